This is an optimization exercise on Yosys and OpenROAD, whose aim is a short achievable clock period and few clock cycles, not a production implementation. Where RTL was checked, it was by simulation tests only, not by an equivalence proof against the original. Runs are listed by start time; runs that overlapped did not see each other's results, and the first one shown may already differ from the original design. Not every run is shown, and edits may drop behaviour that the tests do not exercise. Function not checked in runs 2 to 4, 7 and 8: the RTL went through the layout flow alone.

--- design/flow/config.mk ---
export PLATFORM = sky130hd
export DESIGN_NAME = MipsCore
export DESIGN_NICKNAME = MipsCore
export VERILOG_FILES = /design/flow/design.v
export SDC_FILE = /design/flow/constraint.sdc
export NUM_CORES = 4
export LEC_CHECK = 0
export CAP_MARGIN = 30
export CELL_PAD_IN_SITES_DETAIL_PLACEMENT = 1
export CELL_PAD_IN_SITES_GLOBAL_PLACEMENT = 2
export CORE_MARGIN = 2
export CORE_UTILIZATION = 30
export SLEW_MARGIN = 30
--- design/flow/constraint.sdc ---
create_clock -name core_clock -period 22.0 [get_ports {clk}]
set_input_delay 4.4000 -clock core_clock [delete_from_list [all_inputs] [get_ports {clk}]]
set_output_delay 4.4000 -clock core_clock [all_outputs]
set_load 0.01 [all_outputs]
--- design/flow/design.v ---
`default_nettype none
package mipsIsaPkg;
    typedef enum logic [5:0] {
        opSpecial  = 6'h00,
        opRegimm   = 6'h01,
        opJ        = 6'h02,
        opJal      = 6'h03,
        opBeq      = 6'h04,
        opBne      = 6'h05,
        opBlez     = 6'h06,
        opBgtz     = 6'h07,
        opAddi     = 6'h08,
        opSlti     = 6'h0A,
        opOri      = 6'h0D,
        opXori     = 6'h0E,
        opSpecial2 = 6'h1C,
        opLb       = 6'h20,
        opLh       = 6'h21,
        opLw       = 6'h23,
        opSb       = 6'h28,
        opSh       = 6'h29,
        opSw       = 6'h2B
    } opcode_t;
    typedef enum logic [5:0] {
        fnSll  = 6'h00,
        fnSrl  = 6'h02,
        fnJr   = 6'h08,
        fnAddu = 6'h21,
        fnSubu = 6'h23,
        fnAnd  = 6'h24,
        fnOr   = 6'h25,
        fnXor  = 6'h26,
        fnSlt  = 6'h2A
    } funct_t;
    localparam funct_t fnMul = funct_t'(6'h02);
    localparam logic [4:0] rtBltz = 5'd0;
    localparam logic [4:0] rtBgez = 5'd1;
    typedef union packed {
        struct packed {
            opcode_t    opcode;
            logic [4:0] rs;
            logic [4:0] rt;
            logic [4:0] rd;
            logic [4:0] shamt;
            funct_t     funct;
        } rFormat;
        struct packed {
            opcode_t     opcode;
            logic [4:0]  rs;
            logic [4:0]  rt;
            logic [15:0] imm;
        } iFormat;
        struct packed {
            opcode_t     opcode;
            logic [25:0] target;
        } jFormat;
    } instrWord_t;
endpackage
`default_nettype wire
`default_nettype none
package mipsCtrlPkg;
    typedef enum logic [3:0] {
        brBgez     = 4'd0,
        brBeq      = 4'd1,
        brBne      = 4'd2,
        brBgtz     = 4'd3,
        brBlez     = 4'd4,
        brBltz     = 4'd5,
        brJump     = 4'd6,
        brJumpReg  = 4'd7,
        brJumpLink = 4'd8,
        brNone     = 4'd10
    } branchKind_t;
    typedef enum logic [1:0] {
        accWord = 2'd0,
        accHalf = 2'd1,
        accByte = 2'd2
    } accessWidth_t;
    typedef enum logic [3:0] {
        aluAdd,
        aluSub,
        aluAnd,
        aluOr,
        aluXor,
        aluSlt,
        aluSll,
        aluSrl,
        aluMul
    } aluOp_t;
    typedef enum logic [1:0] {
        wbAlu  = 2'd0,
        wbLoad = 2'd1,
        wbLink = 2'd2
    } wbSel_t;
endpackage
`default_nettype wire
`timescale 1ns/10ps
`default_nettype none
module Controller (
    input  mipsIsaPkg::opcode_t         opcode,
    input  mipsIsaPkg::funct_t          funct,
    input  logic [5-1:0]       rtField,
    output mipsCtrlPkg::branchKind_t    branchKind,
    output mipsCtrlPkg::aluOp_t         aluOp,
    output logic                        aluSrcShamt,
    output logic                        aluSrcImm,
    output logic                        signExt,
    output logic                        regDst,
    output logic                        regWrite,
    output mipsCtrlPkg::wbSel_t         wbSel,
    output logic                        readEn,
    output logic                        writeEn,
    output mipsCtrlPkg::accessWidth_t   accessWidth
);
    always_comb begin
        branchKind  = mipsCtrlPkg::brNone;
        aluOp       = mipsCtrlPkg::aluAdd;
        aluSrcShamt = 1'b0;
        aluSrcImm   = 1'b0;
        signExt     = 1'b0;
        regDst      = 1'b0;
        regWrite    = 1'b0;
        wbSel       = mipsCtrlPkg::wbAlu;
        readEn      = 1'b0;
        writeEn     = 1'b0;
        accessWidth = mipsCtrlPkg::accWord;
        case (opcode)
            mipsIsaPkg::opSpecial: begin
                regDst   = 1'b1;
                regWrite = 1'b1;
                case (funct)
                    mipsIsaPkg::fnAddu: aluOp = mipsCtrlPkg::aluAdd;
                    mipsIsaPkg::fnSubu: aluOp = mipsCtrlPkg::aluSub;
                    mipsIsaPkg::fnAnd:  aluOp = mipsCtrlPkg::aluAnd;
                    mipsIsaPkg::fnOr:   aluOp = mipsCtrlPkg::aluOr;
                    mipsIsaPkg::fnXor:  aluOp = mipsCtrlPkg::aluXor;
                    mipsIsaPkg::fnSlt:  aluOp = mipsCtrlPkg::aluSlt;
                    mipsIsaPkg::fnSll: begin
                        aluOp       = mipsCtrlPkg::aluSll;
                        aluSrcShamt = 1'b1;
                    end
                    mipsIsaPkg::fnSrl: begin
                        aluOp       = mipsCtrlPkg::aluSrl;
                        aluSrcShamt = 1'b1;
                    end
                    mipsIsaPkg::fnJr: begin
                        regWrite   = 1'b0;
                        branchKind = mipsCtrlPkg::brJumpReg;
                    end
                    default: regWrite = 1'b0;
                endcase
            end
            mipsIsaPkg::opSpecial2: begin
                if (funct == mipsIsaPkg::fnMul) begin
                    aluOp    = mipsCtrlPkg::aluMul;
                    regDst   = 1'b1;
                    regWrite = 1'b1;
                end
            end
            mipsIsaPkg::opRegimm: begin
                signExt = 1'b1;
                case (rtField)
                    mipsIsaPkg::rtBltz:  branchKind = mipsCtrlPkg::brBltz;
                    mipsIsaPkg::rtBgez:  branchKind = mipsCtrlPkg::brBgez;
                    default: branchKind = mipsCtrlPkg::brNone;
                endcase
            end
            mipsIsaPkg::opBeq: begin
                signExt    = 1'b1;
                branchKind = mipsCtrlPkg::brBeq;
            end
            mipsIsaPkg::opBne: begin
                signExt    = 1'b1;
                branchKind = mipsCtrlPkg::brBne;
            end
            mipsIsaPkg::opBgtz: begin
                signExt    = 1'b1;
                branchKind = mipsCtrlPkg::brBgtz;
            end
            mipsIsaPkg::opBlez: begin
                signExt    = 1'b1;
                branchKind = mipsCtrlPkg::brBlez;
            end
            mipsIsaPkg::opJ: branchKind = mipsCtrlPkg::brJump;
            mipsIsaPkg::opJal: begin
                branchKind = mipsCtrlPkg::brJumpLink;
                regWrite   = 1'b1;
                wbSel      = mipsCtrlPkg::wbLink;
            end
            mipsIsaPkg::opAddi, mipsIsaPkg::opSlti: begin
                aluOp     = (opcode == mipsIsaPkg::opSlti) ? mipsCtrlPkg::aluSlt : mipsCtrlPkg::aluAdd;
                aluSrcImm = 1'b1;
                signExt   = 1'b1;
                regWrite  = 1'b1;
            end
            mipsIsaPkg::opOri, mipsIsaPkg::opXori: begin
                aluOp     = (opcode == mipsIsaPkg::opOri) ? mipsCtrlPkg::aluOr : mipsCtrlPkg::aluXor;
                aluSrcImm = 1'b1;
                regWrite  = 1'b1;
            end
            mipsIsaPkg::opLw, mipsIsaPkg::opLh, mipsIsaPkg::opLb: begin
                aluSrcImm = 1'b1;
                signExt   = 1'b1;
                readEn    = 1'b1;
                regWrite  = 1'b1;
                wbSel     = mipsCtrlPkg::wbLoad;
                case (opcode)
                    mipsIsaPkg::opLh:    accessWidth = mipsCtrlPkg::accHalf;
                    mipsIsaPkg::opLb:    accessWidth = mipsCtrlPkg::accByte;
                    default: accessWidth = mipsCtrlPkg::accWord;
                endcase
            end
            mipsIsaPkg::opSw, mipsIsaPkg::opSh, mipsIsaPkg::opSb: begin
                aluSrcImm = 1'b1;
                signExt   = 1'b1;
                writeEn   = 1'b1;
                case (opcode)
                    mipsIsaPkg::opSh:    accessWidth = mipsCtrlPkg::accHalf;
                    mipsIsaPkg::opSb:    accessWidth = mipsCtrlPkg::accByte;
                    default: accessWidth = mipsCtrlPkg::accWord;
                endcase
            end
            default: ;
        endcase
    end
endmodule
`default_nettype wire
`timescale 1ns/10ps
`default_nettype none
module RegisterFile (
    input  logic                  clk,
    input  logic                  arstN,
    input  logic [5-1:0] rsAddr,
    input  logic [5-1:0] rtAddr,
    input  logic [5-1:0] writeAddr,
    input  logic                  writeEn,
    input  logic [32-1:0]    writeData,
    output logic [32-1:0]    rsData,
    output logic [32-1:0]    rtData
);
    logic [32-1:0] regs [32];
    always_ff @(posedge clk or negedge arstN) begin
        if (!arstN) begin
            for (int i = 0; i < 32; i++) begin
                regs[i] <= '0;
            end
        end else if (writeEn && (writeAddr != '0)) begin
            regs[writeAddr] <= writeData;
        end
    end
    assign rsData = (rsAddr == '0) ? '0 : regs[rsAddr];
    assign rtData = (rtAddr == '0) ? '0 : regs[rtAddr];
endmodule
`default_nettype wire
`timescale 1ns/10ps
`default_nettype none
module Alu (
    input  mipsCtrlPkg::aluOp_t  op,
    input  logic [32-1:0]   a,
    input  logic [32-1:0]   b,
    output logic [32-1:0]   result
);
    logic [4:0] shiftAmt;
    assign shiftAmt = a[4:0];
    always_comb begin
        result = '0;
        case (op)
            mipsCtrlPkg::aluAdd: result = a + b;
            mipsCtrlPkg::aluSub: result = a - b;
            mipsCtrlPkg::aluAnd: result = a & b;
            mipsCtrlPkg::aluOr:  result = a | b;
            mipsCtrlPkg::aluXor: result = a ^ b;
            mipsCtrlPkg::aluSlt: result[0] = ($signed(a) < $signed(b));
            mipsCtrlPkg::aluSll: result = b << shiftAmt;
            mipsCtrlPkg::aluSrl: result = b >> shiftAmt;
            mipsCtrlPkg::aluMul: result = $signed(a) * $signed(b);
            default: result = '0;
        endcase
    end
endmodule
`default_nettype wire
`timescale 1ns/10ps
`default_nettype none
module NextPcUnit (
    input  logic [32-1:0]       pc,
    input  logic [32-1:0]       rsData,
    input  logic [32-1:0]       rtData,
    input  logic [32-1:0]       offset,
    input  logic [25:0]              target,
    input  mipsCtrlPkg::branchKind_t kind,
    output logic [32-1:0]       nextPc,
    output logic [32-1:0]       linkAddr
);
    logic [32-1:0] pcPlus4;
    logic [32-1:0] branchTarget;
    logic [32-1:0] jumpTarget;
    logic               taken;
    assign pcPlus4      = pc + 32'(4);
    assign branchTarget = pcPlus4 + {offset[32-3:0], 2'b00};
    assign jumpTarget   = {pcPlus4[32-1 -: 4], target, 2'b00};
    assign linkAddr     = pcPlus4;
    always_comb begin
        case (kind)
            mipsCtrlPkg::brBgez:  taken = ($signed(rsData) >= 0);
            mipsCtrlPkg::brBltz:  taken = ($signed(rsData) < 0);
            mipsCtrlPkg::brBgtz:  taken = ($signed(rsData) > 0);
            mipsCtrlPkg::brBlez:  taken = ($signed(rsData) <= 0);
            mipsCtrlPkg::brBeq:   taken = (rsData == rtData);
            mipsCtrlPkg::brBne:   taken = (rsData != rtData);
            default: taken = 1'b0;
        endcase
    end
    always_comb begin
        case (kind)
            mipsCtrlPkg::brJump, mipsCtrlPkg::brJumpLink: nextPc = jumpTarget;
            mipsCtrlPkg::brJumpReg:          nextPc = rsData;
            default:            nextPc = taken ? branchTarget : pcPlus4;
        endcase
    end
endmodule
`default_nettype wire
`timescale 1ns/10ps
`default_nettype none
module LoadStoreUnit (
    input  logic [32-1:0]        addr,
    input  logic [32-1:0]        storeData,
    input  logic                      readEn,
    input  logic                      writeEn,
    input  mipsCtrlPkg::accessWidth_t width,
    input  logic [32-1:0]        dmemRData,
    output logic [32-1:0]        dmemAddr,
    output logic [32-1:0]        dmemWData,
    output logic [3:0]                dmemByteEn,
    output logic                      dmemWe,
    output logic                      dmemRe,
    output logic [32-1:0]        loadData
);
    logic [3:0]  laneMask;
    logic [7:0]  loadByte;
    logic [15:0] loadHalf;
    assign dmemAddr = {addr[32-1:2], 2'b00};
    assign dmemWe   = writeEn;
    assign dmemRe   = readEn;
    always_comb begin
        case (width)
            mipsCtrlPkg::accByte: begin
                laneMask  = 4'b1000 >> addr[1:0];
                dmemWData = {4{storeData[7:0]}};
            end
            mipsCtrlPkg::accHalf: begin
                laneMask  = addr[1] ? 4'b0011 : 4'b1100;
                dmemWData = {2{storeData[15:0]}};
            end
            default: begin
                laneMask  = 4'b1111;
                dmemWData = storeData;
            end
        endcase
    end
    assign dmemByteEn = (readEn || writeEn) ? laneMask : 4'b0000;
    assign loadByte = dmemRData[(3 - addr[1:0]) * 8 +: 8];
    assign loadHalf = addr[1] ? dmemRData[15:0] : dmemRData[31:16];
    always_comb begin
        case (width)
            mipsCtrlPkg::accByte: loadData = {{(32-8){loadByte[7]}}, loadByte};
            mipsCtrlPkg::accHalf: loadData = {{(32-16){loadHalf[15]}}, loadHalf};
            default: loadData = dmemRData;
        endcase
    end
endmodule
`default_nettype wire
`timescale 1ns/10ps
`default_nettype none
module MipsCore (
    input  logic               clk,
    input  logic               arstN,
    input  logic [32-1:0] instr,
    input  logic [32-1:0] dmemRData,
    output logic [32-1:0] pc,
    output logic [32-1:0] dmemAddr,
    output logic [32-1:0] dmemWData,
    output logic [3:0]         dmemByteEn,
    output logic               dmemWe,
    output logic               dmemRe
);
    mipsIsaPkg::instrWord_t instrWord;
    mipsCtrlPkg::branchKind_t  branchKind;
    mipsCtrlPkg::aluOp_t       aluOp;
    mipsCtrlPkg::wbSel_t       wbSel;
    mipsCtrlPkg::accessWidth_t accessWidth;
    logic         aluSrcShamt;
    logic         aluSrcImm;
    logic         signExt;
    logic         regDst;
    logic         regWrite;
    logic         readEn;
    logic         writeEn;
    logic [5-1:0] writeAddr;
    logic [32-1:0]    writeData;
    logic [32-1:0]    rsData;
    logic [32-1:0]    rtData;
    logic [32-1:0]    immExt;
    logic [32-1:0]    aluA;
    logic [32-1:0]    aluB;
    logic [32-1:0]    aluResult;
    logic [32-1:0]    loadData;
    logic [32-1:0]    nextPc;
    logic [32-1:0]    linkAddr;
    assign instrWord = instr;
    always_ff @(posedge clk or negedge arstN) begin
        if (!arstN) begin
            pc <= 32'h0000_0000;
        end else begin
            pc <= nextPc;
        end
    end
    Controller uController (
        .opcode      (instrWord.rFormat.opcode),
        .funct       (instrWord.rFormat.funct),
        .rtField     (instrWord.rFormat.rt),
        .branchKind  (branchKind),
        .aluOp       (aluOp),
        .aluSrcShamt (aluSrcShamt),
        .aluSrcImm   (aluSrcImm),
        .signExt     (signExt),
        .regDst      (regDst),
        .regWrite    (regWrite),
        .wbSel       (wbSel),
        .readEn      (readEn),
        .writeEn     (writeEn),
        .accessWidth (accessWidth)
    );
    assign immExt = signExt
        ? {{(32-16){instrWord.iFormat.imm[15]}}, instrWord.iFormat.imm}
        : {{(32-16){1'b0}}, instrWord.iFormat.imm};
    assign aluA = aluSrcShamt ? {{(32-5){1'b0}}, instrWord.rFormat.shamt} : rsData;
    assign aluB = aluSrcImm ? immExt : rtData;
    Alu uAlu (
        .op     (aluOp),
        .a      (aluA),
        .b      (aluB),
        .result (aluResult)
    );
    NextPcUnit uNextPc (
        .pc       (pc),
        .rsData   (rsData),
        .rtData   (rtData),
        .offset   (immExt),
        .target   (instrWord.jFormat.target),
        .kind     (branchKind),
        .nextPc   (nextPc),
        .linkAddr (linkAddr)
    );
    LoadStoreUnit uLsu (
        .addr       (aluResult),
        .storeData  (rtData),
        .readEn     (readEn && arstN),
        .writeEn    (writeEn && arstN),
        .width      (accessWidth),
        .dmemRData  (dmemRData),
        .dmemAddr   (dmemAddr),
        .dmemWData  (dmemWData),
        .dmemByteEn (dmemByteEn),
        .dmemWe     (dmemWe),
        .dmemRe     (dmemRe),
        .loadData   (loadData)
    );
    always_comb begin
        if (wbSel == mipsCtrlPkg::wbLink) begin
            writeAddr = {5{1'b1}};
        end else begin
            writeAddr = regDst ? instrWord.rFormat.rd : instrWord.rFormat.rt;
        end
        case (wbSel)
            mipsCtrlPkg::wbLoad:  writeData = loadData;
            mipsCtrlPkg::wbLink:  writeData = linkAddr;
            default: writeData = aluResult;
        endcase
    end
    RegisterFile uRegFile (
        .clk       (clk),
        .arstN     (arstN),
        .rsAddr    (instrWord.rFormat.rs),
        .rtAddr    (instrWord.rFormat.rt),
        .writeAddr (writeAddr),
        .writeEn   (regWrite),
        .writeData (writeData),
        .rsData    (rsData),
        .rtData    (rtData)
    );
endmodule
`default_nettype wire
--- design/flow/run.sh ---
#!/bin/bash
# synth_recipe.tcl (not shown) runs the flow's synth.tcl, then flattens the netlist and writes it again
# the make line also repeats each setting of config.mk as NAME=value (left out here)
make -C /OpenROAD-flow-scripts/flow DESIGN_CONFIG=/design/flow/config.mk WORK_HOME=/design/flow/orfs CLKGATE_MAP_FILE= SYNTH_SCRIPT=/design/flow/synth_recipe.tcl finish
==> run summary, run 1 <==
----------------------------------------------------
[Status]
  Outcome ... complete, no violations

[CTS]
  Latest clock arrival within the worst-skew pair ... 0.85 ns
  Number of sinks driven by the clock tree ... 1024
  Post-CTS resize count ... 0
  Post-CTS setup buffers ... 0
  Buffer levels on the longest clock path ... 3
  H-tree levels ... 4
  CTS tree ... built
  CTS clock-pin slew for the worst setup and hold paths ... approximately 0.060 ns
  Clock root buffer ... sky130_fd_sc_hd__clkbuf_16
  Total clock buffers created by CTS ... 132
  # hold bufs at CTS ... 0

[Drt]
  Antenna Nets Post-Route ... 0
  Number of remaining DRC errors ... 0
  Total via count after detailed routing ... 90000
  Detailed-route wire length per cell ... 45.5 um
  Initial drt markers ... 12800
  DRT Wirelength ... around 600000 um
  Iteration count of the initial detailed-routing pass ... 9
  Detailed-route vias per instance ... 6.72

[Floorplanning]
  Initial Utilization ... 0.302
  Number of top-level design ports ... 168
  Horizontal die dimension ... 532 um
  Row count ... 193
  Placeable core region ... ~280000 sq um
  Die span in y ... 532 um
  Overall die area ... 283000 sq um

[Synth]
  Share of the synthesized area in the top cell type ... 0.307
  Gate count after technology mapping ... 9564
  Cell types occupying the most area after synthesis ... sky130_fd_sc_hd__dfrtp_1, sky130_fd_sc_hd__fa_1, sky130_fd_sc_hd__mux2_2
  Combined area of all synthesized cells ... roughly 84000 sq um
  Proportion of synthesized chip area in sequential cells ... 0.307
  Post-Synthesis Mean Instance Area ... 8.73 sq um
  Cell accounting for the most synthesized area ... sky130_fd_sc_hd__dfrtp_1
  Ys flop type ... sky130_fd_sc_hd__dfrtp_1
  Number of storage elements in the synthesis netlist ... 1024
  Fraction of synthesis flops using an asynchronous set or reset pin ... 1.00
  Number of enable-type register cells in the synthesized netlist ... 0
  Count of distinct cell types in the synthesized netlist ... 124
  Number of warning messages in the yosys log ... 7
  Most used standard cells in the synthesized netlist ... sky130_fd_sc_hd__dfrtp_1, sky130_fd_sc_hd__nand2_1, sky130_fd_sc_hd__nor2_1
  Count leader, synth ... sky130_fd_sc_hd__dfrtp_1

[STA]
  Slew at the pin closest to its max-slew limit ... between 1 and 1.5 ns
  Unrepaired setup endpoints after global routing ... false
  Max Clk Rate ... ~46 MHz
  Final setup skew ... 0.0598 ns
  Final hold vios ... 0
  Final setup TNS ... 0 ns
  Slew headroom ... 0.181
  Tcrit/Tclk final ... 0.978
  Clock period minus final worst setup slack ... 21.52 ns
  Number of setup violations in the final report ... 0
  Total count of max-transition violations in the final report ... 0

[Flow run]
  Total of max-cap violations ... 0

[Placement]
  Placer Congestion ... ~1.0
  HPWL after DPL ... 444000 um
  IO Port Bufs ... 165

[Critical path]
  Critical path capture point type ... output port
  Worst Setup SP ... instr[20]
  Worst Setup Start Kind ... primary input
  Crit-path max FO ... 30
  Highest-delay cell along the critical path ... sky130_fd_sc_hd__or3_1
  Delay of the slowest critical-path stage ... 0.89 ns
  Endpoint required time on the critical path ... 17.60 ns
  Arr. time, crit path ... 17.12 ns
  Kind of critical path ... primary input to output port
  RR Startpoint ... uRegFile.regs[23][4]

[GRT]
  All-layer global routing usage ... 0.418
  Number of antenna violations at the first check in global routing ... 60
  Pin count of the biggest net entering global routing ... 119
  First-pass GRT wire length ... about 820000 um
  Total congestion overflow after global routing ... 0
  Number of global-route vias before repair ... 89000

[Layout]
  Layout overhead on the synthesized area ... 15.2%
  Final #Nets ... 10300
  Share of layout cells above drive strength 1 ... 0.156

[Min path]
  Hold/Removal Path Class ... flip-flop to flip-flop
  Start point of the worst hold path ... uRegFile.regs[4][4]

----------------------------------------------------
-- per-stage QoR --
| step | utilization | instance area [sq um] | hold slack (ns) | instances | setup slack, ns |
|---|---|---|---|---|---|
| 6_report | 0.348 | 96200 | 0.491 | 13400 | 0.480 |
| 5_1_grt | 0.347 | 96100 | 0.506 | 13400 | 0.526 |
| 4_1_cts | 0.347 | 96000 | 0.490 | 13400 | 0.993 |
| 3_5_place_dp | 0.331 | 91700 | 0.476 | 13100 | 1.02 |
| 3_3_place_gp | 0.331 | 91500 | 0.462 | 13100 | 0.927 |
| 2_1_floorplan | - | 83500 | 0.450 | 9565 | 3.69 |
-- layer usage --
metal	routed length (um)	up-vias	GRT usage	part of all wire
li1	-	34600	-	-
met1	238000	46800	0.526	0.39
met2	253000	6569	0.606	0.42
met3	66000	1978	0.125	0.11
met4	52900	18	0.302	0.087
met5	130	-	0	0.00021
-- worst max-delay path, delay by kind of cell --
| kind | cells | cell delay, ns |
|---|---|---|
| adders and majority gates | 9 | 3.87 |
| AOI/OAI and AO/OA | 13 | 3.56 |
| buffers and inverters | 12 | 3.09 |
| and+or+nand+nor | 6 | 1.72 |
| xor gates and xnor gates | 1 | 0.41 |
-- logic make-up after synthesis --
group,share of synthesized area
AO/OA/AOI/OAI,0.194
XOR/XNOR,0.0212
adder cells (fa/ha/maj),0.140
buffers and inverters,0.0702
flip-flops,0.307
multiplexers,0.0775
other,0.0000449
AND/OR/NAND/NOR,0.190
-- sequential cells by signal (all words and copies together), names as in the netlist --
register / cells
uRegFile.regs: 992
pc: 32
-- cells in the final DEF, fill, tap and decap left out, types with 84 or more instances in the layout --
cell type	instances
sky130_fd_sc_hd__a21oi_1	362
sky130_fd_sc_hd__a22o_1	84
sky130_fd_sc_hd__a22oi_1	285
sky130_fd_sc_hd__a31oi_1	218
sky130_fd_sc_hd__and3_1	323
sky130_fd_sc_hd__buf_4	537
sky130_fd_sc_hd__clkbuf_16	134
sky130_fd_sc_hd__clkdlybuf4s50_1	154
sky130_fd_sc_hd__dfrtp_1	1024
sky130_fd_sc_hd__fa_1	411
sky130_fd_sc_hd__ha_1	277
sky130_fd_sc_hd__inv_1	549
sky130_fd_sc_hd__mux2_2	418
sky130_fd_sc_hd__mux2i_1	142
sky130_fd_sc_hd__nand2_1	891
sky130_fd_sc_hd__nand3_1	628
sky130_fd_sc_hd__nand4_1	218
sky130_fd_sc_hd__nor2_1	572
sky130_fd_sc_hd__o21ai_0	491
sky130_fd_sc_hd__o22ai_1	272
sky130_fd_sc_hd__xnor2_1	132
-- area by class of cell --
cell class | instances | area (sq um)
fill | 31900 | 181000
multi-input combinational | 7104 | 53300
sequential | 1024 | 25600
timing repair buffer | 722 | 6070
tap | 3705 | 4640
clock buffer | 193 | 3860
inverter | 573 | 2160
clock inverter | 44 | 499
antenna | 33 | 82.6
-- path summary, 6_finish.rpt --
path | endpoint | slack [ns] | cells past startpoint
worst max-delay path | dmemAddr[31] | 0.48 | 41
worst min register to register | uRegFile.regs[4][4] | 0.49 | 2
min in group asynchronous | uRegFile.regs[4][21] | 3.49 | 1
max in group asynchronous | uRegFile.regs[1][20] | 15.69 | 4
worst min-delay path | uRegFile.regs[4][4] | 0.49 | 2
worst max register to register | uRegFile.regs[23][31] | 10.46 | 39
Testbench counts, summed over its fixed seeds: cycles 177,598.
Power of run 1 is not shown: the default activity estimate is doubtful for this run.
==> inputs of run 2 (changes only) <==
==> design/flow/design.v (replaced) <==
`default_nettype none
package mipsIsaPkg;
    typedef enum logic [5:0] {
        opSpecial  = 6'h00,
        opRegimm   = 6'h01,
        opJ        = 6'h02,
        opJal      = 6'h03,
        opBeq      = 6'h04,
        opBne      = 6'h05,
        opBlez     = 6'h06,
        opBgtz     = 6'h07,
        opAddi     = 6'h08,
        opSlti     = 6'h0A,
        opOri      = 6'h0D,
        opXori     = 6'h0E,
        opSpecial2 = 6'h1C,
        opLb       = 6'h20,
        opLh       = 6'h21,
        opLw       = 6'h23,
        opSb       = 6'h28,
        opSh       = 6'h29,
        opSw       = 6'h2B
    } opcode_t;
    typedef enum logic [5:0] {
        fnSll  = 6'h00,
        fnSrl  = 6'h02,
        fnJr   = 6'h08,
        fnAddu = 6'h21,
        fnSubu = 6'h23,
        fnAnd  = 6'h24,
        fnOr   = 6'h25,
        fnXor  = 6'h26,
        fnSlt  = 6'h2A
    } funct_t;
    localparam funct_t fnMul = funct_t'(6'h02);
    localparam logic [4:0] rtBltz = 5'd0;
    localparam logic [4:0] rtBgez = 5'd1;
    typedef union packed {
        struct packed {
            opcode_t    opcode;
            logic [4:0] rs;
            logic [4:0] rt;
            logic [4:0] rd;
            logic [4:0] shamt;
            funct_t     funct;
        } rFormat;
        struct packed {
            opcode_t     opcode;
            logic [4:0]  rs;
            logic [4:0]  rt;
            logic [15:0] imm;
        } iFormat;
        struct packed {
            opcode_t     opcode;
            logic [25:0] target;
        } jFormat;
    } instrWord_t;
endpackage
`default_nettype wire
`default_nettype none
package mipsCtrlPkg;
    typedef enum logic [3:0] {
        brBgez     = 4'd0,
        brBeq      = 4'd1,
        brBne      = 4'd2,
        brBgtz     = 4'd3,
        brBlez     = 4'd4,
        brBltz     = 4'd5,
        brJump     = 4'd6,
        brJumpReg  = 4'd7,
        brJumpLink = 4'd8,
        brNone     = 4'd10
    } branchKind_t;
    typedef enum logic [1:0] {
        accWord = 2'd0,
        accHalf = 2'd1,
        accByte = 2'd2
    } accessWidth_t;
    typedef enum logic [3:0] {
        aluAdd,
        aluSub,
        aluAnd,
        aluOr,
        aluXor,
        aluSlt,
        aluSll,
        aluSrl,
        aluMul
    } aluOp_t;
    typedef enum logic [1:0] {
        wbAlu  = 2'd0,
        wbLoad = 2'd1,
        wbLink = 2'd2
    } wbSel_t;
endpackage
`default_nettype wire
`default_nettype none
module MulStage0 (input logic [31:0] a, input logic [31:0] b, output logic [6*32-1:0] rows);
    logic [31:0] pp [32];
    always_comb for (int i = 0; i < 32; i++) pp[i] = a & {32{b[i]}};
    wire m0_1 = pp[0][28] ^ pp[1][27];
    wire m0_2 = pp[0][28] & pp[1][27];
    wire m0_3 = pp[0][29] ^ pp[1][28] ^ pp[2][27];
    wire m0_4 = (pp[0][29] & pp[1][28]) | (pp[0][29] & pp[2][27]) | (pp[1][28] & pp[2][27]);
    wire m0_5 = pp[3][26] ^ pp[4][25];
    wire m0_6 = pp[3][26] & pp[4][25];
    wire m0_7 = pp[0][30] ^ pp[1][29] ^ pp[2][28];
    wire m0_8 = (pp[0][30] & pp[1][29]) | (pp[0][30] & pp[2][28]) | (pp[1][29] & pp[2][28]);
    wire m0_9 = pp[3][27] ^ pp[4][26] ^ pp[5][25];
    wire m0_10 = (pp[3][27] & pp[4][26]) | (pp[3][27] & pp[5][25]) | (pp[4][26] & pp[5][25]);
    wire m0_11 = pp[6][24] ^ pp[7][23];
    wire m0_12 = pp[6][24] & pp[7][23];
    wire m0_13 = pp[0][31] ^ pp[1][30] ^ pp[2][29];
    wire m0_15 = pp[3][28] ^ pp[4][27] ^ pp[5][26];
    wire m0_17 = pp[6][25] ^ pp[7][24] ^ pp[8][23];
    wire m0_19 = pp[9][22] ^ pp[10][21];
    wire m0_21 = pp[0][19] ^ pp[1][18];
    wire m0_22 = pp[0][19] & pp[1][18];
    wire m0_23 = pp[0][20] ^ pp[1][19] ^ pp[2][18];
    wire m0_24 = (pp[0][20] & pp[1][19]) | (pp[0][20] & pp[2][18]) | (pp[1][19] & pp[2][18]);
    wire m0_25 = pp[3][17] ^ pp[4][16];
    wire m0_26 = pp[3][17] & pp[4][16];
    wire m0_27 = pp[0][21] ^ pp[1][20] ^ pp[2][19];
    wire m0_28 = (pp[0][21] & pp[1][20]) | (pp[0][21] & pp[2][19]) | (pp[1][20] & pp[2][19]);
    wire m0_29 = pp[3][18] ^ pp[4][17] ^ pp[5][16];
    wire m0_30 = (pp[3][18] & pp[4][17]) | (pp[3][18] & pp[5][16]) | (pp[4][17] & pp[5][16]);
    wire m0_31 = pp[6][15] ^ pp[7][14];
    wire m0_32 = pp[6][15] & pp[7][14];
    wire m0_33 = pp[0][22] ^ pp[1][21] ^ pp[2][20];
    wire m0_34 = (pp[0][22] & pp[1][21]) | (pp[0][22] & pp[2][20]) | (pp[1][21] & pp[2][20]);
    wire m0_35 = pp[3][19] ^ pp[4][18] ^ pp[5][17];
    wire m0_36 = (pp[3][19] & pp[4][18]) | (pp[3][19] & pp[5][17]) | (pp[4][18] & pp[5][17]);
    wire m0_37 = pp[6][16] ^ pp[7][15] ^ pp[8][14];
    wire m0_38 = (pp[6][16] & pp[7][15]) | (pp[6][16] & pp[8][14]) | (pp[7][15] & pp[8][14]);
    wire m0_39 = pp[9][13] ^ pp[10][12];
    wire m0_40 = pp[9][13] & pp[10][12];
    wire m0_41 = pp[0][23] ^ pp[1][22] ^ pp[2][21];
    wire m0_42 = (pp[0][23] & pp[1][22]) | (pp[0][23] & pp[2][21]) | (pp[1][22] & pp[2][21]);
    wire m0_43 = pp[3][20] ^ pp[4][19] ^ pp[5][18];
    wire m0_44 = (pp[3][20] & pp[4][19]) | (pp[3][20] & pp[5][18]) | (pp[4][19] & pp[5][18]);
    wire m0_45 = pp[6][17] ^ pp[7][16] ^ pp[8][15];
    wire m0_46 = (pp[6][17] & pp[7][16]) | (pp[6][17] & pp[8][15]) | (pp[7][16] & pp[8][15]);
    wire m0_47 = pp[9][14] ^ pp[10][13] ^ pp[11][12];
    wire m0_48 = (pp[9][14] & pp[10][13]) | (pp[9][14] & pp[11][12]) | (pp[10][13] & pp[11][12]);
    wire m0_49 = pp[12][11] ^ pp[13][10];
    wire m0_50 = pp[12][11] & pp[13][10];
    wire m0_51 = pp[0][24] ^ pp[1][23] ^ pp[2][22];
    wire m0_52 = (pp[0][24] & pp[1][23]) | (pp[0][24] & pp[2][22]) | (pp[1][23] & pp[2][22]);
    wire m0_53 = pp[3][21] ^ pp[4][20] ^ pp[5][19];
    wire m0_54 = (pp[3][21] & pp[4][20]) | (pp[3][21] & pp[5][19]) | (pp[4][20] & pp[5][19]);
    wire m0_55 = pp[6][18] ^ pp[7][17] ^ pp[8][16];
    wire m0_56 = (pp[6][18] & pp[7][17]) | (pp[6][18] & pp[8][16]) | (pp[7][17] & pp[8][16]);
    wire m0_57 = pp[9][15] ^ pp[10][14] ^ pp[11][13];
    wire m0_58 = (pp[9][15] & pp[10][14]) | (pp[9][15] & pp[11][13]) | (pp[10][14] & pp[11][13]);
    wire m0_59 = pp[12][12] ^ pp[13][11] ^ pp[14][10];
    wire m0_60 = (pp[12][12] & pp[13][11]) | (pp[12][12] & pp[14][10]) | (pp[13][11] & pp[14][10]);
    wire m0_61 = pp[15][9] ^ pp[16][8];
    wire m0_62 = pp[15][9] & pp[16][8];
    wire m0_63 = pp[0][25] ^ pp[1][24] ^ pp[2][23];
    wire m0_64 = (pp[0][25] & pp[1][24]) | (pp[0][25] & pp[2][23]) | (pp[1][24] & pp[2][23]);
    wire m0_65 = pp[3][22] ^ pp[4][21] ^ pp[5][20];
    wire m0_66 = (pp[3][22] & pp[4][21]) | (pp[3][22] & pp[5][20]) | (pp[4][21] & pp[5][20]);
    wire m0_67 = pp[6][19] ^ pp[7][18] ^ pp[8][17];
    wire m0_68 = (pp[6][19] & pp[7][18]) | (pp[6][19] & pp[8][17]) | (pp[7][18] & pp[8][17]);
    wire m0_69 = pp[9][16] ^ pp[10][15] ^ pp[11][14];
    wire m0_70 = (pp[9][16] & pp[10][15]) | (pp[9][16] & pp[11][14]) | (pp[10][15] & pp[11][14]);
    wire m0_71 = pp[12][13] ^ pp[13][12] ^ pp[14][11];
    wire m0_72 = (pp[12][13] & pp[13][12]) | (pp[12][13] & pp[14][11]) | (pp[13][12] & pp[14][11]);
    wire m0_73 = pp[15][10] ^ pp[16][9] ^ pp[17][8];
    wire m0_74 = (pp[15][10] & pp[16][9]) | (pp[15][10] & pp[17][8]) | (pp[16][9] & pp[17][8]);
    wire m0_75 = pp[18][7] ^ pp[19][6];
    wire m0_76 = pp[18][7] & pp[19][6];
    wire m0_77 = pp[0][26] ^ pp[1][25] ^ pp[2][24];
    wire m0_78 = (pp[0][26] & pp[1][25]) | (pp[0][26] & pp[2][24]) | (pp[1][25] & pp[2][24]);
    wire m0_79 = pp[3][23] ^ pp[4][22] ^ pp[5][21];
    wire m0_80 = (pp[3][23] & pp[4][22]) | (pp[3][23] & pp[5][21]) | (pp[4][22] & pp[5][21]);
    wire m0_81 = pp[6][20] ^ pp[7][19] ^ pp[8][18];
    wire m0_82 = (pp[6][20] & pp[7][19]) | (pp[6][20] & pp[8][18]) | (pp[7][19] & pp[8][18]);
    wire m0_83 = pp[9][17] ^ pp[10][16] ^ pp[11][15];
    wire m0_84 = (pp[9][17] & pp[10][16]) | (pp[9][17] & pp[11][15]) | (pp[10][16] & pp[11][15]);
    wire m0_85 = pp[12][14] ^ pp[13][13] ^ pp[14][12];
    wire m0_86 = (pp[12][14] & pp[13][13]) | (pp[12][14] & pp[14][12]) | (pp[13][13] & pp[14][12]);
    wire m0_87 = pp[15][11] ^ pp[16][10] ^ pp[17][9];
    wire m0_88 = (pp[15][11] & pp[16][10]) | (pp[15][11] & pp[17][9]) | (pp[16][10] & pp[17][9]);
    wire m0_89 = pp[18][8] ^ pp[19][7] ^ pp[20][6];
    wire m0_90 = (pp[18][8] & pp[19][7]) | (pp[18][8] & pp[20][6]) | (pp[19][7] & pp[20][6]);
    wire m0_91 = pp[21][5] ^ pp[22][4];
    wire m0_92 = pp[21][5] & pp[22][4];
    wire m0_93 = pp[0][27] ^ pp[1][26] ^ pp[2][25];
    wire m0_94 = (pp[0][27] & pp[1][26]) | (pp[0][27] & pp[2][25]) | (pp[1][26] & pp[2][25]);
    wire m0_95 = pp[3][24] ^ pp[4][23] ^ pp[5][22];
    wire m0_96 = (pp[3][24] & pp[4][23]) | (pp[3][24] & pp[5][22]) | (pp[4][23] & pp[5][22]);
    wire m0_97 = pp[6][21] ^ pp[7][20] ^ pp[8][19];
    wire m0_98 = (pp[6][21] & pp[7][20]) | (pp[6][21] & pp[8][19]) | (pp[7][20] & pp[8][19]);
    wire m0_99 = pp[9][18] ^ pp[10][17] ^ pp[11][16];
    wire m0_100 = (pp[9][18] & pp[10][17]) | (pp[9][18] & pp[11][16]) | (pp[10][17] & pp[11][16]);
    wire m0_101 = pp[12][15] ^ pp[13][14] ^ pp[14][13];
    wire m0_102 = (pp[12][15] & pp[13][14]) | (pp[12][15] & pp[14][13]) | (pp[13][14] & pp[14][13]);
    wire m0_103 = pp[15][12] ^ pp[16][11] ^ pp[17][10];
    wire m0_104 = (pp[15][12] & pp[16][11]) | (pp[15][12] & pp[17][10]) | (pp[16][11] & pp[17][10]);
    wire m0_105 = pp[18][9] ^ pp[19][8] ^ pp[20][7];
    wire m0_106 = (pp[18][9] & pp[19][8]) | (pp[18][9] & pp[20][7]) | (pp[19][8] & pp[20][7]);
    wire m0_107 = pp[21][6] ^ pp[22][5] ^ pp[23][4];
    wire m0_108 = (pp[21][6] & pp[22][5]) | (pp[21][6] & pp[23][4]) | (pp[22][5] & pp[23][4]);
    wire m0_109 = pp[24][3] ^ pp[25][2];
    wire m0_110 = pp[24][3] & pp[25][2];
    wire m0_111 = pp[2][26] ^ pp[3][25] ^ pp[4][24];
    wire m0_112 = (pp[2][26] & pp[3][25]) | (pp[2][26] & pp[4][24]) | (pp[3][25] & pp[4][24]);
    wire m0_113 = pp[5][23] ^ pp[6][22] ^ pp[7][21];
    wire m0_114 = (pp[5][23] & pp[6][22]) | (pp[5][23] & pp[7][21]) | (pp[6][22] & pp[7][21]);
    wire m0_115 = pp[8][20] ^ pp[9][19] ^ pp[10][18];
    wire m0_116 = (pp[8][20] & pp[9][19]) | (pp[8][20] & pp[10][18]) | (pp[9][19] & pp[10][18]);
    wire m0_117 = pp[11][17] ^ pp[12][16] ^ pp[13][15];
    wire m0_118 = (pp[11][17] & pp[12][16]) | (pp[11][17] & pp[13][15]) | (pp[12][16] & pp[13][15]);
    wire m0_119 = pp[14][14] ^ pp[15][13] ^ pp[16][12];
    wire m0_120 = (pp[14][14] & pp[15][13]) | (pp[14][14] & pp[16][12]) | (pp[15][13] & pp[16][12]);
    wire m0_121 = pp[17][11] ^ pp[18][10] ^ pp[19][9];
    wire m0_122 = (pp[17][11] & pp[18][10]) | (pp[17][11] & pp[19][9]) | (pp[18][10] & pp[19][9]);
    wire m0_123 = pp[20][8] ^ pp[21][7] ^ pp[22][6];
    wire m0_124 = (pp[20][8] & pp[21][7]) | (pp[20][8] & pp[22][6]) | (pp[21][7] & pp[22][6]);
    wire m0_125 = pp[23][5] ^ pp[24][4] ^ pp[25][3];
    wire m0_126 = (pp[23][5] & pp[24][4]) | (pp[23][5] & pp[25][3]) | (pp[24][4] & pp[25][3]);
    wire m0_127 = pp[26][2] ^ pp[27][1] ^ pp[28][0];
    wire m0_128 = (pp[26][2] & pp[27][1]) | (pp[26][2] & pp[28][0]) | (pp[27][1] & pp[28][0]);
    wire m0_129 = pp[5][24] ^ pp[6][23] ^ pp[7][22];
    wire m0_130 = (pp[5][24] & pp[6][23]) | (pp[5][24] & pp[7][22]) | (pp[6][23] & pp[7][22]);
    wire m0_131 = pp[8][21] ^ pp[9][20] ^ pp[10][19];
    wire m0_132 = (pp[8][21] & pp[9][20]) | (pp[8][21] & pp[10][19]) | (pp[9][20] & pp[10][19]);
    wire m0_133 = pp[11][18] ^ pp[12][17] ^ pp[13][16];
    wire m0_134 = (pp[11][18] & pp[12][17]) | (pp[11][18] & pp[13][16]) | (pp[12][17] & pp[13][16]);
    wire m0_135 = pp[14][15] ^ pp[15][14] ^ pp[16][13];
    wire m0_136 = (pp[14][15] & pp[15][14]) | (pp[14][15] & pp[16][13]) | (pp[15][14] & pp[16][13]);
    wire m0_137 = pp[17][12] ^ pp[18][11] ^ pp[19][10];
    wire m0_138 = (pp[17][12] & pp[18][11]) | (pp[17][12] & pp[19][10]) | (pp[18][11] & pp[19][10]);
    wire m0_139 = pp[20][9] ^ pp[21][8] ^ pp[22][7];
    wire m0_140 = (pp[20][9] & pp[21][8]) | (pp[20][9] & pp[22][7]) | (pp[21][8] & pp[22][7]);
    wire m0_141 = pp[23][6] ^ pp[24][5] ^ pp[25][4];
    wire m0_142 = (pp[23][6] & pp[24][5]) | (pp[23][6] & pp[25][4]) | (pp[24][5] & pp[25][4]);
    wire m0_143 = pp[26][3] ^ pp[27][2] ^ pp[28][1];
    wire m0_144 = (pp[26][3] & pp[27][2]) | (pp[26][3] & pp[28][1]) | (pp[27][2] & pp[28][1]);
    wire m0_145 = pp[29][0] ^ m0_2 ^ m0_3;
    wire m0_146 = (pp[29][0] & m0_2) | (pp[29][0] & m0_3) | (m0_2 & m0_3);
    wire m0_147 = pp[8][22] ^ pp[9][21] ^ pp[10][20];
    wire m0_148 = (pp[8][22] & pp[9][21]) | (pp[8][22] & pp[10][20]) | (pp[9][21] & pp[10][20]);
    wire m0_149 = pp[11][19] ^ pp[12][18] ^ pp[13][17];
    wire m0_150 = (pp[11][19] & pp[12][18]) | (pp[11][19] & pp[13][17]) | (pp[12][18] & pp[13][17]);
    wire m0_151 = pp[14][16] ^ pp[15][15] ^ pp[16][14];
    wire m0_152 = (pp[14][16] & pp[15][15]) | (pp[14][16] & pp[16][14]) | (pp[15][15] & pp[16][14]);
    wire m0_153 = pp[17][13] ^ pp[18][12] ^ pp[19][11];
    wire m0_154 = (pp[17][13] & pp[18][12]) | (pp[17][13] & pp[19][11]) | (pp[18][12] & pp[19][11]);
    wire m0_155 = pp[20][10] ^ pp[21][9] ^ pp[22][8];
    wire m0_156 = (pp[20][10] & pp[21][9]) | (pp[20][10] & pp[22][8]) | (pp[21][9] & pp[22][8]);
    wire m0_157 = pp[23][7] ^ pp[24][6] ^ pp[25][5];
    wire m0_158 = (pp[23][7] & pp[24][6]) | (pp[23][7] & pp[25][5]) | (pp[24][6] & pp[25][5]);
    wire m0_159 = pp[26][4] ^ pp[27][3] ^ pp[28][2];
    wire m0_160 = (pp[26][4] & pp[27][3]) | (pp[26][4] & pp[28][2]) | (pp[27][3] & pp[28][2]);
    wire m0_161 = pp[29][1] ^ pp[30][0] ^ m0_4;
    wire m0_162 = (pp[29][1] & pp[30][0]) | (pp[29][1] & m0_4) | (pp[30][0] & m0_4);
    wire m0_163 = m0_6 ^ m0_7 ^ m0_9;
    wire m0_164 = (m0_6 & m0_7) | (m0_6 & m0_9) | (m0_7 & m0_9);
    wire m0_165 = pp[11][20] ^ pp[12][19] ^ pp[13][18];
    wire m0_167 = pp[14][17] ^ pp[15][16] ^ pp[16][15];
    wire m0_169 = pp[17][14] ^ pp[18][13] ^ pp[19][12];
    wire m0_171 = pp[20][11] ^ pp[21][10] ^ pp[22][9];
    wire m0_173 = pp[23][8] ^ pp[24][7] ^ pp[25][6];
    wire m0_175 = pp[26][5] ^ pp[27][4] ^ pp[28][3];
    wire m0_177 = pp[29][2] ^ pp[30][1] ^ pp[31][0];
    wire m0_179 = m0_8 ^ m0_10 ^ m0_12;
    wire m0_181 = m0_13 ^ m0_15 ^ m0_17;
    wire m0_183 = pp[0][13] ^ pp[1][12];
    wire m0_184 = pp[0][13] & pp[1][12];
    wire m0_185 = pp[0][14] ^ pp[1][13] ^ pp[2][12];
    wire m0_186 = (pp[0][14] & pp[1][13]) | (pp[0][14] & pp[2][12]) | (pp[1][13] & pp[2][12]);
    wire m0_187 = pp[3][11] ^ pp[4][10];
    wire m0_188 = pp[3][11] & pp[4][10];
    wire m0_189 = pp[0][15] ^ pp[1][14] ^ pp[2][13];
    wire m0_190 = (pp[0][15] & pp[1][14]) | (pp[0][15] & pp[2][13]) | (pp[1][14] & pp[2][13]);
    wire m0_191 = pp[3][12] ^ pp[4][11] ^ pp[5][10];
    wire m0_192 = (pp[3][12] & pp[4][11]) | (pp[3][12] & pp[5][10]) | (pp[4][11] & pp[5][10]);
    wire m0_193 = pp[6][9] ^ pp[7][8];
    wire m0_194 = pp[6][9] & pp[7][8];
    wire m0_195 = pp[0][16] ^ pp[1][15] ^ pp[2][14];
    wire m0_196 = (pp[0][16] & pp[1][15]) | (pp[0][16] & pp[2][14]) | (pp[1][15] & pp[2][14]);
    wire m0_197 = pp[3][13] ^ pp[4][12] ^ pp[5][11];
    wire m0_198 = (pp[3][13] & pp[4][12]) | (pp[3][13] & pp[5][11]) | (pp[4][12] & pp[5][11]);
    wire m0_199 = pp[6][10] ^ pp[7][9] ^ pp[8][8];
    wire m0_200 = (pp[6][10] & pp[7][9]) | (pp[6][10] & pp[8][8]) | (pp[7][9] & pp[8][8]);
    wire m0_201 = pp[9][7] ^ pp[10][6];
    wire m0_202 = pp[9][7] & pp[10][6];
    wire m0_203 = pp[0][17] ^ pp[1][16] ^ pp[2][15];
    wire m0_204 = (pp[0][17] & pp[1][16]) | (pp[0][17] & pp[2][15]) | (pp[1][16] & pp[2][15]);
    wire m0_205 = pp[3][14] ^ pp[4][13] ^ pp[5][12];
    wire m0_206 = (pp[3][14] & pp[4][13]) | (pp[3][14] & pp[5][12]) | (pp[4][13] & pp[5][12]);
    wire m0_207 = pp[6][11] ^ pp[7][10] ^ pp[8][9];
    wire m0_208 = (pp[6][11] & pp[7][10]) | (pp[6][11] & pp[8][9]) | (pp[7][10] & pp[8][9]);
    wire m0_209 = pp[9][8] ^ pp[10][7] ^ pp[11][6];
    wire m0_210 = (pp[9][8] & pp[10][7]) | (pp[9][8] & pp[11][6]) | (pp[10][7] & pp[11][6]);
    wire m0_211 = pp[12][5] ^ pp[13][4];
    wire m0_212 = pp[12][5] & pp[13][4];
    wire m0_213 = pp[0][18] ^ pp[1][17] ^ pp[2][16];
    wire m0_214 = (pp[0][18] & pp[1][17]) | (pp[0][18] & pp[2][16]) | (pp[1][17] & pp[2][16]);
    wire m0_215 = pp[3][15] ^ pp[4][14] ^ pp[5][13];
    wire m0_216 = (pp[3][15] & pp[4][14]) | (pp[3][15] & pp[5][13]) | (pp[4][14] & pp[5][13]);
    wire m0_217 = pp[6][12] ^ pp[7][11] ^ pp[8][10];
    wire m0_218 = (pp[6][12] & pp[7][11]) | (pp[6][12] & pp[8][10]) | (pp[7][11] & pp[8][10]);
    wire m0_219 = pp[9][9] ^ pp[10][8] ^ pp[11][7];
    wire m0_220 = (pp[9][9] & pp[10][8]) | (pp[9][9] & pp[11][7]) | (pp[10][8] & pp[11][7]);
    wire m0_221 = pp[12][6] ^ pp[13][5] ^ pp[14][4];
    wire m0_222 = (pp[12][6] & pp[13][5]) | (pp[12][6] & pp[14][4]) | (pp[13][5] & pp[14][4]);
    wire m0_223 = pp[15][3] ^ pp[16][2];
    wire m0_224 = pp[15][3] & pp[16][2];
    wire m0_225 = pp[2][17] ^ pp[3][16] ^ pp[4][15];
    wire m0_226 = (pp[2][17] & pp[3][16]) | (pp[2][17] & pp[4][15]) | (pp[3][16] & pp[4][15]);
    wire m0_227 = pp[5][14] ^ pp[6][13] ^ pp[7][12];
    wire m0_228 = (pp[5][14] & pp[6][13]) | (pp[5][14] & pp[7][12]) | (pp[6][13] & pp[7][12]);
    wire m0_229 = pp[8][11] ^ pp[9][10] ^ pp[10][9];
    wire m0_230 = (pp[8][11] & pp[9][10]) | (pp[8][11] & pp[10][9]) | (pp[9][10] & pp[10][9]);
    wire m0_231 = pp[11][8] ^ pp[12][7] ^ pp[13][6];
    wire m0_232 = (pp[11][8] & pp[12][7]) | (pp[11][8] & pp[13][6]) | (pp[12][7] & pp[13][6]);
    wire m0_233 = pp[14][5] ^ pp[15][4] ^ pp[16][3];
    wire m0_234 = (pp[14][5] & pp[15][4]) | (pp[14][5] & pp[16][3]) | (pp[15][4] & pp[16][3]);
    wire m0_235 = pp[17][2] ^ pp[18][1] ^ pp[19][0];
    wire m0_236 = (pp[17][2] & pp[18][1]) | (pp[17][2] & pp[19][0]) | (pp[18][1] & pp[19][0]);
    wire m0_237 = pp[5][15] ^ pp[6][14] ^ pp[7][13];
    wire m0_238 = (pp[5][15] & pp[6][14]) | (pp[5][15] & pp[7][13]) | (pp[6][14] & pp[7][13]);
    wire m0_239 = pp[8][12] ^ pp[9][11] ^ pp[10][10];
    wire m0_240 = (pp[8][12] & pp[9][11]) | (pp[8][12] & pp[10][10]) | (pp[9][11] & pp[10][10]);
    wire m0_241 = pp[11][9] ^ pp[12][8] ^ pp[13][7];
    wire m0_242 = (pp[11][9] & pp[12][8]) | (pp[11][9] & pp[13][7]) | (pp[12][8] & pp[13][7]);
    wire m0_243 = pp[14][6] ^ pp[15][5] ^ pp[16][4];
    wire m0_244 = (pp[14][6] & pp[15][5]) | (pp[14][6] & pp[16][4]) | (pp[15][5] & pp[16][4]);
    wire m0_245 = pp[17][3] ^ pp[18][2] ^ pp[19][1];
    wire m0_246 = (pp[17][3] & pp[18][2]) | (pp[17][3] & pp[19][1]) | (pp[18][2] & pp[19][1]);
    wire m0_247 = pp[20][0] ^ m0_22 ^ m0_23;
    wire m0_248 = (pp[20][0] & m0_22) | (pp[20][0] & m0_23) | (m0_22 & m0_23);
    wire m0_249 = pp[8][13] ^ pp[9][12] ^ pp[10][11];
    wire m0_250 = (pp[8][13] & pp[9][12]) | (pp[8][13] & pp[10][11]) | (pp[9][12] & pp[10][11]);
    wire m0_251 = pp[11][10] ^ pp[12][9] ^ pp[13][8];
    wire m0_252 = (pp[11][10] & pp[12][9]) | (pp[11][10] & pp[13][8]) | (pp[12][9] & pp[13][8]);
    wire m0_253 = pp[14][7] ^ pp[15][6] ^ pp[16][5];
    wire m0_254 = (pp[14][7] & pp[15][6]) | (pp[14][7] & pp[16][5]) | (pp[15][6] & pp[16][5]);
    wire m0_255 = pp[17][4] ^ pp[18][3] ^ pp[19][2];
    wire m0_256 = (pp[17][4] & pp[18][3]) | (pp[17][4] & pp[19][2]) | (pp[18][3] & pp[19][2]);
    wire m0_257 = pp[20][1] ^ pp[21][0] ^ m0_24;
    wire m0_258 = (pp[20][1] & pp[21][0]) | (pp[20][1] & m0_24) | (pp[21][0] & m0_24);
    wire m0_259 = m0_26 ^ m0_27 ^ m0_29;
    wire m0_260 = (m0_26 & m0_27) | (m0_26 & m0_29) | (m0_27 & m0_29);
    wire m0_261 = pp[11][11] ^ pp[12][10] ^ pp[13][9];
    wire m0_262 = (pp[11][11] & pp[12][10]) | (pp[11][11] & pp[13][9]) | (pp[12][10] & pp[13][9]);
    wire m0_263 = pp[14][8] ^ pp[15][7] ^ pp[16][6];
    wire m0_264 = (pp[14][8] & pp[15][7]) | (pp[14][8] & pp[16][6]) | (pp[15][7] & pp[16][6]);
    wire m0_265 = pp[17][5] ^ pp[18][4] ^ pp[19][3];
    wire m0_266 = (pp[17][5] & pp[18][4]) | (pp[17][5] & pp[19][3]) | (pp[18][4] & pp[19][3]);
    wire m0_267 = pp[20][2] ^ pp[21][1] ^ pp[22][0];
    wire m0_268 = (pp[20][2] & pp[21][1]) | (pp[20][2] & pp[22][0]) | (pp[21][1] & pp[22][0]);
    wire m0_269 = m0_28 ^ m0_30 ^ m0_32;
    wire m0_270 = (m0_28 & m0_30) | (m0_28 & m0_32) | (m0_30 & m0_32);
    wire m0_271 = m0_33 ^ m0_35 ^ m0_37;
    wire m0_272 = (m0_33 & m0_35) | (m0_33 & m0_37) | (m0_35 & m0_37);
    wire m0_273 = pp[14][9] ^ pp[15][8] ^ pp[16][7];
    wire m0_274 = (pp[14][9] & pp[15][8]) | (pp[14][9] & pp[16][7]) | (pp[15][8] & pp[16][7]);
    wire m0_275 = pp[17][6] ^ pp[18][5] ^ pp[19][4];
    wire m0_276 = (pp[17][6] & pp[18][5]) | (pp[17][6] & pp[19][4]) | (pp[18][5] & pp[19][4]);
    wire m0_277 = pp[20][3] ^ pp[21][2] ^ pp[22][1];
    wire m0_278 = (pp[20][3] & pp[21][2]) | (pp[20][3] & pp[22][1]) | (pp[21][2] & pp[22][1]);
    wire m0_279 = pp[23][0] ^ m0_34 ^ m0_36;
    wire m0_280 = (pp[23][0] & m0_34) | (pp[23][0] & m0_36) | (m0_34 & m0_36);
    wire m0_281 = m0_38 ^ m0_40 ^ m0_41;
    wire m0_282 = (m0_38 & m0_40) | (m0_38 & m0_41) | (m0_40 & m0_41);
    wire m0_283 = m0_43 ^ m0_45 ^ m0_47;
    wire m0_284 = (m0_43 & m0_45) | (m0_43 & m0_47) | (m0_45 & m0_47);
    wire m0_285 = pp[17][7] ^ pp[18][6] ^ pp[19][5];
    wire m0_286 = (pp[17][7] & pp[18][6]) | (pp[17][7] & pp[19][5]) | (pp[18][6] & pp[19][5]);
    wire m0_287 = pp[20][4] ^ pp[21][3] ^ pp[22][2];
    wire m0_288 = (pp[20][4] & pp[21][3]) | (pp[20][4] & pp[22][2]) | (pp[21][3] & pp[22][2]);
    wire m0_289 = pp[23][1] ^ pp[24][0] ^ m0_42;
    wire m0_290 = (pp[23][1] & pp[24][0]) | (pp[23][1] & m0_42) | (pp[24][0] & m0_42);
    wire m0_291 = m0_44 ^ m0_46 ^ m0_48;
    wire m0_292 = (m0_44 & m0_46) | (m0_44 & m0_48) | (m0_46 & m0_48);
    wire m0_293 = m0_50 ^ m0_51 ^ m0_53;
    wire m0_294 = (m0_50 & m0_51) | (m0_50 & m0_53) | (m0_51 & m0_53);
    wire m0_295 = m0_55 ^ m0_57 ^ m0_59;
    wire m0_296 = (m0_55 & m0_57) | (m0_55 & m0_59) | (m0_57 & m0_59);
    wire m0_297 = pp[20][5] ^ pp[21][4] ^ pp[22][3];
    wire m0_298 = (pp[20][5] & pp[21][4]) | (pp[20][5] & pp[22][3]) | (pp[21][4] & pp[22][3]);
    wire m0_299 = pp[23][2] ^ pp[24][1] ^ pp[25][0];
    wire m0_300 = (pp[23][2] & pp[24][1]) | (pp[23][2] & pp[25][0]) | (pp[24][1] & pp[25][0]);
    wire m0_301 = m0_52 ^ m0_54 ^ m0_56;
    wire m0_302 = (m0_52 & m0_54) | (m0_52 & m0_56) | (m0_54 & m0_56);
    wire m0_303 = m0_58 ^ m0_60 ^ m0_62;
    wire m0_304 = (m0_58 & m0_60) | (m0_58 & m0_62) | (m0_60 & m0_62);
    wire m0_305 = m0_63 ^ m0_65 ^ m0_67;
    wire m0_306 = (m0_63 & m0_65) | (m0_63 & m0_67) | (m0_65 & m0_67);
    wire m0_307 = m0_69 ^ m0_71 ^ m0_73;
    wire m0_308 = (m0_69 & m0_71) | (m0_69 & m0_73) | (m0_71 & m0_73);
    wire m0_309 = pp[23][3] ^ pp[24][2] ^ pp[25][1];
    wire m0_310 = (pp[23][3] & pp[24][2]) | (pp[23][3] & pp[25][1]) | (pp[24][2] & pp[25][1]);
    wire m0_311 = pp[26][0] ^ m0_64 ^ m0_66;
    wire m0_312 = (pp[26][0] & m0_64) | (pp[26][0] & m0_66) | (m0_64 & m0_66);
    wire m0_313 = m0_68 ^ m0_70 ^ m0_72;
    wire m0_314 = (m0_68 & m0_70) | (m0_68 & m0_72) | (m0_70 & m0_72);
    wire m0_315 = m0_74 ^ m0_76 ^ m0_77;
    wire m0_316 = (m0_74 & m0_76) | (m0_74 & m0_77) | (m0_76 & m0_77);
    wire m0_317 = m0_79 ^ m0_81 ^ m0_83;
    wire m0_318 = (m0_79 & m0_81) | (m0_79 & m0_83) | (m0_81 & m0_83);
    wire m0_319 = m0_85 ^ m0_87 ^ m0_89;
    wire m0_320 = (m0_85 & m0_87) | (m0_85 & m0_89) | (m0_87 & m0_89);
    wire m0_321 = pp[26][1] ^ pp[27][0] ^ m0_78;
    wire m0_322 = (pp[26][1] & pp[27][0]) | (pp[26][1] & m0_78) | (pp[27][0] & m0_78);
    wire m0_323 = m0_80 ^ m0_82 ^ m0_84;
    wire m0_324 = (m0_80 & m0_82) | (m0_80 & m0_84) | (m0_82 & m0_84);
    wire m0_325 = m0_86 ^ m0_88 ^ m0_90;
    wire m0_326 = (m0_86 & m0_88) | (m0_86 & m0_90) | (m0_88 & m0_90);
    wire m0_327 = m0_92 ^ m0_93 ^ m0_95;
    wire m0_328 = (m0_92 & m0_93) | (m0_92 & m0_95) | (m0_93 & m0_95);
    wire m0_329 = m0_97 ^ m0_99 ^ m0_101;
    wire m0_330 = (m0_97 & m0_99) | (m0_97 & m0_101) | (m0_99 & m0_101);
    wire m0_331 = m0_103 ^ m0_105 ^ m0_107;
    wire m0_332 = (m0_103 & m0_105) | (m0_103 & m0_107) | (m0_105 & m0_107);
    wire m0_333 = m0_1 ^ m0_94 ^ m0_96;
    wire m0_334 = (m0_1 & m0_94) | (m0_1 & m0_96) | (m0_94 & m0_96);
    wire m0_335 = m0_98 ^ m0_100 ^ m0_102;
    wire m0_336 = (m0_98 & m0_100) | (m0_98 & m0_102) | (m0_100 & m0_102);
    wire m0_337 = m0_104 ^ m0_106 ^ m0_108;
    wire m0_338 = (m0_104 & m0_106) | (m0_104 & m0_108) | (m0_106 & m0_108);
    wire m0_339 = m0_110 ^ m0_111 ^ m0_113;
    wire m0_340 = (m0_110 & m0_111) | (m0_110 & m0_113) | (m0_111 & m0_113);
    wire m0_341 = m0_115 ^ m0_117 ^ m0_119;
    wire m0_342 = (m0_115 & m0_117) | (m0_115 & m0_119) | (m0_117 & m0_119);
    wire m0_343 = m0_121 ^ m0_123 ^ m0_125;
    wire m0_344 = (m0_121 & m0_123) | (m0_121 & m0_125) | (m0_123 & m0_125);
    wire m0_345 = m0_5 ^ m0_112 ^ m0_114;
    wire m0_346 = (m0_5 & m0_112) | (m0_5 & m0_114) | (m0_112 & m0_114);
    wire m0_347 = m0_116 ^ m0_118 ^ m0_120;
    wire m0_348 = (m0_116 & m0_118) | (m0_116 & m0_120) | (m0_118 & m0_120);
    wire m0_349 = m0_122 ^ m0_124 ^ m0_126;
    wire m0_350 = (m0_122 & m0_124) | (m0_122 & m0_126) | (m0_124 & m0_126);
    wire m0_351 = m0_128 ^ m0_129 ^ m0_131;
    wire m0_352 = (m0_128 & m0_129) | (m0_128 & m0_131) | (m0_129 & m0_131);
    wire m0_353 = m0_133 ^ m0_135 ^ m0_137;
    wire m0_354 = (m0_133 & m0_135) | (m0_133 & m0_137) | (m0_135 & m0_137);
    wire m0_355 = m0_139 ^ m0_141 ^ m0_143;
    wire m0_356 = (m0_139 & m0_141) | (m0_139 & m0_143) | (m0_141 & m0_143);
    wire m0_357 = m0_11 ^ m0_130 ^ m0_132;
    wire m0_358 = (m0_11 & m0_130) | (m0_11 & m0_132) | (m0_130 & m0_132);
    wire m0_359 = m0_134 ^ m0_136 ^ m0_138;
    wire m0_360 = (m0_134 & m0_136) | (m0_134 & m0_138) | (m0_136 & m0_138);
    wire m0_361 = m0_140 ^ m0_142 ^ m0_144;
    wire m0_362 = (m0_140 & m0_142) | (m0_140 & m0_144) | (m0_142 & m0_144);
    wire m0_363 = m0_146 ^ m0_147 ^ m0_149;
    wire m0_364 = (m0_146 & m0_147) | (m0_146 & m0_149) | (m0_147 & m0_149);
    wire m0_365 = m0_151 ^ m0_153 ^ m0_155;
    wire m0_366 = (m0_151 & m0_153) | (m0_151 & m0_155) | (m0_153 & m0_155);
    wire m0_367 = m0_157 ^ m0_159 ^ m0_161;
    wire m0_368 = (m0_157 & m0_159) | (m0_157 & m0_161) | (m0_159 & m0_161);
    wire m0_369 = m0_19 ^ m0_148 ^ m0_150;
    wire m0_371 = m0_152 ^ m0_154 ^ m0_156;
    wire m0_373 = m0_158 ^ m0_160 ^ m0_162;
    wire m0_375 = m0_164 ^ m0_165 ^ m0_167;
    wire m0_377 = m0_169 ^ m0_171 ^ m0_173;
    wire m0_379 = m0_175 ^ m0_177 ^ m0_179;
    wire m0_381 = pp[0][9] ^ pp[1][8];
    wire m0_382 = pp[0][9] & pp[1][8];
    wire m0_383 = pp[0][10] ^ pp[1][9] ^ pp[2][8];
    wire m0_384 = (pp[0][10] & pp[1][9]) | (pp[0][10] & pp[2][8]) | (pp[1][9] & pp[2][8]);
    wire m0_385 = pp[3][7] ^ pp[4][6];
    wire m0_386 = pp[3][7] & pp[4][6];
    wire m0_387 = pp[0][11] ^ pp[1][10] ^ pp[2][9];
    wire m0_388 = (pp[0][11] & pp[1][10]) | (pp[0][11] & pp[2][9]) | (pp[1][10] & pp[2][9]);
    wire m0_389 = pp[3][8] ^ pp[4][7] ^ pp[5][6];
    wire m0_390 = (pp[3][8] & pp[4][7]) | (pp[3][8] & pp[5][6]) | (pp[4][7] & pp[5][6]);
    wire m0_391 = pp[6][5] ^ pp[7][4];
    wire m0_392 = pp[6][5] & pp[7][4];
    wire m0_393 = pp[0][12] ^ pp[1][11] ^ pp[2][10];
    wire m0_394 = (pp[0][12] & pp[1][11]) | (pp[0][12] & pp[2][10]) | (pp[1][11] & pp[2][10]);
    wire m0_395 = pp[3][9] ^ pp[4][8] ^ pp[5][7];
    wire m0_396 = (pp[3][9] & pp[4][8]) | (pp[3][9] & pp[5][7]) | (pp[4][8] & pp[5][7]);
    wire m0_397 = pp[6][6] ^ pp[7][5] ^ pp[8][4];
    wire m0_398 = (pp[6][6] & pp[7][5]) | (pp[6][6] & pp[8][4]) | (pp[7][5] & pp[8][4]);
    wire m0_399 = pp[9][3] ^ pp[10][2];
    wire m0_400 = pp[9][3] & pp[10][2];
    wire m0_401 = pp[2][11] ^ pp[3][10] ^ pp[4][9];
    wire m0_402 = (pp[2][11] & pp[3][10]) | (pp[2][11] & pp[4][9]) | (pp[3][10] & pp[4][9]);
    wire m0_403 = pp[5][8] ^ pp[6][7] ^ pp[7][6];
    wire m0_404 = (pp[5][8] & pp[6][7]) | (pp[5][8] & pp[7][6]) | (pp[6][7] & pp[7][6]);
    wire m0_405 = pp[8][5] ^ pp[9][4] ^ pp[10][3];
    wire m0_406 = (pp[8][5] & pp[9][4]) | (pp[8][5] & pp[10][3]) | (pp[9][4] & pp[10][3]);
    wire m0_407 = pp[11][2] ^ pp[12][1] ^ pp[13][0];
    wire m0_408 = (pp[11][2] & pp[12][1]) | (pp[11][2] & pp[13][0]) | (pp[12][1] & pp[13][0]);
    wire m0_409 = pp[5][9] ^ pp[6][8] ^ pp[7][7];
    wire m0_410 = (pp[5][9] & pp[6][8]) | (pp[5][9] & pp[7][7]) | (pp[6][8] & pp[7][7]);
    wire m0_411 = pp[8][6] ^ pp[9][5] ^ pp[10][4];
    wire m0_412 = (pp[8][6] & pp[9][5]) | (pp[8][6] & pp[10][4]) | (pp[9][5] & pp[10][4]);
    wire m0_413 = pp[11][3] ^ pp[12][2] ^ pp[13][1];
    wire m0_414 = (pp[11][3] & pp[12][2]) | (pp[11][3] & pp[13][1]) | (pp[12][2] & pp[13][1]);
    wire m0_415 = pp[14][0] ^ m0_184 ^ m0_185;
    wire m0_416 = (pp[14][0] & m0_184) | (pp[14][0] & m0_185) | (m0_184 & m0_185);
    wire m0_417 = pp[8][7] ^ pp[9][6] ^ pp[10][5];
    wire m0_418 = (pp[8][7] & pp[9][6]) | (pp[8][7] & pp[10][5]) | (pp[9][6] & pp[10][5]);
    wire m0_419 = pp[11][4] ^ pp[12][3] ^ pp[13][2];
    wire m0_420 = (pp[11][4] & pp[12][3]) | (pp[11][4] & pp[13][2]) | (pp[12][3] & pp[13][2]);
    wire m0_421 = pp[14][1] ^ pp[15][0] ^ m0_186;
    wire m0_422 = (pp[14][1] & pp[15][0]) | (pp[14][1] & m0_186) | (pp[15][0] & m0_186);
    wire m0_423 = m0_188 ^ m0_189 ^ m0_191;
    wire m0_424 = (m0_188 & m0_189) | (m0_188 & m0_191) | (m0_189 & m0_191);
    wire m0_425 = pp[11][5] ^ pp[12][4] ^ pp[13][3];
    wire m0_426 = (pp[11][5] & pp[12][4]) | (pp[11][5] & pp[13][3]) | (pp[12][4] & pp[13][3]);
    wire m0_427 = pp[14][2] ^ pp[15][1] ^ pp[16][0];
    wire m0_428 = (pp[14][2] & pp[15][1]) | (pp[14][2] & pp[16][0]) | (pp[15][1] & pp[16][0]);
    wire m0_429 = m0_190 ^ m0_192 ^ m0_194;
    wire m0_430 = (m0_190 & m0_192) | (m0_190 & m0_194) | (m0_192 & m0_194);
    wire m0_431 = m0_195 ^ m0_197 ^ m0_199;
    wire m0_432 = (m0_195 & m0_197) | (m0_195 & m0_199) | (m0_197 & m0_199);
    wire m0_433 = pp[14][3] ^ pp[15][2] ^ pp[16][1];
    wire m0_434 = (pp[14][3] & pp[15][2]) | (pp[14][3] & pp[16][1]) | (pp[15][2] & pp[16][1]);
    wire m0_435 = pp[17][0] ^ m0_196 ^ m0_198;
    wire m0_436 = (pp[17][0] & m0_196) | (pp[17][0] & m0_198) | (m0_196 & m0_198);
    wire m0_437 = m0_200 ^ m0_202 ^ m0_203;
    wire m0_438 = (m0_200 & m0_202) | (m0_200 & m0_203) | (m0_202 & m0_203);
    wire m0_439 = m0_205 ^ m0_207 ^ m0_209;
    wire m0_440 = (m0_205 & m0_207) | (m0_205 & m0_209) | (m0_207 & m0_209);
    wire m0_441 = pp[17][1] ^ pp[18][0] ^ m0_204;
    wire m0_442 = (pp[17][1] & pp[18][0]) | (pp[17][1] & m0_204) | (pp[18][0] & m0_204);
    wire m0_443 = m0_206 ^ m0_208 ^ m0_210;
    wire m0_444 = (m0_206 & m0_208) | (m0_206 & m0_210) | (m0_208 & m0_210);
    wire m0_445 = m0_212 ^ m0_213 ^ m0_215;
    wire m0_446 = (m0_212 & m0_213) | (m0_212 & m0_215) | (m0_213 & m0_215);
    wire m0_447 = m0_217 ^ m0_219 ^ m0_221;
    wire m0_448 = (m0_217 & m0_219) | (m0_217 & m0_221) | (m0_219 & m0_221);
    wire m0_449 = m0_21 ^ m0_214 ^ m0_216;
    wire m0_450 = (m0_21 & m0_214) | (m0_21 & m0_216) | (m0_214 & m0_216);
    wire m0_451 = m0_218 ^ m0_220 ^ m0_222;
    wire m0_452 = (m0_218 & m0_220) | (m0_218 & m0_222) | (m0_220 & m0_222);
    wire m0_453 = m0_224 ^ m0_225 ^ m0_227;
    wire m0_454 = (m0_224 & m0_225) | (m0_224 & m0_227) | (m0_225 & m0_227);
    wire m0_455 = m0_229 ^ m0_231 ^ m0_233;
    wire m0_456 = (m0_229 & m0_231) | (m0_229 & m0_233) | (m0_231 & m0_233);
    wire m0_457 = m0_25 ^ m0_226 ^ m0_228;
    wire m0_458 = (m0_25 & m0_226) | (m0_25 & m0_228) | (m0_226 & m0_228);
    wire m0_459 = m0_230 ^ m0_232 ^ m0_234;
    wire m0_460 = (m0_230 & m0_232) | (m0_230 & m0_234) | (m0_232 & m0_234);
    wire m0_461 = m0_236 ^ m0_237 ^ m0_239;
    wire m0_462 = (m0_236 & m0_237) | (m0_236 & m0_239) | (m0_237 & m0_239);
    wire m0_463 = m0_241 ^ m0_243 ^ m0_245;
    wire m0_464 = (m0_241 & m0_243) | (m0_241 & m0_245) | (m0_243 & m0_245);
    wire m0_465 = m0_31 ^ m0_238 ^ m0_240;
    wire m0_466 = (m0_31 & m0_238) | (m0_31 & m0_240) | (m0_238 & m0_240);
    wire m0_467 = m0_242 ^ m0_244 ^ m0_246;
    wire m0_468 = (m0_242 & m0_244) | (m0_242 & m0_246) | (m0_244 & m0_246);
    wire m0_469 = m0_248 ^ m0_249 ^ m0_251;
    wire m0_470 = (m0_248 & m0_249) | (m0_248 & m0_251) | (m0_249 & m0_251);
    wire m0_471 = m0_253 ^ m0_255 ^ m0_257;
    wire m0_472 = (m0_253 & m0_255) | (m0_253 & m0_257) | (m0_255 & m0_257);
    wire m0_473 = m0_39 ^ m0_250 ^ m0_252;
    wire m0_474 = (m0_39 & m0_250) | (m0_39 & m0_252) | (m0_250 & m0_252);
    wire m0_475 = m0_254 ^ m0_256 ^ m0_258;
    wire m0_476 = (m0_254 & m0_256) | (m0_254 & m0_258) | (m0_256 & m0_258);
    wire m0_477 = m0_260 ^ m0_261 ^ m0_263;
    wire m0_478 = (m0_260 & m0_261) | (m0_260 & m0_263) | (m0_261 & m0_263);
    wire m0_479 = m0_265 ^ m0_267 ^ m0_269;
    wire m0_480 = (m0_265 & m0_267) | (m0_265 & m0_269) | (m0_267 & m0_269);
    wire m0_481 = m0_49 ^ m0_262 ^ m0_264;
    wire m0_482 = (m0_49 & m0_262) | (m0_49 & m0_264) | (m0_262 & m0_264);
    wire m0_483 = m0_266 ^ m0_268 ^ m0_270;
    wire m0_484 = (m0_266 & m0_268) | (m0_266 & m0_270) | (m0_268 & m0_270);
    wire m0_485 = m0_272 ^ m0_273 ^ m0_275;
    wire m0_486 = (m0_272 & m0_273) | (m0_272 & m0_275) | (m0_273 & m0_275);
    wire m0_487 = m0_277 ^ m0_279 ^ m0_281;
    wire m0_488 = (m0_277 & m0_279) | (m0_277 & m0_281) | (m0_279 & m0_281);
    wire m0_489 = m0_61 ^ m0_274 ^ m0_276;
    wire m0_490 = (m0_61 & m0_274) | (m0_61 & m0_276) | (m0_274 & m0_276);
    wire m0_491 = m0_278 ^ m0_280 ^ m0_282;
    wire m0_492 = (m0_278 & m0_280) | (m0_278 & m0_282) | (m0_280 & m0_282);
    wire m0_493 = m0_284 ^ m0_285 ^ m0_287;
    wire m0_494 = (m0_284 & m0_285) | (m0_284 & m0_287) | (m0_285 & m0_287);
    wire m0_495 = m0_289 ^ m0_291 ^ m0_293;
    wire m0_496 = (m0_289 & m0_291) | (m0_289 & m0_293) | (m0_291 & m0_293);
    wire m0_497 = m0_75 ^ m0_286 ^ m0_288;
    wire m0_498 = (m0_75 & m0_286) | (m0_75 & m0_288) | (m0_286 & m0_288);
    wire m0_499 = m0_290 ^ m0_292 ^ m0_294;
    wire m0_500 = (m0_290 & m0_292) | (m0_290 & m0_294) | (m0_292 & m0_294);
    wire m0_501 = m0_296 ^ m0_297 ^ m0_299;
    wire m0_502 = (m0_296 & m0_297) | (m0_296 & m0_299) | (m0_297 & m0_299);
    wire m0_503 = m0_301 ^ m0_303 ^ m0_305;
    wire m0_504 = (m0_301 & m0_303) | (m0_301 & m0_305) | (m0_303 & m0_305);
    wire m0_505 = m0_91 ^ m0_298 ^ m0_300;
    wire m0_506 = (m0_91 & m0_298) | (m0_91 & m0_300) | (m0_298 & m0_300);
    wire m0_507 = m0_302 ^ m0_304 ^ m0_306;
    wire m0_508 = (m0_302 & m0_304) | (m0_302 & m0_306) | (m0_304 & m0_306);
    wire m0_509 = m0_308 ^ m0_309 ^ m0_311;
    wire m0_510 = (m0_308 & m0_309) | (m0_308 & m0_311) | (m0_309 & m0_311);
    wire m0_511 = m0_313 ^ m0_315 ^ m0_317;
    wire m0_512 = (m0_313 & m0_315) | (m0_313 & m0_317) | (m0_315 & m0_317);
    wire m0_513 = m0_109 ^ m0_310 ^ m0_312;
    wire m0_514 = (m0_109 & m0_310) | (m0_109 & m0_312) | (m0_310 & m0_312);
    wire m0_515 = m0_314 ^ m0_316 ^ m0_318;
    wire m0_516 = (m0_314 & m0_316) | (m0_314 & m0_318) | (m0_316 & m0_318);
    wire m0_517 = m0_320 ^ m0_321 ^ m0_323;
    wire m0_518 = (m0_320 & m0_321) | (m0_320 & m0_323) | (m0_321 & m0_323);
    wire m0_519 = m0_325 ^ m0_327 ^ m0_329;
    wire m0_520 = (m0_325 & m0_327) | (m0_325 & m0_329) | (m0_327 & m0_329);
    wire m0_521 = m0_127 ^ m0_322 ^ m0_324;
    wire m0_522 = (m0_127 & m0_322) | (m0_127 & m0_324) | (m0_322 & m0_324);
    wire m0_523 = m0_326 ^ m0_328 ^ m0_330;
    wire m0_524 = (m0_326 & m0_328) | (m0_326 & m0_330) | (m0_328 & m0_330);
    wire m0_525 = m0_332 ^ m0_333 ^ m0_335;
    wire m0_526 = (m0_332 & m0_333) | (m0_332 & m0_335) | (m0_333 & m0_335);
    wire m0_527 = m0_337 ^ m0_339 ^ m0_341;
    wire m0_528 = (m0_337 & m0_339) | (m0_337 & m0_341) | (m0_339 & m0_341);
    wire m0_529 = m0_145 ^ m0_334 ^ m0_336;
    wire m0_530 = (m0_145 & m0_334) | (m0_145 & m0_336) | (m0_334 & m0_336);
    wire m0_531 = m0_338 ^ m0_340 ^ m0_342;
    wire m0_532 = (m0_338 & m0_340) | (m0_338 & m0_342) | (m0_340 & m0_342);
    wire m0_533 = m0_344 ^ m0_345 ^ m0_347;
    wire m0_534 = (m0_344 & m0_345) | (m0_344 & m0_347) | (m0_345 & m0_347);
    wire m0_535 = m0_349 ^ m0_351 ^ m0_353;
    wire m0_536 = (m0_349 & m0_351) | (m0_349 & m0_353) | (m0_351 & m0_353);
    wire m0_537 = m0_163 ^ m0_346 ^ m0_348;
    wire m0_538 = (m0_163 & m0_346) | (m0_163 & m0_348) | (m0_346 & m0_348);
    wire m0_539 = m0_350 ^ m0_352 ^ m0_354;
    wire m0_540 = (m0_350 & m0_352) | (m0_350 & m0_354) | (m0_352 & m0_354);
    wire m0_541 = m0_356 ^ m0_357 ^ m0_359;
    wire m0_542 = (m0_356 & m0_357) | (m0_356 & m0_359) | (m0_357 & m0_359);
    wire m0_543 = m0_361 ^ m0_363 ^ m0_365;
    wire m0_544 = (m0_361 & m0_363) | (m0_361 & m0_365) | (m0_363 & m0_365);
    wire m0_545 = m0_181 ^ m0_358 ^ m0_360;
    wire m0_547 = m0_362 ^ m0_364 ^ m0_366;
    wire m0_549 = m0_368 ^ m0_369 ^ m0_371;
    wire m0_551 = m0_373 ^ m0_375 ^ m0_377;
    wire m0_553 = pp[0][6] ^ pp[1][5];
    wire m0_554 = pp[0][6] & pp[1][5];
    wire m0_555 = pp[0][7] ^ pp[1][6] ^ pp[2][5];
    wire m0_556 = (pp[0][7] & pp[1][6]) | (pp[0][7] & pp[2][5]) | (pp[1][6] & pp[2][5]);
    wire m0_557 = pp[3][4] ^ pp[4][3];
    wire m0_558 = pp[3][4] & pp[4][3];
    wire m0_559 = pp[0][8] ^ pp[1][7] ^ pp[2][6];
    wire m0_560 = (pp[0][8] & pp[1][7]) | (pp[0][8] & pp[2][6]) | (pp[1][7] & pp[2][6]);
    wire m0_561 = pp[3][5] ^ pp[4][4] ^ pp[5][3];
    wire m0_562 = (pp[3][5] & pp[4][4]) | (pp[3][5] & pp[5][3]) | (pp[4][4] & pp[5][3]);
    wire m0_563 = pp[6][2] ^ pp[7][1];
    wire m0_564 = pp[6][2] & pp[7][1];
    wire m0_565 = pp[2][7] ^ pp[3][6] ^ pp[4][5];
    wire m0_566 = (pp[2][7] & pp[3][6]) | (pp[2][7] & pp[4][5]) | (pp[3][6] & pp[4][5]);
    wire m0_567 = pp[5][4] ^ pp[6][3] ^ pp[7][2];
    wire m0_568 = (pp[5][4] & pp[6][3]) | (pp[5][4] & pp[7][2]) | (pp[6][3] & pp[7][2]);
    wire m0_569 = pp[8][1] ^ pp[9][0] ^ m0_381;
    wire m0_570 = (pp[8][1] & pp[9][0]) | (pp[8][1] & m0_381) | (pp[9][0] & m0_381);
    wire m0_571 = pp[5][5] ^ pp[6][4] ^ pp[7][3];
    wire m0_572 = (pp[5][5] & pp[6][4]) | (pp[5][5] & pp[7][3]) | (pp[6][4] & pp[7][3]);
    wire m0_573 = pp[8][2] ^ pp[9][1] ^ pp[10][0];
    wire m0_574 = (pp[8][2] & pp[9][1]) | (pp[8][2] & pp[10][0]) | (pp[9][1] & pp[10][0]);
    wire m0_575 = m0_382 ^ m0_383 ^ m0_385;
    wire m0_576 = (m0_382 & m0_383) | (m0_382 & m0_385) | (m0_383 & m0_385);
    wire m0_577 = pp[8][3] ^ pp[9][2] ^ pp[10][1];
    wire m0_578 = (pp[8][3] & pp[9][2]) | (pp[8][3] & pp[10][1]) | (pp[9][2] & pp[10][1]);
    wire m0_579 = pp[11][0] ^ m0_384 ^ m0_386;
    wire m0_580 = (pp[11][0] & m0_384) | (pp[11][0] & m0_386) | (m0_384 & m0_386);
    wire m0_581 = m0_387 ^ m0_389 ^ m0_391;
    wire m0_582 = (m0_387 & m0_389) | (m0_387 & m0_391) | (m0_389 & m0_391);
    wire m0_583 = pp[11][1] ^ pp[12][0] ^ m0_388;
    wire m0_584 = (pp[11][1] & pp[12][0]) | (pp[11][1] & m0_388) | (pp[12][0] & m0_388);
    wire m0_585 = m0_390 ^ m0_392 ^ m0_393;
    wire m0_586 = (m0_390 & m0_392) | (m0_390 & m0_393) | (m0_392 & m0_393);
    wire m0_587 = m0_395 ^ m0_397 ^ m0_399;
    wire m0_588 = (m0_395 & m0_397) | (m0_395 & m0_399) | (m0_397 & m0_399);
    wire m0_589 = m0_183 ^ m0_394 ^ m0_396;
    wire m0_590 = (m0_183 & m0_394) | (m0_183 & m0_396) | (m0_394 & m0_396);
    wire m0_591 = m0_398 ^ m0_400 ^ m0_401;
    wire m0_592 = (m0_398 & m0_400) | (m0_398 & m0_401) | (m0_400 & m0_401);
    wire m0_593 = m0_403 ^ m0_405 ^ m0_407;
    wire m0_594 = (m0_403 & m0_405) | (m0_403 & m0_407) | (m0_405 & m0_407);
    wire m0_595 = m0_187 ^ m0_402 ^ m0_404;
    wire m0_596 = (m0_187 & m0_402) | (m0_187 & m0_404) | (m0_402 & m0_404);
    wire m0_597 = m0_406 ^ m0_408 ^ m0_409;
    wire m0_598 = (m0_406 & m0_408) | (m0_406 & m0_409) | (m0_408 & m0_409);
    wire m0_599 = m0_411 ^ m0_413 ^ m0_415;
    wire m0_600 = (m0_411 & m0_413) | (m0_411 & m0_415) | (m0_413 & m0_415);
    wire m0_601 = m0_193 ^ m0_410 ^ m0_412;
    wire m0_602 = (m0_193 & m0_410) | (m0_193 & m0_412) | (m0_410 & m0_412);
    wire m0_603 = m0_414 ^ m0_416 ^ m0_417;
    wire m0_604 = (m0_414 & m0_416) | (m0_414 & m0_417) | (m0_416 & m0_417);
    wire m0_605 = m0_419 ^ m0_421 ^ m0_423;
    wire m0_606 = (m0_419 & m0_421) | (m0_419 & m0_423) | (m0_421 & m0_423);
    wire m0_607 = m0_201 ^ m0_418 ^ m0_420;
    wire m0_608 = (m0_201 & m0_418) | (m0_201 & m0_420) | (m0_418 & m0_420);
    wire m0_609 = m0_422 ^ m0_424 ^ m0_425;
    wire m0_610 = (m0_422 & m0_424) | (m0_422 & m0_425) | (m0_424 & m0_425);
    wire m0_611 = m0_427 ^ m0_429 ^ m0_431;
    wire m0_612 = (m0_427 & m0_429) | (m0_427 & m0_431) | (m0_429 & m0_431);
    wire m0_613 = m0_211 ^ m0_426 ^ m0_428;
    wire m0_614 = (m0_211 & m0_426) | (m0_211 & m0_428) | (m0_426 & m0_428);
    wire m0_615 = m0_430 ^ m0_432 ^ m0_433;
    wire m0_616 = (m0_430 & m0_432) | (m0_430 & m0_433) | (m0_432 & m0_433);
    wire m0_617 = m0_435 ^ m0_437 ^ m0_439;
    wire m0_618 = (m0_435 & m0_437) | (m0_435 & m0_439) | (m0_437 & m0_439);
    wire m0_619 = m0_223 ^ m0_434 ^ m0_436;
    wire m0_620 = (m0_223 & m0_434) | (m0_223 & m0_436) | (m0_434 & m0_436);
    wire m0_621 = m0_438 ^ m0_440 ^ m0_441;
    wire m0_622 = (m0_438 & m0_440) | (m0_438 & m0_441) | (m0_440 & m0_441);
    wire m0_623 = m0_443 ^ m0_445 ^ m0_447;
    wire m0_624 = (m0_443 & m0_445) | (m0_443 & m0_447) | (m0_445 & m0_447);
    wire m0_625 = m0_235 ^ m0_442 ^ m0_444;
    wire m0_626 = (m0_235 & m0_442) | (m0_235 & m0_444) | (m0_442 & m0_444);
    wire m0_627 = m0_446 ^ m0_448 ^ m0_449;
    wire m0_628 = (m0_446 & m0_448) | (m0_446 & m0_449) | (m0_448 & m0_449);
    wire m0_629 = m0_451 ^ m0_453 ^ m0_455;
    wire m0_630 = (m0_451 & m0_453) | (m0_451 & m0_455) | (m0_453 & m0_455);
    wire m0_631 = m0_247 ^ m0_450 ^ m0_452;
    wire m0_632 = (m0_247 & m0_450) | (m0_247 & m0_452) | (m0_450 & m0_452);
    wire m0_633 = m0_454 ^ m0_456 ^ m0_457;
    wire m0_634 = (m0_454 & m0_456) | (m0_454 & m0_457) | (m0_456 & m0_457);
    wire m0_635 = m0_459 ^ m0_461 ^ m0_463;
    wire m0_636 = (m0_459 & m0_461) | (m0_459 & m0_463) | (m0_461 & m0_463);
    wire m0_637 = m0_259 ^ m0_458 ^ m0_460;
    wire m0_638 = (m0_259 & m0_458) | (m0_259 & m0_460) | (m0_458 & m0_460);
    wire m0_639 = m0_462 ^ m0_464 ^ m0_465;
    wire m0_640 = (m0_462 & m0_464) | (m0_462 & m0_465) | (m0_464 & m0_465);
    wire m0_641 = m0_467 ^ m0_469 ^ m0_471;
    wire m0_642 = (m0_467 & m0_469) | (m0_467 & m0_471) | (m0_469 & m0_471);
    wire m0_643 = m0_271 ^ m0_466 ^ m0_468;
    wire m0_644 = (m0_271 & m0_466) | (m0_271 & m0_468) | (m0_466 & m0_468);
    wire m0_645 = m0_470 ^ m0_472 ^ m0_473;
    wire m0_646 = (m0_470 & m0_472) | (m0_470 & m0_473) | (m0_472 & m0_473);
    wire m0_647 = m0_475 ^ m0_477 ^ m0_479;
    wire m0_648 = (m0_475 & m0_477) | (m0_475 & m0_479) | (m0_477 & m0_479);
    wire m0_649 = m0_283 ^ m0_474 ^ m0_476;
    wire m0_650 = (m0_283 & m0_474) | (m0_283 & m0_476) | (m0_474 & m0_476);
    wire m0_651 = m0_478 ^ m0_480 ^ m0_481;
    wire m0_652 = (m0_478 & m0_480) | (m0_478 & m0_481) | (m0_480 & m0_481);
    wire m0_653 = m0_483 ^ m0_485 ^ m0_487;
    wire m0_654 = (m0_483 & m0_485) | (m0_483 & m0_487) | (m0_485 & m0_487);
    wire m0_655 = m0_295 ^ m0_482 ^ m0_484;
    wire m0_656 = (m0_295 & m0_482) | (m0_295 & m0_484) | (m0_482 & m0_484);
    wire m0_657 = m0_486 ^ m0_488 ^ m0_489;
    wire m0_658 = (m0_486 & m0_488) | (m0_486 & m0_489) | (m0_488 & m0_489);
    wire m0_659 = m0_491 ^ m0_493 ^ m0_495;
    wire m0_660 = (m0_491 & m0_493) | (m0_491 & m0_495) | (m0_493 & m0_495);
    wire m0_661 = m0_307 ^ m0_490 ^ m0_492;
    wire m0_662 = (m0_307 & m0_490) | (m0_307 & m0_492) | (m0_490 & m0_492);
    wire m0_663 = m0_494 ^ m0_496 ^ m0_497;
    wire m0_664 = (m0_494 & m0_496) | (m0_494 & m0_497) | (m0_496 & m0_497);
    wire m0_665 = m0_499 ^ m0_501 ^ m0_503;
    wire m0_666 = (m0_499 & m0_501) | (m0_499 & m0_503) | (m0_501 & m0_503);
    wire m0_667 = m0_319 ^ m0_498 ^ m0_500;
    wire m0_668 = (m0_319 & m0_498) | (m0_319 & m0_500) | (m0_498 & m0_500);
    wire m0_669 = m0_502 ^ m0_504 ^ m0_505;
    wire m0_670 = (m0_502 & m0_504) | (m0_502 & m0_505) | (m0_504 & m0_505);
    wire m0_671 = m0_507 ^ m0_509 ^ m0_511;
    wire m0_672 = (m0_507 & m0_509) | (m0_507 & m0_511) | (m0_509 & m0_511);
    wire m0_673 = m0_331 ^ m0_506 ^ m0_508;
    wire m0_674 = (m0_331 & m0_506) | (m0_331 & m0_508) | (m0_506 & m0_508);
    wire m0_675 = m0_510 ^ m0_512 ^ m0_513;
    wire m0_676 = (m0_510 & m0_512) | (m0_510 & m0_513) | (m0_512 & m0_513);
    wire m0_677 = m0_515 ^ m0_517 ^ m0_519;
    wire m0_678 = (m0_515 & m0_517) | (m0_515 & m0_519) | (m0_517 & m0_519);
    wire m0_679 = m0_343 ^ m0_514 ^ m0_516;
    wire m0_680 = (m0_343 & m0_514) | (m0_343 & m0_516) | (m0_514 & m0_516);
    wire m0_681 = m0_518 ^ m0_520 ^ m0_521;
    wire m0_682 = (m0_518 & m0_520) | (m0_518 & m0_521) | (m0_520 & m0_521);
    wire m0_683 = m0_523 ^ m0_525 ^ m0_527;
    wire m0_684 = (m0_523 & m0_525) | (m0_523 & m0_527) | (m0_525 & m0_527);
    wire m0_685 = m0_355 ^ m0_522 ^ m0_524;
    wire m0_686 = (m0_355 & m0_522) | (m0_355 & m0_524) | (m0_522 & m0_524);
    wire m0_687 = m0_526 ^ m0_528 ^ m0_529;
    wire m0_688 = (m0_526 & m0_528) | (m0_526 & m0_529) | (m0_528 & m0_529);
    wire m0_689 = m0_531 ^ m0_533 ^ m0_535;
    wire m0_690 = (m0_531 & m0_533) | (m0_531 & m0_535) | (m0_533 & m0_535);
    wire m0_691 = m0_367 ^ m0_530 ^ m0_532;
    wire m0_692 = (m0_367 & m0_530) | (m0_367 & m0_532) | (m0_530 & m0_532);
    wire m0_693 = m0_534 ^ m0_536 ^ m0_537;
    wire m0_694 = (m0_534 & m0_536) | (m0_534 & m0_537) | (m0_536 & m0_537);
    wire m0_695 = m0_539 ^ m0_541 ^ m0_543;
    wire m0_696 = (m0_539 & m0_541) | (m0_539 & m0_543) | (m0_541 & m0_543);
    wire m0_697 = m0_379 ^ m0_538 ^ m0_540;
    wire m0_699 = m0_542 ^ m0_544 ^ m0_545;
    wire m0_701 = m0_547 ^ m0_549 ^ m0_551;
    assign rows[0*32 +: 32] = {m0_692, m0_686, m0_680, m0_674, m0_668, m0_662, m0_656, m0_650, m0_644, m0_638, m0_632, m0_626, m0_620, m0_614, m0_608, m0_602, m0_596, m0_590, m0_584, m0_578, m0_572, m0_566, m0_560, pp[8][0], pp[5][2], pp[2][4], pp[0][5], pp[0][4], pp[0][3], pp[0][2], pp[0][1], pp[0][0]};
    assign rows[1*32 +: 32] = {m0_694, m0_688, m0_682, m0_676, m0_670, m0_664, m0_658, m0_652, m0_646, m0_640, m0_634, m0_628, m0_622, m0_616, m0_610, m0_604, m0_598, m0_592, m0_586, m0_580, m0_574, m0_568, m0_562, m0_556, pp[6][1], pp[3][3], pp[1][4], pp[1][3], pp[1][2], pp[1][1], pp[1][0], 1'b0};
    assign rows[2*32 +: 32] = {m0_696, m0_690, m0_684, m0_678, m0_672, m0_666, m0_660, m0_654, m0_648, m0_642, m0_636, m0_630, m0_624, m0_618, m0_612, m0_606, m0_600, m0_594, m0_588, m0_582, m0_576, m0_570, m0_564, m0_558, pp[7][0], pp[4][2], pp[2][3], pp[2][2], pp[2][1], pp[2][0], 1'b0, 1'b0};
    assign rows[3*32 +: 32] = {m0_697, m0_691, m0_685, m0_679, m0_673, m0_667, m0_661, m0_655, m0_649, m0_643, m0_637, m0_631, m0_625, m0_619, m0_613, m0_607, m0_601, m0_595, m0_589, m0_583, m0_577, m0_571, m0_565, m0_559, m0_554, pp[5][1], pp[3][2], pp[3][1], pp[3][0], 1'b0, 1'b0, 1'b0};
    assign rows[4*32 +: 32] = {m0_699, m0_693, m0_687, m0_681, m0_675, m0_669, m0_663, m0_657, m0_651, m0_645, m0_639, m0_633, m0_627, m0_621, m0_615, m0_609, m0_603, m0_597, m0_591, m0_585, m0_579, m0_573, m0_567, m0_561, m0_555, pp[6][0], pp[4][1], pp[4][0], 1'b0, 1'b0, 1'b0, 1'b0};
    assign rows[5*32 +: 32] = {m0_701, m0_695, m0_689, m0_683, m0_677, m0_671, m0_665, m0_659, m0_653, m0_647, m0_641, m0_635, m0_629, m0_623, m0_617, m0_611, m0_605, m0_599, m0_593, m0_587, m0_581, m0_575, m0_569, m0_563, m0_557, m0_553, pp[5][0], 1'b0, 1'b0, 1'b0, 1'b0, 1'b0};
endmodule
module MulStage1 (input logic [6*32-1:0] rows, output logic [31:0] p);
    wire m1_1 = rows[0] ^ rows[32] ^ rows[64];
    wire m1_2 = (rows[0] & rows[32]) | (rows[0] & rows[64]) | (rows[32] & rows[64]);
    wire m1_3 = rows[1] ^ rows[33] ^ rows[65];
    wire m1_4 = (rows[1] & rows[33]) | (rows[1] & rows[65]) | (rows[33] & rows[65]);
    wire m1_5 = rows[97] ^ rows[129];
    wire m1_6 = rows[97] & rows[129];
    wire m1_7 = rows[2] ^ rows[34] ^ rows[66];
    wire m1_8 = (rows[2] & rows[34]) | (rows[2] & rows[66]) | (rows[34] & rows[66]);
    wire m1_9 = rows[98] ^ rows[130] ^ rows[162];
    wire m1_10 = (rows[98] & rows[130]) | (rows[98] & rows[162]) | (rows[130] & rows[162]);
    wire m1_11 = rows[3] ^ rows[35] ^ rows[67];
    wire m1_12 = (rows[3] & rows[35]) | (rows[3] & rows[67]) | (rows[35] & rows[67]);
    wire m1_13 = rows[99] ^ rows[131] ^ rows[163];
    wire m1_14 = (rows[99] & rows[131]) | (rows[99] & rows[163]) | (rows[131] & rows[163]);
    wire m1_15 = rows[4] ^ rows[36] ^ rows[68];
    wire m1_16 = (rows[4] & rows[36]) | (rows[4] & rows[68]) | (rows[36] & rows[68]);
    wire m1_17 = rows[100] ^ rows[132] ^ rows[164];
    wire m1_18 = (rows[100] & rows[132]) | (rows[100] & rows[164]) | (rows[132] & rows[164]);
    wire m1_19 = rows[5] ^ rows[37] ^ rows[69];
    wire m1_20 = (rows[5] & rows[37]) | (rows[5] & rows[69]) | (rows[37] & rows[69]);
    wire m1_21 = rows[101] ^ rows[133] ^ rows[165];
    wire m1_22 = (rows[101] & rows[133]) | (rows[101] & rows[165]) | (rows[133] & rows[165]);
    wire m1_23 = rows[6] ^ rows[38] ^ rows[70];
    wire m1_24 = (rows[6] & rows[38]) | (rows[6] & rows[70]) | (rows[38] & rows[70]);
    wire m1_25 = rows[102] ^ rows[134] ^ rows[166];
    wire m1_26 = (rows[102] & rows[134]) | (rows[102] & rows[166]) | (rows[134] & rows[166]);
    wire m1_27 = rows[7] ^ rows[39] ^ rows[71];
    wire m1_28 = (rows[7] & rows[39]) | (rows[7] & rows[71]) | (rows[39] & rows[71]);
    wire m1_29 = rows[103] ^ rows[135] ^ rows[167];
    wire m1_30 = (rows[103] & rows[135]) | (rows[103] & rows[167]) | (rows[135] & rows[167]);
    wire m1_31 = rows[8] ^ rows[40] ^ rows[72];
    wire m1_32 = (rows[8] & rows[40]) | (rows[8] & rows[72]) | (rows[40] & rows[72]);
    wire m1_33 = rows[104] ^ rows[136] ^ rows[168];
    wire m1_34 = (rows[104] & rows[136]) | (rows[104] & rows[168]) | (rows[136] & rows[168]);
    wire m1_35 = rows[9] ^ rows[41] ^ rows[73];
    wire m1_36 = (rows[9] & rows[41]) | (rows[9] & rows[73]) | (rows[41] & rows[73]);
    wire m1_37 = rows[105] ^ rows[137] ^ rows[169];
    wire m1_38 = (rows[105] & rows[137]) | (rows[105] & rows[169]) | (rows[137] & rows[169]);
    wire m1_39 = rows[10] ^ rows[42] ^ rows[74];
    wire m1_40 = (rows[10] & rows[42]) | (rows[10] & rows[74]) | (rows[42] & rows[74]);
    wire m1_41 = rows[106] ^ rows[138] ^ rows[170];
    wire m1_42 = (rows[106] & rows[138]) | (rows[106] & rows[170]) | (rows[138] & rows[170]);
    wire m1_43 = rows[11] ^ rows[43] ^ rows[75];
    wire m1_44 = (rows[11] & rows[43]) | (rows[11] & rows[75]) | (rows[43] & rows[75]);
    wire m1_45 = rows[107] ^ rows[139] ^ rows[171];
    wire m1_46 = (rows[107] & rows[139]) | (rows[107] & rows[171]) | (rows[139] & rows[171]);
    wire m1_47 = rows[12] ^ rows[44] ^ rows[76];
    wire m1_48 = (rows[12] & rows[44]) | (rows[12] & rows[76]) | (rows[44] & rows[76]);
    wire m1_49 = rows[108] ^ rows[140] ^ rows[172];
    wire m1_50 = (rows[108] & rows[140]) | (rows[108] & rows[172]) | (rows[140] & rows[172]);
    wire m1_51 = rows[13] ^ rows[45] ^ rows[77];
    wire m1_52 = (rows[13] & rows[45]) | (rows[13] & rows[77]) | (rows[45] & rows[77]);
    wire m1_53 = rows[109] ^ rows[141] ^ rows[173];
    wire m1_54 = (rows[109] & rows[141]) | (rows[109] & rows[173]) | (rows[141] & rows[173]);
    wire m1_55 = rows[14] ^ rows[46] ^ rows[78];
    wire m1_56 = (rows[14] & rows[46]) | (rows[14] & rows[78]) | (rows[46] & rows[78]);
    wire m1_57 = rows[110] ^ rows[142] ^ rows[174];
    wire m1_58 = (rows[110] & rows[142]) | (rows[110] & rows[174]) | (rows[142] & rows[174]);
    wire m1_59 = rows[15] ^ rows[47] ^ rows[79];
    wire m1_60 = (rows[15] & rows[47]) | (rows[15] & rows[79]) | (rows[47] & rows[79]);
    wire m1_61 = rows[111] ^ rows[143] ^ rows[175];
    wire m1_62 = (rows[111] & rows[143]) | (rows[111] & rows[175]) | (rows[143] & rows[175]);
    wire m1_63 = rows[16] ^ rows[48] ^ rows[80];
    wire m1_64 = (rows[16] & rows[48]) | (rows[16] & rows[80]) | (rows[48] & rows[80]);
    wire m1_65 = rows[112] ^ rows[144] ^ rows[176];
    wire m1_66 = (rows[112] & rows[144]) | (rows[112] & rows[176]) | (rows[144] & rows[176]);
    wire m1_67 = rows[17] ^ rows[49] ^ rows[81];
    wire m1_68 = (rows[17] & rows[49]) | (rows[17] & rows[81]) | (rows[49] & rows[81]);
    wire m1_69 = rows[113] ^ rows[145] ^ rows[177];
    wire m1_70 = (rows[113] & rows[145]) | (rows[113] & rows[177]) | (rows[145] & rows[177]);
    wire m1_71 = rows[18] ^ rows[50] ^ rows[82];
    wire m1_72 = (rows[18] & rows[50]) | (rows[18] & rows[82]) | (rows[50] & rows[82]);
    wire m1_73 = rows[114] ^ rows[146] ^ rows[178];
    wire m1_74 = (rows[114] & rows[146]) | (rows[114] & rows[178]) | (rows[146] & rows[178]);
    wire m1_75 = rows[19] ^ rows[51] ^ rows[83];
    wire m1_76 = (rows[19] & rows[51]) | (rows[19] & rows[83]) | (rows[51] & rows[83]);
    wire m1_77 = rows[115] ^ rows[147] ^ rows[179];
    wire m1_78 = (rows[115] & rows[147]) | (rows[115] & rows[179]) | (rows[147] & rows[179]);
    wire m1_79 = rows[20] ^ rows[52] ^ rows[84];
    wire m1_80 = (rows[20] & rows[52]) | (rows[20] & rows[84]) | (rows[52] & rows[84]);
    wire m1_81 = rows[116] ^ rows[148] ^ rows[180];
    wire m1_82 = (rows[116] & rows[148]) | (rows[116] & rows[180]) | (rows[148] & rows[180]);
    wire m1_83 = rows[21] ^ rows[53] ^ rows[85];
    wire m1_84 = (rows[21] & rows[53]) | (rows[21] & rows[85]) | (rows[53] & rows[85]);
    wire m1_85 = rows[117] ^ rows[149] ^ rows[181];
    wire m1_86 = (rows[117] & rows[149]) | (rows[117] & rows[181]) | (rows[149] & rows[181]);
    wire m1_87 = rows[22] ^ rows[54] ^ rows[86];
    wire m1_88 = (rows[22] & rows[54]) | (rows[22] & rows[86]) | (rows[54] & rows[86]);
    wire m1_89 = rows[118] ^ rows[150] ^ rows[182];
    wire m1_90 = (rows[118] & rows[150]) | (rows[118] & rows[182]) | (rows[150] & rows[182]);
    wire m1_91 = rows[23] ^ rows[55] ^ rows[87];
    wire m1_92 = (rows[23] & rows[55]) | (rows[23] & rows[87]) | (rows[55] & rows[87]);
    wire m1_93 = rows[119] ^ rows[151] ^ rows[183];
    wire m1_94 = (rows[119] & rows[151]) | (rows[119] & rows[183]) | (rows[151] & rows[183]);
    wire m1_95 = rows[24] ^ rows[56] ^ rows[88];
    wire m1_96 = (rows[24] & rows[56]) | (rows[24] & rows[88]) | (rows[56] & rows[88]);
    wire m1_97 = rows[120] ^ rows[152] ^ rows[184];
    wire m1_98 = (rows[120] & rows[152]) | (rows[120] & rows[184]) | (rows[152] & rows[184]);
    wire m1_99 = rows[25] ^ rows[57] ^ rows[89];
    wire m1_100 = (rows[25] & rows[57]) | (rows[25] & rows[89]) | (rows[57] & rows[89]);
    wire m1_101 = rows[121] ^ rows[153] ^ rows[185];
    wire m1_102 = (rows[121] & rows[153]) | (rows[121] & rows[185]) | (rows[153] & rows[185]);
    wire m1_103 = rows[26] ^ rows[58] ^ rows[90];
    wire m1_104 = (rows[26] & rows[58]) | (rows[26] & rows[90]) | (rows[58] & rows[90]);
    wire m1_105 = rows[122] ^ rows[154] ^ rows[186];
    wire m1_106 = (rows[122] & rows[154]) | (rows[122] & rows[186]) | (rows[154] & rows[186]);
    wire m1_107 = rows[27] ^ rows[59] ^ rows[91];
    wire m1_108 = (rows[27] & rows[59]) | (rows[27] & rows[91]) | (rows[59] & rows[91]);
    wire m1_109 = rows[123] ^ rows[155] ^ rows[187];
    wire m1_110 = (rows[123] & rows[155]) | (rows[123] & rows[187]) | (rows[155] & rows[187]);
    wire m1_111 = rows[28] ^ rows[60] ^ rows[92];
    wire m1_112 = (rows[28] & rows[60]) | (rows[28] & rows[92]) | (rows[60] & rows[92]);
    wire m1_113 = rows[124] ^ rows[156] ^ rows[188];
    wire m1_114 = (rows[124] & rows[156]) | (rows[124] & rows[188]) | (rows[156] & rows[188]);
    wire m1_115 = rows[29] ^ rows[61] ^ rows[93];
    wire m1_116 = (rows[29] & rows[61]) | (rows[29] & rows[93]) | (rows[61] & rows[93]);
    wire m1_117 = rows[125] ^ rows[157] ^ rows[189];
    wire m1_118 = (rows[125] & rows[157]) | (rows[125] & rows[189]) | (rows[157] & rows[189]);
    wire m1_119 = rows[30] ^ rows[62] ^ rows[94];
    wire m1_120 = (rows[30] & rows[62]) | (rows[30] & rows[94]) | (rows[62] & rows[94]);
    wire m1_121 = rows[126] ^ rows[158] ^ rows[190];
    wire m1_122 = (rows[126] & rows[158]) | (rows[126] & rows[190]) | (rows[158] & rows[190]);
    wire m1_123 = rows[31] ^ rows[63] ^ rows[95];
    wire m1_125 = rows[127] ^ rows[159] ^ rows[191];
    wire m1_127 = rows[96] ^ rows[128];
    wire m1_128 = rows[96] & rows[128];
    wire m1_129 = rows[161] ^ m1_2 ^ m1_3;
    wire m1_130 = (rows[161] & m1_2) | (rows[161] & m1_3) | (m1_2 & m1_3);
    wire m1_131 = m1_4 ^ m1_6 ^ m1_7;
    wire m1_132 = (m1_4 & m1_6) | (m1_4 & m1_7) | (m1_6 & m1_7);
    wire m1_133 = m1_8 ^ m1_10 ^ m1_11;
    wire m1_134 = (m1_8 & m1_10) | (m1_8 & m1_11) | (m1_10 & m1_11);
    wire m1_135 = m1_12 ^ m1_14 ^ m1_15;
    wire m1_136 = (m1_12 & m1_14) | (m1_12 & m1_15) | (m1_14 & m1_15);
    wire m1_137 = m1_16 ^ m1_18 ^ m1_19;
    wire m1_138 = (m1_16 & m1_18) | (m1_16 & m1_19) | (m1_18 & m1_19);
    wire m1_139 = m1_20 ^ m1_22 ^ m1_23;
    wire m1_140 = (m1_20 & m1_22) | (m1_20 & m1_23) | (m1_22 & m1_23);
    wire m1_141 = m1_24 ^ m1_26 ^ m1_27;
    wire m1_142 = (m1_24 & m1_26) | (m1_24 & m1_27) | (m1_26 & m1_27);
    wire m1_143 = m1_28 ^ m1_30 ^ m1_31;
    wire m1_144 = (m1_28 & m1_30) | (m1_28 & m1_31) | (m1_30 & m1_31);
    wire m1_145 = m1_32 ^ m1_34 ^ m1_35;
    wire m1_146 = (m1_32 & m1_34) | (m1_32 & m1_35) | (m1_34 & m1_35);
    wire m1_147 = m1_36 ^ m1_38 ^ m1_39;
    wire m1_148 = (m1_36 & m1_38) | (m1_36 & m1_39) | (m1_38 & m1_39);
    wire m1_149 = m1_40 ^ m1_42 ^ m1_43;
    wire m1_150 = (m1_40 & m1_42) | (m1_40 & m1_43) | (m1_42 & m1_43);
    wire m1_151 = m1_44 ^ m1_46 ^ m1_47;
    wire m1_152 = (m1_44 & m1_46) | (m1_44 & m1_47) | (m1_46 & m1_47);
    wire m1_153 = m1_48 ^ m1_50 ^ m1_51;
    wire m1_154 = (m1_48 & m1_50) | (m1_48 & m1_51) | (m1_50 & m1_51);
    wire m1_155 = m1_52 ^ m1_54 ^ m1_55;
    wire m1_156 = (m1_52 & m1_54) | (m1_52 & m1_55) | (m1_54 & m1_55);
    wire m1_157 = m1_56 ^ m1_58 ^ m1_59;
    wire m1_158 = (m1_56 & m1_58) | (m1_56 & m1_59) | (m1_58 & m1_59);
    wire m1_159 = m1_60 ^ m1_62 ^ m1_63;
    wire m1_160 = (m1_60 & m1_62) | (m1_60 & m1_63) | (m1_62 & m1_63);
    wire m1_161 = m1_64 ^ m1_66 ^ m1_67;
    wire m1_162 = (m1_64 & m1_66) | (m1_64 & m1_67) | (m1_66 & m1_67);
    wire m1_163 = m1_68 ^ m1_70 ^ m1_71;
    wire m1_164 = (m1_68 & m1_70) | (m1_68 & m1_71) | (m1_70 & m1_71);
    wire m1_165 = m1_72 ^ m1_74 ^ m1_75;
    wire m1_166 = (m1_72 & m1_74) | (m1_72 & m1_75) | (m1_74 & m1_75);
    wire m1_167 = m1_76 ^ m1_78 ^ m1_79;
    wire m1_168 = (m1_76 & m1_78) | (m1_76 & m1_79) | (m1_78 & m1_79);
    wire m1_169 = m1_80 ^ m1_82 ^ m1_83;
    wire m1_170 = (m1_80 & m1_82) | (m1_80 & m1_83) | (m1_82 & m1_83);
    wire m1_171 = m1_84 ^ m1_86 ^ m1_87;
    wire m1_172 = (m1_84 & m1_86) | (m1_84 & m1_87) | (m1_86 & m1_87);
    wire m1_173 = m1_88 ^ m1_90 ^ m1_91;
    wire m1_174 = (m1_88 & m1_90) | (m1_88 & m1_91) | (m1_90 & m1_91);
    wire m1_175 = m1_92 ^ m1_94 ^ m1_95;
    wire m1_176 = (m1_92 & m1_94) | (m1_92 & m1_95) | (m1_94 & m1_95);
    wire m1_177 = m1_96 ^ m1_98 ^ m1_99;
    wire m1_178 = (m1_96 & m1_98) | (m1_96 & m1_99) | (m1_98 & m1_99);
    wire m1_179 = m1_100 ^ m1_102 ^ m1_103;
    wire m1_180 = (m1_100 & m1_102) | (m1_100 & m1_103) | (m1_102 & m1_103);
    wire m1_181 = m1_104 ^ m1_106 ^ m1_107;
    wire m1_182 = (m1_104 & m1_106) | (m1_104 & m1_107) | (m1_106 & m1_107);
    wire m1_183 = m1_108 ^ m1_110 ^ m1_111;
    wire m1_184 = (m1_108 & m1_110) | (m1_108 & m1_111) | (m1_110 & m1_111);
    wire m1_185 = m1_112 ^ m1_114 ^ m1_115;
    wire m1_186 = (m1_112 & m1_114) | (m1_112 & m1_115) | (m1_114 & m1_115);
    wire m1_187 = m1_116 ^ m1_118 ^ m1_119;
    wire m1_188 = (m1_116 & m1_118) | (m1_116 & m1_119) | (m1_118 & m1_119);
    wire m1_189 = m1_120 ^ m1_122 ^ m1_123;
    wire m1_191 = rows[160] ^ m1_1;
    wire m1_192 = rows[160] & m1_1;
    wire m1_193 = m1_5 ^ m1_128 ^ m1_129;
    wire m1_194 = (m1_5 & m1_128) | (m1_5 & m1_129) | (m1_128 & m1_129);
    wire m1_195 = m1_9 ^ m1_130 ^ m1_131;
    wire m1_196 = (m1_9 & m1_130) | (m1_9 & m1_131) | (m1_130 & m1_131);
    wire m1_197 = m1_13 ^ m1_132 ^ m1_133;
    wire m1_198 = (m1_13 & m1_132) | (m1_13 & m1_133) | (m1_132 & m1_133);
    wire m1_199 = m1_17 ^ m1_134 ^ m1_135;
    wire m1_200 = (m1_17 & m1_134) | (m1_17 & m1_135) | (m1_134 & m1_135);
    wire m1_201 = m1_21 ^ m1_136 ^ m1_137;
    wire m1_202 = (m1_21 & m1_136) | (m1_21 & m1_137) | (m1_136 & m1_137);
    wire m1_203 = m1_25 ^ m1_138 ^ m1_139;
    wire m1_204 = (m1_25 & m1_138) | (m1_25 & m1_139) | (m1_138 & m1_139);
    wire m1_205 = m1_29 ^ m1_140 ^ m1_141;
    wire m1_206 = (m1_29 & m1_140) | (m1_29 & m1_141) | (m1_140 & m1_141);
    wire m1_207 = m1_33 ^ m1_142 ^ m1_143;
    wire m1_208 = (m1_33 & m1_142) | (m1_33 & m1_143) | (m1_142 & m1_143);
    wire m1_209 = m1_37 ^ m1_144 ^ m1_145;
    wire m1_210 = (m1_37 & m1_144) | (m1_37 & m1_145) | (m1_144 & m1_145);
    wire m1_211 = m1_41 ^ m1_146 ^ m1_147;
    wire m1_212 = (m1_41 & m1_146) | (m1_41 & m1_147) | (m1_146 & m1_147);
    wire m1_213 = m1_45 ^ m1_148 ^ m1_149;
    wire m1_214 = (m1_45 & m1_148) | (m1_45 & m1_149) | (m1_148 & m1_149);
    wire m1_215 = m1_49 ^ m1_150 ^ m1_151;
    wire m1_216 = (m1_49 & m1_150) | (m1_49 & m1_151) | (m1_150 & m1_151);
    wire m1_217 = m1_53 ^ m1_152 ^ m1_153;
    wire m1_218 = (m1_53 & m1_152) | (m1_53 & m1_153) | (m1_152 & m1_153);
    wire m1_219 = m1_57 ^ m1_154 ^ m1_155;
    wire m1_220 = (m1_57 & m1_154) | (m1_57 & m1_155) | (m1_154 & m1_155);
    wire m1_221 = m1_61 ^ m1_156 ^ m1_157;
    wire m1_222 = (m1_61 & m1_156) | (m1_61 & m1_157) | (m1_156 & m1_157);
    wire m1_223 = m1_65 ^ m1_158 ^ m1_159;
    wire m1_224 = (m1_65 & m1_158) | (m1_65 & m1_159) | (m1_158 & m1_159);
    wire m1_225 = m1_69 ^ m1_160 ^ m1_161;
    wire m1_226 = (m1_69 & m1_160) | (m1_69 & m1_161) | (m1_160 & m1_161);
    wire m1_227 = m1_73 ^ m1_162 ^ m1_163;
    wire m1_228 = (m1_73 & m1_162) | (m1_73 & m1_163) | (m1_162 & m1_163);
    wire m1_229 = m1_77 ^ m1_164 ^ m1_165;
    wire m1_230 = (m1_77 & m1_164) | (m1_77 & m1_165) | (m1_164 & m1_165);
    wire m1_231 = m1_81 ^ m1_166 ^ m1_167;
    wire m1_232 = (m1_81 & m1_166) | (m1_81 & m1_167) | (m1_166 & m1_167);
    wire m1_233 = m1_85 ^ m1_168 ^ m1_169;
    wire m1_234 = (m1_85 & m1_168) | (m1_85 & m1_169) | (m1_168 & m1_169);
    wire m1_235 = m1_89 ^ m1_170 ^ m1_171;
    wire m1_236 = (m1_89 & m1_170) | (m1_89 & m1_171) | (m1_170 & m1_171);
    wire m1_237 = m1_93 ^ m1_172 ^ m1_173;
    wire m1_238 = (m1_93 & m1_172) | (m1_93 & m1_173) | (m1_172 & m1_173);
    wire m1_239 = m1_97 ^ m1_174 ^ m1_175;
    wire m1_240 = (m1_97 & m1_174) | (m1_97 & m1_175) | (m1_174 & m1_175);
    wire m1_241 = m1_101 ^ m1_176 ^ m1_177;
    wire m1_242 = (m1_101 & m1_176) | (m1_101 & m1_177) | (m1_176 & m1_177);
    wire m1_243 = m1_105 ^ m1_178 ^ m1_179;
    wire m1_244 = (m1_105 & m1_178) | (m1_105 & m1_179) | (m1_178 & m1_179);
    wire m1_245 = m1_109 ^ m1_180 ^ m1_181;
    wire m1_246 = (m1_109 & m1_180) | (m1_109 & m1_181) | (m1_180 & m1_181);
    wire m1_247 = m1_113 ^ m1_182 ^ m1_183;
    wire m1_248 = (m1_113 & m1_182) | (m1_113 & m1_183) | (m1_182 & m1_183);
    wire m1_249 = m1_117 ^ m1_184 ^ m1_185;
    wire m1_250 = (m1_117 & m1_184) | (m1_117 & m1_185) | (m1_184 & m1_185);
    wire m1_251 = m1_121 ^ m1_186 ^ m1_187;
    wire m1_252 = (m1_121 & m1_186) | (m1_121 & m1_187) | (m1_186 & m1_187);
    wire m1_253 = m1_125 ^ m1_188 ^ m1_189;
    wire [31:0] s0 = {m1_252, m1_250, m1_248, m1_246, m1_244, m1_242, m1_240, m1_238, m1_236, m1_234, m1_232, m1_230, m1_228, m1_226, m1_224, m1_222, m1_220, m1_218, m1_216, m1_214, m1_212, m1_210, m1_208, m1_206, m1_204, m1_202, m1_200, m1_198, m1_196, m1_194, m1_192, m1_127};
    wire [31:0] s1 = {m1_253, m1_251, m1_249, m1_247, m1_245, m1_243, m1_241, m1_239, m1_237, m1_235, m1_233, m1_231, m1_229, m1_227, m1_225, m1_223, m1_221, m1_219, m1_217, m1_215, m1_213, m1_211, m1_209, m1_207, m1_205, m1_203, m1_201, m1_199, m1_197, m1_195, m1_193, m1_191};
    assign p = s0 + s1;
endmodule
`default_nettype wire
`timescale 1ns/10ps
`default_nettype none
module MipsCore (
    input  logic        clk,
    input  logic        arstN,
    input  logic [31:0] instr,
    input  logic [31:0] dmemRData,
    output logic [31:0] pc,
    output logic [31:0] dmemAddr,
    output logic [31:0] dmemWData,
    output logic [3:0]  dmemByteEn,
    output logic        dmemWe,
    output logic        dmemRe
);
    localparam int NB  = 16;
    localparam int NBW = 4;
    localparam int MROWS = 6;
    logic [31:0] pcF;
    logic        vD;
    logic [31:0] irD, pcD, pc4D;
    logic        ptD;            
    logic [31:0] pnD;            
    logic        hitD;
    logic [NBW-1:0] hitIdxD;
    logic        vE;
    logic [31:0] aE, bE;
    logic        fwdAE, fwdBE;
    logic        opAddE, opSubE, opAndE, opOrE, opXorE, opSltE, opSllE, opSrlE, opMulE;
    logic [4:0]  shE;
    logic        wrE;            
    logic [4:0]  dstE;
    logic        isCondE, isJrE, isJE;
    logic [2:0]  condE;          
    logic        ptE;
    logic [31:0] pnE, pc4E, btE, pcE;
    logic        hitE;
    logic [NBW-1:0] hitIdxE;
    logic        reE, weE;
    logic [31:0] addrE, wdataE;
    logic [3:0]  beE;
    logic        ldE;
    logic [1:0]  lselE;
    logic [1:0]  lwidE;          
    logic        mphE;
    logic [MROWS*32-1:0] mrowsE;
    logic        wEnW;
    logic [4:0]  wDstW;
    logic [31:0] resW, rawW;
    logic        ldW;
    logic [1:0]  lselW, lwidW;
    logic [31:0] rf [32];
    logic [31:0] rfV;
    logic        btbV   [NB];
    logic [31:0] btbTag [NB];
    logic [31:0] btbTgt [NB];
    logic [1:0]  btbCtr [NB];
    logic [NBW-1:0] rrPtr;
    logic [NB-1:0]  hitVec;
    logic           hitF;
    logic [NBW-1:0] hitIdxF;
    logic [31:0]    tgtF;
    logic [1:0]     ctrF;
    logic [31:0]    pc4F, npF;
    logic           ptF;
    always_comb begin
        hitIdxF = '0;
        tgtF    = '0;
        ctrF    = '0;
        for (int i = 0; i < NB; i++) begin
            hitVec[i] = btbV[i] && (btbTag[i] == pcF);
            if (hitVec[i]) begin
                hitIdxF = hitIdxF | NBW'(i);
                tgtF    = tgtF | btbTgt[i];
                ctrF    = ctrF | btbCtr[i];
            end
        end
        hitF = |hitVec;
        ptF  = hitF && ctrF[1];
        pc4F = pcF + 32'd4;
        npF  = ptF ? tgtF : pc4F;
    end
    assign pc = pcF;
    logic [5:0]  op, fn;
    logic [4:0]  rs, rt, rd, sh;
    logic [15:0] imm;
    assign op  = irD[31:26];
    assign rs  = irD[25:21];
    assign rt  = irD[20:16];
    assign rd  = irD[15:11];
    assign sh  = irD[10:6];
    assign fn  = irD[5:0];
    assign imm = irD[15:0];
    logic isSp, isSll, isSrl, isJr, isAddu, isSubu, isAnd, isOr, isXor, isSlt, isMul;
    logic isBltz, isBgez, isJ, isJal, isBeq, isBne, isBlez, isBgtz;
    logic isAddi, isSlti, isOri, isXori, isLb, isLh, isLw, isSb, isSh, isSw;
    logic isLoad, isStore, isCond, isJump, isRAlu;
    logic wrD;
    logic [4:0] dstD;
    logic useRsE, useRtE;
    always_comb begin
        isSp   = (op == 6'h00);
        isSll  = isSp && (fn == 6'h00);
        isSrl  = isSp && (fn == 6'h02);
        isJr   = isSp && (fn == 6'h08);
        isAddu = isSp && (fn == 6'h21);
        isSubu = isSp && (fn == 6'h23);
        isAnd  = isSp && (fn == 6'h24);
        isOr   = isSp && (fn == 6'h25);
        isXor  = isSp && (fn == 6'h26);
        isSlt  = isSp && (fn == 6'h2A);
        isMul  = (op == 6'h1C) && (fn == 6'h02);
        isBltz = (op == 6'h01) && (rt == 5'd0);
        isBgez = (op == 6'h01) && (rt == 5'd1);
        isJ    = (op == 6'h02);
        isJal  = (op == 6'h03);
        isBeq  = (op == 6'h04);
        isBne  = (op == 6'h05);
        isBlez = (op == 6'h06);
        isBgtz = (op == 6'h07);
        isAddi = (op == 6'h08);
        isSlti = (op == 6'h0A);
        isOri  = (op == 6'h0D);
        isXori = (op == 6'h0E);
        isLb   = (op == 6'h20);
        isLh   = (op == 6'h21);
        isLw   = (op == 6'h23);
        isSb   = (op == 6'h28);
        isSh   = (op == 6'h29);
        isSw   = (op == 6'h2B);
        isLoad  = isLb || isLh || isLw;
        isStore = isSb || isSh || isSw;
        isCond  = isBltz || isBgez || isBeq || isBne || isBlez || isBgtz;
        isJump  = isJ || isJal;
        isRAlu  = isAddu || isSubu || isAnd || isOr || isXor || isSlt;
        if (isRAlu || isSll || isSrl || isMul) dstD = rd;
        else if (isJal)                         dstD = 5'd31;
        else                                    dstD = rt;
        wrD = (isRAlu || isSll || isSrl || isMul || isJal || isAddi || isSlti ||
               isOri || isXori || isLoad) && (dstD != 5'd0);
        useRsE = isRAlu || isMul || isJr || isCond || isAddi || isSlti || isOri || isXori;
        useRtE = isRAlu || isSll || isSrl || isMul || isBeq || isBne;
    end
    logic [31:0] wValW;
    logic [31:0] rsD, rtD;
    always_comb begin
        rsD = rfV[rs] ? rf[rs] : 32'd0;
        rtD = rfV[rt] ? rf[rt] : 32'd0;
        if (wEnW && wDstW == rs) rsD = wValW;
        if (wEnW && wDstW == rt) rtD = wValW;
    end
    logic eWr;
    logic hazD;
    assign eWr  = vE && wrE;
    assign hazD = vD && eWr && (((isLoad || isStore) && dstE == rs) || (isStore && dstE == rt));
    logic [31:0] immS, immZ, addrD;
    logic [3:0]  beD;
    logic [31:0] wdataD;
    assign immS  = {{16{imm[15]}}, imm};
    assign immZ  = {16'd0, imm};
    assign addrD = rsD + immS;
    always_comb begin
        if (isSb) begin
            beD    = 4'b1000 >> addrD[1:0];
            wdataD = {4{rtD[7:0]}};
        end else if (isSh) begin
            beD    = addrD[1] ? 4'b0011 : 4'b1100;
            wdataD = {2{rtD[15:0]}};
        end else begin
            beD    = 4'b1111;
            wdataD = rtD;
        end
    end
    logic [31:0] btD, jtD;
    assign btD = pc4D + {immS[29:0], 2'b00};
    assign jtD = {pc4D[31:28], irD[25:0], 2'b00};
    logic redirD;
    logic [31:0] tgtD;
    assign redirD = vD && ((isJump && !ptD) || (!isJump && !isCond && !isJr && ptD));
    assign tgtD   = isJump ? jtD : pc4D;
    logic [31:0] A, B;
    assign A = fwdAE ? wValW : aE;
    assign B = fwdBE ? wValW : bE;
    logic [31:0] sum, diff, resE, shl, shr;
    logic        lt;
    logic [31:0] prodE;
    logic [MROWS*32-1:0] mrowsD;
    MulStage0 uMul0 (.a(A), .b(B), .rows(mrowsD));
    MulStage1 uMul1 (.rows(mrowsE), .p(prodE));
    assign sum  = A + B;
    assign diff = A - B;
    assign lt   = (A[31] != B[31]) ? A[31] : diff[31];
    assign shl  = B << shE;
    assign shr  = B >> shE;
    always_comb begin
        resE = '0;
        if (opAddE) resE = resE | sum;
        if (opSubE) resE = resE | diff;
        if (opAndE) resE = resE | (A & B);
        if (opOrE)  resE = resE | (A | B);
        if (opXorE) resE = resE | (A ^ B);
        if (opSltE) resE = resE | {31'd0, lt};
        if (opSllE) resE = resE | shl;
        if (opSrlE) resE = resE | shr;
        if (opMulE) resE = resE | prodE;
    end
    logic eq, zero, takenE, mispE;
    logic [31:0] redirE;
    always_comb begin
        eq   = (A == B);
        zero = (A == 32'd0);
        case (condE)
            3'd0:    takenE = eq;
            3'd1:    takenE = !eq;
            3'd2:    takenE = A[31] || zero;
            3'd3:    takenE = !A[31] && !zero;
            3'd4:    takenE = A[31];
            default: takenE = !A[31];
        endcase
        mispE  = vE && ((isCondE && (takenE != ptE)) || (isJrE && (A != pnE)));
        redirE = isCondE ? (takenE ? btE : pc4E) : A;
    end
    logic mulHold;
    assign mulHold = vE && opMulE && !mphE;
    always_comb begin
        logic [7:0]  lb;
        logic [15:0] lh;
        case (lselW)
            2'd0:    lb = rawW[31:24];
            2'd1:    lb = rawW[23:16];
            2'd2:    lb = rawW[15:8];
            default: lb = rawW[7:0];
        endcase
        lh = lselW[1] ? rawW[15:0] : rawW[31:16];
        if (!ldW)              wValW = resW;
        else if (lwidW == 2'd0) wValW = rawW;
        else if (lwidW == 2'd1) wValW = {{16{lh[15]}}, lh};
        else                    wValW = {{24{lb[7]}}, lb};
    end
    logic advD;      
    assign advD = !mispE && !mulHold && !hazD;
    always_ff @(posedge clk or negedge arstN) begin
        if (!arstN) begin
            pcF <= 32'd0;
            vD  <= 1'b0;
        end else begin
            if (mispE) begin
                pcF <= redirE;
                vD  <= 1'b0;
            end else if (mulHold || hazD) begin
            end else if (redirD) begin
                pcF <= tgtD;
                vD  <= 1'b0;
            end else begin
                pcF <= npF;
                vD  <= 1'b1;
            end
        end
    end
    always_ff @(posedge clk) begin
        if (!mispE && !mulHold && !hazD && !redirD) begin
            irD     <= instr;
            pcD     <= pcF;
            pc4D    <= pc4F;
            ptD     <= ptF;
            pnD     <= npF;
            hitD    <= hitF;
            hitIdxD <= hitIdxF;
        end
    end
    always_ff @(posedge clk or negedge arstN) begin
        if (!arstN) begin
            vE   <= 1'b0;
            reE  <= 1'b0;
            weE  <= 1'b0;
            mphE <= 1'b0;
        end else begin
            if (mulHold) begin
                mphE <= 1'b1;
            end else begin
                mphE <= 1'b0;
                vE   <= vD && advD;
                reE  <= vD && advD && isLoad;
                weE  <= vD && advD && isStore;
            end
        end
    end
    always_ff @(posedge clk) begin
        if (mulHold) begin
            mrowsE <= mrowsD;
        end else begin
            aE      <= isJal ? pc4D : rsD;
            if (isAddi || isSlti)     bE <= immS;
            else if (isOri || isXori) bE <= immZ;
            else if (isJal)           bE <= 32'd0;
            else                      bE <= rtD;
            fwdAE   <= useRsE && eWr && (dstE == rs);
            fwdBE   <= useRtE && eWr && (dstE == rt);
            opAddE  <= isAddu || isAddi || isJal;
            opSubE  <= isSubu;
            opAndE  <= isAnd;
            opOrE   <= isOr || isOri;
            opXorE  <= isXor || isXori;
            opSltE  <= isSlt || isSlti;
            opSllE  <= isSll;
            opSrlE  <= isSrl;
            opMulE  <= isMul;
            shE     <= sh;
            wrE     <= wrD;
            dstE    <= dstD;
            isCondE <= isCond;
            isJrE   <= isJr;
            isJE    <= isJump;
            if (isBeq)       condE <= 3'd0;
            else if (isBne)  condE <= 3'd1;
            else if (isBlez) condE <= 3'd2;
            else if (isBgtz) condE <= 3'd3;
            else if (isBltz) condE <= 3'd4;
            else             condE <= 3'd5;
            ptE     <= ptD;
            pnE     <= redirD ? tgtD : pnD;
            pc4E    <= pc4D;
            btE     <= isJump ? jtD : btD;
            pcE     <= pcD;
            hitE    <= hitD;
            hitIdxE <= hitIdxD;
            addrE   <= {addrD[31:2], 2'b00};
            wdataE  <= wdataD;
            beE     <= beD;
            ldE     <= isLoad;
            lselE   <= addrD[1:0];
            lwidE   <= isLw ? 2'd0 : (isLh ? 2'd1 : 2'd2);
        end
    end
    assign dmemAddr   = addrE;
    assign dmemWData  = wdataE;
    assign dmemByteEn = beE;
    assign dmemWe     = weE;
    assign dmemRe     = reE;
    always_ff @(posedge clk or negedge arstN) begin
        if (!arstN) begin
            wEnW <= 1'b0;
        end else begin
            wEnW <= vE && wrE && !mulHold;
        end
    end
    always_ff @(posedge clk) begin
        wDstW <= dstE;
        resW  <= resE;
        rawW  <= dmemRData;
        ldW   <= ldE;
        lselW <= lselE;
        lwidW <= lwidE;
    end
    always_ff @(posedge clk) begin
        if (wEnW) rf[wDstW] <= wValW;
    end
    always_ff @(posedge clk or negedge arstN) begin
        if (!arstN) begin
            rfV <= '0;
        end else if (wEnW) begin
            rfV[wDstW] <= 1'b1;
        end
    end
    logic        updE, actTkE;
    logic [31:0] actTgtE;
    logic [NBW-1:0] updIdx;
    logic [1:0]  newCtr;
    always_comb begin
        actTkE  = isJE || isJrE || (isCondE && takenE);
        actTgtE = isJrE ? A : btE;
        updE    = vE && (isCondE || isJrE || isJE) && (hitE || actTkE);
        updIdx  = hitE ? hitIdxE : rrPtr;
        if (!isCondE)        newCtr = 2'd3;
        else if (!hitE)      newCtr = 2'd2;
        else if (takenE)     newCtr = (btbCtr[hitIdxE] == 2'd3) ? 2'd3 : btbCtr[hitIdxE] + 2'd1;
        else                 newCtr = (btbCtr[hitIdxE] == 2'd0) ? 2'd0 : btbCtr[hitIdxE] - 2'd1;
    end
    always_ff @(posedge clk or negedge arstN) begin
        if (!arstN) begin
            for (int i = 0; i < NB; i++) btbV[i] <= 1'b0;
            rrPtr <= '0;
        end else if (updE) begin
            btbV[updIdx] <= 1'b1;
            if (!hitE) rrPtr <= rrPtr + 1'b1;
        end
    end
    always_ff @(posedge clk) begin
        if (updE) begin
            btbTag[updIdx] <= pcE;
            if (actTkE) btbTgt[updIdx] <= actTgtE;
            btbCtr[updIdx] <= newCtr;
        end
    end
endmodule
`default_nettype wire
==> run 2 against run 1 <==
  * Critical path depth is 15 lower
  * Global-route usage is 17 points lower
  * Register-to-register slack improved by 2.7 ns
  * Cell area up 76%
  * Critical path type is now flip-flop to flip-flop
  * Non-clock buffer count shrank 137
  * Still clean
  * First-iteration DRC count decreased by 12%
  * Highest routed layer unchanged
  * Count of clock-buffer cells in the layout increased by 223
  * Largest cell class is now flip-flops and latches
  * Sequential share of layout area increased by 23 points
  * Clock skew rose by 0.020 ns
==> run summary, run 2 <==
----------------------------------------------------
[Status]
  Outcome ... complete, no violations

[CTS]
  # hold bufs at CTS ... 0 (unchanged)
  Total clock buffers created by CTS ... 332 (+150%)
  CTS clock-pin slew for the worst setup and hold paths ... 0.06 ns (about the same)
  Buffer levels on the longest clock path ... 4 (+1)
  Post-CTS resize count ... 0 (unchanged)
  Number of sinks driven by the clock tree ... 2862 (+180%)
  Post-CTS setup buffers ... 0 (unchanged)
  CTS tree ... built
  Clock root buffer ... sky130_fd_sc_hd__clkbuf_16
  Latest clock arrival within the worst-skew pair ... 0.98 ns (+0.13 ns)
  H-tree levels ... 5 (+1)

[STA]
  Unrepaired setup endpoints after global routing ... false
  Final setup TNS ... 0 ns (unchanged)
  Worst hold slack after final layout ... 0.347 ns (-0.144 ns)
  Slew headroom ... 0.237 (+0.0563)
  Clock period minus final worst setup slack ... 8.83 ns (-12.69 ns)
  Number of setup violations in the final report ... 0 (unchanged)
  Max Clk Rate ... 113 MHz (+140%)
  Tcrit/Tclk final ... 0.402 (-0.577)
  Final setup skew ... 0.0798 ns (+0.0200 ns)
  Final hold vios ... 0 (unchanged)
  Final worst-path setup slack ... 13.17 ns (+12.69 ns)
  Total count of max-transition violations in the final report ... 0 (unchanged)
  Slew at the pin closest to its max-slew limit ... 1.14 ns (-0.0831 ns)

[Min path]
  Cells on Worst Hold Path ... 0 (-2)
  Hold/Removal Path Class ... flip-flop to flip-flop

[Synth]
  Count of distinct cell types in the synthesized netlist ... 105 (-15%)
  Proportion of synthesized chip area in sequential cells ... 0.577 (+0.270)
  Fraction of synthesis flops using an asynchronous set or reset pin ... 0.0314 (-0.969)
  Cell types occupying the most area after synthesis ... sky130_fd_sc_hd__edfxtp_1, sky130_fd_sc_hd__mux4_2, sky130_fd_sc_hd__fa_1
  Number of storage elements in the synthesis netlist ... 2862 (+180%)
  Gate count after technology mapping ... 10200 (+6.4%)
  Number of enable-type register cells in the synthesized netlist ... 2684 (+2684)
  Number of warning messages in the yosys log ... 4 (-3)
  Combined area of all synthesized cells ... 147000 sq um (+76%)
  Post-Synthesis Mean Instance Area ... 14.4 sq um (+65%)
  Cell accounting for the most synthesized area ... sky130_fd_sc_hd__edfxtp_1
  Count leader, synth ... sky130_fd_sc_hd__edfxtp_1
  Share of the synthesized area in the top cell type ... 0.549 (+0.242)
  Most used standard cells in the synthesized netlist ... sky130_fd_sc_hd__edfxtp_1, sky130_fd_sc_hd__nor2_1, sky130_fd_sc_hd__inv_1
  Ys flop type ... sky130_fd_sc_hd__edfxtp_1

[Drt]
  Top layer in use ... met5
  Met2 routed WL ... 297000 um (+17%)
  Iteration count of the initial detailed-routing pass ... 5 (-4)
  Metal3 WL ... 42000 um (-36%)
  Antenna Nets Post-Route ... 0 (unchanged)
  Routed metal-1 wire length ... 261000 um (+9.9%)
  Detailed-route wire length per cell ... 36.6 um (-20%)
  Initial drt markers ... 11200 (-12%)
  Total via count after detailed routing ... 97000 (+7.8%)
  Detailed-route vias per instance ... 5.64 (-16%)
  DRT Wirelength ... 630000 um (+3.2%)
  Number of remaining DRC errors ... 0 (unchanged)

[Critical path]
  Crit-path max FO ... 60 (+100%)
  Arr. time, crit path ... 9.67 ns (-7.45 ns)
  Endpoint required time on the critical path ... 22.83 ns (+5.23 ns)
  Kind of critical path ... flip-flop to flip-flop
  Cell occurring most often along the worst timing path ... sky130_fd_sc_hd__buf_4
  Delay of the slowest critical-path stage ... 0.61 ns (-0.28 ns)
  R2r worst-path depth ... 26 (-33%)
  Family with the most delay on the worst path ... compound AO/OA/AOI/OAI gates
  Levels on crit path ... 26 (-37%)
  Highest-delay cell along the critical path ... sky130_fd_sc_hd__a2111oi_0
  Critical path capture point type ... flip-flop
  Buffers & Inverters on Critical Path ... 6 (-6)
  Worst Setup Start Kind ... flip-flop

[Layout]
  Most frequent cells in the layout ... sky130_fd_sc_hd__edfxtp_1, sky130_fd_sc_hd__nor2_1, sky130_fd_sc_hd__mux4_2
  Total area of multi-input combinational cells ... 57800 sq um (+8.5%)
  Sequential cell area in the final layout ... 84700 sq um (+230%)
  Layout overhead on the synthesized area ... 15.5%
  Largest Register ... rf
  Most common cell after layout, fill and taps aside ... sky130_fd_sc_hd__edfxtp_1
  Final #Nets ... 11200 (+8.2%)
  Number of fill cells in the layout ... 50000 (+57%)
  Share of layout cells above drive strength 1 ... 0.187 (+0.0308)
  Largest registers ... rf (1024), btbTag (512), btbTgt (512)
  Number of flip-flops in the largest register ... 1024 (+3.2%)
  Final cell count without fillers ... 17200 (+28%)

[Placement]
  Setup Slack @ Placement ... 12.80 ns (+11.78 ns)
  Placer Congestion ... 0.950 (-6.7%)
  Placed instance count ... 16600 (+26%)
  IO Port Bufs ... 165 (unchanged)
  HPWL after DPL ... 413000 um (-7.0%)

[Floorplanning]
  Die span in y ... 703 um (+32%)
  Row count ... 256 (+33%)
  Overall die area ... 495000 sq um (+75%)
  Placeable core region ... 487000 sq um (+76%)
  Initial Utilization ... 0.302 (about the same)
  Number of top-level design ports ... 168 (unchanged)
  Horizontal die dimension ... 703 um (+32%)

[GRT]
  Number of global-route vias before repair ... 99900 (+12%)
  Total congestion overflow after global routing ... 0 (unchanged)
  Pin count of the biggest net entering global routing ... 145 (+22%)
  All-layer global routing usage ... 0.250 (-0.168)
  Number of antenna violations at the first check in global routing ... 43 (-28%)
  First-pass GRT wire length ... 857000 um (+5.1%)

[Flow run]
  Total of max-cap violations ... 0 (unchanged)

----------------------------------------------------
[run 2: cell types whose count changed in the layout (fill, tap and decap cells not counted), moves of 289 or more]
cell	previous run	this run
sky130_fd_sc_hd__nor2_1	572	861
sky130_fd_sc_hd__nand3_1	628	131
sky130_fd_sc_hd__edfxtp_1	0	2684
sky130_fd_sc_hd__xor2_1	57	470
sky130_fd_sc_hd__nand2_1	891	421
sky130_fd_sc_hd__dfrtp_1	1024	61
sky130_fd_sc_hd__mux2_2	418	104
sky130_fd_sc_hd__mux4_2	10	723
sky130_fd_sc_hd__o21ai_0	491	193
[run 2: final timing paths]
check / end / start / slack (ns)
worst max-delay path: resW[31] / ldW / 13.17
worst min-delay path: lselW[1] / lselE[1] / 0.35
worst max register to register: resW[31] / ldW / 13.17
worst min register to register: lselW[1] / lselE[1] / 0.35
max in group asynchronous: pcF[22] / arstN / 17.10
min in group asynchronous: btbV[2] / arstN / 3.50
[run 2: kinds of logic after synthesis]
family                   Yosys count  share of synthesized area
adder cells (fa/ha/maj)          634                     0.0753
multiplexers                     970                      0.129
other                              1                  0.0000256
flip-flops                      2862                      0.577
AND/OR/NAND/NOR                 2100                     0.0658
buffers and inverters           1398                     0.0367
AO/OA/AOI/OAI                   1460                     0.0716
XOR/XNOR                         754                     0.0450
[run 2: area by class of cell]
| type | instances | area share |
|---|---|---|
| tap | 6450 | 0.0476 |
| clock inverter | 185 | 0.0120 |
| inverter | 761 | 0.0169 |
| multi-input combinational | 5920 | 0.341 |
| sequential | 2862 | 0.500 |
| antenna | 15 | 0.000221 |
| clock buffer | 416 | 0.0526 |
| timing repair buffer | 585 | 0.0301 |
[run 2: metrics by stage]
stage	cell area, sq um	utilization
2_1_floorplan	147000	-
4_1_cts	169000	0.348
6_report	170000	0.348
3_5_place_dp	158000	0.325
3_3_place_gp	158000	0.325
5_1_grt	169000	0.348
[run 2: routing by layer]
layer	vias up	track usage
li1	39000	-
met1	52700	0.335
met2	4343	0.409
met3	979	0.0356
met4	8	0.0996
met5	-	0
[run 2: worst register-to-register path, cell delays in order (launching register included)]
cell                        delay (ns)
sky130_fd_sc_hd__dfxtp_2          0.31
sky130_fd_sc_hd__buf_4            0.55
sky130_fd_sc_hd__inv_1            0.57
sky130_fd_sc_hd__a2111oi_0        0.61
sky130_fd_sc_hd__a22oi_1          0.15
sky130_fd_sc_hd__buf_4            0.24
sky130_fd_sc_hd__a21oi_2          0.17
sky130_fd_sc_hd__buf_4            0.34
sky130_fd_sc_hd__inv_1            0.09
sky130_fd_sc_hd__buf_4            0.30
sky130_fd_sc_hd__ha_1             0.58
sky130_fd_sc_hd__nor3_1           0.32
sky130_fd_sc_hd__o31ai_1          0.18
sky130_fd_sc_hd__a31oi_1          0.53
sky130_fd_sc_hd__a211oi_1         0.22
sky130_fd_sc_hd__o31ai_1          0.29
sky130_fd_sc_hd__a21oi_1          0.21
sky130_fd_sc_hd__o21ai_0          0.54
sky130_fd_sc_hd__a311oi_1         0.33
sky130_fd_sc_hd__o21a_1           0.29
sky130_fd_sc_hd__o31a_1           0.27
sky130_fd_sc_hd__fa_1             0.54
sky130_fd_sc_hd__a2bb2oi_1        0.16
sky130_fd_sc_hd__o2111ai_1        0.14
sky130_fd_sc_hd__a311o_1          0.36
sky130_fd_sc_hd__a31o_2           0.21
sky130_fd_sc_hd__a211o_1          0.23
Power of run 2 is not shown: the default activity estimate is doubtful for this run.
==> inputs of run 3 (changes only) <==
--- a/design/flow/design.v
+++ b/design/flow/design.v
@@ -1054,6 +1054,9 @@
     localparam int NB  = 16;
     localparam int NBW = 4;
     localparam int MROWS = 6;
+    localparam int HW  = 7;
+    localparam int NR  = 16;
+    localparam int NRW = 4;
     logic [31:0] pcF;
     logic        vD;
     logic [31:0] irD, pcD, pc4D;
@@ -1072,7 +1075,7 @@
     logic [2:0]  condE;          
     logic        ptE;
     logic [31:0] pnE, pc4E, btE, pcE;
-    logic        hitE;
+    logic        hitE, isRetE;
     logic [NBW-1:0] hitIdxE;
     logic        reE, weE;
     logic [31:0] addrE, wdataE;
@@ -1084,39 +1087,50 @@
     logic [MROWS*32-1:0] mrowsE;
     logic        wEnW;
     logic [4:0]  wDstW;
-    logic [31:0] resW, rawW;
-    logic        ldW;
-    logic [1:0]  lselW, lwidW;
+    logic [31:0] wValW;          
     logic [31:0] rf [32];
     logic [31:0] rfV;
     logic        btbV   [NB];
     logic [31:0] btbTag [NB];
     logic [31:0] btbTgt [NB];
-    logic [1:0]  btbCtr [NB];
+    logic        btbP   [NB];    
+    logic        btbRet [NB];    
+    logic [HW-1:0] btbH [NB];    
     logic [NBW-1:0] rrPtr;
+    logic [1:0]  pht [1<<HW];
+    logic        rstQ;           
+    logic [31:0] ras  [NR];
+    logic        rasV [NR];
+    logic [NRW-1:0] rasPtr;
     logic [NB-1:0]  hitVec;
     logic           hitF;
     logic [NBW-1:0] hitIdxF;
     logic [31:0]    tgtF;
-    logic [1:0]     ctrF;
-    logic [31:0]    pc4F, npF;
-    logic           ptF;
+    logic           pF, retF;
+    logic [31:0]    pc4F, npF, rasTop;
+    logic           ptF, rasTopV;
     always_comb begin
         hitIdxF = '0;
         tgtF    = '0;
-        ctrF    = '0;
+        pF      = 1'b0;
+        retF    = 1'b0;
         for (int i = 0; i < NB; i++) begin
             hitVec[i] = btbV[i] && (btbTag[i] == pcF);
             if (hitVec[i]) begin
                 hitIdxF = hitIdxF | NBW'(i);
                 tgtF    = tgtF | btbTgt[i];
-                ctrF    = ctrF | btbCtr[i];
+                pF      = pF | btbP[i];
+                retF    = retF | btbRet[i];
             end
         end
-        hitF = |hitVec;
-        ptF  = hitF && ctrF[1];
-        pc4F = pcF + 32'd4;
-        npF  = ptF ? tgtF : pc4F;
+        hitF    = |hitVec;
+        ptF     = hitF && pF;
+        rasTop  = ras[rasPtr];
+        rasTopV = rasV[rasPtr];
+        pc4F    = pcF + 32'd4;
+        if (!ptF)                  npF = pc4F;
+        else if (retF && rasTopV)  npF = rasTop;
+        else                       npF = tgtF;
     end
     assign pc = pcF;
     logic [5:0]  op, fn;
@@ -1179,7 +1193,8 @@
         useRsE = isRAlu || isMul || isJr || isCond || isAddi || isSlti || isOri || isXori;
         useRtE = isRAlu || isSll || isSrl || isMul || isBeq || isBne;
     end
-    logic [31:0] wValW;
+    logic        lt;
+    logic [31:0] A, B, valE;
     logic [31:0] rsD, rtD;
     always_comb begin
         rsD = rfV[rs] ? rf[rs] : 32'd0;
@@ -1190,13 +1205,20 @@
     logic eWr;
     logic hazD;
     assign eWr  = vE && wrE;
-    assign hazD = vD && eWr && (((isLoad || isStore) && dstE == rs) || (isStore && dstE == rt));
+    logic baseFwd;
+    assign baseFwd = eWr && opAddE && (dstE == rs);
+    assign hazD = vD && eWr && (isLoad || isStore) && (dstE == rs) && !opAddE;
+    logic sdFwd;
+    assign sdFwd = eWr && (dstE == rt);
     logic [31:0] immS, immZ, addrD;
     logic [3:0]  beD;
     logic [31:0] wdataD;
     assign immS  = {{16{imm[15]}}, imm};
     assign immZ  = {16'd0, imm};
-    assign addrD = rsD + immS;
+    logic [31:0] csS, csC;
+    assign csS   = A ^ B ^ immS;
+    assign csC   = {(A[30:0] & B[30:0]) | (A[30:0] & immS[30:0]) | (B[30:0] & immS[30:0]), 1'b0};
+    assign addrD = baseFwd ? (csS + csC) : (rsD + immS);
     always_comb begin
         if (isSb) begin
             beD    = 4'b1000 >> addrD[1:0];
@@ -1212,15 +1234,22 @@
     logic [31:0] btD, jtD;
     assign btD = pc4D + {immS[29:0], 2'b00};
     assign jtD = {pc4D[31:28], irD[25:0], 2'b00};
+    logic fuseD, fuseTk;
+    assign fuseD  = (isBeq || isBne) && (rt == 5'd0) && (rs != 5'd0) &&
+                    eWr && opSltE && (dstE == rs);
+    assign fuseTk = isBne ? lt : !lt;
     logic redirD;
     logic [31:0] tgtD;
-    assign redirD = vD && ((isJump && !ptD) || (!isJump && !isCond && !isJr && ptD));
-    assign tgtD   = isJump ? jtD : pc4D;
-    logic [31:0] A, B;
+    assign redirD = vD && ((isJump && !ptD) || (!isJump && !isCond && !isJr && ptD) ||
+                           (fuseD && (fuseTk != ptD)));
+    always_comb begin
+        if (isJump)      tgtD = jtD;
+        else if (isCond) tgtD = fuseTk ? btD : pc4D;
+        else             tgtD = pc4D;
+    end
     assign A = fwdAE ? wValW : aE;
     assign B = fwdBE ? wValW : bE;
     logic [31:0] sum, diff, resE, shl, shr;
-    logic        lt;
     logic [31:0] prodE;
     logic [MROWS*32-1:0] mrowsD;
     MulStage0 uMul0 (.a(A), .b(B), .rows(mrowsD));
@@ -1260,20 +1289,21 @@
     end
     logic mulHold;
     assign mulHold = vE && opMulE && !mphE;
+    logic [31:0] ldValE;
+    assign valE = ldE ? ldValE : resE;
     always_comb begin
         logic [7:0]  lb;
         logic [15:0] lh;
-        case (lselW)
-            2'd0:    lb = rawW[31:24];
-            2'd1:    lb = rawW[23:16];
-            2'd2:    lb = rawW[15:8];
-            default: lb = rawW[7:0];
+        case (lselE)
+            2'd0:    lb = dmemRData[31:24];
+            2'd1:    lb = dmemRData[23:16];
+            2'd2:    lb = dmemRData[15:8];
+            default: lb = dmemRData[7:0];
         endcase
-        lh = lselW[1] ? rawW[15:0] : rawW[31:16];
-        if (!ldW)              wValW = resW;
-        else if (lwidW == 2'd0) wValW = rawW;
-        else if (lwidW == 2'd1) wValW = {{16{lh[15]}}, lh};
-        else                    wValW = {{24{lb[7]}}, lb};
+        lh = lselE[1] ? dmemRData[15:0] : dmemRData[31:16];
+        if (lwidE == 2'd0)      ldValE = dmemRData;
+        else if (lwidE == 2'd1) ldValE = {{16{lh[15]}}, lh};
+        else                    ldValE = {{24{lb[7]}}, lb};
     end
     logic advD;      
     assign advD = !mispE && !mulHold && !hazD;
@@ -1296,7 +1326,7 @@
         end
     end
     always_ff @(posedge clk) begin
-        if (!mispE && !mulHold && !hazD && !redirD) begin
+        if (!mulHold && !hazD) begin
             irD     <= instr;
             pcD     <= pcF;
             pc4D    <= pc4F;
@@ -1324,16 +1354,39 @@
         end
     end
     always_ff @(posedge clk) begin
-        if (mulHold) begin
-            mrowsE <= mrowsD;
-        end else begin
-            aE      <= isJal ? pc4D : rsD;
-            if (isAddi || isSlti)     bE <= immS;
-            else if (isOri || isXori) bE <= immZ;
-            else if (isJal)           bE <= 32'd0;
-            else                      bE <= rtD;
-            fwdAE   <= useRsE && eWr && (dstE == rs);
-            fwdBE   <= useRtE && eWr && (dstE == rt);
+        mrowsE  <= mrowsD;
+        aE      <= isJal ? pc4D : rsD;
+        if (isAddi || isSlti)     bE <= immS;
+        else if (isOri || isXori) bE <= immZ;
+        else if (isJal)           bE <= 32'd0;
+        else                      bE <= rtD;
+        fwdAE   <= useRsE && eWr && (dstE == rs);
+        fwdBE   <= useRtE && eWr && (dstE == rt);
+        shE     <= sh;
+        if (isBeq)       condE <= 3'd0;
+        else if (isBne)  condE <= 3'd1;
+        else if (isBlez) condE <= 3'd2;
+        else if (isBgtz) condE <= 3'd3;
+        else if (isBltz) condE <= 3'd4;
+        else             condE <= 3'd5;
+        ptE     <= fuseD ? fuseTk : ptD;
+        pnE     <= redirD ? tgtD : pnD;
+        pc4E    <= pc4D;
+        btE     <= isJump ? jtD : btD;
+        pcE     <= pcD;
+        hitE    <= hitD;
+        hitIdxE <= hitIdxD;
+        addrE   <= {addrD[31:2], 2'b00};
+        if (!sdFwd)     wdataE <= wdataD;
+        else if (isSb)  wdataE <= {4{valE[7:0]}};
+        else if (isSh)  wdataE <= {2{valE[15:0]}};
+        else            wdataE <= valE;
+        beE     <= beD;
+        lselE   <= addrD[1:0];
+        lwidE   <= isLw ? 2'd0 : (isLh ? 2'd1 : 2'd2);
+    end
+    always_ff @(posedge clk) begin
+        if (!mulHold) begin
             opAddE  <= isAddu || isAddi || isJal;
             opSubE  <= isSubu;
             opAndE  <= isAnd;
@@ -1343,31 +1396,13 @@
             opSllE  <= isSll;
             opSrlE  <= isSrl;
             opMulE  <= isMul;
-            shE     <= sh;
             wrE     <= wrD;
             dstE    <= dstD;
             isCondE <= isCond;
             isJrE   <= isJr;
+            isRetE  <= isJr && (rs == 5'd31);
             isJE    <= isJump;
-            if (isBeq)       condE <= 3'd0;
-            else if (isBne)  condE <= 3'd1;
-            else if (isBlez) condE <= 3'd2;
-            else if (isBgtz) condE <= 3'd3;
-            else if (isBltz) condE <= 3'd4;
-            else             condE <= 3'd5;
-            ptE     <= ptD;
-            pnE     <= redirD ? tgtD : pnD;
-            pc4E    <= pc4D;
-            btE     <= isJump ? jtD : btD;
-            pcE     <= pcD;
-            hitE    <= hitD;
-            hitIdxE <= hitIdxD;
-            addrE   <= {addrD[31:2], 2'b00};
-            wdataE  <= wdataD;
-            beE     <= beD;
             ldE     <= isLoad;
-            lselE   <= addrD[1:0];
-            lwidE   <= isLw ? 2'd0 : (isLh ? 2'd1 : 2'd2);
         end
     end
     assign dmemAddr   = addrE;
@@ -1384,11 +1419,7 @@
     end
     always_ff @(posedge clk) begin
         wDstW <= dstE;
-        resW  <= resE;
-        rawW  <= dmemRData;
-        ldW   <= ldE;
-        lselW <= lselE;
-        lwidW <= lwidE;
+        wValW <= valE;
     end
     always_ff @(posedge clk) begin
         if (wEnW) rf[wDstW] <= wValW;
@@ -1400,35 +1431,83 @@
             rfV[wDstW] <= 1'b1;
         end
     end
-    logic        updE, actTkE;
-    logic [31:0] actTgtE;
-    logic [NBW-1:0] updIdx;
-    logic [1:0]  newCtr;
+    logic           uV, uHit, uTk, uCond, uRet;
+    logic [NBW-1:0] uIdx;
+    logic [31:0]    uPc, uTgt;
+    always_ff @(posedge clk or negedge arstN) begin
+        if (!arstN) uV <= 1'b0;
+        else        uV <= vE && (isCondE || isJrE || isJE) && (hitE || isJE || isJrE || takenE);
+    end
+    always_ff @(posedge clk) begin
+        uHit  <= hitE;
+        uIdx  <= hitIdxE;
+        uTk   <= isJE || isJrE || (isCondE && takenE);
+        uCond <= isCondE;
+        uRet  <= isRetE;
+        uPc   <= pcE;
+        uTgt  <= isJrE ? A : btE;
+    end
+    logic [NBW-1:0] wIdx;
+    logic [HW-1:0]  hOld, hNew, pIdx, pIdx2;
+    logic [1:0]     cOld, cNew;
+    logic           pNew;
     always_comb begin
-        actTkE  = isJE || isJrE || (isCondE && takenE);
-        actTgtE = isJrE ? A : btE;
-        updE    = vE && (isCondE || isJrE || isJE) && (hitE || actTkE);
-        updIdx  = hitE ? hitIdxE : rrPtr;
-        if (!isCondE)        newCtr = 2'd3;
-        else if (!hitE)      newCtr = 2'd2;
-        else if (takenE)     newCtr = (btbCtr[hitIdxE] == 2'd3) ? 2'd3 : btbCtr[hitIdxE] + 2'd1;
-        else                 newCtr = (btbCtr[hitIdxE] == 2'd0) ? 2'd0 : btbCtr[hitIdxE] - 2'd1;
+        wIdx  = uHit ? uIdx : rrPtr;
+        hOld  = uHit ? btbH[uIdx] : '0;
+        hNew  = {hOld[HW-2:0], uTk};
+        pIdx  = hOld ^ uPc[HW+1:2];
+        pIdx2 = hNew ^ uPc[HW+1:2];
+        cOld  = pht[pIdx];
+        if (uTk) cNew = (cOld == 2'd3) ? 2'd3 : cOld + 2'd1;
+        else     cNew = (cOld == 2'd0) ? 2'd0 : cOld - 2'd1;
+        if (!uCond)              pNew = 1'b1;
+        else if (pIdx2 == pIdx)  pNew = cNew[1];
+        else                     pNew = pht[pIdx2][1];
     end
     always_ff @(posedge clk or negedge arstN) begin
         if (!arstN) begin
             for (int i = 0; i < NB; i++) btbV[i] <= 1'b0;
             rrPtr <= '0;
-        end else if (updE) begin
-            btbV[updIdx] <= 1'b1;
-            if (!hitE) rrPtr <= rrPtr + 1'b1;
+        end else if (uV) begin
+            btbV[wIdx] <= 1'b1;
+            if (!uHit) rrPtr <= rrPtr + 1'b1;
+        end
+    end
+    always_ff @(posedge clk) begin
+        if (uV) begin
+            btbTag[wIdx] <= uPc;
+            if (uTk) btbTgt[wIdx] <= uTgt;
+            btbP[wIdx]   <= pNew;
+            btbRet[wIdx] <= uRet;
+            btbH[wIdx]   <= hNew;
         end
     end
+    always_ff @(posedge clk or negedge arstN) begin
+        if (!arstN) rstQ <= 1'b0;
+        else        rstQ <= 1'b1;
+    end
     always_ff @(posedge clk) begin
-        if (updE) begin
-            btbTag[updIdx] <= pcE;
-            if (actTkE) btbTgt[updIdx] <= actTgtE;
-            btbCtr[updIdx] <= newCtr;
+        if (!rstQ) begin
+            for (int i = 0; i < (1 << HW); i++) pht[i] <= 2'd2;
+        end else if (uV && uCond) begin
+            pht[pIdx] <= cNew;
         end
     end
+    always_ff @(posedge clk or negedge arstN) begin
+        if (!arstN) begin
+            rasPtr <= '0;
+            for (int i = 0; i < NR; i++) rasV[i] <= 1'b0;
+        end else if (vD && advD) begin
+            if (isJal) begin
+                rasPtr <= rasPtr + 1'b1;
+                rasV[rasPtr + 1'b1] <= 1'b1;
+            end else if (isJr && rs == 5'd31) begin
+                rasPtr <= rasPtr - 1'b1;
+            end
+        end
+    end
+    always_ff @(posedge clk) begin
+        if (vD && advD && isJal) ras[rasPtr + 1'b1] <= pc4D;
+    end
 endmodule
 `default_nettype wire
==> design/flow/flow/run.sh (new file) <==
#!/bin/bash
# Standard synthesis, then the standard layout steps with a larger setup
# margin for ORFS's timing repair, so it optimises toward a ~6 ns period.
# The SDC (clock period, IO delays) is the standard flow's, unchanged.
set -uo pipefail
MARGIN=${MARGIN:-16}
bash standard.sh synth > synth.log 2>&1 || { tail -50 synth.log; exit 1; }
bash standard.sh finish SETUP_SLACK_MARGIN=$MARGIN > layout.log 2>&1 || { tail -50 layout.log; exit 1; }
==> design/flow/standard.sh (new file) <==
#!/bin/bash
# synth_recipe.tcl (not shown) runs the flow's synth.tcl, then flattens the netlist and writes it again
# the make line also repeats each setting of config.mk as NAME=value (left out here)
make -C /OpenROAD-flow-scripts/flow DESIGN_CONFIG=/design/flow/config.mk WORK_HOME=/design/flow/orfs CLKGATE_MAP_FILE= SYNTH_SCRIPT=/design/flow/synth_recipe.tcl "${@:-finish}"
--- a/design/flow/config.mk
+++ b/design/flow/config.mk
@@ -5,9 +5,11 @@
 export SDC_FILE = /design/flow/constraint.sdc
 export NUM_CORES = 4
 export LEC_CHECK = 0
+export ABC_CLOCK_PERIOD_IN_PS = 5000
 export CAP_MARGIN = 30
 export CELL_PAD_IN_SITES_DETAIL_PLACEMENT = 1
 export CELL_PAD_IN_SITES_GLOBAL_PLACEMENT = 2
 export CORE_MARGIN = 2
-export CORE_UTILIZATION = 30
+export CORE_UTILIZATION = 40
+export SETUP_SLACK_MARGIN = 5
 export SLEW_MARGIN = 30
removed: design/flow/run.sh
==> run 3 against run 2 <==
  * Still clean on timing, DRC and antenna
  * Global-route usage up 8.5 points
  * Via count up 26%
  * Cell area up 26%
  * Count of clock-buffer cells in the layout up 150
  * Non-clock buffer count up 361
  * Routed wire length up 25%
  * Critical path depth down 24
  * Maximum frequency up 41%
  * Worst hold slack worse by 0.027 ns
  * Synthesized cell count up 27%
==> run summary, run 3 <==
----------------------------------------------------
[STA]
  Final setup skew ... 0.102 ns (+0.0221 ns)
  Slew at the pin closest to its max-slew limit ... 1.16 ns (+0.0126 ns)
  Clock period minus final worst setup slack ... 6.26 ns (-2.57 ns)
  Slew headroom ... 0.229 (-0.00838)
  Tcrit/Tclk final ... 0.285 (-0.117)
  Number of setup violations in the final report ... 0 (unchanged)
  Final hold vios ... 0 (unchanged)
  Final setup TNS ... 0 ns (unchanged)
  Unrepaired setup endpoints after global routing ... true
  Worst hold slack after final layout ... 0.320 ns (-0.0268 ns)
  Total count of max-transition violations in the final report ... 0 (unchanged)
  Max Clk Rate ... 160 MHz (+41%)

[Synth]
  Number of warning messages in the yosys log ... 5 (+1)
  Share of the synthesized area in the top cell type ... 0.510 (-0.0394)
  Count leader, synth ... sky130_fd_sc_hd__edfxtp_1
  Post-Synthesis Mean Instance Area ... 14.2 sq um (-1.8%)
  Gate count after technology mapping ... 12900 (+27%)
  Count of distinct cell types in the synthesized netlist ... 106 (+0.95%)
  Number of storage elements in the synthesis netlist ... 3796 (+33%)
  Proportion of synthesized chip area in sequential cells ... 0.588 (+0.0110)
  Combined area of all synthesized cells ... 183000 sq um (+25%)
  Cell types occupying the most area after synthesis ... sky130_fd_sc_hd__edfxtp_1, sky130_fd_sc_hd__mux4_2, sky130_fd_sc_hd__dfxtp_1
  Number of enable-type register cells in the synthesized netlist ... 3112 (+16%)
  Most used standard cells in the synthesized netlist ... sky130_fd_sc_hd__edfxtp_1, sky130_fd_sc_hd__nor2_1, sky130_fd_sc_hd__nand2_1
  Fraction of synthesis flops using an asynchronous set or reset pin ... 0.0295 (-0.00194)
  Cell accounting for the most synthesized area ... sky130_fd_sc_hd__edfxtp_1
  Ys flop type ... sky130_fd_sc_hd__edfxtp_1

[Layout]
  Sequential cell area in the final layout ... 108000 sq um (+27%)
  Layout overhead on the synthesized area ... 17.0%
  Largest Register ... rf
  Final cell count without fillers ... 19900 (+16%)
  Final #Nets ... 14300 (+28%)
  Most frequent cells in the layout ... sky130_fd_sc_hd__edfxtp_1, sky130_fd_sc_hd__nand2_1, sky130_fd_sc_hd__nor2_1
  Most common cell after layout, fill and taps aside ... sky130_fd_sc_hd__edfxtp_1
  Number of flip-flops in the largest register ... 1024 (unchanged)
  Total area of multi-input combinational cells ... 72300 sq um (+25%)
  Number of fill cells in the layout ... 44600 (-11%)
  Share of layout cells above drive strength 1 ... 0.221 (+0.0345)

[Critical path]
  Worst Setup SP ... pcF[3]
  Critical path capture point type ... output port
  Arr. time, crit path ... 1.86 ns (-7.81 ns)
  RR Startpoint ... fwdBE
  Kind of critical path ... flip-flop to output port
  Endpoint required time on the critical path ... 17.60 ns (-5.23 ns)
  Crit-path max FO ... 2 (-97%)
  Worst Setup Start Kind ... flip-flop

[Floorplanning]
  Placeable core region ... 456000 sq um (-6.3%)
  Horizontal die dimension ... 681 um (-3.2%)
  Row count ... 248 (-3.1%)
  Die span in y ... 681 um (-3.2%)
  Initial Utilization ... 0.402 (+0.100)
  Overall die area ... 464000 sq um (-6.3%)
  Number of top-level design ports ... 168 (unchanged)

[Drt]
  Detailed-route vias per instance ... 6.15 (+9.0%)
  Antenna Nets Post-Route ... 0 (unchanged)
  Total via count after detailed routing ... 122000 (+26%)
  Detailed-route wire length per cell ... 39.6 um (+8.0%)
  Initial drt markers ... 13000 (+15%)
  DRT Wirelength ... 788000 um (+25%)
  Number of remaining DRC errors ... 0 (unchanged)
  Iteration count of the initial detailed-routing pass ... 6 (+1)

[GRT]
  Total congestion overflow after global routing ... 0 (unchanged)
  Number of antenna violations at the first check in global routing ... 63 (+47%)
  First-pass GRT wire length ... 1070000 um (+25%)
  All-layer global routing usage ... 0.335 (+0.0849)
  Pin count of the biggest net entering global routing ... 102 (-30%)
  Number of global-route vias before repair ... 126000 (+27%)

[CTS]
  # hold bufs at CTS ... 0 (unchanged)
  H-tree levels ... 5 (unchanged)
  CTS clock-pin slew for the worst setup and hold paths ... 0.07 ns (about the same)
  CTS tree ... built
  Number of sinks driven by the clock tree ... 3796 (+33%)
  Latest clock arrival within the worst-skew pair ... 1.05 ns (+0.07 ns)
  Clock root buffer ... sky130_fd_sc_hd__clkbuf_16
  Total clock buffers created by CTS ... 424 (+28%)
  Buffer levels on the longest clock path ... 4 (unchanged)

[Placement]
  Placer Congestion ... 0.941 (-0.97%)
  HPWL after DPL ... 507000 um (+23%)
  IO Port Bufs ... 165 (unchanged)
  Placed instance count ... 18800 (+14%)

[Min path]
  Hold/Removal Path Class ... flip-flop to flip-flop
  Start point of the worst hold path ... pcE[21]

[Flow run]
  Total of max-cap violations ... 0 (unchanged)

[Status]
  Outcome ... complete, no violations

----------------------------------------------------
run 3: layer usage:
layer	GRT usage	vias to the layer above	share of wire
met5	0	-	0.00021
met4	0.153	24	0.055
met3	0.0516	1311	0.067
met2	0.536	5210	0.47
met1	0.451	66200	0.41
li1	-	49700	-
run 3: timing repair:
action	in CTS	in global routing
pin swaps	30	58
cloned	24	12
endpoints found under the setup margin	1063	318
setup buffers	145	94
resized for setup	883	138
run 3: cell families (layout without fill, tap and decap cells):
logic type	after synthesis	count (layout)	synth area share
buf+inv	1527	2464	0.0323
fa+ha+maj	704	705	0.0663
other cells	2	26	0.0000410
simple gates	2989	2994	0.0725
xor+xnor	826	826	0.0395
compound gates	1793	1794	0.0671
flops	3796	3796	0.588
mux	1306	1306	0.135
run 3: critical path: stages, from the launching register on:
cell	delay, ns
sky130_fd_sc_hd__dfrtp_4	0.57
sky130_fd_sc_hd__buf_12	0.17
sky130_fd_sc_hd__buf_6	0.11
run 3: layout make-up:
| class | instances | area share |
|---|---|---|
| inverters | 726 | 0.0130 |
| repair buffers | 946 | 0.0455 |
| flip-flops and latches | 3796 | 0.504 |
| multi-input cells | 7628 | 0.337 |
| clock inverters | 226 | 0.0116 |
| diodes | 23 | 0.000268 |
| well taps | 6000 | 0.0350 |
| clock buffers | 566 | 0.0541 |
run 3: per-stage QoR:
stage	setup WS, ns	utilization	cell area [sq um]
finish	15.74	0.470	214000
global route	15.72	0.470	214000
CTS	15.69	0.466	213000
detailed placement	13.59	0.428	195000
global placement	13.41	0.426	194000
floorplan	15.80	-	184000
run 3: worst paths after layout:
path / endpoint / slack [ns] / cells past startpoint
min: uPc[21] / 0.32 / 0
min reg2reg: uPc[21] / 0.32 / 0
max: pc[3] / 15.74 / 2
max reg2reg: pcF[31] / 15.99 / 27
min in group asynchronous: rstQ / 3.39 / 1
max in group asynchronous: pcF[10] / 17.19 / 2
Power of run 3 is not shown: the default activity estimate is doubtful for this run.
==> inputs of run 4 (changes only) <==
==> design/flow/run.sh (new file) <==
#!/bin/bash
# synth_recipe.tcl (not shown) runs the flow's synth.tcl, then flattens the netlist and writes it again
# the make line also repeats each setting of config.mk as NAME=value (left out here)
make -C /OpenROAD-flow-scripts/flow DESIGN_CONFIG=/design/flow/config.mk WORK_HOME=/design/flow/orfs CLKGATE_MAP_FILE= SYNTH_SCRIPT=/design/flow/synth_recipe.tcl finish
removed: design/flow/flow/run.sh
removed: design/flow/standard.sh
==> run 4 against run 3 <==
  * Core utilization decreased by 1.1 points
  * Cell count decreased by 1.3%
  * Register-to-register slack got worse by 2.1 ns
  * First-iteration DRC count increased by 18%
  * Largest cell class unchanged
  * Highest routed layer unchanged
==> run summary, run 4 <==
----------------------------------------------------
[STA]
  Tcrit/Tclk final ... 0.370 (+0.0858)
  Slew headroom ... 0.233 (+0.00402)
  Final setup skew ... 0.0983 ns (-0.00354 ns)
  Number of setup violations in the final report ... 0 (unchanged)
  Unrepaired setup endpoints after global routing ... false
  Max Clk Rate ... 123 MHz (-23%)
  Final setup TNS ... 0 ns (unchanged)
  Worst hold slack after final layout ... 0.313 ns (-0.00635 ns)
  Final hold vios ... 0 (unchanged)
  Clock period minus final worst setup slack ... 8.15 ns (+1.89 ns)
  Total count of max-transition violations in the final report ... 0 (unchanged)
  Slew at the pin closest to its max-slew limit ... 1.12 ns (-0.0380 ns)

[Drt]
  DRT Wirelength ... 773000 um (-1.9%)
  Antenna Nets Post-Route ... 0 (unchanged)
  Detailed-route wire length per cell ... 39.3 um (-0.59%)
  Iteration count of the initial detailed-routing pass ... 5 (-1)
  Total via count after detailed routing ... 122000 (-0.032%)
  Detailed-route vias per instance ... 6.23 (+1.3%)
  Initial drt markers ... 15300 (+18%)
  Number of remaining DRC errors ... 0 (unchanged)

[Critical path]
  Worst Setup Start Kind ... flip-flop
  Capture point of the worst path ... pcF[4]
  Worst-case register-to-register setup slack ... 13.85 ns (-2.14 ns)
  Highest-delay cell along the critical path ... sky130_fd_sc_hd__buf_4
  Crit-path max FO ... 80 (+78)
  Delay of the slowest critical-path stage ... 0.74 ns (+0.17 ns)
  Worst Setup SP ... fwdAE
  RR Startpoint ... fwdAE
  Levels on crit path ... 26 (+24)
  Endpoint required time on the critical path ... 22.85 ns (+5.25 ns)
  Arr. time, crit path ... 9.00 ns (+7.14 ns)
  R2r worst-path depth ... 26 (-3.7%)
  Critical path capture point type ... flip-flop
  Terminus of the critical flop-to-flop path ... pcF[4]
  Family with the most delay on the worst path ... buffers and inverters
  Buffers & Inverters on Critical Path ... 5 (+3)
  Cell occurring most often along the worst timing path ... sky130_fd_sc_hd__a21oi_1
  Kind of critical path ... flip-flop to flip-flop

[CTS]
  Total clock buffers created by CTS ... 416 (-1.9%)
  Clock root buffer ... sky130_fd_sc_hd__clkbuf_16
  H-tree levels ... 5 (unchanged)
  Post-CTS resize count ... 0 (-100%)
  Latest clock arrival within the worst-skew pair ... 1.04 ns (about the same)
  # hold bufs at CTS ... 0 (unchanged)
  Post-CTS setup buffers ... 0 (-100%)
  CTS clock-pin slew for the worst setup and hold paths ... 0.06 ns (about the same)
  Buffer levels on the longest clock path ... 4 (unchanged)
  Number of sinks driven by the clock tree ... 3796 (unchanged)
  CTS tree ... built

[Floorplanning]
  Initial Utilization ... 0.402 (unchanged)
  Horizontal die dimension ... 681 um (unchanged)
  Die span in y ... 681 um (unchanged)
  Row count ... 248 (unchanged)
  Overall die area ... 464000 sq um (unchanged)
  Placeable core region ... 456000 sq um (unchanged)
  Number of top-level design ports ... 168 (unchanged)

[Synth]
  Count of distinct cell types in the synthesized netlist ... 106 (unchanged)
  Number of enable-type register cells in the synthesized netlist ... 3112 (unchanged)
  Cell types occupying the most area after synthesis ... sky130_fd_sc_hd__edfxtp_1, sky130_fd_sc_hd__mux4_2, sky130_fd_sc_hd__dfxtp_1
  Post-Synthesis Mean Instance Area ... 14.2 sq um (unchanged)
  Number of storage elements in the synthesis netlist ... 3796 (unchanged)
  Most used standard cells in the synthesized netlist ... sky130_fd_sc_hd__edfxtp_1, sky130_fd_sc_hd__nor2_1, sky130_fd_sc_hd__nand2_1
  Count leader, synth ... sky130_fd_sc_hd__edfxtp_1
  Combined area of all synthesized cells ... 183000 sq um (unchanged)
  Fraction of synthesis flops using an asynchronous set or reset pin ... 0.0295 (unchanged)
  Cell accounting for the most synthesized area ... sky130_fd_sc_hd__edfxtp_1
  Share of the synthesized area in the top cell type ... 0.510 (unchanged)
  Ys flop type ... sky130_fd_sc_hd__edfxtp_1
  Proportion of synthesized chip area in sequential cells ... 0.588 (unchanged)
  Gate count after technology mapping ... 12900 (unchanged)
  Number of warning messages in the yosys log ... 5 (unchanged)

[Placement]
  IO Port Bufs ... 165 (unchanged)
  Placer Congestion ... 0.940 (about the same)
  HPWL after DPL ... 518000 um (+2.0%)

[Layout]
  Number of flip-flops in the largest register ... 1024 (unchanged)
  Layout overhead on the synthesized area ... 14.1%
  Share of layout cells above drive strength 1 ... 0.187 (-0.0348)
  Most frequent cells in the layout ... sky130_fd_sc_hd__edfxtp_1, sky130_fd_sc_hd__nand2_1, sky130_fd_sc_hd__nor2_1
  Most common cell after layout, fill and taps aside ... sky130_fd_sc_hd__edfxtp_1
  Largest Register ... rf
  Final #Nets ... 14000 (-1.8%)

[Min path]
  Hold/Removal Path Class ... flip-flop to flip-flop

[GRT]
  Number of antenna violations at the first check in global routing ... 92 (+46%)
  Number of global-route vias before repair ... 124000 (-1.5%)
  All-layer global routing usage ... 0.329 (-0.00559)
  Pin count of the biggest net entering global routing ... 116 (+14%)
  First-pass GRT wire length ... 1050000 um (-1.7%)
  Total congestion overflow after global routing ... 0 (unchanged)

[Status]
  Outcome ... complete, no violations

[Flow run]
  Total of max-cap violations ... 0 (unchanged)

----------------------------------------------------
-- run 4: worst min path at each step --
stage                     slack [ns]  cells past startpoint          to  startpoint
after floorplan                 0.31                      0     uIdx[0]  hitIdxE[0]
after global placement          0.31                      0     uPc[18]     pcE[18]
after detailed placement        0.31                      0     uPc[26]     pcE[26]
after CTS                       0.33                      0      uPc[3]      pcE[3]
after global routing            0.32                      0  hitIdxE[3]  hitIdxD[3]
final                           0.31                      0  hitIdxE[3]  hitIdxD[3]
-- run 4: stage by stage --
stage                      util  cells  worst slack (ns)  cell area, sq um
after floorplan               -  12900             14.44            183000
after global placement    0.427  18800             13.48            195000
after detailed placement  0.428  18800             13.72            195000
after CTS                 0.458  19600             13.68            209000
after global routing      0.458  19600             13.49            209000
final                     0.459  19600             13.85            209000
-- run 4: cell type report --
class                      instances  area [sq um]
antenna                           29          72.6
clock buffer                     582         11800
clock inverter                   191          2080
fill                           44600        247000
inverter                         726          2730
multi-input combinational       7621         71200
sequential                      3796        108000
tap                             6000          7510
timing repair buffer             703          5990
-- run 4: logic make-up (layout without fill, tap and decap cells) --
| family | count (synthesis) | after routing | share of synthesized area |
|---|---|---|---|
| DFF | 3796 | 3796 | 0.588 |
| and+or+nand+nor | 2989 | 2989 | 0.0725 |
| AOI/OAI and AO/OA | 1793 | 1793 | 0.0671 |
| buffers and inverters | 1527 | 2202 | 0.0323 |
| muxes | 1306 | 1306 | 0.135 |
| xor gates and xnor gates | 826 | 826 | 0.0395 |
| adders and majority gates | 704 | 704 | 0.0663 |
| other | 2 | 32 | 0.0000410 |
-- run 4: routing by layer --
layer | vias to the layer above | track usage | part of all wire
li1 | 49200 | - | -
met1 | 66400 | 0.490 | 0.44
met2 | 5711 | 0.491 | 0.44
met3 | 1091 | 0.0556 | 0.081
met4 | 22 | 0.104 | 0.037
met5 | - | 0 | 0.00024
Power of run 4 is not shown: the default activity estimate is doubtful for this run.
==> inputs of run 5 (changes only) <==
--- a/design/flow/design.v
+++ b/design/flow/design.v
@@ -1051,12 +1051,12 @@
     output logic        dmemWe,
     output logic        dmemRe
 );
-    localparam int NB  = 16;
-    localparam int NBW = 4;
+    localparam int NB  = 8;
+    localparam int NBW = 3;
     localparam int MROWS = 6;
     localparam int HW  = 7;
-    localparam int NR  = 16;
-    localparam int NRW = 4;
+    localparam int NR  = 8;
+    localparam int NRW = 3;
     logic [31:0] pcF;
     logic        vD;
     logic [31:0] irD, pcD, pc4D;
@@ -1132,7 +1132,7 @@
         else if (retF && rasTopV)  npF = rasTop;
         else                       npF = tgtF;
     end
-    assign pc = pcF;
+    assign pc = pcOut;
     logic [5:0]  op, fn;
     logic [4:0]  rs, rt, rd, sh;
     logic [15:0] imm;
@@ -1307,24 +1307,28 @@
     end
     logic advD;      
     assign advD = !mispE && !mulHold && !hazD;
+    logic [31:0] pcNext;
+    always_comb begin
+        if (mispE)                 pcNext = redirE;
+        else if (mulHold || hazD)  pcNext = pcF;
+        else if (redirD)           pcNext = tgtD;
+        else                       pcNext = npF;
+    end
     always_ff @(posedge clk or negedge arstN) begin
         if (!arstN) begin
             pcF <= 32'd0;
             vD  <= 1'b0;
         end else begin
-            if (mispE) begin
-                pcF <= redirE;
-                vD  <= 1'b0;
-            end else if (mulHold || hazD) begin
-            end else if (redirD) begin
-                pcF <= tgtD;
-                vD  <= 1'b0;
-            end else begin
-                pcF <= npF;
-                vD  <= 1'b1;
-            end
+            pcF <= pcNext;
+            if (mispE)                     vD <= 1'b0;
+            else if (mulHold || hazD)      vD <= vD;
+            else                           vD <= !redirD;
         end
     end
+    logic [31:0] pcOut;
+    always_ff @(posedge clk) begin
+        pcOut <= arstN ? pcNext : 32'd0;
+    end
     always_ff @(posedge clk) begin
         if (!mulHold && !hazD) begin
             irD     <= instr;
@@ -1339,21 +1343,22 @@
     always_ff @(posedge clk or negedge arstN) begin
         if (!arstN) begin
             vE   <= 1'b0;
-            reE  <= 1'b0;
             weE  <= 1'b0;
             mphE <= 1'b0;
         end else begin
+            weE  <= vD && advD && isStore;
             if (mulHold) begin
                 mphE <= 1'b1;
             end else begin
                 mphE <= 1'b0;
                 vE   <= vD && advD;
-                reE  <= vD && advD && isLoad;
-                weE  <= vD && advD && isStore;
             end
         end
     end
     always_ff @(posedge clk) begin
+        reE <= vD && advD && isLoad;
+    end
+    always_ff @(posedge clk) begin
         mrowsE  <= mrowsD;
         aE      <= isJal ? pc4D : rsD;
         if (isAddi || isSlti)     bE <= immS;
@@ -1507,7 +1512,7 @@
         end
     end
     always_ff @(posedge clk) begin
-        if (vD && advD && isJal) ras[rasPtr + 1'b1] <= pc4D;
+        if (isJal) ras[rasPtr + 1'b1] <= pc4D;
     end
 endmodule
 `default_nettype wire
==> design/flow/flow/run.sh (new file) <==
#!/bin/bash
# Standard synthesis, then the standard layout steps with a larger setup
# margin for ORFS's timing repair, so it optimises toward a ~6 ns period.
# The SDC (clock period, IO delays) is the standard flow's, unchanged.
set -uo pipefail
MARGIN=${MARGIN:-16}
bash standard.sh synth > synth.log 2>&1 || { tail -50 synth.log; exit 1; }
bash standard.sh finish SETUP_SLACK_MARGIN=$MARGIN > layout.log 2>&1 || { tail -50 layout.log; exit 1; }
==> design/flow/standard.sh (new file) <==
#!/bin/bash
# synth_recipe.tcl (not shown) runs the flow's synth.tcl, then flattens the netlist and writes it again
# the make line also repeats each setting of config.mk as NAME=value (left out here)
make -C /OpenROAD-flow-scripts/flow DESIGN_CONFIG=/design/flow/config.mk WORK_HOME=/design/flow/orfs CLKGATE_MAP_FILE= SYNTH_SCRIPT=/design/flow/synth_recipe.tcl "${@:-finish}"
--- a/design/flow/config.mk
+++ b/design/flow/config.mk
@@ -10,6 +10,8 @@
 export CELL_PAD_IN_SITES_DETAIL_PLACEMENT = 1
 export CELL_PAD_IN_SITES_GLOBAL_PLACEMENT = 2
 export CORE_MARGIN = 2
-export CORE_UTILIZATION = 40
+export CORE_UTILIZATION = 55
+export CTS_CLUSTER_DIAMETER = 80
+export CTS_CLUSTER_SIZE = 30
 export SETUP_SLACK_MARGIN = 5
 export SLEW_MARGIN = 30
removed: design/flow/run.sh
==> run 5 against run 4 <==
  * Largest cell class unchanged
  * Worst hold slack worse by 0.0019 ns
  * The layout now fails its checks (capacitance limit, slew limit)
  * Sequential cell count decreased by 829
  * Worst setup slack gained 2.1 ns
  * Cell count is 21% lower
==> run summary, run 5 <==
----------------------------------------------------
[Placement]
  HPWL after DPL ... 422000 um (-18%)
  Placer Congestion ... 1.02 (+8.8%)
  IO Port Bufs ... 165 (unchanged)

[Critical path]
  Cell-by-cell listing of the critical path ... buf_2
  Buffers & Inverters on Critical Path ... 1 (-4)
  Kind of critical path ... flip-flop to output port
  Delay of the slowest critical-path stage ... 0.47 ns (-0.27 ns)
  Arr. time, crit path ... 1.62 ns (-7.38 ns)
  R2r worst-path depth ... 28 (+7.7%)
  Critical path capture point type ... output port
  Terminus of the critical flop-to-flop path ... pcOut[23]
  Highest-delay cell along the critical path ... sky130_fd_sc_hd__dfxtp_4
  Family with the most delay on the worst path ... flip-flops
  RR Startpoint ... fwdAE
  Levels on crit path ... 1 (-96%)
  Crit-path max FO ... 1 (-99%)
  Worst-case register-to-register setup slack ... 16.00 ns (+2.15 ns)
  Capture point of the worst path ... dmemWData[28]
  Worst Setup SP ... wdataE[28]
  Worst Setup Start Kind ... flip-flop
  Endpoint required time on the critical path ... 17.60 ns (-5.25 ns)

[STA]
  Unrepaired setup endpoints after global routing ... true
  Final setup skew ... 0.0865 ns (-0.0118 ns)
  Total count of max-transition violations in the final report ... 1 (+1)
  Final hold vios ... 0 (unchanged)
  Final setup TNS ... 0 ns (unchanged)
  Tcrit/Tclk final ... 0.274 (-0.0970)
  Number of setup violations in the final report ... 0 (unchanged)
  Clock period minus final worst setup slack ... 6.02 ns (-2.13 ns)
  Slew at the pin closest to its max-slew limit ... 1.47 ns (+0.354 ns)
  Max Clk Rate ... 166 MHz (+35%)
  Slew headroom ... -0.00734 (-0.240)

[Synth]
  Xor and xnor area share after synthesis ... 0.0320 (-0.00747)
  Post-synthesis share of cell area spent on full adders, half adders and majority gates ... 0.0804 (+0.0141)
  Combined area of all synthesized cells ... 152000 sq um (-17%)
  Compound-cell area share of the yosys netlist ... 0.0756 (+0.00848)
  Share of the synthesized area in the top cell type ... 0.448 (-0.0614)
  Count leader, synth ... sky130_fd_sc_hd__edfxtp_1
  Cell types occupying the most area after synthesis ... sky130_fd_sc_hd__edfxtp_1, sky130_fd_sc_hd__mux4_2, sky130_fd_sc_hd__dfxtp_1
  Most used standard cells in the synthesized netlist ... sky130_fd_sc_hd__edfxtp_1, sky130_fd_sc_hd__nor2_1, sky130_fd_sc_hd__nand2_1
  Number of storage elements in the synthesis netlist ... 2967 (-22%)
  Count of distinct cell types in the synthesized netlist ... 99 (-6.6%)
  Largest family of logic cells by synthesized area ... multiplexers
  Gate count after technology mapping ... 11600 (-10%)
  Post-Synthesis Mean Instance Area ... 13.1 sq um (-7.4%)
  Proportion of synthesized chip area in sequential cells ... 0.543 (-0.0444)
  Number of warning messages in the yosys log ... 5 (unchanged)
  Multiplexer fraction of the synthesized cell area ... 0.141 (+0.00678)
  Cell accounting for the most synthesized area ... sky130_fd_sc_hd__edfxtp_1
  Fraction of the mapped netlist area in simple logic gates ... 0.0891 (+0.0166)
  Ys flop type ... sky130_fd_sc_hd__edfxtp_1
  Fraction of synthesis flops using an asynchronous set or reset pin ... 0.0313 (+0.00184)
  Number of enable-type register cells in the synthesized netlist ... 2271 (-27%)

[Layout]
  Most common cell after layout, fill and taps aside ... sky130_fd_sc_hd__edfxtp_1
  Final #Nets ... 12500 (-11%)
  Share of layout cells above drive strength 1 ... 0.188 (+0.00151)
  Layout overhead on the synthesized area ... 10.6%
  Largest Register ... rf
  Number of flip-flops in the largest register ... 1024 (unchanged)
  Most frequent cells in the layout ... sky130_fd_sc_hd__edfxtp_1, sky130_fd_sc_hd__nor2_1, sky130_fd_sc_hd__nand2_1

[CTS]
  Total clock buffers created by CTS ... 151 (-64%)
  CTS clock-pin slew for the worst setup and hold paths ... 0.12 ns (+0.06 ns)
  Latest clock arrival within the worst-skew pair ... 0.95 ns (-0.09 ns)
  Buffer levels on the longest clock path ... 4 (unchanged)
  # hold bufs at CTS ... 0 (unchanged)
  H-tree levels ... 4 (-1)
  Clock root buffer ... sky130_fd_sc_hd__clkbuf_16
  CTS tree ... built
  Number of sinks driven by the clock tree ... 2967 (-22%)

[Floorplanning]
  Initial Utilization ... 0.551 (+0.150)
  Overall die area ... 281000 sq um (-39%)
  Number of top-level design ports ... 168 (unchanged)
  Die span in y ... 530 um (-22%)
  Row count ... 193 (-22%)
  Horizontal die dimension ... 530 um (-22%)
  Placeable core region ... 276000 sq um (-40%)

[Drt]
  Iteration count of the initial detailed-routing pass ... 8 (+3)
  Detailed-route wire length per cell ... 40.9 um (+3.9%)
  Detailed-route vias per instance ... 7.09 (+14%)
  Total via count after detailed routing ... 111000 (-9.6%)
  Antenna Nets Post-Route ... 0 (unchanged)
  Initial drt markers ... 17000 (+11%)
  DRT Wirelength ... 638000 um (-17%)
  Number of remaining DRC errors ... 0 (unchanged)

[GRT]
  Number of global-route vias before repair ... 110000 (-12%)
  All-layer global routing usage ... 0.444 (+0.115)
  Pin count of the biggest net entering global routing ... 144 (+24%)
  Total congestion overflow after global routing ... 0 (unchanged)
  First-pass GRT wire length ... 869000 um (-18%)
  Number of antenna violations at the first check in global routing ... 43 (-53%)

[Flow run]
  Total of max-cap violations ... 1 (+1)

[Min path]
  Hold/Removal Path Class ... flip-flop to flip-flop

[Status]
  Outcome ... complete, but fails checks
  Failed Checks ... capacitance limit, slew limit

----------------------------------------------------
-- run 5: kinds of logic after synthesis --
logic type | after synthesis
fa+ha+maj | 710
buf+inv | 1478
other cells | 2
simple gates | 2968
compound gates | 1786
mux | 1136
xor+xnor | 553
flops | 2967
-- run 5: worst min-delay path by stage --
| stage | start | end | cells past startpoint | slack [ns] |
|---|---|---|---|---|
| after global placement | pcE[26] | uPc[26] | 0 | 0.31 |
| final | pcE[20] | uPc[20] | 0 | 0.31 |
| after detailed placement | pcE[20] | uPc[20] | 0 | 0.31 |
| after CTS | pcE[20] | uPc[20] | 0 | 0.31 |
| after floorplan | hitIdxE[0] | uIdx[0] | 0 | 0.31 |
| after global routing | pcE[20] | uPc[20] | 0 | 0.33 |
-- run 5: layout make-up --
type                       instances  area [sq um]
antenna                           27          67.6
clock buffer                     193          4080
clock inverter                    76           976
fill                           26200        108000
inverter                         744          2840
multi-input combinational       7161         65500
sequential                      2967         82800
tap                             3705          4640
timing repair buffer             731          7190
timing repair inverter             1          5.00
-- run 5: per-layer routing --
| layer | wire length [um] | up-vias | GRT usage |
|---|---|---|---|
| met2 | 276000 | 8786 | 0.648 |
| met1 | 226000 | 57100 | 0.592 |
| met3 | 82200 | 1896 | 0.116 |
| met4 | 53400 | 22 | 0.289 |
| met5 | 164 | - | 0 |
| li1 | - | 42900 | - |
-- run 5: timing repair --
item | CTS | global route
endpoints found under the setup margin | 550 | 286
setup buffers | 49 | 61
gates resized for setup | 511 | 200
pin swaps | 8 | 28
cloned | 14 | 23
-- run 5: per-stage QoR --
| step | hold WS (ns) | area [sq um] | worst slack [ns] | instances | util |
|---|---|---|---|---|---|
| final | 0.312 | 168000 | 15.98 | 15600 | 0.610 |
| after global routing | 0.327 | 168000 | 15.88 | 15600 | 0.610 |
| after CTS | 0.313 | 166000 | 15.90 | 15500 | 0.603 |
| after detailed placement | 0.314 | 160000 | 13.58 | 15200 | 0.579 |
| after global placement | 0.310 | 160000 | 13.85 | 15200 | 0.579 |
| after floorplan | 0.310 | 152000 | 15.83 | 11600 | - |
Testbench counts for the RTL of run 5, summed over its fixed seeds: cycles 185,432.
Power of run 5 is not shown: the default activity estimate is doubtful for this run.
==> inputs of run 6 (changes only) <==
--- a/design/flow/config.mk
+++ b/design/flow/config.mk
@@ -11,7 +11,5 @@
 export CELL_PAD_IN_SITES_GLOBAL_PLACEMENT = 2
 export CORE_MARGIN = 2
 export CORE_UTILIZATION = 55
-export CTS_CLUSTER_DIAMETER = 80
-export CTS_CLUSTER_SIZE = 30
 export SETUP_SLACK_MARGIN = 5
 export SLEW_MARGIN = 30
==> run 6 against run 5 <==
  * The run now finishes clean
  * Non-clock buffer count increased by 15
  * Synthesized area unchanged
  * Global-route usage increased by 2.6 points
  * Count of clock-buffer cells in the layout increased by 226
==> run summary, run 6 <==
----------------------------------------------------
[Status]
  Outcome ... complete, no violations

[GRT]
  Pin count of the biggest net entering global routing ... 144 (unchanged)
  Number of antenna violations at the first check in global routing ... 40 (-7.0%)
  Total congestion overflow after global routing ... 0 (unchanged)
  Number of global-route vias before repair ... 115000 (+4.3%)
  All-layer global routing usage ... 0.471 (+0.0261)
  First-pass GRT wire length ... 917000 um (+5.6%)

[STA]
  Slew headroom ... 0.105 (+0.112)
  Final setup TNS ... 0 ns (unchanged)
  Max Clk Rate ... 162 MHz (-2.4%)
  Unrepaired setup endpoints after global routing ... true
  Final hold vios ... 0 (unchanged)
  Slew at the pin closest to its max-slew limit ... 1.31 ns (-0.164 ns)
  Number of setup violations in the final report ... 0 (unchanged)
  Clock period minus final worst setup slack ... 6.16 ns (+0.146 ns)
  Final setup skew ... 0.0527 ns (-0.0338 ns)
  Tcrit/Tclk final ... 0.280 (+0.00664)
  Total count of max-transition violations in the final report ... 0 (-1)

[Synth]
  Cell accounting for the most synthesized area ... sky130_fd_sc_hd__edfxtp_1
  Cell types occupying the most area after synthesis ... sky130_fd_sc_hd__edfxtp_1, sky130_fd_sc_hd__mux4_2, sky130_fd_sc_hd__dfxtp_1
  Number of warning messages in the yosys log ... 5 (unchanged)
  Proportion of synthesized chip area in sequential cells ... 0.543 (unchanged)
  Fraction of the mapped netlist area in simple logic gates ... 0.0891 (unchanged)
  Ys flop type ... sky130_fd_sc_hd__edfxtp_1
  Number of storage elements in the synthesis netlist ... 2967 (unchanged)
  Combined area of all synthesized cells ... 152000 sq um (unchanged)
  Share of the synthesized area in the top cell type ... 0.448 (unchanged)
  Post-synthesis share of cell area spent on full adders, half adders and majority gates ... 0.0804 (unchanged)
  Compound-cell area share of the yosys netlist ... 0.0756 (unchanged)
  Count of distinct cell types in the synthesized netlist ... 99 (unchanged)
  Multiplexer fraction of the synthesized cell area ... 0.141 (unchanged)
  Post-Synthesis Mean Instance Area ... 13.1 sq um (unchanged)
  Fraction of synthesis flops using an asynchronous set or reset pin ... 0.0313 (unchanged)
  Largest family of logic cells by synthesized area ... multiplexers
  Number of enable-type register cells in the synthesized netlist ... 2271 (unchanged)
  Count leader, synth ... sky130_fd_sc_hd__edfxtp_1
  Xor and xnor area share after synthesis ... 0.0320 (unchanged)
  Most used standard cells in the synthesized netlist ... sky130_fd_sc_hd__edfxtp_1, sky130_fd_sc_hd__nor2_1, sky130_fd_sc_hd__nand2_1
  Gate count after technology mapping ... 11600 (unchanged)

[Critical path]
  Endpoint required time on the critical path ... 22.87 ns (+5.27 ns)
  Worst-case register-to-register setup slack ... 15.94 ns (-0.06 ns)
  RR Startpoint ... wDstW[4]
  Terminus of the critical flop-to-flop path ... addrE[30]
  Crit-path max FO ... 5 (+4)
  Critical path capture point type ... flip-flop
  Arr. time, crit path ... 7.03 ns (+5.41 ns)
  R2r worst-path depth ... 20 (-29%)
  Worst Setup Start Kind ... primary input
  Cell-by-cell listing of the critical path ... clkdlybuf4s50_1 -> mux2_2 -> a21oi_1 -> a22oi_1 -> a21o_1 -> nor2_1 -> a21oi_1 -> o21a_1
  Highest-delay cell along the critical path ... sky130_fd_sc_hd__a22oi_1
  Kind of critical path ... primary input to flip-flop
  Delay of the slowest critical-path stage ... 1.08 ns (+0.61 ns)
  Cell occurring most often along the worst timing path ... sky130_fd_sc_hd__a21oi_1

[Min path]
  Hold path endpoint ... uPc[10]
  Hold/Removal Path Class ... flip-flop to flip-flop
  Cells on Worst Hold Path ... 0 (unchanged)
  Start point of the worst hold path ... pcE[10]

[CTS]
  Number of sinks driven by the clock tree ... 2967 (unchanged)
  Buffer levels on the longest clock path ... 4 (unchanged)
  CTS clock-pin slew for the worst setup and hold paths ... 0.06 ns (-0.06 ns)
  H-tree levels ... 5 (+1)
  # hold bufs at CTS ... 0 (unchanged)
  Latest clock arrival within the worst-skew pair ... 0.97 ns (+0.02 ns)
  Clock root buffer ... sky130_fd_sc_hd__clkbuf_16
  CTS tree ... built
  Total clock buffers created by CTS ... 315 (+110%)

[Drt]
  Iteration count of the initial detailed-routing pass ... 8 (unchanged)
  Detailed-route wire length per cell ... 42.5 um (+4.0%)
  DRT Wirelength ... 678000 um (+6.2%)
  Initial drt markers ... 18500 (+9.0%)
  Detailed-route vias per instance ... 7.24 (+2.0%)
  Number of remaining DRC errors ... 0 (unchanged)
  Antenna Nets Post-Route ... 0 (unchanged)
  Total via count after detailed routing ... 115000 (+4.2%)

[Flow run]
  Total of max-cap violations ... 0 (-1)

[Layout]
  Number of flip-flops in the largest register ... 1024 (unchanged)
  Most common cell after layout, fill and taps aside ... sky130_fd_sc_hd__edfxtp_1
  Share of layout cells above drive strength 1 ... 0.205 (+0.0165)
  Most frequent cells in the layout ... sky130_fd_sc_hd__edfxtp_1, sky130_fd_sc_hd__nor2_1, sky130_fd_sc_hd__nand2_1
  Number of fill cells in the layout ... 26000 (-1.0%)
  Largest Register ... rf
  Layout overhead on the synthesized area ... 14.4%
  Final #Nets ... 12700 (+1.4%)

[Placement]
  IO Port Bufs ... 165 (unchanged)
  Placer Congestion ... 1.02 (unchanged)
  HPWL after DPL ... 422000 um (unchanged)

[Floorplanning]
  Initial Utilization ... 0.551 (unchanged)
  Placeable core region ... 276000 sq um (unchanged)
  Number of top-level design ports ... 168 (unchanged)
  Row count ... 193 (unchanged)
  Horizontal die dimension ... 530 um (unchanged)
  Overall die area ... 281000 sq um (unchanged)
  Die span in y ... 530 um (unchanged)

----------------------------------------------------
-- run 6: how the worst max path moves through the flow --
stage                              from    endpoint  slack [ns]
final                     dmemRData[30]  wdataE[30]       15.84
after floorplan            dmemRData[7]  wdataE[31]       15.83
after CTS                       uIdx[1]  pht[85][1]       15.86
after global placement            fwdBE   pcOut[23]       13.85
after global routing            irD[21]   addrE[30]       15.79
after detailed placement          fwdBE   pcOut[23]       13.58
-- run 6: kinds of logic (layout without fill, tap and decap cells) --
family	count (synthesis)	count (layout)
other	2	28
and+or+nand+nor	2968	2969
muxes	1136	1136
AOI/OAI and AO/OA	1786	1786
buffers and inverters	1478	2077
DFF	2967	2967
adders and majority gates	710	713
xor gates and xnor gates	553	553
-- run 6: worst max-delay path: cells and delay by family --
| family | cells | cell delay (ns) |
|---|---|---|
| buf+inv | 1 | 0.50 |
| mux | 1 | 0.17 |
| compound gates | 5 | 1.89 |
| simple gates | 1 | 0.07 |
-- run 6: layout make-up --
type                    instances  area (sq um)  area share
flip-flops and latches       2967         82800       0.476
clock buffers                 419          8710      0.0501
diodes                         25          62.6    0.000360
multi-input cells            7160         65500       0.377
inverters                     744          2840      0.0163
clock inverters               167          1930      0.0111
well taps                    3705          4640      0.0267
repair inverters                1          5.00   0.0000288
repair buffers                746          7370      0.0424
-- run 6: routing by layer --
metal  global-route usage  up-vias  part of all wire  routed length, um
li1                     -    43500                 -                  -
met1                0.604    58800              0.34             231000
met2                0.681    10400              0.43             289000
met3                0.137     2703              0.14              92200
met4                0.350       28             0.096              65300
met5                    0        -           0.00027                181
-- run 6: timing repair --
| item | CTS | global route |
|---|---|---|
| endpoints found under the setup margin | 555 | 315 |
| pin swaps | 10 | 18 |
| cloned | 14 | 25 |
| gates resized for setup | 462 | 216 |
| setup buffers | 55 | 67 |
-- run 6: through the flow --
stage	std cells	cell area [sq um]	util	hold slack, ns	setup WS, ns
after floorplan	11600	152000	-	0.310	15.83
after global placement	15200	160000	0.579	0.310	13.85
after detailed placement	15200	160000	0.579	0.314	13.58
after CTS	15800	172000	0.624	0.329	15.86
after global routing	15900	174000	0.630	0.332	15.79
final	15900	174000	0.631	0.332	15.84
Power of run 6 is not shown: the default activity estimate is doubtful for this run.
==> inputs of run 7 (changes only) <==
--- a/design/flow/design.v
+++ b/design/flow/design.v
@@ -1215,10 +1215,20 @@
     logic [31:0] wdataD;
     assign immS  = {{16{imm[15]}}, imm};
     assign immZ  = {16'd0, imm};
-    logic [31:0] csS, csC;
-    assign csS   = A ^ B ^ immS;
-    assign csC   = {(A[30:0] & B[30:0]) | (A[30:0] & immS[30:0]) | (B[30:0] & immS[30:0]), 1'b0};
-    assign addrD = baseFwd ? (csS + csC) : (rsD + immS);
+    logic [31:0] agu00, agu10, agu01, agu11, aguFwd;
+    Add3 uAgu00 (.x(aE),    .y(bE),    .z(immS), .s(agu00));
+    Add3 uAgu10 (.x(wValW), .y(bE),    .z(immS), .s(agu10));
+    Add3 uAgu01 (.x(aE),    .y(wValW), .z(immS), .s(agu01));
+    Add3 uAgu11 (.x(wValW), .y(wValW), .z(immS), .s(agu11));
+    always_comb begin
+        case ({fwdAE, fwdBE})
+            2'b00:   aguFwd = agu00;
+            2'b10:   aguFwd = agu10;
+            2'b01:   aguFwd = agu01;
+            default: aguFwd = agu11;
+        endcase
+    end
+    assign addrD = baseFwd ? aguFwd : (rsD + immS);
     always_comb begin
         if (isSb) begin
             beD    = 4'b1000 >> addrD[1:0];
@@ -1256,7 +1266,25 @@
     MulStage1 uMul1 (.rows(mrowsE), .p(prodE));
     assign sum  = A + B;
     assign diff = A - B;
-    assign lt   = (A[31] != B[31]) ? A[31] : diff[31];
+    logic eq00, eq10, eq01, lt00, lt10, lt01, zA, zW, neA, neW;
+    assign eq00 = (aE == bE);
+    assign eq10 = (wValW == bE);
+    assign eq01 = (aE == wValW);
+    assign lt00 = ($signed(aE) < $signed(bE));
+    assign lt10 = ($signed(wValW) < $signed(bE));
+    assign lt01 = ($signed(aE) < $signed(wValW));
+    assign zA   = (aE == 32'd0);
+    assign zW   = (wValW == 32'd0);
+    assign neA  = (aE != pnE);
+    assign neW  = (wValW != pnE);
+    always_comb begin
+        case ({fwdAE, fwdBE})
+            2'b00:   lt = lt00;
+            2'b10:   lt = lt10;
+            2'b01:   lt = lt01;
+            default: lt = 1'b0;
+        endcase
+    end
     assign shl  = B << shE;
     assign shr  = B >> shE;
     always_comb begin
@@ -1274,8 +1302,13 @@
     logic eq, zero, takenE, mispE;
     logic [31:0] redirE;
     always_comb begin
-        eq   = (A == B);
-        zero = (A == 32'd0);
+        case ({fwdAE, fwdBE})
+            2'b00:   eq = eq00;
+            2'b10:   eq = eq10;
+            2'b01:   eq = eq01;
+            default: eq = 1'b1;
+        endcase
+        zero = fwdAE ? zW : zA;
         case (condE)
             3'd0:    takenE = eq;
             3'd1:    takenE = !eq;
@@ -1284,7 +1317,7 @@
             3'd4:    takenE = A[31];
             default: takenE = !A[31];
         endcase
-        mispE  = vE && ((isCondE && (takenE != ptE)) || (isJrE && (A != pnE)));
+        mispE  = vE && ((isCondE && (takenE != ptE)) || (isJrE && (fwdAE ? neW : neA)));
         redirE = isCondE ? (takenE ? btE : pc4E) : A;
     end
     logic mulHold;
@@ -1515,4 +1548,15 @@
         if (isJal) ras[rasPtr + 1'b1] <= pc4D;
     end
 endmodule
+module Add3 (
+    input  logic [31:0] x,
+    input  logic [31:0] y,
+    input  logic [31:0] z,
+    output logic [31:0] s
+);
+    logic [31:0] cs, cc;
+    assign cs = x ^ y ^ z;
+    assign cc = {(x[30:0] & y[30:0]) | (x[30:0] & z[30:0]) | (y[30:0] & z[30:0]), 1'b0};
+    assign s  = cs + cc;
+endmodule
 `default_nettype wire
==> design/flow/flow/run.sh (replaced) <==
#!/bin/bash
# Standard synthesis, then the standard layout steps with:
#  - a larger setup margin for ORFS's timing repair, so it optimises toward
#    a ~6 ns period (the SDC - clock period, IO delays - is the standard flow's, unchanged);
#  - the IO port buffers made as buf_4 cells instead of the delay cell
#    buffer_ports picks by default (every port still gets its buffer).
set -uo pipefail
MARGIN=${MARGIN:-16}
bash standard.sh synth > synth.log 2>&1 || { tail -50 synth.log; exit 1; }
bash standard.sh finish SETUP_SLACK_MARGIN=$MARGIN \
  "BUFFER_PORTS_ARGS=-buffer_cell sky130_fd_sc_hd__buf_4" > layout.log 2>&1 || { tail -50 layout.log; exit 1; }
==> run 7 against run 6 <==
  * Still clean on timing, DRC and antenna
  * Via count grew 5.6%
  * Die area increased by 4.9%
  * Worst hold slack worse by 0.0037 ns
  * Routed wire length is 5.6% higher
  * Cell area increased by 3.1%
  * Global-route usage up 1.2 points
  * Cell count is 4.3% higher
  * Critical path type is now flip-flop to flip-flop
  * Critical endpoint is now addrE[31]
==> run summary, run 7 <==
----------------------------------------------------
[Drt]
  Antenna Nets Post-Route ... 0 (unchanged)
  Detailed-route wire length per cell ... 43.0 um (+1.2%)
  Number of remaining DRC errors ... 0 (unchanged)
  Total via count after detailed routing ... 122000 (+5.6%)
  Iteration count of the initial detailed-routing pass ... 6 (-2)
  Detailed-route vias per instance ... 7.33 (+1.3%)
  Initial drt markers ... 18900 (+2.0%)
  DRT Wirelength ... 716000 um (+5.6%)

[Floorplanning]
  Overall die area ... 295000 sq um (+4.9%)
  Row count ... 197 (+2.1%)
  Placeable core region ... 288000 sq um (+4.6%)
  Number of top-level design ports ... 168 (unchanged)
  Die span in y ... 543 um (+2.4%)
  Initial Utilization ... 0.553 (+0.00198)
  Horizontal die dimension ... 543 um (+2.4%)

[STA]
  Final hold vios ... 0 (unchanged)
  Final setup skew ... 0.129 ns (+0.0762 ns)
  Slew at the pin closest to its max-slew limit ... 1.17 ns (-0.143 ns)
  Final setup TNS ... 0 ns (unchanged)
  Tcrit/Tclk final ... 0.280 (+0.000291)
  Slew headroom ... 0.222 (+0.118)
  Unrepaired setup endpoints after global routing ... true
  Total count of max-transition violations in the final report ... 0 (unchanged)
  Number of setup violations in the final report ... 0 (unchanged)
  Clock period minus final worst setup slack ... 6.17 ns (+0.00640 ns)
  Max Clk Rate ... 162 MHz (-0.10%)

[Placement]
  IO Port Bufs ... 165 (unchanged)
  Placer Congestion ... 1.01 (-1.1%)
  HPWL after DPL ... 462000 um (+9.5%)

[GRT]
  All-layer global routing usage ... 0.482 (+0.0115)
  Number of antenna violations at the first check in global routing ... 59 (+48%)
  Number of global-route vias before repair ... 125000 (+8.7%)
  First-pass GRT wire length ... 987000 um (+7.6%)
  Pin count of the biggest net entering global routing ... 105 (-27%)
  Total congestion overflow after global routing ... 0 (unchanged)

[Critical path]
  Kind of critical path ... flip-flop to flip-flop
  Worst-case register-to-register setup slack ... 15.83 ns (-0.11 ns)
  Crit-path max FO ... 21 (+16)
  Critical path capture point type ... flip-flop
  Arr. time, crit path ... 6.98 ns (-0.05 ns)
  Worst Setup Start Kind ... flip-flop
  Endpoint required time on the critical path ... 22.81 ns (-0.06 ns)

[Status]
  Outcome ... complete, no violations

[Synth]
  Number of enable-type register cells in the synthesized netlist ... 2271 (unchanged)
  Share of the synthesized area in the top cell type ... 0.427 (-0.0212)
  Most used standard cells in the synthesized netlist ... sky130_fd_sc_hd__edfxtp_1, sky130_fd_sc_hd__nor2_1, sky130_fd_sc_hd__nand2_1
  Cell types occupying the most area after synthesis ... sky130_fd_sc_hd__edfxtp_1, sky130_fd_sc_hd__mux4_2, sky130_fd_sc_hd__dfxtp_1
  Number of storage elements in the synthesis netlist ... 2967 (unchanged)
  Number of warning messages in the yosys log ... 5 (unchanged)
  Count of distinct cell types in the synthesized netlist ... 101 (+2.0%)
  Ys flop type ... sky130_fd_sc_hd__edfxtp_1
  Fraction of synthesis flops using an asynchronous set or reset pin ... 0.0313 (unchanged)
  Gate count after technology mapping ... 12300 (+6.3%)
  Post-Synthesis Mean Instance Area ... 12.9 sq um (-1.3%)
  Proportion of synthesized chip area in sequential cells ... 0.518 (-0.0256)
  Count leader, synth ... sky130_fd_sc_hd__edfxtp_1
  Combined area of all synthesized cells ... 160000 sq um (+5.0%)
  Cell accounting for the most synthesized area ... sky130_fd_sc_hd__edfxtp_1

[Flow run]
  Total of max-cap violations ... 0 (unchanged)

[CTS]
  H-tree levels ... 5 (unchanged)
  Number of sinks driven by the clock tree ... 2967 (unchanged)
  Total clock buffers created by CTS ... 320 (+1.6%)
  Latest clock arrival within the worst-skew pair ... 1.03 ns (+0.06 ns)
  Clock root buffer ... sky130_fd_sc_hd__clkbuf_16
  Buffer levels on the longest clock path ... 4 (unchanged)
  CTS clock-pin slew for the worst setup and hold paths ... 0.08 ns (+0.02 ns)
  CTS tree ... built

[Layout]
  Final #Nets ... 13600 (+6.8%)
  Largest Register ... rf
  Layout overhead on the synthesized area ... 12.3%
  Number of flip-flops in the largest register ... 1024 (unchanged)
  Number of fill cells in the layout ... 27300 (+5.2%)
  Share of layout cells above drive strength 1 ... 0.194 (-0.0107)
  Most common cell after layout, fill and taps aside ... sky130_fd_sc_hd__edfxtp_1
  Most frequent cells in the layout ... sky130_fd_sc_hd__edfxtp_1, sky130_fd_sc_hd__nor2_1, sky130_fd_sc_hd__nand2_1

[Min path]
  Hold/Removal Path Class ... flip-flop to flip-flop

----------------------------------------------------
-- run 7: cell count changes after synthesis, sizes merged, moves of 30 or more --
cell    previous run  this run
a211oi            46        81
a21o             133       184
a21oi            414       494
a22oi             85       115
and3              42        72
fa               446       508
ha               262       450
inv              725       824
mux4             803       834
nand2            990       882
nand3            183       223
nand4            110       140
xnor2            286       412
-- run 7: logic make-up after synthesis --
family,synth area share
AOI/OAI and AO/OA,0.0835
xor gates and xnor gates,0.0360
adders and majority gates,0.0991
buffers and inverters,0.0389
DFF,0.518
muxes,0.140
other,0.0000471
and+or+nand+nor,0.0850
-- run 7: layout make-up --
type	count	area [sq um]	area share
antenna	22	55.1	0.000307
clock buffer	433	8810	0.0491
clock inverter	162	2120	0.0118
inverter	845	3190	0.0178
multi-input combinational	7790	72300	0.403
sequential	2967	82800	0.462
tap	3781	4730	0.0264
timing repair buffer	622	5240	0.0292
-- run 7: path summary, 6_finish.rpt --
path,depth (start not counted),start,to
worst max-delay path,19,flip-flop,addrE[31]
worst min-delay path,0,pcE[29],uPc[29]
worst max register to register,19,flip-flop,addrE[31]
worst min register to register,0,pcE[29],uPc[29]
max in group asynchronous,3,arstN,pcF[12]
min in group asynchronous,1,arstN,pcF[4]
-- run 7: per-stage QoR --
step / setup WS (ns) / area, sq um / hold WS [ns] / util / cells
CTS: 15.79 / 179000 / 0.329 / 0.619 / 16600
finish: 15.83 / 179000 / 0.329 / 0.622 / 16600
global placement: 14.61 / 167000 / 0.310 / 0.579 / 15900
global route: 15.71 / 179000 / 0.330 / 0.622 / 16600
detailed placement: 14.54 / 167000 / 0.313 / 0.579 / 16000
floorplan: 16.00 / 160000 / 0.310 / - / 12300
-- run 7: repair_timing --
item                       CTS  global route
hold buffers                 0             0
pin swaps                    4             9
setup endpoints to repair  347           277
setup buffers               15            31
resized for setup          131            77
cloned                       5             2
-- run 7: routing by layer --
| layer | track usage | routed length, um | vias to the layer above |
|---|---|---|---|
| met5 | 0 | 249 | - |
| met4 | 0.356 | 63800 | 36 |
| met3 | 0.142 | 94700 | 2795 |
| met2 | 0.721 | 316000 | 10400 |
| met1 | 0.596 | 240000 | 62500 |
| li1 | - | - | 46100 |
-- run 7: worst max-delay path, stage by stage (launching register included) --
cell                       delay [ns]
sky130_fd_sc_hd__dfxtp_4         0.42
sky130_fd_sc_hd__buf_12          0.30
sky130_fd_sc_hd__buf_16          0.26
sky130_fd_sc_hd__mux4_2          0.56
sky130_fd_sc_hd__mux4_2          0.53
sky130_fd_sc_hd__mux2i_2         0.41
sky130_fd_sc_hd__o21ai_1         0.30
sky130_fd_sc_hd__ha_1            0.41
sky130_fd_sc_hd__a21oi_2         0.26
sky130_fd_sc_hd__o2111a_1        0.26
sky130_fd_sc_hd__o31a_1          0.29
sky130_fd_sc_hd__a31oi_2         0.20
sky130_fd_sc_hd__a41o_1          0.32
sky130_fd_sc_hd__o31ai_1         0.30
sky130_fd_sc_hd__a21oi_1         0.13
sky130_fd_sc_hd__nor2_1          0.19
sky130_fd_sc_hd__o21ai_0         0.16
sky130_fd_sc_hd__o31ai_1         0.30
sky130_fd_sc_hd__xnor2_1         0.17
sky130_fd_sc_hd__a22oi_1         0.11
Power of run 7 is not shown: the default activity estimate is doubtful for this run.
==> inputs of run 8 (changes only) <==
--- a/design/flow/design.v
+++ b/design/flow/design.v
@@ -1060,6 +1060,7 @@
     logic [31:0] pcF;
     logic        vD;
     logic [31:0] irD, pcD, pc4D;
+    logic [31:0] rsOHD, rtOHD;    
     logic        ptD;            
     logic [31:0] pnD;            
     logic        hitD;
@@ -1197,8 +1198,12 @@
     logic [31:0] A, B, valE;
     logic [31:0] rsD, rtD;
     always_comb begin
-        rsD = rfV[rs] ? rf[rs] : 32'd0;
-        rtD = rfV[rt] ? rf[rt] : 32'd0;
+        rsD = '0;
+        rtD = '0;
+        for (int i = 1; i < 32; i++) begin
+            if (rsOHD[i] && rfV[i]) rsD = rsD | rf[i];
+            if (rtOHD[i] && rfV[i]) rtD = rtD | rf[i];
+        end
         if (wEnW && wDstW == rs) rsD = wValW;
         if (wEnW && wDstW == rt) rtD = wValW;
     end
@@ -1207,9 +1212,10 @@
     assign eWr  = vE && wrE;
     logic baseFwd;
     assign baseFwd = eWr && opAddE && (dstE == rs);
-    assign hazD = vD && eWr && (isLoad || isStore) && (dstE == rs) && !opAddE;
+    assign hazD = vD && eWr && (((isLoad || isStore) && (dstE == rs) && !opAddE) ||
+                                (isStore && ldE && (dstE == rt)));
     logic sdFwd;
-    assign sdFwd = eWr && (dstE == rt);
+    assign sdFwd = eWr && !ldE && (dstE == rt);
     logic [31:0] immS, immZ, addrD;
     logic [3:0]  beD;
     logic [31:0] wdataD;
@@ -1365,6 +1371,8 @@
     always_ff @(posedge clk) begin
         if (!mulHold && !hazD) begin
             irD     <= instr;
+            rsOHD   <= 32'd1 << instr[25:21];
+            rtOHD   <= 32'd1 << instr[20:16];
             pcD     <= pcF;
             pc4D    <= pc4F;
             ptD     <= ptF;
@@ -1416,9 +1424,9 @@
         hitIdxE <= hitIdxD;
         addrE   <= {addrD[31:2], 2'b00};
         if (!sdFwd)     wdataE <= wdataD;
-        else if (isSb)  wdataE <= {4{valE[7:0]}};
-        else if (isSh)  wdataE <= {2{valE[15:0]}};
-        else            wdataE <= valE;
+        else if (isSb)  wdataE <= {4{resE[7:0]}};
+        else if (isSh)  wdataE <= {2{resE[15:0]}};
+        else            wdataE <= resE;
         beE     <= beD;
         lselE   <= addrD[1:0];
         lwidE   <= isLw ? 2'd0 : (isLh ? 2'd1 : 2'd2);
==> run 8 against run 7 <==
  * Critical path depth fell by 6
  * Global-route usage rose by 5.9 points
  * Routed wire length rose by 11%
  * Synthesized area fell by 2.6%
  * Count of clock-buffer cells in the layout fell by 17
  * Core utilization fell by 0.13 points
  * Sequential cell count rose by 19
  * Still clean on timing, DRC and antenna
  * Worst setup slack got worse by 0.11 ns
  * Cell area fell by 2.5%
==> run summary, run 8 <==
----------------------------------------------------
[Status]
  Outcome ... complete, no violations

[Critical path]
  Levels on crit path ... 13 (-6)
  Highest-delay cell along the critical path ... sky130_fd_sc_hd__dfrtp_1
  Crit-path max FO ... 43 (+100%)
  Delay of the slowest critical-path stage ... 0.87 ns (+0.31 ns)
  Worst-case register-to-register setup slack ... 15.72 ns (-0.11 ns)
  Arr. time, crit path ... 7.22 ns (+0.24 ns)
  Worst Setup Start Kind ... flip-flop
  Critical path capture point type ... flip-flop
  RR Startpoint ... pcF[28]
  Kind of critical path ... flip-flop to flip-flop
  Terminus of the critical flop-to-flop path ... pcOut[7]
  Buffers & Inverters on Critical Path ... 2 (unchanged)
  Endpoint required time on the critical path ... 22.94 ns (+0.13 ns)
  R2r worst-path depth ... 13 (-6)
  Cell-by-cell listing of the critical path ... xor2_1 -> nor4_2 -> nand4_1 -> nor4_4 -> buf_4 -> a22oi_1 -> a31oi_4 -> buf_6 -> nor2_1 -> o31ai_2 -> o21ai_0 -> o21ai_1 -> and2_1
  Family with the most delay on the worst path ... compound AO/OA/AOI/OAI gates

[Min path]
  Hold path endpoint ... uPc[27]
  Hold/Removal Path Class ... flip-flop to flip-flop
  Cells on Worst Hold Path ... 0 (unchanged)
  Start point of the worst hold path ... pcE[27]

[STA]
  Tcrit/Tclk final ... 0.285 (+0.00489)
  Clock period minus final worst setup slack ... 6.28 ns (+0.107 ns)
  Final setup skew ... 0.124 ns (-0.00442 ns)
  Number of setup violations in the final report ... 0 (unchanged)
  Slew at the pin closest to its max-slew limit ... 1.25 ns (+0.0803 ns)
  Final setup TNS ... 0 ns (unchanged)
  Max Clk Rate ... 159 MHz (-1.7%)
  Unrepaired setup endpoints after global routing ... true
  Total count of max-transition violations in the final report ... 0 (unchanged)
  Slew headroom ... 0.169 (-0.0535)
  Final hold vios ... 0 (unchanged)

[Synth]
  Combined area of all synthesized cells ... 155000 sq um (-2.6%)
  Count leader, synth ... sky130_fd_sc_hd__edfxtp_1
  Share of the synthesized area in the top cell type ... 0.444 (+0.0171)
  Number of warning messages in the yosys log ... 5 (unchanged)
  Number of enable-type register cells in the synthesized netlist ... 2301 (+1.3%)
  Most used standard cells in the synthesized netlist ... sky130_fd_sc_hd__edfxtp_1, sky130_fd_sc_hd__nor2_1, sky130_fd_sc_hd__inv_1
  Ys flop type ... sky130_fd_sc_hd__edfxtp_1
  Post-Synthesis Mean Instance Area ... 11.8 sq um (-8.7%)
  Count of distinct cell types in the synthesized netlist ... 106 (+5.0%)
  Cell types occupying the most area after synthesis ... sky130_fd_sc_hd__edfxtp_1, sky130_fd_sc_hd__dfxtp_1, sky130_fd_sc_hd__fa_1
  Gate count after technology mapping ... 13200 (+6.7%)
  Fraction of synthesis flops using an asynchronous set or reset pin ... 0.0308 (-0.000534)
  Cell accounting for the most synthesized area ... sky130_fd_sc_hd__edfxtp_1
  Proportion of synthesized chip area in sequential cells ... 0.536 (+0.0180)
  Number of storage elements in the synthesis netlist ... 2986 (+0.64%)

[Drt]
  Antenna Nets Post-Route ... 0 (unchanged)
  Total via count after detailed routing ... 134000 (+10%)
  Detailed-route wire length per cell ... 45.6 um (+6.0%)
  Initial drt markers ... 25000 (+32%)
  DRT Wirelength ... 792000 um (+11%)
  Number of remaining DRC errors ... 0 (unchanged)
  Detailed-route vias per instance ... 7.72 (+5.3%)
  Iteration count of the initial detailed-routing pass ... 11 (+5)

[CTS]
  Total clock buffers created by CTS ... 318 (-0.63%)
  CTS tree ... built
  Clock root buffer ... sky130_fd_sc_hd__clkbuf_16
  # hold bufs at CTS ... 0 (unchanged)
  CTS clock-pin slew for the worst setup and hold paths ... 0.08 ns (about the same)
  H-tree levels ... 5 (unchanged)
  Number of sinks driven by the clock tree ... 2986 (+0.64%)
  Latest clock arrival within the worst-skew pair ... 1.08 ns (+0.05 ns)
  Buffer levels on the longest clock path ... 4 (unchanged)

[GRT]
  Number of global-route vias before repair ... 134000 (+7.7%)
  Total congestion overflow after global routing ... 0 (unchanged)
  First-pass GRT wire length ... 1080000 um (+9.2%)
  All-layer global routing usage ... 0.541 (+0.0592)
  Number of antenna violations at the first check in global routing ... 78 (+32%)
  Pin count of the biggest net entering global routing ... 92 (-12%)

[Layout]
  Layout overhead on the synthesized area ... 12.4% (about the same)
  Number of fill cells in the layout ... 27600 (+1.2%)
  Largest Register ... rf
  Share of layout cells above drive strength 1 ... 0.135 (-0.0592)
  Number of flip-flops in the largest register ... 992 (-3.1%)
  Most frequent cells in the layout ... sky130_fd_sc_hd__edfxtp_1, sky130_fd_sc_hd__nor2_1, sky130_fd_sc_hd__inv_1
  Most common cell after layout, fill and taps aside ... sky130_fd_sc_hd__edfxtp_1
  Final #Nets ... 14300 (+5.6%)

[Floorplanning]
  Number of top-level design ports ... 168 (unchanged)
  Placeable core region ... 282000 sq um (-2.3%)
  Die span in y ... 536 um (-1.3%)
  Initial Utilization ... 0.552 (-0.00164)
  Horizontal die dimension ... 536 um (-1.3%)
  Overall die area ... 287000 sq um (-2.6%)
  Row count ... 195 (-1.0%)

[Placement]
  IO Port Bufs ... 165 (unchanged)
  HPWL after DPL ... 506000 um (+9.4%)
  Placer Congestion ... 1.05 (+3.4%)

[Flow run]
  Total of max-cap violations ... 0 (unchanged)

----------------------------------------------------
==> run 8: cell count changes in the layout (fill, tap and decap cells not counted), moves of 64 or more <==
cell,before,now
sky130_fd_sc_hd__a222oi_1,8,86
sky130_fd_sc_hd__mux4_2,834,149
sky130_fd_sc_hd__a22o_1,57,311
sky130_fd_sc_hd__a21oi_1,480,405
sky130_fd_sc_hd__a22oi_1,109,505
sky130_fd_sc_hd__nand3_1,222,377
sky130_fd_sc_hd__nor3_2,102,33
sky130_fd_sc_hd__nand2_1,875,811
sky130_fd_sc_hd__a221oi_1,90,341
sky130_fd_sc_hd__nor3_1,89,282
sky130_fd_sc_hd__xnor2_1,406,282
sky130_fd_sc_hd__xor2_1,236,336
==> run 8: area by class of cell <==
| cell class | instances | area, sq um | share of cell area |
|---|---|---|---|
| Sequential cell | 2986 | 83400 | 0.477 |
| Multi-Input combinational cell | 8519 | 67700 | 0.387 |
| Clock inverter | 164 | 1880 | 0.0108 |
| Antenna cell | 49 | 123 | 0.000701 |
| Tap cell | 3743 | 4680 | 0.0268 |
| Inverter | 838 | 3160 | 0.0181 |
| Clock buffer | 416 | 8730 | 0.0499 |
| Timing Repair Buffer | 645 | 5080 | 0.0291 |
==> run 8: logic make-up after synthesis <==
logic type / after synthesis / share of synthesized area
other cells: 2 / 0.0000483
buf+inv: 1660 / 0.0413
compound gates: 3061 / 0.141
simple gates: 3370 / 0.100
flops: 2986 / 0.536
mux: 504 / 0.0449
xor+xnor: 622 / 0.0351
fa+ha+maj: 956 / 0.102
==> run 8: worst reg2reg max path, delay by kind of cell (launching register included) <==
kind | cells | cell delay (ns)
and+or+nand+nor | 5 | 2.02
DFF | 1 | 0.87
xor gates and xnor gates | 1 | 0.19
AOI/OAI and AO/OA | 5 | 2.09
buffers and inverters | 2 | 0.98
==> run 8: worst max path at each step <==
stage / start / endpoint / slack (ns)
5_1_grt: bE[28] / pcOut[21] / 15.93
4_1_cts: uIdx[0] / btbP[0] / 15.99
3_5_place_dp: fwdAE / wValW[31] / 15.06
6_report: pcF[28] / pcOut[7] / 15.72
3_3_place_gp: fwdAE / wdataE[30] / 14.75
2_1_floorplan: irD[15] / addrE[24] / 15.99
==> run 8: timing repair <==
action	CTS	global route
endpoints found under the setup margin	269	232
setup buffers	6	5
gates cloned	1	2
resized for setup	86	99
pin swaps	5	2
endpoints found under the hold margin	0	0
==> run 8: layer usage <==
| layer | GRT usage | vias up | routed length, um |
|---|---|---|---|
| li1 | - | 49400 | - |
| met1 | 0.610 | 65800 | 247000 |
| met2 | 0.778 | 13700 | 330000 |
| met3 | 0.214 | 4995 | 115000 |
| met4 | 0.521 | 63 | 99300 |
| met5 | 0.00616 | - | 588 |
==> run 8: metrics by stage <==
stage / hold slack, ns / utilization / setup slack [ns] / cells / area [sq um]
after floorplan: 0.310 / - / 15.99 / 13200 / 156000
after global placement: 0.310 / 0.579 / 14.75 / 16700 / 163000
after detailed placement: 0.313 / 0.579 / 15.06 / 16700 / 163000
after CTS: 0.319 / 0.618 / 15.99 / 17300 / 174000
after global routing: 0.327 / 0.620 / 15.93 / 17300 / 175000
final: 0.317 / 0.620 / 15.72 / 17400 / 175000
Power of run 8 is not shown: the default activity estimate is doubtful for this run.
==> inputs of run 9 (changes only) <==
--- a/design/flow/design.v
+++ b/design/flow/design.v
@@ -781,259 +781,322 @@
     assign rows[4*32 +: 32] = {m0_699, m0_693, m0_687, m0_681, m0_675, m0_669, m0_663, m0_657, m0_651, m0_645, m0_639, m0_633, m0_627, m0_621, m0_615, m0_609, m0_603, m0_597, m0_591, m0_585, m0_579, m0_573, m0_567, m0_561, m0_555, pp[6][0], pp[4][1], pp[4][0], 1'b0, 1'b0, 1'b0, 1'b0};
     assign rows[5*32 +: 32] = {m0_701, m0_695, m0_689, m0_683, m0_677, m0_671, m0_665, m0_659, m0_653, m0_647, m0_641, m0_635, m0_629, m0_623, m0_617, m0_611, m0_605, m0_599, m0_593, m0_587, m0_581, m0_575, m0_569, m0_563, m0_557, m0_553, pp[5][0], 1'b0, 1'b0, 1'b0, 1'b0, 1'b0};
 endmodule
-module MulStage1 (input logic [6*32-1:0] rows, output logic [31:0] p);
-    wire m1_1 = rows[0] ^ rows[32] ^ rows[64];
-    wire m1_2 = (rows[0] & rows[32]) | (rows[0] & rows[64]) | (rows[32] & rows[64]);
+module MulStage1 (input logic [6*32-1:0] rows, input logic [31:0] x, output logic [31:0] p);
+    wire m1_1 = rows[0] ^ rows[32];
+    wire m1_2 = rows[0] & rows[32];
     wire m1_3 = rows[1] ^ rows[33] ^ rows[65];
     wire m1_4 = (rows[1] & rows[33]) | (rows[1] & rows[65]) | (rows[33] & rows[65]);
-    wire m1_5 = rows[97] ^ rows[129];
-    wire m1_6 = rows[97] & rows[129];
-    wire m1_7 = rows[2] ^ rows[34] ^ rows[66];
-    wire m1_8 = (rows[2] & rows[34]) | (rows[2] & rows[66]) | (rows[34] & rows[66]);
-    wire m1_9 = rows[98] ^ rows[130] ^ rows[162];
-    wire m1_10 = (rows[98] & rows[130]) | (rows[98] & rows[162]) | (rows[130] & rows[162]);
-    wire m1_11 = rows[3] ^ rows[35] ^ rows[67];
-    wire m1_12 = (rows[3] & rows[35]) | (rows[3] & rows[67]) | (rows[35] & rows[67]);
-    wire m1_13 = rows[99] ^ rows[131] ^ rows[163];
-    wire m1_14 = (rows[99] & rows[131]) | (rows[99] & rows[163]) | (rows[131] & rows[163]);
-    wire m1_15 = rows[4] ^ rows[36] ^ rows[68];
-    wire m1_16 = (rows[4] & rows[36]) | (rows[4] & rows[68]) | (rows[36] & rows[68]);
-    wire m1_17 = rows[100] ^ rows[132] ^ rows[164];
-    wire m1_18 = (rows[100] & rows[132]) | (rows[100] & rows[164]) | (rows[132] & rows[164]);
-    wire m1_19 = rows[5] ^ rows[37] ^ rows[69];
-    wire m1_20 = (rows[5] & rows[37]) | (rows[5] & rows[69]) | (rows[37] & rows[69]);
-    wire m1_21 = rows[101] ^ rows[133] ^ rows[165];
-    wire m1_22 = (rows[101] & rows[133]) | (rows[101] & rows[165]) | (rows[133] & rows[165]);
-    wire m1_23 = rows[6] ^ rows[38] ^ rows[70];
-    wire m1_24 = (rows[6] & rows[38]) | (rows[6] & rows[70]) | (rows[38] & rows[70]);
-    wire m1_25 = rows[102] ^ rows[134] ^ rows[166];
-    wire m1_26 = (rows[102] & rows[134]) | (rows[102] & rows[166]) | (rows[134] & rows[166]);
-    wire m1_27 = rows[7] ^ rows[39] ^ rows[71];
-    wire m1_28 = (rows[7] & rows[39]) | (rows[7] & rows[71]) | (rows[39] & rows[71]);
-    wire m1_29 = rows[103] ^ rows[135] ^ rows[167];
-    wire m1_30 = (rows[103] & rows[135]) | (rows[103] & rows[167]) | (rows[135] & rows[167]);
-    wire m1_31 = rows[8] ^ rows[40] ^ rows[72];
-    wire m1_32 = (rows[8] & rows[40]) | (rows[8] & rows[72]) | (rows[40] & rows[72]);
-    wire m1_33 = rows[104] ^ rows[136] ^ rows[168];
-    wire m1_34 = (rows[104] & rows[136]) | (rows[104] & rows[168]) | (rows[136] & rows[168]);
-    wire m1_35 = rows[9] ^ rows[41] ^ rows[73];
-    wire m1_36 = (rows[9] & rows[41]) | (rows[9] & rows[73]) | (rows[41] & rows[73]);
-    wire m1_37 = rows[105] ^ rows[137] ^ rows[169];
-    wire m1_38 = (rows[105] & rows[137]) | (rows[105] & rows[169]) | (rows[137] & rows[169]);
-    wire m1_39 = rows[10] ^ rows[42] ^ rows[74];
-    wire m1_40 = (rows[10] & rows[42]) | (rows[10] & rows[74]) | (rows[42] & rows[74]);
-    wire m1_41 = rows[106] ^ rows[138] ^ rows[170];
-    wire m1_42 = (rows[106] & rows[138]) | (rows[106] & rows[170]) | (rows[138] & rows[170]);
-    wire m1_43 = rows[11] ^ rows[43] ^ rows[75];
-    wire m1_44 = (rows[11] & rows[43]) | (rows[11] & rows[75]) | (rows[43] & rows[75]);
-    wire m1_45 = rows[107] ^ rows[139] ^ rows[171];
-    wire m1_46 = (rows[107] & rows[139]) | (rows[107] & rows[171]) | (rows[139] & rows[171]);
-    wire m1_47 = rows[12] ^ rows[44] ^ rows[76];
-    wire m1_48 = (rows[12] & rows[44]) | (rows[12] & rows[76]) | (rows[44] & rows[76]);
-    wire m1_49 = rows[108] ^ rows[140] ^ rows[172];
-    wire m1_50 = (rows[108] & rows[140]) | (rows[108] & rows[172]) | (rows[140] & rows[172]);
-    wire m1_51 = rows[13] ^ rows[45] ^ rows[77];
-    wire m1_52 = (rows[13] & rows[45]) | (rows[13] & rows[77]) | (rows[45] & rows[77]);
-    wire m1_53 = rows[109] ^ rows[141] ^ rows[173];
-    wire m1_54 = (rows[109] & rows[141]) | (rows[109] & rows[173]) | (rows[141] & rows[173]);
-    wire m1_55 = rows[14] ^ rows[46] ^ rows[78];
-    wire m1_56 = (rows[14] & rows[46]) | (rows[14] & rows[78]) | (rows[46] & rows[78]);
-    wire m1_57 = rows[110] ^ rows[142] ^ rows[174];
-    wire m1_58 = (rows[110] & rows[142]) | (rows[110] & rows[174]) | (rows[142] & rows[174]);
-    wire m1_59 = rows[15] ^ rows[47] ^ rows[79];
-    wire m1_60 = (rows[15] & rows[47]) | (rows[15] & rows[79]) | (rows[47] & rows[79]);
-    wire m1_61 = rows[111] ^ rows[143] ^ rows[175];
-    wire m1_62 = (rows[111] & rows[143]) | (rows[111] & rows[175]) | (rows[143] & rows[175]);
-    wire m1_63 = rows[16] ^ rows[48] ^ rows[80];
-    wire m1_64 = (rows[16] & rows[48]) | (rows[16] & rows[80]) | (rows[48] & rows[80]);
-    wire m1_65 = rows[112] ^ rows[144] ^ rows[176];
-    wire m1_66 = (rows[112] & rows[144]) | (rows[112] & rows[176]) | (rows[144] & rows[176]);
-    wire m1_67 = rows[17] ^ rows[49] ^ rows[81];
-    wire m1_68 = (rows[17] & rows[49]) | (rows[17] & rows[81]) | (rows[49] & rows[81]);
-    wire m1_69 = rows[113] ^ rows[145] ^ rows[177];
-    wire m1_70 = (rows[113] & rows[145]) | (rows[113] & rows[177]) | (rows[145] & rows[177]);
-    wire m1_71 = rows[18] ^ rows[50] ^ rows[82];
-    wire m1_72 = (rows[18] & rows[50]) | (rows[18] & rows[82]) | (rows[50] & rows[82]);
-    wire m1_73 = rows[114] ^ rows[146] ^ rows[178];
-    wire m1_74 = (rows[114] & rows[146]) | (rows[114] & rows[178]) | (rows[146] & rows[178]);
-    wire m1_75 = rows[19] ^ rows[51] ^ rows[83];
-    wire m1_76 = (rows[19] & rows[51]) | (rows[19] & rows[83]) | (rows[51] & rows[83]);
-    wire m1_77 = rows[115] ^ rows[147] ^ rows[179];
-    wire m1_78 = (rows[115] & rows[147]) | (rows[115] & rows[179]) | (rows[147] & rows[179]);
-    wire m1_79 = rows[20] ^ rows[52] ^ rows[84];
-    wire m1_80 = (rows[20] & rows[52]) | (rows[20] & rows[84]) | (rows[52] & rows[84]);
-    wire m1_81 = rows[116] ^ rows[148] ^ rows[180];
-    wire m1_82 = (rows[116] & rows[148]) | (rows[116] & rows[180]) | (rows[148] & rows[180]);
-    wire m1_83 = rows[21] ^ rows[53] ^ rows[85];
-    wire m1_84 = (rows[21] & rows[53]) | (rows[21] & rows[85]) | (rows[53] & rows[85]);
-    wire m1_85 = rows[117] ^ rows[149] ^ rows[181];
-    wire m1_86 = (rows[117] & rows[149]) | (rows[117] & rows[181]) | (rows[149] & rows[181]);
-    wire m1_87 = rows[22] ^ rows[54] ^ rows[86];
-    wire m1_88 = (rows[22] & rows[54]) | (rows[22] & rows[86]) | (rows[54] & rows[86]);
-    wire m1_89 = rows[118] ^ rows[150] ^ rows[182];
-    wire m1_90 = (rows[118] & rows[150]) | (rows[118] & rows[182]) | (rows[150] & rows[182]);
-    wire m1_91 = rows[23] ^ rows[55] ^ rows[87];
-    wire m1_92 = (rows[23] & rows[55]) | (rows[23] & rows[87]) | (rows[55] & rows[87]);
-    wire m1_93 = rows[119] ^ rows[151] ^ rows[183];
-    wire m1_94 = (rows[119] & rows[151]) | (rows[119] & rows[183]) | (rows[151] & rows[183]);
-    wire m1_95 = rows[24] ^ rows[56] ^ rows[88];
-    wire m1_96 = (rows[24] & rows[56]) | (rows[24] & rows[88]) | (rows[56] & rows[88]);
-    wire m1_97 = rows[120] ^ rows[152] ^ rows[184];
-    wire m1_98 = (rows[120] & rows[152]) | (rows[120] & rows[184]) | (rows[152] & rows[184]);
-    wire m1_99 = rows[25] ^ rows[57] ^ rows[89];
-    wire m1_100 = (rows[25] & rows[57]) | (rows[25] & rows[89]) | (rows[57] & rows[89]);
-    wire m1_101 = rows[121] ^ rows[153] ^ rows[185];
-    wire m1_102 = (rows[121] & rows[153]) | (rows[121] & rows[185]) | (rows[153] & rows[185]);
-    wire m1_103 = rows[26] ^ rows[58] ^ rows[90];
-    wire m1_104 = (rows[26] & rows[58]) | (rows[26] & rows[90]) | (rows[58] & rows[90]);
-    wire m1_105 = rows[122] ^ rows[154] ^ rows[186];
-    wire m1_106 = (rows[122] & rows[154]) | (rows[122] & rows[186]) | (rows[154] & rows[186]);
-    wire m1_107 = rows[27] ^ rows[59] ^ rows[91];
-    wire m1_108 = (rows[27] & rows[59]) | (rows[27] & rows[91]) | (rows[59] & rows[91]);
-    wire m1_109 = rows[123] ^ rows[155] ^ rows[187];
-    wire m1_110 = (rows[123] & rows[155]) | (rows[123] & rows[187]) | (rows[155] & rows[187]);
-    wire m1_111 = rows[28] ^ rows[60] ^ rows[92];
-    wire m1_112 = (rows[28] & rows[60]) | (rows[28] & rows[92]) | (rows[60] & rows[92]);
-    wire m1_113 = rows[124] ^ rows[156] ^ rows[188];
-    wire m1_114 = (rows[124] & rows[156]) | (rows[124] & rows[188]) | (rows[156] & rows[188]);
-    wire m1_115 = rows[29] ^ rows[61] ^ rows[93];
-    wire m1_116 = (rows[29] & rows[61]) | (rows[29] & rows[93]) | (rows[61] & rows[93]);
-    wire m1_117 = rows[125] ^ rows[157] ^ rows[189];
-    wire m1_118 = (rows[125] & rows[157]) | (rows[125] & rows[189]) | (rows[157] & rows[189]);
-    wire m1_119 = rows[30] ^ rows[62] ^ rows[94];
-    wire m1_120 = (rows[30] & rows[62]) | (rows[30] & rows[94]) | (rows[62] & rows[94]);
-    wire m1_121 = rows[126] ^ rows[158] ^ rows[190];
-    wire m1_122 = (rows[126] & rows[158]) | (rows[126] & rows[190]) | (rows[158] & rows[190]);
-    wire m1_123 = rows[31] ^ rows[63] ^ rows[95];
-    wire m1_125 = rows[127] ^ rows[159] ^ rows[191];
-    wire m1_127 = rows[96] ^ rows[128];
-    wire m1_128 = rows[96] & rows[128];
-    wire m1_129 = rows[161] ^ m1_2 ^ m1_3;
-    wire m1_130 = (rows[161] & m1_2) | (rows[161] & m1_3) | (m1_2 & m1_3);
-    wire m1_131 = m1_4 ^ m1_6 ^ m1_7;
-    wire m1_132 = (m1_4 & m1_6) | (m1_4 & m1_7) | (m1_6 & m1_7);
-    wire m1_133 = m1_8 ^ m1_10 ^ m1_11;
-    wire m1_134 = (m1_8 & m1_10) | (m1_8 & m1_11) | (m1_10 & m1_11);
-    wire m1_135 = m1_12 ^ m1_14 ^ m1_15;
-    wire m1_136 = (m1_12 & m1_14) | (m1_12 & m1_15) | (m1_14 & m1_15);
-    wire m1_137 = m1_16 ^ m1_18 ^ m1_19;
-    wire m1_138 = (m1_16 & m1_18) | (m1_16 & m1_19) | (m1_18 & m1_19);
-    wire m1_139 = m1_20 ^ m1_22 ^ m1_23;
-    wire m1_140 = (m1_20 & m1_22) | (m1_20 & m1_23) | (m1_22 & m1_23);
-    wire m1_141 = m1_24 ^ m1_26 ^ m1_27;
-    wire m1_142 = (m1_24 & m1_26) | (m1_24 & m1_27) | (m1_26 & m1_27);
-    wire m1_143 = m1_28 ^ m1_30 ^ m1_31;
-    wire m1_144 = (m1_28 & m1_30) | (m1_28 & m1_31) | (m1_30 & m1_31);
-    wire m1_145 = m1_32 ^ m1_34 ^ m1_35;
-    wire m1_146 = (m1_32 & m1_34) | (m1_32 & m1_35) | (m1_34 & m1_35);
-    wire m1_147 = m1_36 ^ m1_38 ^ m1_39;
-    wire m1_148 = (m1_36 & m1_38) | (m1_36 & m1_39) | (m1_38 & m1_39);
-    wire m1_149 = m1_40 ^ m1_42 ^ m1_43;
-    wire m1_150 = (m1_40 & m1_42) | (m1_40 & m1_43) | (m1_42 & m1_43);
-    wire m1_151 = m1_44 ^ m1_46 ^ m1_47;
-    wire m1_152 = (m1_44 & m1_46) | (m1_44 & m1_47) | (m1_46 & m1_47);
-    wire m1_153 = m1_48 ^ m1_50 ^ m1_51;
-    wire m1_154 = (m1_48 & m1_50) | (m1_48 & m1_51) | (m1_50 & m1_51);
-    wire m1_155 = m1_52 ^ m1_54 ^ m1_55;
-    wire m1_156 = (m1_52 & m1_54) | (m1_52 & m1_55) | (m1_54 & m1_55);
-    wire m1_157 = m1_56 ^ m1_58 ^ m1_59;
-    wire m1_158 = (m1_56 & m1_58) | (m1_56 & m1_59) | (m1_58 & m1_59);
-    wire m1_159 = m1_60 ^ m1_62 ^ m1_63;
-    wire m1_160 = (m1_60 & m1_62) | (m1_60 & m1_63) | (m1_62 & m1_63);
-    wire m1_161 = m1_64 ^ m1_66 ^ m1_67;
-    wire m1_162 = (m1_64 & m1_66) | (m1_64 & m1_67) | (m1_66 & m1_67);
-    wire m1_163 = m1_68 ^ m1_70 ^ m1_71;
-    wire m1_164 = (m1_68 & m1_70) | (m1_68 & m1_71) | (m1_70 & m1_71);
-    wire m1_165 = m1_72 ^ m1_74 ^ m1_75;
-    wire m1_166 = (m1_72 & m1_74) | (m1_72 & m1_75) | (m1_74 & m1_75);
-    wire m1_167 = m1_76 ^ m1_78 ^ m1_79;
-    wire m1_168 = (m1_76 & m1_78) | (m1_76 & m1_79) | (m1_78 & m1_79);
-    wire m1_169 = m1_80 ^ m1_82 ^ m1_83;
-    wire m1_170 = (m1_80 & m1_82) | (m1_80 & m1_83) | (m1_82 & m1_83);
-    wire m1_171 = m1_84 ^ m1_86 ^ m1_87;
-    wire m1_172 = (m1_84 & m1_86) | (m1_84 & m1_87) | (m1_86 & m1_87);
-    wire m1_173 = m1_88 ^ m1_90 ^ m1_91;
-    wire m1_174 = (m1_88 & m1_90) | (m1_88 & m1_91) | (m1_90 & m1_91);
-    wire m1_175 = m1_92 ^ m1_94 ^ m1_95;
-    wire m1_176 = (m1_92 & m1_94) | (m1_92 & m1_95) | (m1_94 & m1_95);
-    wire m1_177 = m1_96 ^ m1_98 ^ m1_99;
-    wire m1_178 = (m1_96 & m1_98) | (m1_96 & m1_99) | (m1_98 & m1_99);
-    wire m1_179 = m1_100 ^ m1_102 ^ m1_103;
-    wire m1_180 = (m1_100 & m1_102) | (m1_100 & m1_103) | (m1_102 & m1_103);
-    wire m1_181 = m1_104 ^ m1_106 ^ m1_107;
-    wire m1_182 = (m1_104 & m1_106) | (m1_104 & m1_107) | (m1_106 & m1_107);
-    wire m1_183 = m1_108 ^ m1_110 ^ m1_111;
-    wire m1_184 = (m1_108 & m1_110) | (m1_108 & m1_111) | (m1_110 & m1_111);
-    wire m1_185 = m1_112 ^ m1_114 ^ m1_115;
-    wire m1_186 = (m1_112 & m1_114) | (m1_112 & m1_115) | (m1_114 & m1_115);
-    wire m1_187 = m1_116 ^ m1_118 ^ m1_119;
-    wire m1_188 = (m1_116 & m1_118) | (m1_116 & m1_119) | (m1_118 & m1_119);
-    wire m1_189 = m1_120 ^ m1_122 ^ m1_123;
-    wire m1_191 = rows[160] ^ m1_1;
-    wire m1_192 = rows[160] & m1_1;
-    wire m1_193 = m1_5 ^ m1_128 ^ m1_129;
-    wire m1_194 = (m1_5 & m1_128) | (m1_5 & m1_129) | (m1_128 & m1_129);
-    wire m1_195 = m1_9 ^ m1_130 ^ m1_131;
-    wire m1_196 = (m1_9 & m1_130) | (m1_9 & m1_131) | (m1_130 & m1_131);
-    wire m1_197 = m1_13 ^ m1_132 ^ m1_133;
-    wire m1_198 = (m1_13 & m1_132) | (m1_13 & m1_133) | (m1_132 & m1_133);
-    wire m1_199 = m1_17 ^ m1_134 ^ m1_135;
-    wire m1_200 = (m1_17 & m1_134) | (m1_17 & m1_135) | (m1_134 & m1_135);
-    wire m1_201 = m1_21 ^ m1_136 ^ m1_137;
-    wire m1_202 = (m1_21 & m1_136) | (m1_21 & m1_137) | (m1_136 & m1_137);
-    wire m1_203 = m1_25 ^ m1_138 ^ m1_139;
-    wire m1_204 = (m1_25 & m1_138) | (m1_25 & m1_139) | (m1_138 & m1_139);
-    wire m1_205 = m1_29 ^ m1_140 ^ m1_141;
-    wire m1_206 = (m1_29 & m1_140) | (m1_29 & m1_141) | (m1_140 & m1_141);
-    wire m1_207 = m1_33 ^ m1_142 ^ m1_143;
-    wire m1_208 = (m1_33 & m1_142) | (m1_33 & m1_143) | (m1_142 & m1_143);
-    wire m1_209 = m1_37 ^ m1_144 ^ m1_145;
-    wire m1_210 = (m1_37 & m1_144) | (m1_37 & m1_145) | (m1_144 & m1_145);
-    wire m1_211 = m1_41 ^ m1_146 ^ m1_147;
-    wire m1_212 = (m1_41 & m1_146) | (m1_41 & m1_147) | (m1_146 & m1_147);
-    wire m1_213 = m1_45 ^ m1_148 ^ m1_149;
-    wire m1_214 = (m1_45 & m1_148) | (m1_45 & m1_149) | (m1_148 & m1_149);
-    wire m1_215 = m1_49 ^ m1_150 ^ m1_151;
-    wire m1_216 = (m1_49 & m1_150) | (m1_49 & m1_151) | (m1_150 & m1_151);
-    wire m1_217 = m1_53 ^ m1_152 ^ m1_153;
-    wire m1_218 = (m1_53 & m1_152) | (m1_53 & m1_153) | (m1_152 & m1_153);
-    wire m1_219 = m1_57 ^ m1_154 ^ m1_155;
-    wire m1_220 = (m1_57 & m1_154) | (m1_57 & m1_155) | (m1_154 & m1_155);
-    wire m1_221 = m1_61 ^ m1_156 ^ m1_157;
-    wire m1_222 = (m1_61 & m1_156) | (m1_61 & m1_157) | (m1_156 & m1_157);
-    wire m1_223 = m1_65 ^ m1_158 ^ m1_159;
-    wire m1_224 = (m1_65 & m1_158) | (m1_65 & m1_159) | (m1_158 & m1_159);
-    wire m1_225 = m1_69 ^ m1_160 ^ m1_161;
-    wire m1_226 = (m1_69 & m1_160) | (m1_69 & m1_161) | (m1_160 & m1_161);
-    wire m1_227 = m1_73 ^ m1_162 ^ m1_163;
-    wire m1_228 = (m1_73 & m1_162) | (m1_73 & m1_163) | (m1_162 & m1_163);
-    wire m1_229 = m1_77 ^ m1_164 ^ m1_165;
-    wire m1_230 = (m1_77 & m1_164) | (m1_77 & m1_165) | (m1_164 & m1_165);
-    wire m1_231 = m1_81 ^ m1_166 ^ m1_167;
-    wire m1_232 = (m1_81 & m1_166) | (m1_81 & m1_167) | (m1_166 & m1_167);
-    wire m1_233 = m1_85 ^ m1_168 ^ m1_169;
-    wire m1_234 = (m1_85 & m1_168) | (m1_85 & m1_169) | (m1_168 & m1_169);
-    wire m1_235 = m1_89 ^ m1_170 ^ m1_171;
-    wire m1_236 = (m1_89 & m1_170) | (m1_89 & m1_171) | (m1_170 & m1_171);
-    wire m1_237 = m1_93 ^ m1_172 ^ m1_173;
-    wire m1_238 = (m1_93 & m1_172) | (m1_93 & m1_173) | (m1_172 & m1_173);
-    wire m1_239 = m1_97 ^ m1_174 ^ m1_175;
-    wire m1_240 = (m1_97 & m1_174) | (m1_97 & m1_175) | (m1_174 & m1_175);
-    wire m1_241 = m1_101 ^ m1_176 ^ m1_177;
-    wire m1_242 = (m1_101 & m1_176) | (m1_101 & m1_177) | (m1_176 & m1_177);
-    wire m1_243 = m1_105 ^ m1_178 ^ m1_179;
-    wire m1_244 = (m1_105 & m1_178) | (m1_105 & m1_179) | (m1_178 & m1_179);
-    wire m1_245 = m1_109 ^ m1_180 ^ m1_181;
-    wire m1_246 = (m1_109 & m1_180) | (m1_109 & m1_181) | (m1_180 & m1_181);
-    wire m1_247 = m1_113 ^ m1_182 ^ m1_183;
-    wire m1_248 = (m1_113 & m1_182) | (m1_113 & m1_183) | (m1_182 & m1_183);
-    wire m1_249 = m1_117 ^ m1_184 ^ m1_185;
-    wire m1_250 = (m1_117 & m1_184) | (m1_117 & m1_185) | (m1_184 & m1_185);
-    wire m1_251 = m1_121 ^ m1_186 ^ m1_187;
-    wire m1_252 = (m1_121 & m1_186) | (m1_121 & m1_187) | (m1_186 & m1_187);
-    wire m1_253 = m1_125 ^ m1_188 ^ m1_189;
-    wire [31:0] s0 = {m1_252, m1_250, m1_248, m1_246, m1_244, m1_242, m1_240, m1_238, m1_236, m1_234, m1_232, m1_230, m1_228, m1_226, m1_224, m1_222, m1_220, m1_218, m1_216, m1_214, m1_212, m1_210, m1_208, m1_206, m1_204, m1_202, m1_200, m1_198, m1_196, m1_194, m1_192, m1_127};
-    wire [31:0] s1 = {m1_253, m1_251, m1_249, m1_247, m1_245, m1_243, m1_241, m1_239, m1_237, m1_235, m1_233, m1_231, m1_229, m1_227, m1_225, m1_223, m1_221, m1_219, m1_217, m1_215, m1_213, m1_211, m1_209, m1_207, m1_205, m1_203, m1_201, m1_199, m1_197, m1_195, m1_193, m1_191};
+    wire m1_5 = rows[2] ^ rows[34] ^ rows[66];
+    wire m1_6 = (rows[2] & rows[34]) | (rows[2] & rows[66]) | (rows[34] & rows[66]);
+    wire m1_7 = rows[3] ^ rows[35] ^ rows[67];
+    wire m1_8 = (rows[3] & rows[35]) | (rows[3] & rows[67]) | (rows[35] & rows[67]);
+    wire m1_9 = rows[4] ^ rows[36] ^ rows[68];
+    wire m1_10 = (rows[4] & rows[36]) | (rows[4] & rows[68]) | (rows[36] & rows[68]);
+    wire m1_11 = rows[5] ^ rows[37] ^ rows[69];
+    wire m1_12 = (rows[5] & rows[37]) | (rows[5] & rows[69]) | (rows[37] & rows[69]);
+    wire m1_13 = rows[6] ^ rows[38] ^ rows[70];
+    wire m1_14 = (rows[6] & rows[38]) | (rows[6] & rows[70]) | (rows[38] & rows[70]);
+    wire m1_15 = rows[7] ^ rows[39] ^ rows[71];
+    wire m1_16 = (rows[7] & rows[39]) | (rows[7] & rows[71]) | (rows[39] & rows[71]);
+    wire m1_17 = rows[8] ^ rows[40] ^ rows[72];
+    wire m1_18 = (rows[8] & rows[40]) | (rows[8] & rows[72]) | (rows[40] & rows[72]);
+    wire m1_19 = rows[9] ^ rows[41] ^ rows[73];
+    wire m1_20 = (rows[9] & rows[41]) | (rows[9] & rows[73]) | (rows[41] & rows[73]);
+    wire m1_21 = rows[10] ^ rows[42] ^ rows[74];
+    wire m1_22 = (rows[10] & rows[42]) | (rows[10] & rows[74]) | (rows[42] & rows[74]);
+    wire m1_23 = rows[11] ^ rows[43] ^ rows[75];
+    wire m1_24 = (rows[11] & rows[43]) | (rows[11] & rows[75]) | (rows[43] & rows[75]);
+    wire m1_25 = rows[12] ^ rows[44] ^ rows[76];
+    wire m1_26 = (rows[12] & rows[44]) | (rows[12] & rows[76]) | (rows[44] & rows[76]);
+    wire m1_27 = rows[13] ^ rows[45] ^ rows[77];
+    wire m1_28 = (rows[13] & rows[45]) | (rows[13] & rows[77]) | (rows[45] & rows[77]);
+    wire m1_29 = rows[14] ^ rows[46] ^ rows[78];
+    wire m1_30 = (rows[14] & rows[46]) | (rows[14] & rows[78]) | (rows[46] & rows[78]);
+    wire m1_31 = rows[15] ^ rows[47] ^ rows[79];
+    wire m1_32 = (rows[15] & rows[47]) | (rows[15] & rows[79]) | (rows[47] & rows[79]);
+    wire m1_33 = rows[16] ^ rows[48] ^ rows[80];
+    wire m1_34 = (rows[16] & rows[48]) | (rows[16] & rows[80]) | (rows[48] & rows[80]);
+    wire m1_35 = rows[17] ^ rows[49] ^ rows[81];
+    wire m1_36 = (rows[17] & rows[49]) | (rows[17] & rows[81]) | (rows[49] & rows[81]);
+    wire m1_37 = rows[18] ^ rows[50] ^ rows[82];
+    wire m1_38 = (rows[18] & rows[50]) | (rows[18] & rows[82]) | (rows[50] & rows[82]);
+    wire m1_39 = rows[19] ^ rows[51] ^ rows[83];
+    wire m1_40 = (rows[19] & rows[51]) | (rows[19] & rows[83]) | (rows[51] & rows[83]);
+    wire m1_41 = rows[20] ^ rows[52] ^ rows[84];
+    wire m1_42 = (rows[20] & rows[52]) | (rows[20] & rows[84]) | (rows[52] & rows[84]);
+    wire m1_43 = rows[21] ^ rows[53] ^ rows[85];
+    wire m1_44 = (rows[21] & rows[53]) | (rows[21] & rows[85]) | (rows[53] & rows[85]);
+    wire m1_45 = rows[22] ^ rows[54] ^ rows[86];
+    wire m1_46 = (rows[22] & rows[54]) | (rows[22] & rows[86]) | (rows[54] & rows[86]);
+    wire m1_47 = rows[23] ^ rows[55] ^ rows[87];
+    wire m1_48 = (rows[23] & rows[55]) | (rows[23] & rows[87]) | (rows[55] & rows[87]);
+    wire m1_49 = rows[24] ^ rows[56] ^ rows[88];
+    wire m1_50 = (rows[24] & rows[56]) | (rows[24] & rows[88]) | (rows[56] & rows[88]);
+    wire m1_51 = rows[25] ^ rows[57] ^ rows[89];
+    wire m1_52 = (rows[25] & rows[57]) | (rows[25] & rows[89]) | (rows[57] & rows[89]);
+    wire m1_53 = rows[26] ^ rows[58] ^ rows[90];
+    wire m1_54 = (rows[26] & rows[58]) | (rows[26] & rows[90]) | (rows[58] & rows[90]);
+    wire m1_55 = rows[27] ^ rows[59] ^ rows[91];
+    wire m1_56 = (rows[27] & rows[59]) | (rows[27] & rows[91]) | (rows[59] & rows[91]);
+    wire m1_57 = rows[28] ^ rows[60] ^ rows[92];
+    wire m1_58 = (rows[28] & rows[60]) | (rows[28] & rows[92]) | (rows[60] & rows[92]);
+    wire m1_59 = rows[29] ^ rows[61] ^ rows[93];
+    wire m1_60 = (rows[29] & rows[61]) | (rows[29] & rows[93]) | (rows[61] & rows[93]);
+    wire m1_61 = rows[30] ^ rows[62] ^ rows[94];
+    wire m1_62 = (rows[30] & rows[62]) | (rows[30] & rows[94]) | (rows[62] & rows[94]);
+    wire m1_63 = rows[31] ^ rows[63] ^ rows[95];
+    wire m1_65 = rows[64] ^ rows[96] ^ rows[128];
+    wire m1_66 = (rows[64] & rows[96]) | (rows[64] & rows[128]) | (rows[96] & rows[128]);
+    wire m1_67 = rows[97] ^ rows[129] ^ rows[161];
+    wire m1_68 = (rows[97] & rows[129]) | (rows[97] & rows[161]) | (rows[129] & rows[161]);
+    wire m1_69 = x[1] ^ m1_2;
+    wire m1_70 = x[1] & m1_2;
+    wire m1_71 = rows[98] ^ rows[130] ^ rows[162];
+    wire m1_72 = (rows[98] & rows[130]) | (rows[98] & rows[162]) | (rows[130] & rows[162]);
+    wire m1_73 = x[2] ^ m1_4 ^ m1_5;
+    wire m1_74 = (x[2] & m1_4) | (x[2] & m1_5) | (m1_4 & m1_5);
+    wire m1_75 = rows[99] ^ rows[131] ^ rows[163];
+    wire m1_76 = (rows[99] & rows[131]) | (rows[99] & rows[163]) | (rows[131] & rows[163]);
+    wire m1_77 = x[3] ^ m1_6 ^ m1_7;
+    wire m1_78 = (x[3] & m1_6) | (x[3] & m1_7) | (m1_6 & m1_7);
+    wire m1_79 = rows[100] ^ rows[132] ^ rows[164];
+    wire m1_80 = (rows[100] & rows[132]) | (rows[100] & rows[164]) | (rows[132] & rows[164]);
+    wire m1_81 = x[4] ^ m1_8 ^ m1_9;
+    wire m1_82 = (x[4] & m1_8) | (x[4] & m1_9) | (m1_8 & m1_9);
+    wire m1_83 = rows[101] ^ rows[133] ^ rows[165];
+    wire m1_84 = (rows[101] & rows[133]) | (rows[101] & rows[165]) | (rows[133] & rows[165]);
+    wire m1_85 = x[5] ^ m1_10 ^ m1_11;
+    wire m1_86 = (x[5] & m1_10) | (x[5] & m1_11) | (m1_10 & m1_11);
+    wire m1_87 = rows[102] ^ rows[134] ^ rows[166];
+    wire m1_88 = (rows[102] & rows[134]) | (rows[102] & rows[166]) | (rows[134] & rows[166]);
+    wire m1_89 = x[6] ^ m1_12 ^ m1_13;
+    wire m1_90 = (x[6] & m1_12) | (x[6] & m1_13) | (m1_12 & m1_13);
+    wire m1_91 = rows[103] ^ rows[135] ^ rows[167];
+    wire m1_92 = (rows[103] & rows[135]) | (rows[103] & rows[167]) | (rows[135] & rows[167]);
+    wire m1_93 = x[7] ^ m1_14 ^ m1_15;
+    wire m1_94 = (x[7] & m1_14) | (x[7] & m1_15) | (m1_14 & m1_15);
+    wire m1_95 = rows[104] ^ rows[136] ^ rows[168];
+    wire m1_96 = (rows[104] & rows[136]) | (rows[104] & rows[168]) | (rows[136] & rows[168]);
+    wire m1_97 = x[8] ^ m1_16 ^ m1_17;
+    wire m1_98 = (x[8] & m1_16) | (x[8] & m1_17) | (m1_16 & m1_17);
+    wire m1_99 = rows[105] ^ rows[137] ^ rows[169];
+    wire m1_100 = (rows[105] & rows[137]) | (rows[105] & rows[169]) | (rows[137] & rows[169]);
+    wire m1_101 = x[9] ^ m1_18 ^ m1_19;
+    wire m1_102 = (x[9] & m1_18) | (x[9] & m1_19) | (m1_18 & m1_19);
+    wire m1_103 = rows[106] ^ rows[138] ^ rows[170];
+    wire m1_104 = (rows[106] & rows[138]) | (rows[106] & rows[170]) | (rows[138] & rows[170]);
+    wire m1_105 = x[10] ^ m1_20 ^ m1_21;
+    wire m1_106 = (x[10] & m1_20) | (x[10] & m1_21) | (m1_20 & m1_21);
+    wire m1_107 = rows[107] ^ rows[139] ^ rows[171];
+    wire m1_108 = (rows[107] & rows[139]) | (rows[107] & rows[171]) | (rows[139] & rows[171]);
+    wire m1_109 = x[11] ^ m1_22 ^ m1_23;
+    wire m1_110 = (x[11] & m1_22) | (x[11] & m1_23) | (m1_22 & m1_23);
+    wire m1_111 = rows[108] ^ rows[140] ^ rows[172];
+    wire m1_112 = (rows[108] & rows[140]) | (rows[108] & rows[172]) | (rows[140] & rows[172]);
+    wire m1_113 = x[12] ^ m1_24 ^ m1_25;
+    wire m1_114 = (x[12] & m1_24) | (x[12] & m1_25) | (m1_24 & m1_25);
+    wire m1_115 = rows[109] ^ rows[141] ^ rows[173];
+    wire m1_116 = (rows[109] & rows[141]) | (rows[109] & rows[173]) | (rows[141] & rows[173]);
+    wire m1_117 = x[13] ^ m1_26 ^ m1_27;
+    wire m1_118 = (x[13] & m1_26) | (x[13] & m1_27) | (m1_26 & m1_27);
+    wire m1_119 = rows[110] ^ rows[142] ^ rows[174];
+    wire m1_120 = (rows[110] & rows[142]) | (rows[110] & rows[174]) | (rows[142] & rows[174]);
+    wire m1_121 = x[14] ^ m1_28 ^ m1_29;
+    wire m1_122 = (x[14] & m1_28) | (x[14] & m1_29) | (m1_28 & m1_29);
+    wire m1_123 = rows[111] ^ rows[143] ^ rows[175];
+    wire m1_124 = (rows[111] & rows[143]) | (rows[111] & rows[175]) | (rows[143] & rows[175]);
+    wire m1_125 = x[15] ^ m1_30 ^ m1_31;
+    wire m1_126 = (x[15] & m1_30) | (x[15] & m1_31) | (m1_30 & m1_31);
+    wire m1_127 = rows[112] ^ rows[144] ^ rows[176];
+    wire m1_128 = (rows[112] & rows[144]) | (rows[112] & rows[176]) | (rows[144] & rows[176]);
+    wire m1_129 = x[16] ^ m1_32 ^ m1_33;
+    wire m1_130 = (x[16] & m1_32) | (x[16] & m1_33) | (m1_32 & m1_33);
+    wire m1_131 = rows[113] ^ rows[145] ^ rows[177];
+    wire m1_132 = (rows[113] & rows[145]) | (rows[113] & rows[177]) | (rows[145] & rows[177]);
+    wire m1_133 = x[17] ^ m1_34 ^ m1_35;
+    wire m1_134 = (x[17] & m1_34) | (x[17] & m1_35) | (m1_34 & m1_35);
+    wire m1_135 = rows[114] ^ rows[146] ^ rows[178];
+    wire m1_136 = (rows[114] & rows[146]) | (rows[114] & rows[178]) | (rows[146] & rows[178]);
+    wire m1_137 = x[18] ^ m1_36 ^ m1_37;
+    wire m1_138 = (x[18] & m1_36) | (x[18] & m1_37) | (m1_36 & m1_37);
+    wire m1_139 = rows[115] ^ rows[147] ^ rows[179];
+    wire m1_140 = (rows[115] & rows[147]) | (rows[115] & rows[179]) | (rows[147] & rows[179]);
+    wire m1_141 = x[19] ^ m1_38 ^ m1_39;
+    wire m1_142 = (x[19] & m1_38) | (x[19] & m1_39) | (m1_38 & m1_39);
+    wire m1_143 = rows[116] ^ rows[148] ^ rows[180];
+    wire m1_144 = (rows[116] & rows[148]) | (rows[116] & rows[180]) | (rows[148] & rows[180]);
+    wire m1_145 = x[20] ^ m1_40 ^ m1_41;
+    wire m1_146 = (x[20] & m1_40) | (x[20] & m1_41) | (m1_40 & m1_41);
+    wire m1_147 = rows[117] ^ rows[149] ^ rows[181];
+    wire m1_148 = (rows[117] & rows[149]) | (rows[117] & rows[181]) | (rows[149] & rows[181]);
+    wire m1_149 = x[21] ^ m1_42 ^ m1_43;
+    wire m1_150 = (x[21] & m1_42) | (x[21] & m1_43) | (m1_42 & m1_43);
+    wire m1_151 = rows[118] ^ rows[150] ^ rows[182];
+    wire m1_152 = (rows[118] & rows[150]) | (rows[118] & rows[182]) | (rows[150] & rows[182]);
+    wire m1_153 = x[22] ^ m1_44 ^ m1_45;
+    wire m1_154 = (x[22] & m1_44) | (x[22] & m1_45) | (m1_44 & m1_45);
+    wire m1_155 = rows[119] ^ rows[151] ^ rows[183];
+    wire m1_156 = (rows[119] & rows[151]) | (rows[119] & rows[183]) | (rows[151] & rows[183]);
+    wire m1_157 = x[23] ^ m1_46 ^ m1_47;
+    wire m1_158 = (x[23] & m1_46) | (x[23] & m1_47) | (m1_46 & m1_47);
+    wire m1_159 = rows[120] ^ rows[152] ^ rows[184];
+    wire m1_160 = (rows[120] & rows[152]) | (rows[120] & rows[184]) | (rows[152] & rows[184]);
+    wire m1_161 = x[24] ^ m1_48 ^ m1_49;
+    wire m1_162 = (x[24] & m1_48) | (x[24] & m1_49) | (m1_48 & m1_49);
+    wire m1_163 = rows[121] ^ rows[153] ^ rows[185];
+    wire m1_164 = (rows[121] & rows[153]) | (rows[121] & rows[185]) | (rows[153] & rows[185]);
+    wire m1_165 = x[25] ^ m1_50 ^ m1_51;
+    wire m1_166 = (x[25] & m1_50) | (x[25] & m1_51) | (m1_50 & m1_51);
+    wire m1_167 = rows[122] ^ rows[154] ^ rows[186];
+    wire m1_168 = (rows[122] & rows[154]) | (rows[122] & rows[186]) | (rows[154] & rows[186]);
+    wire m1_169 = x[26] ^ m1_52 ^ m1_53;
+    wire m1_170 = (x[26] & m1_52) | (x[26] & m1_53) | (m1_52 & m1_53);
+    wire m1_171 = rows[123] ^ rows[155] ^ rows[187];
+    wire m1_172 = (rows[123] & rows[155]) | (rows[123] & rows[187]) | (rows[155] & rows[187]);
+    wire m1_173 = x[27] ^ m1_54 ^ m1_55;
+    wire m1_174 = (x[27] & m1_54) | (x[27] & m1_55) | (m1_54 & m1_55);
+    wire m1_175 = rows[124] ^ rows[156] ^ rows[188];
+    wire m1_176 = (rows[124] & rows[156]) | (rows[124] & rows[188]) | (rows[156] & rows[188]);
+    wire m1_177 = x[28] ^ m1_56 ^ m1_57;
+    wire m1_178 = (x[28] & m1_56) | (x[28] & m1_57) | (m1_56 & m1_57);
+    wire m1_179 = rows[125] ^ rows[157] ^ rows[189];
+    wire m1_180 = (rows[125] & rows[157]) | (rows[125] & rows[189]) | (rows[157] & rows[189]);
+    wire m1_181 = x[29] ^ m1_58 ^ m1_59;
+    wire m1_182 = (x[29] & m1_58) | (x[29] & m1_59) | (m1_58 & m1_59);
+    wire m1_183 = rows[126] ^ rows[158] ^ rows[190];
+    wire m1_184 = (rows[126] & rows[158]) | (rows[126] & rows[190]) | (rows[158] & rows[190]);
+    wire m1_185 = x[30] ^ m1_60 ^ m1_61;
+    wire m1_186 = (x[30] & m1_60) | (x[30] & m1_61) | (m1_60 & m1_61);
+    wire m1_187 = rows[127] ^ rows[159] ^ rows[191];
+    wire m1_189 = x[31] ^ m1_62 ^ m1_63;
+    wire m1_191 = rows[160] ^ x[0];
+    wire m1_192 = rows[160] & x[0];
+    wire m1_193 = m1_3 ^ m1_66 ^ m1_67;
+    wire m1_194 = (m1_3 & m1_66) | (m1_3 & m1_67) | (m1_66 & m1_67);
+    wire m1_195 = m1_68 ^ m1_70 ^ m1_71;
+    wire m1_196 = (m1_68 & m1_70) | (m1_68 & m1_71) | (m1_70 & m1_71);
+    wire m1_197 = m1_72 ^ m1_74 ^ m1_75;
+    wire m1_198 = (m1_72 & m1_74) | (m1_72 & m1_75) | (m1_74 & m1_75);
+    wire m1_199 = m1_76 ^ m1_78 ^ m1_79;
+    wire m1_200 = (m1_76 & m1_78) | (m1_76 & m1_79) | (m1_78 & m1_79);
+    wire m1_201 = m1_80 ^ m1_82 ^ m1_83;
+    wire m1_202 = (m1_80 & m1_82) | (m1_80 & m1_83) | (m1_82 & m1_83);
+    wire m1_203 = m1_84 ^ m1_86 ^ m1_87;
+    wire m1_204 = (m1_84 & m1_86) | (m1_84 & m1_87) | (m1_86 & m1_87);
+    wire m1_205 = m1_88 ^ m1_90 ^ m1_91;
+    wire m1_206 = (m1_88 & m1_90) | (m1_88 & m1_91) | (m1_90 & m1_91);
+    wire m1_207 = m1_92 ^ m1_94 ^ m1_95;
+    wire m1_208 = (m1_92 & m1_94) | (m1_92 & m1_95) | (m1_94 & m1_95);
+    wire m1_209 = m1_96 ^ m1_98 ^ m1_99;
+    wire m1_210 = (m1_96 & m1_98) | (m1_96 & m1_99) | (m1_98 & m1_99);
+    wire m1_211 = m1_100 ^ m1_102 ^ m1_103;
+    wire m1_212 = (m1_100 & m1_102) | (m1_100 & m1_103) | (m1_102 & m1_103);
+    wire m1_213 = m1_104 ^ m1_106 ^ m1_107;
+    wire m1_214 = (m1_104 & m1_106) | (m1_104 & m1_107) | (m1_106 & m1_107);
+    wire m1_215 = m1_108 ^ m1_110 ^ m1_111;
+    wire m1_216 = (m1_108 & m1_110) | (m1_108 & m1_111) | (m1_110 & m1_111);
+    wire m1_217 = m1_112 ^ m1_114 ^ m1_115;
+    wire m1_218 = (m1_112 & m1_114) | (m1_112 & m1_115) | (m1_114 & m1_115);
+    wire m1_219 = m1_116 ^ m1_118 ^ m1_119;
+    wire m1_220 = (m1_116 & m1_118) | (m1_116 & m1_119) | (m1_118 & m1_119);
+    wire m1_221 = m1_120 ^ m1_122 ^ m1_123;
+    wire m1_222 = (m1_120 & m1_122) | (m1_120 & m1_123) | (m1_122 & m1_123);
+    wire m1_223 = m1_124 ^ m1_126 ^ m1_127;
+    wire m1_224 = (m1_124 & m1_126) | (m1_124 & m1_127) | (m1_126 & m1_127);
+    wire m1_225 = m1_128 ^ m1_130 ^ m1_131;
+    wire m1_226 = (m1_128 & m1_130) | (m1_128 & m1_131) | (m1_130 & m1_131);
+    wire m1_227 = m1_132 ^ m1_134 ^ m1_135;
+    wire m1_228 = (m1_132 & m1_134) | (m1_132 & m1_135) | (m1_134 & m1_135);
+    wire m1_229 = m1_136 ^ m1_138 ^ m1_139;
+    wire m1_230 = (m1_136 & m1_138) | (m1_136 & m1_139) | (m1_138 & m1_139);
+    wire m1_231 = m1_140 ^ m1_142 ^ m1_143;
+    wire m1_232 = (m1_140 & m1_142) | (m1_140 & m1_143) | (m1_142 & m1_143);
+    wire m1_233 = m1_144 ^ m1_146 ^ m1_147;
+    wire m1_234 = (m1_144 & m1_146) | (m1_144 & m1_147) | (m1_146 & m1_147);
+    wire m1_235 = m1_148 ^ m1_150 ^ m1_151;
+    wire m1_236 = (m1_148 & m1_150) | (m1_148 & m1_151) | (m1_150 & m1_151);
+    wire m1_237 = m1_152 ^ m1_154 ^ m1_155;
+    wire m1_238 = (m1_152 & m1_154) | (m1_152 & m1_155) | (m1_154 & m1_155);
+    wire m1_239 = m1_156 ^ m1_158 ^ m1_159;
+    wire m1_240 = (m1_156 & m1_158) | (m1_156 & m1_159) | (m1_158 & m1_159);
+    wire m1_241 = m1_160 ^ m1_162 ^ m1_163;
+    wire m1_242 = (m1_160 & m1_162) | (m1_160 & m1_163) | (m1_162 & m1_163);
+    wire m1_243 = m1_164 ^ m1_166 ^ m1_167;
+    wire m1_244 = (m1_164 & m1_166) | (m1_164 & m1_167) | (m1_166 & m1_167);
+    wire m1_245 = m1_168 ^ m1_170 ^ m1_171;
+    wire m1_246 = (m1_168 & m1_170) | (m1_168 & m1_171) | (m1_170 & m1_171);
+    wire m1_247 = m1_172 ^ m1_174 ^ m1_175;
+    wire m1_248 = (m1_172 & m1_174) | (m1_172 & m1_175) | (m1_174 & m1_175);
+    wire m1_249 = m1_176 ^ m1_178 ^ m1_179;
+    wire m1_250 = (m1_176 & m1_178) | (m1_176 & m1_179) | (m1_178 & m1_179);
+    wire m1_251 = m1_180 ^ m1_182 ^ m1_183;
+    wire m1_252 = (m1_180 & m1_182) | (m1_180 & m1_183) | (m1_182 & m1_183);
+    wire m1_253 = m1_184 ^ m1_186 ^ m1_187;
+    wire m1_255 = m1_1 ^ m1_65;
+    wire m1_256 = m1_1 & m1_65;
+    wire m1_257 = m1_69 ^ m1_192 ^ m1_193;
+    wire m1_258 = (m1_69 & m1_192) | (m1_69 & m1_193) | (m1_192 & m1_193);
+    wire m1_259 = m1_73 ^ m1_194 ^ m1_195;
+    wire m1_260 = (m1_73 & m1_194) | (m1_73 & m1_195) | (m1_194 & m1_195);
+    wire m1_261 = m1_77 ^ m1_196 ^ m1_197;
+    wire m1_262 = (m1_77 & m1_196) | (m1_77 & m1_197) | (m1_196 & m1_197);
+    wire m1_263 = m1_81 ^ m1_198 ^ m1_199;
+    wire m1_264 = (m1_81 & m1_198) | (m1_81 & m1_199) | (m1_198 & m1_199);
+    wire m1_265 = m1_85 ^ m1_200 ^ m1_201;
+    wire m1_266 = (m1_85 & m1_200) | (m1_85 & m1_201) | (m1_200 & m1_201);
+    wire m1_267 = m1_89 ^ m1_202 ^ m1_203;
+    wire m1_268 = (m1_89 & m1_202) | (m1_89 & m1_203) | (m1_202 & m1_203);
+    wire m1_269 = m1_93 ^ m1_204 ^ m1_205;
+    wire m1_270 = (m1_93 & m1_204) | (m1_93 & m1_205) | (m1_204 & m1_205);
+    wire m1_271 = m1_97 ^ m1_206 ^ m1_207;
+    wire m1_272 = (m1_97 & m1_206) | (m1_97 & m1_207) | (m1_206 & m1_207);
+    wire m1_273 = m1_101 ^ m1_208 ^ m1_209;
+    wire m1_274 = (m1_101 & m1_208) | (m1_101 & m1_209) | (m1_208 & m1_209);
+    wire m1_275 = m1_105 ^ m1_210 ^ m1_211;
+    wire m1_276 = (m1_105 & m1_210) | (m1_105 & m1_211) | (m1_210 & m1_211);
+    wire m1_277 = m1_109 ^ m1_212 ^ m1_213;
+    wire m1_278 = (m1_109 & m1_212) | (m1_109 & m1_213) | (m1_212 & m1_213);
+    wire m1_279 = m1_113 ^ m1_214 ^ m1_215;
+    wire m1_280 = (m1_113 & m1_214) | (m1_113 & m1_215) | (m1_214 & m1_215);
+    wire m1_281 = m1_117 ^ m1_216 ^ m1_217;
+    wire m1_282 = (m1_117 & m1_216) | (m1_117 & m1_217) | (m1_216 & m1_217);
+    wire m1_283 = m1_121 ^ m1_218 ^ m1_219;
+    wire m1_284 = (m1_121 & m1_218) | (m1_121 & m1_219) | (m1_218 & m1_219);
+    wire m1_285 = m1_125 ^ m1_220 ^ m1_221;
+    wire m1_286 = (m1_125 & m1_220) | (m1_125 & m1_221) | (m1_220 & m1_221);
+    wire m1_287 = m1_129 ^ m1_222 ^ m1_223;
+    wire m1_288 = (m1_129 & m1_222) | (m1_129 & m1_223) | (m1_222 & m1_223);
+    wire m1_289 = m1_133 ^ m1_224 ^ m1_225;
+    wire m1_290 = (m1_133 & m1_224) | (m1_133 & m1_225) | (m1_224 & m1_225);
+    wire m1_291 = m1_137 ^ m1_226 ^ m1_227;
+    wire m1_292 = (m1_137 & m1_226) | (m1_137 & m1_227) | (m1_226 & m1_227);
+    wire m1_293 = m1_141 ^ m1_228 ^ m1_229;
+    wire m1_294 = (m1_141 & m1_228) | (m1_141 & m1_229) | (m1_228 & m1_229);
+    wire m1_295 = m1_145 ^ m1_230 ^ m1_231;
+    wire m1_296 = (m1_145 & m1_230) | (m1_145 & m1_231) | (m1_230 & m1_231);
+    wire m1_297 = m1_149 ^ m1_232 ^ m1_233;
+    wire m1_298 = (m1_149 & m1_232) | (m1_149 & m1_233) | (m1_232 & m1_233);
+    wire m1_299 = m1_153 ^ m1_234 ^ m1_235;
+    wire m1_300 = (m1_153 & m1_234) | (m1_153 & m1_235) | (m1_234 & m1_235);
+    wire m1_301 = m1_157 ^ m1_236 ^ m1_237;
+    wire m1_302 = (m1_157 & m1_236) | (m1_157 & m1_237) | (m1_236 & m1_237);
+    wire m1_303 = m1_161 ^ m1_238 ^ m1_239;
+    wire m1_304 = (m1_161 & m1_238) | (m1_161 & m1_239) | (m1_238 & m1_239);
+    wire m1_305 = m1_165 ^ m1_240 ^ m1_241;
+    wire m1_306 = (m1_165 & m1_240) | (m1_165 & m1_241) | (m1_240 & m1_241);
+    wire m1_307 = m1_169 ^ m1_242 ^ m1_243;
+    wire m1_308 = (m1_169 & m1_242) | (m1_169 & m1_243) | (m1_242 & m1_243);
+    wire m1_309 = m1_173 ^ m1_244 ^ m1_245;
+    wire m1_310 = (m1_173 & m1_244) | (m1_173 & m1_245) | (m1_244 & m1_245);
+    wire m1_311 = m1_177 ^ m1_246 ^ m1_247;
+    wire m1_312 = (m1_177 & m1_246) | (m1_177 & m1_247) | (m1_246 & m1_247);
+    wire m1_313 = m1_181 ^ m1_248 ^ m1_249;
+    wire m1_314 = (m1_181 & m1_248) | (m1_181 & m1_249) | (m1_248 & m1_249);
+    wire m1_315 = m1_185 ^ m1_250 ^ m1_251;
+    wire m1_316 = (m1_185 & m1_250) | (m1_185 & m1_251) | (m1_250 & m1_251);
+    wire m1_317 = m1_189 ^ m1_252 ^ m1_253;
+    wire [31:0] s0 = {m1_316, m1_314, m1_312, m1_310, m1_308, m1_306, m1_304, m1_302, m1_300, m1_298, m1_296, m1_294, m1_292, m1_290, m1_288, m1_286, m1_284, m1_282, m1_280, m1_278, m1_276, m1_274, m1_272, m1_270, m1_268, m1_266, m1_264, m1_262, m1_260, m1_258, m1_256, m1_191};
+    wire [31:0] s1 = {m1_317, m1_315, m1_313, m1_311, m1_309, m1_307, m1_305, m1_303, m1_301, m1_299, m1_297, m1_295, m1_293, m1_291, m1_289, m1_287, m1_285, m1_283, m1_281, m1_279, m1_277, m1_275, m1_273, m1_271, m1_269, m1_267, m1_265, m1_263, m1_261, m1_259, m1_257, m1_255};
     assign p = s0 + s1;
 endmodule
 `default_nettype wire
@@ -1060,7 +1123,6 @@
     logic [31:0] pcF;
     logic        vD;
     logic [31:0] irD, pcD, pc4D;
-    logic [31:0] rsOHD, rtOHD;    
     logic        ptD;            
     logic [31:0] pnD;            
     logic        hitD;
@@ -1069,6 +1131,7 @@
     logic [31:0] aE, bE;
     logic        fwdAE, fwdBE;
     logic        opAddE, opSubE, opAndE, opOrE, opXorE, opSltE, opSllE, opSrlE, opMulE;
+    logic        opFusE, fusAE;   
     logic [4:0]  shE;
     logic        wrE;            
     logic [4:0]  dstE;
@@ -1084,11 +1147,11 @@
     logic        ldE;
     logic [1:0]  lselE;
     logic [1:0]  lwidE;          
-    logic        mphE;
     logic [MROWS*32-1:0] mrowsE;
     logic        wEnW;
     logic [4:0]  wDstW;
     logic [31:0] wValW;          
+    logic        mulW;           
     logic [31:0] rf [32];
     logic [31:0] rfV;
     logic        btbV   [NB];
@@ -1098,6 +1161,10 @@
     logic        btbRet [NB];    
     logic [HW-1:0] btbH [NB];    
     logic [NBW-1:0] rrPtr;
+    logic [31:0] ftI [NB];
+    logic [31:0] tgI [NB];
+    logic        ftV [NB];
+    logic        tgV [NB];
     logic [1:0]  pht [1<<HW];
     logic        rstQ;           
     logic [31:0] ras  [NR];
@@ -1198,12 +1265,8 @@
     logic [31:0] A, B, valE;
     logic [31:0] rsD, rtD;
     always_comb begin
-        rsD = '0;
-        rtD = '0;
-        for (int i = 1; i < 32; i++) begin
-            if (rsOHD[i] && rfV[i]) rsD = rsD | rf[i];
-            if (rtOHD[i] && rfV[i]) rtD = rtD | rf[i];
-        end
+        rsD = rfV[rs] ? rf[rs] : 32'd0;
+        rtD = rfV[rt] ? rf[rt] : 32'd0;
         if (wEnW && wDstW == rs) rsD = wValW;
         if (wEnW && wDstW == rt) rtD = wValW;
     end
@@ -1212,8 +1275,16 @@
     assign eWr  = vE && wrE;
     logic baseFwd;
     assign baseFwd = eWr && opAddE && (dstE == rs);
-    assign hazD = vD && eWr && (((isLoad || isStore) && (dstE == rs) && !opAddE) ||
-                                (isStore && ldE && (dstE == rt)));
+    logic usesRs, usesRt, fusable, hazMul;
+    assign usesRs  = !(isJ || isJal || isSll || isSrl);
+    assign usesRt  = isRAlu || isSll || isSrl || isMul || isBeq || isBne || isStore;
+    assign fusable = eWr && opMulE &&
+                     ((isAddu && ((rs == dstE) != (rt == dstE))) || (isAddi && (rs == dstE)));
+    assign hazMul  = (eWr && opMulE && !fusable &&
+                      ((usesRs && rs == dstE) || (usesRt && rt == dstE))) ||
+                     (wEnW && mulW && ((usesRs && rs == wDstW) || (usesRt && rt == wDstW)));
+    assign hazD = vD && ((eWr && (((isLoad || isStore) && (dstE == rs) && !opAddE) ||
+                                  (isStore && ldE && (dstE == rt)))) || hazMul);
     logic sdFwd;
     assign sdFwd = eWr && !ldE && (dstE == rt);
     logic [31:0] immS, immZ, addrD;
@@ -1263,13 +1334,22 @@
         else if (isCond) tgtD = fuseTk ? btD : pc4D;
         else             tgtD = pc4D;
     end
+    logic [31:0] pc8D, bt4D, bI;
+    logic        ownD, useB;
+    assign pc8D = pc4D + 32'd4;
+    assign bt4D = pc8D + {immS[29:0], 2'b00};
+    assign ownD = hitD && btbV[hitIdxD] && (btbTag[hitIdxD] == pcD);
+    assign bI   = fuseTk ? tgI[hitIdxD] : ftI[hitIdxD];
+    assign useB = vD && !hazD && fuseD && (fuseTk != ptD) && ownD &&
+                  (fuseTk ? tgV[hitIdxD] : ftV[hitIdxD]);
     assign A = fwdAE ? wValW : aE;
     assign B = fwdBE ? wValW : bE;
     logic [31:0] sum, diff, resE, shl, shr;
-    logic [31:0] prodE;
+    logic [31:0] prodW, fusE;
     logic [MROWS*32-1:0] mrowsD;
     MulStage0 uMul0 (.a(A), .b(B), .rows(mrowsD));
-    MulStage1 uMul1 (.rows(mrowsE), .p(prodE));
+    MulStage1 uMulW (.rows(mrowsE), .x(32'd0), .p(prodW));
+    MulStage1 uMulF (.rows(mrowsE), .x(fusAE ? aE : bE), .p(fusE));
     assign sum  = A + B;
     assign diff = A - B;
     logic eq00, eq10, eq01, lt00, lt10, lt01, zA, zW, neA, neW;
@@ -1303,7 +1383,7 @@
         if (opSltE) resE = resE | {31'd0, lt};
         if (opSllE) resE = resE | shl;
         if (opSrlE) resE = resE | shr;
-        if (opMulE) resE = resE | prodE;
+        if (opFusE) resE = resE | fusE;
     end
     logic eq, zero, takenE, mispE;
     logic [31:0] redirE;
@@ -1326,8 +1406,6 @@
         mispE  = vE && ((isCondE && (takenE != ptE)) || (isJrE && (fwdAE ? neW : neA)));
         redirE = isCondE ? (takenE ? btE : pc4E) : A;
     end
-    logic mulHold;
-    assign mulHold = vE && opMulE && !mphE;
     logic [31:0] ldValE;
     assign valE = ldE ? ldValE : resE;
     always_comb begin
@@ -1345,11 +1423,12 @@
         else                    ldValE = {{24{lb[7]}}, lb};
     end
     logic advD;      
-    assign advD = !mispE && !mulHold && !hazD;
+    assign advD = !mispE && !hazD;
     logic [31:0] pcNext;
     always_comb begin
         if (mispE)                 pcNext = redirE;
-        else if (mulHold || hazD)  pcNext = pcF;
+        else if (hazD)             pcNext = pcF;
+        else if (useB)             pcNext = fuseTk ? bt4D : pc8D;
         else if (redirD)           pcNext = tgtD;
         else                       pcNext = npF;
     end
@@ -1360,8 +1439,8 @@
         end else begin
             pcF <= pcNext;
             if (mispE)                     vD <= 1'b0;
-            else if (mulHold || hazD)      vD <= vD;
-            else                           vD <= !redirD;
+            else if (hazD)                 vD <= vD;
+            else                           vD <= !redirD || useB;
         end
     end
     logic [31:0] pcOut;
@@ -1369,10 +1448,16 @@
         pcOut <= arstN ? pcNext : 32'd0;
     end
     always_ff @(posedge clk) begin
-        if (!mulHold && !hazD) begin
+        if (useB) begin
+            irD     <= bI;
+            pcD     <= fuseTk ? btD : pc4D;
+            pc4D    <= fuseTk ? bt4D : pc8D;
+            ptD     <= 1'b0;
+            pnD     <= fuseTk ? bt4D : pc8D;
+            hitD    <= 1'b0;
+            hitIdxD <= hitIdxF;
+        end else if (!hazD) begin
             irD     <= instr;
-            rsOHD   <= 32'd1 << instr[25:21];
-            rtOHD   <= 32'd1 << instr[20:16];
             pcD     <= pcF;
             pc4D    <= pc4F;
             ptD     <= ptF;
@@ -1385,15 +1470,9 @@
         if (!arstN) begin
             vE   <= 1'b0;
             weE  <= 1'b0;
-            mphE <= 1'b0;
         end else begin
             weE  <= vD && advD && isStore;
-            if (mulHold) begin
-                mphE <= 1'b1;
-            end else begin
-                mphE <= 1'b0;
-                vE   <= vD && advD;
-            end
+            vE   <= vD && advD;
         end
     end
     always_ff @(posedge clk) begin
@@ -1406,8 +1485,8 @@
         else if (isOri || isXori) bE <= immZ;
         else if (isJal)           bE <= 32'd0;
         else                      bE <= rtD;
-        fwdAE   <= useRsE && eWr && (dstE == rs);
-        fwdBE   <= useRtE && eWr && (dstE == rt);
+        fwdAE   <= useRsE && eWr && (dstE == rs) && !fusable;
+        fwdBE   <= useRtE && eWr && (dstE == rt) && !fusable;
         shE     <= sh;
         if (isBeq)       condE <= 3'd0;
         else if (isBne)  condE <= 3'd1;
@@ -1432,8 +1511,8 @@
         lwidE   <= isLw ? 2'd0 : (isLh ? 2'd1 : 2'd2);
     end
     always_ff @(posedge clk) begin
-        if (!mulHold) begin
-            opAddE  <= isAddu || isAddi || isJal;
+        begin
+            opAddE  <= (isAddu || isAddi || isJal) && !fusable;
             opSubE  <= isSubu;
             opAndE  <= isAnd;
             opOrE   <= isOr || isOri;
@@ -1442,6 +1521,8 @@
             opSllE  <= isSll;
             opSrlE  <= isSrl;
             opMulE  <= isMul;
+            opFusE  <= fusable;
+            fusAE   <= isAddu && (rt == dstE);
             wrE     <= wrD;
             dstE    <= dstD;
             isCondE <= isCond;
@@ -1460,15 +1541,16 @@
         if (!arstN) begin
             wEnW <= 1'b0;
         end else begin
-            wEnW <= vE && wrE && !mulHold;
+            wEnW <= vE && wrE;
         end
     end
     always_ff @(posedge clk) begin
         wDstW <= dstE;
         wValW <= valE;
+        mulW  <= opMulE;
     end
     always_ff @(posedge clk) begin
-        if (wEnW) rf[wDstW] <= wValW;
+        if (wEnW) rf[wDstW] <= mulW ? prodW : wValW;
     end
     always_ff @(posedge clk or negedge arstN) begin
         if (!arstN) begin
@@ -1528,6 +1610,28 @@
             btbH[wIdx]   <= hNew;
         end
     end
+    logic btClr, fillD;
+    assign btClr = uV && (!uHit || (btbTag[uIdx] != uPc));
+    assign fillD = vD && isCond && ownD;
+    always_ff @(posedge clk or negedge arstN) begin
+        if (!arstN) begin
+            for (int i = 0; i < NB; i++) begin
+                ftV[i] <= 1'b0;
+                tgV[i] <= 1'b0;
+            end
+        end else begin
+            if (fillD && pcF == pc4D) ftV[hitIdxD] <= 1'b1;
+            if (fillD && pcF == btD)  tgV[hitIdxD] <= 1'b1;
+            if (btClr) begin
+                ftV[wIdx] <= 1'b0;
+                tgV[wIdx] <= 1'b0;
+            end
+        end
+    end
+    always_ff @(posedge clk) begin
+        if (fillD && pcF == pc4D) ftI[hitIdxD] <= instr;
+        if (fillD && pcF == btD)  tgI[hitIdxD] <= instr;
+    end
     always_ff @(posedge clk or negedge arstN) begin
         if (!arstN) rstQ <= 1'b0;
         else        rstQ <= 1'b1;
==> design/flow/flow/run.sh (replaced) <==
#!/bin/bash
# Standard synthesis, then the standard layout steps with:
#  - a larger setup margin for ORFS's timing repair, so it optimises toward
#    a ~6 ns period (the SDC - clock period, IO delays - is the standard flow's, unchanged);
#  - the IO port buffers made as buf_4 cells instead of the delay cell
#    buffer_ports picks by default (every port still gets its buffer);
#  - repair allowed to resize cells to other footprints of the same function
#    (MATCH_CELL_FOOTPRINT=0), e.g. a flip-flop to a stronger drive.
set -uo pipefail
MARGIN=${MARGIN:-16}
bash standard.sh synth > synth.log 2>&1 || { tail -50 synth.log; exit 1; }
bash standard.sh finish SETUP_SLACK_MARGIN=$MARGIN MATCH_CELL_FOOTPRINT=${MCF:-0} \
  "BUFFER_PORTS_ARGS=-buffer_cell sky130_fd_sc_hd__buf_4" > layout.log 2>&1 || { tail -50 layout.log; exit 1; }
==> run 9 against run 8 <==
  * Worst setup slack worse by 0.12 ns
  * First-iteration DRC count up 5.8%
  * Maximum frequency down 1.9%
  * Worst hold slack worse by 0.038 ns
  * Core utilization about the same
  * Non-clock buffer count up 129
  * Critical endpoint is now pht[72][0]
  * Highest routed layer unchanged
==> run summary, run 9 <==
----------------------------------------------------
[Layout]
  Final design utilization ... 0.620 (about the same)
  Most common cell after layout, fill and taps aside ... sky130_fd_sc_hd__edfxtp_1
  Share of layout cells above drive strength 1 ... 0.199 (+0.0642)
  Number of fill cells in the layout ... 32700 (+18%)
  Most frequent cells in the layout ... sky130_fd_sc_hd__edfxtp_1, sky130_fd_sc_hd__nor2_1, sky130_fd_sc_hd__mux4_2
  Layout overhead on the synthesized area ... 12.2%
  Largest Register ... rf
  Number of flip-flops in the largest register ... 1024 (+3.2%)
  Final #Nets ... 16100 (+12%)

[Drt]
  Number of remaining DRC errors ... 0 (unchanged)
  Iteration count of the initial detailed-routing pass ... 8 (-3)
  Initial drt markers ... 26400 (+5.8%)
  Detailed-route vias per instance ... 7.62 (-1.2%)
  Antenna Nets Post-Route ... 0 (unchanged)
  Detailed-route wire length per cell ... 45.8 um (+0.37%)
  DRT Wirelength ... 910000 um (+15%)
  Total via count after detailed routing ... 151000 (+13%)

[Min path]
  Start point of the worst hold path ... pcE[15]
  Hold/Removal Path Class ... flip-flop to flip-flop
  Hold path endpoint ... uPc[15]
  Cells on Worst Hold Path ... 0 (unchanged)

[STA]
  Slew at the pin closest to its max-slew limit ... 1.42 ns (+0.178 ns)
  Max Clk Rate ... 156 MHz (-1.9%)
  Slew headroom ... 0.0230 (-0.146)
  Final setup TNS ... 0 ns (unchanged)
  Final hold vios ... 0 (unchanged)
  Clock period minus final worst setup slack ... 6.40 ns (+0.122 ns)
  Tcrit/Tclk final ... 0.291 (+0.00555)
  Final setup skew ... 0.150 ns (+0.0259 ns)
  Total count of max-transition violations in the final report ... 0 (unchanged)
  Worst hold slack after final layout ... 0.278 ns (-0.0384 ns)
  Number of setup violations in the final report ... 0 (unchanged)
  Unrepaired setup endpoints after global routing ... true

[Critical path]
  RR Startpoint ... uIdx[2]
  Delay of the slowest critical-path stage ... 1.01 ns (+0.14 ns)
  Arr. time, crit path ... 7.04 ns (-0.18 ns)
  Endpoint required time on the critical path ... 22.64 ns (-0.30 ns)
  Worst Setup Start Kind ... flip-flop
  Crit-path max FO ... 26 (-40%)
  Cell-by-cell listing of the critical path ... buf_4 -> mux4_2 -> nor2b_1 -> nor3_2 -> buf_4 -> nor4_4 -> buf_4 -> a22oi_1 -> a41oi_1 -> o21ai_0 -> and4_2 -> maj3_4 -> nor3_1
  Critical path capture point type ... flip-flop
  Worst-case register-to-register setup slack ... 15.60 ns (-0.12 ns)
  Cell occurring most often along the worst timing path ... sky130_fd_sc_hd__buf_4
  Family with the most delay on the worst path ... simple AND/OR/NAND/NOR gates
  Highest-delay cell along the critical path ... sky130_fd_sc_hd__nor3_1
  R2r worst-path depth ... 13 (unchanged)
  Buffers & Inverters on Critical Path ... 3 (+1)
  Kind of critical path ... flip-flop to flip-flop
  Terminus of the critical flop-to-flop path ... pht[72][0]
  Worst Setup SP ... uIdx[2]

[Synth]
  Count leader, synth ... sky130_fd_sc_hd__edfxtp_1
  Share of the synthesized area in the top cell type ... 0.430 (-0.0147)
  Number of storage elements in the synthesis netlist ... 3504 (+17%)
  Count of distinct cell types in the synthesized netlist ... 104 (-1.9%)
  Fraction of synthesis flops using an asynchronous set or reset pin ... 0.0308 (about the same)
  Cell accounting for the most synthesized area ... sky130_fd_sc_hd__edfxtp_1
  Post-Synthesis Mean Instance Area ... 13.1 sq um (+11%)
  Compound-cell area share of the yosys netlist ... 0.0842 (-0.0570)
  Number of warning messages in the yosys log ... 7 (+2)
  Multiplexer fraction of the synthesized cell area ... 0.158 (+0.113)
  Largest family of logic cells by synthesized area ... multiplexers
  Combined area of all synthesized cells ... 193000 sq um (+24%)
  Xor and xnor area share after synthesis ... 0.0390 (+0.00395)
  Cell types occupying the most area after synthesis ... sky130_fd_sc_hd__edfxtp_1, sky130_fd_sc_hd__mux4_2, sky130_fd_sc_hd__dfxtp_1
  Proportion of synthesized chip area in sequential cells ... 0.509 (-0.0263)
  Number of enable-type register cells in the synthesized netlist ... 2763 (+20%)
  Ys flop type ... sky130_fd_sc_hd__edfxtp_1
  Fraction of the mapped netlist area in simple logic gates ... 0.0779 (-0.0225)
  Gate count after technology mapping ... 14700 (+12%)
  Post-synthesis share of cell area spent on full adders, half adders and majority gates ... 0.0965 (-0.00512)
  Most used standard cells in the synthesized netlist ... sky130_fd_sc_hd__edfxtp_1, sky130_fd_sc_hd__nor2_1, sky130_fd_sc_hd__mux4_2

[Flow run]
  Total of max-cap violations ... 0 (unchanged)

[Status]
  Outcome ... complete, no violations

[CTS]
  CTS tree ... built
  Total clock buffers created by CTS ... 368 (+16%)
  Number of sinks driven by the clock tree ... 3504 (+17%)
  H-tree levels ... 5 (unchanged)
  Clock root buffer ... sky130_fd_sc_hd__clkbuf_16
  CTS clock-pin slew for the worst setup and hold paths ... 0.07 ns (about the same)
  Buffer levels on the longest clock path ... 4 (unchanged)
  Latest clock arrival within the worst-skew pair ... 1.04 ns (-0.04 ns)
  # hold bufs at CTS ... 0 (unchanged)

[GRT]
  Number of global-route vias before repair ... 152000 (+13%)
  Pin count of the biggest net entering global routing ... 112 (+22%)
  First-pass GRT wire length ... 1240000 um (+15%)
  Total congestion overflow after global routing ... 0 (unchanged)
  All-layer global routing usage ... 0.502 (-0.0391)
  Number of antenna violations at the first check in global routing ... 97 (+24%)

[Placement]
  IO Port Bufs ... 165 (unchanged)
  HPWL after DPL ... 555000 um (+9.7%)
  Placer Congestion ... 1.04 (-0.20%)

[Floorplanning]
  Number of top-level design ports ... 168 (unchanged)
  Die span in y ... 597 um (+11%)
  Horizontal die dimension ... 597 um (+11%)
  Overall die area ... 356000 sq um (+24%)
  Initial Utilization ... 0.553 (+0.000851)
  Row count ... 217 (+11%)
  Placeable core region ... 349000 sq um (+24%)

----------------------------------------------------
-- run 9: cell count changes in the layout (fill, tap and decap cells not counted), sizes merged, moves of 161 or more --
cell | previous run | this run
a221oi | 342 | 67
a22o | 311 | 66
a22oi | 510 | 159
edfxtp | 2301 | 2763
mux4 | 149 | 1124
nand2 | 821 | 982
nand3 | 384 | 156
nor2 | 1106 | 1278
xnor2 | 284 | 638
-- run 9: worst max path at each step --
stage / endpoint / slack [ns] / depth (start not counted)
floorplan: tgI[2][0] / 14.31 / 14
global placement: addrE[30] / 13.49 / 20
detailed placement: addrE[30] / 13.19 / 20
CTS: pcOut[4] / 15.90 / 16
global route: pht[72][0] / 15.74 / 15
finish: pht[72][0] / 15.60 / 13
-- run 9: kinds of logic after synthesis --
| group | Yosys count |
|---|---|
| other | 2 |
| buffers and inverters | 1756 |
| xor gates and xnor gates | 843 |
| adders and majority gates | 1135 |
| and+or+nand+nor | 3349 |
| muxes | 1622 |
| DFF | 3504 |
| AOI/OAI and AO/OA | 2475 |
-- run 9: repair_timing --
action,in CTS,in global routing
endpoints found under the setup margin,1126,891
cloned,11,6
gates resized for setup,189,133
setup buffers,37,50
pin swaps,14,20
-- run 9: through the flow --
stage | cells | instance area, sq um | setup slack, ns
after floorplan | 14700 | 193000 | 14.31
after global placement | 19000 | 201000 | 13.49
after detailed placement | 19000 | 202000 | 13.19
after CTS | 19700 | 215000 | 15.90
after global routing | 19800 | 217000 | 15.74
final | 19900 | 217000 | 15.60
-- run 9: metal layers --
layer | share of wire | up-vias | routed length, um | global-route usage
met5 | 0.00062 | - | 566 | 0
met4 | 0.097 | 64 | 88200 | 0.381
met3 | 0.15 | 4297 | 133000 | 0.159
met2 | 0.43 | 15000 | 387000 | 0.731
met1 | 0.33 | 76300 | 301000 | 0.629
li1 | - | 55600 | - | -
-- run 9: final cells by class --
type | count | area (sq um) | area share
tap | 4599 | 5750 | 0.0265
timing repair buffer | 774 | 6690 | 0.0309
sequential | 3504 | 98500 | 0.454
multi-input combinational | 9436 | 90300 | 0.417
clock inverter | 216 | 2490 | 0.0115
inverter | 796 | 3000 | 0.0139
clock buffer | 471 | 9870 | 0.0455
antenna | 58 | 145 | 0.000670
Testbench counts for the RTL of run 9, summed over its fixed seeds: cycles 179,595.
Power of run 9 is not shown: the default activity estimate is doubtful for this run.
==> inputs of run 10 (changes only) <==
==> design/flow/flow/run.sh (replaced) <==
#!/bin/bash
# Standard synthesis, then the standard layout steps with:
#  - a larger setup margin for ORFS's timing repair, so it optimises toward
#    a ~6 ns period (the SDC - clock period, IO delays - is the standard flow's, unchanged);
#  - the IO port buffers made as buf_4 cells instead of the delay cell
#    buffer_ports picks by default (every port still gets its buffer);


set -uo pipefail
MARGIN=${MARGIN:-16}
bash standard.sh synth > synth.log 2>&1 || { tail -50 synth.log; exit 1; }
bash standard.sh finish SETUP_SLACK_MARGIN=$MARGIN MATCH_CELL_FOOTPRINT=${MCF:-1} \
  "BUFFER_PORTS_ARGS=-buffer_cell sky130_fd_sc_hd__buf_4" > layout.log 2>&1 || { tail -50 layout.log; exit 1; }
==> run 10 against run 9 <==
  * Worst setup slack gained 0.32 ns
  * Synthesized cell count unchanged
  * Critical path depth is 2 higher
  * Routed wire length fell by 3.1%
  * Still clean on timing, DRC and antenna
  * Worst hold slack better by 0.019 ns
  * Core utilization decreased by 0.30 points
  * Highest routed layer unchanged
  * Sequential cell count unchanged
==> run summary, run 10 <==
----------------------------------------------------
[STA]
  Slew at the pin closest to its max-slew limit ... 1.17 ns (-0.255 ns)
  Number of setup violations in the final report ... 0 (unchanged)
  Max Clk Rate ... 164 MHz (+5.2%)
  Clock period minus final worst setup slack ... 6.08 ns (-0.319 ns)
  Final hold vios ... 0 (unchanged)
  Tcrit/Tclk final ... 0.276 (-0.0145)
  Final setup skew ... 0.111 ns (-0.0399 ns)
  Unrepaired setup endpoints after global routing ... true
  Total count of max-transition violations in the final report ... 0 (unchanged)
  Slew headroom ... 0.212 (+0.189)
  Final setup TNS ... 0 ns (unchanged)

[Synth]
  Combined area of all synthesized cells ... 193000 sq um (unchanged)
  Share of the synthesized area in the top cell type ... 0.430 (unchanged)
  Gate count after technology mapping ... 14700 (unchanged)
  Xor and xnor area share after synthesis ... 0.0390 (unchanged)
  Most used standard cells in the synthesized netlist ... sky130_fd_sc_hd__edfxtp_1, sky130_fd_sc_hd__nor2_1, sky130_fd_sc_hd__mux4_2
  Cell accounting for the most synthesized area ... sky130_fd_sc_hd__edfxtp_1
  Multiplexer fraction of the synthesized cell area ... 0.158 (unchanged)
  Number of warning messages in the yosys log ... 7 (unchanged)
  Number of storage elements in the synthesis netlist ... 3504 (unchanged)
  Post-Synthesis Mean Instance Area ... 13.1 sq um (unchanged)
  Count leader, synth ... sky130_fd_sc_hd__edfxtp_1
  Proportion of synthesized chip area in sequential cells ... 0.509 (unchanged)
  Ys flop type ... sky130_fd_sc_hd__edfxtp_1
  Fraction of synthesis flops using an asynchronous set or reset pin ... 0.0308 (unchanged)
  Post-synthesis share of cell area spent on full adders, half adders and majority gates ... 0.0965 (unchanged)
  Number of enable-type register cells in the synthesized netlist ... 2763 (unchanged)
  Largest family of logic cells by synthesized area ... multiplexers
  Compound-cell area share of the yosys netlist ... 0.0842 (unchanged)
  Fraction of the mapped netlist area in simple logic gates ... 0.0779 (unchanged)
  Cell types occupying the most area after synthesis ... sky130_fd_sc_hd__edfxtp_1, sky130_fd_sc_hd__mux4_2, sky130_fd_sc_hd__dfxtp_1
  Count of distinct cell types in the synthesized netlist ... 104 (unchanged)

[Layout]
  Layout overhead on the synthesized area ... 11.7%
  Share of layout cells above drive strength 1 ... 0.196 (-0.00350)
  Final cell count without fillers ... 19800 (-0.48%)
  Largest Register ... rf
  Most common cell after layout, fill and taps aside ... sky130_fd_sc_hd__edfxtp_1
  Post-layout instance area ... 216000 sq um (-0.48%)
  Number of flip-flops in the largest register ... 1024 (unchanged)
  Number of fill cells in the layout ... 32800 (+0.35%)
  Most frequent cells in the layout ... sky130_fd_sc_hd__edfxtp_1, sky130_fd_sc_hd__nor2_1, sky130_fd_sc_hd__mux4_2
  Final #Nets ... 16000 (-0.34%)

[GRT]
  Met2 track demand over resource in global routing ... 0.712 (-0.0189)
  Pin count of the biggest net entering global routing ... 150 (+34%)
  Total congestion overflow after global routing ... 0 (unchanged)
  Global routing met3 resource utilization ... 0.149 (-0.0107)
  Met1 layer usage reported by global route ... 0.618 (-0.0104)
  Top Usage Layer GRT ... met2
  Number of antenna violations at the first check in global routing ... 73 (-25%)
  First-pass GRT wire length ... 1200000 um (-2.9%)
  Number of global-route vias before repair ... 149000 (-2.0%)
  All-layer global routing usage ... 0.487 (-0.0155)

[Critical path]
  Cell occurring most often along the worst timing path ... sky130_fd_sc_hd__buf_4
  RR Startpoint ... pcF[21]
  Highest-delay cell along the critical path ... sky130_fd_sc_hd__nor4_2
  Buffers & Inverters on Critical Path ... 3 (unchanged)
  Family with the most delay on the worst path ... simple AND/OR/NAND/NOR gates
  Terminus of the critical flop-to-flop path ... pcOut[25]
  Levels on crit path ... 15 (+2)
  Endpoint required time on the critical path ... 22.91 ns (+0.27 ns)
  Arr. time, crit path ... 6.99 ns (-0.05 ns)
  Worst-case register-to-register setup slack ... 15.92 ns (+0.32 ns)
  Worst Setup SP ... pcF[21]
  Kind of critical path ... flip-flop to flip-flop
  R2r worst-path depth ... 15 (+2)
  Capture point of the worst path ... pcOut[25]
  Delay of the slowest critical-path stage ... 0.82 ns (-0.19 ns)
  Worst Setup Start Kind ... flip-flop
  Critical path capture point type ... flip-flop
  Crit-path max FO ... 35 (+35%)
  Cell-by-cell listing of the critical path ... buf_4 -> xnor2_1 -> nand4_1 -> nor4_2 -> and4b_1 -> buf_4 -> a22o_1 -> o32a_1 -> buf_4 -> nor2_1 -> a311oi_1 -> a21oi_1 -> mux2_2 -> o221ai_1 -> and2_1

[Status]
  Outcome ... complete, no violations

[Drt]
  DRT Wirelength ... 882000 um (-3.1%)
  Initial drt markers ... 24900 (-5.7%)
  Detailed-route wire length per cell ... 44.6 um (-2.6%)
  Iteration count of the initial detailed-routing pass ... 6 (-2)
  Detailed-route vias per instance ... 7.51 (-1.5%)
  Number of remaining DRC errors ... 0 (unchanged)
  Total via count after detailed routing ... 148000 (-2.0%)
  Antenna Nets Post-Route ... 0 (unchanged)

[Placement]
  IO Port Bufs ... 165 (unchanged)
  Placed instance count ... 19000 (-0.026%)
  Placer Congestion ... 1.06 (+1.2%)
  HPWL after DPL ... 562000 um (+1.3%)
  Placed standard-cell area ... 202000 sq um (about the same)

[Floorplanning]
  Overall die area ... 356000 sq um (unchanged)
  Number of top-level design ports ... 168 (unchanged)
  Horizontal die dimension ... 597 um (unchanged)
  Row count ... 217 (unchanged)
  Initial Utilization ... 0.553 (unchanged)
  Placeable core region ... 349000 sq um (unchanged)
  Die span in y ... 597 um (unchanged)

[Min path]
  Hold/Removal Path Class ... flip-flop to flip-flop

[CTS]
  Clock root buffer ... sky130_fd_sc_hd__clkbuf_16
  CTS tree ... built
  Buffer levels on the longest clock path ... 4 (unchanged)
  H-tree levels ... 5 (unchanged)
  CTS clock-pin slew for the worst setup and hold paths ... 0.07 ns (about the same)
  Latest clock arrival within the worst-skew pair ... 1.04 ns (about the same)
  Total clock buffers created by CTS ... 368 (unchanged)
  Number of sinks driven by the clock tree ... 3504 (unchanged)
  # hold bufs at CTS ... 0 (unchanged)

[Flow run]
  Total of max-cap violations ... 0 (unchanged)

----------------------------------------------------
-- run 10: cell counts after synthesis --
No cell type changed its count.
-- run 10: layout make-up --
type                    instances  area (sq um)  share of cell area
clock buffers                 473          9910              0.0459
inverters                     796          3000              0.0139
well taps                    4599          5750              0.0267
flip-flops and latches       3504         98500               0.457
diodes                         34          85.1            0.000394
multi-input cells            9432         90000               0.417
clock inverters               198          2270              0.0105
repair buffers                723          6180              0.0287
-- run 10: metal layers --
metal / up-vias / part of all wire
li1: 55400 / -
met2: 13800 / 0.43
met5: - / 0.00048
met3: 3681 / 0.14
met1: 75400 / 0.34
met4: 62 / 0.091
-- run 10: what timing repair did --
item	CTS	global route
cloned	7	1
pin swaps	8	11
resized for setup	137	103
setup buffers	23	23
endpoints found under the setup margin	985	744
-- run 10: worst min path at each step --
stage | cells past startpoint | startpoint | to | slack [ns]
6_report | 0 | pcE[28] | uPc[28] | 0.30
3_5_place_dp | 0 | pcE[13] | uPc[13] | 0.31
5_1_grt | 0 | pcE[28] | uPc[28] | 0.31
3_3_place_gp | 0 | pcE[9] | uPc[9] | 0.31
4_1_cts | 0 | pcE[7] | uPc[7] | 0.31
2_1_floorplan | 0 | hitIdxE[0] | uIdx[0] | 0.31
-- run 10: cells by family (layout without fill, tap and decap cells) --
logic type                 Yosys count  after routing
AOI/OAI and AO/OA                 2475           2475
muxes                             1622           1623
and+or+nand+nor                   3349           3350
xor gates and xnor gates           843            843
other                                2             37
adders and majority gates         1135           1138
DFF                               3504           3504
buffers and inverters             1756           2190
-- run 10: per-stage QoR --
| stage | hold WS [ns] | setup WS, ns | utilization |
|---|---|---|---|
| 4_1_cts | 0.309 | 15.96 | 0.615 |
| 5_1_grt | 0.306 | 15.93 | 0.617 |
| 6_report | 0.298 | 15.92 | 0.617 |
| 2_1_floorplan | 0.310 | 14.31 | - |
| 3_5_place_dp | 0.314 | 14.32 | 0.577 |
| 3_3_place_gp | 0.310 | 14.48 | 0.576 |
-- run 10: worst reg2reg max path, cell delays in order (launching register included) --
cell	delay [ns]
sky130_fd_sc_hd__dfrtp_1	0.38
sky130_fd_sc_hd__buf_4	0.26
sky130_fd_sc_hd__xnor2_1	0.47
sky130_fd_sc_hd__nand4_1	0.35
sky130_fd_sc_hd__nor4_2	0.82
sky130_fd_sc_hd__and4b_1	0.37
sky130_fd_sc_hd__buf_4	0.52
sky130_fd_sc_hd__a22o_1	0.34
sky130_fd_sc_hd__o32a_1	0.17
sky130_fd_sc_hd__buf_4	0.48
sky130_fd_sc_hd__nor2_1	0.22
sky130_fd_sc_hd__a311oi_1	0.66
sky130_fd_sc_hd__a21oi_1	0.15
sky130_fd_sc_hd__mux2_2	0.33
sky130_fd_sc_hd__o221ai_1	0.34
sky130_fd_sc_hd__and2_1	0.20
Power of run 10 is not shown: the default activity estimate is doubtful for this run.
==> inputs of run 11 (changes only) <==
--- a/design/flow/design.v
+++ b/design/flow/design.v
@@ -1585,12 +1585,26 @@
         hNew  = {hOld[HW-2:0], uTk};
         pIdx  = hOld ^ uPc[HW+1:2];
         pIdx2 = hNew ^ uPc[HW+1:2];
-        cOld  = pht[pIdx];
-        if (uTk) cNew = (cOld == 2'd3) ? 2'd3 : cOld + 2'd1;
-        else     cNew = (cOld == 2'd0) ? 2'd0 : cOld - 2'd1;
-        if (!uCond)              pNew = 1'b1;
-        else if (pIdx2 == pIdx)  pNew = cNew[1];
-        else                     pNew = pht[pIdx2][1];
+    end
+    logic           u2V, u2Tk;
+    logic [NBW-1:0] u2Idx;
+    logic [HW-1:0]  u2PIdx, u2PIdx2;
+    always_ff @(posedge clk or negedge arstN) begin
+        if (!arstN) u2V <= 1'b0;
+        else        u2V <= uV && uCond;
+    end
+    always_ff @(posedge clk) begin
+        u2Tk    <= uTk;
+        u2Idx   <= wIdx;
+        u2PIdx  <= pIdx;
+        u2PIdx2 <= pIdx2;
+    end
+    always_comb begin
+        cOld = pht[u2PIdx];
+        if (u2Tk) cNew = (cOld == 2'd3) ? 2'd3 : cOld + 2'd1;
+        else      cNew = (cOld == 2'd0) ? 2'd0 : cOld - 2'd1;
+        if (u2PIdx2 == u2PIdx) pNew = cNew[1];
+        else                   pNew = pht[u2PIdx2][1];
     end
     always_ff @(posedge clk or negedge arstN) begin
         if (!arstN) begin
@@ -1605,10 +1619,11 @@
         if (uV) begin
             btbTag[wIdx] <= uPc;
             if (uTk) btbTgt[wIdx] <= uTgt;
-            btbP[wIdx]   <= pNew;
+            btbP[wIdx]   <= !uCond || uTk;
             btbRet[wIdx] <= uRet;
             btbH[wIdx]   <= hNew;
         end
+        if (u2V && !(uV && wIdx == u2Idx)) btbP[u2Idx] <= pNew;
     end
     logic btClr, fillD;
     assign btClr = uV && (!uHit || (btbTag[uIdx] != uPc));
@@ -1639,8 +1654,8 @@
     always_ff @(posedge clk) begin
         if (!rstQ) begin
             for (int i = 0; i < (1 << HW); i++) pht[i] <= 2'd2;
-        end else if (uV && uCond) begin
-            pht[pIdx] <= cNew;
+        end else if (u2V) begin
+            pht[u2PIdx] <= cNew;
         end
     end
     always_ff @(posedge clk or negedge arstN) begin
--- a/design/flow/config.mk
+++ b/design/flow/config.mk
@@ -10,6 +10,6 @@
 export CELL_PAD_IN_SITES_DETAIL_PLACEMENT = 1
 export CELL_PAD_IN_SITES_GLOBAL_PLACEMENT = 2
 export CORE_MARGIN = 2
-export CORE_UTILIZATION = 55
+export CORE_UTILIZATION = 48
 export SETUP_SLACK_MARGIN = 5
 export SLEW_MARGIN = 30
==> run 11 against run 10 <==
  * Still clean
  * Die area rose by 15%
  * Via count fell by 6.2%
  * Cell count rose by 4.6%
  * Register-to-register slack improved by 0.06 ns
  * Worst setup slack improved by 0.062 ns
  * Non-clock buffer count rose by 19
  * Routed wire length fell by 7.8%
  * First-iteration DRC count fell by 29%
  * Count of clock-buffer cells in the layout rose by 25
  * Core utilization fell by 7.5 points
  * Cell area rose by 1.1%
  * Critical endpoint is now wdataE[16]
  * Highest routed layer unchanged
==> run summary, run 11 <==
----------------------------------------------------
[Drt]
  Antenna Nets Post-Route ... 0 (unchanged)
  Number of remaining DRC errors ... 0 (unchanged)
  Detailed-route wire length per cell ... 39.3 um (-12%)
  Iteration count of the initial detailed-routing pass ... 6 (unchanged)
  Detailed-route vias per instance ... 6.74 (-10%)
  Total via count after detailed routing ... 139000 (-6.2%)
  Initial drt markers ... 17700 (-29%)
  DRT Wirelength ... 812000 um (-7.8%)

[Synth]
  Number of storage elements in the synthesis netlist ... 3523 (+0.54%)
  Combined area of all synthesized cells ... 194000 sq um (+0.21%)
  Ys flop type ... sky130_fd_sc_hd__edfxtp_1
  Number of warning messages in the yosys log ... 7 (unchanged)
  Post-Synthesis Mean Instance Area ... 13.0 sq um (-0.76%)
  Count leader, synth ... sky130_fd_sc_hd__edfxtp_1
  Number of enable-type register cells in the synthesized netlist ... 2763 (unchanged)
  Most used standard cells in the synthesized netlist ... sky130_fd_sc_hd__edfxtp_1, sky130_fd_sc_hd__nor2_1, sky130_fd_sc_hd__nand2_1
  Cell types occupying the most area after synthesis ... sky130_fd_sc_hd__edfxtp_1, sky130_fd_sc_hd__mux4_2, sky130_fd_sc_hd__dfxtp_1
  Gate count after technology mapping ... 14800 (+0.97%)
  Share of the synthesized area in the top cell type ... 0.429 (-0.000900)
  Cell accounting for the most synthesized area ... sky130_fd_sc_hd__edfxtp_1
  Fraction of synthesis flops using an asynchronous set or reset pin ... 0.0309 (+0.000118)
  Proportion of synthesized chip area in sequential cells ... 0.510 (+0.000925)
  Count of distinct cell types in the synthesized netlist ... 111 (+6.7%)

[STA]
  Tcrit/Tclk final ... 0.274 (-0.00281)
  Final setup skew ... 0.0743 ns (-0.0362 ns)
  Number of setup violations in the final report ... 0 (unchanged)
  Final setup TNS ... 0 ns (unchanged)
  Slew headroom ... 0.229 (+0.0174)
  Max Clk Rate ... 166 MHz (+1.0%)
  Final hold vios ... 0 (unchanged)
  Slew at the pin closest to its max-slew limit ... 1.15 ns (-0.0242 ns)
  Clock period minus final worst setup slack ... 6.02 ns (-0.0618 ns)
  Total count of max-transition violations in the final report ... 0 (unchanged)
  Unrepaired setup endpoints after global routing ... true

[Critical path]
  Worst Setup Start Kind ... flip-flop
  Endpoint required time on the critical path ... 22.83 ns (-0.08 ns)
  Worst-case register-to-register setup slack ... 15.98 ns (+0.06 ns)
  Arr. time, crit path ... 6.85 ns (-0.14 ns)
  Crit-path max FO ... 25 (-29%)
  Kind of critical path ... flip-flop to flip-flop
  R2r worst-path depth ... 14 (-1)
  Critical path capture point type ... flip-flop

[Floorplanning]
  Overall die area ... 408000 sq um (+15%)
  Die span in y ... 639 um (+7.1%)
  Number of top-level design ports ... 168 (unchanged)
  Row count ... 233 (+7.4%)
  Horizontal die dimension ... 639 um (+7.1%)
  Initial Utilization ... 0.481 (-0.0713)
  Placeable core region ... 402000 sq um (+15%)

[Placement]
  IO Port Bufs ... 165 (unchanged)
  HPWL after DPL ... 559000 um (-0.47%)
  Placed standard-cell area ... 203000 sq um (+0.82%)
  Placer Congestion ... 0.999 (-5.4%)

[GRT]
  Pin count of the biggest net entering global routing ... 108 (-28%)
  First-pass GRT wire length ... 1130000 um (-6.3%)
  All-layer global routing usage ... 0.393 (-0.0935)
  Number of antenna violations at the first check in global routing ... 49 (-33%)
  Total congestion overflow after global routing ... 0 (unchanged)
  Number of global-route vias before repair ... 142000 (-4.5%)

[Layout]
  Final #Nets ... 16200 (+1.2%)
  Largest Register ... rf
  Post-layout instance area ... 218000 sq um (+1.1%)
  Share of layout cells above drive strength 1 ... 0.199 (+0.00315)
  Number of flip-flops in the largest register ... 1024 (unchanged)
  Layout overhead on the synthesized area ... 12.7%
  Most frequent cells in the layout ... sky130_fd_sc_hd__edfxtp_1, sky130_fd_sc_hd__nor2_1, sky130_fd_sc_hd__nand2_1
  Most common cell after layout, fill and taps aside ... sky130_fd_sc_hd__edfxtp_1

[CTS]
  Latest clock arrival within the worst-skew pair ... 0.99 ns (-0.05 ns)
  Number of sinks driven by the clock tree ... 3523 (+0.54%)
  CTS clock-pin slew for the worst setup and hold paths ... 0.07 ns (about the same)
  H-tree levels ... 5 (unchanged)
  CTS tree ... built
  Total clock buffers created by CTS ... 380 (+3.3%)
  Clock root buffer ... sky130_fd_sc_hd__clkbuf_16
  Buffer levels on the longest clock path ... 4 (unchanged)

[Min path]
  Hold/Removal Path Class ... flip-flop to flip-flop
  Cells on Worst Hold Path ... 0 (unchanged)

[Flow run]
  Total of max-cap violations ... 0 (unchanged)

[Status]
  Outcome ... complete, no violations

----------------------------------------------------
-- run 11: changes by cell type in the layout (fill, tap and decap cells not counted), moves of 41 or more --
cell and delta:
sky130_fd_sc_hd__inv_1 -53, sky130_fd_sc_hd__nand3_1 +137, sky130_fd_sc_hd__nor3_1 -117, sky130_fd_sc_hd__o21ai_0 -95, sky130_fd_sc_hd__nor2_1 +58, sky130_fd_sc_hd__a21o_1 -41
sky130_fd_sc_hd__nand2_1 +188
-- run 11: critical path: stages, from the launching register on --
cell	delay (ns)
sky130_fd_sc_hd__dfxtp_4	0.50
sky130_fd_sc_hd__buf_6	0.35
sky130_fd_sc_hd__mux2i_4	0.31
sky130_fd_sc_hd__buf_4	0.53
sky130_fd_sc_hd__clkinv_1	0.61
sky130_fd_sc_hd__ha_1	0.50
sky130_fd_sc_hd__or3_1	0.42
sky130_fd_sc_hd__o221ai_2	0.34
sky130_fd_sc_hd__o211ai_1	0.26
sky130_fd_sc_hd__a2111oi_2	0.46
sky130_fd_sc_hd__o21ai_0	0.17
sky130_fd_sc_hd__nor2b_1	0.23
sky130_fd_sc_hd__a21oi_1	0.16
sky130_fd_sc_hd__or4b_2	0.69
sky130_fd_sc_hd__a22o_1	0.26
-- run 11: cell type report --
class / instances / area [sq um]
Antenna cell: 39 / 97.6
Inverter: 752 / 2860
Timing Repair Buffer: 742 / 6420
Tap cell: 5287 / 6620
Clock inverter: 208 / 2310
Clock buffer: 498 / 10400
Fill cell: 39200 / 184000
Multi-Input combinational cell: 9616 / 90300
Sequential cell: 3523 / 99000
-- run 11: worst paths after layout --
path | startpoint | end
setup / recovery | fwdBE | wdataE[16]
hold / removal | hitIdxE[2] | uIdx[2]
setup reg to reg | fwdBE | wdataE[16]
hold reg to reg | hitIdxE[2] | uIdx[2]
max in group asynchronous | arstN | tgV[6]
min in group asynchronous | arstN | pcF[28]
-- run 11: per-layer routing --
layer,vias to the layer above,track usage,wire [um]
met5,-,0,147
met4,20,0.201,49500
met3,1777,0.0821,81100
met2,8074,0.593,361000
met1,73500,0.540,321000
li1,55800,-,-
-- run 11: stage by stage --
step	utilization	std cells	hold slack (ns)	setup WS, ns
floorplan	-	14800	0.310	15.11
global placement	0.505	19900	0.310	14.24
detailed placement	0.506	19900	0.313	14.41
CTS	0.540	20600	0.299	15.99
global route	0.542	20600	0.311	15.86
finish	0.542	20700	0.297	15.98
-- run 11: timing repair --
item | 4_1_cts | 5_1_grt
endpoints found under the setup margin | 1102 | 562
gates resized for setup | 223 | 110
hold buffers | 0 | 0
setup buffers | 24 | 19
cloned | 5 | 7
pin swaps | 13 | 23
-- run 11: cells by family after synthesis --
family,after synthesis,share of synthesized area
adders and majority gates,1135,0.0962
buffers and inverters,1694,0.0342
and+or+nand+nor,3705,0.0857
xor gates and xnor gates,844,0.0384
DFF,3523,0.510
muxes,1569,0.155
AOI/OAI and AO/OA,2357,0.0799
other,2,0.0000388
Testbench counts for the RTL of run 11, summed over its fixed seeds: cycles 179,595.
Power of run 11 is not shown: the default activity estimate is doubtful for this run.
==> inputs of run 12 (changes only) <==
--- a/design/flow/config.mk
+++ b/design/flow/config.mk
@@ -10,6 +10,6 @@
 export CELL_PAD_IN_SITES_DETAIL_PLACEMENT = 1
 export CELL_PAD_IN_SITES_GLOBAL_PLACEMENT = 2
 export CORE_MARGIN = 2
-export CORE_UTILIZATION = 48
+export CORE_UTILIZATION = 42
 export SETUP_SLACK_MARGIN = 5
 export SLEW_MARGIN = 30
==> run 12 against run 11 <==
  * Critical path depth did not move
  * Clock skew fell by 0.0023 ns
  * Core utilization fell by 6.2 points
  * Maximum frequency fell by 1.4%
  * Cell count rose by 4.4%
  * Die area rose by 14%
  * First-iteration DRC count fell by 12%
  * Synthesized area did not move
  * Sequential cell count did not move
  * Critical path type unchanged
  * Critical endpoint is now pnE[27]
==> run summary, run 12 <==
----------------------------------------------------
[STA]
  Slew at the pin closest to its max-slew limit ... 1.16 ns (+0.0117 ns)
  Final setup TNS ... 0 ns (unchanged)
  Total count of max-transition violations in the final report ... 0 (unchanged)
  Final setup skew ... 0.0720 ns (-0.00230 ns)
  Max Clk Rate ... 164 MHz (-1.4%)
  Final hold vios ... 0 (unchanged)
  Slew headroom ... 0.223 (-0.00593)
  Number of setup violations in the final report ... 0 (unchanged)
  Tcrit/Tclk final ... 0.278 (+0.00401)
  Clock period minus final worst setup slack ... 6.11 ns (+0.0882 ns)
  Unrepaired setup endpoints after global routing ... true

[CTS]
  Number of sinks driven by the clock tree ... 3523 (unchanged)
  Buffer levels on the longest clock path ... 4 (unchanged)
  CTS tree ... built
  H-tree levels ... 5 (unchanged)
  CTS clock-pin slew for the worst setup and hold paths ... 0.06 ns (about the same)
  Clock root buffer ... sky130_fd_sc_hd__clkbuf_16
  Latest clock arrival within the worst-skew pair ... 1.02 ns (+0.03 ns)
  # hold bufs at CTS ... 0 (unchanged)
  Total clock buffers created by CTS ... 395 (+3.9%)

[Synth]
  Gate count after technology mapping ... 14800 (unchanged)
  Count leader, synth ... sky130_fd_sc_hd__edfxtp_1
  Post-Synthesis Mean Instance Area ... 13.0 sq um (unchanged)
  Count of distinct cell types in the synthesized netlist ... 111 (unchanged)
  Number of enable-type register cells in the synthesized netlist ... 2763 (unchanged)
  Number of warning messages in the yosys log ... 7 (unchanged)
  Most used standard cells in the synthesized netlist ... sky130_fd_sc_hd__edfxtp_1, sky130_fd_sc_hd__nor2_1, sky130_fd_sc_hd__nand2_1
  Proportion of synthesized chip area in sequential cells ... 0.510 (unchanged)
  Combined area of all synthesized cells ... 194000 sq um (unchanged)
  Cell types occupying the most area after synthesis ... sky130_fd_sc_hd__edfxtp_1, sky130_fd_sc_hd__mux4_2, sky130_fd_sc_hd__dfxtp_1
  Ys flop type ... sky130_fd_sc_hd__edfxtp_1
  Cell accounting for the most synthesized area ... sky130_fd_sc_hd__edfxtp_1
  Number of storage elements in the synthesis netlist ... 3523 (unchanged)
  Share of the synthesized area in the top cell type ... 0.429 (unchanged)
  Fraction of synthesis flops using an asynchronous set or reset pin ... 0.0309 (unchanged)

[GRT]
  Met1 layer usage reported by global route ... 0.501 (-0.0382)
  Pin count of the biggest net entering global routing ... 89 (-18%)
  All-layer global routing usage ... 0.355 (-0.0384)
  Global routing met3 resource utilization ... 0.0554 (-0.0267)
  Met2 track demand over resource in global routing ... 0.546 (-0.0476)
  Number of antenna violations at the first check in global routing ... 74 (+51%)
  First-pass GRT wire length ... 1150000 um (+2.2%)
  Top Usage Layer GRT ... met2
  Number of global-route vias before repair ... 141000 (-1.3%)
  Total congestion overflow after global routing ... 0 (unchanged)

[Critical path]
  Endpoint required time on the critical path ... 22.68 ns (-0.15 ns)
  Crit-path max FO ... 11 (-56%)
  Critical path capture point type ... flip-flop
  Kind of critical path ... flip-flop to flip-flop
  Arr. time, crit path ... 6.78 ns (-0.07 ns)
  Worst Setup Start Kind ... flip-flop

[Drt]
  Initial drt markers ... 15600 (-12%)
  Detailed-route wire length per cell ... 38.8 um (-1.2%)
  Detailed-route vias per instance ... 6.34 (-5.9%)
  Total via count after detailed routing ... 137000 (-1.7%)
  Number of remaining DRC errors ... 0 (unchanged)
  DRT Wirelength ... 838000 um (+3.1%)
  Antenna Nets Post-Route ... 0 (unchanged)
  Iteration count of the initial detailed-routing pass ... 6 (unchanged)

[Layout]
  Total area of multi-input combinational cells ... 90600 sq um (+0.33%)
  Final #Nets ... 16300 (+0.27%)
  Layout overhead on the synthesized area ... 13.9%
  Most common cell after layout, fill and taps aside ... sky130_fd_sc_hd__edfxtp_1
  Number of flip-flops in the largest register ... 1024 (unchanged)
  Sequential cell area in the final layout ... 99000 sq um (about the same)
  Most frequent cells in the layout ... sky130_fd_sc_hd__edfxtp_1, sky130_fd_sc_hd__nor2_1, sky130_fd_sc_hd__nand2_1
  Number of fill cells in the layout ... 45900 (+17%)
  Share of layout cells above drive strength 1 ... 0.202 (+0.00293)
  Largest Register ... rf

[Floorplanning]
  Initial Utilization ... 0.421 (-0.0600)
  Die span in y ... 683 um (+6.9%)
  Placeable core region ... 459000 sq um (+14%)
  Row count ... 249 (+6.9%)
  Horizontal die dimension ... 683 um (+6.9%)
  Number of top-level design ports ... 168 (unchanged)
  Overall die area ... 466000 sq um (+14%)

[Placement]
  IO Port Bufs ... 165 (unchanged)
  HPWL after DPL ... 578000 um (+3.4%)
  Placer Congestion ... 0.977 (-2.3%)

[Flow run]
  Total of max-cap violations ... 0 (unchanged)

[Min path]
  Hold/Removal Path Class ... flip-flop to flip-flop

[Status]
  Outcome ... complete, no violations

----------------------------------------------------
==> run 12: changes by cell type in the layout (fill, tap and decap cells not counted), moves of 7 or more <==
cell / delta
sky130_fd_sc_hd__buf_12: +18
sky130_fd_sc_hd__buf_4: -11
sky130_fd_sc_hd__buf_6: +20
sky130_fd_sc_hd__clkbuf_1: -7
sky130_fd_sc_hd__clkbuf_16: +13
sky130_fd_sc_hd__clkinv_1: +15
sky130_fd_sc_hd__clkinvlp_4: -10
sky130_fd_sc_hd__nor4_1: -8
==> run 12: per-stage QoR <==
| stage | setup WS, ns | instance area (sq um) | cells | util | hold WS (ns) |
|---|---|---|---|---|---|
| floorplan | 15.11 | 194000 | 14800 | - | 0.310 |
| global placement | 14.19 | 204000 | 20700 | 0.445 | 0.309 |
| detailed placement | 14.23 | 205000 | 20700 | 0.445 | 0.313 |
| CTS | 15.88 | 219000 | 21500 | 0.478 | 0.284 |
| global route | 15.92 | 220000 | 21600 | 0.480 | 0.296 |
| finish | 15.89 | 220000 | 21600 | 0.480 | 0.287 |
==> run 12: repair_timing <==
item                                    4_1_cts  5_1_grt
pin swaps                                    24       34
setup buffers                                35       23
resized for setup                           252      110
cloned                                       13        5
endpoints found under the setup margin     1230      689
==> run 12: path summary, 6_finish.rpt <==
check	cells after the start	to	start	slack [ns]
setup / recovery	14	pnE[27]	bE[27]	15.89
hold / removal	0	uIdx[1]	hitIdxE[1]	0.29
setup reg to reg	14	pnE[27]	bE[27]	15.89
hold reg to reg	0	uIdx[1]	hitIdxE[1]	0.29
max in group asynchronous	2	rfV[7]	arstN	17.09
min in group asynchronous	1	rasV[0]	arstN	3.49
==> run 12: final cells by class <==
type,instances,area share
Sequential cell,3523,0.449
Multi-Input combinational cell,9619,0.411
Clock buffer,510,0.0489
Tap cell,6149,0.0349
Timing Repair Buffer,767,0.0314
Inverter,752,0.0129
Clock inverter,218,0.0110
Antenna cell,38,0.000432
==> run 12: routing by layer <==
metal	part of all wire	routed length [um]
met5	0.00027	230
met2	0.45	377000
met1	0.42	355000
met4	0.050	41800
met3	0.077	64400
==> run 12: critical path, cell delays in order, from the launching register on <==
cell and delay [ns]:
sky130_fd_sc_hd__dfxtp_1 0.63, sky130_fd_sc_hd__inv_1 0.19, sky130_fd_sc_hd__ha_1 0.37, sky130_fd_sc_hd__nand4_1 0.24
sky130_fd_sc_hd__or2_0 0.31, sky130_fd_sc_hd__or3_1 0.48, sky130_fd_sc_hd__a31oi_1 0.29, sky130_fd_sc_hd__or3_1 0.35
sky130_fd_sc_hd__and2_1 0.52, sky130_fd_sc_hd__a21oi_1 0.26, sky130_fd_sc_hd__buf_4 0.26, sky130_fd_sc_hd__nor2_2 0.49
sky130_fd_sc_hd__o21ai_0 0.24, sky130_fd_sc_hd__a21oi_1 0.59, sky130_fd_sc_hd__o21ai_0 0.53
==> run 12: cells by family (layout without fill, tap and decap cells) <==
kind of cell,after synthesis,after routing,synth area share
AND/OR/NAND/NOR,3705,3709,0.0857
flip-flops,3523,3523,0.510
AO/OA/AOI/OAI,2357,2357,0.0799
buffers and inverters,1694,2247,0.0342
multiplexers,1569,1571,0.155
adder cells (fa/ha/maj),1135,1135,0.0962
XOR/XNOR,844,844,0.0384
other,2,41,0.0000388
Power of run 12 is not shown: the default activity estimate is doubtful for this run.

==> port drivers added, routing unchanged <==
The flow's constraints put no driver on any port. The routed layouts listed below were extracted and timed again, unchanged, in two steps. Step 1 sets driving cells, clkbuf_16 on the clock port and buf_2 on the other inputs (assumed; they add their load-dependent delay and slew). Step 2 times the ports against the registers' clock, not the clock port: input delays grow and output delays shrink by t, the midpoint of the rising clock arrivals with the driver on. Three values: no drivers, after step 1, after step 2; two values: the first two.
run | t (ns) | slack for setup (ns) | worst hold slack (ns) | worst setup path after step 2 | slew at the worst register clock pin (ns)
run 1 | 0.925 | 0.480 / 0.414 / 0.414 | 0.491 / 0.491 / 0.491 | input to output | 0.07 / 0.07
run 2 | 1.065 | 13.166 / 13.166 / 13.166 | 0.347 / 0.347 / 0.347 | register to register | 0.07 / 0.07
run 3 | 1.118 | 15.738 / 15.615 / 14.994 | 0.320 / 0.320 / 0.320 | input to register | 0.07 / 0.07
run 4 | 1.115 | 13.850 / 13.850 / 13.850 | 0.313 / 0.313 / 0.313 | register to register | 0.07 / 0.07
run 5 | 1.012 | 15.983 / 15.877 / 15.146 | 0.312 / 0.312 / 0.312 | input to register | 0.12 / 0.12
run 6 | 1.038 | 15.837 / 15.830 / 14.869 | 0.332 / 0.332 / 0.332 | input to register | 0.08 / 0.08
run 7 | 1.071 | 15.830 / 15.830 / 14.896 | 0.329 / 0.329 / 0.329 | input to register | 0.08 / 0.08
run 8 | 1.147 | 15.723 / 15.723 / 15.241 | 0.317 / 0.317 / 0.317 | input to register | 0.08 / 0.08
run 9 | 1.104 | 15.601 / 15.601 / 15.299 | 0.278 / 0.278 / 0.278 | input to register | 0.09 / 0.09
run 10 | 1.111 | 15.920 / 15.874 / 15.259 | 0.298 / 0.298 / 0.298 | input to register | 0.09 / 0.09
run 11 | 1.091 | 15.981 / 15.913 / 15.527 | 0.297 / 0.297 / 0.297 | input to register | 0.07 / 0.07
run 12 | 1.112 | 15.893 / 15.893 / 15.514 | 0.287 / 0.287 / 0.287 | input to register | 0.07 / 0.07
For run 6, which loses most, drivers alone change the setup slack by -0.007 ns; drivers and shift together by -0.968 ns.
